Context: an optimization exercise on an open-source flow, tuned for small area, a short achievable clock period and few clock cycles per item. The choices shown serve that exercise and are no tape-out recipe. Where RTL was checked, it was by simulation tests only, not by an equivalence proof against the original. The runs stand in the order in which they began. Some may have run side by side, so a run need not build on the results above it, and the first need not be the original design. Some runs may be left out. An edit can pass the tests and still lose a function that they never use. For runs 1 to 6, 9, 10, 22 and 23, only the layout was checked, not whether the RTL still works.

`design/flow/design.v`:
```
module circular_alpha_mask_premultiply_unit (
  input  logic        clk,
  input  logic        rst_n,
  input  logic        cfg_we,
  input  logic [11:0] cfg_wdata,
  input  logic        in_valid,
  output logic        in_stall,
  input  logic [11:0] in_pos_x,
  input  logic [11:0] in_pos_y,
  input  logic [7:0]  in_blue_in,
  input  logic [7:0]  in_green_in,
  input  logic [7:0]  in_red_in,
  input  logic [7:0]  in_alpha_in,
  output logic        out_valid,
  input  logic        out_stall,
  output logic [7:0]  out_blue_out,
  output logic [7:0]  out_green_out,
  output logic [7:0]  out_red_out,
  output logic [7:0]  out_alpha_out,
  output logic [1:0]  out_region
);
  localparam int NV = 11;
  logic          run, kv, ov, busy;
  logic          en;
  logic [NV:1]   v;
  logic          inj1, inj2;
  assign en       = run;
  logic [11:0] size_r;
  logic [25:0] p2_r;        
  logic [25:0] p2n;
  logic [25:0] g_c;
  always_ff @(posedge clk) begin
    if (!rst_n)      size_r <= 12'd256;
    else if (cfg_we) size_r <= cfg_wdata;
  end
  always_ff @(posedge clk) begin
    if (!rst_n)             p2_r <= 26'd65536;
    else if (cfg_we)        p2_r <= 26'd0;
    else if (inj2 && en)    p2_r <= g_c;
  end
  assign p2n = ~p2_r;
  logic [16:0] t1_r, t2_r, t3_r, t4_r, t5_r, t6_r;
  logic [8:0]  shi_m1;
  always_ff @(posedge clk) begin
    t1_r <= {4'b0, size_r, 1'b0} - 17'd1;
    t2_r <= {3'b0, size_r, 2'b0} - 17'd4;
    t3_r <= {3'b0, size_r, 2'b0} + {4'b0, size_r, 1'b0} - 17'd9;
    t4_r <= {2'b0, size_r, 3'b0} - 17'd16;
    t5_r <= {2'b0, size_r, 3'b0} + {4'b0, size_r, 1'b0} - 17'd25;
    t6_r <= {2'b0, size_r, 3'b0} + {3'b0, size_r, 2'b0} - 17'd36;
  end
  assign shi_m1 = size_r[11:3] - 9'd1;
  always_ff @(posedge clk) begin
    if (!rst_n)  v <= '0;
    else if (en) v <= {v[NV-1:1], in_valid && !busy};
  end
  always_ff @(posedge clk) begin
    if (!rst_n) begin
      inj1 <= 1'b0;
      inj2 <= 1'b0;
    end else if (en) begin
      inj1 <= cfg_we;
      inj2 <= inj1;
    end
  end
  logic [13:0] dxs_c, dys_c;
  logic [11:0] zx1, zy1;
  logic        sx1, sy1, far1;
  logic [31:0] pix1;
  always_comb begin
    dxs_c = {1'b0, in_pos_x, 1'b1} - {2'b0, size_r};
    dys_c = {1'b0, in_pos_y, 1'b1} - {2'b0, size_r};
  end
  always_ff @(posedge clk) begin
    if (en) begin
      zx1  <= cfg_we ? cfg_wdata : (dxs_c[11:0] ^ {12{dxs_c[13]}});
      sx1  <= dxs_c[13] && !cfg_we;
      zy1  <= cfg_we ? 12'd0 : (dys_c[11:0] ^ {12{dys_c[13]}});
      sy1  <= dys_c[13] && !cfg_we;
      far1 <= (in_pos_x >= size_r) || (in_pos_y >= size_r);
      pix1 <= {in_blue_in, in_green_in, in_red_in, in_alpha_in};
    end
  end
  logic [25:0] sq_ra, sq_rb;
  logic sq_w1;
  logic sq_w2;
  assign sq_w1 = (zx1[0] & zx1[9]) ^ (zx1[1] & zx1[8]) ^ (zx1[2] & zx1[7]);
  assign sq_w2 = ((zx1[0] & zx1[9]) & (zx1[1] & zx1[8])) | ((zx1[2] & zx1[7]) & ((zx1[0] & zx1[9]) ^ (zx1[1] & zx1[8])));
  logic sq_w3;
  logic sq_w4;
  assign sq_w3 = (zx1[0] & zx1[10]) ^ (zx1[1] & zx1[9]);
  assign sq_w4 = (zx1[0] & zx1[10]) & (zx1[1] & zx1[9]);
  logic sq_w5;
  logic sq_w6;
  assign sq_w5 = (zx1[0] & zx1[11]) ^ (zx1[1] & zx1[10]) ^ (zx1[2] & zx1[9]);
  assign sq_w6 = ((zx1[0] & zx1[11]) & (zx1[1] & zx1[10])) | ((zx1[2] & zx1[9]) & ((zx1[0] & zx1[11]) ^ (zx1[1] & zx1[10])));
  logic sq_w7;
  logic sq_w8;
  assign sq_w7 = (zx1[3] & zx1[8]) ^ (zx1[4] & zx1[7]) ^ (zx1[5] & zx1[6]);
  assign sq_w8 = ((zx1[3] & zx1[8]) & (zx1[4] & zx1[7])) | ((zx1[5] & zx1[6]) & ((zx1[3] & zx1[8]) ^ (zx1[4] & zx1[7])));
  logic sq_w9;
  logic sq_w10;
  assign sq_w9 = zx1[6] ^ (sx1 & zx1[11]);
  assign sq_w10 = zx1[6] & (sx1 & zx1[11]);
  logic sq_w11;
  logic sq_w12;
  assign sq_w11 = (zx1[1] & zx1[11]) ^ (zx1[2] & zx1[10]);
  assign sq_w12 = (zx1[1] & zx1[11]) & (zx1[2] & zx1[10]);
  logic sq_w13;
  logic sq_w14;
  assign sq_w13 = (zx1[2] & zx1[11]) ^ (zx1[3] & zx1[10]);
  assign sq_w14 = (zx1[2] & zx1[11]) & (zx1[3] & zx1[10]);
  logic sq_w15;
  logic sq_w16;
  assign sq_w15 = (zx1[0] & zx1[5]) ^ (zx1[1] & zx1[4]) ^ (zx1[2] & zx1[3]);
  assign sq_w16 = ((zx1[0] & zx1[5]) & (zx1[1] & zx1[4])) | ((zx1[2] & zx1[3]) & ((zx1[0] & zx1[5]) ^ (zx1[1] & zx1[4])));
  logic sq_w17;
  logic sq_w18;
  assign sq_w17 = (zx1[0] & zx1[6]) ^ (zx1[1] & zx1[5]);
  assign sq_w18 = (zx1[0] & zx1[6]) & (zx1[1] & zx1[5]);
  logic sq_w19;
  logic sq_w20;
  assign sq_w19 = (zx1[0] & zx1[7]) ^ (zx1[1] & zx1[6]) ^ (zx1[2] & zx1[5]);
  assign sq_w20 = ((zx1[0] & zx1[7]) & (zx1[1] & zx1[6])) | ((zx1[2] & zx1[5]) & ((zx1[0] & zx1[7]) ^ (zx1[1] & zx1[6])));
  logic sq_w21;
  logic sq_w22;
  assign sq_w21 = (zx1[3] & zx1[4]) ^ zx1[4] ^ (sx1 & zx1[7]);
  assign sq_w22 = ((zx1[3] & zx1[4]) & zx1[4]) | ((sx1 & zx1[7]) & ((zx1[3] & zx1[4]) ^ zx1[4]));
  logic sq_w23;
  logic sq_w24;
  assign sq_w23 = (zy1[0] & zy1[7]) ^ (zy1[1] & zy1[6]);
  assign sq_w24 = (zy1[0] & zy1[7]) & (zy1[1] & zy1[6]);
  logic sq_w25;
  logic sq_w26;
  assign sq_w25 = (zx1[0] & zx1[8]) ^ (zx1[1] & zx1[7]) ^ (zx1[2] & zx1[6]);
  assign sq_w26 = ((zx1[0] & zx1[8]) & (zx1[1] & zx1[7])) | ((zx1[2] & zx1[6]) & ((zx1[0] & zx1[8]) ^ (zx1[1] & zx1[7])));
  logic sq_w27;
  logic sq_w28;
  assign sq_w27 = (zx1[3] & zx1[5]) ^ (sx1 & zx1[8]) ^ (zy1[0] & zy1[8]);
  assign sq_w28 = ((zx1[3] & zx1[5]) & (sx1 & zx1[8])) | ((zy1[0] & zy1[8]) & ((zx1[3] & zx1[5]) ^ (sx1 & zx1[8])));
  logic sq_w29;
  logic sq_w30;
  assign sq_w29 = (zy1[1] & zy1[7]) ^ (zy1[2] & zy1[6]);
  assign sq_w30 = (zy1[1] & zy1[7]) & (zy1[2] & zy1[6]);
  logic sq_w31;
  logic sq_w32;
  assign sq_w31 = sq_w1 ^ (zx1[3] & zx1[6]) ^ (zx1[4] & zx1[5]);
  assign sq_w32 = (sq_w1 & (zx1[3] & zx1[6])) | ((zx1[4] & zx1[5]) & (sq_w1 ^ (zx1[3] & zx1[6])));
  logic sq_w33;
  logic sq_w34;
  assign sq_w33 = zx1[5] ^ (sx1 & zx1[9]) ^ (zy1[0] & zy1[9]);
  assign sq_w34 = (zx1[5] & (sx1 & zx1[9])) | ((zy1[0] & zy1[9]) & (zx1[5] ^ (sx1 & zx1[9])));
  logic sq_w35;
  logic sq_w36;
  assign sq_w35 = (zy1[1] & zy1[8]) ^ (zy1[2] & zy1[7]) ^ (zy1[3] & zy1[6]);
  assign sq_w36 = ((zy1[1] & zy1[8]) & (zy1[2] & zy1[7])) | ((zy1[3] & zy1[6]) & ((zy1[1] & zy1[8]) ^ (zy1[2] & zy1[7])));
  logic sq_w37;
  logic sq_w38;
  assign sq_w37 = (zy1[4] & zy1[5]) ^ zy1[5];
  assign sq_w38 = (zy1[4] & zy1[5]) & zy1[5];
  logic sq_w39;
  logic sq_w40;
  assign sq_w39 = sq_w3 ^ (zx1[2] & zx1[8]) ^ (zx1[3] & zx1[7]);
  assign sq_w40 = (sq_w3 & (zx1[2] & zx1[8])) | ((zx1[3] & zx1[7]) & (sq_w3 ^ (zx1[2] & zx1[8])));
  logic sq_w41;
  logic sq_w42;
  assign sq_w41 = (zx1[4] & zx1[6]) ^ (sx1 & zx1[10]) ^ (zy1[0] & zy1[10]);
  assign sq_w42 = ((zx1[4] & zx1[6]) & (sx1 & zx1[10])) | ((zy1[0] & zy1[10]) & ((zx1[4] & zx1[6]) ^ (sx1 & zx1[10])));
  logic sq_w43;
  logic sq_w44;
  assign sq_w43 = (zy1[1] & zy1[9]) ^ (zy1[2] & zy1[8]) ^ (zy1[3] & zy1[7]);
  assign sq_w44 = ((zy1[1] & zy1[9]) & (zy1[2] & zy1[8])) | ((zy1[3] & zy1[7]) & ((zy1[1] & zy1[9]) ^ (zy1[2] & zy1[8])));
  logic sq_w45;
  logic sq_w46;
  assign sq_w45 = (zy1[4] & zy1[6]) ^ (sy1 & zy1[10]) ^ p2n[11];
  assign sq_w46 = ((zy1[4] & zy1[6]) & (sy1 & zy1[10])) | (p2n[11] & ((zy1[4] & zy1[6]) ^ (sy1 & zy1[10])));
  logic sq_w47;
  logic sq_w48;
  assign sq_w47 = sq_w5 ^ sq_w7 ^ sq_w9;
  assign sq_w48 = (sq_w5 & sq_w7) | (sq_w9 & (sq_w5 ^ sq_w7));
  logic sq_w49;
  logic sq_w50;
  assign sq_w49 = (zy1[0] & zy1[11]) ^ (zy1[1] & zy1[10]) ^ (zy1[2] & zy1[9]);
  assign sq_w50 = ((zy1[0] & zy1[11]) & (zy1[1] & zy1[10])) | ((zy1[2] & zy1[9]) & ((zy1[0] & zy1[11]) ^ (zy1[1] & zy1[10])));
  logic sq_w51;
  logic sq_w52;
  assign sq_w51 = (zy1[3] & zy1[8]) ^ (zy1[4] & zy1[7]) ^ (zy1[5] & zy1[6]);
  assign sq_w52 = ((zy1[3] & zy1[8]) & (zy1[4] & zy1[7])) | ((zy1[5] & zy1[6]) & ((zy1[3] & zy1[8]) ^ (zy1[4] & zy1[7])));
  logic sq_w53;
  logic sq_w54;
  assign sq_w53 = zy1[6] ^ (sy1 & zy1[11]) ^ p2n[12];
  assign sq_w54 = (zy1[6] & (sy1 & zy1[11])) | (p2n[12] & (zy1[6] ^ (sy1 & zy1[11])));
  logic sq_w55;
  logic sq_w56;
  assign sq_w55 = sq_w11 ^ (zx1[3] & zx1[9]) ^ (zx1[4] & zx1[8]);
  assign sq_w56 = (sq_w11 & (zx1[3] & zx1[9])) | ((zx1[4] & zx1[8]) & (sq_w11 ^ (zx1[3] & zx1[9])));
  logic sq_w57;
  logic sq_w58;
  assign sq_w57 = (zx1[5] & zx1[7]) ^ (zy1[1] & zy1[11]) ^ (zy1[2] & zy1[10]);
  assign sq_w58 = ((zx1[5] & zx1[7]) & (zy1[1] & zy1[11])) | ((zy1[2] & zy1[10]) & ((zx1[5] & zx1[7]) ^ (zy1[1] & zy1[11])));
  logic sq_w59;
  logic sq_w60;
  assign sq_w59 = (zy1[3] & zy1[9]) ^ (zy1[4] & zy1[8]) ^ (zy1[5] & zy1[7]);
  assign sq_w60 = ((zy1[3] & zy1[9]) & (zy1[4] & zy1[8])) | ((zy1[5] & zy1[7]) & ((zy1[3] & zy1[9]) ^ (zy1[4] & zy1[8])));
  logic sq_w61;
  logic sq_w62;
  assign sq_w61 = p2n[13] ^ sq_w6 ^ sq_w8;
  assign sq_w62 = (p2n[13] & sq_w6) | (sq_w8 & (p2n[13] ^ sq_w6));
  logic sq_w63;
  logic sq_w64;
  assign sq_w63 = sq_w13 ^ (zx1[4] & zx1[9]) ^ (zx1[5] & zx1[8]);
  assign sq_w64 = (sq_w13 & (zx1[4] & zx1[9])) | ((zx1[5] & zx1[8]) & (sq_w13 ^ (zx1[4] & zx1[9])));
  logic sq_w65;
  logic sq_w66;
  assign sq_w65 = (zx1[6] & zx1[7]) ^ zx1[7] ^ (zy1[2] & zy1[11]);
  assign sq_w66 = ((zx1[6] & zx1[7]) & zx1[7]) | ((zy1[2] & zy1[11]) & ((zx1[6] & zx1[7]) ^ zx1[7]));
  logic sq_w67;
  logic sq_w68;
  assign sq_w67 = (zy1[3] & zy1[10]) ^ (zy1[4] & zy1[9]) ^ (zy1[5] & zy1[8]);
  assign sq_w68 = ((zy1[3] & zy1[10]) & (zy1[4] & zy1[9])) | ((zy1[5] & zy1[8]) & ((zy1[3] & zy1[10]) ^ (zy1[4] & zy1[9])));
  logic sq_w69;
  logic sq_w70;
  assign sq_w69 = (zy1[6] & zy1[7]) ^ zy1[7] ^ p2n[14];
  assign sq_w70 = ((zy1[6] & zy1[7]) & zy1[7]) | (p2n[14] & ((zy1[6] & zy1[7]) ^ zy1[7]));
  logic sq_w71;
  logic sq_w72;
  assign sq_w71 = (zx1[3] & zx1[11]) ^ (zx1[4] & zx1[10]) ^ (zx1[5] & zx1[9]);
  assign sq_w72 = ((zx1[3] & zx1[11]) & (zx1[4] & zx1[10])) | ((zx1[5] & zx1[9]) & ((zx1[3] & zx1[11]) ^ (zx1[4] & zx1[10])));
  logic sq_w73;
  logic sq_w74;
  assign sq_w73 = (zx1[6] & zx1[8]) ^ (zy1[3] & zy1[11]) ^ (zy1[4] & zy1[10]);
  assign sq_w74 = ((zx1[6] & zx1[8]) & (zy1[3] & zy1[11])) | ((zy1[4] & zy1[10]) & ((zx1[6] & zx1[8]) ^ (zy1[3] & zy1[11])));
  logic sq_w75;
  logic sq_w76;
  assign sq_w75 = (zy1[5] & zy1[9]) ^ (zy1[6] & zy1[8]);
  assign sq_w76 = (zy1[5] & zy1[9]) & (zy1[6] & zy1[8]);
  logic sq_w77;
  logic sq_w78;
  assign sq_w77 = (zx1[4] & zx1[11]) ^ (zx1[5] & zx1[10]) ^ (zx1[6] & zx1[9]);
  assign sq_w78 = ((zx1[4] & zx1[11]) & (zx1[5] & zx1[10])) | ((zx1[6] & zx1[9]) & ((zx1[4] & zx1[11]) ^ (zx1[5] & zx1[10])));
  logic sq_w79;
  logic sq_w80;
  assign sq_w79 = (zx1[7] & zx1[8]) ^ zx1[8] ^ (zy1[4] & zy1[11]);
  assign sq_w80 = ((zx1[7] & zx1[8]) & zx1[8]) | ((zy1[4] & zy1[11]) & ((zx1[7] & zx1[8]) ^ zx1[8]));
  logic sq_w81;
  logic sq_w82;
  assign sq_w81 = (zy1[5] & zy1[10]) ^ (zy1[6] & zy1[9]);
  assign sq_w82 = (zy1[5] & zy1[10]) & (zy1[6] & zy1[9]);
  logic sq_w83;
  logic sq_w84;
  assign sq_w83 = (zx1[5] & zx1[11]) ^ (zx1[6] & zx1[10]);
  assign sq_w84 = (zx1[5] & zx1[11]) & (zx1[6] & zx1[10]);
  logic sq_w85;
  logic sq_w86;
  assign sq_w85 = (zx1[6] & zx1[11]) ^ (zx1[7] & zx1[10]);
  assign sq_w86 = (zx1[6] & zx1[11]) & (zx1[7] & zx1[10]);
  logic sq_w87;
  logic sq_w88;
  assign sq_w87 = (zx1[0] & zx1[1]) ^ zx1[1];
  assign sq_w88 = (zx1[0] & zx1[1]) & zx1[1];
  logic sq_w89;
  logic sq_w90;
  assign sq_w89 = (zx1[0] & zx1[3]) ^ (zx1[1] & zx1[2]) ^ zx1[2];
  assign sq_w90 = ((zx1[0] & zx1[3]) & (zx1[1] & zx1[2])) | (zx1[2] & ((zx1[0] & zx1[3]) ^ (zx1[1] & zx1[2])));
  logic sq_w91;
  logic sq_w92;
  assign sq_w91 = (sx1 & zx1[3]) ^ (zy1[0] & zy1[3]);
  assign sq_w92 = (sx1 & zx1[3]) & (zy1[0] & zy1[3]);
  logic sq_w93;
  logic sq_w94;
  assign sq_w93 = (zx1[0] & zx1[4]) ^ (zx1[1] & zx1[3]) ^ (sx1 & zx1[4]);
  assign sq_w94 = ((zx1[0] & zx1[4]) & (zx1[1] & zx1[3])) | ((sx1 & zx1[4]) & ((zx1[0] & zx1[4]) ^ (zx1[1] & zx1[3])));
  logic sq_w95;
  logic sq_w96;
  assign sq_w95 = (zy1[0] & zy1[4]) ^ (zy1[1] & zy1[3]);
  assign sq_w96 = (zy1[0] & zy1[4]) & (zy1[1] & zy1[3]);
  logic sq_w97;
  logic sq_w98;
  assign sq_w97 = sq_w15 ^ zx1[3] ^ (sx1 & zx1[5]);
  assign sq_w98 = (sq_w15 & zx1[3]) | ((sx1 & zx1[5]) & (sq_w15 ^ zx1[3]));
  logic sq_w99;
  logic sq_w100;
  assign sq_w99 = (zy1[0] & zy1[5]) ^ (zy1[1] & zy1[4]) ^ (zy1[2] & zy1[3]);
  assign sq_w100 = ((zy1[0] & zy1[5]) & (zy1[1] & zy1[4])) | ((zy1[2] & zy1[3]) & ((zy1[0] & zy1[5]) ^ (zy1[1] & zy1[4])));
  logic sq_w101;
  logic sq_w102;
  assign sq_w101 = zy1[3] ^ (sy1 & zy1[5]);
  assign sq_w102 = zy1[3] & (sy1 & zy1[5]);
  logic sq_w103;
  logic sq_w104;
  assign sq_w103 = sq_w17 ^ (zx1[2] & zx1[4]) ^ (sx1 & zx1[6]);
  assign sq_w104 = (sq_w17 & (zx1[2] & zx1[4])) | ((sx1 & zx1[6]) & (sq_w17 ^ (zx1[2] & zx1[4])));
  logic sq_w105;
  logic sq_w106;
  assign sq_w105 = (zy1[0] & zy1[6]) ^ (zy1[1] & zy1[5]) ^ (zy1[2] & zy1[4]);
  assign sq_w106 = ((zy1[0] & zy1[6]) & (zy1[1] & zy1[5])) | ((zy1[2] & zy1[4]) & ((zy1[0] & zy1[6]) ^ (zy1[1] & zy1[5])));
  logic sq_w107;
  logic sq_w108;
  assign sq_w107 = (sy1 & zy1[6]) ^ p2n[7] ^ sq_w16;
  assign sq_w108 = ((sy1 & zy1[6]) & p2n[7]) | (sq_w16 & ((sy1 & zy1[6]) ^ p2n[7]));
  logic sq_w109;
  logic sq_w110;
  assign sq_w109 = sq_w19 ^ sq_w21 ^ sq_w23;
  assign sq_w110 = (sq_w19 & sq_w21) | (sq_w23 & (sq_w19 ^ sq_w21));
  logic sq_w111;
  logic sq_w112;
  assign sq_w111 = (zy1[2] & zy1[5]) ^ (zy1[3] & zy1[4]) ^ zy1[4];
  assign sq_w112 = ((zy1[2] & zy1[5]) & (zy1[3] & zy1[4])) | (zy1[4] & ((zy1[2] & zy1[5]) ^ (zy1[3] & zy1[4])));
  logic sq_w113;
  logic sq_w114;
  assign sq_w113 = (sy1 & zy1[7]) ^ p2n[8] ^ sq_w18;
  assign sq_w114 = ((sy1 & zy1[7]) & p2n[8]) | (sq_w18 & ((sy1 & zy1[7]) ^ p2n[8]));
  logic sq_w115;
  logic sq_w116;
  assign sq_w115 = sq_w25 ^ sq_w27 ^ sq_w29;
  assign sq_w116 = (sq_w25 & sq_w27) | (sq_w29 & (sq_w25 ^ sq_w27));
  logic sq_w117;
  logic sq_w118;
  assign sq_w117 = (zy1[3] & zy1[5]) ^ (sy1 & zy1[8]) ^ p2n[9];
  assign sq_w118 = ((zy1[3] & zy1[5]) & (sy1 & zy1[8])) | (p2n[9] & ((zy1[3] & zy1[5]) ^ (sy1 & zy1[8])));
  logic sq_w119;
  logic sq_w120;
  assign sq_w119 = sq_w20 ^ sq_w22 ^ sq_w24;
  assign sq_w120 = (sq_w20 & sq_w22) | (sq_w24 & (sq_w20 ^ sq_w22));
  logic sq_w121;
  logic sq_w122;
  assign sq_w121 = sq_w31 ^ sq_w33 ^ sq_w35;
  assign sq_w122 = (sq_w31 & sq_w33) | (sq_w35 & (sq_w31 ^ sq_w33));
  logic sq_w123;
  logic sq_w124;
  assign sq_w123 = sq_w37 ^ (sy1 & zy1[9]) ^ p2n[10];
  assign sq_w124 = (sq_w37 & (sy1 & zy1[9])) | (p2n[10] & (sq_w37 ^ (sy1 & zy1[9])));
  logic sq_w125;
  logic sq_w126;
  assign sq_w125 = sq_w26 ^ sq_w28 ^ sq_w30;
  assign sq_w126 = (sq_w26 & sq_w28) | (sq_w30 & (sq_w26 ^ sq_w28));
  logic sq_w127;
  logic sq_w128;
  assign sq_w127 = sq_w39 ^ sq_w41 ^ sq_w43;
  assign sq_w128 = (sq_w39 & sq_w41) | (sq_w43 & (sq_w39 ^ sq_w41));
  logic sq_w129;
  logic sq_w130;
  assign sq_w129 = sq_w45 ^ sq_w2 ^ sq_w32;
  assign sq_w130 = (sq_w45 & sq_w2) | (sq_w32 & (sq_w45 ^ sq_w2));
  logic sq_w131;
  logic sq_w132;
  assign sq_w131 = sq_w34 ^ sq_w36 ^ sq_w38;
  assign sq_w132 = (sq_w34 & sq_w36) | (sq_w38 & (sq_w34 ^ sq_w36));
  logic sq_w133;
  logic sq_w134;
  assign sq_w133 = sq_w47 ^ sq_w49 ^ sq_w51;
  assign sq_w134 = (sq_w47 & sq_w49) | (sq_w51 & (sq_w47 ^ sq_w49));
  logic sq_w135;
  logic sq_w136;
  assign sq_w135 = sq_w53 ^ sq_w4 ^ sq_w40;
  assign sq_w136 = (sq_w53 & sq_w4) | (sq_w40 & (sq_w53 ^ sq_w4));
  logic sq_w137;
  logic sq_w138;
  assign sq_w137 = sq_w42 ^ sq_w44 ^ sq_w46;
  assign sq_w138 = (sq_w42 & sq_w44) | (sq_w46 & (sq_w42 ^ sq_w44));
  logic sq_w139;
  logic sq_w140;
  assign sq_w139 = sq_w55 ^ sq_w57 ^ sq_w59;
  assign sq_w140 = (sq_w55 & sq_w57) | (sq_w59 & (sq_w55 ^ sq_w57));
  logic sq_w141;
  logic sq_w142;
  assign sq_w141 = sq_w61 ^ sq_w10 ^ sq_w48;
  assign sq_w142 = (sq_w61 & sq_w10) | (sq_w48 & (sq_w61 ^ sq_w10));
  logic sq_w143;
  logic sq_w144;
  assign sq_w143 = sq_w50 ^ sq_w52 ^ sq_w54;
  assign sq_w144 = (sq_w50 & sq_w52) | (sq_w54 & (sq_w50 ^ sq_w52));
  logic sq_w145;
  logic sq_w146;
  assign sq_w145 = sq_w63 ^ sq_w65 ^ sq_w67;
  assign sq_w146 = (sq_w63 & sq_w65) | (sq_w67 & (sq_w63 ^ sq_w65));
  logic sq_w147;
  logic sq_w148;
  assign sq_w147 = sq_w69 ^ sq_w12 ^ sq_w56;
  assign sq_w148 = (sq_w69 & sq_w12) | (sq_w56 & (sq_w69 ^ sq_w12));
  logic sq_w149;
  logic sq_w150;
  assign sq_w149 = sq_w58 ^ sq_w60 ^ sq_w62;
  assign sq_w150 = (sq_w58 & sq_w60) | (sq_w62 & (sq_w58 ^ sq_w60));
  logic sq_w151;
  logic sq_w152;
  assign sq_w151 = sq_w71 ^ sq_w73 ^ sq_w75;
  assign sq_w152 = (sq_w71 & sq_w73) | (sq_w75 & (sq_w71 ^ sq_w73));
  logic sq_w153;
  logic sq_w154;
  assign sq_w153 = p2n[15] ^ sq_w14 ^ sq_w64;
  assign sq_w154 = (p2n[15] & sq_w14) | (sq_w64 & (p2n[15] ^ sq_w14));
  logic sq_w155;
  logic sq_w156;
  assign sq_w155 = sq_w66 ^ sq_w68 ^ sq_w70;
  assign sq_w156 = (sq_w66 & sq_w68) | (sq_w70 & (sq_w66 ^ sq_w68));
  logic sq_w157;
  logic sq_w158;
  assign sq_w157 = sq_w77 ^ sq_w79 ^ sq_w81;
  assign sq_w158 = (sq_w77 & sq_w79) | (sq_w81 & (sq_w77 ^ sq_w79));
  logic sq_w159;
  logic sq_w160;
  assign sq_w159 = (zy1[7] & zy1[8]) ^ zy1[8] ^ p2n[16];
  assign sq_w160 = ((zy1[7] & zy1[8]) & zy1[8]) | (p2n[16] & ((zy1[7] & zy1[8]) ^ zy1[8]));
  logic sq_w161;
  logic sq_w162;
  assign sq_w161 = sq_w72 ^ sq_w74 ^ sq_w76;
  assign sq_w162 = (sq_w72 & sq_w74) | (sq_w76 & (sq_w72 ^ sq_w74));
  logic sq_w163;
  logic sq_w164;
  assign sq_w163 = sq_w83 ^ (zx1[7] & zx1[9]) ^ (zy1[5] & zy1[11]);
  assign sq_w164 = (sq_w83 & (zx1[7] & zx1[9])) | ((zy1[5] & zy1[11]) & (sq_w83 ^ (zx1[7] & zx1[9])));
  logic sq_w165;
  logic sq_w166;
  assign sq_w165 = (zy1[6] & zy1[10]) ^ (zy1[7] & zy1[9]) ^ p2n[17];
  assign sq_w166 = ((zy1[6] & zy1[10]) & (zy1[7] & zy1[9])) | (p2n[17] & ((zy1[6] & zy1[10]) ^ (zy1[7] & zy1[9])));
  logic sq_w167;
  logic sq_w168;
  assign sq_w167 = sq_w78 ^ sq_w80 ^ sq_w82;
  assign sq_w168 = (sq_w78 & sq_w80) | (sq_w82 & (sq_w78 ^ sq_w80));
  logic sq_w169;
  logic sq_w170;
  assign sq_w169 = sq_w85 ^ (zx1[8] & zx1[9]) ^ zx1[9];
  assign sq_w170 = (sq_w85 & (zx1[8] & zx1[9])) | (zx1[9] & (sq_w85 ^ (zx1[8] & zx1[9])));
  logic sq_w171;
  logic sq_w172;
  assign sq_w171 = (zy1[6] & zy1[11]) ^ (zy1[7] & zy1[10]) ^ (zy1[8] & zy1[9]);
  assign sq_w172 = ((zy1[6] & zy1[11]) & (zy1[7] & zy1[10])) | ((zy1[8] & zy1[9]) & ((zy1[6] & zy1[11]) ^ (zy1[7] & zy1[10])));
  logic sq_w173;
  logic sq_w174;
  assign sq_w173 = zy1[9] ^ p2n[18] ^ sq_w84;
  assign sq_w174 = (zy1[9] & p2n[18]) | (sq_w84 & (zy1[9] ^ p2n[18]));
  logic sq_w175;
  logic sq_w176;
  assign sq_w175 = (zx1[7] & zx1[11]) ^ (zx1[8] & zx1[10]) ^ (zy1[7] & zy1[11]);
  assign sq_w176 = ((zx1[7] & zx1[11]) & (zx1[8] & zx1[10])) | ((zy1[7] & zy1[11]) & ((zx1[7] & zx1[11]) ^ (zx1[8] & zx1[10])));
  logic sq_w177;
  logic sq_w178;
  assign sq_w177 = (zy1[8] & zy1[10]) ^ p2n[19];
  assign sq_w178 = (zy1[8] & zy1[10]) & p2n[19];
  logic sq_w179;
  logic sq_w180;
  assign sq_w179 = (zx1[8] & zx1[11]) ^ (zx1[9] & zx1[10]) ^ zx1[10];
  assign sq_w180 = ((zx1[8] & zx1[11]) & (zx1[9] & zx1[10])) | (zx1[10] & ((zx1[8] & zx1[11]) ^ (zx1[9] & zx1[10])));
  logic sq_w181;
  logic sq_w182;
  assign sq_w181 = (zy1[8] & zy1[11]) ^ (zy1[9] & zy1[10]);
  assign sq_w182 = (zy1[8] & zy1[11]) & (zy1[9] & zy1[10]);
  logic sq_w183;
  logic sq_w184;
  assign sq_w183 = zx1[0] ^ sx1 ^ zy1[0];
  assign sq_w184 = (zx1[0] & sx1) | (zy1[0] & (zx1[0] ^ sx1));
  logic sq_w185;
  logic sq_w186;
  assign sq_w185 = sq_w87 ^ (sx1 & zx1[1]) ^ (zy1[0] & zy1[1]);
  assign sq_w186 = (sq_w87 & (sx1 & zx1[1])) | ((zy1[0] & zy1[1]) & (sq_w87 ^ (sx1 & zx1[1])));
  logic sq_w187;
  logic sq_w188;
  assign sq_w187 = (zx1[0] & zx1[2]) ^ (sx1 & zx1[2]) ^ (zy1[0] & zy1[2]);
  assign sq_w188 = ((zx1[0] & zx1[2]) & (sx1 & zx1[2])) | ((zy1[0] & zy1[2]) & ((zx1[0] & zx1[2]) ^ (sx1 & zx1[2])));
  logic sq_w189;
  logic sq_w190;
  assign sq_w189 = (sy1 & zy1[2]) ^ p2n[3];
  assign sq_w190 = (sy1 & zy1[2]) & p2n[3];
  logic sq_w191;
  logic sq_w192;
  assign sq_w191 = sq_w89 ^ sq_w91 ^ (zy1[1] & zy1[2]);
  assign sq_w192 = (sq_w89 & sq_w91) | ((zy1[1] & zy1[2]) & (sq_w89 ^ sq_w91));
  logic sq_w193;
  logic sq_w194;
  assign sq_w193 = zy1[2] ^ (sy1 & zy1[3]) ^ p2n[4];
  assign sq_w194 = (zy1[2] & (sy1 & zy1[3])) | (p2n[4] & (zy1[2] ^ (sy1 & zy1[3])));
  logic sq_w195;
  logic sq_w196;
  assign sq_w195 = sq_w93 ^ sq_w95 ^ (sy1 & zy1[4]);
  assign sq_w196 = (sq_w93 & sq_w95) | ((sy1 & zy1[4]) & (sq_w93 ^ sq_w95));
  logic sq_w197;
  logic sq_w198;
  assign sq_w197 = p2n[5] ^ sq_w90 ^ sq_w92;
  assign sq_w198 = (p2n[5] & sq_w90) | (sq_w92 & (p2n[5] ^ sq_w90));
  logic sq_w199;
  logic sq_w200;
  assign sq_w199 = sq_w97 ^ sq_w99 ^ sq_w101;
  assign sq_w200 = (sq_w97 & sq_w99) | (sq_w101 & (sq_w97 ^ sq_w99));
  logic sq_w201;
  logic sq_w202;
  assign sq_w201 = p2n[6] ^ sq_w94 ^ sq_w96;
  assign sq_w202 = (p2n[6] & sq_w94) | (sq_w96 & (p2n[6] ^ sq_w94));
  logic sq_w203;
  logic sq_w204;
  assign sq_w203 = sq_w103 ^ sq_w105 ^ sq_w107;
  assign sq_w204 = (sq_w103 & sq_w105) | (sq_w107 & (sq_w103 ^ sq_w105));
  logic sq_w205;
  logic sq_w206;
  assign sq_w205 = sq_w98 ^ sq_w100 ^ sq_w102;
  assign sq_w206 = (sq_w98 & sq_w100) | (sq_w102 & (sq_w98 ^ sq_w100));
  logic sq_w207;
  logic sq_w208;
  assign sq_w207 = sq_w109 ^ sq_w111 ^ sq_w113;
  assign sq_w208 = (sq_w109 & sq_w111) | (sq_w113 & (sq_w109 ^ sq_w111));
  logic sq_w209;
  logic sq_w210;
  assign sq_w209 = sq_w104 ^ sq_w106 ^ sq_w108;
  assign sq_w210 = (sq_w104 & sq_w106) | (sq_w108 & (sq_w104 ^ sq_w106));
  logic sq_w211;
  logic sq_w212;
  assign sq_w211 = sq_w115 ^ sq_w117 ^ sq_w119;
  assign sq_w212 = (sq_w115 & sq_w117) | (sq_w119 & (sq_w115 ^ sq_w117));
  logic sq_w213;
  logic sq_w214;
  assign sq_w213 = sq_w110 ^ sq_w112 ^ sq_w114;
  assign sq_w214 = (sq_w110 & sq_w112) | (sq_w114 & (sq_w110 ^ sq_w112));
  logic sq_w215;
  logic sq_w216;
  assign sq_w215 = sq_w121 ^ sq_w123 ^ sq_w125;
  assign sq_w216 = (sq_w121 & sq_w123) | (sq_w125 & (sq_w121 ^ sq_w123));
  logic sq_w217;
  logic sq_w218;
  assign sq_w217 = sq_w116 ^ sq_w118 ^ sq_w120;
  assign sq_w218 = (sq_w116 & sq_w118) | (sq_w120 & (sq_w116 ^ sq_w118));
  logic sq_w219;
  logic sq_w220;
  assign sq_w219 = sq_w127 ^ sq_w129 ^ sq_w131;
  assign sq_w220 = (sq_w127 & sq_w129) | (sq_w131 & (sq_w127 ^ sq_w129));
  logic sq_w221;
  logic sq_w222;
  assign sq_w221 = sq_w122 ^ sq_w124 ^ sq_w126;
  assign sq_w222 = (sq_w122 & sq_w124) | (sq_w126 & (sq_w122 ^ sq_w124));
  logic sq_w223;
  logic sq_w224;
  assign sq_w223 = sq_w133 ^ sq_w135 ^ sq_w137;
  assign sq_w224 = (sq_w133 & sq_w135) | (sq_w137 & (sq_w133 ^ sq_w135));
  logic sq_w225;
  logic sq_w226;
  assign sq_w225 = sq_w128 ^ sq_w130 ^ sq_w132;
  assign sq_w226 = (sq_w128 & sq_w130) | (sq_w132 & (sq_w128 ^ sq_w130));
  logic sq_w227;
  logic sq_w228;
  assign sq_w227 = sq_w139 ^ sq_w141 ^ sq_w143;
  assign sq_w228 = (sq_w139 & sq_w141) | (sq_w143 & (sq_w139 ^ sq_w141));
  logic sq_w229;
  logic sq_w230;
  assign sq_w229 = sq_w134 ^ sq_w136 ^ sq_w138;
  assign sq_w230 = (sq_w134 & sq_w136) | (sq_w138 & (sq_w134 ^ sq_w136));
  logic sq_w231;
  logic sq_w232;
  assign sq_w231 = sq_w145 ^ sq_w147 ^ sq_w149;
  assign sq_w232 = (sq_w145 & sq_w147) | (sq_w149 & (sq_w145 ^ sq_w147));
  logic sq_w233;
  logic sq_w234;
  assign sq_w233 = sq_w140 ^ sq_w142 ^ sq_w144;
  assign sq_w234 = (sq_w140 & sq_w142) | (sq_w144 & (sq_w140 ^ sq_w142));
  logic sq_w235;
  logic sq_w236;
  assign sq_w235 = sq_w151 ^ sq_w153 ^ sq_w155;
  assign sq_w236 = (sq_w151 & sq_w153) | (sq_w155 & (sq_w151 ^ sq_w153));
  logic sq_w237;
  logic sq_w238;
  assign sq_w237 = sq_w146 ^ sq_w148 ^ sq_w150;
  assign sq_w238 = (sq_w146 & sq_w148) | (sq_w150 & (sq_w146 ^ sq_w148));
  logic sq_w239;
  logic sq_w240;
  assign sq_w239 = sq_w157 ^ sq_w159 ^ sq_w161;
  assign sq_w240 = (sq_w157 & sq_w159) | (sq_w161 & (sq_w157 ^ sq_w159));
  logic sq_w241;
  logic sq_w242;
  assign sq_w241 = sq_w152 ^ sq_w154 ^ sq_w156;
  assign sq_w242 = (sq_w152 & sq_w154) | (sq_w156 & (sq_w152 ^ sq_w154));
  logic sq_w243;
  logic sq_w244;
  assign sq_w243 = sq_w163 ^ sq_w165 ^ sq_w167;
  assign sq_w244 = (sq_w163 & sq_w165) | (sq_w167 & (sq_w163 ^ sq_w165));
  logic sq_w245;
  logic sq_w246;
  assign sq_w245 = sq_w158 ^ sq_w160 ^ sq_w162;
  assign sq_w246 = (sq_w158 & sq_w160) | (sq_w162 & (sq_w158 ^ sq_w160));
  logic sq_w247;
  logic sq_w248;
  assign sq_w247 = sq_w169 ^ sq_w171 ^ sq_w173;
  assign sq_w248 = (sq_w169 & sq_w171) | (sq_w173 & (sq_w169 ^ sq_w171));
  logic sq_w249;
  logic sq_w250;
  assign sq_w249 = sq_w164 ^ sq_w166 ^ sq_w168;
  assign sq_w250 = (sq_w164 & sq_w166) | (sq_w168 & (sq_w164 ^ sq_w166));
  logic sq_w251;
  logic sq_w252;
  assign sq_w251 = sq_w175 ^ sq_w177 ^ sq_w86;
  assign sq_w252 = (sq_w175 & sq_w177) | (sq_w86 & (sq_w175 ^ sq_w177));
  logic sq_w253;
  logic sq_w254;
  assign sq_w253 = sq_w170 ^ sq_w172 ^ sq_w174;
  assign sq_w254 = (sq_w170 & sq_w172) | (sq_w174 & (sq_w170 ^ sq_w172));
  logic sq_w255;
  logic sq_w256;
  assign sq_w255 = sq_w179 ^ sq_w181 ^ zy1[10];
  assign sq_w256 = (sq_w179 & sq_w181) | (zy1[10] & (sq_w179 ^ sq_w181));
  logic sq_w257;
  logic sq_w258;
  assign sq_w257 = p2n[20] ^ sq_w176 ^ sq_w178;
  assign sq_w258 = (p2n[20] & sq_w176) | (sq_w178 & (p2n[20] ^ sq_w176));
  logic sq_w259;
  logic sq_w260;
  assign sq_w259 = (zx1[9] & zx1[11]) ^ (zy1[9] & zy1[11]) ^ p2n[21];
  assign sq_w260 = ((zx1[9] & zx1[11]) & (zy1[9] & zy1[11])) | (p2n[21] & ((zx1[9] & zx1[11]) ^ (zy1[9] & zy1[11])));
  logic sq_w261;
  logic sq_w262;
  assign sq_w261 = sq_w180 ^ sq_w182;
  assign sq_w262 = sq_w180 & sq_w182;
  logic sq_w263;
  logic sq_w264;
  assign sq_w263 = (zx1[10] & zx1[11]) ^ zx1[11] ^ (zy1[10] & zy1[11]);
  assign sq_w264 = ((zx1[10] & zx1[11]) & zx1[11]) | ((zy1[10] & zy1[11]) & ((zx1[10] & zx1[11]) ^ zx1[11]));
  logic sq_w265;
  logic sq_w266;
  assign sq_w265 = zy1[11] ^ p2n[22];
  assign sq_w266 = zy1[11] & p2n[22];
  logic sq_w267;
  logic sq_w268;
  assign sq_w267 = sq_w183 ^ sy1;
  assign sq_w268 = sq_w183 & sy1;
  logic sq_w269;
  logic sq_w270;
  assign sq_w269 = (sx1 & zx1[0]) ^ (sy1 & zy1[0]) ^ p2n[1];
  assign sq_w270 = ((sx1 & zx1[0]) & (sy1 & zy1[0])) | (p2n[1] & ((sx1 & zx1[0]) ^ (sy1 & zy1[0])));
  logic sq_w271;
  logic sq_w272;
  assign sq_w271 = sq_w185 ^ zy1[1] ^ (sy1 & zy1[1]);
  assign sq_w272 = (sq_w185 & zy1[1]) | ((sy1 & zy1[1]) & (sq_w185 ^ zy1[1]));
  logic sq_w273;
  logic sq_w274;
  assign sq_w273 = sq_w187 ^ sq_w189 ^ sq_w88;
  assign sq_w274 = (sq_w187 & sq_w189) | (sq_w88 & (sq_w187 ^ sq_w189));
  logic sq_w275;
  logic sq_w276;
  assign sq_w275 = sq_w191 ^ sq_w193 ^ sq_w188;
  assign sq_w276 = (sq_w191 & sq_w193) | (sq_w188 & (sq_w191 ^ sq_w193));
  logic sq_w277;
  logic sq_w278;
  assign sq_w277 = sq_w195 ^ sq_w197 ^ sq_w192;
  assign sq_w278 = (sq_w195 & sq_w197) | (sq_w192 & (sq_w195 ^ sq_w197));
  logic sq_w279;
  logic sq_w280;
  assign sq_w279 = sq_w199 ^ sq_w201 ^ sq_w196;
  assign sq_w280 = (sq_w199 & sq_w201) | (sq_w196 & (sq_w199 ^ sq_w201));
  logic sq_w281;
  logic sq_w282;
  assign sq_w281 = sq_w203 ^ sq_w205 ^ sq_w200;
  assign sq_w282 = (sq_w203 & sq_w205) | (sq_w200 & (sq_w203 ^ sq_w205));
  logic sq_w283;
  logic sq_w284;
  assign sq_w283 = sq_w207 ^ sq_w209 ^ sq_w204;
  assign sq_w284 = (sq_w207 & sq_w209) | (sq_w204 & (sq_w207 ^ sq_w209));
  logic sq_w285;
  logic sq_w286;
  assign sq_w285 = sq_w211 ^ sq_w213 ^ sq_w208;
  assign sq_w286 = (sq_w211 & sq_w213) | (sq_w208 & (sq_w211 ^ sq_w213));
  logic sq_w287;
  logic sq_w288;
  assign sq_w287 = sq_w215 ^ sq_w217 ^ sq_w212;
  assign sq_w288 = (sq_w215 & sq_w217) | (sq_w212 & (sq_w215 ^ sq_w217));
  logic sq_w289;
  logic sq_w290;
  assign sq_w289 = sq_w219 ^ sq_w221 ^ sq_w216;
  assign sq_w290 = (sq_w219 & sq_w221) | (sq_w216 & (sq_w219 ^ sq_w221));
  logic sq_w291;
  logic sq_w292;
  assign sq_w291 = sq_w223 ^ sq_w225 ^ sq_w220;
  assign sq_w292 = (sq_w223 & sq_w225) | (sq_w220 & (sq_w223 ^ sq_w225));
  logic sq_w293;
  logic sq_w294;
  assign sq_w293 = sq_w227 ^ sq_w229 ^ sq_w224;
  assign sq_w294 = (sq_w227 & sq_w229) | (sq_w224 & (sq_w227 ^ sq_w229));
  logic sq_w295;
  logic sq_w296;
  assign sq_w295 = sq_w231 ^ sq_w233 ^ sq_w228;
  assign sq_w296 = (sq_w231 & sq_w233) | (sq_w228 & (sq_w231 ^ sq_w233));
  logic sq_w297;
  logic sq_w298;
  assign sq_w297 = sq_w235 ^ sq_w237 ^ sq_w232;
  assign sq_w298 = (sq_w235 & sq_w237) | (sq_w232 & (sq_w235 ^ sq_w237));
  logic sq_w299;
  logic sq_w300;
  assign sq_w299 = sq_w239 ^ sq_w241 ^ sq_w236;
  assign sq_w300 = (sq_w239 & sq_w241) | (sq_w236 & (sq_w239 ^ sq_w241));
  logic sq_w301;
  logic sq_w302;
  assign sq_w301 = sq_w243 ^ sq_w245 ^ sq_w240;
  assign sq_w302 = (sq_w243 & sq_w245) | (sq_w240 & (sq_w243 ^ sq_w245));
  logic sq_w303;
  logic sq_w304;
  assign sq_w303 = sq_w247 ^ sq_w249 ^ sq_w244;
  assign sq_w304 = (sq_w247 & sq_w249) | (sq_w244 & (sq_w247 ^ sq_w249));
  logic sq_w305;
  logic sq_w306;
  assign sq_w305 = sq_w251 ^ sq_w253 ^ sq_w248;
  assign sq_w306 = (sq_w251 & sq_w253) | (sq_w248 & (sq_w251 ^ sq_w253));
  logic sq_w307;
  logic sq_w308;
  assign sq_w307 = sq_w255 ^ sq_w257 ^ sq_w252;
  assign sq_w308 = (sq_w255 & sq_w257) | (sq_w252 & (sq_w255 ^ sq_w257));
  logic sq_w309;
  logic sq_w310;
  assign sq_w309 = sq_w259 ^ sq_w261 ^ sq_w256;
  assign sq_w310 = (sq_w259 & sq_w261) | (sq_w256 & (sq_w259 ^ sq_w261));
  logic sq_w311;
  logic sq_w312;
  assign sq_w311 = sq_w263 ^ sq_w265 ^ sq_w260;
  assign sq_w312 = (sq_w263 & sq_w265) | (sq_w260 & (sq_w263 ^ sq_w265));
  logic sq_w313;
  logic sq_w314;
  assign sq_w313 = p2n[23] ^ sq_w264;
  assign sq_w314 = p2n[23] & sq_w264;
  logic sq_w315;
  logic sq_w316;
  assign sq_w315 = sq_w267 ^ p2n[0];
  assign sq_w316 = sq_w267 & p2n[0];
  logic sq_w317;
  logic sq_w318;
  assign sq_w317 = sq_w269 ^ sq_w184 ^ sq_w268;
  assign sq_w318 = (sq_w269 & sq_w184) | (sq_w268 & (sq_w269 ^ sq_w184));
  logic sq_w319;
  logic sq_w320;
  assign sq_w319 = sq_w271 ^ p2n[2] ^ sq_w270;
  assign sq_w320 = (sq_w271 & p2n[2]) | (sq_w270 & (sq_w271 ^ p2n[2]));
  logic sq_w321;
  logic sq_w322;
  assign sq_w321 = sq_w273 ^ sq_w186 ^ sq_w272;
  assign sq_w322 = (sq_w273 & sq_w186) | (sq_w272 & (sq_w273 ^ sq_w186));
  logic sq_w323;
  logic sq_w324;
  assign sq_w323 = sq_w275 ^ sq_w190 ^ sq_w274;
  assign sq_w324 = (sq_w275 & sq_w190) | (sq_w274 & (sq_w275 ^ sq_w190));
  logic sq_w325;
  logic sq_w326;
  assign sq_w325 = sq_w277 ^ sq_w194 ^ sq_w276;
  assign sq_w326 = (sq_w277 & sq_w194) | (sq_w276 & (sq_w277 ^ sq_w194));
  logic sq_w327;
  logic sq_w328;
  assign sq_w327 = sq_w279 ^ sq_w198 ^ sq_w278;
  assign sq_w328 = (sq_w279 & sq_w198) | (sq_w278 & (sq_w279 ^ sq_w198));
  logic sq_w329;
  logic sq_w330;
  assign sq_w329 = sq_w281 ^ sq_w202 ^ sq_w280;
  assign sq_w330 = (sq_w281 & sq_w202) | (sq_w280 & (sq_w281 ^ sq_w202));
  logic sq_w331;
  logic sq_w332;
  assign sq_w331 = sq_w283 ^ sq_w206 ^ sq_w282;
  assign sq_w332 = (sq_w283 & sq_w206) | (sq_w282 & (sq_w283 ^ sq_w206));
  logic sq_w333;
  logic sq_w334;
  assign sq_w333 = sq_w285 ^ sq_w210 ^ sq_w284;
  assign sq_w334 = (sq_w285 & sq_w210) | (sq_w284 & (sq_w285 ^ sq_w210));
  logic sq_w335;
  logic sq_w336;
  assign sq_w335 = sq_w287 ^ sq_w214 ^ sq_w286;
  assign sq_w336 = (sq_w287 & sq_w214) | (sq_w286 & (sq_w287 ^ sq_w214));
  logic sq_w337;
  logic sq_w338;
  assign sq_w337 = sq_w289 ^ sq_w218 ^ sq_w288;
  assign sq_w338 = (sq_w289 & sq_w218) | (sq_w288 & (sq_w289 ^ sq_w218));
  logic sq_w339;
  logic sq_w340;
  assign sq_w339 = sq_w291 ^ sq_w222 ^ sq_w290;
  assign sq_w340 = (sq_w291 & sq_w222) | (sq_w290 & (sq_w291 ^ sq_w222));
  logic sq_w341;
  logic sq_w342;
  assign sq_w341 = sq_w293 ^ sq_w226 ^ sq_w292;
  assign sq_w342 = (sq_w293 & sq_w226) | (sq_w292 & (sq_w293 ^ sq_w226));
  logic sq_w343;
  logic sq_w344;
  assign sq_w343 = sq_w295 ^ sq_w230 ^ sq_w294;
  assign sq_w344 = (sq_w295 & sq_w230) | (sq_w294 & (sq_w295 ^ sq_w230));
  logic sq_w345;
  logic sq_w346;
  assign sq_w345 = sq_w297 ^ sq_w234 ^ sq_w296;
  assign sq_w346 = (sq_w297 & sq_w234) | (sq_w296 & (sq_w297 ^ sq_w234));
  logic sq_w347;
  logic sq_w348;
  assign sq_w347 = sq_w299 ^ sq_w238 ^ sq_w298;
  assign sq_w348 = (sq_w299 & sq_w238) | (sq_w298 & (sq_w299 ^ sq_w238));
  logic sq_w349;
  logic sq_w350;
  assign sq_w349 = sq_w301 ^ sq_w242 ^ sq_w300;
  assign sq_w350 = (sq_w301 & sq_w242) | (sq_w300 & (sq_w301 ^ sq_w242));
  logic sq_w351;
  logic sq_w352;
  assign sq_w351 = sq_w303 ^ sq_w246 ^ sq_w302;
  assign sq_w352 = (sq_w303 & sq_w246) | (sq_w302 & (sq_w303 ^ sq_w246));
  logic sq_w353;
  logic sq_w354;
  assign sq_w353 = sq_w305 ^ sq_w250 ^ sq_w304;
  assign sq_w354 = (sq_w305 & sq_w250) | (sq_w304 & (sq_w305 ^ sq_w250));
  logic sq_w355;
  logic sq_w356;
  assign sq_w355 = sq_w307 ^ sq_w254 ^ sq_w306;
  assign sq_w356 = (sq_w307 & sq_w254) | (sq_w306 & (sq_w307 ^ sq_w254));
  logic sq_w357;
  logic sq_w358;
  assign sq_w357 = sq_w309 ^ sq_w258 ^ sq_w308;
  assign sq_w358 = (sq_w309 & sq_w258) | (sq_w308 & (sq_w309 ^ sq_w258));
  logic sq_w359;
  logic sq_w360;
  assign sq_w359 = sq_w311 ^ sq_w262 ^ sq_w310;
  assign sq_w360 = (sq_w311 & sq_w262) | (sq_w310 & (sq_w311 ^ sq_w262));
  logic sq_w361;
  logic sq_w362;
  assign sq_w361 = sq_w313 ^ sq_w266 ^ sq_w312;
  assign sq_w362 = (sq_w313 & sq_w266) | (sq_w312 & (sq_w313 ^ sq_w266));
  logic sq_w363;
  logic sq_w364;
  assign sq_w363 = p2n[24] ^ sq_w314;
  assign sq_w364 = p2n[24] & sq_w314;
  assign sq_ra = {p2n[25], sq_w363, sq_w361, sq_w359, sq_w357, sq_w355, sq_w353, sq_w351, sq_w349, sq_w347, sq_w345, sq_w343, sq_w341, sq_w339, sq_w337, sq_w335, sq_w333, sq_w331, sq_w329, sq_w327, sq_w325, sq_w323, sq_w321, sq_w319, sq_w317, sq_w315};
  assign sq_rb = {sq_w364, sq_w362, sq_w360, sq_w358, sq_w356, sq_w354, sq_w352, sq_w350, sq_w348, sq_w346, sq_w344, sq_w342, sq_w340, sq_w338, sq_w336, sq_w334, sq_w332, sq_w330, sq_w328, sq_w326, sq_w324, sq_w322, sq_w320, sq_w318, sq_w316, 1'b1};
  logic [25:0] ra2, rb2;
  logic        far2;
  logic [31:0] pix2;
  always_ff @(posedge clk) begin
    if (en) begin
      ra2  <= sq_ra;
      rb2  <= sq_rb;
      far2 <= far1;
      pix2 <= pix1;
    end
  end
  logic [16:0] rk1, rk2, rk3, rk4, rk5, rk6;
  logic [1:0]  reg_c;
  logic [2:0]  km_c;
  logic [12:0] r_c;
  logic [2:0]  klo_c;
  logic [3:0]  ulo_c;
  logic [11:0] u_c;
  assign g_c = ra2 + rb2;
  always_comb begin
    rk1 = t1_r + ra2[16:0] + rb2[16:0];
    rk2 = t2_r + ra2[16:0] + rb2[16:0];
    rk3 = t3_r + ra2[16:0] + rb2[16:0];
    rk4 = t4_r + ra2[16:0] + rb2[16:0];
    rk5 = t5_r + ra2[16:0] + rb2[16:0];
    rk6 = t6_r + ra2[16:0] + rb2[16:0];
    if (far2 || !g_c[25])                 reg_c = 2'd0;
    else if ((&g_c[25:16]) && !rk6[16])   reg_c = 2'd1;
    else                                  reg_c = 2'd2;
    if (!rk1[16])      begin km_c = 3'd0; r_c = rk1[12:0]; end
    else if (!rk2[16]) begin km_c = 3'd1; r_c = rk2[12:0]; end
    else if (!rk3[16]) begin km_c = 3'd2; r_c = rk3[12:0]; end
    else if (!rk4[16]) begin km_c = 3'd3; r_c = rk4[12:0]; end
    else if (!rk5[16]) begin km_c = 3'd4; r_c = rk5[12:0]; end
    else               begin km_c = 3'd5; r_c = rk6[12:0]; end
    ulo_c = {1'b0, size_r[2:0]} - {1'b0, km_c} - 4'd1;
    u_c   = {ulo_c[3] ? shi_m1 : size_r[11:3], ulo_c[2:0]};
  end
  logic [1:0]  reg3;
  logic [2:0]  km3;
  logic [12:0] r3;
  logic [11:0] u3;
  logic [31:0] pix3;
  always_ff @(posedge clk) begin
    if (en) begin
      reg3 <= reg_c;
      km3  <= km_c;
      r3   <= r_c;
      u3   <= u_c;
      pix3 <= pix2;
    end
  end
  logic [14:0] R4;  logic [13:0] Q4;
  logic [16:0] R5;  logic [15:0] Q5;
  logic [18:0] R6;  logic [17:0] Q6;
  logic [7:0]  f7;
  logic [2:0]  km4, km5, km6, km7;
  logic [1:0]  reg4, reg5, reg6, reg7;
  logic [31:0] pix4, pix5, pix6, pix7;
  logic [17:0] s1c1, s1c2, s1c3;
  logic [1:0]  s1d;
  logic [14:0] s1r;
  always_comb begin
    s1c1 = {1'b0, r3, 4'b0} - {3'b0, u3, 3'b001};
    s1c2 = {1'b0, r3, 4'b0} - {2'b0, u3, 4'b0100};
    s1c3 = {1'b0, r3, 4'b0} - {2'b0, u3, 4'b0} - {3'b0, u3, 3'b0} - 18'd9;
    if (!s1c3[17])      begin s1d = 2'd3; s1r = s1c3[14:0]; end
    else if (!s1c2[17]) begin s1d = 2'd2; s1r = s1c2[14:0]; end
    else if (!s1c1[17]) begin s1d = 2'd1; s1r = s1c1[14:0]; end
    else                begin s1d = 2'd0; s1r = {r3[10:0], 4'b0}; end
  end
  always_ff @(posedge clk) begin
    if (en) begin
      R4 <= s1r; Q4 <= {u3, s1d};
      km4 <= km3; reg4 <= reg3; pix4 <= pix3;
    end
  end
  logic [19:0] s2c1, s2c2, s2c3;
  logic [1:0]  s2d;
  logic [16:0] s2r;
  always_comb begin
    s2c1 = {1'b0, R4, 4'b0} - {3'b0, Q4, 3'b001};
    s2c2 = {1'b0, R4, 4'b0} - {2'b0, Q4, 4'b0100};
    s2c3 = {1'b0, R4, 4'b0} - {2'b0, Q4, 4'b0} - {3'b0, Q4, 3'b0} - 20'd9;
    if (!s2c3[19])      begin s2d = 2'd3; s2r = s2c3[16:0]; end
    else if (!s2c2[19]) begin s2d = 2'd2; s2r = s2c2[16:0]; end
    else if (!s2c1[19]) begin s2d = 2'd1; s2r = s2c1[16:0]; end
    else                begin s2d = 2'd0; s2r = {R4[12:0], 4'b0}; end
  end
  always_ff @(posedge clk) begin
    if (en) begin
      R5 <= s2r; Q5 <= {Q4, s2d};
      km5 <= km4; reg5 <= reg4; pix5 <= pix4;
    end
  end
  logic [21:0] s3c1, s3c2, s3c3;
  logic [1:0]  s3d;
  logic [18:0] s3r;
  always_comb begin
    s3c1 = {1'b0, R5, 4'b0} - {3'b0, Q5, 3'b001};
    s3c2 = {1'b0, R5, 4'b0} - {2'b0, Q5, 4'b0100};
    s3c3 = {1'b0, R5, 4'b0} - {2'b0, Q5, 4'b0} - {3'b0, Q5, 3'b0} - 22'd9;
    if (!s3c3[21])      begin s3d = 2'd3; s3r = s3c3[18:0]; end
    else if (!s3c2[21]) begin s3d = 2'd2; s3r = s3c2[18:0]; end
    else if (!s3c1[21]) begin s3d = 2'd1; s3r = s3c1[18:0]; end
    else                begin s3d = 2'd0; s3r = {R5[14:0], 4'b0}; end
  end
  always_ff @(posedge clk) begin
    if (en) begin
      R6 <= s3r; Q6 <= {Q5, s3d};
      km6 <= km5; reg6 <= reg5; pix6 <= pix5;
    end
  end
  logic [23:0] s4c1, s4c2, s4c3;
  logic [1:0]  s4d;
  always_comb begin
    s4c1 = {1'b0, R6, 4'b0} - {3'b0, Q6, 3'b001};
    s4c2 = {1'b0, R6, 4'b0} - {2'b0, Q6, 4'b0100};
    s4c3 = {1'b0, R6, 4'b0} - {2'b0, Q6, 4'b0} - {3'b0, Q6, 3'b0} - 24'd9;
    if (!s4c3[23])      s4d = 2'd3;
    else if (!s4c2[23]) s4d = 2'd2;
    else if (!s4c1[23]) s4d = 2'd1;
    else                s4d = 2'd0;
  end
  always_ff @(posedge clk) begin
    if (en) begin
      f7 <= {Q6[5:0], s4d};
      km7 <= km6; reg7 <= reg6; pix7 <= pix6;
    end
  end
  logic [7:0]  a7;
  logic [18:0] an_ra, an_rb;
  assign a7 = pix7[7:0];
  logic an_w1;
  logic an_w2;
  assign an_w1 = (a7[0] & ~f7[5]) ^ (a7[1] & ~f7[4]);
  assign an_w2 = (a7[0] & ~f7[5]) & (a7[1] & ~f7[4]);
  logic an_w3;
  logic an_w4;
  assign an_w3 = (a7[0] & ~f7[6]) ^ (a7[1] & ~f7[5]) ^ (a7[2] & ~f7[4]);
  assign an_w4 = ((a7[0] & ~f7[6]) & (a7[1] & ~f7[5])) | ((a7[2] & ~f7[4]) & ((a7[0] & ~f7[6]) ^ (a7[1] & ~f7[5])));
  logic an_w5;
  logic an_w6;
  assign an_w5 = (a7[3] & ~f7[3]) ^ (a7[4] & ~f7[2]);
  assign an_w6 = (a7[3] & ~f7[3]) & (a7[4] & ~f7[2]);
  logic an_w7;
  logic an_w8;
  assign an_w7 = (a7[0] & ~f7[7]) ^ (a7[1] & ~f7[6]) ^ (a7[2] & ~f7[5]);
  assign an_w8 = ((a7[0] & ~f7[7]) & (a7[1] & ~f7[6])) | ((a7[2] & ~f7[5]) & ((a7[0] & ~f7[7]) ^ (a7[1] & ~f7[6])));
  logic an_w9;
  logic an_w10;
  assign an_w9 = (a7[3] & ~f7[4]) ^ (a7[4] & ~f7[3]) ^ (a7[5] & ~f7[2]);
  assign an_w10 = ((a7[3] & ~f7[4]) & (a7[4] & ~f7[3])) | ((a7[5] & ~f7[2]) & ((a7[3] & ~f7[4]) ^ (a7[4] & ~f7[3])));
  logic an_w11;
  logic an_w12;
  assign an_w11 = (a7[6] & ~f7[1]) ^ (a7[7] & ~f7[0]);
  assign an_w12 = (a7[6] & ~f7[1]) & (a7[7] & ~f7[0]);
  logic an_w13;
  logic an_w14;
  assign an_w13 = (a7[0] & km7[0]) ^ (a7[1] & ~f7[7]) ^ (a7[2] & ~f7[6]);
  assign an_w14 = ((a7[0] & km7[0]) & (a7[1] & ~f7[7])) | ((a7[2] & ~f7[6]) & ((a7[0] & km7[0]) ^ (a7[1] & ~f7[7])));
  logic an_w15;
  logic an_w16;
  assign an_w15 = (a7[3] & ~f7[5]) ^ (a7[4] & ~f7[4]) ^ (a7[5] & ~f7[3]);
  assign an_w16 = ((a7[3] & ~f7[5]) & (a7[4] & ~f7[4])) | ((a7[5] & ~f7[3]) & ((a7[3] & ~f7[5]) ^ (a7[4] & ~f7[4])));
  logic an_w17;
  logic an_w18;
  assign an_w17 = (a7[6] & ~f7[2]) ^ (a7[7] & ~f7[1]);
  assign an_w18 = (a7[6] & ~f7[2]) & (a7[7] & ~f7[1]);
  logic an_w19;
  logic an_w20;
  assign an_w19 = (a7[0] & km7[1]) ^ (a7[1] & km7[0]) ^ (a7[2] & ~f7[7]);
  assign an_w20 = ((a7[0] & km7[1]) & (a7[1] & km7[0])) | ((a7[2] & ~f7[7]) & ((a7[0] & km7[1]) ^ (a7[1] & km7[0])));
  logic an_w21;
  logic an_w22;
  assign an_w21 = (a7[3] & ~f7[6]) ^ (a7[4] & ~f7[5]) ^ (a7[5] & ~f7[4]);
  assign an_w22 = ((a7[3] & ~f7[6]) & (a7[4] & ~f7[5])) | ((a7[5] & ~f7[4]) & ((a7[3] & ~f7[6]) ^ (a7[4] & ~f7[5])));
  logic an_w23;
  logic an_w24;
  assign an_w23 = (a7[6] & ~f7[3]) ^ (a7[7] & ~f7[2]);
  assign an_w24 = (a7[6] & ~f7[3]) & (a7[7] & ~f7[2]);
  logic an_w25;
  logic an_w26;
  assign an_w25 = (a7[0] & km7[2]) ^ (a7[1] & km7[1]) ^ (a7[2] & km7[0]);
  assign an_w26 = ((a7[0] & km7[2]) & (a7[1] & km7[1])) | ((a7[2] & km7[0]) & ((a7[0] & km7[2]) ^ (a7[1] & km7[1])));
  logic an_w27;
  logic an_w28;
  assign an_w27 = (a7[3] & ~f7[7]) ^ (a7[4] & ~f7[6]) ^ (a7[5] & ~f7[5]);
  assign an_w28 = ((a7[3] & ~f7[7]) & (a7[4] & ~f7[6])) | ((a7[5] & ~f7[5]) & ((a7[3] & ~f7[7]) ^ (a7[4] & ~f7[6])));
  logic an_w29;
  logic an_w30;
  assign an_w29 = (a7[6] & ~f7[4]) ^ (a7[7] & ~f7[3]);
  assign an_w30 = (a7[6] & ~f7[4]) & (a7[7] & ~f7[3]);
  logic an_w31;
  logic an_w32;
  assign an_w31 = (a7[1] & km7[2]) ^ (a7[2] & km7[1]) ^ (a7[3] & km7[0]);
  assign an_w32 = ((a7[1] & km7[2]) & (a7[2] & km7[1])) | ((a7[3] & km7[0]) & ((a7[1] & km7[2]) ^ (a7[2] & km7[1])));
  logic an_w33;
  logic an_w34;
  assign an_w33 = (a7[4] & ~f7[7]) ^ (a7[5] & ~f7[6]) ^ (a7[6] & ~f7[5]);
  assign an_w34 = ((a7[4] & ~f7[7]) & (a7[5] & ~f7[6])) | ((a7[6] & ~f7[5]) & ((a7[4] & ~f7[7]) ^ (a7[5] & ~f7[6])));
  logic an_w35;
  logic an_w36;
  assign an_w35 = (a7[2] & km7[2]) ^ (a7[3] & km7[1]) ^ (a7[4] & km7[0]);
  assign an_w36 = ((a7[2] & km7[2]) & (a7[3] & km7[1])) | ((a7[4] & km7[0]) & ((a7[2] & km7[2]) ^ (a7[3] & km7[1])));
  logic an_w37;
  logic an_w38;
  assign an_w37 = (a7[0] & ~f7[3]) ^ (a7[1] & ~f7[2]);
  assign an_w38 = (a7[0] & ~f7[3]) & (a7[1] & ~f7[2]);
  logic an_w39;
  logic an_w40;
  assign an_w39 = (a7[0] & ~f7[4]) ^ (a7[1] & ~f7[3]) ^ (a7[2] & ~f7[2]);
  assign an_w40 = ((a7[0] & ~f7[4]) & (a7[1] & ~f7[3])) | ((a7[2] & ~f7[2]) & ((a7[0] & ~f7[4]) ^ (a7[1] & ~f7[3])));
  logic an_w41;
  logic an_w42;
  assign an_w41 = (a7[3] & ~f7[1]) ^ (a7[4] & ~f7[0]);
  assign an_w42 = (a7[3] & ~f7[1]) & (a7[4] & ~f7[0]);
  logic an_w43;
  logic an_w44;
  assign an_w43 = an_w1 ^ (a7[2] & ~f7[3]) ^ (a7[3] & ~f7[2]);
  assign an_w44 = (an_w1 & (a7[2] & ~f7[3])) | ((a7[3] & ~f7[2]) & (an_w1 ^ (a7[2] & ~f7[3])));
  logic an_w45;
  logic an_w46;
  assign an_w45 = (a7[4] & ~f7[1]) ^ (a7[5] & ~f7[0]) ^ a7[5];
  assign an_w46 = ((a7[4] & ~f7[1]) & (a7[5] & ~f7[0])) | (a7[5] & ((a7[4] & ~f7[1]) ^ (a7[5] & ~f7[0])));
  logic an_w47;
  logic an_w48;
  assign an_w47 = an_w3 ^ an_w5 ^ (a7[5] & ~f7[1]);
  assign an_w48 = (an_w3 & an_w5) | ((a7[5] & ~f7[1]) & (an_w3 ^ an_w5));
  logic an_w49;
  logic an_w50;
  assign an_w49 = (a7[6] & ~f7[0]) ^ a7[6] ^ an_w2;
  assign an_w50 = ((a7[6] & ~f7[0]) & a7[6]) | (an_w2 & ((a7[6] & ~f7[0]) ^ a7[6]));
  logic an_w51;
  logic an_w52;
  assign an_w51 = an_w7 ^ an_w9 ^ an_w11;
  assign an_w52 = (an_w7 & an_w9) | (an_w11 & (an_w7 ^ an_w9));
  logic an_w53;
  logic an_w54;
  assign an_w53 = a7[7] ^ an_w4 ^ an_w6;
  assign an_w54 = (a7[7] & an_w4) | (an_w6 & (a7[7] ^ an_w4));
  logic an_w55;
  logic an_w56;
  assign an_w55 = an_w13 ^ an_w15 ^ an_w17;
  assign an_w56 = (an_w13 & an_w15) | (an_w17 & (an_w13 ^ an_w15));
  logic an_w57;
  logic an_w58;
  assign an_w57 = an_w8 ^ an_w10 ^ an_w12;
  assign an_w58 = (an_w8 & an_w10) | (an_w12 & (an_w8 ^ an_w10));
  logic an_w59;
  logic an_w60;
  assign an_w59 = an_w19 ^ an_w21 ^ an_w23;
  assign an_w60 = (an_w19 & an_w21) | (an_w23 & (an_w19 ^ an_w21));
  logic an_w61;
  logic an_w62;
  assign an_w61 = an_w14 ^ an_w16 ^ an_w18;
  assign an_w62 = (an_w14 & an_w16) | (an_w18 & (an_w14 ^ an_w16));
  logic an_w63;
  logic an_w64;
  assign an_w63 = an_w25 ^ an_w27 ^ an_w29;
  assign an_w64 = (an_w25 & an_w27) | (an_w29 & (an_w25 ^ an_w27));
  logic an_w65;
  logic an_w66;
  assign an_w65 = an_w20 ^ an_w22 ^ an_w24;
  assign an_w66 = (an_w20 & an_w22) | (an_w24 & (an_w20 ^ an_w22));
  logic an_w67;
  logic an_w68;
  assign an_w67 = an_w31 ^ an_w33 ^ (a7[7] & ~f7[4]);
  assign an_w68 = (an_w31 & an_w33) | ((a7[7] & ~f7[4]) & (an_w31 ^ an_w33));
  logic an_w69;
  logic an_w70;
  assign an_w69 = an_w26 ^ an_w28 ^ an_w30;
  assign an_w70 = (an_w26 & an_w28) | (an_w30 & (an_w26 ^ an_w28));
  logic an_w71;
  logic an_w72;
  assign an_w71 = an_w35 ^ (a7[5] & ~f7[7]) ^ (a7[6] & ~f7[6]);
  assign an_w72 = (an_w35 & (a7[5] & ~f7[7])) | ((a7[6] & ~f7[6]) & (an_w35 ^ (a7[5] & ~f7[7])));
  logic an_w73;
  logic an_w74;
  assign an_w73 = (a7[7] & ~f7[5]) ^ an_w32 ^ an_w34;
  assign an_w74 = ((a7[7] & ~f7[5]) & an_w32) | (an_w34 & ((a7[7] & ~f7[5]) ^ an_w32));
  logic an_w75;
  logic an_w76;
  assign an_w75 = (a7[3] & km7[2]) ^ (a7[4] & km7[1]) ^ (a7[5] & km7[0]);
  assign an_w76 = ((a7[3] & km7[2]) & (a7[4] & km7[1])) | ((a7[5] & km7[0]) & ((a7[3] & km7[2]) ^ (a7[4] & km7[1])));
  logic an_w77;
  logic an_w78;
  assign an_w77 = (a7[6] & ~f7[7]) ^ (a7[7] & ~f7[6]) ^ an_w36;
  assign an_w78 = ((a7[6] & ~f7[7]) & (a7[7] & ~f7[6])) | (an_w36 & ((a7[6] & ~f7[7]) ^ (a7[7] & ~f7[6])));
  logic an_w79;
  logic an_w80;
  assign an_w79 = (a7[4] & km7[2]) ^ (a7[5] & km7[1]) ^ (a7[6] & km7[0]);
  assign an_w80 = ((a7[4] & km7[2]) & (a7[5] & km7[1])) | ((a7[6] & km7[0]) & ((a7[4] & km7[2]) ^ (a7[5] & km7[1])));
  logic an_w81;
  logic an_w82;
  assign an_w81 = (a7[0] & ~f7[2]) ^ (a7[1] & ~f7[1]);
  assign an_w82 = (a7[0] & ~f7[2]) & (a7[1] & ~f7[1]);
  logic an_w83;
  logic an_w84;
  assign an_w83 = an_w37 ^ (a7[2] & ~f7[1]) ^ (a7[3] & ~f7[0]);
  assign an_w84 = (an_w37 & (a7[2] & ~f7[1])) | ((a7[3] & ~f7[0]) & (an_w37 ^ (a7[2] & ~f7[1])));
  logic an_w85;
  logic an_w86;
  assign an_w85 = an_w39 ^ an_w41 ^ a7[4];
  assign an_w86 = (an_w39 & an_w41) | (a7[4] & (an_w39 ^ an_w41));
  logic an_w87;
  logic an_w88;
  assign an_w87 = an_w43 ^ an_w45 ^ an_w40;
  assign an_w88 = (an_w43 & an_w45) | (an_w40 & (an_w43 ^ an_w45));
  logic an_w89;
  logic an_w90;
  assign an_w89 = an_w47 ^ an_w49 ^ an_w44;
  assign an_w90 = (an_w47 & an_w49) | (an_w44 & (an_w47 ^ an_w49));
  logic an_w91;
  logic an_w92;
  assign an_w91 = an_w51 ^ an_w53 ^ an_w48;
  assign an_w92 = (an_w51 & an_w53) | (an_w48 & (an_w51 ^ an_w53));
  logic an_w93;
  logic an_w94;
  assign an_w93 = an_w55 ^ an_w57 ^ an_w52;
  assign an_w94 = (an_w55 & an_w57) | (an_w52 & (an_w55 ^ an_w57));
  logic an_w95;
  logic an_w96;
  assign an_w95 = an_w59 ^ an_w61 ^ an_w56;
  assign an_w96 = (an_w59 & an_w61) | (an_w56 & (an_w59 ^ an_w61));
  logic an_w97;
  logic an_w98;
  assign an_w97 = an_w63 ^ an_w65 ^ an_w60;
  assign an_w98 = (an_w63 & an_w65) | (an_w60 & (an_w63 ^ an_w65));
  logic an_w99;
  logic an_w100;
  assign an_w99 = an_w67 ^ an_w69 ^ an_w64;
  assign an_w100 = (an_w67 & an_w69) | (an_w64 & (an_w67 ^ an_w69));
  logic an_w101;
  logic an_w102;
  assign an_w101 = an_w71 ^ an_w73 ^ an_w68;
  assign an_w102 = (an_w71 & an_w73) | (an_w68 & (an_w71 ^ an_w73));
  logic an_w103;
  logic an_w104;
  assign an_w103 = an_w75 ^ an_w77 ^ an_w72;
  assign an_w104 = (an_w75 & an_w77) | (an_w72 & (an_w75 ^ an_w77));
  logic an_w105;
  logic an_w106;
  assign an_w105 = an_w79 ^ (a7[7] & ~f7[7]) ^ an_w76;
  assign an_w106 = (an_w79 & (a7[7] & ~f7[7])) | (an_w76 & (an_w79 ^ (a7[7] & ~f7[7])));
  logic an_w107;
  logic an_w108;
  assign an_w107 = (a7[5] & km7[2]) ^ (a7[6] & km7[1]) ^ (a7[7] & km7[0]);
  assign an_w108 = ((a7[5] & km7[2]) & (a7[6] & km7[1])) | ((a7[7] & km7[0]) & ((a7[5] & km7[2]) ^ (a7[6] & km7[1])));
  logic an_w109;
  logic an_w110;
  assign an_w109 = (a7[0] & ~f7[1]) ^ (a7[1] & ~f7[0]);
  assign an_w110 = (a7[0] & ~f7[1]) & (a7[1] & ~f7[0]);
  logic an_w111;
  logic an_w112;
  assign an_w111 = an_w81 ^ (a7[2] & ~f7[0]) ^ a7[2];
  assign an_w112 = (an_w81 & (a7[2] & ~f7[0])) | (a7[2] & (an_w81 ^ (a7[2] & ~f7[0])));
  logic an_w113;
  logic an_w114;
  assign an_w113 = an_w83 ^ a7[3] ^ an_w82;
  assign an_w114 = (an_w83 & a7[3]) | (an_w82 & (an_w83 ^ a7[3]));
  logic an_w115;
  logic an_w116;
  assign an_w115 = an_w85 ^ an_w38 ^ an_w84;
  assign an_w116 = (an_w85 & an_w38) | (an_w84 & (an_w85 ^ an_w38));
  logic an_w117;
  logic an_w118;
  assign an_w117 = an_w87 ^ an_w42 ^ an_w86;
  assign an_w118 = (an_w87 & an_w42) | (an_w86 & (an_w87 ^ an_w42));
  logic an_w119;
  logic an_w120;
  assign an_w119 = an_w89 ^ an_w46 ^ an_w88;
  assign an_w120 = (an_w89 & an_w46) | (an_w88 & (an_w89 ^ an_w46));
  logic an_w121;
  logic an_w122;
  assign an_w121 = an_w91 ^ an_w50 ^ an_w90;
  assign an_w122 = (an_w91 & an_w50) | (an_w90 & (an_w91 ^ an_w50));
  logic an_w123;
  logic an_w124;
  assign an_w123 = an_w93 ^ an_w54 ^ an_w92;
  assign an_w124 = (an_w93 & an_w54) | (an_w92 & (an_w93 ^ an_w54));
  logic an_w125;
  logic an_w126;
  assign an_w125 = an_w95 ^ an_w58 ^ an_w94;
  assign an_w126 = (an_w95 & an_w58) | (an_w94 & (an_w95 ^ an_w58));
  logic an_w127;
  logic an_w128;
  assign an_w127 = an_w97 ^ an_w62 ^ an_w96;
  assign an_w128 = (an_w97 & an_w62) | (an_w96 & (an_w97 ^ an_w62));
  logic an_w129;
  logic an_w130;
  assign an_w129 = an_w99 ^ an_w66 ^ an_w98;
  assign an_w130 = (an_w99 & an_w66) | (an_w98 & (an_w99 ^ an_w66));
  logic an_w131;
  logic an_w132;
  assign an_w131 = an_w101 ^ an_w70 ^ an_w100;
  assign an_w132 = (an_w101 & an_w70) | (an_w100 & (an_w101 ^ an_w70));
  logic an_w133;
  logic an_w134;
  assign an_w133 = an_w103 ^ an_w74 ^ an_w102;
  assign an_w134 = (an_w103 & an_w74) | (an_w102 & (an_w103 ^ an_w74));
  logic an_w135;
  logic an_w136;
  assign an_w135 = an_w105 ^ an_w78 ^ an_w104;
  assign an_w136 = (an_w105 & an_w78) | (an_w104 & (an_w105 ^ an_w78));
  logic an_w137;
  logic an_w138;
  assign an_w137 = an_w107 ^ an_w80 ^ an_w106;
  assign an_w138 = (an_w107 & an_w80) | (an_w106 & (an_w107 ^ an_w80));
  logic an_w139;
  logic an_w140;
  assign an_w139 = (a7[6] & km7[2]) ^ (a7[7] & km7[1]) ^ an_w108;
  assign an_w140 = ((a7[6] & km7[2]) & (a7[7] & km7[1])) | (an_w108 & ((a7[6] & km7[2]) ^ (a7[7] & km7[1])));
  assign an_ra = {1'b0, (a7[7] & km7[2]), an_w139, an_w137, an_w135, an_w133, an_w131, an_w129, an_w127, an_w125, an_w123, an_w121, an_w119, an_w117, an_w115, an_w113, an_w111, an_w109, (a7[0] & ~f7[0])};
  assign an_rb = {1'b0, an_w140, an_w138, an_w136, an_w134, an_w132, an_w130, an_w128, an_w126, an_w124, an_w122, an_w120, an_w118, an_w116, an_w114, an_w112, an_w110, a7[1], a7[0]};
  logic [18:0] an_ra8, an_rb8;
  logic [1:0]  reg8;
  logic [31:0] pix8;
  always_ff @(posedge clk) begin
    if (en) begin
      an_ra8 <= an_ra;
      an_rb8 <= an_rb;
      reg8   <= reg7;
      pix8   <= pix7;
    end
  end
  logic [18:0] x_c;
  logic [9:0]  m9;
  logic [1:0]  reg9;
  logic [31:0] pix9;
  assign x_c = an_ra8 + an_rb8;
  always_ff @(posedge clk) begin
    if (en) begin
      m9   <= x_c[18:9];
      reg9 <= reg8;
      pix9 <= pix8;
    end
  end
  logic [19:0] m6_ra, m6_rb, q3_c;
  logic m6_w1;
  logic m6_w2;
  assign m6_w1 = m9[0] ^ m9[2];
  assign m6_w2 = m9[0] & m9[2];
  logic m6_w3;
  logic m6_w4;
  assign m6_w3 = m9[1] ^ m9[3] ^ m9[5];
  assign m6_w4 = (m9[1] & m9[3]) | (m9[5] & (m9[1] ^ m9[3]));
  logic m6_w5;
  logic m6_w6;
  assign m6_w5 = m9[0] ^ m9[2] ^ m9[4];
  assign m6_w6 = (m9[0] & m9[2]) | (m9[4] & (m9[0] ^ m9[2]));
  logic m6_w7;
  logic m6_w8;
  assign m6_w7 = m9[6] ^ m9[8];
  assign m6_w8 = m9[6] & m9[8];
  logic m6_w9;
  logic m6_w10;
  assign m6_w9 = m9[1] ^ m9[3] ^ m9[5];
  assign m6_w10 = (m9[1] & m9[3]) | (m9[5] & (m9[1] ^ m9[3]));
  logic m6_w11;
  logic m6_w12;
  assign m6_w11 = m9[7] ^ m9[9];
  assign m6_w12 = m9[7] & m9[9];
  logic m6_w13;
  logic m6_w14;
  assign m6_w13 = m9[2] ^ m9[4] ^ m9[6];
  assign m6_w14 = (m9[2] & m9[4]) | (m9[6] & (m9[2] ^ m9[4]));
  logic m6_w15;
  logic m6_w16;
  assign m6_w15 = m9[3] ^ m9[5];
  assign m6_w16 = m9[3] & m9[5];
  logic m6_w17;
  logic m6_w18;
  assign m6_w17 = m9[0] ^ m9[2];
  assign m6_w18 = m9[0] & m9[2];
  logic m6_w19;
  logic m6_w20;
  assign m6_w19 = m9[1] ^ m9[3] ^ m9[5];
  assign m6_w20 = (m9[1] & m9[3]) | (m9[5] & (m9[1] ^ m9[3]));
  logic m6_w21;
  logic m6_w22;
  assign m6_w21 = m6_w1 ^ m9[4] ^ m9[6];
  assign m6_w22 = (m6_w1 & m9[4]) | (m9[6] & (m6_w1 ^ m9[4]));
  logic m6_w23;
  logic m6_w24;
  assign m6_w23 = m6_w3 ^ m9[7] ^ m9[8];
  assign m6_w24 = (m6_w3 & m9[7]) | (m9[8] & (m6_w3 ^ m9[7]));
  logic m6_w25;
  logic m6_w26;
  assign m6_w25 = m6_w5 ^ m6_w7 ^ m9[9];
  assign m6_w26 = (m6_w5 & m6_w7) | (m9[9] & (m6_w5 ^ m6_w7));
  logic m6_w27;
  logic m6_w28;
  assign m6_w27 = m6_w9 ^ m6_w11 ^ m6_w6;
  assign m6_w28 = (m6_w9 & m6_w11) | (m6_w6 & (m6_w9 ^ m6_w11));
  logic m6_w29;
  logic m6_w30;
  assign m6_w29 = m6_w13 ^ m9[8] ^ m6_w10;
  assign m6_w30 = (m6_w13 & m9[8]) | (m6_w10 & (m6_w13 ^ m9[8]));
  logic m6_w31;
  logic m6_w32;
  assign m6_w31 = m6_w15 ^ m9[7] ^ m9[9];
  assign m6_w32 = (m6_w15 & m9[7]) | (m9[9] & (m6_w15 ^ m9[7]));
  logic m6_w33;
  logic m6_w34;
  assign m6_w33 = m9[4] ^ m9[6] ^ m9[8];
  assign m6_w34 = (m9[4] & m9[6]) | (m9[8] & (m9[4] ^ m9[6]));
  logic m6_w35;
  logic m6_w36;
  assign m6_w35 = m9[5] ^ m9[7];
  assign m6_w36 = m9[5] & m9[7];
  logic m6_w37;
  logic m6_w38;
  assign m6_w37 = m9[0] ^ m9[2];
  assign m6_w38 = m9[0] & m9[2];
  logic m6_w39;
  logic m6_w40;
  assign m6_w39 = m9[1] ^ m9[3] ^ m9[4];
  assign m6_w40 = (m9[1] & m9[3]) | (m9[4] & (m9[1] ^ m9[3]));
  logic m6_w41;
  logic m6_w42;
  assign m6_w41 = m6_w17 ^ m9[4] ^ m9[5];
  assign m6_w42 = (m6_w17 & m9[4]) | (m9[5] & (m6_w17 ^ m9[4]));
  logic m6_w43;
  logic m6_w44;
  assign m6_w43 = m6_w19 ^ m9[6] ^ m6_w18;
  assign m6_w44 = (m6_w19 & m9[6]) | (m6_w18 & (m6_w19 ^ m9[6]));
  logic m6_w45;
  logic m6_w46;
  assign m6_w45 = m6_w21 ^ m9[7] ^ m6_w20;
  assign m6_w46 = (m6_w21 & m9[7]) | (m6_w20 & (m6_w21 ^ m9[7]));
  logic m6_w47;
  logic m6_w48;
  assign m6_w47 = m6_w23 ^ m6_w2 ^ m6_w22;
  assign m6_w48 = (m6_w23 & m6_w2) | (m6_w22 & (m6_w23 ^ m6_w2));
  logic m6_w49;
  logic m6_w50;
  assign m6_w49 = m6_w25 ^ m6_w4 ^ m6_w24;
  assign m6_w50 = (m6_w25 & m6_w4) | (m6_w24 & (m6_w25 ^ m6_w4));
  logic m6_w51;
  logic m6_w52;
  assign m6_w51 = m6_w27 ^ m6_w8 ^ m6_w26;
  assign m6_w52 = (m6_w27 & m6_w8) | (m6_w26 & (m6_w27 ^ m6_w8));
  logic m6_w53;
  logic m6_w54;
  assign m6_w53 = m6_w29 ^ m6_w12 ^ m6_w28;
  assign m6_w54 = (m6_w29 & m6_w12) | (m6_w28 & (m6_w29 ^ m6_w12));
  logic m6_w55;
  logic m6_w56;
  assign m6_w55 = m6_w31 ^ m6_w14 ^ m6_w30;
  assign m6_w56 = (m6_w31 & m6_w14) | (m6_w30 & (m6_w31 ^ m6_w14));
  logic m6_w57;
  logic m6_w58;
  assign m6_w57 = m6_w33 ^ m6_w16 ^ m6_w32;
  assign m6_w58 = (m6_w33 & m6_w16) | (m6_w32 & (m6_w33 ^ m6_w16));
  logic m6_w59;
  logic m6_w60;
  assign m6_w59 = m6_w35 ^ m9[9] ^ m6_w34;
  assign m6_w60 = (m6_w35 & m9[9]) | (m6_w34 & (m6_w35 ^ m9[9]));
  logic m6_w61;
  logic m6_w62;
  assign m6_w61 = m9[6] ^ m9[8] ^ m6_w36;
  assign m6_w62 = (m9[6] & m9[8]) | (m6_w36 & (m9[6] ^ m9[8]));
  logic m6_w63;
  logic m6_w64;
  assign m6_w63 = m9[7] ^ m9[9];
  assign m6_w64 = m9[7] & m9[9];
  assign m6_ra = {1'b0, m9[9], m9[8], m6_w63, m6_w61, m6_w59, m6_w57, m6_w55, m6_w53, m6_w51, m6_w49, m6_w47, m6_w45, m6_w43, m6_w41, m6_w39, m6_w37, m9[1], m9[0], m9[0]};
  assign m6_rb = {1'b0, 1'b0, m6_w64, m6_w62, m6_w60, m6_w58, m6_w56, m6_w54, m6_w52, m6_w50, m6_w48, m6_w46, m6_w44, m6_w42, m6_w40, m6_w38, m9[3], m9[2], m9[1], 1'b0};
  assign q3_c = m6_ra + m6_rb;
  logic [7:0]  al_c, al10;
  logic [1:0]  reg10;
  logic [23:0] col10;
  always_comb begin
    case (reg9)
      2'd1:    al_c = q3_c[18:11];
      2'd2:    al_c = pix9[7:0];
      default: al_c = 8'd0;
    endcase
  end
  always_ff @(posedge clk) begin
    if (en) begin
      al10  <= al_c;
      reg10 <= reg9;
      col10 <= pix9[31:8];
    end
  end
  logic [7:0]  cb10, cg10, cr10;
  logic [15:0] pmb_ra, pmb_rb, pmg_ra, pmg_rb, pmr_ra, pmr_rb;
  assign cb10 = col10[23:16];
  assign cg10 = col10[15:8];
  assign cr10 = col10[7:0];
  logic pmb_w1;
  logic pmb_w2;
  assign pmb_w1 = (cb10[0] & al10[6]) ^ (cb10[1] & al10[5]);
  assign pmb_w2 = (cb10[0] & al10[6]) & (cb10[1] & al10[5]);
  logic pmb_w3;
  logic pmb_w4;
  assign pmb_w3 = (cb10[0] & al10[7]) ^ (cb10[1] & al10[6]) ^ (cb10[2] & al10[5]);
  assign pmb_w4 = ((cb10[0] & al10[7]) & (cb10[1] & al10[6])) | ((cb10[2] & al10[5]) & ((cb10[0] & al10[7]) ^ (cb10[1] & al10[6])));
  logic pmb_w5;
  logic pmb_w6;
  assign pmb_w5 = (cb10[3] & al10[4]) ^ (cb10[4] & al10[3]);
  assign pmb_w6 = (cb10[3] & al10[4]) & (cb10[4] & al10[3]);
  logic pmb_w7;
  logic pmb_w8;
  assign pmb_w7 = (cb10[1] & al10[7]) ^ (cb10[2] & al10[6]) ^ (cb10[3] & al10[5]);
  assign pmb_w8 = ((cb10[1] & al10[7]) & (cb10[2] & al10[6])) | ((cb10[3] & al10[5]) & ((cb10[1] & al10[7]) ^ (cb10[2] & al10[6])));
  logic pmb_w9;
  logic pmb_w10;
  assign pmb_w9 = (cb10[4] & al10[4]) ^ (cb10[5] & al10[3]);
  assign pmb_w10 = (cb10[4] & al10[4]) & (cb10[5] & al10[3]);
  logic pmb_w11;
  logic pmb_w12;
  assign pmb_w11 = (cb10[2] & al10[7]) ^ (cb10[3] & al10[6]) ^ (cb10[4] & al10[5]);
  assign pmb_w12 = ((cb10[2] & al10[7]) & (cb10[3] & al10[6])) | ((cb10[4] & al10[5]) & ((cb10[2] & al10[7]) ^ (cb10[3] & al10[6])));
  logic pmb_w13;
  logic pmb_w14;
  assign pmb_w13 = (cb10[0] & al10[4]) ^ (cb10[1] & al10[3]);
  assign pmb_w14 = (cb10[0] & al10[4]) & (cb10[1] & al10[3]);
  logic pmb_w15;
  logic pmb_w16;
  assign pmb_w15 = (cb10[0] & al10[5]) ^ (cb10[1] & al10[4]) ^ (cb10[2] & al10[3]);
  assign pmb_w16 = ((cb10[0] & al10[5]) & (cb10[1] & al10[4])) | ((cb10[2] & al10[3]) & ((cb10[0] & al10[5]) ^ (cb10[1] & al10[4])));
  logic pmb_w17;
  logic pmb_w18;
  assign pmb_w17 = (cb10[3] & al10[2]) ^ (cb10[4] & al10[1]);
  assign pmb_w18 = (cb10[3] & al10[2]) & (cb10[4] & al10[1]);
  logic pmb_w19;
  logic pmb_w20;
  assign pmb_w19 = pmb_w1 ^ (cb10[2] & al10[4]) ^ (cb10[3] & al10[3]);
  assign pmb_w20 = (pmb_w1 & (cb10[2] & al10[4])) | ((cb10[3] & al10[3]) & (pmb_w1 ^ (cb10[2] & al10[4])));
  logic pmb_w21;
  logic pmb_w22;
  assign pmb_w21 = (cb10[4] & al10[2]) ^ (cb10[5] & al10[1]) ^ (cb10[6] & al10[0]);
  assign pmb_w22 = ((cb10[4] & al10[2]) & (cb10[5] & al10[1])) | ((cb10[6] & al10[0]) & ((cb10[4] & al10[2]) ^ (cb10[5] & al10[1])));
  logic pmb_w23;
  logic pmb_w24;
  assign pmb_w23 = pmb_w3 ^ pmb_w5 ^ (cb10[5] & al10[2]);
  assign pmb_w24 = (pmb_w3 & pmb_w5) | ((cb10[5] & al10[2]) & (pmb_w3 ^ pmb_w5));
  logic pmb_w25;
  logic pmb_w26;
  assign pmb_w25 = (cb10[6] & al10[1]) ^ (cb10[7] & al10[0]) ^ pmb_w2;
  assign pmb_w26 = ((cb10[6] & al10[1]) & (cb10[7] & al10[0])) | (pmb_w2 & ((cb10[6] & al10[1]) ^ (cb10[7] & al10[0])));
  logic pmb_w27;
  logic pmb_w28;
  assign pmb_w27 = pmb_w7 ^ pmb_w9 ^ (cb10[6] & al10[2]);
  assign pmb_w28 = (pmb_w7 & pmb_w9) | ((cb10[6] & al10[2]) & (pmb_w7 ^ pmb_w9));
  logic pmb_w29;
  logic pmb_w30;
  assign pmb_w29 = (cb10[7] & al10[1]) ^ pmb_w4 ^ pmb_w6;
  assign pmb_w30 = ((cb10[7] & al10[1]) & pmb_w4) | (pmb_w6 & ((cb10[7] & al10[1]) ^ pmb_w4));
  logic pmb_w31;
  logic pmb_w32;
  assign pmb_w31 = pmb_w11 ^ (cb10[5] & al10[4]) ^ (cb10[6] & al10[3]);
  assign pmb_w32 = (pmb_w11 & (cb10[5] & al10[4])) | ((cb10[6] & al10[3]) & (pmb_w11 ^ (cb10[5] & al10[4])));
  logic pmb_w33;
  logic pmb_w34;
  assign pmb_w33 = (cb10[7] & al10[2]) ^ pmb_w8 ^ pmb_w10;
  assign pmb_w34 = ((cb10[7] & al10[2]) & pmb_w8) | (pmb_w10 & ((cb10[7] & al10[2]) ^ pmb_w8));
  logic pmb_w35;
  logic pmb_w36;
  assign pmb_w35 = (cb10[3] & al10[7]) ^ (cb10[4] & al10[6]) ^ (cb10[5] & al10[5]);
  assign pmb_w36 = ((cb10[3] & al10[7]) & (cb10[4] & al10[6])) | ((cb10[5] & al10[5]) & ((cb10[3] & al10[7]) ^ (cb10[4] & al10[6])));
  logic pmb_w37;
  logic pmb_w38;
  assign pmb_w37 = (cb10[6] & al10[4]) ^ (cb10[7] & al10[3]) ^ pmb_w12;
  assign pmb_w38 = ((cb10[6] & al10[4]) & (cb10[7] & al10[3])) | (pmb_w12 & ((cb10[6] & al10[4]) ^ (cb10[7] & al10[3])));
  logic pmb_w39;
  logic pmb_w40;
  assign pmb_w39 = (cb10[4] & al10[7]) ^ (cb10[5] & al10[6]) ^ (cb10[6] & al10[5]);
  assign pmb_w40 = ((cb10[4] & al10[7]) & (cb10[5] & al10[6])) | ((cb10[6] & al10[5]) & ((cb10[4] & al10[7]) ^ (cb10[5] & al10[6])));
  logic pmb_w41;
  logic pmb_w42;
  assign pmb_w41 = (cb10[0] & al10[3]) ^ (cb10[1] & al10[2]);
  assign pmb_w42 = (cb10[0] & al10[3]) & (cb10[1] & al10[2]);
  logic pmb_w43;
  logic pmb_w44;
  assign pmb_w43 = pmb_w13 ^ (cb10[2] & al10[2]) ^ (cb10[3] & al10[1]);
  assign pmb_w44 = (pmb_w13 & (cb10[2] & al10[2])) | ((cb10[3] & al10[1]) & (pmb_w13 ^ (cb10[2] & al10[2])));
  logic pmb_w45;
  logic pmb_w46;
  assign pmb_w45 = pmb_w15 ^ pmb_w17 ^ (cb10[5] & al10[0]);
  assign pmb_w46 = (pmb_w15 & pmb_w17) | ((cb10[5] & al10[0]) & (pmb_w15 ^ pmb_w17));
  logic pmb_w47;
  logic pmb_w48;
  assign pmb_w47 = pmb_w19 ^ pmb_w21 ^ pmb_w16;
  assign pmb_w48 = (pmb_w19 & pmb_w21) | (pmb_w16 & (pmb_w19 ^ pmb_w21));
  logic pmb_w49;
  logic pmb_w50;
  assign pmb_w49 = pmb_w23 ^ pmb_w25 ^ pmb_w20;
  assign pmb_w50 = (pmb_w23 & pmb_w25) | (pmb_w20 & (pmb_w23 ^ pmb_w25));
  logic pmb_w51;
  logic pmb_w52;
  assign pmb_w51 = pmb_w27 ^ pmb_w29 ^ pmb_w24;
  assign pmb_w52 = (pmb_w27 & pmb_w29) | (pmb_w24 & (pmb_w27 ^ pmb_w29));
  logic pmb_w53;
  logic pmb_w54;
  assign pmb_w53 = pmb_w31 ^ pmb_w33 ^ pmb_w28;
  assign pmb_w54 = (pmb_w31 & pmb_w33) | (pmb_w28 & (pmb_w31 ^ pmb_w33));
  logic pmb_w55;
  logic pmb_w56;
  assign pmb_w55 = pmb_w35 ^ pmb_w37 ^ pmb_w32;
  assign pmb_w56 = (pmb_w35 & pmb_w37) | (pmb_w32 & (pmb_w35 ^ pmb_w37));
  logic pmb_w57;
  logic pmb_w58;
  assign pmb_w57 = pmb_w39 ^ (cb10[7] & al10[4]) ^ pmb_w36;
  assign pmb_w58 = (pmb_w39 & (cb10[7] & al10[4])) | (pmb_w36 & (pmb_w39 ^ (cb10[7] & al10[4])));
  logic pmb_w59;
  logic pmb_w60;
  assign pmb_w59 = (cb10[5] & al10[7]) ^ (cb10[6] & al10[6]) ^ (cb10[7] & al10[5]);
  assign pmb_w60 = ((cb10[5] & al10[7]) & (cb10[6] & al10[6])) | ((cb10[7] & al10[5]) & ((cb10[5] & al10[7]) ^ (cb10[6] & al10[6])));
  logic pmb_w61;
  logic pmb_w62;
  assign pmb_w61 = (cb10[0] & al10[2]) ^ (cb10[1] & al10[1]);
  assign pmb_w62 = (cb10[0] & al10[2]) & (cb10[1] & al10[1]);
  logic pmb_w63;
  logic pmb_w64;
  assign pmb_w63 = pmb_w41 ^ (cb10[2] & al10[1]) ^ (cb10[3] & al10[0]);
  assign pmb_w64 = (pmb_w41 & (cb10[2] & al10[1])) | ((cb10[3] & al10[0]) & (pmb_w41 ^ (cb10[2] & al10[1])));
  logic pmb_w65;
  logic pmb_w66;
  assign pmb_w65 = pmb_w43 ^ (cb10[4] & al10[0]) ^ pmb_w42;
  assign pmb_w66 = (pmb_w43 & (cb10[4] & al10[0])) | (pmb_w42 & (pmb_w43 ^ (cb10[4] & al10[0])));
  logic pmb_w67;
  logic pmb_w68;
  assign pmb_w67 = pmb_w45 ^ pmb_w14 ^ pmb_w44;
  assign pmb_w68 = (pmb_w45 & pmb_w14) | (pmb_w44 & (pmb_w45 ^ pmb_w14));
  logic pmb_w69;
  logic pmb_w70;
  assign pmb_w69 = pmb_w47 ^ pmb_w18 ^ pmb_w46;
  assign pmb_w70 = (pmb_w47 & pmb_w18) | (pmb_w46 & (pmb_w47 ^ pmb_w18));
  logic pmb_w71;
  logic pmb_w72;
  assign pmb_w71 = pmb_w49 ^ pmb_w22 ^ pmb_w48;
  assign pmb_w72 = (pmb_w49 & pmb_w22) | (pmb_w48 & (pmb_w49 ^ pmb_w22));
  logic pmb_w73;
  logic pmb_w74;
  assign pmb_w73 = pmb_w51 ^ pmb_w26 ^ pmb_w50;
  assign pmb_w74 = (pmb_w51 & pmb_w26) | (pmb_w50 & (pmb_w51 ^ pmb_w26));
  logic pmb_w75;
  logic pmb_w76;
  assign pmb_w75 = pmb_w53 ^ pmb_w30 ^ pmb_w52;
  assign pmb_w76 = (pmb_w53 & pmb_w30) | (pmb_w52 & (pmb_w53 ^ pmb_w30));
  logic pmb_w77;
  logic pmb_w78;
  assign pmb_w77 = pmb_w55 ^ pmb_w34 ^ pmb_w54;
  assign pmb_w78 = (pmb_w55 & pmb_w34) | (pmb_w54 & (pmb_w55 ^ pmb_w34));
  logic pmb_w79;
  logic pmb_w80;
  assign pmb_w79 = pmb_w57 ^ pmb_w38 ^ pmb_w56;
  assign pmb_w80 = (pmb_w57 & pmb_w38) | (pmb_w56 & (pmb_w57 ^ pmb_w38));
  logic pmb_w81;
  logic pmb_w82;
  assign pmb_w81 = pmb_w59 ^ pmb_w40 ^ pmb_w58;
  assign pmb_w82 = (pmb_w59 & pmb_w40) | (pmb_w58 & (pmb_w59 ^ pmb_w40));
  logic pmb_w83;
  logic pmb_w84;
  assign pmb_w83 = (cb10[6] & al10[7]) ^ (cb10[7] & al10[6]) ^ pmb_w60;
  assign pmb_w84 = ((cb10[6] & al10[7]) & (cb10[7] & al10[6])) | (pmb_w60 & ((cb10[6] & al10[7]) ^ (cb10[7] & al10[6])));
  assign pmb_ra = {1'b0, (cb10[7] & al10[7]), pmb_w83, pmb_w81, pmb_w79, pmb_w77, pmb_w75, pmb_w73, pmb_w71, pmb_w69, pmb_w67, pmb_w65, pmb_w63, pmb_w61, (cb10[0] & al10[1]), (cb10[0] & al10[0])};
  assign pmb_rb = {1'b0, pmb_w84, pmb_w82, pmb_w80, pmb_w78, pmb_w76, pmb_w74, pmb_w72, pmb_w70, pmb_w68, pmb_w66, pmb_w64, pmb_w62, (cb10[2] & al10[0]), (cb10[1] & al10[0]), 1'b0};
  logic pmg_w1;
  logic pmg_w2;
  assign pmg_w1 = (cg10[0] & al10[6]) ^ (cg10[1] & al10[5]);
  assign pmg_w2 = (cg10[0] & al10[6]) & (cg10[1] & al10[5]);
  logic pmg_w3;
  logic pmg_w4;
  assign pmg_w3 = (cg10[0] & al10[7]) ^ (cg10[1] & al10[6]) ^ (cg10[2] & al10[5]);
  assign pmg_w4 = ((cg10[0] & al10[7]) & (cg10[1] & al10[6])) | ((cg10[2] & al10[5]) & ((cg10[0] & al10[7]) ^ (cg10[1] & al10[6])));
  logic pmg_w5;
  logic pmg_w6;
  assign pmg_w5 = (cg10[3] & al10[4]) ^ (cg10[4] & al10[3]);
  assign pmg_w6 = (cg10[3] & al10[4]) & (cg10[4] & al10[3]);
  logic pmg_w7;
  logic pmg_w8;
  assign pmg_w7 = (cg10[1] & al10[7]) ^ (cg10[2] & al10[6]) ^ (cg10[3] & al10[5]);
  assign pmg_w8 = ((cg10[1] & al10[7]) & (cg10[2] & al10[6])) | ((cg10[3] & al10[5]) & ((cg10[1] & al10[7]) ^ (cg10[2] & al10[6])));
  logic pmg_w9;
  logic pmg_w10;
  assign pmg_w9 = (cg10[4] & al10[4]) ^ (cg10[5] & al10[3]);
  assign pmg_w10 = (cg10[4] & al10[4]) & (cg10[5] & al10[3]);
  logic pmg_w11;
  logic pmg_w12;
  assign pmg_w11 = (cg10[2] & al10[7]) ^ (cg10[3] & al10[6]) ^ (cg10[4] & al10[5]);
  assign pmg_w12 = ((cg10[2] & al10[7]) & (cg10[3] & al10[6])) | ((cg10[4] & al10[5]) & ((cg10[2] & al10[7]) ^ (cg10[3] & al10[6])));
  logic pmg_w13;
  logic pmg_w14;
  assign pmg_w13 = (cg10[0] & al10[4]) ^ (cg10[1] & al10[3]);
  assign pmg_w14 = (cg10[0] & al10[4]) & (cg10[1] & al10[3]);
  logic pmg_w15;
  logic pmg_w16;
  assign pmg_w15 = (cg10[0] & al10[5]) ^ (cg10[1] & al10[4]) ^ (cg10[2] & al10[3]);
  assign pmg_w16 = ((cg10[0] & al10[5]) & (cg10[1] & al10[4])) | ((cg10[2] & al10[3]) & ((cg10[0] & al10[5]) ^ (cg10[1] & al10[4])));
  logic pmg_w17;
  logic pmg_w18;
  assign pmg_w17 = (cg10[3] & al10[2]) ^ (cg10[4] & al10[1]);
  assign pmg_w18 = (cg10[3] & al10[2]) & (cg10[4] & al10[1]);
  logic pmg_w19;
  logic pmg_w20;
  assign pmg_w19 = pmg_w1 ^ (cg10[2] & al10[4]) ^ (cg10[3] & al10[3]);
  assign pmg_w20 = (pmg_w1 & (cg10[2] & al10[4])) | ((cg10[3] & al10[3]) & (pmg_w1 ^ (cg10[2] & al10[4])));
  logic pmg_w21;
  logic pmg_w22;
  assign pmg_w21 = (cg10[4] & al10[2]) ^ (cg10[5] & al10[1]) ^ (cg10[6] & al10[0]);
  assign pmg_w22 = ((cg10[4] & al10[2]) & (cg10[5] & al10[1])) | ((cg10[6] & al10[0]) & ((cg10[4] & al10[2]) ^ (cg10[5] & al10[1])));
  logic pmg_w23;
  logic pmg_w24;
  assign pmg_w23 = pmg_w3 ^ pmg_w5 ^ (cg10[5] & al10[2]);
  assign pmg_w24 = (pmg_w3 & pmg_w5) | ((cg10[5] & al10[2]) & (pmg_w3 ^ pmg_w5));
  logic pmg_w25;
  logic pmg_w26;
  assign pmg_w25 = (cg10[6] & al10[1]) ^ (cg10[7] & al10[0]) ^ pmg_w2;
  assign pmg_w26 = ((cg10[6] & al10[1]) & (cg10[7] & al10[0])) | (pmg_w2 & ((cg10[6] & al10[1]) ^ (cg10[7] & al10[0])));
  logic pmg_w27;
  logic pmg_w28;
  assign pmg_w27 = pmg_w7 ^ pmg_w9 ^ (cg10[6] & al10[2]);
  assign pmg_w28 = (pmg_w7 & pmg_w9) | ((cg10[6] & al10[2]) & (pmg_w7 ^ pmg_w9));
  logic pmg_w29;
  logic pmg_w30;
  assign pmg_w29 = (cg10[7] & al10[1]) ^ pmg_w4 ^ pmg_w6;
  assign pmg_w30 = ((cg10[7] & al10[1]) & pmg_w4) | (pmg_w6 & ((cg10[7] & al10[1]) ^ pmg_w4));
  logic pmg_w31;
  logic pmg_w32;
  assign pmg_w31 = pmg_w11 ^ (cg10[5] & al10[4]) ^ (cg10[6] & al10[3]);
  assign pmg_w32 = (pmg_w11 & (cg10[5] & al10[4])) | ((cg10[6] & al10[3]) & (pmg_w11 ^ (cg10[5] & al10[4])));
  logic pmg_w33;
  logic pmg_w34;
  assign pmg_w33 = (cg10[7] & al10[2]) ^ pmg_w8 ^ pmg_w10;
  assign pmg_w34 = ((cg10[7] & al10[2]) & pmg_w8) | (pmg_w10 & ((cg10[7] & al10[2]) ^ pmg_w8));
  logic pmg_w35;
  logic pmg_w36;
  assign pmg_w35 = (cg10[3] & al10[7]) ^ (cg10[4] & al10[6]) ^ (cg10[5] & al10[5]);
  assign pmg_w36 = ((cg10[3] & al10[7]) & (cg10[4] & al10[6])) | ((cg10[5] & al10[5]) & ((cg10[3] & al10[7]) ^ (cg10[4] & al10[6])));
  logic pmg_w37;
  logic pmg_w38;
  assign pmg_w37 = (cg10[6] & al10[4]) ^ (cg10[7] & al10[3]) ^ pmg_w12;
  assign pmg_w38 = ((cg10[6] & al10[4]) & (cg10[7] & al10[3])) | (pmg_w12 & ((cg10[6] & al10[4]) ^ (cg10[7] & al10[3])));
  logic pmg_w39;
  logic pmg_w40;
  assign pmg_w39 = (cg10[4] & al10[7]) ^ (cg10[5] & al10[6]) ^ (cg10[6] & al10[5]);
  assign pmg_w40 = ((cg10[4] & al10[7]) & (cg10[5] & al10[6])) | ((cg10[6] & al10[5]) & ((cg10[4] & al10[7]) ^ (cg10[5] & al10[6])));
  logic pmg_w41;
  logic pmg_w42;
  assign pmg_w41 = (cg10[0] & al10[3]) ^ (cg10[1] & al10[2]);
  assign pmg_w42 = (cg10[0] & al10[3]) & (cg10[1] & al10[2]);
  logic pmg_w43;
  logic pmg_w44;
  assign pmg_w43 = pmg_w13 ^ (cg10[2] & al10[2]) ^ (cg10[3] & al10[1]);
  assign pmg_w44 = (pmg_w13 & (cg10[2] & al10[2])) | ((cg10[3] & al10[1]) & (pmg_w13 ^ (cg10[2] & al10[2])));
  logic pmg_w45;
  logic pmg_w46;
  assign pmg_w45 = pmg_w15 ^ pmg_w17 ^ (cg10[5] & al10[0]);
  assign pmg_w46 = (pmg_w15 & pmg_w17) | ((cg10[5] & al10[0]) & (pmg_w15 ^ pmg_w17));
  logic pmg_w47;
  logic pmg_w48;
  assign pmg_w47 = pmg_w19 ^ pmg_w21 ^ pmg_w16;
  assign pmg_w48 = (pmg_w19 & pmg_w21) | (pmg_w16 & (pmg_w19 ^ pmg_w21));
  logic pmg_w49;
  logic pmg_w50;
  assign pmg_w49 = pmg_w23 ^ pmg_w25 ^ pmg_w20;
  assign pmg_w50 = (pmg_w23 & pmg_w25) | (pmg_w20 & (pmg_w23 ^ pmg_w25));
  logic pmg_w51;
  logic pmg_w52;
  assign pmg_w51 = pmg_w27 ^ pmg_w29 ^ pmg_w24;
  assign pmg_w52 = (pmg_w27 & pmg_w29) | (pmg_w24 & (pmg_w27 ^ pmg_w29));
  logic pmg_w53;
  logic pmg_w54;
  assign pmg_w53 = pmg_w31 ^ pmg_w33 ^ pmg_w28;
  assign pmg_w54 = (pmg_w31 & pmg_w33) | (pmg_w28 & (pmg_w31 ^ pmg_w33));
  logic pmg_w55;
  logic pmg_w56;
  assign pmg_w55 = pmg_w35 ^ pmg_w37 ^ pmg_w32;
  assign pmg_w56 = (pmg_w35 & pmg_w37) | (pmg_w32 & (pmg_w35 ^ pmg_w37));
  logic pmg_w57;
  logic pmg_w58;
  assign pmg_w57 = pmg_w39 ^ (cg10[7] & al10[4]) ^ pmg_w36;
  assign pmg_w58 = (pmg_w39 & (cg10[7] & al10[4])) | (pmg_w36 & (pmg_w39 ^ (cg10[7] & al10[4])));
  logic pmg_w59;
  logic pmg_w60;
  assign pmg_w59 = (cg10[5] & al10[7]) ^ (cg10[6] & al10[6]) ^ (cg10[7] & al10[5]);
  assign pmg_w60 = ((cg10[5] & al10[7]) & (cg10[6] & al10[6])) | ((cg10[7] & al10[5]) & ((cg10[5] & al10[7]) ^ (cg10[6] & al10[6])));
  logic pmg_w61;
  logic pmg_w62;
  assign pmg_w61 = (cg10[0] & al10[2]) ^ (cg10[1] & al10[1]);
  assign pmg_w62 = (cg10[0] & al10[2]) & (cg10[1] & al10[1]);
  logic pmg_w63;
  logic pmg_w64;
  assign pmg_w63 = pmg_w41 ^ (cg10[2] & al10[1]) ^ (cg10[3] & al10[0]);
  assign pmg_w64 = (pmg_w41 & (cg10[2] & al10[1])) | ((cg10[3] & al10[0]) & (pmg_w41 ^ (cg10[2] & al10[1])));
  logic pmg_w65;
  logic pmg_w66;
  assign pmg_w65 = pmg_w43 ^ (cg10[4] & al10[0]) ^ pmg_w42;
  assign pmg_w66 = (pmg_w43 & (cg10[4] & al10[0])) | (pmg_w42 & (pmg_w43 ^ (cg10[4] & al10[0])));
  logic pmg_w67;
  logic pmg_w68;
  assign pmg_w67 = pmg_w45 ^ pmg_w14 ^ pmg_w44;
  assign pmg_w68 = (pmg_w45 & pmg_w14) | (pmg_w44 & (pmg_w45 ^ pmg_w14));
  logic pmg_w69;
  logic pmg_w70;
  assign pmg_w69 = pmg_w47 ^ pmg_w18 ^ pmg_w46;
  assign pmg_w70 = (pmg_w47 & pmg_w18) | (pmg_w46 & (pmg_w47 ^ pmg_w18));
  logic pmg_w71;
  logic pmg_w72;
  assign pmg_w71 = pmg_w49 ^ pmg_w22 ^ pmg_w48;
  assign pmg_w72 = (pmg_w49 & pmg_w22) | (pmg_w48 & (pmg_w49 ^ pmg_w22));
  logic pmg_w73;
  logic pmg_w74;
  assign pmg_w73 = pmg_w51 ^ pmg_w26 ^ pmg_w50;
  assign pmg_w74 = (pmg_w51 & pmg_w26) | (pmg_w50 & (pmg_w51 ^ pmg_w26));
  logic pmg_w75;
  logic pmg_w76;
  assign pmg_w75 = pmg_w53 ^ pmg_w30 ^ pmg_w52;
  assign pmg_w76 = (pmg_w53 & pmg_w30) | (pmg_w52 & (pmg_w53 ^ pmg_w30));
  logic pmg_w77;
  logic pmg_w78;
  assign pmg_w77 = pmg_w55 ^ pmg_w34 ^ pmg_w54;
  assign pmg_w78 = (pmg_w55 & pmg_w34) | (pmg_w54 & (pmg_w55 ^ pmg_w34));
  logic pmg_w79;
  logic pmg_w80;
  assign pmg_w79 = pmg_w57 ^ pmg_w38 ^ pmg_w56;
  assign pmg_w80 = (pmg_w57 & pmg_w38) | (pmg_w56 & (pmg_w57 ^ pmg_w38));
  logic pmg_w81;
  logic pmg_w82;
  assign pmg_w81 = pmg_w59 ^ pmg_w40 ^ pmg_w58;
  assign pmg_w82 = (pmg_w59 & pmg_w40) | (pmg_w58 & (pmg_w59 ^ pmg_w40));
  logic pmg_w83;
  logic pmg_w84;
  assign pmg_w83 = (cg10[6] & al10[7]) ^ (cg10[7] & al10[6]) ^ pmg_w60;
  assign pmg_w84 = ((cg10[6] & al10[7]) & (cg10[7] & al10[6])) | (pmg_w60 & ((cg10[6] & al10[7]) ^ (cg10[7] & al10[6])));
  assign pmg_ra = {1'b0, (cg10[7] & al10[7]), pmg_w83, pmg_w81, pmg_w79, pmg_w77, pmg_w75, pmg_w73, pmg_w71, pmg_w69, pmg_w67, pmg_w65, pmg_w63, pmg_w61, (cg10[0] & al10[1]), (cg10[0] & al10[0])};
  assign pmg_rb = {1'b0, pmg_w84, pmg_w82, pmg_w80, pmg_w78, pmg_w76, pmg_w74, pmg_w72, pmg_w70, pmg_w68, pmg_w66, pmg_w64, pmg_w62, (cg10[2] & al10[0]), (cg10[1] & al10[0]), 1'b0};
  logic pmr_w1;
  logic pmr_w2;
  assign pmr_w1 = (cr10[0] & al10[6]) ^ (cr10[1] & al10[5]);
  assign pmr_w2 = (cr10[0] & al10[6]) & (cr10[1] & al10[5]);
  logic pmr_w3;
  logic pmr_w4;
  assign pmr_w3 = (cr10[0] & al10[7]) ^ (cr10[1] & al10[6]) ^ (cr10[2] & al10[5]);
  assign pmr_w4 = ((cr10[0] & al10[7]) & (cr10[1] & al10[6])) | ((cr10[2] & al10[5]) & ((cr10[0] & al10[7]) ^ (cr10[1] & al10[6])));
  logic pmr_w5;
  logic pmr_w6;
  assign pmr_w5 = (cr10[3] & al10[4]) ^ (cr10[4] & al10[3]);
  assign pmr_w6 = (cr10[3] & al10[4]) & (cr10[4] & al10[3]);
  logic pmr_w7;
  logic pmr_w8;
  assign pmr_w7 = (cr10[1] & al10[7]) ^ (cr10[2] & al10[6]) ^ (cr10[3] & al10[5]);
  assign pmr_w8 = ((cr10[1] & al10[7]) & (cr10[2] & al10[6])) | ((cr10[3] & al10[5]) & ((cr10[1] & al10[7]) ^ (cr10[2] & al10[6])));
  logic pmr_w9;
  logic pmr_w10;
  assign pmr_w9 = (cr10[4] & al10[4]) ^ (cr10[5] & al10[3]);
  assign pmr_w10 = (cr10[4] & al10[4]) & (cr10[5] & al10[3]);
  logic pmr_w11;
  logic pmr_w12;
  assign pmr_w11 = (cr10[2] & al10[7]) ^ (cr10[3] & al10[6]) ^ (cr10[4] & al10[5]);
  assign pmr_w12 = ((cr10[2] & al10[7]) & (cr10[3] & al10[6])) | ((cr10[4] & al10[5]) & ((cr10[2] & al10[7]) ^ (cr10[3] & al10[6])));
  logic pmr_w13;
  logic pmr_w14;
  assign pmr_w13 = (cr10[0] & al10[4]) ^ (cr10[1] & al10[3]);
  assign pmr_w14 = (cr10[0] & al10[4]) & (cr10[1] & al10[3]);
  logic pmr_w15;
  logic pmr_w16;
  assign pmr_w15 = (cr10[0] & al10[5]) ^ (cr10[1] & al10[4]) ^ (cr10[2] & al10[3]);
  assign pmr_w16 = ((cr10[0] & al10[5]) & (cr10[1] & al10[4])) | ((cr10[2] & al10[3]) & ((cr10[0] & al10[5]) ^ (cr10[1] & al10[4])));
  logic pmr_w17;
  logic pmr_w18;
  assign pmr_w17 = (cr10[3] & al10[2]) ^ (cr10[4] & al10[1]);
  assign pmr_w18 = (cr10[3] & al10[2]) & (cr10[4] & al10[1]);
  logic pmr_w19;
  logic pmr_w20;
  assign pmr_w19 = pmr_w1 ^ (cr10[2] & al10[4]) ^ (cr10[3] & al10[3]);
  assign pmr_w20 = (pmr_w1 & (cr10[2] & al10[4])) | ((cr10[3] & al10[3]) & (pmr_w1 ^ (cr10[2] & al10[4])));
  logic pmr_w21;
  logic pmr_w22;
  assign pmr_w21 = (cr10[4] & al10[2]) ^ (cr10[5] & al10[1]) ^ (cr10[6] & al10[0]);
  assign pmr_w22 = ((cr10[4] & al10[2]) & (cr10[5] & al10[1])) | ((cr10[6] & al10[0]) & ((cr10[4] & al10[2]) ^ (cr10[5] & al10[1])));
  logic pmr_w23;
  logic pmr_w24;
  assign pmr_w23 = pmr_w3 ^ pmr_w5 ^ (cr10[5] & al10[2]);
  assign pmr_w24 = (pmr_w3 & pmr_w5) | ((cr10[5] & al10[2]) & (pmr_w3 ^ pmr_w5));
  logic pmr_w25;
  logic pmr_w26;
  assign pmr_w25 = (cr10[6] & al10[1]) ^ (cr10[7] & al10[0]) ^ pmr_w2;
  assign pmr_w26 = ((cr10[6] & al10[1]) & (cr10[7] & al10[0])) | (pmr_w2 & ((cr10[6] & al10[1]) ^ (cr10[7] & al10[0])));
  logic pmr_w27;
  logic pmr_w28;
  assign pmr_w27 = pmr_w7 ^ pmr_w9 ^ (cr10[6] & al10[2]);
  assign pmr_w28 = (pmr_w7 & pmr_w9) | ((cr10[6] & al10[2]) & (pmr_w7 ^ pmr_w9));
  logic pmr_w29;
  logic pmr_w30;
  assign pmr_w29 = (cr10[7] & al10[1]) ^ pmr_w4 ^ pmr_w6;
  assign pmr_w30 = ((cr10[7] & al10[1]) & pmr_w4) | (pmr_w6 & ((cr10[7] & al10[1]) ^ pmr_w4));
  logic pmr_w31;
  logic pmr_w32;
  assign pmr_w31 = pmr_w11 ^ (cr10[5] & al10[4]) ^ (cr10[6] & al10[3]);
  assign pmr_w32 = (pmr_w11 & (cr10[5] & al10[4])) | ((cr10[6] & al10[3]) & (pmr_w11 ^ (cr10[5] & al10[4])));
  logic pmr_w33;
  logic pmr_w34;
  assign pmr_w33 = (cr10[7] & al10[2]) ^ pmr_w8 ^ pmr_w10;
  assign pmr_w34 = ((cr10[7] & al10[2]) & pmr_w8) | (pmr_w10 & ((cr10[7] & al10[2]) ^ pmr_w8));
  logic pmr_w35;
  logic pmr_w36;
  assign pmr_w35 = (cr10[3] & al10[7]) ^ (cr10[4] & al10[6]) ^ (cr10[5] & al10[5]);
  assign pmr_w36 = ((cr10[3] & al10[7]) & (cr10[4] & al10[6])) | ((cr10[5] & al10[5]) & ((cr10[3] & al10[7]) ^ (cr10[4] & al10[6])));
  logic pmr_w37;
  logic pmr_w38;
  assign pmr_w37 = (cr10[6] & al10[4]) ^ (cr10[7] & al10[3]) ^ pmr_w12;
  assign pmr_w38 = ((cr10[6] & al10[4]) & (cr10[7] & al10[3])) | (pmr_w12 & ((cr10[6] & al10[4]) ^ (cr10[7] & al10[3])));
  logic pmr_w39;
  logic pmr_w40;
  assign pmr_w39 = (cr10[4] & al10[7]) ^ (cr10[5] & al10[6]) ^ (cr10[6] & al10[5]);
  assign pmr_w40 = ((cr10[4] & al10[7]) & (cr10[5] & al10[6])) | ((cr10[6] & al10[5]) & ((cr10[4] & al10[7]) ^ (cr10[5] & al10[6])));
  logic pmr_w41;
  logic pmr_w42;
  assign pmr_w41 = (cr10[0] & al10[3]) ^ (cr10[1] & al10[2]);
  assign pmr_w42 = (cr10[0] & al10[3]) & (cr10[1] & al10[2]);
  logic pmr_w43;
  logic pmr_w44;
  assign pmr_w43 = pmr_w13 ^ (cr10[2] & al10[2]) ^ (cr10[3] & al10[1]);
  assign pmr_w44 = (pmr_w13 & (cr10[2] & al10[2])) | ((cr10[3] & al10[1]) & (pmr_w13 ^ (cr10[2] & al10[2])));
  logic pmr_w45;
  logic pmr_w46;
  assign pmr_w45 = pmr_w15 ^ pmr_w17 ^ (cr10[5] & al10[0]);
  assign pmr_w46 = (pmr_w15 & pmr_w17) | ((cr10[5] & al10[0]) & (pmr_w15 ^ pmr_w17));
  logic pmr_w47;
  logic pmr_w48;
  assign pmr_w47 = pmr_w19 ^ pmr_w21 ^ pmr_w16;
  assign pmr_w48 = (pmr_w19 & pmr_w21) | (pmr_w16 & (pmr_w19 ^ pmr_w21));
  logic pmr_w49;
  logic pmr_w50;
  assign pmr_w49 = pmr_w23 ^ pmr_w25 ^ pmr_w20;
  assign pmr_w50 = (pmr_w23 & pmr_w25) | (pmr_w20 & (pmr_w23 ^ pmr_w25));
  logic pmr_w51;
  logic pmr_w52;
  assign pmr_w51 = pmr_w27 ^ pmr_w29 ^ pmr_w24;
  assign pmr_w52 = (pmr_w27 & pmr_w29) | (pmr_w24 & (pmr_w27 ^ pmr_w29));
  logic pmr_w53;
  logic pmr_w54;
  assign pmr_w53 = pmr_w31 ^ pmr_w33 ^ pmr_w28;
  assign pmr_w54 = (pmr_w31 & pmr_w33) | (pmr_w28 & (pmr_w31 ^ pmr_w33));
  logic pmr_w55;
  logic pmr_w56;
  assign pmr_w55 = pmr_w35 ^ pmr_w37 ^ pmr_w32;
  assign pmr_w56 = (pmr_w35 & pmr_w37) | (pmr_w32 & (pmr_w35 ^ pmr_w37));
  logic pmr_w57;
  logic pmr_w58;
  assign pmr_w57 = pmr_w39 ^ (cr10[7] & al10[4]) ^ pmr_w36;
  assign pmr_w58 = (pmr_w39 & (cr10[7] & al10[4])) | (pmr_w36 & (pmr_w39 ^ (cr10[7] & al10[4])));
  logic pmr_w59;
  logic pmr_w60;
  assign pmr_w59 = (cr10[5] & al10[7]) ^ (cr10[6] & al10[6]) ^ (cr10[7] & al10[5]);
  assign pmr_w60 = ((cr10[5] & al10[7]) & (cr10[6] & al10[6])) | ((cr10[7] & al10[5]) & ((cr10[5] & al10[7]) ^ (cr10[6] & al10[6])));
  logic pmr_w61;
  logic pmr_w62;
  assign pmr_w61 = (cr10[0] & al10[2]) ^ (cr10[1] & al10[1]);
  assign pmr_w62 = (cr10[0] & al10[2]) & (cr10[1] & al10[1]);
  logic pmr_w63;
  logic pmr_w64;
  assign pmr_w63 = pmr_w41 ^ (cr10[2] & al10[1]) ^ (cr10[3] & al10[0]);
  assign pmr_w64 = (pmr_w41 & (cr10[2] & al10[1])) | ((cr10[3] & al10[0]) & (pmr_w41 ^ (cr10[2] & al10[1])));
  logic pmr_w65;
  logic pmr_w66;
  assign pmr_w65 = pmr_w43 ^ (cr10[4] & al10[0]) ^ pmr_w42;
  assign pmr_w66 = (pmr_w43 & (cr10[4] & al10[0])) | (pmr_w42 & (pmr_w43 ^ (cr10[4] & al10[0])));
  logic pmr_w67;
  logic pmr_w68;
  assign pmr_w67 = pmr_w45 ^ pmr_w14 ^ pmr_w44;
  assign pmr_w68 = (pmr_w45 & pmr_w14) | (pmr_w44 & (pmr_w45 ^ pmr_w14));
  logic pmr_w69;
  logic pmr_w70;
  assign pmr_w69 = pmr_w47 ^ pmr_w18 ^ pmr_w46;
  assign pmr_w70 = (pmr_w47 & pmr_w18) | (pmr_w46 & (pmr_w47 ^ pmr_w18));
  logic pmr_w71;
  logic pmr_w72;
  assign pmr_w71 = pmr_w49 ^ pmr_w22 ^ pmr_w48;
  assign pmr_w72 = (pmr_w49 & pmr_w22) | (pmr_w48 & (pmr_w49 ^ pmr_w22));
  logic pmr_w73;
  logic pmr_w74;
  assign pmr_w73 = pmr_w51 ^ pmr_w26 ^ pmr_w50;
  assign pmr_w74 = (pmr_w51 & pmr_w26) | (pmr_w50 & (pmr_w51 ^ pmr_w26));
  logic pmr_w75;
  logic pmr_w76;
  assign pmr_w75 = pmr_w53 ^ pmr_w30 ^ pmr_w52;
  assign pmr_w76 = (pmr_w53 & pmr_w30) | (pmr_w52 & (pmr_w53 ^ pmr_w30));
  logic pmr_w77;
  logic pmr_w78;
  assign pmr_w77 = pmr_w55 ^ pmr_w34 ^ pmr_w54;
  assign pmr_w78 = (pmr_w55 & pmr_w34) | (pmr_w54 & (pmr_w55 ^ pmr_w34));
  logic pmr_w79;
  logic pmr_w80;
  assign pmr_w79 = pmr_w57 ^ pmr_w38 ^ pmr_w56;
  assign pmr_w80 = (pmr_w57 & pmr_w38) | (pmr_w56 & (pmr_w57 ^ pmr_w38));
  logic pmr_w81;
  logic pmr_w82;
  assign pmr_w81 = pmr_w59 ^ pmr_w40 ^ pmr_w58;
  assign pmr_w82 = (pmr_w59 & pmr_w40) | (pmr_w58 & (pmr_w59 ^ pmr_w40));
  logic pmr_w83;
  logic pmr_w84;
  assign pmr_w83 = (cr10[6] & al10[7]) ^ (cr10[7] & al10[6]) ^ pmr_w60;
  assign pmr_w84 = ((cr10[6] & al10[7]) & (cr10[7] & al10[6])) | (pmr_w60 & ((cr10[6] & al10[7]) ^ (cr10[7] & al10[6])));
  assign pmr_ra = {1'b0, (cr10[7] & al10[7]), pmr_w83, pmr_w81, pmr_w79, pmr_w77, pmr_w75, pmr_w73, pmr_w71, pmr_w69, pmr_w67, pmr_w65, pmr_w63, pmr_w61, (cr10[0] & al10[1]), (cr10[0] & al10[0])};
  assign pmr_rb = {1'b0, pmr_w84, pmr_w82, pmr_w80, pmr_w78, pmr_w76, pmr_w74, pmr_w72, pmr_w70, pmr_w68, pmr_w66, pmr_w64, pmr_w62, (cr10[2] & al10[0]), (cr10[1] & al10[0]), 1'b0};
  logic [15:0] pb11, pg11, pr11;
  logic [7:0]  al11;
  logic [1:0]  reg11;
  always_ff @(posedge clk) begin
    if (en) begin
      pb11  <= pmb_ra + pmb_rb;
      pg11  <= pmg_ra + pmg_rb;
      pr11  <= pmr_ra + pmr_rb;
      al11  <= al10;
      reg11 <= reg10;
    end
  end
  function automatic logic [7:0] div255(input logic [15:0] p);
    logic [8:0] lo;
    lo = {1'b0, p[7:0]} + {1'b0, p[15:8]} + 9'd1;
    div255 = p[15:8] + {7'd0, lo[8]};
  endfunction
  logic [33:0] w_c, k_r;
  logic        blocked;
  assign w_c     = {div255(pb11), div255(pg11), div255(pr11), al11, reg11};
  assign blocked = ov && out_stall;
  always_ff @(posedge clk) begin
    if (!rst_n) begin
      ov  <= 1'b0;
      kv  <= 1'b0;
      run <= 1'b1;
    end else if (!kv) begin
      if (!blocked) begin
        ov <= v[NV];
      end else begin
        kv  <= v[NV];
        run <= !v[NV];
      end
    end else if (!blocked) begin
      ov  <= 1'b1;
      kv  <= 1'b0;
      run <= 1'b1;
    end
  end
  always_ff @(posedge clk) begin
    if (!rst_n) busy <= 1'b0;
    else        busy <= cfg_we;
  end
  always_ff @(posedge clk) begin
    if (!rst_n) in_stall <= 1'b0;
    else        in_stall <= cfg_we || (kv ? blocked : (blocked && v[NV]));
  end
  always_ff @(posedge clk) begin
    if (!kv) begin
      if (!blocked) {out_blue_out, out_green_out, out_red_out, out_alpha_out, out_region} <= w_c;
      else          k_r <= w_c;
    end else if (!blocked) begin
      {out_blue_out, out_green_out, out_red_out, out_alpha_out, out_region} <= k_r;
    end
  end
  assign out_valid = ov;
endmodule
```
`design/flow/config.mk`:
```
export PLATFORM = sky130hd
export DESIGN_NAME = circular_alpha_mask_premultiply_unit
export DESIGN_NICKNAME = circular_alpha_mask_premultiply_unit
export VERILOG_FILES = /design/flow/design.v
export SDC_FILE = /design/flow/constraint.sdc
export NUM_CORES = 4
export LEC_CHECK = 0
export CAP_MARGIN = 20
export CORE_MARGIN = 2
export CORE_UTILIZATION = 40
export SETUP_SLACK_MARGIN = 2.5
export SLEW_MARGIN = 20
```
`design/flow/constraint.sdc`:
```
create_clock -name core_clock -period 7.5 [get_ports {clk}]
set_input_delay 1.5000 -clock core_clock [delete_from_list [all_inputs] [get_ports {clk}]]
set_output_delay 1.5000 -clock core_clock [all_outputs]
set_load 0.01 [all_outputs]
```
`design/flow/run.sh`:
```
#!/bin/bash
# synth_recipe.tcl (not shown) runs the flow's synth.tcl, then flattens the netlist and writes it again
# the make line also repeats each setting of config.mk as NAME=value (left out here)
make -C /OpenROAD-flow-scripts/flow DESIGN_CONFIG=/design/flow/config.mk WORK_HOME=/design/flow/orfs CLKGATE_MAP_FILE= SYNTH_SCRIPT=/design/flow/synth_recipe.tcl finish
```
==> results of run 1 <==
==> area by class of cell <==
cell class / count / share of cell area [%]
multi-input combinational: 3629 / 49.2
tap: 2030 / 3.68
inverter: 748 / 4.07
clock inverter: 70 / 1.62
timing repair buffer: 195 / 2.63
clock buffer: 110 / 3.63
sequential: 849 / 35.2
antenna: 2 / 0.00725
==> flip-flops by register name, summed over array words and instances (netlist names), 18 cells and up <==
signal and count:
k_r 34, rb2 25, an_ra8 18, pix1 32, pix3 32, R6 18
pix7 32, pix6 32, pix4 32, pix9 32, ra2 26, p2_r 26
pix8 32, pix2 32, col10 24, pix5 32
==> worst max-delay path, cell delays in order, from the launching register on <==
cell and delay, ns:
edfxtp_1 0.42, buf_4 0.17, fa_1 0.56, ha_4 0.23, or3_1 0.38, nand4_1 0.12
o21ai_0 0.16, o41ai_2 0.45, o21ai_1 0.15, xnor2_2 0.23, buf_6 0.13, nor2b_1 0.03
o31a_1 0.39, ha_1 0.25, a21o_1 0.21, a21oi_4 0.24, buf_4 0.16, nand4_1 0.10
xnor2_1 0.17
==> through the flow <==
step,area [sq um],setup WS [ns],hold slack (ns),instances
final,69000,2.67,0.386,7633
after global routing,69000,2.46,0.378,7631
after CTS,68600,2.48,0.383,7601
after detailed placement,64800,1.68,0.405,7399
after global placement,64800,1.77,0.401,7399
after floorplan,61300,1.70,0.400,5337
==> cell usage after synthesis (all sizes together), types with 6 or more instances <==
master     n
a31o      15
mux2      68
o2111ai    6
mux2i     75
o41ai      8
clkbuf    94
nand2    288
a31oi     25
a21o     142
nor2     205
or3       30
o211ai    23
nor2b     98
nor4      11
buf       17
a22o       8
o31a      12
o221ai     8
dfxtp    123
nand4     26
and3      25
edfxtp   726
o21bai    44
fa       492
xor2      89
nor3      67
nand2b    43
inv      746
and4      10
o21a      59
nand3     58
a211o     10
ha       622
o21ai    178
or2       15
a221oi     7
and2     258
a2111oi   10
xnor2    229
o31ai     14
a21boi     8
a21oi    237
a211oi    32
==> how the worst max path moves through the flow <==
stage,endpoint,slack (ns),startpoint,cells after the start
after global routing,pb11[15],2.46,al10[6],15
after floorplan,p2_r[13],1.70,run,6
after detailed placement,u3[10],1.68,ra2[5],17
after global placement,u3[10],1.77,ra2[5],17
final,u3[8],2.67,ra2[5],18
after CTS,u3[10],2.48,ra2[6],17
==> repair_timing <==
| item | in CTS | in global routing |
|---|---|---|
| endpoints found under the setup margin | 18 | 19 |
| gates resized for setup | 8 | 20 |
| setup buffers | 22 | 30 |
| pin swaps | 2 | 9 |
| cloned | 0 | 0 |
==> cells by family after synthesis <==
kind of cell             Yosys count  share of synthesized area (%)
AND/OR/NAND/NOR                 1155                           9.64
adder cells (fa/ha/maj)         1114                           28.8
AO/OA/AOI/OAI                    897                           9.65
buffers and inverters            859                           5.29
flip-flops                       849                           39.6
XOR/XNOR                         318                           4.57
multiplexers                     143                           2.47
other                              1                        0.00612
==> routing by layer <==
metal	up-vias	wire (um)	GRT usage, %
li1	18720	-	-
met1	19174	65000	25.0
met2	791	63100	28.6
met3	203	7410	3.11
met4	6	4170	5.81
met5	-	29	0
==> flow_metrics.tcl, run 1 <==
set metrics [dict create \
    rr_endpoint "u3[8]" \
    track_usage_pct 18.0 \
    rsz0062_at_grt "true" \
    setup_tns_ns 0 \
    hold_depth 0 \
    grt_first_pass_wirelength_um 221000 \
    grt_pass1_vias 39886 \
    worst-path-max-fanout 8 \
    yosysUniqueCellTypes 86 \
    clk_latency_ns 0.73 \
    yosys.area.top_type "edfxtp_1" \
    max_freq_mhz 207 \
    via_count 38894 \
    fp.dieH_um 395 \
    min_from "pix4[9]" \
    post-route-period-util_pct 64.5 \
    placementRows 143 \
    synth_cells 5336 \
    initial_core_util_pct 40.3 \
    min_to "pix5[9]" \
    cts_hold_buf 0 \
    die_x_um 395 \
    portBuffers 108 \
    start_kind "flip-flop" \
    gp_congestion 0.916 \
    cts.sinks 849 \
    min_path_type "flip-flop to flip-flop" \
    ys_warn_count 1 \
    finalHoldViolCount 0 \
    grt_overflow 0 \
    status "no timing/DRC/antenna violations" \
    critical_path_class "flip-flop to flip-flop" \
    final_common_cell "inv_1" \
    tritoncts "built" \
    ys_ff_latch 849 \
    worstMarginPinSlew_ns 1.04 \
    area_delta_synth_final_pct 12.6 \
    layout.nets 6706 \
    clockRootBuffer "clkbuf_16" \
    post-route-util_pct 45.4 \
    clkSlewWorstSetupHoldPaths_ns 0.06 \
    num_io_pins 109 \
    drt-vias-per-instance 5.10 \
    first_pass_iters 7 \
    cap_viol_max_count 0 \
    hpwl_um 106000 \
    setup_viol_count_final 0 \
    multi_input_area_sq_mm 0.0339 \
    wl_per_cell_um 18.3 \
    synthFlopType "edfxtp_1" \
    yosysSeqAreaShare_pct 39.6 \
    filler_cell_count 14016 \
    slew_headroom_pct 30.6 \
    worst_ep_required_time_ns 7.94 \
    htree_levels 3 \
    reg2reg_slack_ns 2.67 \
    synth-edff-count 726 \
    skew_ns 0.0611 \
    cp-end-kind "flip-flop" \
    drive_gt1_share_pct 6.75 \
    r2r_cells 18 \
    seq_area_sq_mm 0.0243 \
    slew_viol_final 0 \
    floorplan.die_area_sq_mm 0.156 \
    core-area_sq_mm 0.152 \
    drt-total-wl_um 140000 \
    cts_buffers 96 \
    netlist_top_cells_area "edfxtp_1 (36%), fa_1 (16%), ha_1 (13%)" \
    final_cell_mix "inv_1 (745), edfxtp_1 (726), ha_1 (620)" \
    async_flop_share_pct 0 \
    grt_max_degree 185 \
    cp.arrival_ns 5.28 \
    rr_startpoint "ra2[5]" \
    drt_iter0_markers 2434 \
    drc 0 \
    netlist_area_sq_mm 0.0613 \
    fin_crit_ns 4.83 \
    ant_nets 0 \
    synth_top_area_share_pct 35.6 \
    cts_buffer_depth 3 \
    antenna_found_initial 6 \
    synth_area_per_cell_sq_um 11.5 \
]
Power of run 1 is not shown: the default activity estimate is doubtful for this run.
==> inputs of run 2 (changes only) <==
--- a/design/flow/config.mk
+++ b/design/flow/config.mk
@@ -8,5 +8,4 @@
 export CAP_MARGIN = 20
 export CORE_MARGIN = 2
 export CORE_UTILIZATION = 40
-export SETUP_SLACK_MARGIN = 2.5
 export SLEW_MARGIN = 20
==> flow_metrics.tcl, run 2 <==
set metrics [dict create \
    worst-path-max-fanout 11 \
    slew_viol_final 0 \
    cap_viol_max_count 0 \
    n_antenna_cell 0 \
    floorplan.die_area_sq_mm 0.156 \
    initial_core_util_pct 40.3 \
    grt_max_degree 194 \
    cts_buffers 98 \
    synthXorXnorAreaFrac_pct 4.57 \
    synth.mux.area_fraction_pct 2.47 \
    dpl_cell_area_sq_mm 0.0647 \
    largest_register_ffs 34 \
    synth.most_common_cell "inv_1" \
    max_freq_mhz 169 \
    drt_iter0_markers 2269 \
    wl_per_cell_um 18.2 \
    synth_area_per_cell_sq_um 11.5 \
    top_register "k_r" \
    htree_levels 3 \
    synth_top_area_share_pct 35.6 \
    portBuffers 108 \
    core-area_sq_mm 0.152 \
    start_kind "flip-flop" \
    ys_warn_count 1 \
    synth-simple-area-share_pct 9.64 \
    cts_buffer_depth 3 \
    placementRows 143 \
    rsz0062_at_grt "false" \
    cp-end-kind "flip-flop" \
    first_pass_iters 5 \
    clkSlewWorstSetupHoldPaths_ns 0.07 \
    final_cell_mix "inv_1 (745), edfxtp_1 (726), ha_1 (621)" \
    clockRootBuffer "clkbuf_16" \
    track_usage_pct 17.8 \
    drt-total-wl_um 138000 \
    stdcell_area_sq_mm 0.0681 \
    hold-worst-slack_ns 0.390 \
    tritoncts "built" \
    via_count 38577 \
    post_cts_buffers 0 \
    netlist_area_sq_mm 0.0613 \
    worst_slack_ns 1.58 \
    setup_viol_count_final 0 \
    critical_path_class "flip-flop to flip-flop" \
    worstMarginPinSlew_ns 1.17 \
    synth_compound_gate_area_share_pct 9.65 \
    fp.dieH_um 395 \
    finalHoldViolCount 0 \
    die_x_um 395 \
    num_io_pins 109 \
    gp_congestion 0.909 \
    synthFlopType "edfxtp_1" \
    async_flop_share_pct 0 \
    area_delta_synth_final_pct 11.1 \
    synth_comb_area_leader "adder cells" \
    cts.repair.resized 0 \
    clk_latency_ns 0.73 \
    min_path_type "flip-flop to flip-flop" \
    ys_ff_latch 849 \
    grt_first_pass_wirelength_um 221000 \
    ant_nets 0 \
    drc 0 \
    antenna_found_initial 4 \
    cts.sinks 849 \
    pre_cts_ws_ns 1.67 \
    reg2reg_slack_ns 1.58 \
    synthAdderAreaFrac_pct 28.8 \
    layout.nets 6653 \
    drt-vias-per-instance 5.09 \
    yosysUniqueCellTypes 86 \
    cp.arrival_ns 6.37 \
    yosys.area.top_type "edfxtp_1" \
    setup_tns_ns 0 \
    slew_headroom_pct 22.1 \
    drive_gt1_share_pct 5.60 \
    grt_overflow 0 \
    post-route-period-util_pct 78.9 \
    yosysSeqAreaShare_pct 39.6 \
    skew_ns 0.0505 \
    synth_commonest_cells "inv_1 (745), edfxtp_1 (726), ha_1 (622), fa_1 (492), nand2_1 (288)" \
    grt_pass1_vias 39827 \
    final_common_cell "inv_1" \
    fin_crit_ns 5.92 \
    status "no timing/DRC/antenna violations" \
    netlist_top_cells_area "edfxtp_1 (36%), fa_1 (16%), ha_1 (13%)" \
    hpwl_um 106000 \
    cts_hold_buf 0 \
    synth-edff-count 726 \
    synth_cells 5336 \
    worst_ep_required_time_ns 7.96 \
]
==> run 2: cell counts after synthesis <==
Identical to the previous run, type by type.
==> run 2: path summary, 6_finish.rpt <==
| check | end | depth (start not counted) | start |
|---|---|---|---|
| setup reg to reg | u3[10] | 15 | ra2[3] |
| hold / removal | pix7[2] | 0 | pix6[2] |
| hold reg to reg | pix7[2] | 0 | pix6[2] |
| setup / recovery | u3[10] | 15 | ra2[3] |
==> run 2: metal layers <==
layer	global-route usage [%]	vias to the layer above	routed length (um)
li1	-	18600	-
met1	24.9	18973	64200
met2	29.1	818	63800
met3	2.48	186	6800
met4	4.75	0	2940
met5	0	-	0
==> run 2: logic make-up (layout without fill, tap and decap cells) <==
group	Yosys count	count (layout)
and+or+nand+nor	1155	1155
adders and majority gates	1114	1114
AOI/OAI and AO/OA	897	897
buffers and inverters	859	1073
DFF	849	849
xor gates and xnor gates	318	318
muxes	143	143
other	1	2
==> run 2: layout make-up <==
cell class | instances | area (sq um)
fill | 14048 | 84000
multi-input combinational | 3629 | 33800
sequential | 849 | 24300
inverter | 748 | 2810
clock buffer | 125 | 2720
tap | 2030 | 2540
timing repair buffer | 140 | 1340
clock inverter | 60 | 628
==> run 2: through the flow <==
| step | instances | utilization, % |
|---|---|---|
| after floorplan | 5337 | - |
| after global placement | 7396 | 42.6 |
| after detailed placement | 7396 | 42.6 |
| after CTS | 7581 | 44.8 |
| after global routing | 7581 | 44.8 |
| final | 7581 | 44.8 |
==> run 2: worst max-delay path, cell delays in order (launching register included) <==
cell and delay, ns:
edfxtp_1 0.65, fa_1 0.51, ha_1 0.36, o21ai_0 0.25
o21ai_1 0.16, a2111oi_0 0.98, or3_1 0.29, a21oi_1 0.09
nor3_2 0.53, o21ai_0 0.30, ha_1 0.34, a21o_1 0.15
a21oi_1 0.57, nand3_1 0.22, nor2_1 0.16, xnor2_1 0.08
Power of run 2 is not shown: the default activity estimate is doubtful for this run.
==> inputs of run 3 (changes only) <==
--- a/design/flow/design.v
+++ b/design/flow/design.v
@@ -19,12 +19,14 @@
   output logic [7:0]  out_alpha_out,
   output logic [1:0]  out_region
 );
-  localparam int NV = 11;
-  logic          run, kv, ov, busy;
+  localparam int NV = 13;
+  logic          busy;
   logic          en;
   logic [NV:1]   v;
   logic          inj1, inj2;
-  assign en       = run;
+  assign en        = !(v[NV] && out_stall);
+  assign in_stall  = !en || busy;
+  assign out_valid = v[NV];
   logic [11:0] size_r;
   logic [25:0] p2_r;        
   logic [25:0] p2n;
@@ -34,22 +36,33 @@
     else if (cfg_we) size_r <= cfg_wdata;
   end
   always_ff @(posedge clk) begin
-    if (!rst_n)             p2_r <= 26'd65536;
+    if (!rst_n)             p2_r <= 26'd62500;
     else if (cfg_we)        p2_r <= 26'd0;
     else if (inj2 && en)    p2_r <= g_c;
   end
   assign p2n = ~p2_r;
-  logic [16:0] t1_r, t2_r, t3_r, t4_r, t5_r, t6_r;
+  logic [25:0] t6_r;
+  logic [16:0] c4_r, c2_r;
   logic [8:0]  shi_m1;
+  logic [11:0] sm1, sm2, sm3, sm4, sm5, sm6;
   always_ff @(posedge clk) begin
-    t1_r <= {4'b0, size_r, 1'b0} - 17'd1;
-    t2_r <= {3'b0, size_r, 2'b0} - 17'd4;
-    t3_r <= {3'b0, size_r, 2'b0} + {4'b0, size_r, 1'b0} - 17'd9;
-    t4_r <= {2'b0, size_r, 3'b0} - 17'd16;
-    t5_r <= {2'b0, size_r, 3'b0} + {4'b0, size_r, 1'b0} - 17'd25;
-    t6_r <= {2'b0, size_r, 3'b0} + {3'b0, size_r, 2'b0} - 17'd36;
+    t6_r <= 26'({size_r, 3'b0} + {size_r, 2'b0}) - 26'd36;
+    c4_r <= 17'({size_r, 3'b0}) - 17'd32;
+    c2_r <= 17'({size_r, 2'b0}) - 17'd20;
   end
   assign shi_m1 = size_r[11:3] - 9'd1;
+  function automatic logic [11:0] sminus(input logic [11:0] sz, input logic [8:0] hm1,
+                                         input logic [2:0] c);
+    logic [3:0] lo;
+    lo = {1'b0, sz[2:0]} - {1'b0, c};
+    sminus = {lo[3] ? hm1 : sz[11:3], lo[2:0]};
+  endfunction
+  assign sm1 = sminus(size_r, shi_m1, 3'd1);
+  assign sm2 = sminus(size_r, shi_m1, 3'd2);
+  assign sm3 = sminus(size_r, shi_m1, 3'd3);
+  assign sm4 = sminus(size_r, shi_m1, 3'd4);
+  assign sm5 = sminus(size_r, shi_m1, 3'd5);
+  assign sm6 = sminus(size_r, shi_m1, 3'd6);
   always_ff @(posedge clk) begin
     if (!rst_n)  v <= '0;
     else if (en) v <= {v[NV-1:1], in_valid && !busy};
@@ -67,14 +80,16 @@
   logic [11:0] zx1, zy1;
   logic        sx1, sy1, far1;
   logic [31:0] pix1;
+  logic [12:0] cs_c;
   always_comb begin
     dxs_c = {1'b0, in_pos_x, 1'b1} - {2'b0, size_r};
     dys_c = {1'b0, in_pos_y, 1'b1} - {2'b0, size_r};
+    cs_c  = {1'b0, cfg_wdata} - 13'd6;
   end
   always_ff @(posedge clk) begin
     if (en) begin
-      zx1  <= cfg_we ? cfg_wdata : (dxs_c[11:0] ^ {12{dxs_c[13]}});
-      sx1  <= dxs_c[13] && !cfg_we;
+      zx1  <= cfg_we ? (cs_c[11:0] ^ {12{cs_c[12]}}) : (dxs_c[11:0] ^ {12{dxs_c[13]}});
+      sx1  <= cfg_we ? cs_c[12] : dxs_c[13];
       zy1  <= cfg_we ? 12'd0 : (dys_c[11:0] ^ {12{dys_c[13]}});
       sy1  <= dys_c[13] && !cfg_we;
       far1 <= (in_pos_x >= size_r) || (in_pos_y >= size_r);
@@ -823,47 +838,77 @@
       pix2 <= pix1;
     end
   end
-  logic [16:0] rk1, rk2, rk3, rk4, rk5, rk6;
+  logic [25:0] o_s, o_c, om_c;
+  logic [16:0] a4_s, a4_c, a4_d, a2_s, a2_c, a2_d;
   logic [1:0]  reg_c;
-  logic [2:0]  km_c;
-  logic [12:0] r_c;
-  logic [2:0]  klo_c;
-  logic [3:0]  ulo_c;
-  logic [11:0] u_c;
-  assign g_c = ra2 + rb2;
+  logic [1:0]  ta_c;
+  logic [15:0] r1_c;
   always_comb begin
-    rk1 = t1_r + ra2[16:0] + rb2[16:0];
-    rk2 = t2_r + ra2[16:0] + rb2[16:0];
-    rk3 = t3_r + ra2[16:0] + rb2[16:0];
-    rk4 = t4_r + ra2[16:0] + rb2[16:0];
-    rk5 = t5_r + ra2[16:0] + rb2[16:0];
-    rk6 = t6_r + ra2[16:0] + rb2[16:0];
-    if (far2 || !g_c[25])                 reg_c = 2'd0;
-    else if ((&g_c[25:16]) && !rk6[16])   reg_c = 2'd1;
-    else                                  reg_c = 2'd2;
-    if (!rk1[16])      begin km_c = 3'd0; r_c = rk1[12:0]; end
-    else if (!rk2[16]) begin km_c = 3'd1; r_c = rk2[12:0]; end
-    else if (!rk3[16]) begin km_c = 3'd2; r_c = rk3[12:0]; end
-    else if (!rk4[16]) begin km_c = 3'd3; r_c = rk4[12:0]; end
-    else if (!rk5[16]) begin km_c = 3'd4; r_c = rk5[12:0]; end
-    else               begin km_c = 3'd5; r_c = rk6[12:0]; end
-    ulo_c = {1'b0, size_r[2:0]} - {1'b0, km_c} - 4'd1;
-    u_c   = {ulo_c[3] ? shi_m1 : size_r[11:3], ulo_c[2:0]};
-  end
-  logic [1:0]  reg3;
-  logic [2:0]  km3;
-  logic [12:0] r3;
-  logic [11:0] u3;
+    o_s  = ra2 ^ rb2 ^ ~t6_r;
+    o_c  = {((ra2[24:0] & rb2[24:0]) | (~t6_r[24:0] & (ra2[24:0] ^ rb2[24:0]))), 1'b1};
+    om_c = o_s + o_c;
+    a4_s = ra2[16:0] ^ rb2[16:0] ^ ~c4_r;
+    a4_c = {((ra2[15:0] & rb2[15:0]) | (~c4_r[15:0] & (ra2[15:0] ^ rb2[15:0]))), 1'b1};
+    a4_d = a4_s + a4_c;
+    a2_s = ra2[16:0] ^ rb2[16:0] ^ ~c2_r;
+    a2_c = {((ra2[15:0] & rb2[15:0]) | (~c2_r[15:0] & (ra2[15:0] ^ rb2[15:0]))), 1'b1};
+    a2_d = a2_s + a2_c;
+    if (far2 || !om_c[25])  reg_c = 2'd0;
+    else if (!g_c[25])      reg_c = 2'd1;
+    else                    reg_c = 2'd2;
+    if (!a4_d[16])      begin ta_c = 2'd2; r1_c = a4_d[15:0]; end
+    else if (!a2_d[16]) begin ta_c = 2'd1; r1_c = a2_d[15:0]; end
+    else                begin ta_c = 2'd0; r1_c = g_c[15:0]; end
+  end
+  assign g_c = ra2 + rb2;
+  logic [1:0]  reg3, ta3;
+  logic [15:0] r3;
   logic [31:0] pix3;
   always_ff @(posedge clk) begin
     if (en) begin
       reg3 <= reg_c;
-      km3  <= km_c;
-      r3   <= r_c;
-      u3   <= u_c;
+      ta3  <= ta_c;
+      r3   <= r1_c;
       pix3 <= pix2;
     end
   end
+  logic [11:0] ua_c, ub_c;
+  logic [16:0] b_d;
+  logic [1:0]  reg4b;
+  logic [2:0]  km_c;
+  logic [12:0] r2_c;
+  logic [11:0] u_c;
+  always_comb begin
+    case (ta3)
+      2'd2:    begin ua_c = sm2; ub_c = sm1; end
+      2'd1:    begin ua_c = sm4; ub_c = sm3; end
+      default: begin ua_c = sm6; ub_c = sm5; end
+    endcase
+    b_d = {1'b0, r3} - {4'b0, ua_c, 1'b1};
+    if (!b_d[16]) begin
+      r2_c = b_d[12:0];
+      u_c  = ub_c;
+      km_c = 3'd4 - {ta3, 1'b0};
+    end else begin
+      r2_c = r3[12:0];
+      u_c  = ua_c;
+      km_c = 3'd5 - {ta3, 1'b0};
+    end
+  end
+  logic [1:0]  regb;
+  logic [2:0]  kmb;
+  logic [12:0] rb;
+  logic [11:0] ub;
+  logic [31:0] pixb;
+  always_ff @(posedge clk) begin
+    if (en) begin
+      regb <= reg3;
+      kmb  <= km_c;
+      rb   <= r2_c;
+      ub   <= u_c;
+      pixb <= pix3;
+    end
+  end
   logic [14:0] R4;  logic [13:0] Q4;
   logic [16:0] R5;  logic [15:0] Q5;
   logic [18:0] R6;  logic [17:0] Q6;
@@ -875,18 +920,18 @@
   logic [1:0]  s1d;
   logic [14:0] s1r;
   always_comb begin
-    s1c1 = {1'b0, r3, 4'b0} - {3'b0, u3, 3'b001};
-    s1c2 = {1'b0, r3, 4'b0} - {2'b0, u3, 4'b0100};
-    s1c3 = {1'b0, r3, 4'b0} - {2'b0, u3, 4'b0} - {3'b0, u3, 3'b0} - 18'd9;
+    s1c1 = {1'b0, rb, 4'b0} - {3'b0, ub, 3'b001};
+    s1c2 = {1'b0, rb, 4'b0} - {2'b0, ub, 4'b0100};
+    s1c3 = {1'b0, rb, 4'b0} - {2'b0, ub, 4'b0} - {3'b0, ub, 3'b0} - 18'd9;
     if (!s1c3[17])      begin s1d = 2'd3; s1r = s1c3[14:0]; end
     else if (!s1c2[17]) begin s1d = 2'd2; s1r = s1c2[14:0]; end
     else if (!s1c1[17]) begin s1d = 2'd1; s1r = s1c1[14:0]; end
-    else                begin s1d = 2'd0; s1r = {r3[10:0], 4'b0}; end
+    else                begin s1d = 2'd0; s1r = {rb[10:0], 4'b0}; end
   end
   always_ff @(posedge clk) begin
     if (en) begin
-      R4 <= s1r; Q4 <= {u3, s1d};
-      km4 <= km3; reg4 <= reg3; pix4 <= pix3;
+      R4 <= s1r; Q4 <= {ub, s1d};
+      km4 <= kmb; reg4 <= regb; pix4 <= pixb;
     end
   end
   logic [19:0] s2c1, s2c2, s2c3;
@@ -1250,144 +1295,36 @@
       pix9 <= pix8;
     end
   end
-  logic [19:0] m6_ra, m6_rb, q3_c;
-  logic m6_w1;
-  logic m6_w2;
-  assign m6_w1 = m9[0] ^ m9[2];
-  assign m6_w2 = m9[0] & m9[2];
-  logic m6_w3;
-  logic m6_w4;
-  assign m6_w3 = m9[1] ^ m9[3] ^ m9[5];
-  assign m6_w4 = (m9[1] & m9[3]) | (m9[5] & (m9[1] ^ m9[3]));
-  logic m6_w5;
-  logic m6_w6;
-  assign m6_w5 = m9[0] ^ m9[2] ^ m9[4];
-  assign m6_w6 = (m9[0] & m9[2]) | (m9[4] & (m9[0] ^ m9[2]));
-  logic m6_w7;
-  logic m6_w8;
-  assign m6_w7 = m9[6] ^ m9[8];
-  assign m6_w8 = m9[6] & m9[8];
-  logic m6_w9;
-  logic m6_w10;
-  assign m6_w9 = m9[1] ^ m9[3] ^ m9[5];
-  assign m6_w10 = (m9[1] & m9[3]) | (m9[5] & (m9[1] ^ m9[3]));
-  logic m6_w11;
-  logic m6_w12;
-  assign m6_w11 = m9[7] ^ m9[9];
-  assign m6_w12 = m9[7] & m9[9];
-  logic m6_w13;
-  logic m6_w14;
-  assign m6_w13 = m9[2] ^ m9[4] ^ m9[6];
-  assign m6_w14 = (m9[2] & m9[4]) | (m9[6] & (m9[2] ^ m9[4]));
-  logic m6_w15;
-  logic m6_w16;
-  assign m6_w15 = m9[3] ^ m9[5];
-  assign m6_w16 = m9[3] & m9[5];
-  logic m6_w17;
-  logic m6_w18;
-  assign m6_w17 = m9[0] ^ m9[2];
-  assign m6_w18 = m9[0] & m9[2];
-  logic m6_w19;
-  logic m6_w20;
-  assign m6_w19 = m9[1] ^ m9[3] ^ m9[5];
-  assign m6_w20 = (m9[1] & m9[3]) | (m9[5] & (m9[1] ^ m9[3]));
-  logic m6_w21;
-  logic m6_w22;
-  assign m6_w21 = m6_w1 ^ m9[4] ^ m9[6];
-  assign m6_w22 = (m6_w1 & m9[4]) | (m9[6] & (m6_w1 ^ m9[4]));
-  logic m6_w23;
-  logic m6_w24;
-  assign m6_w23 = m6_w3 ^ m9[7] ^ m9[8];
-  assign m6_w24 = (m6_w3 & m9[7]) | (m9[8] & (m6_w3 ^ m9[7]));
-  logic m6_w25;
-  logic m6_w26;
-  assign m6_w25 = m6_w5 ^ m6_w7 ^ m9[9];
-  assign m6_w26 = (m6_w5 & m6_w7) | (m9[9] & (m6_w5 ^ m6_w7));
-  logic m6_w27;
-  logic m6_w28;
-  assign m6_w27 = m6_w9 ^ m6_w11 ^ m6_w6;
-  assign m6_w28 = (m6_w9 & m6_w11) | (m6_w6 & (m6_w9 ^ m6_w11));
-  logic m6_w29;
-  logic m6_w30;
-  assign m6_w29 = m6_w13 ^ m9[8] ^ m6_w10;
-  assign m6_w30 = (m6_w13 & m9[8]) | (m6_w10 & (m6_w13 ^ m9[8]));
-  logic m6_w31;
-  logic m6_w32;
-  assign m6_w31 = m6_w15 ^ m9[7] ^ m9[9];
-  assign m6_w32 = (m6_w15 & m9[7]) | (m9[9] & (m6_w15 ^ m9[7]));
-  logic m6_w33;
-  logic m6_w34;
-  assign m6_w33 = m9[4] ^ m9[6] ^ m9[8];
-  assign m6_w34 = (m9[4] & m9[6]) | (m9[8] & (m9[4] ^ m9[6]));
-  logic m6_w35;
-  logic m6_w36;
-  assign m6_w35 = m9[5] ^ m9[7];
-  assign m6_w36 = m9[5] & m9[7];
-  logic m6_w37;
-  logic m6_w38;
-  assign m6_w37 = m9[0] ^ m9[2];
-  assign m6_w38 = m9[0] & m9[2];
-  logic m6_w39;
-  logic m6_w40;
-  assign m6_w39 = m9[1] ^ m9[3] ^ m9[4];
-  assign m6_w40 = (m9[1] & m9[3]) | (m9[4] & (m9[1] ^ m9[3]));
-  logic m6_w41;
-  logic m6_w42;
-  assign m6_w41 = m6_w17 ^ m9[4] ^ m9[5];
-  assign m6_w42 = (m6_w17 & m9[4]) | (m9[5] & (m6_w17 ^ m9[4]));
-  logic m6_w43;
-  logic m6_w44;
-  assign m6_w43 = m6_w19 ^ m9[6] ^ m6_w18;
-  assign m6_w44 = (m6_w19 & m9[6]) | (m6_w18 & (m6_w19 ^ m9[6]));
-  logic m6_w45;
-  logic m6_w46;
-  assign m6_w45 = m6_w21 ^ m9[7] ^ m6_w20;
-  assign m6_w46 = (m6_w21 & m9[7]) | (m6_w20 & (m6_w21 ^ m9[7]));
-  logic m6_w47;
-  logic m6_w48;
-  assign m6_w47 = m6_w23 ^ m6_w2 ^ m6_w22;
-  assign m6_w48 = (m6_w23 & m6_w2) | (m6_w22 & (m6_w23 ^ m6_w2));
-  logic m6_w49;
-  logic m6_w50;
-  assign m6_w49 = m6_w25 ^ m6_w4 ^ m6_w24;
-  assign m6_w50 = (m6_w25 & m6_w4) | (m6_w24 & (m6_w25 ^ m6_w4));
-  logic m6_w51;
-  logic m6_w52;
-  assign m6_w51 = m6_w27 ^ m6_w8 ^ m6_w26;
-  assign m6_w52 = (m6_w27 & m6_w8) | (m6_w26 & (m6_w27 ^ m6_w8));
-  logic m6_w53;
-  logic m6_w54;
-  assign m6_w53 = m6_w29 ^ m6_w12 ^ m6_w28;
-  assign m6_w54 = (m6_w29 & m6_w12) | (m6_w28 & (m6_w29 ^ m6_w12));
-  logic m6_w55;
-  logic m6_w56;
-  assign m6_w55 = m6_w31 ^ m6_w14 ^ m6_w30;
-  assign m6_w56 = (m6_w31 & m6_w14) | (m6_w30 & (m6_w31 ^ m6_w14));
-  logic m6_w57;
-  logic m6_w58;
-  assign m6_w57 = m6_w33 ^ m6_w16 ^ m6_w32;
-  assign m6_w58 = (m6_w33 & m6_w16) | (m6_w32 & (m6_w33 ^ m6_w16));
-  logic m6_w59;
-  logic m6_w60;
-  assign m6_w59 = m6_w35 ^ m9[9] ^ m6_w34;
-  assign m6_w60 = (m6_w35 & m9[9]) | (m6_w34 & (m6_w35 ^ m9[9]));
-  logic m6_w61;
-  logic m6_w62;
-  assign m6_w61 = m9[6] ^ m9[8] ^ m6_w36;
-  assign m6_w62 = (m9[6] & m9[8]) | (m6_w36 & (m9[6] ^ m9[8]));
-  logic m6_w63;
-  logic m6_w64;
-  assign m6_w63 = m9[7] ^ m9[9];
-  assign m6_w64 = m9[7] & m9[9];
-  assign m6_ra = {1'b0, m9[9], m9[8], m6_w63, m6_w61, m6_w59, m6_w57, m6_w55, m6_w53, m6_w51, m6_w49, m6_w47, m6_w45, m6_w43, m6_w41, m6_w39, m6_w37, m9[1], m9[0], m9[0]};
-  assign m6_rb = {1'b0, 1'b0, m6_w64, m6_w62, m6_w60, m6_w58, m6_w56, m6_w54, m6_w52, m6_w50, m6_w48, m6_w46, m6_w44, m6_w42, m6_w40, m6_w38, m9[3], m9[2], m9[1], 1'b0};
-  assign q3_c = m6_ra + m6_rb;
+  function automatic logic [1:0] mod3add(input logic [1:0] a, input logic [1:0] b);
+    logic [2:0] t;
+    t = {1'b0, a} + {1'b0, b};
+    mod3add = (t >= 3'd3) ? 2'(t - 3'd3) : t[1:0];
+  endfunction
+  function automatic logic [7:0] div3(input logic [9:0] m);
+    logic [1:0] p  [0:9];
+    logic [1:0] np [0:9];
+    logic [1:0] hi;
+    for (int i = 0; i < 10; i++) p[i] = {1'b0, m[i]};
+    for (int d = 1; d < 10; d = d * 2) begin
+      for (int i = 0; i < 10; i++) begin
+        if (i + d <= 9) begin
+          hi = p[i + d];
+          if (d == 1) hi = {hi[0], hi[1]};    
+          np[i] = mod3add(hi, p[i]);
+        end else begin
+          np[i] = p[i];
+        end
+      end
+      for (int i = 0; i < 10; i++) p[i] = np[i];
+    end
+    for (int i = 0; i < 8; i++) div3[i] = (p[i + 1] == 2'd2) || ((p[i + 1] == 2'd1) && m[i]);
+  endfunction
   logic [7:0]  al_c, al10;
   logic [1:0]  reg10;
   logic [23:0] col10;
   always_comb begin
     case (reg9)
-      2'd1:    al_c = q3_c[18:11];
+      2'd1:    al_c = div3(m9);
       2'd2:    al_c = pix9[7:0];
       default: al_c = 8'd0;
     endcase
@@ -1931,43 +1868,17 @@
     lo = {1'b0, p[7:0]} + {1'b0, p[15:8]} + 9'd1;
     div255 = p[15:8] + {7'd0, lo[8]};
   endfunction
-  logic [33:0] w_c, k_r;
-  logic        blocked;
-  assign w_c     = {div255(pb11), div255(pg11), div255(pr11), al11, reg11};
-  assign blocked = ov && out_stall;
-  always_ff @(posedge clk) begin
-    if (!rst_n) begin
-      ov  <= 1'b0;
-      kv  <= 1'b0;
-      run <= 1'b1;
-    end else if (!kv) begin
-      if (!blocked) begin
-        ov <= v[NV];
-      end else begin
-        kv  <= v[NV];
-        run <= !v[NV];
-      end
-    end else if (!blocked) begin
-      ov  <= 1'b1;
-      kv  <= 1'b0;
-      run <= 1'b1;
-    end
-  end
   always_ff @(posedge clk) begin
     if (!rst_n) busy <= 1'b0;
     else        busy <= cfg_we;
   end
   always_ff @(posedge clk) begin
-    if (!rst_n) in_stall <= 1'b0;
-    else        in_stall <= cfg_we || (kv ? blocked : (blocked && v[NV]));
-  end
-  always_ff @(posedge clk) begin
-    if (!kv) begin
-      if (!blocked) {out_blue_out, out_green_out, out_red_out, out_alpha_out, out_region} <= w_c;
-      else          k_r <= w_c;
-    end else if (!blocked) begin
-      {out_blue_out, out_green_out, out_red_out, out_alpha_out, out_region} <= k_r;
+    if (en) begin
+      out_blue_out  <= div255(pb11);
+      out_green_out <= div255(pg11);
+      out_red_out   <= div255(pr11);
+      out_alpha_out <= al11;
+      out_region    <= reg11;
     end
   end
-  assign out_valid = ov;
 endmodule
--- a/design/flow/config.mk
+++ b/design/flow/config.mk
@@ -8,4 +8,5 @@
 export CAP_MARGIN = 20
 export CORE_MARGIN = 2
 export CORE_UTILIZATION = 40
+export SETUP_SLACK_MARGIN = 3.0
 export SLEW_MARGIN = 20
==> flow_metrics.tcl, run 3 <==
set metrics [dict create \
    synth_top_area_share_pct 37.4 \
    grt_pass1_vias 39335 \
    yosys.area.top_type "edfxtp_1" \
    rr_startpoint "m9[4]" \
    synth.mux.area_fraction_pct 1.35 \
    reg2reg_slack_ns 3.06 \
    track_usage_pct 17.4 \
    portBuffers 108 \
    cp-startpoint "m9[4]" \
    start_kind "flip-flop" \
    layout.nets 6677 \
    status "no timing/DRC/antenna violations" \
    setup_tns_ns 0 \
    clkSlewWorstSetupHoldPaths_ns 0.06 \
    drt_iter0_markers 2222 \
    synthXorXnorAreaFrac_pct 4.33 \
    worstMarginPinSlew_ns 0.997 \
    placementRows 141 \
    stdcell_area_sq_mm 0.0673 \
    die_x_um 391 \
    synth_compound_gate_area_share_pct 9.81 \
    via_count 38292 \
    worst-path-max-fanout 5 \
    grt_max_degree 191 \
    synth_cells 5389 \
    async_flop_share_pct 0 \
    ys_ff_latch 838 \
    final_common_cell "inv_1" \
    slew_headroom_pct 33.6 \
    floorplan.die_area_sq_mm 0.153 \
    cts_buffer_depth 3 \
    skew_ns 0.0767 \
    initial_core_util_pct 40.4 \
    slew_viol_final 0 \
    cts.sinks 838 \
    cp-end-kind "flip-flop" \
    fp.dieH_um 391 \
    cp.arrival_ns 4.90 \
    dpl_cell_area_sq_mm 0.0630 \
    synth-edff-count 744 \
    setup_viol_count_final 0 \
    synth_commonest_cells "inv_1 (825), edfxtp_1 (744), ha_1 (587), fa_1 (447), nand2_1 (365)" \
    grt_overflow 0 \
    rr_endpoint "al10[0]" \
    clockRootBuffer "clkbuf_16" \
    hpwl_um 95900 \
    grt_first_pass_wirelength_um 211000 \
    gp_congestion 0.873 \
    fin_crit_ns 4.44 \
    ys_warn_count 3 \
    r2r_cells 20 \
    min_path_type "flip-flop to flip-flop" \
    area_delta_synth_final_pct 12.5 \
    finalHoldViolCount 0 \
    post-route-period-util_pct 59.2 \
    worst_ep_required_time_ns 7.96 \
    cap_viol_max_count 0 \
    synth_comb_area_leader "adder cells" \
    antenna_found_initial 6 \
    clk_latency_ns 0.72 \
    synth.most_common_cell "inv_1" \
    final_cells 7578 \
    ant_nets 0 \
    yosysUniqueCellTypes 83 \
    netlist_top_cells_area "edfxtp_1 (37%), fa_1 (15%), ha_1 (12%)" \
    drt-vias-per-instance 5.05 \
    drive_gt1_share_pct 6.64 \
    synthFlopType "edfxtp_1" \
    cts_buffers 93 \
    first_pass_iters 6 \
    cts_hold_buf 0 \
    critical_path_class "flip-flop to flip-flop" \
    tritoncts "built" \
    synthAdderAreaFrac_pct 27.2 \
    synth_area_per_cell_sq_um 11.1 \
    netlist_area_sq_mm 0.0598 \
    wl_per_cell_um 17.3 \
    drc 0 \
    final_cell_mix "inv_1 (822), edfxtp_1 (744), ha_1 (569)" \
    num_io_pins 109 \
    yosysSeqAreaShare_pct 40.5 \
    htree_levels 3 \
    synth-simple-area-share_pct 10.6 \
    hold-worst-slack_ns 0.389 \
    dp_cells 7332 \
    rsz0062_at_grt "true" \
    max_freq_mhz 225 \
    critPathCapture "al10[0]" \
    core-area_sq_mm 0.148 \
    drt-total-wl_um 131000 \
]
run 3: cell types whose count changed after synthesis, sizes merged, moves of 29 or more:
cell / previous run / this run
nand2: 288 / 365
inv: 746 / 825
xnor2: 229 / 200
o21ai: 178 / 246
fa: 492 / 447
dfxtp: 123 / 94
mux2: 68 / 6
ha: 622 / 587
a21o: 142 / 106
run 3: worst min path at each step:
stage	from	end	slack, ns	cells after the start
global route	pix3[15]	pixb[15]	0.40	0
detailed placement	pix9[8]	col10[0]	0.40	0
CTS	pix4[16]	pix5[16]	0.39	0
finish	pix4[16]	pix5[16]	0.39	0
floorplan	pix9[8]	col10[0]	0.40	0
global placement	pix4[14]	pix5[14]	0.40	0
run 3: worst max-delay path, stage by stage, from the launching register on:
cell,delay [ns]
edfxtp_1,0.47
nor2b_2,0.19
ha_1,0.18
fa_1,0.44
ha_2,0.22
nor2_4,0.12
nand3b_1,0.10
o21ai_2,0.08
ha_2,0.19
fa_2,0.47
ha_4,0.20
nor2_4,0.10
nand3b_1,0.08
o21ai_1,0.10
ha_2,0.23
ha_4,0.21
ha_4,0.22
o21ai_1,0.14
o21ai_1,0.09
o311ai_1,0.26
a21oi_1,0.10
run 3: cells by family (layout without fill, tap and decap cells):
group           count (synthesis)  count (layout)
compound gates                925             926
xor+xnor                      294             294
fa+ha+maj                    1034            1034
buf+inv                       955            1210
flops                         838             838
mux                            80              80
other cells                     1               4
simple gates                 1262            1262
run 3: timing repair:
action	in CTS	in global routing
gates cloned	2	2
setup endpoints to repair	55	45
resized for setup	35	77
pin swaps	7	45
setup buffers	28	41
hold endpoints to repair	0	0
run 3: through the flow:
step | util (%) | setup slack, ns
after floorplan | - | 3.02
after global placement | 42.6 | 2.15
after CTS | 44.9 | 3.01
after global routing | 45.4 | 2.82
final | 45.4 | 3.06
after detailed placement | 42.6 | 1.97
run 3: metal layers:
| layer | vias up | share of wire [%] | GRT usage, % |
|---|---|---|---|
| met2 | 692 | 49 | 29.8 |
| li1 | 18651 | - | - |
| met4 | 0 | 2.6 | 4.94 |
| met5 | - | 0 | 0 |
| met1 | 18748 | 45 | 23.0 |
| met3 | 201 | 3.7 | 2.35 |
run 3: final cells by class:
cell class | count | area, sq um
inverters | 827 | 3130
clock buffers | 117 | 2470
flip-flops and latches | 838 | 24200
fillers | 13595 | 80800
diodes | 2 | 5.00
clock inverters | 54 | 561
multi-input cells | 3598 | 32400
repair inverters | 1 | 8.76
well taps | 1930 | 2410
repair buffers | 211 | 2030
Power of run 3 is not shown: the default activity estimate is doubtful for this run.
==> inputs of run 4 (changes only) <==
--- a/design/flow/config.mk
+++ b/design/flow/config.mk
@@ -8,5 +8,5 @@
 export CAP_MARGIN = 20
 export CORE_MARGIN = 2
 export CORE_UTILIZATION = 40
-export SETUP_SLACK_MARGIN = 3.0
+export SETUP_SLACK_MARGIN = 3.5
 export SLEW_MARGIN = 20
==> flow_metrics.tcl, run 4 <==
set metrics [dict create \
    seq_area_sq_mm 0.0242 \
    drt-vias-per-instance 5.08 \
    num_io_pins 109 \
    hpwl_um 95800 \
    clockRootBuffer "clkbuf_16" \
    final_cell_mix "inv_1 (800), edfxtp_1 (744), ha_1 (553)" \
    cts_buffer_depth 3 \
    cp.arrival_ns 4.77 \
    area_delta_synth_final_pct 15.2 \
    wl_per_cell_um 17.5 \
    yosysUniqueCellTypes 83 \
    fp.dieH_um 391 \
    initial_core_util_pct 40.4 \
    filler_cell_count 13459 \
    worst_ep_required_time_ns 7.98 \
    cts_hold_buf 0 \
    grt_first_pass_wirelength_um 214000 \
    via_count 39005 \
    synth-edff-count 744 \
    drive_gt1_share_pct 10.2 \
    clk_latency_ns 0.74 \
    grt_pass1_vias 39956 \
    n_antenna_cell 0 \
    antenna_found_initial 3 \
    synth_cells 5389 \
    status "no timing/DRC/antenna violations" \
    grt_max_degree 196 \
    post-route-period-util_pct 57.1 \
    synth_top_area_share_pct 37.4 \
    ys_warn_count 3 \
    track_usage_pct 17.6 \
    ant_nets 0 \
    netlist_area_sq_mm 0.0598 \
    stdcell_area_sq_mm 0.0689 \
    portBuffers 108 \
    worstMarginPinSlew_ns 1.12 \
    skew_ns 0.0852 \
    cts_buffers 96 \
    dpl_cell_area_sq_mm 0.0634 \
    floorplan.die_area_sq_mm 0.153 \
    synth.most_common_cell "inv_1" \
    async_flop_share_pct 0 \
    placementRows 141 \
    yosys.area.top_type "edfxtp_1" \
    tritoncts "built" \
    netlist_top_cells_area "edfxtp_1 (37%), fa_1 (15%), ha_1 (12%)" \
    core-area_sq_mm 0.148 \
    synthFlopType "edfxtp_1" \
    critical_path_class "flip-flop to flip-flop" \
    ys_ff_latch 838 \
    drc 0 \
    drt-total-wl_um 134000 \
    multi_input_area_sq_mm 0.0330 \
    gp_congestion 0.874 \
    min_path_type "flip-flop to flip-flop" \
    cp-end-kind "flip-flop" \
    htree_levels 3 \
    rsz0062_at_grt "true" \
    first_pass_iters 5 \
    max_freq_mhz 233 \
    finalHoldViolCount 0 \
    layout.nets 6766 \
    setup_viol_count_final 0 \
    die_x_um 391 \
    final_common_cell "inv_1" \
    yosysSeqAreaShare_pct 40.5 \
    synth_area_per_cell_sq_um 11.1 \
    slew_headroom_pct 25.6 \
    slew_viol_final 0 \
    cts.sinks 838 \
    drt_iter0_markers 1967 \
    setup_tns_ns 0 \
    clkSlewWorstSetupHoldPaths_ns 0.06 \
    fin_crit_ns 4.28 \
    grt_overflow 0 \
    worst-path-max-fanout 5 \
    synth_commonest_cells "inv_1 (825), edfxtp_1 (744), ha_1 (587), fa_1 (447), nand2_1 (365)" \
    start_kind "flip-flop" \
    cap_viol_max_count 0 \
    post-route-util_pct 46.5 \
]
## run 4: per-stage QoR
step | setup slack, ns | cells | hold slack (ns)
2_1_floorplan | 3.32 | 5390 | 0.400
4_1_cts | 3.21 | 7606 | 0.353
3_5_place_dp | 2.02 | 7330 | 0.405
6_report | 3.22 | 7671 | 0.361
5_1_grt | 2.98 | 7671 | 0.366
3_3_place_gp | 2.09 | 7329 | 0.400
## run 4: logic make-up after synthesis
logic type,after synthesis,synth area share (%)
XOR/XNOR,294,4.33
AND/OR/NAND/NOR,1262,10.6
adder cells (fa/ha/maj),1034,27.2
flip-flops,838,40.5
buffers and inverters,955,6.10
AO/OA/AOI/OAI,925,9.81
multiplexers,80,1.35
other,1,0.00627
## run 4: layout make-up
cell class,count,area share [%]
Sequential cell,838,35.2
Inverter,827,4.60
Tap cell,1930,3.51
Clock buffer,127,3.73
Clock inverter,53,0.923
Timing Repair Buffer,294,4.05
Multi-Input combinational cell,3599,47.9
Timing Repair inverter,3,0.0708
## run 4: worst max-delay path, cell delays in order (launching register included)
cell and delay [ns]:
edfxtp_1 0.47, nor2b_4 0.18, ha_4 0.15, fa_2 0.46
ha_4 0.20, nor2_4 0.10, nand3b_1 0.10, o21ai_2 0.09
ha_2 0.19, fa_2 0.46, ha_4 0.20, nor2_4 0.08
nand3b_1 0.09, o21ai_1 0.09, ha_2 0.20, ha_4 0.20
ha_4 0.22, o21ai_2 0.10, o21ai_1 0.07, o311ai_1 0.27
a21oi_1 0.10
## run 4: final timing paths
path / startpoint / to / slack, ns / depth (start not counted)
worst max-delay path: m9[6] / al10[0] / 3.22 / 20
worst min-delay path: pix8[7] / pix9[7] / 0.36 / 0
worst max register to register: m9[6] / al10[0] / 3.22 / 20
worst min register to register: pix8[7] / pix9[7] / 0.36 / 0
## run 4: layer usage
metal / global-route usage, % / vias to the layer above / wire (um)
met5: 0 / - / 0
met4: 5.61 / 0 / 3780
met3: 2.30 / 207 / 5350
met2: 30.7 / 739 / 66100
met1: 22.7 / 19217 / 58800
li1: - / 18842 / -
## run 4: what timing repair did
item	in CTS	in global routing
setup buffers	91	62
resized for setup	98	117
setup endpoints to repair	98	131
pin swaps	64	78
gates cloned	5	3
Power of run 4 is not shown: the default activity estimate is doubtful for this run.
==> inputs of run 5 (changes only) <==
--- a/design/flow/design.v
+++ b/design/flow/design.v
@@ -19,7 +19,7 @@
   output logic [7:0]  out_alpha_out,
   output logic [1:0]  out_region
 );
-  localparam int NV = 13;
+  localparam int NV = 12;
   logic          busy;
   logic          en;
   logic [NV:1]   v;
@@ -1285,20 +1285,25 @@
   end
   logic [18:0] x_c;
   logic [9:0]  m9;
+  assign x_c = an_ra8 + an_rb8;
+  assign m9  = x_c[18:9];
   logic [1:0]  reg9;
   logic [31:0] pix9;
-  assign x_c = an_ra8 + an_rb8;
-  always_ff @(posedge clk) begin
-    if (en) begin
-      m9   <= x_c[18:9];
-      reg9 <= reg8;
-      pix9 <= pix8;
-    end
-  end
+  assign reg9 = reg8;
+  assign pix9 = pix8;
   function automatic logic [1:0] mod3add(input logic [1:0] a, input logic [1:0] b);
-    logic [2:0] t;
-    t = {1'b0, a} + {1'b0, b};
-    mod3add = (t >= 3'd3) ? 2'(t - 3'd3) : t[1:0];
+    case ({a, b})
+      4'b0000: mod3add = 2'd0;
+      4'b0001: mod3add = 2'd1;
+      4'b0010: mod3add = 2'd2;
+      4'b0100: mod3add = 2'd1;
+      4'b0101: mod3add = 2'd2;
+      4'b0110: mod3add = 2'd0;
+      4'b1000: mod3add = 2'd2;
+      4'b1001: mod3add = 2'd0;
+      4'b1010: mod3add = 2'd1;
+      default: mod3add = 2'd0;
+    endcase
   endfunction
   function automatic logic [7:0] div3(input logic [9:0] m);
     logic [1:0] p  [0:9];
==> flow_metrics.tcl, run 5 <==
set metrics [dict create \
    async_flop_share_pct 0 \
    cts.sinks 793 \
    ys_ff_latch 793 \
    drt-vias-per-instance 5.07 \
    final_common_cell "inv_1" \
    drc 0 \
    synthAdderAreaFrac_pct 27.6 \
    cts_buffers 91 \
    floorplan.die_area_sq_mm 0.147 \
    drt_iter0_markers 2244 \
    worstMarginPinSlew_ns 1.02 \
    final_cell_mix "inv_1 (807), edfxtp_1 (700), ha_1 (533)" \
    ant_nets 0 \
    ys_warn_count 3 \
    skew_ns 0.0826 \
    synth.mux.area_fraction_pct 1.13 \
    start_kind "flip-flop" \
    clkSlewWorstSetupHoldPaths_ns 0.07 \
    fp.dieH_um 383 \
    initial_core_util_pct 40.2 \
    netlist_top_cells_area "edfxtp_1 (37%), fa_1 (15%), ha_1 (12%)" \
    critical_path_class "flip-flop to flip-flop" \
    synthXorXnorAreaFrac_pct 4.39 \
    worst-path-max-fanout 6 \
    hold-worst-slack_ns 0.378 \
    status "no timing/DRC/antenna violations" \
    synth_commonest_cells "inv_1 (857), edfxtp_1 (700), ha_1 (574), fa_1 (433), nand2_1 (386)" \
    clockRootBuffer "clkbuf_16" \
    yosysSeqAreaShare_pct 39.7 \
    die_x_um 383 \
    max_freq_mhz 222 \
    grt_pass1_vias 39244 \
    gp_congestion 0.876 \
    track_usage_pct 18.0 \
    grt_first_pass_wirelength_um 211000 \
    synth_cells 5300 \
    netlist_area_sq_mm 0.0576 \
    synth.most_common_cell "inv_1" \
    portBuffers 108 \
    synth_area_per_cell_sq_um 10.9 \
    finalHoldViolCount 0 \
    rsz0062_at_grt "true" \
    wl_per_cell_um 17.4 \
    synth-simple-area-share_pct 10.6 \
    placementRows 139 \
    clk_latency_ns 0.73 \
    slew_headroom_pct 31.8 \
    filler_cell_count 12949 \
    min_path_type "flip-flop to flip-flop" \
    area_delta_synth_final_pct 18.6 \
    grt_overflow 0 \
    first_pass_iters 5 \
    slew_viol_final 0 \
    via_count 38813 \
    synth-edff-count 700 \
    drive_gt1_share_pct 13.8 \
    drt-total-wl_um 133000 \
    setup_viol_count_final 0 \
    cap_viol_max_count 0 \
    cp-end-kind "flip-flop" \
    tritoncts "built" \
    hpwl_um 94100 \
    synth_compound_gate_area_share_pct 10.1 \
    yosys.area.top_type "edfxtp_1" \
    antenna_found_initial 2 \
    post-route-period-util_pct 60.2 \
    worst_ep_required_time_ns 7.99 \
    fin_crit_ns 4.51 \
    grt_max_degree 181 \
    synth_top_area_share_pct 36.5 \
    core-area_sq_mm 0.143 \
    htree_levels 3 \
    setup_tns_ns 0 \
    cts_buffer_depth 3 \
    layout.nets 6750 \
    cp.arrival_ns 5.00 \
    num_io_pins 109 \
    synthFlopType "edfxtp_1" \
    post-route-util_pct 47.7 \
    synth_comb_area_leader "adder cells" \
    yosysUniqueCellTypes 81 \
]
[run 5: layout make-up]
cell class	instances	area (sq um)	area share, %
flip-flops and latches	793	22900	33.5
well taps	1903	2380	3.49
clock buffers	106	2370	3.48
diodes	2	5.00	0.00733
inverters	858	3290	4.82
repair inverters	3	48.8	0.0714
multi-input cells	3526	32800	48.0
clock inverters	62	776	1.14
repair buffers	397	3740	5.47
[run 5: what timing repair did]
item / CTS / global route
endpoints found under the setup margin: 140 / 148
pin swaps: 126 / 142
hold buffers: 0 / 0
gates cloned: 7 / 5
setup buffers: 162 / 90
gates resized for setup: 219 / 240
[run 5: cells by family after synthesis]
| family | count (synthesis) |
|---|---|
| xor gates and xnor gates | 288 |
| buffers and inverters | 984 |
| AOI/OAI and AO/OA | 922 |
| other | 1 |
| and+or+nand+nor | 1239 |
| adders and majority gates | 1009 |
| muxes | 64 |
| DFF | 793 |
[run 5: layer usage]
layer  track usage [%]  vias up  wire (um)
li1                  -    18642          -
met5                 0        -          0
met4              4.47        0       2970
met2              31.3      800      65600
met3              2.58      187       5970
met1              23.6    19184      58300
[run 5: worst max-delay path: stages, from the launching register on]
cell	delay, ns
edfxtp_1	0.41
buf_6	0.16
buf_4	0.14
and2_1	0.16
ha_1	0.27
inv_1	0.05
fa_1	0.53
inv_1	0.05
fa_1	0.50
inv_1	0.07
fa_1	0.53
inv_1	0.06
ha_4	0.22
nand2_1	0.08
o21ai_2	0.06
or4_4	0.49
a31o_4	0.24
a21oi_2	0.16
xnor2_1	0.08
[run 5: final timing paths]
check,slack (ns),cells after the start,to,start
setup reg to reg,2.99,18,pb11[14],al10[3]
setup / recovery,2.99,18,pb11[14],al10[3]
hold / removal,0.38,0,pix5[0],pix4[0]
hold reg to reg,0.38,0,pix5[0],pix4[0]
[run 5: metrics by stage]
| stage | cell area, sq um | std cells | setup WS, ns |
|---|---|---|---|
| after floorplan | 58000 | 5301 | 3.20 |
| after global routing | 68300 | 7649 | 2.87 |
| after detailed placement | 61100 | 7216 | 2.35 |
| after global placement | 61100 | 7216 | 2.32 |
| after CTS | 66600 | 7553 | 2.99 |
| final | 68300 | 7650 | 2.99 |
Power of run 5 is not shown: the default activity estimate is doubtful for this run.
==> inputs of run 6 (changes only) <==
--- a/design/flow/config.mk
+++ b/design/flow/config.mk
@@ -7,6 +7,6 @@
 export LEC_CHECK = 0
 export CAP_MARGIN = 20
 export CORE_MARGIN = 2
-export CORE_UTILIZATION = 40
+export CORE_UTILIZATION = 60
 export SETUP_SLACK_MARGIN = 3.5
 export SLEW_MARGIN = 20
==> flow_metrics.tcl, run 6 <==
set metrics [dict create \
    htree_levels 3 \
    drive_gt1_share_pct 11.9 \
    final_common_cell "inv_1" \
    die_x_um 314 \
    synth_area_per_cell_sq_um 10.9 \
    clockRootBuffer "clkbuf_16" \
    synth_compound_gate_area_share_pct 10.1 \
    ant_nets 0 \
    setup_viol_count_final 0 \
    fp.dieH_um 314 \
    synth-simple-area-share_pct 10.6 \
    hpwl_um 90900 \
    yosysUniqueCellTypes 81 \
    status "no timing/DRC/antenna violations" \
    ys_ff_latch 793 \
    grt_overflow 0 \
    min_path_type "flip-flop to flip-flop" \
    tritoncts "built" \
    fin_crit_ns 4.50 \
    synth.most_common_cell "inv_1" \
    post-route-period-util_pct 60.1 \
    setup_tns_ns 0 \
    clk_latency_ns 0.70 \
    clkSlewWorstSetupHoldPaths_ns 0.06 \
    via_count 38521 \
    grt_pass1_vias 37925 \
    gp_congestion 0.913 \
    synth-edff-count 700 \
    synth_comb_area_leader "adder cells" \
    placementRows 113 \
    yosys.area.top_type "edfxtp_1" \
    cap_viol_max_count 0 \
    cts.sinks 793 \
    area_delta_synth_final_pct 15.9 \
    yosysSeqAreaShare_pct 39.7 \
    layout.nets 6678 \
    cts_buffers 88 \
    final_cell_mix "inv_1 (807), edfxtp_1 (700), ha_1 (533)" \
    synthFlopType "edfxtp_1" \
    ys_warn_count 3 \
    max_freq_mhz 222 \
    grt_first_pass_wirelength_um 200000 \
    drt-total-wl_um 128000 \
    initial_core_util_pct 60.6 \
    portBuffers 108 \
    drt-vias-per-instance 5.55 \
    first_pass_iters 6 \
    slew_headroom_pct 33.8 \
    start_kind "flip-flop" \
    netlist_area_sq_mm 0.0576 \
    synthAdderAreaFrac_pct 27.6 \
    worst-path-max-fanout 5 \
    rsz0062_at_grt "true" \
    synthXorXnorAreaFrac_pct 4.39 \
    worst_ep_required_time_ns 7.93 \
    drc 0 \
    netlist_top_cells_area "edfxtp_1 (37%), fa_1 (15%), ha_1 (12%)" \
    wl_per_cell_um 18.4 \
    synth_top_area_share_pct 36.5 \
    synth.mux.area_fraction_pct 1.13 \
    cp.arrival_ns 4.93 \
    cp-end-kind "flip-flop" \
    cts_hold_buf 0 \
    n_antenna_cell 0 \
    floorplan.die_area_sq_mm 0.0985 \
    cts_buffer_depth 3 \
    worstMarginPinSlew_ns 0.990 \
    crit_slowest_cell "fa_1" \
    skew_ns 0.0656 \
    path_common_cell "fa_1" \
    cp_cell_sequence "buf_6 -> clkbuf_16 -> and2_4 -> ha_4 -> inv_2 -> fa_1 -> inv_2 -> fa_1 -> fa_1 -> ha_4 -> a21oi_4 -> o21ai_2 -> or4_4 -> a31o_2 -> a21oi_2 -> xnor2_1" \
    grt_max_degree 163 \
    synth_commonest_cells "inv_1 (857), edfxtp_1 (700), ha_1 (574), fa_1 (433), nand2_1 (386)" \
    synth_cells 5300 \
    drt_iter0_markers 2634 \
    core-area_sq_mm 0.0950 \
    track_usage_pct 25.6 \
    async_flop_share_pct 0 \
    slew_viol_final 0 \
    finalHoldViolCount 0 \
    num_io_pins 109 \
    critical_path_class "flip-flop to flip-flop" \
    cp_slowest_stage_delay_ns 0.59 \
    antenna_found_initial 4 \
]
-- run 6: cell counts after synthesis --
Identical to the previous run, type by type.
-- run 6: critical path: cells and delay by family (launching register included) --
family	cells	cell delay, ns
fa+ha+maj	5	2.08
flops	1	0.52
buf+inv	4	0.41
compound gates	4	0.59
xor+xnor	1	0.07
simple gates	2	0.57
-- run 6: path summary, 6_finish.rpt --
| kind | cells past startpoint | start | slack, ns | end |
|---|---|---|---|---|
| min reg2reg | 0 | pixb[25] | 0.37 | pix4[25] |
| max | 16 | al10[3] | 3.00 | pr11[14] |
| min | 0 | pixb[25] | 0.37 | pix4[25] |
| max reg2reg | 16 | al10[3] | 3.00 | pr11[14] |
-- run 6: metrics by stage --
stage | cells | utilization (%) | worst slack, ns | hold slack [ns] | area [sq um]
final | 6936 | 70.2 | 3.00 | 0.371 | 66700
after global routing | 6936 | 70.2 | 2.86 | 0.394 | 66700
after CTS | 6837 | 68.3 | 2.99 | 0.364 | 64900
after detailed placement | 6576 | 63.5 | 2.51 | 0.405 | 60300
after global placement | 6576 | 63.5 | 2.58 | 0.400 | 60300
after floorplan | 5301 | - | 3.20 | 0.400 | 58000
-- run 6: final cells by class --
type | instances | area (sq um)
Inverter | 858 | 3300
Sequential cell | 793 | 22900
Multi-Input combinational cell | 3525 | 32700
Clock inverter | 63 | 847
Tap cell | 1265 | 1580
Clock buffer | 100 | 2250
Fill cell | 7123 | 28300
Timing Repair inverter | 3 | 48.8
Timing Repair Buffer | 329 | 3160
-- run 6: routing by layer --
layer  vias to the layer above  wire [um]  track usage, %
met5                         -         13               0
met4                         2       3750            7.37
met1                     18894      57100            35.9
met3                       219       5860            3.33
li1                      18476          -               -
met2                       930      61100            42.1
-- run 6: repair_timing --
item                                    in CTS  in global routing
hold endpoints to repair                     0                  0
setup buffers                               93                 88
gates cloned                                 5                 11
endpoints found under the setup margin     138                148
pin swaps                                   64                168
resized for setup                          156                235
-- run 6: kinds of logic after synthesis --
group,count (synthesis)
buf+inv,984
fa+ha+maj,1009
mux,64
other cells,1
xor+xnor,288
compound gates,922
simple gates,1239
flops,793
Power of run 6 is not shown: the default activity estimate is doubtful for this run.
==> inputs of run 7 (changes only) <==
--- a/design/flow/design.v
+++ b/design/flow/design.v
@@ -916,16 +916,21 @@
   logic [2:0]  km4, km5, km6, km7;
   logic [1:0]  reg4, reg5, reg6, reg7;
   logic [31:0] pix4, pix5, pix6, pix7;
-  logic [17:0] s1c1, s1c2, s1c3;
+  logic [14:0] s1w1, s1w2, s1w3, s1a, s1b, s1c, s1cs, s1cc;
   logic [1:0]  s1d;
   logic [14:0] s1r;
   always_comb begin
-    s1c1 = {1'b0, rb, 4'b0} - {3'b0, ub, 3'b001};
-    s1c2 = {1'b0, rb, 4'b0} - {2'b0, ub, 4'b0100};
-    s1c3 = {1'b0, rb, 4'b0} - {2'b0, ub, 4'b0} - {3'b0, ub, 3'b0} - 18'd9;
-    if (!s1c3[17])      begin s1d = 2'd3; s1r = s1c3[14:0]; end
-    else if (!s1c2[17]) begin s1d = 2'd2; s1r = s1c2[14:0]; end
-    else if (!s1c1[17]) begin s1d = 2'd1; s1r = s1c1[14:0]; end
+    s1a  = {1'b0, rb, 1'b0};
+    s1b  = ~{2'b0, ub, 1'b0};
+    s1c  = ~{3'b0, ub};
+    s1w1 = s1a + s1c;
+    s1w2 = {2'b0, rb} + s1c;
+    s1cs = s1a ^ s1b ^ s1c;
+    s1cc = {((s1a[13:0] & s1b[13:0]) | (s1c[13:0] & (s1a[13:0] ^ s1b[13:0]))), 1'b0};
+    s1w3 = s1cs + s1cc;
+    if (!s1w3[14])      begin s1d = 2'd3; s1r = {s1w3[11:0], 3'b111}; end
+    else if (!s1w2[14]) begin s1d = 2'd2; s1r = {s1w2[10:0], 4'b1100}; end
+    else if (!s1w1[14]) begin s1d = 2'd1; s1r = {s1w1[11:0], 3'b111}; end
     else                begin s1d = 2'd0; s1r = {rb[10:0], 4'b0}; end
   end
   always_ff @(posedge clk) begin
@@ -934,16 +939,21 @@
       km4 <= kmb; reg4 <= regb; pix4 <= pixb;
     end
   end
-  logic [19:0] s2c1, s2c2, s2c3;
+  logic [16:0] s2w1, s2w2, s2w3, s2a, s2b, s2c, s2cs, s2cc;
   logic [1:0]  s2d;
   logic [16:0] s2r;
   always_comb begin
-    s2c1 = {1'b0, R4, 4'b0} - {3'b0, Q4, 3'b001};
-    s2c2 = {1'b0, R4, 4'b0} - {2'b0, Q4, 4'b0100};
-    s2c3 = {1'b0, R4, 4'b0} - {2'b0, Q4, 4'b0} - {3'b0, Q4, 3'b0} - 20'd9;
-    if (!s2c3[19])      begin s2d = 2'd3; s2r = s2c3[16:0]; end
-    else if (!s2c2[19]) begin s2d = 2'd2; s2r = s2c2[16:0]; end
-    else if (!s2c1[19]) begin s2d = 2'd1; s2r = s2c1[16:0]; end
+    s2a  = {1'b0, R4, 1'b0};
+    s2b  = ~{2'b0, Q4, 1'b0};
+    s2c  = ~{3'b0, Q4};
+    s2w1 = s2a + s2c;
+    s2w2 = {2'b0, R4} + s2c;
+    s2cs = s2a ^ s2b ^ s2c;
+    s2cc = {((s2a[15:0] & s2b[15:0]) | (s2c[15:0] & (s2a[15:0] ^ s2b[15:0]))), 1'b0};
+    s2w3 = s2cs + s2cc;
+    if (!s2w3[16])      begin s2d = 2'd3; s2r = {s2w3[13:0], 3'b111}; end
+    else if (!s2w2[16]) begin s2d = 2'd2; s2r = {s2w2[12:0], 4'b1100}; end
+    else if (!s2w1[16]) begin s2d = 2'd1; s2r = {s2w1[13:0], 3'b111}; end
     else                begin s2d = 2'd0; s2r = {R4[12:0], 4'b0}; end
   end
   always_ff @(posedge clk) begin
@@ -952,16 +962,21 @@
       km5 <= km4; reg5 <= reg4; pix5 <= pix4;
     end
   end
-  logic [21:0] s3c1, s3c2, s3c3;
+  logic [18:0] s3w1, s3w2, s3w3, s3a, s3b, s3c, s3cs, s3cc;
   logic [1:0]  s3d;
   logic [18:0] s3r;
   always_comb begin
-    s3c1 = {1'b0, R5, 4'b0} - {3'b0, Q5, 3'b001};
-    s3c2 = {1'b0, R5, 4'b0} - {2'b0, Q5, 4'b0100};
-    s3c3 = {1'b0, R5, 4'b0} - {2'b0, Q5, 4'b0} - {3'b0, Q5, 3'b0} - 22'd9;
-    if (!s3c3[21])      begin s3d = 2'd3; s3r = s3c3[18:0]; end
-    else if (!s3c2[21]) begin s3d = 2'd2; s3r = s3c2[18:0]; end
-    else if (!s3c1[21]) begin s3d = 2'd1; s3r = s3c1[18:0]; end
+    s3a  = {1'b0, R5, 1'b0};
+    s3b  = ~{2'b0, Q5, 1'b0};
+    s3c  = ~{3'b0, Q5};
+    s3w1 = s3a + s3c;
+    s3w2 = {2'b0, R5} + s3c;
+    s3cs = s3a ^ s3b ^ s3c;
+    s3cc = {((s3a[17:0] & s3b[17:0]) | (s3c[17:0] & (s3a[17:0] ^ s3b[17:0]))), 1'b0};
+    s3w3 = s3cs + s3cc;
+    if (!s3w3[18])      begin s3d = 2'd3; s3r = {s3w3[15:0], 3'b111}; end
+    else if (!s3w2[18]) begin s3d = 2'd2; s3r = {s3w2[14:0], 4'b1100}; end
+    else if (!s3w1[18]) begin s3d = 2'd1; s3r = {s3w1[15:0], 3'b111}; end
     else                begin s3d = 2'd0; s3r = {R5[14:0], 4'b0}; end
   end
   always_ff @(posedge clk) begin
@@ -970,15 +985,20 @@
       km6 <= km5; reg6 <= reg5; pix6 <= pix5;
     end
   end
-  logic [23:0] s4c1, s4c2, s4c3;
+  logic [20:0] s4w1, s4w2, s4w3, s4a, s4b, s4c, s4cs, s4cc;
   logic [1:0]  s4d;
   always_comb begin
-    s4c1 = {1'b0, R6, 4'b0} - {3'b0, Q6, 3'b001};
-    s4c2 = {1'b0, R6, 4'b0} - {2'b0, Q6, 4'b0100};
-    s4c3 = {1'b0, R6, 4'b0} - {2'b0, Q6, 4'b0} - {3'b0, Q6, 3'b0} - 24'd9;
-    if (!s4c3[23])      s4d = 2'd3;
-    else if (!s4c2[23]) s4d = 2'd2;
-    else if (!s4c1[23]) s4d = 2'd1;
+    s4a  = {1'b0, R6, 1'b0};
+    s4b  = ~{2'b0, Q6, 1'b0};
+    s4c  = ~{3'b0, Q6};
+    s4w1 = s4a + s4c;
+    s4w2 = {2'b0, R6} + s4c;
+    s4cs = s4a ^ s4b ^ s4c;
+    s4cc = {((s4a[19:0] & s4b[19:0]) | (s4c[19:0] & (s4a[19:0] ^ s4b[19:0]))), 1'b0};
+    s4w3 = s4cs + s4cc;
+    if (!s4w3[20])      s4d = 2'd3;
+    else if (!s4w2[20]) s4d = 2'd2;
+    else if (!s4w1[20]) s4d = 2'd1;
     else                s4d = 2'd0;
   end
   always_ff @(posedge clk) begin
@@ -1856,22 +1876,30 @@
   assign pmr_w84 = ((cr10[6] & al10[7]) & (cr10[7] & al10[6])) | (pmr_w60 & ((cr10[6] & al10[7]) ^ (cr10[7] & al10[6])));
   assign pmr_ra = {1'b0, (cr10[7] & al10[7]), pmr_w83, pmr_w81, pmr_w79, pmr_w77, pmr_w75, pmr_w73, pmr_w71, pmr_w69, pmr_w67, pmr_w65, pmr_w63, pmr_w61, (cr10[0] & al10[1]), (cr10[0] & al10[0])};
   assign pmr_rb = {1'b0, pmr_w84, pmr_w82, pmr_w80, pmr_w78, pmr_w76, pmr_w74, pmr_w72, pmr_w70, pmr_w68, pmr_w66, pmr_w64, pmr_w62, (cr10[2] & al10[0]), (cr10[1] & al10[0]), 1'b0};
-  logic [15:0] pb11, pg11, pr11;
+  logic [8:0]  pbl_c, pgl_c, prl_c;
+  logic [7:0]  pbl11, pgl11, prl11, pbha11, pbhb11, pgha11, pghb11, prha11, prhb11;
+  logic        pbc11, pgc11, prc11;
   logic [7:0]  al11;
   logic [1:0]  reg11;
+  assign pbl_c = {1'b0, pmb_ra[7:0]} + {1'b0, pmb_rb[7:0]};
+  assign pgl_c = {1'b0, pmg_ra[7:0]} + {1'b0, pmg_rb[7:0]};
+  assign prl_c = {1'b0, pmr_ra[7:0]} + {1'b0, pmr_rb[7:0]};
   always_ff @(posedge clk) begin
     if (en) begin
-      pb11  <= pmb_ra + pmb_rb;
-      pg11  <= pmg_ra + pmg_rb;
-      pr11  <= pmr_ra + pmr_rb;
+      pbl11 <= pbl_c[7:0]; pbc11 <= pbl_c[8]; pbha11 <= pmb_ra[15:8]; pbhb11 <= pmb_rb[15:8];
+      pgl11 <= pgl_c[7:0]; pgc11 <= pgl_c[8]; pgha11 <= pmg_ra[15:8]; pghb11 <= pmg_rb[15:8];
+      prl11 <= prl_c[7:0]; prc11 <= prl_c[8]; prha11 <= pmr_ra[15:8]; prhb11 <= pmr_rb[15:8];
       al11  <= al10;
       reg11 <= reg10;
     end
   end
-  function automatic logic [7:0] div255(input logic [15:0] p);
-    logic [8:0] lo;
-    lo = {1'b0, p[7:0]} + {1'b0, p[15:8]} + 9'd1;
-    div255 = p[15:8] + {7'd0, lo[8]};
+  function automatic logic [7:0] div255(input logic [7:0] lo, input logic [7:0] ha,
+                                        input logic [7:0] hb, input logic ci);
+    logic [7:0] hi;
+    logic [8:0] t;
+    hi = ha + hb + {7'd0, ci};
+    t  = {1'b0, lo} + {1'b0, hi} + 9'd1;
+    div255 = hi + {7'd0, t[8]};
   endfunction
   always_ff @(posedge clk) begin
     if (!rst_n) busy <= 1'b0;
@@ -1879,9 +1907,9 @@
   end
   always_ff @(posedge clk) begin
     if (en) begin
-      out_blue_out  <= div255(pb11);
-      out_green_out <= div255(pg11);
-      out_red_out   <= div255(pr11);
+      out_blue_out  <= div255(pbl11, pbha11, pbhb11, pbc11);
+      out_green_out <= div255(pgl11, pgha11, pghb11, pgc11);
+      out_red_out   <= div255(prl11, prha11, prhb11, prc11);
       out_alpha_out <= al11;
       out_region    <= reg11;
     end
--- a/design/flow/config.mk
+++ b/design/flow/config.mk
@@ -7,6 +7,6 @@
 export LEC_CHECK = 0
 export CAP_MARGIN = 20
 export CORE_MARGIN = 2
-export CORE_UTILIZATION = 60
+export CORE_UTILIZATION = 40
 export SETUP_SLACK_MARGIN = 3.5
 export SLEW_MARGIN = 20
==> flow_metrics.tcl, run 7 <==
set metrics [dict create \
    status "no timing/DRC/antenna violations" \
    crit_slowest_cell "fa_2" \
    wl_met1_um 51400 \
    core-area_sq_mm 0.143 \
    rsz0062_at_grt "true" \
    cp_num_buf_inv 4 \
    cts_buffer_depth 3 \
    portBuffers 108 \
    slew_headroom_pct 30.9 \
    cp-startpoint "zx1[2]" \
    clkSlewWorstSetupHoldPaths_ns 0.06 \
    pre_cts_ws_ns 2.29 \
    finalHoldViolCount 0 \
    yosysUniqueCellTypes 95 \
    floorplan.die_area_sq_mm 0.147 \
    wl_per_cell_um 16.6 \
    post-route-period-util_pct 53.8 \
    area_delta_synth_final_pct 14.8 \
    drive_gt1_share_pct 9.44 \
    synthFlopType "edfxtp_1" \
    grt_pass1_vias 38306 \
    drc 0 \
    netlist_area_sq_mm 0.0575 \
    worst_slack_ns 3.47 \
    ys_warn_count 3 \
    synth-edff-count 721 \
    cp.arrival_ns 4.50 \
    async_flop_share_pct 0 \
    min_from "km5[1]" \
    ys_ff_latch 814 \
    first_pass_iters 5 \
    num_io_pins 109 \
    synth_commonest_cells "inv_1 (890), edfxtp_1 (721), ha_1 (507), fa_1 (440), and2_1 (292)" \
    cts.sinks 814 \
    tritoncts "built" \
    min_path_type "flip-flop to flip-flop" \
    placementRows 139 \
    final_common_cell "inv_1" \
    antenna_found_initial 1 \
    cp-end-kind "flip-flop" \
    yosysSeqAreaShare_pct 40.9 \
    rr_startpoint "zx1[2]" \
    synth.most_common_cell "inv_1" \
    final_cells 7424 \
    hpwl_um 89100 \
    crit_family "adder cells" \
    track_usage_pct 16.8 \
    clockRootBuffer "clkbuf_16" \
    setup_tns_ns 0 \
    grt_first_pass_wirelength_um 198000 \
    start_kind "flip-flop" \
    drt-vias-per-instance 4.94 \
    synth_area_per_cell_sq_um 11.1 \
    gp_congestion 0.842 \
    yosys.area.top_type "edfxtp_1" \
    setup_viol_count_final 0 \
    dr.max_layer_used "met4" \
    worst-path-max-fanout 4 \
    fp.dieH_um 383 \
    final_cell_mix "inv_1 (868), edfxtp_1 (721), ha_1 (496)" \
    grt_overflow 0 \
    synth_top_area_share_pct 37.7 \
    critical_path_class "flip-flop to flip-flop" \
    cp_cell_sequence "buf_4 -> inv_2 -> nor2_4 -> fa_2 -> inv_1 -> fa_1 -> fa_2 -> fa_1 -> inv_1 -> fa_1 -> fa_2" \
    ant_nets 0 \
    cap_viol_max_count 0 \
    synth_cells 5167 \
    worst_ep_required_time_ns 7.97 \
    initial_core_util_pct 40.1 \
    die_x_um 383 \
    max_freq_mhz 248 \
    cp_slowest_stage_delay_ns 0.52 \
    cts_buffers 93 \
    clk_latency_ns 0.73 \
    slew_viol_final 0 \
    via_count 36683 \
    netlist_top_cells_area "edfxtp_1 (38%), fa_1 (15%), ha_1 (11%)" \
    layout.nets 6460 \
    fin_crit_ns 4.03 \
    drt-total-wl_um 124000 \
    htree_levels 3 \
    wl_met2_um 64300 \
    skew_ns 0.0671 \
    routed-wl-met3_um 3950 \
    cts_hold_buf 0 \
    dp_cells 7095 \
    filler_cell_count 13083 \
    worstMarginPinSlew_ns 1.04 \
    drt_iter0_markers 1720 \
    hold-worst-slack_ns 0.368 \
    grt_max_degree 148 \
]
## run 7: changes by cell type after synthesis, moves of 14 or more
cell | previous run | this run
a21o_1 | 94 | 126
a211oi_1 | 39 | 19
inv_1 | 857 | 890
nor3_1 | 75 | 55
and2_1 | 243 | 292
ha_1 | 574 | 507
o21ai_0 | 218 | 173
edfxtp_1 | 700 | 721
o211ai_1 | 17 | 38
nand2_1 | 386 | 289
nand2b_1 | 67 | 53
a21oi_1 | 276 | 247
mux2i_1 | 58 | 79
## run 7: area by class of cell
class,instances,area [sq um],share of cell area (%)
tap,1903,2380,3.61
clock buffer,115,2460,3.73
timing repair buffer,287,2660,4.03
multi-input combinational,3349,30800,46.7
clock inverter,60,664,1.01
antenna,1,2.50,0.00379
sequential,814,23500,35.7
inverter,892,3410,5.17
timing repair inverter,3,48.8,0.0740
## run 7: cells by family (layout without fill, tap and decap cells)
kind of cell / Yosys count / count (layout) / share of synthesized area (%)
buffers and inverters: 1006 / 1357 / 6.62
xor gates and xnor gates: 283 / 283 / 4.39
other: 1 / 3 / 0.00653
muxes: 93 / 93 / 1.67
and+or+nand+nor: 1167 / 1167 / 10.3
DFF: 814 / 814 / 40.9
AOI/OAI and AO/OA: 852 / 853 / 9.62
adders and majority gates: 951 / 951 / 26.5
## run 7: path summary, 6_finish.rpt
check,end,slack [ns],cells past startpoint
worst max-delay path,ra2[12],3.47,11
worst min-delay path,km6[1],0.37,0
worst max register to register,ra2[12],3.47,11
worst min register to register,km6[1],0.37,0
## run 7: through the flow
step	util, %	instance area (sq um)
5_1_grt	46.1	66000
3_5_place_dp	42.5	60800
4_1_cts	45.3	64800
6_report	46.1	66000
3_3_place_gp	42.5	60800
2_1_floorplan	-	57600
## run 7: metal layers
layer  up-vias  GRT usage (%)
met1     18016           19.8
li1      17890              -
met2       576           31.4
met3       201           2.02
met5         -              0
met4         0           5.90
## run 7: what timing repair did
item	4_1_cts	5_1_grt
gates cloned	3	5
resized for setup	77	128
setup buffers	68	77
pin swaps	38	74
endpoints found under the setup margin	140	134
Testbench counts for the RTL of run 7, summed over its fixed seeds: cycles 12,392, items 12,288.
Power of run 7 is not shown: the default activity estimate is doubtful for this run.
==> inputs of run 8 (changes only) <==
--- a/design/flow/config.mk
+++ b/design/flow/config.mk
@@ -8,5 +8,5 @@
 export CAP_MARGIN = 20
 export CORE_MARGIN = 2
 export CORE_UTILIZATION = 40
-export SETUP_SLACK_MARGIN = 3.5
+export SETUP_SLACK_MARGIN = 4.0
 export SLEW_MARGIN = 20
==> flow_metrics.tcl, run 8 <==
set metrics [dict create \
    synthXorXnorAreaFrac_pct 4.39 \
    synth.most_common_cell "inv_1" \
    worstMarginPinSlew_ns 1.13 \
    synth-edff-count 721 \
    netlist_area_sq_mm 0.0575 \
    worst_ep_required_time_ns 7.96 \
    drc 0 \
    drive_gt1_share_pct 19.9 \
    core-area_sq_mm 0.143 \
    portBuffers 108 \
    final_common_cell "inv_1" \
    post-route-period-util_pct 54.7 \
    clockRootBuffer "clkbuf_16" \
    cap_viol_max_count 0 \
    ys_ff_latch 814 \
    setup_tns_ns 0 \
    yosysSeqAreaShare_pct 40.9 \
    clk_latency_ns 0.73 \
    cts.sinks 814 \
    layout.nets 6665 \
    drt-vias-per-instance 5.04 \
    wl_per_cell_um 18.1 \
    synth_cells 5167 \
    synth-simple-area-share_pct 10.3 \
    cts_buffer_depth 3 \
    ys_warn_count 3 \
    clkSlewWorstSetupHoldPaths_ns 0.06 \
    setup_viol_count_final 0 \
    min_path_type "flip-flop to flip-flop" \
    track_usage_pct 18.6 \
    antenna_found_initial 1 \
    fp.dieH_um 383 \
    cts_buffers 92 \
    fin_crit_ns 4.10 \
    synth_top_area_share_pct 37.7 \
    die_x_um 383 \
    placementRows 139 \
    drt-total-wl_um 138000 \
    start_kind "flip-flop" \
    async_flop_share_pct 0 \
    initial_core_util_pct 40.1 \
    critical_path_class "flip-flop to flip-flop" \
    finalHoldViolCount 0 \
    num_io_pins 109 \
    grt_first_pass_wirelength_um 216000 \
    via_count 38415 \
    synthFlopType "edfxtp_1" \
    rr_startpoint "zx1[11]" \
    yosys.area.top_type "edfxtp_1" \
    worst-path-max-fanout 2 \
    n_antenna_cell 0 \
    yosysUniqueCellTypes 95 \
    ant_nets 0 \
    grt_overflow 0 \
    synth.mux.area_fraction_pct 1.67 \
    synth_compound_gate_area_share_pct 9.62 \
    hold_depth 0 \
    grt_max_degree 187 \
    tritoncts "built" \
    min_from "pixb[8]" \
    slew_viol_final 0 \
    htree_levels 3 \
    rsz0062_at_grt "true" \
    cp-end-kind "flip-flop" \
    rr_endpoint "ra2[12]" \
    status "no timing/DRC/antenna violations" \
    synth_comb_area_leader "adder cells" \
    drt_iter0_markers 2007 \
    cp.arrival_ns 4.56 \
    synthAdderAreaFrac_pct 26.5 \
    netlist_top_cells_area "edfxtp_1 (38%), fa_1 (15%), ha_1 (11%)" \
    skew_ns 0.0670 \
    max_freq_mhz 244 \
    gp_congestion 0.891 \
    final_cell_mix "inv_1 (816), edfxtp_1 (721), ha_1 (447)" \
    synth_area_per_cell_sq_um 11.1 \
    r2r_cells 9 \
    min_to "pix4[8]" \
    hpwl_um 92300 \
    first_pass_iters 8 \
    reg2reg_slack_ns 3.40 \
    grt_pass1_vias 39365 \
    floorplan.die_area_sq_mm 0.147 \
    slew_headroom_pct 24.9 \
    area_delta_synth_final_pct 22.5 \
    synth_commonest_cells "inv_1 (890), edfxtp_1 (721), ha_1 (507), fa_1 (440), and2_1 (292)" \
]
-- run 8: routing by layer --
metal	GRT usage, %	vias to the layer above	wire [um]
met5	0	-	0
met4	6.53	0	4720
met3	2.72	256	6170
met2	32.2	845	67700
met1	23.8	18997	59500
li1	-	18317	-
-- run 8: how the worst max path moves through the flow --
stage | startpoint | to | cells after the start
floorplan | out_stall | Q4[10] | 4
global route | zx1[8] | ra2[12] | 9
CTS | zx1[8] | ra2[12] | 9
global placement | in_pos_x[0] | zx1[2] | 15
finish | zx1[11] | ra2[12] | 9
detailed placement | in_pos_x[0] | zx1[2] | 15
-- run 8: worst max-delay path, stage by stage, from the launching register on --
cell and delay [ns]:
edfxtp_1 0.51, and2_4 0.20, fa_2 0.55, inv_1 0.05
fa_1 0.51, fa_2 0.46, fa_2 0.56, inv_2 0.05
fa_2 0.54, fa_2 0.43
-- run 8: area by class of cell --
class / count / area, sq um
Fill cell: 12619 / 72700
Multi-Input combinational cell: 3350 / 33000
Sequential cell: 814 / 23500
Timing Repair Buffer: 492 / 4830
Inverter: 892 / 3470
Clock buffer: 113 / 2470
Tap cell: 1903 / 2380
Clock inverter: 59 / 609
Timing Repair inverter: 3 / 48.8
-- run 8: cells by family (layout without fill, tap and decap cells) --
family	after synthesis	in the layout
other cells	1	2
flops	814	814
fa+ha+maj	951	951
compound gates	852	854
xor+xnor	283	283
simple gates	1167	1167
mux	93	93
buf+inv	1006	1559
-- run 8: stage by stage --
| stage | setup slack (ns) | instance area, sq um | hold slack [ns] | instances | utilization (%) |
|---|---|---|---|---|---|
| 3_5_place_dp | 2.56 | 61100 | 0.405 | 7093 | 42.7 |
| 4_1_cts | 3.40 | 68200 | 0.388 | 7524 | 47.7 |
| 5_1_grt | 3.33 | 70400 | 0.401 | 7626 | 49.2 |
| 2_1_floorplan | 3.44 | 58000 | 0.396 | 5168 | - |
| 6_report | 3.40 | 70400 | 0.385 | 7626 | 49.2 |
| 3_3_place_gp | 2.59 | 61100 | 0.401 | 7093 | 42.7 |
-- run 8: repair_timing --
| action | CTS | global route |
|---|---|---|
| resized for setup | 447 | 325 |
| hold buffers | 0 | 0 |
| setup buffers | 237 | 100 |
| gates cloned | 22 | 2 |
| setup endpoints to repair | 375 | 314 |
| pin swaps | 219 | 190 |
Power of run 8 is not shown: the default activity estimate is doubtful for this run.
## Run 9: large edit since run 8, in outline
design/flow/design.v: 1917 -> 1797 lines; modules unchanged: 0
  circular_alpha_mask_premultiply_unit: edited, 1917 -> 1797 lines, shown in part
==> module circular_alpha_mask_premultiply_unit, changes in run 9, first 60 of 1132 lines <==
@@ -19,7 +19,7 @@
   output logic [7:0]  out_alpha_out,
   output logic [1:0]  out_region
 );
-  localparam int NV = 12;
+  localparam int NV = 13;
   logic          busy;
   logic          en;
   logic [NV:1]   v;
@@ -69,764 +69,642 @@
   end
   always_ff @(posedge clk) begin
     if (!rst_n) begin
+      cw0  <= 1'b0;
       inj1 <= 1'b0;
       inj2 <= 1'b0;
     end else if (en) begin
-      inj1 <= cfg_we;
+      cw0  <= cfg_we;
+      inj1 <= cw0;
       inj2 <= inj1;
     end
   end
-  logic [13:0] dxs_c, dys_c;
-  logic [11:0] zx1, zy1;
-  logic        sx1, sy1, far1;
+  logic [11:0] x0, y0;
+  logic        cw0;
+  logic [31:0] pix0;
+  always_ff @(posedge clk) begin
+    if (en) begin
+      x0   <= in_pos_x;
+      y0   <= in_pos_y;
+      pix0 <= {in_blue_in, in_green_in, in_red_in, in_alpha_in};
+    end
+  end
+  logic [13:0] dxp_c, dxn_c, dyp_c, dyn_c;
+  logic [12:0] csp_c, csn_c;
+  logic [11:0] ax1, ay1, csa_c, xa_c, xb_c, ya_c, yb_c;
+  logic        far1;
   logic [31:0] pix1;
-  logic [12:0] cs_c;
   always_comb begin
-    dxs_c = {1'b0, in_pos_x, 1'b1} - {2'b0, size_r};
-    dys_c = {1'b0, in_pos_y, 1'b1} - {2'b0, size_r};
-    cs_c  = {1'b0, cfg_wdata} - 13'd6;
+    dxp_c = {1'b0, x0, 1'b1} - {2'b0, size_r};
+    dxn_c = {2'b0, size_r} - {1'b0, x0, 1'b1};
+    dyp_c = {1'b0, y0, 1'b1} - {2'b0, size_r};
+    dyn_c = {2'b0, size_r} - {1'b0, y0, 1'b1};
+    csp_c = {1'b0, size_r} - 13'd6;
+    csn_c = 13'd6 - {1'b0, size_r};
+    csa_c = csp_c[12] ? csn_c[11:0] : csp_c[11:0];
+    xa_c  = cw0 ? csa_c : dxn_c[11:0];
+    xb_c  = cw0 ? csa_c : dxp_c[11:0];
+    ya_c  = dyn_c[11:0] & {12{!cw0}};
+    yb_c  = dyp_c[11:0] & {12{!cw0}};
   end
   always_ff @(posedge clk) begin
     if (en) begin
--- a/design/flow/config.mk
+++ b/design/flow/config.mk
@@ -7,6 +7,6 @@
 export LEC_CHECK = 0
 export CAP_MARGIN = 20
 export CORE_MARGIN = 2
-export CORE_UTILIZATION = 40
-export SETUP_SLACK_MARGIN = 4.0
+export CORE_UTILIZATION = 60
+export SETUP_SLACK_MARGIN = 3.6
 export SLEW_MARGIN = 20
==> flow_metrics.tcl, run 9 <==
set metrics [dict create \
    grt_first_pass_wirelength_um 204000 \
    area_delta_synth_final_pct 13.3 \
    skew_ns 0.0331 \
    ys_warn_count 3 \
    final_cell_mix "inv_1 (841), edfxtp_1 (760), ha_1 (497)" \
    start_kind "flip-flop" \
    slew_headroom_pct 30.4 \
    async_flop_share_pct 0 \
    fp.dieH_um 317 \
    gp_congestion 0.913 \
    cts_hold_buf 0 \
    netlist_area_sq_mm 0.0588 \
    synth-edff-count 760 \
    synth_compound_gate_area_share_pct 10.6 \
    drt-vias-per-instance 5.50 \
    grt_overflow 0 \
    hpwl_um 92900 \
    hold-worst-slack_ns 0.403 \
    synth_comb_area_leader "adder cells" \
    final_cells 6936 \
    synthXorXnorAreaFrac_pct 4.04 \
    multi_input_area_sq_mm 0.0309 \
    grt_pass1_vias 38099 \
    drive_gt1_share_pct 8.94 \
    portBuffers 108 \
    yosys.area.top_type "edfxtp_1" \
    min_path_type "flip-flop to flip-flop" \
    yosysSeqAreaShare_pct 42.1 \
    first_pass_iters 8 \
    worstMarginPinSlew_ns 1.04 \
    cp_slowest_stage_delay_ns 0.41 \
    tritoncts "built" \
    ant_nets 0 \
    clockRootBuffer "clkbuf_16" \
    synth_cells 5318 \
    finalHoldViolCount 0 \
    synth_commonest_cells "inv_1 (875), edfxtp_1 (760), ha_1 (516), fa_1 (424), nand2_1 (315)" \
    post-route-util_pct 68.8 \
    yosysUniqueCellTypes 91 \
    clk_latency_ns 0.69 \
    filler_cell_count 7364 \
    setup_viol_count_final 0 \
    synthFlopType "edfxtp_1" \
    num_io_pins 109 \
    synth.most_common_cell "inv_1" \
    netlist_top_cells_area "edfxtp_1 (39%), fa_1 (14%), ha_1 (11%)" \
    htree_levels 3 \
    worst_ep_required_time_ns 7.93 \
    status "no timing/DRC/antenna violations" \
    drt-total-wl_um 129000 \
    synth-simple-area-share_pct 10.6 \
    grt_max_degree 183 \
    critical_path_class "flip-flop to flip-flop" \
    antenna_found_initial 7 \
    core-area_sq_mm 0.0969 \
    n_antenna_cell 0 \
    fin_crit_ns 3.85 \
    placementRows 114 \
    synth.mux.area_fraction_pct 0.811 \
    seq_area_sq_mm 0.0247 \
    ys_ff_latch 855 \
    setup_tns_ns 0 \
    cp_cell_sequence "inv_1 -> fa_2 -> inv_2 -> fa_2 -> a21oi_4 -> nor2b_1 -> nor2_1 -> xor2_2 -> inv_2 -> ha_4 -> mux2i_2 -> o21ai_2 -> nor2_2 -> nand2_1 -> a211oi_2 -> a31oi_1 -> a32oi_1 -> o21ai_1 -> mux2i_1 -> o31ai_1" \
    max_freq_mhz 259 \
    cts.sinks 855 \
    worst-path-max-fanout 5 \
    cts_buffer_depth 3 \
    drt_iter0_markers 2729 \
    track_usage_pct 26.1 \
    wl_per_cell_um 18.6 \
    layout.nets 6593 \
    slew_viol_final 0 \
    post-route-period-util_pct 51.4 \
    rsz0062_at_grt "true" \
    cp.arrival_ns 4.28 \
    synth_area_per_cell_sq_um 11.0 \
    cts_buffers 94 \
    drc 0 \
    via_count 38172 \
    dp_cells 6606 \
    synth_top_area_share_pct 38.8 \
    crit_slowest_cell "fa_2" \
    die_x_um 317 \
    initial_core_util_pct 60.7 \
    clkSlewWorstSetupHoldPaths_ns 0.06 \
    cp-end-kind "flip-flop" \
    synthAdderAreaFrac_pct 25.5 \
    final_common_cell "inv_1" \
    cap_viol_max_count 0 \
    floorplan.die_area_sq_mm 0.100 \
]
run 9: cell count changes in the layout (fill, tap and decap cells not counted), moves of 36 or more:
cell,delta
edfxtp_1,+39
nand2_1,+36
buf_4,-113
o21ai_0,+69
a21oi_1,+107
ha_4,-39
a21oi_2,-51
fa_2,-49
ha_1,+50
buf_6,-64
run 9: path summary, 6_finish.rpt:
kind	from	slack [ns]	to	cells past startpoint
min reg2reg	pix1[31]	0.40	pix2[31]	0
min	pix1[31]	0.40	pix2[31]	0
max reg2reg	an_c8	3.65	al10[0]	20
max	an_c8	3.65	al10[0]	20
run 9: per-stage QoR:
stage | worst slack (ns) | instance area (sq um)
floorplan | 3.35 | 58800
global placement | 2.70 | 61200
detailed placement | 2.64 | 61200
CTS | 3.57 | 65200
global route | 3.42 | 66600
finish | 3.65 | 66600
run 9: layout make-up:
type / instances / area share, %
inverters: 880 / 5.08
repair buffers: 288 / 4.04
flip-flops and latches: 855 / 37.2
clock inverters: 62 / 1.01
repair inverters: 3 / 0.0733
multi-input cells: 3458 / 46.4
clock buffers: 114 / 3.82
well taps: 1276 / 2.40
run 9: layer usage:
| layer | global-route usage, % | vias up | part of all wire [%] |
|---|---|---|---|
| li1 | - | 18476 | - |
| met4 | 8.06 | 0 | 2.7 |
| met1 | 37.1 | 18617 | 46 |
| met3 | 4.24 | 188 | 5.7 |
| met5 | 0 | - | 0 |
| met2 | 41.3 | 891 | 46 |
run 9: repair_timing:
| action | 4_1_cts | 5_1_grt |
|---|---|---|
| endpoints found under the setup margin | 95 | 366 |
| setup buffers | 47 | 98 |
| gates cloned | 4 | 4 |
| pin swaps | 8 | 40 |
| gates resized for setup | 83 | 123 |
run 9: worst max-delay path: cells and delay by family (launching register included):
family	cells	cell delay [ns]
fa+ha+maj	3	0.82
flops	1	0.38
buf+inv	3	0.23
mux	2	0.38
simple gates	4	0.54
compound gates	7	0.99
xor+xnor	1	0.26
run 9: cell families (layout without fill, tap and decap cells):
group           after synthesis  in the layout
xor+xnor                    268            268
simple gates               1235           1235
fa+ha+maj                   941            941
mux                          47             47
buf+inv                    1007           1347
flops                       855            855
other cells                   1              2
compound gates              964            965
Power of run 9 is not shown: the default activity estimate is doubtful for this run.
==> inputs of run 10 (changes only) <==
--- a/design/flow/config.mk
+++ b/design/flow/config.mk
@@ -8,5 +8,5 @@
 export CAP_MARGIN = 20
 export CORE_MARGIN = 2
 export CORE_UTILIZATION = 60
-export SETUP_SLACK_MARGIN = 3.6
+export SETUP_SLACK_MARGIN = 3.8
 export SLEW_MARGIN = 20
==> flow_metrics.tcl, run 10 <==
set metrics [dict create \
    worst-path-max-fanout 23 \
    initial_core_util_pct 60.7 \
    first_pass_iters 6 \
    setup_viol_count_final 0 \
    clk_latency_ns 0.69 \
    cp-end-kind "flip-flop" \
    clkSlewWorstSetupHoldPaths_ns 0.06 \
    cts_buffer_depth 3 \
    min_path_type "flip-flop to flip-flop" \
    clockRootBuffer "clkbuf_16" \
    min_to "pix4[10]" \
    ant_nets 0 \
    track_usage_pct 26.6 \
    num_io_pins 109 \
    worst_ep_required_time_ns 7.90 \
    min_from "pixb[10]" \
    cp.arrival_ns 4.12 \
    tritoncts "built" \
    drt_iter0_markers 2700 \
    final_cell_mix "inv_1 (829), edfxtp_1 (760), ha_1 (487)" \
    post-route-util_pct 70.3 \
    slew_viol_final 0 \
    post-route-period-util_pct 49.7 \
    async_flop_share_pct 0 \
    worstMarginPinSlew_ns 0.961 \
    netlist_area_sq_mm 0.0588 \
    start_kind "flip-flop" \
    core-area_sq_mm 0.0969 \
    rr_endpoint "rb[1]" \
    gp_congestion 0.898 \
    final_common_cell "inv_1" \
    max_freq_mhz 268 \
    synth_area_per_cell_sq_um 11.0 \
    synth_cells 5318 \
    rsz0062_at_grt "true" \
    cts_hold_buf 0 \
    hold-worst-slack_ns 0.404 \
    cap_viol_max_count 0 \
    ys_ff_latch 855 \
    cts.sinks 855 \
    fin_crit_ns 3.73 \
    synth_top_area_share_pct 38.8 \
    floorplan.die_area_sq_mm 0.100 \
    area_delta_synth_final_pct 15.9 \
    yosys.area.top_type "edfxtp_1" \
    netlist_top_cells_area "edfxtp_1 (39%), fa_1 (14%), ha_1 (11%)" \
    skew_ns 0.0450 \
    drt-total-wl_um 133000 \
    critical_path_class "flip-flop to flip-flop" \
    grt_overflow 0 \
    crit_slowest_cell "dfxtp_4" \
    drt-vias-per-instance 5.57 \
    layout.nets 6699 \
    drc 0 \
    synth.most_common_cell "inv_1" \
    htree_levels 3 \
    die_x_um 317 \
    synth_commonest_cells "inv_1 (875), edfxtp_1 (760), ha_1 (516), fa_1 (424), nand2_1 (315)" \
    hold_depth 0 \
    finalHoldViolCount 0 \
    hpwl_um 93400 \
    grt_first_pass_wirelength_um 209000 \
    yosysUniqueCellTypes 91 \
    portBuffers 108 \
    setup_tns_ns 0 \
    n_antenna_cell 0 \
    slew_headroom_pct 35.9 \
    yosysSeqAreaShare_pct 42.1 \
    cts_buffers 94 \
    rr_startpoint "size_r[2]" \
    crit_family "compound AO/OA/AOI/OAI gates" \
    antenna_found_initial 2 \
    synth-edff-count 760 \
    status "no timing/DRC/antenna violations" \
    cp_num_buf_inv 4 \
    fp.dieH_um 317 \
    r2r_cells 15 \
    synthFlopType "edfxtp_1" \
    grt_pass1_vias 38879 \
    reg2reg_slack_ns 3.77 \
    ys_warn_count 3 \
    placementRows 114 \
    cp_slowest_stage_delay_ns 0.36 \
    grt_max_degree 159 \
    via_count 39212 \
    wl_per_cell_um 19.0 \
    drive_gt1_share_pct 12.7 \
    cp_cell_sequence "clkinvlp_4 -> buf_4 -> ha_1 -> o21ai_0 -> mux2i_1 -> buf_4 -> ha_1 -> a21oi_2 -> nor2b_1 -> o21a_1 -> o221a_2 -> a41oi_4 -> a21o_4 -> buf_6 -> mux2_2" \
]
## run 10: cell counts after synthesis
Identical to the previous run, type by type.
## run 10: final cells by class
cell class / instances / area (sq um)
multi-input combinational: 3461 / 31500
fill: 7119 / 28800
sequential: 855 / 24800
timing repair buffer: 390 / 3510
inverter: 880 / 3390
clock buffer: 116 / 2560
tap: 1276 / 1600
clock inverter: 61 / 686
timing repair inverter: 4 / 65.1
## run 10: cell families after synthesis
group,after synthesis,synth area share (%)
simple gates,1235,10.6
buf+inv,1007,6.47
compound gates,964,10.6
fa+ha+maj,941,25.5
flops,855,42.1
xor+xnor,268,4.04
mux,47,0.811
other cells,1,0.00638
## run 10: per-stage QoR
| stage | std cells | cell area (sq um) | worst slack (ns) |
|---|---|---|---|
| 6_report | 7043 | 68100 | 3.77 |
| 5_1_grt | 7043 | 68100 | 3.57 |
| 4_1_cts | 6963 | 66600 | 3.72 |
| 3_5_place_dp | 6604 | 61300 | 2.20 |
| 3_3_place_gp | 6604 | 61300 | 2.26 |
| 2_1_floorplan | 5319 | 58900 | 3.35 |
## run 10: metal layers
layer	share of wire [%]	vias up	track usage, %	wire [um]
li1	-	18684	-	-
met1	45	19254	37.8	60200
met2	47	1032	42.9	62300
met3	5.6	242	3.86	7440
met4	2.6	0	7.25	3460
met5	0	-	0	0
## run 10: worst max path at each step
stage | from | end | slack (ns) | depth (start not counted)
after floorplan | out_stall | Q4[10] | 3.35 | 4
after global placement | size_r[2] | rb[1] | 2.26 | 14
after detailed placement | size_r[2] | rb[1] | 2.20 | 13
after CTS | ra2[3] | r3[2] | 3.72 | 16
after global routing | an_c8 | al10[0] | 3.57 | 19
final | size_r[2] | rb[1] | 3.77 | 15
## run 10: what timing repair did
action / 4_1_cts / 5_1_grt
resized for setup: 152 / 223
gates cloned: 11 / 2
setup buffers: 171 / 78
pin swaps: 52 / 113
endpoints found under the setup margin: 253 / 200
Power of run 10 is not shown: the default activity estimate is doubtful for this run.
==> inputs of run 11 (changes only) <==
--- a/design/flow/design.v
+++ b/design/flow/design.v
@@ -44,7 +44,7 @@
   logic [25:0] t6_r;
   logic [16:0] c4_r, c2_r;
   logic [8:0]  shi_m1;
-  logic [11:0] sm1, sm2, sm3, sm4, sm5, sm6;
+  logic [11:0] sm2, sm4, sm6;
   always_ff @(posedge clk) begin
     t6_r <= 26'({size_r, 3'b0} + {size_r, 2'b0}) - 26'd36;
     c4_r <= 17'({size_r, 3'b0}) - 17'd32;
@@ -57,11 +57,8 @@
     lo = {1'b0, sz[2:0]} - {1'b0, c};
     sminus = {lo[3] ? hm1 : sz[11:3], lo[2:0]};
   endfunction
-  assign sm1 = sminus(size_r, shi_m1, 3'd1);
   assign sm2 = sminus(size_r, shi_m1, 3'd2);
-  assign sm3 = sminus(size_r, shi_m1, 3'd3);
   assign sm4 = sminus(size_r, shi_m1, 3'd4);
-  assign sm5 = sminus(size_r, shi_m1, 3'd5);
   assign sm6 = sminus(size_r, shi_m1, 3'd6);
   always_ff @(posedge clk) begin
     if (!rst_n)  v <= '0;
@@ -721,6 +718,7 @@
   logic [1:0]  reg_c;
   logic [1:0]  ta_c;
   logic [15:0] r1_c;
+  logic [11:0] ua_c;
   always_comb begin
     o_s  = ra2 ^ rb2 ^ ~t6_r;
     o_c  = {((ra2[24:0] & rb2[24:0]) | (~t6_r[24:0] & (ra2[24:0] ^ rb2[24:0]))), 1'b1};
@@ -734,42 +732,38 @@
     if (far2 || !om_c[25])  reg_c = 2'd0;
     else if (!g_c[25])      reg_c = 2'd1;
     else                    reg_c = 2'd2;
-    if (!a4_d[16])      begin ta_c = 2'd2; r1_c = a4_d[15:0]; end
-    else if (!a2_d[16]) begin ta_c = 2'd1; r1_c = a2_d[15:0]; end
-    else                begin ta_c = 2'd0; r1_c = g_c[15:0]; end
+    if (!a4_d[16])      begin ta_c = 2'd2; r1_c = a4_d[15:0]; ua_c = sm2; end
+    else if (!a2_d[16]) begin ta_c = 2'd1; r1_c = a2_d[15:0]; ua_c = sm4; end
+    else                begin ta_c = 2'd0; r1_c = g_c[15:0];  ua_c = sm6; end
   end
   assign g_c = ra2 + rb2;
   logic [1:0]  reg3, ta3;
   logic [15:0] r3;
+  logic [11:0] ua3;
   logic [31:0] pix3;
   always_ff @(posedge clk) begin
     if (en) begin
       reg3 <= reg_c;
       ta3  <= ta_c;
       r3   <= r1_c;
+      ua3  <= ua_c;
       pix3 <= pix2;
     end
   end
-  logic [11:0] ua_c, ub_c;
   logic [16:0] b_d;
   logic [1:0]  reg4b;
   logic [2:0]  km_c;
   logic [12:0] r2_c;
   logic [11:0] u_c;
   always_comb begin
-    case (ta3)
-      2'd2:    begin ua_c = sm2; ub_c = sm1; end
-      2'd1:    begin ua_c = sm4; ub_c = sm3; end
-      default: begin ua_c = sm6; ub_c = sm5; end
-    endcase
-    b_d = {1'b0, r3} - {4'b0, ua_c, 1'b1};
+    b_d = {1'b0, r3} - {4'b0, ua3, 1'b1};
     if (!b_d[16]) begin
       r2_c = b_d[12:0];
-      u_c  = ub_c;
+      u_c  = ua3 + 12'd1;
       km_c = 3'd4 - {ta3, 1'b0};
     end else begin
       r2_c = r3[12:0];
-      u_c  = ua_c;
+      u_c  = ua3;
       km_c = 3'd5 - {ta3, 1'b0};
     end
   end
--- a/design/flow/config.mk
+++ b/design/flow/config.mk
@@ -8,5 +8,5 @@
 export CAP_MARGIN = 20
 export CORE_MARGIN = 2
 export CORE_UTILIZATION = 60
-export SETUP_SLACK_MARGIN = 3.8
+export SETUP_SLACK_MARGIN = 4.0
 export SLEW_MARGIN = 20
==> flow_metrics.tcl, run 11 <==
set metrics [dict create \
    cp_cell_sequence "inv_2 -> fa_2 -> inv_2 -> fa_2 -> a21oi_4 -> and2b_1 -> nor2_2 -> xor2_2 -> buf_6 -> ha_4 -> inv_2 -> a31oi_1 -> nor2_1 -> a31oi_2 -> o211ai_1 -> a21oi_2 -> o2111ai_2 -> a21oi_1" \
    cap_viol_max_count 0 \
    drt-vias-per-instance 5.45 \
    hpwl_um 88900 \
    synth.most_common_cell "inv_1" \
    netlist_top_cells_area "edfxtp_1 (40%), fa_1 (15%), ha_1 (11%)" \
    cts_buffers 95 \
    synth_top_area_share_pct 39.9 \
    cp-startpoint "an_ra8[0]" \
    core-area_sq_mm 0.0964 \
    area_delta_synth_final_pct 19.1 \
    min_from "pix6[16]" \
    tritoncts "built" \
    slew_headroom_pct 26.7 \
    synth_commonest_cells "inv_1 (914), edfxtp_1 (772), ha_1 (512), fa_1 (424), and2_1 (284)" \
    first_pass_iters 6 \
    drt_iter0_markers 2204 \
    worstMarginPinSlew_ns 1.10 \
    worst_ep_required_time_ns 8.03 \
    cp_slowest_stage_delay_ns 0.38 \
    min_path_type "flip-flop to flip-flop" \
    grt_pass1_vias 38403 \
    clk_latency_ns 0.72 \
    ant_nets 0 \
    placementRows 114 \
    floorplan.die_area_sq_mm 0.0994 \
    synth_cells 5164 \
    critical_path_class "flip-flop to flip-flop" \
    cts.sinks 867 \
    grt_first_pass_wirelength_um 203000 \
    yosysUniqueCellTypes 80 \
    drt-total-wl_um 130000 \
    clkSlewWorstSetupHoldPaths_ns 0.06 \
    drive_gt1_share_pct 17.4 \
    antenna_found_initial 3 \
    grt_overflow 0 \
    crit_slowest_cell "edfxtp_1" \
    crit_family "compound AO/OA/AOI/OAI gates" \
    clockRootBuffer "clkbuf_16" \
    cp-end-kind "flip-flop" \
    initial_core_util_pct 60.3 \
    yosysSeqAreaShare_pct 43.1 \
    start_kind "flip-flop" \
    n_antenna_cell 0 \
    cts_hold_buf 0 \
    setup_tns_ns 0 \
    rr_startpoint "an_ra8[0]" \
    final_cell_mix "inv_1 (850), edfxtp_1 (772), ha_1 (467)" \
    num_io_pins 109 \
    netlist_area_sq_mm 0.0581 \
    cp.arrival_ns 4.28 \
    post-route-period-util_pct 50.0 \
    cp_num_buf_inv 4 \
    worst-path-max-fanout 5 \
    cts_buffer_depth 3 \
    ys_warn_count 3 \
    synth-edff-count 772 \
    portBuffers 108 \
    status "no timing/DRC/antenna violations" \
    skew_ns 0.0418 \
    layout.nets 6616 \
    synth_area_per_cell_sq_um 11.3 \
    setup_viol_count_final 0 \
    rsz0062_at_grt "true" \
    slew_viol_final 0 \
    grt_max_degree 184 \
    async_flop_share_pct 0 \
    max_freq_mhz 267 \
    via_count 37985 \
    ys_ff_latch 867 \
    htree_levels 3 \
    wl_per_cell_um 18.7 \
    path_common_cell "inv_2" \
    synthFlopType "edfxtp_1" \
    finalHoldViolCount 0 \
    track_usage_pct 26.1 \
    drc 0 \
    final_common_cell "inv_1" \
    fp.dieH_um 315 \
    gp_congestion 0.892 \
    yosys.area.top_type "edfxtp_1" \
    die_x_um 315 \
    fin_crit_ns 3.75 \
]
[run 11: cell types whose count changed in the layout (fill, tap and decap cells not counted), sizes merged, moves of 15 or more]
cell,previous run,this run
buf,282,339
inv,872,910
nand2,316,278
nor3,71,38
o21a,53,21
a21oi,295,271
nor2,244,221
o21bai,37,60
nand2b,74,52
o21ai,200,180
o221ai,2,20
a211oi,43,26
xnor2,187,202
[run 11: layer usage]
metal / global-route usage (%) / vias up / wire length (um) / share of wire [%]
li1: - / 18201 / - / -
met1: 34.1 / 18688 / 55000 / 42
met2: 45.1 / 856 / 65100 / 50
met3: 3.20 / 240 / 6060 / 4.6
met4: 8.95 / 0 / 4310 / 3.3
met5: 0 / - / 0 / 0
[run 11: worst paths after layout]
path                            endpoint  slack [ns]  depth (start not counted)
worst max register to register   al10[2]        3.75                         18
worst min-delay path            pix7[16]        0.40                          0
worst max-delay path             al10[2]        3.75                         18
worst min register to register  pix7[16]        0.40                          0
[run 11: metrics by stage]
step | cell area, sq um | setup slack [ns] | std cells | hold WS, ns | util, %
2_1_floorplan | 58500 | 3.32 | 5165 | 0.400 | -
3_3_place_gp | 60800 | 2.58 | 6460 | 0.400 | 63.1
3_5_place_dp | 60800 | 2.57 | 6460 | 0.405 | 63.1
4_1_cts | 67400 | 3.84 | 6888 | 0.414 | 69.9
5_1_grt | 69300 | 3.60 | 6964 | 0.404 | 71.9
6_report | 69300 | 3.75 | 6964 | 0.405 | 71.9
[run 11: kinds of logic (layout without fill, tap and decap cells)]
| family | count (synthesis) | after routing | synth area share [%] |
|---|---|---|---|
| other | 1 | 2 | 0.00645 |
| XOR/XNOR | 288 | 288 | 4.37 |
| multiplexers | 57 | 57 | 1.00 |
| flip-flops | 867 | 867 | 43.1 |
| AO/OA/AOI/OAI | 868 | 869 | 9.47 |
| AND/OR/NAND/NOR | 1114 | 1118 | 9.70 |
| buffers and inverters | 1032 | 1550 | 6.68 |
| adder cells (fa/ha/maj) | 937 | 937 | 25.6 |
[run 11: final cells by class]
type | count | area [sq um]
Timing Repair Buffer | 452 | 4160
Multi-Input combinational cell | 3271 | 31600
Clock buffer | 125 | 2630
Clock inverter | 53 | 604
Fill cell | 6931 | 27100
Inverter | 917 | 3520
Timing Repair inverter | 3 | 48.8
Sequential cell | 867 | 25100
Tap cell | 1276 | 1600
[run 11: what timing repair did]
action / CTS / global route
setup buffers: 240 / 67
setup endpoints to repair: 509 / 322
gates cloned: 10 / 9
pin swaps: 174 / 243
gates resized for setup: 327 / 310
[run 11: worst reg2reg max path, stage by stage (launching register included)]
cell       delay [ns]
edfxtp_1         0.38
inv_2            0.07
fa_2             0.22
inv_2            0.05
fa_2             0.38
a21oi_4          0.19
and2b_1          0.20
nor2_2           0.13
xor2_2           0.12
buf_6            0.15
ha_4             0.30
inv_2            0.05
a31oi_1          0.16
nor2_1           0.08
a31oi_2          0.28
o211ai_1         0.20
a21oi_2          0.23
o2111ai_2        0.22
a21oi_1          0.18
Testbench counts for the RTL of run 11, summed over its fixed seeds: cycles 12,400, items 12,288.
Power of run 11 is not shown: the default activity estimate is doubtful for this run.
==> inputs of run 12 (changes only) <==
--- a/design/flow/config.mk
+++ b/design/flow/config.mk
@@ -8,5 +8,5 @@
 export CAP_MARGIN = 20
 export CORE_MARGIN = 2
 export CORE_UTILIZATION = 60
-export SETUP_SLACK_MARGIN = 4.0
+export SETUP_SLACK_MARGIN = 3.8
 export SLEW_MARGIN = 20
==> flow_metrics.tcl, run 12 <==
set metrics [dict create \
    grt_max_degree 152 \
    synth.most_common_cell "inv_1" \
    grt_overflow 0 \
    cp_slowest_stage_delay_ns 0.55 \
    cap_viol_max_count 0 \
    gp_congestion 0.864 \
    grt_use_met3_pct 3.08 \
    floorplan.die_area_sq_mm 0.0994 \
    crit_slowest_cell "fa_1" \
    filler_cell_count 7266 \
    r2r_cells 10 \
    htree_levels 3 \
    cp-startpoint "ax1[8]" \
    drt-total-wl_um 126000 \
    core-area_sq_mm 0.0964 \
    setup_viol_count_final 0 \
    fp.dieH_um 315 \
    die_x_um 315 \
    via_count 37156 \
    clk_latency_ns 0.69 \
    worst_slack_ns 3.75 \
    rr_startpoint "ax1[8]" \
    yosysUniqueCellTypes 80 \
    worst-path-max-fanout 5 \
    netlist_top_cells_area "edfxtp_1 (40%), fa_1 (15%), ha_1 (11%)" \
    stdcell_area_sq_mm 0.0669 \
    final_common_cell "inv_1" \
    reg2reg_slack_ns 3.75 \
    ant_nets 0 \
    synthFlopType "edfxtp_1" \
    drt_iter0_markers 2022 \
    start_kind "flip-flop" \
    num_io_pins 109 \
    tritoncts "built" \
    post-route-period-util_pct 50.0 \
    fin_crit_ns 3.75 \
    netlist_area_sq_mm 0.0581 \
    synth_top_area_share_pct 39.9 \
    cts.sinks 867 \
    synth_cells 5164 \
    initial_core_util_pct 60.3 \
    track_usage_pct 25.4 \
    cp_cell_sequence "buf_6 -> buf_12 -> and2_1 -> fa_2 -> inv_1 -> fa_2 -> fa_1 -> inv_1 -> fa_1 -> fa_2" \
    clkSlewWorstSetupHoldPaths_ns 0.07 \
    clockRootBuffer "clkbuf_16" \
    max_freq_mhz 267 \
    layout.nets 6512 \
    cts_buffers 90 \
    critical_path_class "flip-flop to flip-flop" \
    wl_per_cell_um 18.3 \
    cp.arrival_ns 4.15 \
    worst_ep_required_time_ns 7.90 \
    n_antenna_cell 0 \
    slew_viol_final 0 \
    rr_endpoint "ra2[15]" \
    slew_headroom_pct 29.2 \
    path_common_cell "fa_2" \
    portBuffers 108 \
    final_cell_mix "inv_1 (874), edfxtp_1 (772), ha_1 (497)" \
    setup_tns_ns 0 \
    area_delta_synth_final_pct 15.1 \
    synth-edff-count 772 \
    grt_first_pass_wirelength_um 198000 \
    rsz0062_at_grt "true" \
    worstMarginPinSlew_ns 1.06 \
    first_pass_iters 5 \
    skew_ns 0.0306 \
    seq_area_sq_mm 0.0251 \
    finalHoldViolCount 0 \
    antenna_found_initial 1 \
    async_flop_share_pct 0 \
    placementRows 114 \
    min_path_type "flip-flop to flip-flop" \
    critPathCapture "ra2[15]" \
    grt_pass1_vias 37476 \
    drc 0 \
    cp-end-kind "flip-flop" \
    dpl_cell_area_sq_mm 0.0607 \
    cts_hold_buf 0 \
    hpwl_um 86600 \
    synth_area_per_cell_sq_um 11.3 \
    yosysSeqAreaShare_pct 43.1 \
    ys_warn_count 3 \
    drive_gt1_share_pct 12.3 \
    yosys.area.top_type "edfxtp_1" \
    drt-vias-per-instance 5.42 \
    cts_buffer_depth 3 \
    post-route-util_pct 69.4 \
    ys_ff_latch 867 \
    grt.busiest_layer "met2" \
    grt.met2_usage_pct 43.6 \
    status "no timing/DRC/antenna violations" \
    pre_cts_ws_ns 2.65 \
    synth_commonest_cells "inv_1 (914), edfxtp_1 (772), ha_1 (512), fa_1 (424), and2_1 (284)" \
    use_met1_pct 33.6 \
    multi_input_area_sq_mm 0.0303 \
]
-- run 12: cell counts after synthesis --
Identical to the previous run, type by type.
-- run 12: metal layers --
| metal | vias up | share of wire, % |
|---|---|---|
| met2 | 762 | 49 |
| met4 | 2 | 3.6 |
| met5 | - | 0.0095 |
| met3 | 251 | 3.8 |
| met1 | 18144 | 43 |
| li1 | 17997 | - |
-- run 12: repair_timing --
item,4_1_cts,5_1_grt
pin swaps,67,156
setup buffers,143,69
gates cloned,9,6
endpoints found under the setup margin,304,309
resized for setup,127,245
-- run 12: stage by stage --
| step | hold slack [ns] | cells |
|---|---|---|
| final | 0.410 | 6853 |
| after CTS | 0.413 | 6778 |
| after floorplan | 0.400 | 5165 |
| after global routing | 0.412 | 6853 |
| after detailed placement | 0.405 | 6460 |
| after global placement | 0.400 | 6460 |
-- run 12: final cells by class --
class,count,share of cell area [%]
Clock buffer,114,3.64
Clock inverter,52,0.882
Inverter,917,5.27
Multi-Input combinational cell,3269,45.3
Sequential cell,867,37.5
Tap cell,1276,2.38
Timing Repair Buffer,355,4.95
Timing Repair inverter,3,0.0729
-- run 12: cell families after synthesis --
kind of cell,synth area share [%]
adder cells (fa/ha/maj),25.6
XOR/XNOR,4.37
buffers and inverters,6.68
flip-flops,43.1
AND/OR/NAND/NOR,9.70
multiplexers,1.00
other,0.00645
AO/OA/AOI/OAI,9.47
-- run 12: worst max-delay path: cells and delay by family, from the launching register on --
| kind | cells | cell delay, ns |
|---|---|---|
| adder cells (fa/ha/maj) | 5 | 2.48 |
| flip-flops | 1 | 0.43 |
| buffers and inverters | 4 | 0.38 |
| AND/OR/NAND/NOR | 1 | 0.17 |
-- run 12: worst min-delay path by stage --
stage | cells after the start | from | to
2_1_floorplan | 0 | pix8[8] | col10[0]
3_3_place_gp | 0 | pix3[4] | pixb[4]
3_5_place_dp | 0 | al11[3] | out_alpha_out[3]
4_1_cts | 0 | pix2[14] | pix3[14]
5_1_grt | 0 | pix5[21] | pix6[21]
6_report | 0 | pix4[24] | pix5[24]
Power of run 12 is not shown: the default activity estimate is doubtful for this run.
==> inputs of run 13 (changes only) <==
--- a/design/flow/config.mk
+++ b/design/flow/config.mk
@@ -5,8 +5,8 @@
 export SDC_FILE = /design/flow/constraint.sdc
 export NUM_CORES = 4
 export LEC_CHECK = 0
-export CAP_MARGIN = 20
+export CAP_MARGIN = 5
 export CORE_MARGIN = 2
 export CORE_UTILIZATION = 60
 export SETUP_SLACK_MARGIN = 3.8
-export SLEW_MARGIN = 20
+export SLEW_MARGIN = 5
==> flow_metrics.tcl, run 13 <==
set metrics [dict create \
    clockRootBuffer "clkbuf_16" \
    synthFlopType "edfxtp_1" \
    post-route-period-util_pct 50.0 \
    core-area_sq_mm 0.0964 \
    final_common_cell "inv_1" \
    worstMarginPinSlew_ns 1.06 \
    worst-path-max-fanout 5 \
    skew_ns 0.0306 \
    seq_area_sq_mm 0.0251 \
    first_pass_iters 5 \
    clk_latency_ns 0.69 \
    cp-end-kind "flip-flop" \
    synth-edff-count 772 \
    wl_per_cell_um 18.3 \
    setup_tns_ns 0 \
    antenna_found_initial 1 \
    fp.dieH_um 315 \
    grt_overflow 0 \
    cts.sinks 867 \
    floorplan.die_area_sq_mm 0.0994 \
    grt_first_pass_wirelength_um 198000 \
    cts_buffers 90 \
    gp_congestion 0.864 \
    portBuffers 108 \
    drt-vias-per-instance 5.42 \
    multi_input_area_sq_mm 0.0303 \
    yosysUniqueCellTypes 80 \
    critical_path_class "flip-flop to flip-flop" \
    fin_crit_ns 3.75 \
    cp.arrival_ns 4.15 \
    n_antenna_cell 0 \
    max_freq_mhz 267 \
    grt_pass1_vias 37476 \
    tritoncts "built" \
    ys_warn_count 3 \
    hpwl_um 86600 \
    rsz0062_at_grt "true" \
    yosysSeqAreaShare_pct 43.1 \
    filler_cell_count 7266 \
    synth.most_common_cell "inv_1" \
    status "no timing/DRC/antenna violations" \
    synth_area_per_cell_sq_um 11.3 \
    drc 0 \
    cap_viol_max_count 0 \
    grt_max_degree 152 \
    finalHoldViolCount 0 \
    via_count 37156 \
    worst_ep_required_time_ns 7.90 \
    cts_buffer_depth 3 \
    htree_levels 3 \
    synth_top_area_share_pct 39.9 \
    track_usage_pct 25.4 \
    initial_core_util_pct 60.3 \
    slew_headroom_pct 29.2 \
    synth_cells 5164 \
    hold_depth 0 \
    min_path_type "flip-flop to flip-flop" \
    yosys.area.top_type "edfxtp_1" \
    num_io_pins 109 \
    clkSlewWorstSetupHoldPaths_ns 0.07 \
    die_x_um 315 \
    drt_iter0_markers 2022 \
    area_delta_synth_final_pct 15.1 \
    final_cell_mix "inv_1 (874), edfxtp_1 (772), ha_1 (497)" \
    slew_viol_final 0 \
    netlist_top_cells_area "edfxtp_1 (40%), fa_1 (15%), ha_1 (11%)" \
    drive_gt1_share_pct 12.3 \
    layout.nets 6512 \
    setup_viol_count_final 0 \
    ant_nets 0 \
    async_flop_share_pct 0 \
    drt-total-wl_um 126000 \
    netlist_area_sq_mm 0.0581 \
    r2r_cells 10 \
    placementRows 114 \
    synth_commonest_cells "inv_1 (914), edfxtp_1 (772), ha_1 (512), fa_1 (424), and2_1 (284)" \
    ys_ff_latch 867 \
    start_kind "flip-flop" \
]
run 13: cell counts after synthesis:
No cell type changed its count.
run 13: path summary, 6_finish.rpt:
path | from | end | slack [ns]
max | ax1[8] | ra2[15] | 3.75
min | pix4[24] | pix5[24] | 0.41
max reg2reg | ax1[8] | ra2[15] | 3.75
min reg2reg | pix4[24] | pix5[24] | 0.41
run 13: layer usage:
metal  track usage (%)  wire length (um)  vias up
li1                  -                 -    17997
met1              33.6             54500    18144
met2              43.6             61800      762
met3              3.08              4840      251
met4              8.47              4540        2
met5                 0                12        -
run 13: what timing repair did:
action                                  4_1_cts  5_1_grt
setup buffers                               143       69
hold endpoints to repair                      0        0
gates cloned                                  9        6
endpoints found under the setup margin      304      309
pin swaps                                    67      156
hold buffers                                  0        0
resized for setup                           127      245
run 13: logic make-up (layout without fill, tap and decap cells):
family,after synthesis,in the layout,share of synthesized area (%)
compound gates,868,869,9.47
xor+xnor,288,288,4.37
fa+ha+maj,937,937,25.6
buf+inv,1032,1441,6.68
flops,867,867,43.1
mux,57,57,1.00
other cells,1,2,0.00645
simple gates,1114,1116,9.70
run 13: final cells by class:
cell class / instances / share of cell area [%]
Timing Repair Buffer: 355 / 4.95
Timing Repair inverter: 3 / 0.0729
Sequential cell: 867 / 37.5
Clock buffer: 114 / 3.64
Multi-Input combinational cell: 3269 / 45.3
Tap cell: 1276 / 2.38
Clock inverter: 52 / 0.882
Inverter: 917 / 5.27
run 13: per-stage QoR:
stage / utilization [%] / cells / instance area [sq um] / worst slack, ns / hold slack (ns)
3_3_place_gp: 62.9 / 6460 / 60700 / 2.67 / 0.400
4_1_cts: 68.0 / 6778 / 65500 / 3.57 / 0.413
5_1_grt: 69.4 / 6853 / 66900 / 3.45 / 0.412
2_1_floorplan: - / 5165 / 58300 / 3.32 / 0.400
6_report: 69.4 / 6853 / 66900 / 3.75 / 0.410
3_5_place_dp: 62.9 / 6460 / 60700 / 2.65 / 0.405
run 13: worst max-delay path: stages (launching register included):
cell	delay, ns
edfxtp_1	0.43
buf_6	0.15
buf_12	0.13
and2_1	0.17
fa_2	0.53
inv_1	0.05
fa_2	0.43
fa_1	0.51
inv_1	0.05
fa_1	0.55
fa_2	0.46
Power of run 13 is not shown: the default activity estimate is doubtful for this run.
==> inputs of run 14 (changes only) <==
--- a/design/flow/config.mk
+++ b/design/flow/config.mk
@@ -5,8 +5,10 @@
 export SDC_FILE = /design/flow/constraint.sdc
 export NUM_CORES = 4
 export LEC_CHECK = 0
-export CAP_MARGIN = 5
+export CAP_MARGIN = 20
 export CORE_MARGIN = 2
 export CORE_UTILIZATION = 60
+export CTS_CLUSTER_DIAMETER = 110
+export CTS_CLUSTER_SIZE = 30
 export SETUP_SLACK_MARGIN = 3.8
-export SLEW_MARGIN = 5
+export SLEW_MARGIN = 20
==> flow_metrics.tcl, run 14 <==
set metrics [dict create \
    synth-simple-area-share_pct 9.70 \
    max_freq_mhz 266 \
    cap_viol_max_count 0 \
    skew_ns 0.0284 \
    portBuffers 108 \
    cts_buffers 40 \
    n_antenna_cell 0 \
    rsz0062_at_grt "true" \
    final_common_cell "inv_1" \
    min_to "reg6[0]" \
    yosys.area.top_type "edfxtp_1" \
    ys_ff_latch 867 \
    via_count 36837 \
    crit_slowest_cell "edfxtp_1" \
    r2r_cells 19 \
    rr_endpoint "al10[2]" \
    final_cell_mix "inv_1 (873), edfxtp_1 (772), ha_1 (493)" \
    reg2reg_slack_ns 3.73 \
    clk_latency_ns 0.65 \
    finalHoldViolCount 0 \
    cp_cell_sequence "inv_2 -> fa_2 -> inv_2 -> fa_2 -> a21oi_4 -> o2111ai_2 -> xor2_2 -> buf_4 -> inv_2 -> ha_2 -> nand3b_1 -> o21ai_0 -> a32oi_1 -> inv_1 -> a21oi_1 -> o22ai_1 -> a21oi_1 -> o2111ai_1 -> a21oi_1" \
    synth-edff-count 772 \
    async_flop_share_pct 0 \
    ant_nets 0 \
    start_kind "flip-flop" \
    gp_congestion 0.864 \
    cp.arrival_ns 4.26 \
    status "no timing/DRC/antenna violations" \
    min_path_type "flip-flop to flip-flop" \
    cp-startpoint "an_c8" \
    wl_per_cell_um 18.3 \
    layout.nets 6469 \
    multi_input_area_sq_mm 0.0304 \
    yosysSeqAreaShare_pct 43.1 \
    synthXorXnorAreaFrac_pct 4.37 \
    hold_depth 0 \
    critical_path_class "flip-flop to flip-flop" \
    setup_tns_ns 0 \
    drive_gt1_share_pct 11.1 \
    synth_commonest_cells "inv_1 (914), edfxtp_1 (772), ha_1 (512), fa_1 (424), and2_1 (284)" \
    antenna_found_initial 3 \
    grt_overflow 0 \
    ys_warn_count 3 \
    grt_first_pass_wirelength_um 195000 \
    grt_max_degree 152 \
    setup_viol_count_final 0 \
    die_x_um 315 \
    floorplan.die_area_sq_mm 0.0994 \
    netlist_top_cells_area "edfxtp_1 (40%), fa_1 (15%), ha_1 (11%)" \
    cp_num_buf_inv 5 \
    synth_top_area_share_pct 39.9 \
    synth.mux.area_fraction_pct 1.00 \
    slew_viol_final 0 \
    core-area_sq_mm 0.0964 \
    synthFlopType "edfxtp_1" \
    synth_area_per_cell_sq_um 11.3 \
    cts_buffer_depth 3 \
    grt.busiest_layer "met2" \
    grt_use_met3_pct 2.64 \
    fp.dieH_um 315 \
    netlist_area_sq_mm 0.0581 \
    clockRootBuffer "clkbuf_16" \
    synth.most_common_cell "inv_1" \
    hpwl_um 86600 \
    min_from "reg5[0]" \
    num_io_pins 109 \
    drt-vias-per-instance 5.45 \
    clkSlewWorstSetupHoldPaths_ns 0.11 \
    worst_ep_required_time_ns 7.99 \
    fin_crit_ns 3.77 \
    worstMarginPinSlew_ns 1.06 \
    track_usage_pct 24.9 \
    worst-path-max-fanout 12 \
    post-route-period-util_pct 50.2 \
    placementRows 114 \
    drc 0 \
    grt.met2_usage_pct 43.3 \
    drt-total-wl_um 124000 \
    cp_slowest_stage_delay_ns 0.41 \
    drt_iter0_markers 2188 \
    rr_startpoint "an_c8" \
    initial_core_util_pct 60.3 \
    synthAdderAreaFrac_pct 25.6 \
    grt_pass1_vias 36789 \
    seq_area_sq_mm 0.0251 \
    area_delta_synth_final_pct 12.3 \
    first_pass_iters 7 \
    cp-end-kind "flip-flop" \
    htree_levels 2 \
    filler_cell_count 7403 \
    crit_family "compound AO/OA/AOI/OAI gates" \
    synth_comb_area_leader "adder cells" \
    use_met1_pct 33.7 \
    synth_compound_gate_area_share_pct 9.47 \
    tritoncts "built" \
    slew_headroom_pct 29.3 \
    yosysUniqueCellTypes 80 \
    cts.sinks 867 \
    synth_cells 5164 \
]
==> run 14: repair_timing <==
item | CTS | global route
endpoints found under the setup margin | 308 | 228
resized for setup | 119 | 247
hold buffers | 0 | 0
setup buffers | 145 | 75
gates cloned | 8 | 6
pin swaps | 61 | 156
==> run 14: routing by layer <==
metal / up-vias / wire, um
met2: 656 / 61400
met4: 4 / 3460
met5: - / 25
li1: 17855 / -
met3: 179 / 4510
met1: 18143 / 54400
==> run 14: logic make-up (layout without fill, tap and decap cells) <==
kind of cell               after synthesis  in the layout
other                                    1              2
buffers and inverters                 1032           1350
and+or+nand+nor                       1114           1116
DFF                                    867            867
adders and majority gates              937            937
xor gates and xnor gates               288            288
AOI/OAI and AO/OA                      868            870
muxes                                   57             57
==> run 14: how the worst max path moves through the flow <==
stage                to  slack, ns  depth (start not counted)
2_1_floorplan    Q4[10]       3.32                          4
5_1_grt         al10[2]       3.53                         19
6_report        al10[2]       3.73                         19
3_3_place_gp   in_stall       2.67                          5
3_5_place_dp   in_stall       2.65                          5
4_1_cts          R6[15]       3.79                         16
==> run 14: cell type report <==
cell class | count | share of cell area [%]
flip-flops and latches | 867 | 38.4
multi-input cells | 3270 | 46.6
repair inverters | 3 | 0.0747
inverters | 917 | 5.38
well taps | 1276 | 2.44
repair buffers | 361 | 5.10
clock inverters | 17 | 0.358
clock buffers | 52 | 1.63
==> run 14: through the flow <==
step / setup WS, ns / hold slack (ns) / instances / util [%] / instance area, sq um
after floorplan: 3.32 / 0.400 / 5165 / - / 58300
after global placement: 2.67 / 0.400 / 6460 / 62.9 / 60700
after detailed placement: 2.65 / 0.405 / 6460 / 62.9 / 60700
after CTS: 3.79 / 0.419 / 6682 / 66.1 / 63800
after global routing: 3.53 / 0.422 / 6763 / 67.7 / 65300
final: 3.73 / 0.415 / 6763 / 67.7 / 65300
==> run 14: worst register-to-register path, delay by kind of cell (launching register included) <==
| kind | cells | cell delay, ns |
|---|---|---|
| AOI/OAI and AO/OA | 9 | 1.48 |
| xor gates and xnor gates | 1 | 0.21 |
| adders and majority gates | 3 | 0.90 |
| buffers and inverters | 5 | 0.48 |
| DFF | 1 | 0.41 |
| and+or+nand+nor | 1 | 0.14 |
Power of run 14 is not shown: the default activity estimate is doubtful for this run.
==> inputs of run 15 (changes only) <==
--- a/design/flow/config.mk
+++ b/design/flow/config.mk
@@ -8,7 +8,8 @@
 export CAP_MARGIN = 20
 export CORE_MARGIN = 2
 export CORE_UTILIZATION = 60
-export CTS_CLUSTER_DIAMETER = 110
-export CTS_CLUSTER_SIZE = 30
+export CTS_CLUSTER_DIAMETER = 100
+export CTS_CLUSTER_SIZE = 24
 export SETUP_SLACK_MARGIN = 3.8
 export SLEW_MARGIN = 20
+export TNS_END_PERCENT = 5
==> flow_metrics.tcl, run 15 <==
set metrics [dict create \
    status "no timing/DRC/antenna violations" \
    cp_num_cells 15 \
    clkSlewWorstSetupHoldPaths_ns 0.10 \
    grt_max_degree 155 \
    cts_buffers 46 \
    yosys.area.top_type "edfxtp_1" \
    crit_family "compound AO/OA/AOI/OAI gates" \
    synth.most_common_cell "inv_1" \
    fp.dieH_um 315 \
    slew_headroom_pct 35.2 \
    fin_crit_ns 3.79 \
    worst_ep_required_time_ns 7.90 \
    placementRows 114 \
    ant_nets 0 \
    die_x_um 315 \
    drt-vias-per-instance 5.42 \
    cts_buffer_depth 3 \
    setup_viol_count_final 0 \
    cts_hold_buf 0 \
    cp_num_buf_inv 2 \
    worstMarginPinSlew_ns 0.972 \
    synth-edff-count 772 \
    worst-path-max-fanout 6 \
    final_cell_mix "inv_1 (881), edfxtp_1 (772), ha_1 (491)" \
    skew_ns 0.0258 \
    core-area_sq_mm 0.0964 \
    drt-total-wl_um 122000 \
    portBuffers 108 \
    finalHoldViolCount 0 \
    netlist_area_sq_mm 0.0581 \
    hold-worst-slack_ns 0.418 \
    cp.arrival_ns 4.20 \
    yosysUniqueCellTypes 80 \
    synthFlopType "edfxtp_1" \
    setup_tns_ns 0 \
    slew_viol_final 0 \
    grt_pass1_vias 36603 \
    cap_viol_max_count 0 \
    layout.nets 6415 \
    cp-startpoint "Q5[1]" \
    rsz0062_at_grt "true" \
    synth_commonest_cells "inv_1 (914), edfxtp_1 (772), ha_1 (512), fa_1 (424), and2_1 (284)" \
    synth_area_per_cell_sq_um 11.3 \
    grt_first_pass_wirelength_um 195000 \
    floorplan.die_area_sq_mm 0.0994 \
    wl_per_cell_um 18.1 \
    drc 0 \
    final_common_cell "inv_1" \
    grt_overflow 0 \
    first_pass_iters 5 \
    area_delta_synth_final_pct 11.3 \
    start_kind "flip-flop" \
    reg2reg_slack_ns 3.71 \
    tritoncts "built" \
    post-route-period-util_pct 50.6 \
    path_common_cell "a21o_1" \
    drive_gt1_share_pct 9.12 \
    rr_endpoint "R6[15]" \
    htree_levels 2 \
    async_flop_share_pct 0 \
    antenna_found_initial 0 \
    yosysSeqAreaShare_pct 43.1 \
    clockRootBuffer "clkbuf_16" \
    max_freq_mhz 264 \
    critical_path_class "flip-flop to flip-flop" \
    clk_latency_ns 0.67 \
    gp_congestion 0.876 \
    track_usage_pct 24.8 \
    drt_iter0_markers 2068 \
    n_antenna_cell 0 \
    cp-end-kind "flip-flop" \
    r2r_cells 15 \
    ys_warn_count 3 \
    min_path_type "flip-flop to flip-flop" \
    via_count 36427 \
    cts.sinks 867 \
    rr_startpoint "Q5[1]" \
    num_io_pins 109 \
    synth_cells 5164 \
    cp_slowest_stage_delay_ns 0.57 \
    ys_ff_latch 867 \
    hold_depth 0 \
    cp_cell_sequence "fa_1 -> inv_1 -> ha_1 -> a21o_1 -> a21oi_2 -> o21ai_1 -> a21oi_2 -> o21bai_1 -> a211o_1 -> a21o_1 -> a21o_1 -> a21oi_4 -> buf_12 -> o21ai_0 -> o22a_1" \
    synth_top_area_share_pct 39.9 \
    hpwl_um 88400 \
    critPathCapture "R6[15]" \
    initial_core_util_pct 60.3 \
    crit_slowest_cell "fa_1" \
    netlist_top_cells_area "edfxtp_1 (40%), fa_1 (15%), ha_1 (11%)" \
]
[run 15: cell types whose count changed in the layout (fill, tap and decap cells not counted), moves of 9 or more]
cell,before,now
inv_2,33,22
o21ai_0,140,149
and2_4,12,1
a21boi_0,11,21
buf_4,208,169
buf_6,21,12
and2_1,272,283
a21oi_2,35,26
fa_1,405,414
a21boi_1,12,0
fa_2,19,10
[run 15: cell families (layout without fill, tap and decap cells)]
group | after synthesis | in the layout | synth area share (%)
AND/OR/NAND/NOR | 1114 | 1115 | 9.70
buffers and inverters | 1032 | 1304 | 6.68
adder cells (fa/ha/maj) | 937 | 937 | 25.6
AO/OA/AOI/OAI | 868 | 869 | 9.47
flip-flops | 867 | 867 | 43.1
XOR/XNOR | 288 | 288 | 4.37
multiplexers | 57 | 57 | 1.00
other | 1 | 2 | 0.00645
[run 15: repair_timing]
| item | in CTS | in global routing |
|---|---|---|
| pin swaps | 12 | 92 |
| setup buffers | 77 | 85 |
| cloned | 7 | 2 |
| setup endpoints to repair | 388 | 371 |
| resized for setup | 72 | 220 |
[run 15: worst register-to-register path: cells and delay by family, from the launching register on]
family | cells | cell delay (ns)
flip-flops | 1 | 0.48
adder cells (fa/ha/maj) | 2 | 0.84
AO/OA/AOI/OAI | 11 | 2.02
buffers and inverters | 2 | 0.22
[run 15: cell type report]
cell class              instances  area [sq um]
clock buffers                  64          1280
clock inverters                17           195
fillers                      7522         31700
inverters                     917          3520
multi-input cells            3268         30200
flip-flops and latches        867         25100
well taps                    1276          1600
repair buffers                303          2760
repair inverters                3          48.8
[run 15: layer usage]
| layer | track usage (%) | vias up | part of all wire, % |
|---|---|---|---|
| li1 | - | 17757 | - |
| met1 | 33.4 | 17833 | 44 |
| met2 | 42.4 | 655 | 49 |
| met3 | 2.59 | 182 | 3.8 |
| met4 | 8.11 | 0 | 3.7 |
| met5 | 0 | - | 0 |
[run 15: worst min path at each step]
stage | startpoint | end
2_1_floorplan | pix8[8] | col10[0]
4_1_cts | pix0[3] | pix1[3]
3_3_place_gp | pix8[30] | col10[22]
5_1_grt | pix0[3] | pix1[3]
3_5_place_dp | al11[5] | out_alpha_out[5]
6_report | pixb[0] | pix4[0]
[run 15: through the flow]
| step | instances | util [%] | setup WS [ns] | instance area, sq um |
|---|---|---|---|---|
| after floorplan | 5165 | - | 3.32 | 58200 |
| after global placement | 6463 | 62.9 | 2.61 | 60700 |
| after detailed placement | 6463 | 62.9 | 2.61 | 60700 |
| after CTS | 6628 | 65.5 | 3.62 | 63100 |
| after global routing | 6715 | 67.1 | 3.59 | 64700 |
| final | 6715 | 67.1 | 3.71 | 64700 |
Power of run 15 is not shown: the default activity estimate is doubtful for this run.
==> inputs of run 16 (changes only) <==
--- a/design/flow/config.mk
+++ b/design/flow/config.mk
@@ -12,4 +12,3 @@
 export CTS_CLUSTER_SIZE = 24
 export SETUP_SLACK_MARGIN = 3.8
 export SLEW_MARGIN = 20
-export TNS_END_PERCENT = 5
==> flow_metrics.tcl, run 16 <==
set metrics [dict create \
    ant_nets 0 \
    rsz0062_at_grt "true" \
    drc 0 \
    initial_core_util_pct 60.3 \
    antenna_found_initial 1 \
    synth_commonest_cells "inv_1 (914), edfxtp_1 (772), ha_1 (512), fa_1 (424), and2_1 (284)" \
    multi_input_area_sq_mm 0.0303 \
    synth_cells 5164 \
    cts_buffers 46 \
    tritoncts "built" \
    post-route-period-util_pct 49.8 \
    floorplan.die_area_sq_mm 0.0994 \
    setup_viol_count_final 0 \
    path_common_cell "fa_1" \
    fin_crit_ns 3.73 \
    yosysSeqAreaShare_pct 43.1 \
    start_kind "flip-flop" \
    yosys.area.top_type "edfxtp_1" \
    dpl_cell_area_sq_mm 0.0607 \
    die_x_um 315 \
    crit_slowest_cell "fa_2" \
    drt-total-wl_um 124000 \
    grt_pass1_vias 36851 \
    portBuffers 108 \
    layout.nets 6479 \
    ys_ff_latch 867 \
    cp-end-kind "flip-flop" \
    cts_hold_buf 0 \
    yosysUniqueCellTypes 80 \
    placementRows 114 \
    drt_iter0_markers 2187 \
    grt_overflow 0 \
    r2r_cells 10 \
    worst_slack_ns 3.77 \
    setup_tns_ns 0 \
    core-area_sq_mm 0.0964 \
    cts_buffer_depth 3 \
    filler_cell_count 7428 \
    wl_per_cell_um 18.2 \
    final_cell_mix "inv_1 (873), edfxtp_1 (772), ha_1 (494)" \
    synth_top_area_share_pct 39.9 \
    worstMarginPinSlew_ns 1.07 \
    status "no timing/DRC/antenna violations" \
    synth.most_common_cell "inv_1" \
    min_path_type "flip-flop to flip-flop" \
    seq_area_sq_mm 0.0251 \
    pre_cts_ws_ns 2.65 \
    max_freq_mhz 268 \
    hold_depth 0 \
    netlist_area_sq_mm 0.0581 \
    cap_viol_max_count 0 \
    n_antenna_cell 0 \
    synth_area_per_cell_sq_um 11.3 \
    hpwl_um 86600 \
    finalHoldViolCount 0 \
    final_common_cell "inv_1" \
    async_flop_share_pct 0 \
    clk_latency_ns 0.67 \
    drive_gt1_share_pct 11.2 \
    skew_ns 0.0403 \
    via_count 36712 \
    grt_first_pass_wirelength_um 195000 \
    critical_path_class "flip-flop to flip-flop" \
    slew_viol_final 0 \
    cp_slowest_stage_delay_ns 0.55 \
    post-route-util_pct 67.9 \
    fp.dieH_um 315 \
    drt-vias-per-instance 5.41 \
    grt_max_degree 152 \
    gp_congestion 0.864 \
    cp_cell_sequence "buf_12 -> buf_12 -> and2_1 -> fa_1 -> fa_1 -> inv_2 -> fa_1 -> inv_1 -> fa_2 -> fa_2" \
    area_delta_synth_final_pct 12.5 \
    synth-edff-count 772 \
    track_usage_pct 24.9 \
    clockRootBuffer "clkbuf_16" \
    ys_warn_count 3 \
    first_pass_iters 6 \
    worst-path-max-fanout 4 \
    cp.arrival_ns 4.11 \
    stdcell_area_sq_mm 0.0654 \
    netlist_top_cells_area "edfxtp_1 (40%), fa_1 (15%), ha_1 (11%)" \
    num_io_pins 109 \
    slew_headroom_pct 28.7 \
    worst_ep_required_time_ns 7.88 \
    htree_levels 2 \
    synthFlopType "edfxtp_1" \
    cts.sinks 867 \
    clkSlewWorstSetupHoldPaths_ns 0.10 \
]
==> run 16: cell counts after synthesis <==
No cell type changed its count.
==> run 16: kinds of logic after synthesis <==
group / count (synthesis) / share of synthesized area [%]
xor+xnor: 288 / 4.37
simple gates: 1114 / 9.70
buf+inv: 1032 / 6.68
other cells: 1 / 0.00645
flops: 867 / 43.1
compound gates: 868 / 9.47
fa+ha+maj: 937 / 25.6
mux: 57 / 1.00
==> run 16: worst paths after layout <==
kind	slack, ns	start	end
hold / removal	0.40	pix5[21]	pix6[21]
setup reg to reg	3.77	ax1[5]	ra2[16]
hold reg to reg	0.40	pix5[21]	pix6[21]
setup / recovery	3.77	ax1[5]	ra2[16]
==> run 16: layout make-up <==
| class | instances | share of cell area [%] |
|---|---|---|
| clock buffer | 69 | 1.94 |
| sequential | 867 | 38.4 |
| timing repair inverter | 3 | 0.0746 |
| timing repair buffer | 366 | 5.15 |
| multi-input combinational | 3269 | 46.4 |
| clock inverter | 16 | 0.281 |
| inverter | 917 | 5.38 |
| tap | 1276 | 2.44 |
==> run 16: through the flow <==
| step | hold slack [ns] | instances |
|---|---|---|
| floorplan | 0.400 | 5165 |
| global placement | 0.400 | 6460 |
| detailed placement | 0.405 | 6460 |
| CTS | 0.404 | 6696 |
| global route | 0.419 | 6783 |
| finish | 0.401 | 6783 |
==> run 16: worst max-delay path: cells and delay by family, from the launching register on <==
kind                       cells  cell delay (ns)
buffers and inverters          4             0.39
and+or+nand+nor                1             0.16
adders and majority gates      5             2.47
DFF                            1             0.43
==> run 16: what timing repair did <==
item / CTS / global route
setup endpoints to repair: 306 / 225
cloned: 7 / 5
resized for setup: 126 / 245
setup buffers: 144 / 82
pin swaps: 67 / 136
==> run 16: per-layer routing <==
metal / routed length, um / global-route usage (%) / vias to the layer above
met4: 3540 / 6.54 / 2
li1: - / - / 17878
met5: 13 / 0 / -
met1: 54000 / 33.7 / 17974
met2: 61000 / 43.0 / 692
met3: 4980 / 2.78 / 166
Power of run 16 is not shown: the default activity estimate is doubtful for this run.
==> inputs of run 17 (changes only) <==
--- a/design/flow/config.mk
+++ b/design/flow/config.mk
@@ -7,8 +7,9 @@
 export LEC_CHECK = 0
 export CAP_MARGIN = 20
 export CORE_MARGIN = 2
-export CORE_UTILIZATION = 60
+export CORE_UTILIZATION = 70
 export CTS_CLUSTER_DIAMETER = 100
 export CTS_CLUSTER_SIZE = 24
+export PLACE_DENSITY = 0.75
 export SETUP_SLACK_MARGIN = 3.8
 export SLEW_MARGIN = 20
==> flow_metrics.tcl, run 17 <==
set metrics [dict create \
    crit_slowest_cell "fa_1" \
    ys_ff_latch 867 \
    antenna_found_initial 2 \
    yosys.area.top_type "edfxtp_1" \
    drt-vias-per-instance 5.75 \
    cp-end-kind "flip-flop" \
    floorplan.die_area_sq_mm 0.0854 \
    via_count 37831 \
    worst-path-max-fanout 8 \
    synthAdderAreaFrac_pct 25.6 \
    synth_comb_area_leader "adder cells" \
    die_x_um 292 \
    rsz0062_at_grt "true" \
    synthXorXnorAreaFrac_pct 4.37 \
    drt_iter0_markers 2868 \
    drive_gt1_share_pct 11.8 \
    htree_levels 2 \
    ys_warn_count 3 \
    rr_endpoint "ua3[10]" \
    synth.most_common_cell "inv_1" \
    synth_area_per_cell_sq_um 11.3 \
    max_freq_mhz 254 \
    track_usage_pct 28.8 \
    synth-edff-count 772 \
    drc 0 \
    setup_tns_ns 0 \
    min_from "pix6[10]" \
    num_io_pins 109 \
    cap_viol_max_count 0 \
    fp.dieH_um 292 \
    initial_core_util_pct 70.8 \
    final_cell_mix "inv_1 (873), edfxtp_1 (772), ha_1 (483)" \
    wl_per_cell_um 19.0 \
    ant_nets 0 \
    synth_top_area_share_pct 39.9 \
    grt_overflow 0 \
    synth_cells 5164 \
    placementRows 105 \
    grt_pass1_vias 38003 \
    yosysSeqAreaShare_pct 43.1 \
    hold_depth 0 \
    tritoncts "built" \
    cp_slowest_stage_delay_ns 0.52 \
    synth-simple-area-share_pct 9.70 \
    clk_latency_ns 0.65 \
    slew_headroom_pct 36.2 \
    hpwl_um 85600 \
    area_delta_synth_final_pct 12.6 \
    clkSlewWorstSetupHoldPaths_ns 0.10 \
    cp-startpoint "rb2[2]" \
    synth_compound_gate_area_share_pct 9.47 \
    grt_first_pass_wirelength_um 195000 \
    core-area_sq_mm 0.0821 \
    netlist_area_sq_mm 0.0581 \
    worstMarginPinSlew_ns 0.933 \
    crit_family "compound AO/OA/AOI/OAI gates" \
    cp_num_buf_inv 3 \
    clockRootBuffer "clkbuf_16" \
    synth.mux.area_fraction_pct 1.00 \
    cp.arrival_ns 4.32 \
    status "no timing/DRC/antenna violations" \
    reg2reg_slack_ns 3.57 \
    synthFlopType "edfxtp_1" \
    slew_viol_final 0 \
    skew_ns 0.0282 \
    cts.sinks 867 \
    netlist_top_cells_area "edfxtp_1 (40%), fa_1 (15%), ha_1 (11%)" \
    layout.nets 6486 \
    cts_buffers 45 \
    synth_commonest_cells "inv_1 (914), edfxtp_1 (772), ha_1 (512), fa_1 (424), and2_1 (284)" \
    gp_congestion 0.923 \
    r2r_cells 16 \
    fin_crit_ns 3.93 \
    first_pass_iters 6 \
    drt-total-wl_um 125000 \
    async_flop_share_pct 0 \
    setup_viol_count_final 0 \
    post-route-period-util_pct 52.4 \
    yosysUniqueCellTypes 80 \
    start_kind "flip-flop" \
    min_path_type "flip-flop to flip-flop" \
    portBuffers 108 \
    finalHoldViolCount 0 \
    rr_startpoint "rb2[2]" \
    cp_cell_sequence "inv_2 -> fa_1 -> inv_2 -> ha_4 -> nor2b_4 -> o21a_1 -> o21ai_2 -> a21o_1 -> a2111oi_4 -> or3_4 -> buf_6 -> nand4_1 -> a21boi_2 -> mux2_4 -> nand4_1 -> xnor2_1" \
    worst_ep_required_time_ns 7.89 \
    min_to "pix7[10]" \
    cts_buffer_depth 3 \
    critical_path_class "flip-flop to flip-flop" \
    final_common_cell "inv_1" \
    grt_max_degree 170 \
]
==> run 17: area by class of cell <==
class	instances	area (sq um)
timing repair inverter	3	48.8
timing repair buffer	374	3480
multi-input combinational	3269	30600
clock inverter	13	229
inverter	917	3520
antenna	1	2.50
tap	1070	1340
fill	5008	16600
clock buffer	61	1190
sequential	867	25100
==> run 17: worst register-to-register path, cell delays in order (launching register included) <==
cell and delay [ns]:
edfxtp_1 0.39, inv_2 0.06, fa_1 0.52, inv_2 0.05
ha_4 0.27, nor2b_4 0.12, o21a_1 0.16, o21ai_2 0.07
a21o_1 0.20, a2111oi_4 0.44, or3_4 0.24, buf_6 0.10
nand4_1 0.25, a21boi_2 0.27, mux2_4 0.33, nand4_1 0.12
xnor2_1 0.08
==> run 17: what timing repair did <==
action,4_1_cts,5_1_grt
setup buffers,152,82
pin swaps,65,171
hold buffers,0,0
gates resized for setup,148,261
gates cloned,8,6
setup endpoints to repair,364,207
==> run 17: kinds of logic (layout without fill, tap and decap cells) <==
kind of cell | after synthesis | count (layout)
simple gates | 1114 | 1116
flops | 867 | 867
fa+ha+maj | 937 | 937
buf+inv | 1032 | 1368
compound gates | 868 | 869
xor+xnor | 288 | 288
other cells | 1 | 3
mux | 57 | 57
==> run 17: per-layer routing <==
| metal | vias up | track usage [%] | share of wire (%) |
|---|---|---|---|
| met5 | - | 0 | 0 |
| met4 | 0 | 12.3 | 4.8 |
| met3 | 315 | 3.46 | 5.4 |
| met2 | 1158 | 49.7 | 50 |
| met1 | 18468 | 37.1 | 40 |
| li1 | 17890 | - | - |
==> run 17: worst max path at each step <==
stage,end,slack [ns],cells after the start
after global placement,in_stall,2.56,5
after floorplan,Q4[10],3.32,4
final,ua3[10],3.57,16
after detailed placement,in_stall,2.55,5
after global routing,al10[2],3.41,16
after CTS,R6[15],3.78,16
==> run 17: per-stage QoR <==
step / hold slack (ns) / cells / setup slack (ns) / util (%) / instance area [sq um]
floorplan: 0.400 / 5165 / 3.32 / - / 58300
global placement: 0.400 / 6251 / 2.56 / 73.5 / 60400
detailed placement: 0.405 / 6251 / 2.55 / 73.5 / 60400
CTS: 0.416 / 6485 / 3.78 / 77.5 / 63700
global route: 0.425 / 6575 / 3.41 / 79.8 / 65500
finish: 0.413 / 6575 / 3.57 / 79.8 / 65500
Power of run 17 is not shown: the default activity estimate is doubtful for this run.
==> inputs of run 18 (changes only) <==
--- a/design/flow/config.mk
+++ b/design/flow/config.mk
@@ -7,9 +7,8 @@
 export LEC_CHECK = 0
 export CAP_MARGIN = 20
 export CORE_MARGIN = 2
-export CORE_UTILIZATION = 70
+export CORE_UTILIZATION = 60
 export CTS_CLUSTER_DIAMETER = 100
 export CTS_CLUSTER_SIZE = 24
-export PLACE_DENSITY = 0.75
-export SETUP_SLACK_MARGIN = 3.8
+export SETUP_SLACK_MARGIN = 3.9
 export SLEW_MARGIN = 20
==> flow_metrics.tcl, run 18 <==
set metrics [dict create \
    status "no timing/DRC/antenna violations" \
    ys_ff_latch 867 \
    post-route-period-util_pct 50.2 \
    setup_viol_count_final 0 \
    fin_crit_ns 3.77 \
    max_freq_mhz 266 \
    min_path_type "flip-flop to flip-flop" \
    cap_viol_max_count 0 \
    die_x_um 315 \
    cts_buffer_depth 3 \
    area_delta_synth_final_pct 16.0 \
    placementRows 114 \
    initial_core_util_pct 60.3 \
    htree_levels 2 \
    via_count 37450 \
    cp_num_cells 16 \
    n_antenna_cell 0 \
    track_usage_pct 25.2 \
    layout.nets 6546 \
    drive_gt1_share_pct 15.8 \
    rr_endpoint "ua3[4]" \
    finalHoldViolCount 0 \
    fp.dieH_um 315 \
    drt_iter0_markers 2070 \
    synth_cells 5164 \
    portBuffers 108 \
    rr_startpoint "rb2[2]" \
    ant_nets 0 \
    grt_overflow 0 \
    cts_buffers 46 \
    cp_num_buf_inv 3 \
    synthFlopType "edfxtp_1" \
    clockRootBuffer "clkbuf_16" \
    crit_family "compound AO/OA/AOI/OAI gates" \
    synth-edff-count 772 \
    tritoncts "built" \
    hpwl_um 87600 \
    grt_pass1_vias 36919 \
    clkSlewWorstSetupHoldPaths_ns 0.10 \
    slew_viol_final 0 \
    cp-end-kind "flip-flop" \
    r2r_cells 16 \
    rsz0062_at_grt "true" \
    cts_hold_buf 0 \
    drt-vias-per-instance 5.47 \
    grt_first_pass_wirelength_um 197000 \
    worst_ep_required_time_ns 7.92 \
    crit_slowest_cell "fa_1" \
    synth_commonest_cells "inv_1 (914), edfxtp_1 (772), ha_1 (512), fa_1 (424), and2_1 (284)" \
    cts.sinks 867 \
    synth.most_common_cell "inv_1" \
    reg2reg_slack_ns 3.73 \
    wl_per_cell_um 18.6 \
    cp.arrival_ns 4.19 \
    slew_headroom_pct 24.7 \
    setup_tns_ns 0 \
    worstMarginPinSlew_ns 1.13 \
    critPathCapture "ua3[4]" \
    cp_slowest_stage_delay_ns 0.52 \
    path_common_cell "inv_2" \
    clk_latency_ns 0.68 \
    num_io_pins 109 \
    netlist_top_cells_area "edfxtp_1 (40%), fa_1 (15%), ha_1 (11%)" \
    grt_max_degree 176 \
    synth_top_area_share_pct 39.9 \
    synth_area_per_cell_sq_um 11.3 \
    antenna_found_initial 3 \
    worst-path-max-fanout 7 \
    yosysUniqueCellTypes 80 \
    ys_warn_count 3 \
    cp-startpoint "rb2[2]" \
    netlist_area_sq_mm 0.0581 \
    drt-total-wl_um 128000 \
    final_common_cell "inv_1" \
    yosys.area.top_type "edfxtp_1" \
    skew_ns 0.0262 \
    floorplan.die_area_sq_mm 0.0994 \
    gp_congestion 0.880 \
    start_kind "flip-flop" \
    cp_cell_sequence "inv_2 -> fa_1 -> inv_2 -> ha_4 -> nor2b_4 -> o21a_1 -> o21ai_2 -> a21o_1 -> a2111oi_4 -> or3_4 -> nand4_1 -> a21boi_2 -> mux2_4 -> buf_4 -> nor2_1 -> a21oi_1" \
    drc 0 \
    async_flop_share_pct 0 \
    first_pass_iters 5 \
    core-area_sq_mm 0.0964 \
    yosysSeqAreaShare_pct 43.1 \
    critical_path_class "flip-flop to flip-flop" \
    final_cell_mix "inv_1 (839), edfxtp_1 (772), ha_1 (471)" \
]
[run 18: cell counts after synthesis]
No cell type changed its count.
[run 18: cell type report]
type / count / area [sq um]
Multi-Input combinational cell: 3270 / 31500
Fill cell: 7181 / 28900
Sequential cell: 867 / 25100
Timing Repair Buffer: 432 / 4210
Inverter: 917 / 3530
Tap cell: 1276 / 1600
Clock buffer: 69 / 1270
Clock inverter: 17 / 253
Timing Repair inverter: 3 / 48.8
[run 18: logic make-up (layout without fill, tap and decap cells)]
logic type	Yosys count	in the layout	share of synthesized area (%)
AND/OR/NAND/NOR	1114	1117	9.70
buffers and inverters	1032	1438	6.68
adder cells (fa/ha/maj)	937	937	25.6
AO/OA/AOI/OAI	868	869	9.47
flip-flops	867	867	43.1
XOR/XNOR	288	288	4.37
multiplexers	57	57	1.00
other	1	2	0.00645
[run 18: how the worst min path moves through the flow]
stage             start         to  slack [ns]  cells past startpoint
2_1_floorplan   pix8[8]   col10[0]        0.40                      0
3_3_place_gp   pix1[30]   pix2[30]        0.40                      0
3_5_place_dp   pix8[28]  col10[20]        0.40                      0
4_1_cts        pixb[21]   pix4[21]        0.41                      0
5_1_grt        pix4[17]   pix5[17]        0.42                      0
6_report       pix8[23]  col10[15]        0.41                      0
[run 18: what timing repair did]
item | CTS | global route
endpoints found under the setup margin | 347 | 234
hold endpoints to repair | 0 | 0
pin swaps | 129 | 292
cloned | 11 | 10
setup buffers | 176 | 108
gates resized for setup | 248 | 413
[run 18: routing by layer]
layer  vias to the layer above  global-route usage (%)  share of wire [%]
met4                         0                    6.70                3.0
li1                      18037                       -                  -
met1                     18473                    34.6                 44
met2                       751                    43.2                 49
met3                       189                    2.66                4.0
met5                         -                       0                  0
[run 18: stage by stage]
| stage | cells | utilization (%) | setup slack (ns) | cell area (sq um) | hold slack [ns] |
|---|---|---|---|---|---|
| final | 6851 | 70.0 | 3.73 | 67500 | 0.413 |
| after global placement | 6460 | 63.0 | 2.65 | 60700 | 0.400 |
| after global routing | 6851 | 70.0 | 3.56 | 67500 | 0.417 |
| after detailed placement | 6460 | 63.0 | 2.65 | 60700 | 0.405 |
| after CTS | 6733 | 67.3 | 3.79 | 64900 | 0.414 |
| after floorplan | 5165 | - | 3.32 | 58300 | 0.400 |
Power of run 18 is not shown: the default activity estimate is doubtful for this run.
==> inputs of run 19 (changes only) <==
--- a/design/flow/config.mk
+++ b/design/flow/config.mk
@@ -10,5 +10,5 @@
 export CORE_UTILIZATION = 60
 export CTS_CLUSTER_DIAMETER = 100
 export CTS_CLUSTER_SIZE = 24
-export SETUP_SLACK_MARGIN = 3.9
+export SETUP_SLACK_MARGIN = 3.7
 export SLEW_MARGIN = 20
==> flow_metrics.tcl, run 19 <==
set metrics [dict create \
    status "no timing/DRC/antenna violations" \
    drt_iter0_markers 2006 \
    post-route-period-util_pct 50.1 \
    rsz0062_at_grt "true" \
    skew_ns 0.0345 \
    yosysSeqAreaShare_pct 43.1 \
    track_usage_pct 24.4 \
    yosysUniqueCellTypes 80 \
    setup_viol_count_final 0 \
    clk_latency_ns 0.68 \
    worst-path-max-fanout 4 \
    cp.arrival_ns 4.27 \
    cts.sinks 867 \
    first_pass_iters 5 \
    placementRows 114 \
    max_freq_mhz 266 \
    critical_path_class "flip-flop to flip-flop" \
    cts_buffer_depth 3 \
    wl_per_cell_um 17.8 \
    netlist_area_sq_mm 0.0581 \
    multi_input_area_sq_mm 0.0300 \
    worstMarginPinSlew_ns 0.990 \
    die_x_um 315 \
    clkSlewWorstSetupHoldPaths_ns 0.11 \
    drc 0 \
    cap_viol_max_count 0 \
    fp.dieH_um 315 \
    num_io_pins 109 \
    rr_endpoint "al10[0]" \
    antenna_found_initial 1 \
    start_kind "flip-flop" \
    final_common_cell "inv_1" \
    core-area_sq_mm 0.0964 \
    ys_warn_count 3 \
    critPathCapture "al10[0]" \
    ys_ff_latch 867 \
    min_from "regb[0]" \
    routed-wl-met3_um 3980 \
    cp-end-kind "flip-flop" \
    synth_area_per_cell_sq_um 11.3 \
    dp_cells 6465 \
    synth.most_common_cell "inv_1" \
    synth_commonest_cells "inv_1 (914), edfxtp_1 (772), ha_1 (512), fa_1 (424), and2_1 (284)" \
    seq_area_sq_mm 0.0251 \
    setup_tns_ns 0 \
    netlist_top_cells_area "edfxtp_1 (40%), fa_1 (15%), ha_1 (11%)" \
    hpwl_um 87300 \
    final_cell_mix "inv_1 (890), edfxtp_1 (772), ha_1 (500)" \
    clockRootBuffer "clkbuf_16" \
    dr.max_layer_used "met4" \
    cts_buffers 45 \
    area_delta_synth_final_pct 10.9 \
    rr_startpoint "an_ra8[0]" \
    initial_core_util_pct 60.3 \
    final_cells 6718 \
    drt-vias-per-instance 5.40 \
    cp-startpoint "an_ra8[0]" \
    min_path_type "flip-flop to flip-flop" \
    finalHoldViolCount 0 \
    drt-total-wl_um 120000 \
    synth_top_area_share_pct 39.9 \
    synth-edff-count 772 \
    filler_cell_count 7529 \
    grt_max_degree 207 \
    wl_met1_um 52300 \
    fin_crit_ns 3.75 \
    yosys.area.top_type "edfxtp_1" \
    reg2reg_slack_ns 3.75 \
    n_antenna_cell 0 \
    async_flop_share_pct 0 \
    r2r_cells 18 \
    slew_viol_final 0 \
    wl_met2_um 59800 \
    htree_levels 2 \
    grt_first_pass_wirelength_um 192000 \
    gp_congestion 0.881 \
    via_count 36309 \
    floorplan.die_area_sq_mm 0.0994 \
    synthFlopType "edfxtp_1" \
    worst_ep_required_time_ns 8.01 \
    grt_overflow 0 \
    tritoncts "built" \
    grt_pass1_vias 36432 \
    layout.nets 6420 \
    portBuffers 108 \
    drive_gt1_share_pct 8.73 \
    ant_nets 0 \
    cts_hold_buf 0 \
    slew_headroom_pct 33.9 \
    synth_cells 5164 \
]
==> run 19: changes by cell type in the layout (fill, tap and decap cells not counted), moves of 29 or more <==
cell | before | now
a21oi_1 | 204 | 241
a21oi_2 | 62 | 27
buf_4 | 245 | 170
ha_1 | 471 | 500
inv_1 | 839 | 890
inv_2 | 63 | 13
o21ai_0 | 115 | 153
==> run 19: per-layer routing <==
metal	track usage, %	up-vias
li1	-	17736
met1	32.5	17789
met2	42.6	624
met3	2.65	160
met4	6.92	0
met5	0	-
==> run 19: worst max-delay path: stages (launching register included) <==
cell      delay (ns)
edfxtp_1        0.37
inv_1           0.09
fa_2            0.22
inv_1           0.06
fa_2            0.40
a21oi_4         0.18
and2b_1         0.20
nor2_2          0.14
xor2_2          0.23
inv_2           0.09
ha_2            0.21
nor2b_1         0.15
a21oi_1         0.06
o22a_2          0.29
nor4_4          0.35
a211oi_4        0.07
a21oi_1         0.15
o21ai_1         0.08
a311oi_1        0.24
==> run 19: cell families after synthesis <==
kind of cell               count (synthesis)  share of synthesized area [%]
AOI/OAI and AO/OA                        868                           9.47
xor gates and xnor gates                 288                           4.37
adders and majority gates                937                           25.6
buffers and inverters                   1032                           6.68
DFF                                      867                           43.1
muxes                                     57                           1.00
other                                      1                        0.00645
and+or+nand+nor                         1114                           9.70
==> run 19: timing repair <==
| item | CTS | global route |
|---|---|---|
| gates resized for setup | 90 | 156 |
| setup buffers | 106 | 61 |
| endpoints found under the hold margin | 0 | 0 |
| cloned | 6 | 1 |
| pin swaps | 18 | 88 |
| setup endpoints to repair | 121 | 267 |
==> run 19: through the flow <==
stage / hold slack [ns] / worst slack, ns / utilization (%) / instance area (sq um)
floorplan: 0.400 / 3.32 / - / 58200
global placement: 0.400 / 2.63 / 63.0 / 60700
detailed placement: 0.405 / 2.64 / 63.0 / 60700
CTS: 0.417 / 3.71 / 65.7 / 63300
global route: 0.426 / 3.56 / 66.9 / 64500
finish: 0.414 / 3.75 / 66.9 / 64500
==> run 19: worst min-delay path by stage <==
stage,end,slack (ns),cells after the start
after detailed placement,col10[11],0.40,0
after CTS,pixb[2],0.42,0
after floorplan,col10[0],0.40,0
after global placement,pix7[26],0.40,0
final,reg4[0],0.41,0
after global routing,pix6[27],0.43,0
==> run 19: layout make-up <==
| type | count | share of cell area [%] |
|---|---|---|
| clock inverters | 16 | 0.273 |
| repair inverters | 3 | 0.0756 |
| well taps | 1276 | 2.47 |
| clock buffers | 62 | 1.89 |
| flip-flops and latches | 867 | 38.9 |
| multi-input cells | 3268 | 46.5 |
| repair buffers | 309 | 4.41 |
| inverters | 917 | 5.45 |
Power of run 19 is not shown: the default activity estimate is doubtful for this run.
==> inputs of run 20 (changes only) <==
--- a/design/flow/config.mk
+++ b/design/flow/config.mk
@@ -10,5 +10,5 @@
 export CORE_UTILIZATION = 60
 export CTS_CLUSTER_DIAMETER = 100
 export CTS_CLUSTER_SIZE = 24
-export SETUP_SLACK_MARGIN = 3.7
+export SETUP_SLACK_MARGIN = 3.6
 export SLEW_MARGIN = 20
==> flow_metrics.tcl, run 20 <==
set metrics [dict create \
    status "no timing/DRC/antenna violations" \
    placementRows 114 \
    dp_cells 6460 \
    cp.arrival_ns 4.27 \
    synth_cells 5164 \
    slew_headroom_pct 34.0 \
    grt_pass1_vias 36364 \
    layout.nets 6381 \
    cp-end-kind "flip-flop" \
    slew_viol_final 0 \
    grt.met2_usage_pct 42.3 \
    fin_crit_ns 3.85 \
    synthXorXnorAreaFrac_pct 4.37 \
    max_freq_mhz 260 \
    synth.most_common_cell "inv_1" \
    pre_cts_ws_ns 2.65 \
    synth_compound_gate_area_share_pct 9.47 \
    cts_hold_buf 0 \
    die_x_um 315 \
    synth-simple-area-share_pct 9.70 \
    synth_comb_area_leader "adder cells" \
    area_delta_synth_final_pct 9.89 \
    drt-total-wl_um 120000 \
    wl_per_cell_um 18.0 \
    track_usage_pct 24.4 \
    drive_gt1_share_pct 6.87 \
    min_path_type "flip-flop to flip-flop" \
    worst_ep_required_time_ns 7.92 \
    filler_cell_count 7626 \
    synth_top_area_share_pct 39.9 \
    rsz0062_at_grt "true" \
    yosysSeqAreaShare_pct 43.1 \
    synth_area_per_cell_sq_um 11.3 \
    initial_core_util_pct 60.3 \
    final_cells 6680 \
    netlist_area_sq_mm 0.0581 \
    yosysUniqueCellTypes 80 \
    synthAdderAreaFrac_pct 25.6 \
    reg2reg_slack_ns 3.65 \
    htree_levels 2 \
    grt_use_met3_pct 2.21 \
    finalHoldViolCount 0 \
    tritoncts "built" \
    worst_slack_ns 3.65 \
    clk_latency_ns 0.67 \
    synthFlopType "edfxtp_1" \
    setup_viol_count_final 0 \
    drt-vias-per-instance 5.44 \
    portBuffers 108 \
    ys_ff_latch 867 \
    synth_commonest_cells "inv_1 (914), edfxtp_1 (772), ha_1 (512), fa_1 (424), and2_1 (284)" \
    clockRootBuffer "clkbuf_16" \
    first_pass_iters 6 \
    via_count 36346 \
    num_io_pins 109 \
    grt_max_degree 161 \
    critPathCapture "ay1[11]" \
    hold_depth 0 \
    synth-edff-count 772 \
    cts_buffer_depth 3 \
    drc 0 \
    yosys.area.top_type "edfxtp_1" \
    synth.mux.area_fraction_pct 1.00 \
    grt_first_pass_wirelength_um 191000 \
    rr_endpoint "ay1[11]" \
    netlist_top_cells_area "edfxtp_1 (40%), fa_1 (15%), ha_1 (11%)" \
    core-area_sq_mm 0.0964 \
    r2r_cells 16 \
    cap_viol_max_count 0 \
    worstMarginPinSlew_ns 0.990 \
    n_antenna_cell 0 \
    cp-startpoint "size_r[1]" \
    clkSlewWorstSetupHoldPaths_ns 0.10 \
    gp_congestion 0.892 \
    skew_ns 0.0229 \
    cts.sinks 867 \
    start_kind "flip-flop" \
    grt.busiest_layer "met2" \
    rr_startpoint "size_r[1]" \
    use_met1_pct 32.7 \
    async_flop_share_pct 0 \
    setup_tns_ns 0 \
    antenna_found_initial 2 \
    floorplan.die_area_sq_mm 0.0994 \
    drt_iter0_markers 2144 \
    worst-path-max-fanout 9 \
    hpwl_um 87100 \
    fp.dieH_um 315 \
    critical_path_class "flip-flop to flip-flop" \
    final_cell_mix "inv_1 (900), edfxtp_1 (772), ha_1 (509)" \
    post-route-period-util_pct 51.4 \
    ant_nets 0 \
    cts_buffers 46 \
    grt_overflow 0 \
    final_common_cell "inv_1" \
    ys_warn_count 3 \
]
run 20: cell counts after synthesis:
Identical to the previous run, type by type.
run 20: area by class of cell:
type,count,area (sq um),share of cell area (%)
Sequential cell,867,25100,39.3
Timing Repair inverter,3,48.8,0.0764
Multi-Input combinational cell,3269,29700,46.5
Inverter,917,3490,5.46
Timing Repair Buffer,268,2520,3.94
Clock inverter,17,199,0.311
Clock buffer,63,1240,1.95
Tap cell,1276,1600,2.50
run 20: worst max-delay path, cell delays in order (launching register included):
cell and delay [ns]:
dfxtp_4 0.38, buf_8 0.15, ha_1 0.16, inv_1 0.06
fa_2 0.37, a21o_1 0.20, a21oi_2 0.17, o21a_1 0.15
o21ai_1 0.11, a311o_2 0.49, buf_4 0.18, a211oi_1 0.22
a21o_1 0.12, o221ai_1 0.18, a221oi_1 0.42, xor2_1 0.19
nor2_1 0.05
run 20: what timing repair did:
action                                  in CTS  in global routing
resized for setup                           54                109
cloned                                       6                  4
pin swaps                                    8                 45
endpoints found under the setup margin     112                107
setup buffers                               72                 58
run 20: worst min-delay path by stage:
| stage | slack [ns] | from | endpoint |
|---|---|---|---|
| final | 0.41 | al11[0] | out_alpha_out[0] |
| after global routing | 0.42 | pix4[13] | pix5[13] |
| after CTS | 0.42 | pix4[20] | pix5[20] |
| after detailed placement | 0.40 | pix8[19] | col10[11] |
| after global placement | 0.40 | pix0[9] | pix1[9] |
| after floorplan | 0.40 | pix8[8] | col10[0] |
run 20: stage by stage:
step	area (sq um)	hold WS (ns)	util, %
after global routing	63900	0.422	66.3
after floorplan	58200	0.400	-
after detailed placement	60700	0.405	62.9
final	63900	0.415	66.3
after global placement	60700	0.400	62.9
after CTS	63000	0.415	65.3
run 20: routing by layer:
metal  part of all wire, %  up-vias
li1                      -    17684
met1                    44    17840
met2                    50      651
met3                   3.5      171
met4                   3.0        0
met5                     0        -
run 20: cells by family (layout without fill, tap and decap cells):
| kind of cell | Yosys count | in the layout |
|---|---|---|
| and+or+nand+nor | 1114 | 1115 |
| buffers and inverters | 1032 | 1268 |
| adders and majority gates | 937 | 937 |
| AOI/OAI and AO/OA | 868 | 870 |
| DFF | 867 | 867 |
| xor gates and xnor gates | 288 | 288 |
| muxes | 57 | 57 |
| other | 1 | 2 |
Power of run 20 is not shown: the default activity estimate is doubtful for this run.
==> inputs of run 21 (changes only) <==
--- a/design/flow/config.mk
+++ b/design/flow/config.mk
@@ -10,5 +10,5 @@
 export CORE_UTILIZATION = 60
 export CTS_CLUSTER_DIAMETER = 100
 export CTS_CLUSTER_SIZE = 24
-export SETUP_SLACK_MARGIN = 3.6
+export SETUP_SLACK_MARGIN = 3.4
 export SLEW_MARGIN = 20
==> flow_metrics.tcl, run 21 <==
set metrics [dict create \
    status "no timing/DRC/antenna violations" \
    cap_viol_max_count 0 \
    async_flop_share_pct 0 \
    die_x_um 315 \
    setup_tns_ns 0 \
    synthFlopType "edfxtp_1" \
    core-area_sq_mm 0.0964 \
    portBuffers 108 \
    antenna_found_initial 2 \
    area_delta_synth_final_pct 8.16 \
    htree_levels 2 \
    final_common_cell "inv_1" \
    first_pass_iters 5 \
    cp_cell_sequence "clkdlybuf4s50_1 -> and2_4 -> clkinv_16 -> nand2b_1 -> clkdlybuf4s15_2" \
    start_kind "input pin" \
    grt_overflow 0 \
    post-route-period-util_pct 53.6 \
    worst_ep_required_time_ns 6.00 \
    n_antenna_cell 0 \
    drc 0 \
    setup_viol_count_final 0 \
    clkSlewWorstSetupHoldPaths_ns 0.10 \
    crit_family "buffers and inverters" \
    cts_hold_buf 0 \
    cp-startpoint "out_stall" \
    grt_pass1_vias 35878 \
    min_from "kmb[2]" \
    slew_viol_final 0 \
    drt-total-wl_um 119000 \
    finalHoldViolCount 0 \
    floorplan.die_area_sq_mm 0.0994 \
    yosys.area.top_type "edfxtp_1" \
    synth-edff-count 772 \
    critical_path_class "input pin to output port" \
    num_io_pins 109 \
    worstMarginPinSlew_ns 1.07 \
    ys_ff_latch 867 \
    multi_input_area_sq_mm 0.0294 \
    drt-vias-per-instance 5.42 \
    cp.arrival_ns 2.52 \
    ant_nets 0 \
    min_path_type "flip-flop to flip-flop" \
    rsz0062_at_grt "true" \
    synth_area_per_cell_sq_um 11.3 \
    via_count 35842 \
    cp_num_cells 5 \
    synth_top_area_share_pct 39.9 \
    filler_cell_count 7699 \
    cts_buffers 45 \
    worst-path-max-fanout 2 \
    yosysUniqueCellTypes 80 \
    max_freq_mhz 249 \
    synth_commonest_cells "inv_1 (914), edfxtp_1 (772), ha_1 (512), fa_1 (424), and2_1 (284)" \
    wl_per_cell_um 17.9 \
    layout.nets 6307 \
    grt_max_degree 195 \
    drive_gt1_share_pct 4.35 \
    fp.dieH_um 315 \
    yosysSeqAreaShare_pct 43.1 \
    cp-end-kind "output port" \
    final_cell_mix "inv_1 (910), edfxtp_1 (772), ha_1 (512)" \
    netlist_area_sq_mm 0.0581 \
    placementRows 114 \
    seq_area_sq_mm 0.0251 \
    cts.sinks 867 \
    rr_startpoint "ax1[4]" \
    drt_iter0_markers 2158 \
    slew_headroom_pct 28.8 \
    tritoncts "built" \
    clk_latency_ns 0.67 \
    hold-worst-slack_ns 0.415 \
    r2r_cells 8 \
    netlist_top_cells_area "edfxtp_1 (40%), fa_1 (15%), ha_1 (11%)" \
    rr_endpoint "ra2[9]" \
    initial_core_util_pct 60.3 \
    skew_ns 0.0337 \
    clockRootBuffer "clkbuf_16" \
    fin_crit_ns 4.02 \
    synth.most_common_cell "inv_1" \
    reg2reg_slack_ns 3.53 \
    critPathCapture "in_stall" \
    cp_slowest_stage_delay_ns 0.45 \
    hpwl_um 87700 \
    synth_cells 5164 \
    ys_warn_count 3 \
    track_usage_pct 24.1 \
    cp_num_buf_inv 3 \
    grt_first_pass_wirelength_um 189000 \
    gp_congestion 0.871 \
    cts_buffer_depth 3 \
    crit_slowest_cell "clkdlybuf4s50_1" \
]
==> run 21: worst min path at each step <==
stage / depth (start not counted) / to
6_report: 0 / km4[2]
3_3_place_gp: 0 / pix5[5]
4_1_cts: 0 / pix5[20]
5_1_grt: 0 / km4[2]
2_1_floorplan: 0 / col10[0]
3_5_place_dp: 0 / col10[22]
==> run 21: stage by stage <==
stage | instances | setup slack, ns | cell area [sq um] | util, %
5_1_grt | 6610 | 3.32 | 62900 | 65.2
4_1_cts | 6567 | 3.40 | 62300 | 64.6
3_5_place_dp | 6464 | 2.59 | 60700 | 62.9
2_1_floorplan | 5165 | 3.32 | 58200 | -
3_3_place_gp | 6464 | 2.75 | 60700 | 62.9
6_report | 6610 | 3.48 | 62900 | 65.2
==> run 21: kinds of logic (layout without fill, tap and decap cells) <==
| logic type | Yosys count | after routing | share of synthesized area, % |
|---|---|---|---|
| AND/OR/NAND/NOR | 1114 | 1115 | 9.70 |
| buffers and inverters | 1032 | 1198 | 6.68 |
| flip-flops | 867 | 867 | 43.1 |
| multiplexers | 57 | 57 | 1.00 |
| AO/OA/AOI/OAI | 868 | 870 | 9.47 |
| adder cells (fa/ha/maj) | 937 | 937 | 25.6 |
| other | 1 | 2 | 0.00645 |
| XOR/XNOR | 288 | 288 | 4.37 |
==> run 21: per-layer routing <==
| layer | up-vias | GRT usage (%) | routed length (um) |
|---|---|---|---|
| li1 | 17537 | - | - |
| met1 | 17460 | 32.5 | 52200 |
| met2 | 649 | 40.3 | 56900 |
| met3 | 194 | 3.31 | 5110 |
| met4 | 2 | 8.64 | 4340 |
| met5 | - | 0 | 16 |
==> run 21: worst reg2reg max path, delay by kind of cell, from the launching register on <==
kind,cells,cell delay [ns]
flip-flops,1,0.69
adder cells (fa/ha/maj),5,2.62
buffers and inverters,2,0.12
AND/OR/NAND/NOR,1,0.31
==> run 21: repair_timing <==
action | CTS | global route
resized for setup | 21 | 48
pin swaps | 2 | 8
cloned | 4 | 2
setup buffers | 16 | 41
endpoints found under the setup margin | 65 | 82
==> run 21: layout make-up <==
type                            instances  area share [%]
Clock inverter                         10           0.207
Sequential cell                       867            39.9
Timing Repair inverter                  2          0.0517
Clock buffer                           73            2.01
Tap cell                             1276            2.54
Multi-Input combinational cell       3269            46.8
Timing Repair Buffer                  196            2.99
Inverter                              917            5.53
Power of run 21 is not shown: the default activity estimate is doubtful for this run.
==> inputs of run 22 (changes only) <==
--- a/design/flow/design.v
+++ b/design/flow/design.v
@@ -19,37 +19,48 @@
   output logic [7:0]  out_alpha_out,
   output logic [1:0]  out_region
 );
-  localparam int NV = 13;
-  logic          busy;
+  localparam int NV = 12;
+  logic [2:0]    ic;         
+  logic          inj;
   logic          en;
   logic [NV:1]   v;
-  logic          inj1, inj2;
+  logic          ij1, ij2;
+  logic [1:0]    id1, id2;
+  assign inj       = (ic != 3'd0);
   assign en        = !(v[NV] && out_stall);
-  assign in_stall  = !en || busy;
+  assign in_stall  = !en || inj;
   assign out_valid = v[NV];
   logic [11:0] size_r;
-  logic [25:0] p2_r;        
-  logic [25:0] p2n;
-  logic [25:0] g_c;
   always_ff @(posedge clk) begin
     if (!rst_n)      size_r <= 12'd256;
     else if (cfg_we) size_r <= cfg_wdata;
   end
+  logic [25:0] p0_r, p6_r;
+  logic [16:0] p2_r, p4_r;
+  logic [25:0] g_c, om_c;
+  logic [16:0] a4_d, a2_d;
   always_ff @(posedge clk) begin
-    if (!rst_n)             p2_r <= 26'd62500;
-    else if (cfg_we)        p2_r <= 26'd0;
-    else if (inj2 && en)    p2_r <= g_c;
-  end
-  assign p2n = ~p2_r;
-  logic [25:0] t6_r;
-  logic [16:0] c4_r, c2_r;
+    if (!rst_n) begin
+      p0_r <= 26'd65536;
+      p6_r <= 26'd62500;
+      p2_r <= 17'd64516;
+      p4_r <= 17'd63504;
+    end else if (cfg_we) begin
+      p0_r <= 26'd0;
+      p6_r <= 26'd0;
+      p2_r <= 17'd0;
+      p4_r <= 17'd0;
+    end else if (ij2 && en) begin
+      case (id2)
+        2'd0:    p6_r <= g_c;
+        2'd1:    p0_r <= om_c;
+        2'd2:    p2_r <= a4_d;
+        default: p4_r <= a2_d;
+      endcase
+    end
+  end
   logic [8:0]  shi_m1;
   logic [11:0] sm2, sm4, sm6;
-  always_ff @(posedge clk) begin
-    t6_r <= 26'({size_r, 3'b0} + {size_r, 2'b0}) - 26'd36;
-    c4_r <= 17'({size_r, 3'b0}) - 17'd32;
-    c2_r <= 17'({size_r, 2'b0}) - 17'd20;
-  end
   assign shi_m1 = size_r[11:3] - 9'd1;
   function automatic logic [11:0] sminus(input logic [11:0] sz, input logic [8:0] hm1,
                                          input logic [2:0] c);
@@ -62,472 +73,472 @@
   assign sm6 = sminus(size_r, shi_m1, 3'd6);
   always_ff @(posedge clk) begin
     if (!rst_n)  v <= '0;
-    else if (en) v <= {v[NV-1:1], in_valid && !busy};
+    else if (en) v <= {v[NV-1:1], in_valid && !inj};
   end
   always_ff @(posedge clk) begin
     if (!rst_n) begin
-      cw0  <= 1'b0;
-      inj1 <= 1'b0;
-      inj2 <= 1'b0;
-    end else if (en) begin
-      cw0  <= cfg_we;
-      inj1 <= cw0;
-      inj2 <= inj1;
-    end
-  end
-  logic [11:0] x0, y0;
-  logic        cw0;
-  logic [31:0] pix0;
-  always_ff @(posedge clk) begin
-    if (en) begin
-      x0   <= in_pos_x;
-      y0   <= in_pos_y;
-      pix0 <= {in_blue_in, in_green_in, in_red_in, in_alpha_in};
+      ic  <= 3'd0;
+      ij1 <= 1'b0;
+      ij2 <= 1'b0;
+    end else begin
+      if (cfg_we)          ic <= 3'd1;
+      else if (inj && en)  ic <= (ic == 3'd4) ? 3'd0 : ic + 3'd1;
+      if (en) begin
+        ij1 <= inj && !cfg_we;
+        ij2 <= ij1 && !cfg_we;
+      end
     end
   end
-  logic [13:0] dxp_c, dxn_c, dyp_c, dyn_c;
-  logic [12:0] csp_c, csn_c;
-  logic [11:0] ax1, ay1, csa_c, xa_c, xb_c, ya_c, yb_c;
-  logic        far1;
+  logic [13:0] dxs_c, dys_c;
+  logic [12:0] cs_c;
+  logic [2:0]  cc_c;
+  logic [11:0] zx1, zy1;
+  logic        sx1, sy1, far1;
   logic [31:0] pix1;
   always_comb begin
-    dxp_c = {1'b0, x0, 1'b1} - {2'b0, size_r};
-    dxn_c = {2'b0, size_r} - {1'b0, x0, 1'b1};
-    dyp_c = {1'b0, y0, 1'b1} - {2'b0, size_r};
-    dyn_c = {2'b0, size_r} - {1'b0, y0, 1'b1};
-    csp_c = {1'b0, size_r} - 13'd6;
-    csn_c = 13'd6 - {1'b0, size_r};
-    csa_c = csp_c[12] ? csn_c[11:0] : csp_c[11:0];
-    xa_c  = cw0 ? csa_c : dxn_c[11:0];
-    xb_c  = cw0 ? csa_c : dxp_c[11:0];
-    ya_c  = dyn_c[11:0] & {12{!cw0}};
-    yb_c  = dyp_c[11:0] & {12{!cw0}};
+    case (ic)
+      3'd1:    cc_c = 3'd6;
+      3'd2:    cc_c = 3'd0;
+      3'd3:    cc_c = 3'd2;
+      default: cc_c = 3'd4;
+    endcase
+    dxs_c = {1'b0, in_pos_x, 1'b1} - {2'b0, size_r};
+    dys_c = {1'b0, in_pos_y, 1'b1} - {2'b0, size_r};
+    cs_c  = {1'b0, size_r} - {10'd0, cc_c};
   end
   always_ff @(posedge clk) begin
     if (en) begin
-      ax1  <= dxp_c[13] ? xa_c : xb_c;
-      ay1  <= dyp_c[13] ? ya_c : yb_c;
-      far1 <= (x0 >= size_r) || (y0 >= size_r);
-      pix1 <= pix0;
+      zx1  <= inj ? (cs_c[11:0] ^ {12{cs_c[12]}}) : (dxs_c[11:0] ^ {12{dxs_c[13]}});
+      sx1  <= inj ? cs_c[12] : dxs_c[13];
+      zy1  <= (dys_c[11:0] ^ {12{dys_c[13]}}) & {12{!inj}};
+      sy1  <= dys_c[13] && !inj;
+      far1 <= (in_pos_x >= size_r) || (in_pos_y >= size_r);
+      pix1 <= {in_blue_in, in_green_in, in_red_in, in_alpha_in};
+      id1  <= ic[1:0] - 2'd1;
     end
   end
   logic [25:0] sq_ra, sq_rb;
+  logic sq_h11s, sq_h11c, sq_f12s, sq_f12c;
+  assign sq_h11s = (sx1 & zx1[10]) ^ (sy1 & zy1[10]);
+  assign sq_h11c = (sx1 & zx1[10]) & (sy1 & zy1[10]);
+  assign sq_f12s = (sx1 & zx1[11]) ^ (sy1 & zy1[11]) ^ sq_h11c;
+  assign sq_f12c = ((sx1 & zx1[11]) & (sy1 & zy1[11])) | (sq_h11c & ((sx1 & zx1[11]) ^ (sy1 & zy1[11])));
   logic sq_w1;
   logic sq_w2;
-  assign sq_w1 = (ax1[4] & ax1[3]) ^ (ax1[0] & ax1[8]) ^ (ax1[1] & ax1[7]);
-  assign sq_w2 = ((ax1[4] & ax1[3]) & (ax1[0] & ax1[8])) | ((ax1[1] & ax1[7]) & ((ax1[4] & ax1[3]) ^ (ax1[0] & ax1[8])));
+  assign sq_w1 = (zx1[3] & zx1[2]) ^ (zx1[0] & zx1[6]);
+  assign sq_w2 = (zx1[3] & zx1[2]) & (zx1[0] & zx1[6]);
   logic sq_w3;
   logic sq_w4;
-  assign sq_w3 = (ax1[5] & ~ax1[4]) ^ (ax1[0] & ax1[9]) ^ (ax1[1] & ax1[8]);
-  assign sq_w4 = ((ax1[5] & ~ax1[4]) & (ax1[0] & ax1[9])) | ((ax1[1] & ax1[8]) & ((ax1[5] & ~ax1[4]) ^ (ax1[0] & ax1[9])));
+  assign sq_w3 = (zx1[4] & ~zx1[3]) ^ (zx1[0] & zx1[7]) ^ (zx1[1] & zx1[6]);
+  assign sq_w4 = ((zx1[4] & ~zx1[3]) & (zx1[0] & zx1[7])) | ((zx1[1] & zx1[6]) & ((zx1[4] & ~zx1[3]) ^ (zx1[0] & zx1[7])));
   logic sq_w5;
   logic sq_w6;
-  assign sq_w5 = (ax1[2] & ax1[7]) ^ (ax1[3] & ax1[6]);
-  assign sq_w6 = (ax1[2] & ax1[7]) & (ax1[3] & ax1[6]);
+  assign sq_w5 = (zx1[4] & zx1[3]) ^ (zx1[0] & zx1[8]) ^ (zx1[1] & zx1[7]);
+  assign sq_w6 = ((zx1[4] & zx1[3]) & (zx1[0] & zx1[8])) | ((zx1[1] & zx1[7]) & ((zx1[4] & zx1[3]) ^ (zx1[0] & zx1[8])));
   logic sq_w7;
   logic sq_w8;
-  assign sq_w7 = (ax1[5] & ax1[4]) ^ (ax1[0] & ax1[10]) ^ (ax1[1] & ax1[9]);
-  assign sq_w8 = ((ax1[5] & ax1[4]) & (ax1[0] & ax1[10])) | ((ax1[1] & ax1[9]) & ((ax1[5] & ax1[4]) ^ (ax1[0] & ax1[10])));
+  assign sq_w7 = (zx1[2] & zx1[6]) ^ (zx1[3] & zx1[5]) ^ (sx1 & zx1[8]);
+  assign sq_w8 = ((zx1[2] & zx1[6]) & (zx1[3] & zx1[5])) | ((sx1 & zx1[8]) & ((zx1[2] & zx1[6]) ^ (zx1[3] & zx1[5])));
   logic sq_w9;
   logic sq_w10;
-  assign sq_w9 = (ax1[2] & ax1[8]) ^ (ax1[3] & ax1[7]) ^ (ax1[4] & ax1[6]);
-  assign sq_w10 = ((ax1[2] & ax1[8]) & (ax1[3] & ax1[7])) | ((ax1[4] & ax1[6]) & ((ax1[2] & ax1[8]) ^ (ax1[3] & ax1[7])));
+  assign sq_w9 = (zx1[5] & ~zx1[4]) ^ (zx1[0] & zx1[9]) ^ (zx1[1] & zx1[8]);
+  assign sq_w10 = ((zx1[5] & ~zx1[4]) & (zx1[0] & zx1[9])) | ((zx1[1] & zx1[8]) & ((zx1[5] & ~zx1[4]) ^ (zx1[0] & zx1[9])));
   logic sq_w11;
   logic sq_w12;
-  assign sq_w11 = (ay1[5] & ay1[4]) ^ (ay1[0] & ay1[10]) ^ (ay1[1] & ay1[9]);
-  assign sq_w12 = ((ay1[5] & ay1[4]) & (ay1[0] & ay1[10])) | ((ay1[1] & ay1[9]) & ((ay1[5] & ay1[4]) ^ (ay1[0] & ay1[10])));
+  assign sq_w11 = (zx1[2] & zx1[7]) ^ (zx1[3] & zx1[6]) ^ (sx1 & zx1[9]);
+  assign sq_w12 = ((zx1[2] & zx1[7]) & (zx1[3] & zx1[6])) | ((sx1 & zx1[9]) & ((zx1[2] & zx1[7]) ^ (zx1[3] & zx1[6])));
   logic sq_w13;
   logic sq_w14;
-  assign sq_w13 = (ax1[6] & ~ax1[5]) ^ (ax1[0] & ax1[11]) ^ (ax1[1] & ax1[10]);
-  assign sq_w14 = ((ax1[6] & ~ax1[5]) & (ax1[0] & ax1[11])) | ((ax1[1] & ax1[10]) & ((ax1[6] & ~ax1[5]) ^ (ax1[0] & ax1[11])));
+  assign sq_w13 = (zy1[5] & ~zy1[4]) ^ (zy1[0] & zy1[9]);
+  assign sq_w14 = (zy1[5] & ~zy1[4]) & (zy1[0] & zy1[9]);
   logic sq_w15;
   logic sq_w16;
-  assign sq_w15 = (ax1[2] & ax1[9]) ^ (ax1[3] & ax1[8]) ^ (ax1[4] & ax1[7]);
-  assign sq_w16 = ((ax1[2] & ax1[9]) & (ax1[3] & ax1[8])) | ((ax1[4] & ax1[7]) & ((ax1[2] & ax1[9]) ^ (ax1[3] & ax1[8])));
+  assign sq_w15 = (zx1[5] & zx1[4]) ^ (zx1[0] & zx1[10]) ^ (zx1[1] & zx1[9]);
+  assign sq_w16 = ((zx1[5] & zx1[4]) & (zx1[0] & zx1[10])) | ((zx1[1] & zx1[9]) & ((zx1[5] & zx1[4]) ^ (zx1[0] & zx1[10])));
   logic sq_w17;
   logic sq_w18;
-  assign sq_w17 = (ay1[6] & ~ay1[5]) ^ (ay1[0] & ay1[11]) ^ (ay1[1] & ay1[10]);
-  assign sq_w18 = ((ay1[6] & ~ay1[5]) & (ay1[0] & ay1[11])) | ((ay1[1] & ay1[10]) & ((ay1[6] & ~ay1[5]) ^ (ay1[0] & ay1[11])));
+  assign sq_w17 = (zx1[2] & zx1[8]) ^ (zx1[3] & zx1[7]) ^ (zx1[4] & zx1[6]);
+  assign sq_w18 = ((zx1[2] & zx1[8]) & (zx1[3] & zx1[7])) | ((zx1[4] & zx1[6]) & ((zx1[2] & zx1[8]) ^ (zx1[3] & zx1[7])));
   logic sq_w19;
   logic sq_w20;
-  assign sq_w19 = (ay1[2] & ay1[9]) ^ (ay1[3] & ay1[8]);
-  assign sq_w20 = (ay1[2] & ay1[9]) & (ay1[3] & ay1[8]);
+  assign sq_w19 = (zy1[5] & zy1[4]) ^ (zy1[0] & zy1[10]) ^ (zy1[1] & zy1[9]);
+  assign sq_w20 = ((zy1[5] & zy1[4]) & (zy1[0] & zy1[10])) | ((zy1[1] & zy1[9]) & ((zy1[5] & zy1[4]) ^ (zy1[0] & zy1[10])));
   logic sq_w21;
   logic sq_w22;
-  assign sq_w21 = (ax1[6] & ax1[5]) ^ (ax1[1] & ax1[11]) ^ (ax1[2] & ax1[10]);
-  assign sq_w22 = ((ax1[6] & ax1[5]) & (ax1[1] & ax1[11])) | ((ax1[2] & ax1[10]) & ((ax1[6] & ax1[5]) ^ (ax1[1] & ax1[11])));
+  assign sq_w21 = (zy1[2] & zy1[8]) ^ (zy1[3] & zy1[7]);
+  assign sq_w22 = (zy1[2] & zy1[8]) & (zy1[3] & zy1[7]);
   logic sq_w23;
   logic sq_w24;
-  assign sq_w23 = (ax1[3] & ax1[9]) ^ (ax1[4] & ax1[8]) ^ (ax1[5] & ax1[7]);
-  assign sq_w24 = ((ax1[3] & ax1[9]) & (ax1[4] & ax1[8])) | ((ax1[5] & ax1[7]) & ((ax1[3] & ax1[9]) ^ (ax1[4] & ax1[8])));
+  assign sq_w23 = (zx1[6] & ~zx1[5]) ^ (zx1[0] & zx1[11]) ^ (zx1[1] & zx1[10]);
+  assign sq_w24 = ((zx1[6] & ~zx1[5]) & (zx1[0] & zx1[11])) | ((zx1[1] & zx1[10]) & ((zx1[6] & ~zx1[5]) ^ (zx1[0] & zx1[11])));
   logic sq_w25;
   logic sq_w26;
-  assign sq_w25 = (ay1[6] & ay1[5]) ^ (ay1[1] & ay1[11]) ^ (ay1[2] & ay1[10]);
-  assign sq_w26 = ((ay1[6] & ay1[5]) & (ay1[1] & ay1[11])) | ((ay1[2] & ay1[10]) & ((ay1[6] & ay1[5]) ^ (ay1[1] & ay1[11])));
+  assign sq_w25 = (zx1[2] & zx1[9]) ^ (zx1[3] & zx1[8]) ^ (zx1[4] & zx1[7]);
+  assign sq_w26 = ((zx1[2] & zx1[9]) & (zx1[3] & zx1[8])) | ((zx1[4] & zx1[7]) & ((zx1[2] & zx1[9]) ^ (zx1[3] & zx1[8])));
   logic sq_w27;
   logic sq_w28;
-  assign sq_w27 = (ay1[3] & ay1[9]) ^ (ay1[4] & ay1[8]) ^ (ay1[5] & ay1[7]);
-  assign sq_w28 = ((ay1[3] & ay1[9]) & (ay1[4] & ay1[8])) | ((ay1[5] & ay1[7]) & ((ay1[3] & ay1[9]) ^ (ay1[4] & ay1[8])));
+  assign sq_w27 = (zy1[6] & ~zy1[5]) ^ (zy1[0] & zy1[11]) ^ (zy1[1] & zy1[10]);
+  assign sq_w28 = ((zy1[6] & ~zy1[5]) & (zy1[0] & zy1[11])) | ((zy1[1] & zy1[10]) & ((zy1[6] & ~zy1[5]) ^ (zy1[0] & zy1[11])));
   logic sq_w29;
   logic sq_w30;
-  assign sq_w29 = (ax1[7] & ~ax1[6]) ^ (ax1[2] & ax1[11]) ^ (ax1[3] & ax1[10]);
-  assign sq_w30 = ((ax1[7] & ~ax1[6]) & (ax1[2] & ax1[11])) | ((ax1[3] & ax1[10]) & ((ax1[7] & ~ax1[6]) ^ (ax1[2] & ax1[11])));
+  assign sq_w29 = (zy1[2] & zy1[9]) ^ (zy1[3] & zy1[8]) ^ (zy1[4] & zy1[7]);
+  assign sq_w30 = ((zy1[2] & zy1[9]) & (zy1[3] & zy1[8])) | ((zy1[4] & zy1[7]) & ((zy1[2] & zy1[9]) ^ (zy1[3] & zy1[8])));
   logic sq_w31;
   logic sq_w32;
-  assign sq_w31 = (ax1[4] & ax1[9]) ^ (ax1[5] & ax1[8]) ^ (ay1[7] & ~ay1[6]);
-  assign sq_w32 = ((ax1[4] & ax1[9]) & (ax1[5] & ax1[8])) | ((ay1[7] & ~ay1[6]) & ((ax1[4] & ax1[9]) ^ (ax1[5] & ax1[8])));
+  assign sq_w31 = (zx1[6] & zx1[5]) ^ (zx1[1] & zx1[11]) ^ (zx1[2] & zx1[10]);
+  assign sq_w32 = ((zx1[6] & zx1[5]) & (zx1[1] & zx1[11])) | ((zx1[2] & zx1[10]) & ((zx1[6] & zx1[5]) ^ (zx1[1] & zx1[11])));
   logic sq_w33;
   logic sq_w34;
-  assign sq_w33 = (ay1[2] & ay1[11]) ^ (ay1[3] & ay1[10]) ^ (ay1[4] & ay1[9]);
-  assign sq_w34 = ((ay1[2] & ay1[11]) & (ay1[3] & ay1[10])) | ((ay1[4] & ay1[9]) & ((ay1[2] & ay1[11]) ^ (ay1[3] & ay1[10])));
+  assign sq_w33 = (zx1[3] & zx1[9]) ^ (zx1[4] & zx1[8]) ^ (zx1[5] & zx1[7]);
+  assign sq_w34 = ((zx1[3] & zx1[9]) & (zx1[4] & zx1[8])) | ((zx1[5] & zx1[7]) & ((zx1[3] & zx1[9]) ^ (zx1[4] & zx1[8])));
   logic sq_w35;
   logic sq_w36;
-  assign sq_w35 = (ax1[7] & ax1[6]) ^ (ax1[3] & ax1[11]) ^ (ax1[4] & ax1[10]);
-  assign sq_w36 = ((ax1[7] & ax1[6]) & (ax1[3] & ax1[11])) | ((ax1[4] & ax1[10]) & ((ax1[7] & ax1[6]) ^ (ax1[3] & ax1[11])));
+  assign sq_w35 = (zy1[6] & zy1[5]) ^ (zy1[1] & zy1[11]) ^ (zy1[2] & zy1[10]);
+  assign sq_w36 = ((zy1[6] & zy1[5]) & (zy1[1] & zy1[11])) | ((zy1[2] & zy1[10]) & ((zy1[6] & zy1[5]) ^ (zy1[1] & zy1[11])));
   logic sq_w37;
   logic sq_w38;
-  assign sq_w37 = (ax1[5] & ax1[9]) ^ (ax1[6] & ax1[8]) ^ (ay1[7] & ay1[6]);
-  assign sq_w38 = ((ax1[5] & ax1[9]) & (ax1[6] & ax1[8])) | ((ay1[7] & ay1[6]) & ((ax1[5] & ax1[9]) ^ (ax1[6] & ax1[8])));
+  assign sq_w37 = (zy1[3] & zy1[9]) ^ (zy1[4] & zy1[8]) ^ (zy1[5] & zy1[7]);
+  assign sq_w38 = ((zy1[3] & zy1[9]) & (zy1[4] & zy1[8])) | ((zy1[5] & zy1[7]) & ((zy1[3] & zy1[9]) ^ (zy1[4] & zy1[8])));
   logic sq_w39;
   logic sq_w40;
-  assign sq_w39 = (ay1[3] & ay1[11]) ^ (ay1[4] & ay1[10]);
-  assign sq_w40 = (ay1[3] & ay1[11]) & (ay1[4] & ay1[10]);
+  assign sq_w39 = (zx1[7] & ~zx1[6]) ^ (zx1[2] & zx1[11]) ^ (zx1[3] & zx1[10]);
+  assign sq_w40 = ((zx1[7] & ~zx1[6]) & (zx1[2] & zx1[11])) | ((zx1[3] & zx1[10]) & ((zx1[7] & ~zx1[6]) ^ (zx1[2] & zx1[11])));
   logic sq_w41;
   logic sq_w42;
-  assign sq_w41 = (ax1[8] & ~ax1[7]) ^ (ax1[4] & ax1[11]) ^ (ax1[5] & ax1[10]);
-  assign sq_w42 = ((ax1[8] & ~ax1[7]) & (ax1[4] & ax1[11])) | ((ax1[5] & ax1[10]) & ((ax1[8] & ~ax1[7]) ^ (ax1[4] & ax1[11])));
+  assign sq_w41 = (zx1[4] & zx1[9]) ^ (zx1[5] & zx1[8]) ^ (zy1[7] & ~zy1[6]);
+  assign sq_w42 = ((zx1[4] & zx1[9]) & (zx1[5] & zx1[8])) | ((zy1[7] & ~zy1[6]) & ((zx1[4] & zx1[9]) ^ (zx1[5] & zx1[8])));
   logic sq_w43;
   logic sq_w44;
-  assign sq_w43 = (ax1[6] & ax1[9]) ^ (ay1[8] & ~ay1[7]);
-  assign sq_w44 = (ax1[6] & ax1[9]) & (ay1[8] & ~ay1[7]);
+  assign sq_w43 = (zy1[2] & zy1[11]) ^ (zy1[3] & zy1[10]);
+  assign sq_w44 = (zy1[2] & zy1[11]) & (zy1[3] & zy1[10]);
   logic sq_w45;
   logic sq_w46;
-  assign sq_w45 = (ax1[8] & ax1[7]) ^ (ax1[5] & ax1[11]) ^ (ax1[6] & ax1[10]);
-  assign sq_w46 = ((ax1[8] & ax1[7]) & (ax1[5] & ax1[11])) | ((ax1[6] & ax1[10]) & ((ax1[8] & ax1[7]) ^ (ax1[5] & ax1[11])));
+  assign sq_w45 = (zx1[7] & zx1[6]) ^ (zx1[3] & zx1[11]) ^ (zx1[4] & zx1[10]);
+  assign sq_w46 = ((zx1[7] & zx1[6]) & (zx1[3] & zx1[11])) | ((zx1[4] & zx1[10]) & ((zx1[7] & zx1[6]) ^ (zx1[3] & zx1[11])));
   logic sq_w47;
   logic sq_w48;
-  assign sq_w47 = (ax1[2] & ax1[1]) ^ (ax1[0] & ax1[4]);
-  assign sq_w48 = (ax1[2] & ax1[1]) & (ax1[0] & ax1[4]);
+  assign sq_w47 = (zx1[5] & zx1[9]) ^ (zx1[6] & zx1[8]) ^ (zy1[7] & zy1[6]);
+  assign sq_w48 = ((zx1[5] & zx1[9]) & (zx1[6] & zx1[8])) | ((zy1[7] & zy1[6]) & ((zx1[5] & zx1[9]) ^ (zx1[6] & zx1[8])));
   logic sq_w49;
   logic sq_w50;
-  assign sq_w49 = (ax1[3] & ~ax1[2]) ^ (ax1[0] & ax1[5]) ^ (ax1[1] & ax1[4]);
-  assign sq_w50 = ((ax1[3] & ~ax1[2]) & (ax1[0] & ax1[5])) | ((ax1[1] & ax1[4]) & ((ax1[3] & ~ax1[2]) ^ (ax1[0] & ax1[5])));
+  assign sq_w49 = (zx1[8] & ~zx1[7]) ^ (zx1[4] & zx1[11]);
+  assign sq_w50 = (zx1[8] & ~zx1[7]) & (zx1[4] & zx1[11]);
   logic sq_w51;
   logic sq_w52;
-  assign sq_w51 = (ax1[3] & ax1[2]) ^ (ax1[0] & ax1[6]) ^ (ax1[1] & ax1[5]);
-  assign sq_w52 = ((ax1[3] & ax1[2]) & (ax1[0] & ax1[6])) | ((ax1[1] & ax1[5]) & ((ax1[3] & ax1[2]) ^ (ax1[0] & ax1[6])));
+  assign sq_w51 = (zx1[2] & zx1[1]) ^ (zx1[0] & zx1[4]) ^ (zx1[1] & zx1[3]);
+  assign sq_w52 = ((zx1[2] & zx1[1]) & (zx1[0] & zx1[4])) | ((zx1[1] & zx1[3]) & ((zx1[2] & zx1[1]) ^ (zx1[0] & zx1[4])));
   logic sq_w53;
   logic sq_w54;
-  assign sq_w53 = (ax1[2] & ax1[4]) ^ (ay1[3] & ay1[2]) ^ (ay1[0] & ay1[6]);
-  assign sq_w54 = ((ax1[2] & ax1[4]) & (ay1[3] & ay1[2])) | ((ay1[0] & ay1[6]) & ((ax1[2] & ax1[4]) ^ (ay1[3] & ay1[2])));
+  assign sq_w53 = (zx1[3] & ~zx1[2]) ^ (zx1[0] & zx1[5]) ^ (zx1[1] & zx1[4]);
+  assign sq_w54 = ((zx1[3] & ~zx1[2]) & (zx1[0] & zx1[5])) | ((zx1[1] & zx1[4]) & ((zx1[3] & ~zx1[2]) ^ (zx1[0] & zx1[5])));
   logic sq_w55;
   logic sq_w56;
-  assign sq_w55 = (ax1[4] & ~ax1[3]) ^ (ax1[0] & ax1[7]) ^ (ax1[1] & ax1[6]);
-  assign sq_w56 = ((ax1[4] & ~ax1[3]) & (ax1[0] & ax1[7])) | ((ax1[1] & ax1[6]) & ((ax1[4] & ~ax1[3]) ^ (ax1[0] & ax1[7])));
+  assign sq_w55 = (sx1 & zx1[5]) ^ (zy1[3] & ~zy1[2]);
+  assign sq_w56 = (sx1 & zx1[5]) & (zy1[3] & ~zy1[2]);
   logic sq_w57;
   logic sq_w58;
-  assign sq_w57 = (ax1[2] & ax1[5]) ^ (ay1[4] & ~ay1[3]) ^ (ay1[0] & ay1[7]);
-  assign sq_w58 = ((ax1[2] & ax1[5]) & (ay1[4] & ~ay1[3])) | ((ay1[0] & ay1[7]) & ((ax1[2] & ax1[5]) ^ (ay1[4] & ~ay1[3])));
+  assign sq_w57 = sq_w1 ^ (zx1[1] & zx1[5]) ^ (zx1[2] & zx1[4]);
+  assign sq_w58 = (sq_w1 & (zx1[1] & zx1[5])) | ((zx1[2] & zx1[4]) & (sq_w1 ^ (zx1[1] & zx1[5])));
   logic sq_w59;
   logic sq_w60;
-  assign sq_w59 = (ay1[1] & ay1[6]) ^ (ay1[2] & ay1[5]);
-  assign sq_w60 = (ay1[1] & ay1[6]) & (ay1[2] & ay1[5]);
+  assign sq_w59 = (sx1 & zx1[6]) ^ (zy1[3] & zy1[2]) ^ (zy1[0] & zy1[6]);
+  assign sq_w60 = ((sx1 & zx1[6]) & (zy1[3] & zy1[2])) | ((zy1[0] & zy1[6]) & ((sx1 & zx1[6]) ^ (zy1[3] & zy1[2])));
   logic sq_w61;
   logic sq_w62;
-  assign sq_w61 = sq_w1 ^ (ax1[2] & ax1[6]) ^ (ax1[3] & ax1[5]);
-  assign sq_w62 = (sq_w1 & (ax1[2] & ax1[6])) | ((ax1[3] & ax1[5]) & (sq_w1 ^ (ax1[2] & ax1[6])));
+  assign sq_w61 = (zy1[1] & zy1[5]) ^ (zy1[2] & zy1[4]);
+  assign sq_w62 = (zy1[1] & zy1[5]) & (zy1[2] & zy1[4]);
   logic sq_w63;
   logic sq_w64;
-  assign sq_w63 = (ay1[4] & ay1[3]) ^ (ay1[0] & ay1[8]) ^ (ay1[1] & ay1[7]);
-  assign sq_w64 = ((ay1[4] & ay1[3]) & (ay1[0] & ay1[8])) | ((ay1[1] & ay1[7]) & ((ay1[4] & ay1[3]) ^ (ay1[0] & ay1[8])));
+  assign sq_w63 = sq_w3 ^ (zx1[2] & zx1[5]) ^ (sx1 & zx1[7]);
+  assign sq_w64 = (sq_w3 & (zx1[2] & zx1[5])) | ((sx1 & zx1[7]) & (sq_w3 ^ (zx1[2] & zx1[5])));
   logic sq_w65;
   logic sq_w66;
-  assign sq_w65 = (ay1[2] & ay1[6]) ^ (ay1[3] & ay1[5]) ^ p2n[9];
-  assign sq_w66 = ((ay1[2] & ay1[6]) & (ay1[3] & ay1[5])) | (p2n[9] & ((ay1[2] & ay1[6]) ^ (ay1[3] & ay1[5])));
+  assign sq_w65 = (zy1[4] & ~zy1[3]) ^ (zy1[0] & zy1[7]) ^ (zy1[1] & zy1[6]);
+  assign sq_w66 = ((zy1[4] & ~zy1[3]) & (zy1[0] & zy1[7])) | ((zy1[1] & zy1[6]) & ((zy1[4] & ~zy1[3]) ^ (zy1[0] & zy1[7])));
   logic sq_w67;
   logic sq_w68;
-  assign sq_w67 = sq_w3 ^ sq_w5 ^ (ay1[5] & ~ay1[4]);
-  assign sq_w68 = (sq_w3 & sq_w5) | ((ay1[5] & ~ay1[4]) & (sq_w3 ^ sq_w5));
+  assign sq_w67 = (zy1[2] & zy1[5]) ^ (sy1 & zy1[7]) ^ sq_w2;
+  assign sq_w68 = ((zy1[2] & zy1[5]) & (sy1 & zy1[7])) | (sq_w2 & ((zy1[2] & zy1[5]) ^ (sy1 & zy1[7])));
   logic sq_w69;
   logic sq_w70;
-  assign sq_w69 = (ay1[0] & ay1[9]) ^ (ay1[1] & ay1[8]) ^ (ay1[2] & ay1[7]);
-  assign sq_w70 = ((ay1[0] & ay1[9]) & (ay1[1] & ay1[8])) | ((ay1[2] & ay1[7]) & ((ay1[0] & ay1[9]) ^ (ay1[1] & ay1[8])));
+  assign sq_w69 = sq_w5 ^ sq_w7 ^ (zy1[4] & zy1[3]);
+  assign sq_w70 = (sq_w5 & sq_w7) | ((zy1[4] & zy1[3]) & (sq_w5 ^ sq_w7));
   logic sq_w71;
   logic sq_w72;
-  assign sq_w71 = (ay1[3] & ay1[6]) ^ p2n[10] ^ sq_w2;
-  assign sq_w72 = ((ay1[3] & ay1[6]) & p2n[10]) | (sq_w2 & ((ay1[3] & ay1[6]) ^ p2n[10]));
+  assign sq_w71 = (zy1[0] & zy1[8]) ^ (zy1[1] & zy1[7]) ^ (zy1[2] & zy1[6]);
+  assign sq_w72 = ((zy1[0] & zy1[8]) & (zy1[1] & zy1[7])) | ((zy1[2] & zy1[6]) & ((zy1[0] & zy1[8]) ^ (zy1[1] & zy1[7])));
   logic sq_w73;
   logic sq_w74;
-  assign sq_w73 = sq_w7 ^ sq_w9 ^ sq_w11;
-  assign sq_w74 = (sq_w7 & sq_w9) | (sq_w11 & (sq_w7 ^ sq_w9));
+  assign sq_w73 = (zy1[3] & zy1[5]) ^ (sy1 & zy1[8]) ^ sq_w4;
+  assign sq_w74 = ((zy1[3] & zy1[5]) & (sy1 & zy1[8])) | (sq_w4 & ((zy1[3] & zy1[5]) ^ (sy1 & zy1[8])));
   logic sq_w75;
   logic sq_w76;
-  assign sq_w75 = (ay1[2] & ay1[8]) ^ (ay1[3] & ay1[7]) ^ (ay1[4] & ay1[6]);
-  assign sq_w76 = ((ay1[2] & ay1[8]) & (ay1[3] & ay1[7])) | ((ay1[4] & ay1[6]) & ((ay1[2] & ay1[8]) ^ (ay1[3] & ay1[7])));
+  assign sq_w75 = sq_w9 ^ sq_w11 ^ sq_w13;
+  assign sq_w76 = (sq_w9 & sq_w11) | (sq_w13 & (sq_w9 ^ sq_w11));
   logic sq_w77;
   logic sq_w78;
-  assign sq_w77 = p2n[11] ^ sq_w4 ^ sq_w6;
-  assign sq_w78 = (p2n[11] & sq_w4) | (sq_w6 & (p2n[11] ^ sq_w4));
+  assign sq_w77 = (zy1[1] & zy1[8]) ^ (zy1[2] & zy1[7]) ^ (zy1[3] & zy1[6]);
+  assign sq_w78 = ((zy1[1] & zy1[8]) & (zy1[2] & zy1[7])) | ((zy1[3] & zy1[6]) & ((zy1[1] & zy1[8]) ^ (zy1[2] & zy1[7])));
   logic sq_w79;
   logic sq_w80;
-  assign sq_w79 = sq_w13 ^ sq_w15 ^ sq_w17;
-  assign sq_w80 = (sq_w13 & sq_w15) | (sq_w17 & (sq_w13 ^ sq_w15));
+  assign sq_w79 = (sy1 & zy1[9]) ^ sq_w6 ^ sq_w8;
+  assign sq_w80 = ((sy1 & zy1[9]) & sq_w6) | (sq_w8 & ((sy1 & zy1[9]) ^ sq_w6));
   logic sq_w81;
   logic sq_w82;
-  assign sq_w81 = sq_w19 ^ (ay1[4] & ay1[7]) ^ p2n[12];
-  assign sq_w82 = (sq_w19 & (ay1[4] & ay1[7])) | (p2n[12] & (sq_w19 ^ (ay1[4] & ay1[7])));
+  assign sq_w81 = sq_w15 ^ sq_w17 ^ sq_w19;
+  assign sq_w82 = (sq_w15 & sq_w17) | (sq_w19 & (sq_w15 ^ sq_w17));
   logic sq_w83;
   logic sq_w84;
-  assign sq_w83 = sq_w8 ^ sq_w10 ^ sq_w12;
-  assign sq_w84 = (sq_w8 & sq_w10) | (sq_w12 & (sq_w8 ^ sq_w10));
+  assign sq_w83 = sq_w21 ^ (zy1[4] & zy1[6]) ^ sq_h11s;
+  assign sq_w84 = (sq_w21 & (zy1[4] & zy1[6])) | (sq_h11s & (sq_w21 ^ (zy1[4] & zy1[6])));
   logic sq_w85;
   logic sq_w86;
-  assign sq_w85 = sq_w21 ^ sq_w23 ^ sq_w25;
-  assign sq_w86 = (sq_w21 & sq_w23) | (sq_w25 & (sq_w21 ^ sq_w23));
+  assign sq_w85 = sq_w10 ^ sq_w12 ^ sq_w14;
+  assign sq_w86 = (sq_w10 & sq_w12) | (sq_w14 & (sq_w10 ^ sq_w12));
   logic sq_w87;
   logic sq_w88;
-  assign sq_w87 = sq_w27 ^ p2n[13] ^ sq_w14;
-  assign sq_w88 = (sq_w27 & p2n[13]) | (sq_w14 & (sq_w27 ^ p2n[13]));
+  assign sq_w87 = sq_w23 ^ sq_w25 ^ sq_w27;
+  assign sq_w88 = (sq_w23 & sq_w25) | (sq_w27 & (sq_w23 ^ sq_w25));
   logic sq_w89;
   logic sq_w90;
-  assign sq_w89 = sq_w16 ^ sq_w18 ^ sq_w20;
-  assign sq_w90 = (sq_w16 & sq_w18) | (sq_w20 & (sq_w16 ^ sq_w18));
+  assign sq_w89 = sq_w29 ^ sq_f12s ^ sq_w16;
+  assign sq_w90 = (sq_w29 & sq_f12s) | (sq_w16 & (sq_w29 ^ sq_f12s));
   logic sq_w91;
   logic sq_w92;
-  assign sq_w91 = sq_w29 ^ sq_w31 ^ sq_w33;
-  assign sq_w92 = (sq_w29 & sq_w31) | (sq_w33 & (sq_w29 ^ sq_w31));
+  assign sq_w91 = sq_w18 ^ sq_w20 ^ sq_w22;
+  assign sq_w92 = (sq_w18 & sq_w20) | (sq_w22 & (sq_w18 ^ sq_w20));
   logic sq_w93;
   logic sq_w94;
-  assign sq_w93 = (ay1[5] & ay1[8]) ^ p2n[14] ^ sq_w22;
-  assign sq_w94 = ((ay1[5] & ay1[8]) & p2n[14]) | (sq_w22 & ((ay1[5] & ay1[8]) ^ p2n[14]));
+  assign sq_w93 = sq_w31 ^ sq_w33 ^ sq_w35;
+  assign sq_w94 = (sq_w31 & sq_w33) | (sq_w35 & (sq_w31 ^ sq_w33));
   logic sq_w95;
   logic sq_w96;
-  assign sq_w95 = sq_w24 ^ sq_w26 ^ sq_w28;
-  assign sq_w96 = (sq_w24 & sq_w26) | (sq_w28 & (sq_w24 ^ sq_w26));
+  assign sq_w95 = sq_w37 ^ sq_f12c ^ sq_w24;
+  assign sq_w96 = (sq_w37 & sq_f12c) | (sq_w24 & (sq_w37 ^ sq_f12c));
   logic sq_w97;
   logic sq_w98;
-  assign sq_w97 = sq_w35 ^ sq_w37 ^ sq_w39;
-  assign sq_w98 = (sq_w35 & sq_w37) | (sq_w39 & (sq_w35 ^ sq_w37));
+  assign sq_w97 = sq_w26 ^ sq_w28 ^ sq_w30;
+  assign sq_w98 = (sq_w26 & sq_w28) | (sq_w30 & (sq_w26 ^ sq_w28));
   logic sq_w99;
   logic sq_w100;
-  assign sq_w99 = (ay1[5] & ay1[9]) ^ (ay1[6] & ay1[8]) ^ p2n[15];
-  assign sq_w100 = ((ay1[5] & ay1[9]) & (ay1[6] & ay1[8])) | (p2n[15] & ((ay1[5] & ay1[9]) ^ (ay1[6] & ay1[8])));
+  assign sq_w99 = sq_w39 ^ sq_w41 ^ sq_w43;
+  assign sq_w100 = (sq_w39 & sq_w41) | (sq_w43 & (sq_w39 ^ sq_w41));
   logic sq_w101;
   logic sq_w102;
-  assign sq_w101 = sq_w30 ^ sq_w32 ^ sq_w34;
-  assign sq_w102 = (sq_w30 & sq_w32) | (sq_w34 & (sq_w30 ^ sq_w32));
+  assign sq_w101 = (zy1[4] & zy1[9]) ^ (zy1[5] & zy1[8]) ^ sq_w32;
+  assign sq_w102 = ((zy1[4] & zy1[9]) & (zy1[5] & zy1[8])) | (sq_w32 & ((zy1[4] & zy1[9]) ^ (zy1[5] & zy1[8])));
   logic sq_w103;
   logic sq_w104;
-  assign sq_w103 = sq_w41 ^ sq_w43 ^ (ay1[4] & ay1[11]);
-  assign sq_w104 = (sq_w41 & sq_w43) | ((ay1[4] & ay1[11]) & (sq_w41 ^ sq_w43));
+  assign sq_w103 = sq_w34 ^ sq_w36 ^ sq_w38;
+  assign sq_w104 = (sq_w34 & sq_w36) | (sq_w38 & (sq_w34 ^ sq_w36));
   logic sq_w105;
   logic sq_w106;
-  assign sq_w105 = (ay1[5] & ay1[10]) ^ (ay1[6] & ay1[9]) ^ p2n[16];
-  assign sq_w106 = ((ay1[5] & ay1[10]) & (ay1[6] & ay1[9])) | (p2n[16] & ((ay1[5] & ay1[10]) ^ (ay1[6] & ay1[9])));
+  assign sq_w105 = sq_w45 ^ sq_w47 ^ (zy1[3] & zy1[11]);
+  assign sq_w106 = (sq_w45 & sq_w47) | ((zy1[3] & zy1[11]) & (sq_w45 ^ sq_w47));
   logic sq_w107;
   logic sq_w108;
-  assign sq_w107 = sq_w36 ^ sq_w38 ^ sq_w40;
-  assign sq_w108 = (sq_w36 & sq_w38) | (sq_w40 & (sq_w36 ^ sq_w38));
+  assign sq_w107 = (zy1[4] & zy1[10]) ^ (zy1[5] & zy1[9]) ^ (zy1[6] & zy1[8]);
+  assign sq_w108 = ((zy1[4] & zy1[10]) & (zy1[5] & zy1[9])) | ((zy1[6] & zy1[8]) & ((zy1[4] & zy1[10]) ^ (zy1[5] & zy1[9])));
   logic sq_w109;
   logic sq_w110;
-  assign sq_w109 = sq_w45 ^ (ax1[7] & ax1[9]) ^ (ay1[8] & ay1[7]);
-  assign sq_w110 = (sq_w45 & (ax1[7] & ax1[9])) | ((ay1[8] & ay1[7]) & (sq_w45 ^ (ax1[7] & ax1[9])));
+  assign sq_w109 = sq_w40 ^ sq_w42 ^ sq_w44;
+  assign sq_w110 = (sq_w40 & sq_w42) | (sq_w44 & (sq_w40 ^ sq_w42));
   logic sq_w111;
   logic sq_w112;
-  assign sq_w111 = (ay1[5] & ay1[11]) ^ (ay1[6] & ay1[10]) ^ (ay1[7] & ay1[9]);
-  assign sq_w112 = ((ay1[5] & ay1[11]) & (ay1[6] & ay1[10])) | ((ay1[7] & ay1[9]) & ((ay1[5] & ay1[11]) ^ (ay1[6] & ay1[10])));
+  assign sq_w111 = sq_w49 ^ (zx1[5] & zx1[10]) ^ (zx1[6] & zx1[9]);
+  assign sq_w112 = (sq_w49 & (zx1[5] & zx1[10])) | ((zx1[6] & zx1[9]) & (sq_w49 ^ (zx1[5] & zx1[10])));
   logic sq_w113;
   logic sq_w114;
-  assign sq_w113 = p2n[17] ^ sq_w42 ^ sq_w44;
-  assign sq_w114 = (p2n[17] & sq_w42) | (sq_w44 & (p2n[17] ^ sq_w42));
+  assign sq_w113 = (zy1[8] & ~zy1[7]) ^ (zy1[4] & zy1[11]) ^ (zy1[5] & zy1[10]);
+  assign sq_w114 = ((zy1[8] & ~zy1[7]) & (zy1[4] & zy1[11])) | ((zy1[5] & zy1[10]) & ((zy1[8] & ~zy1[7]) ^ (zy1[4] & zy1[11])));
   logic sq_w115;
   logic sq_w116;
-  assign sq_w115 = (ax1[9] & ~ax1[8]) ^ (ax1[6] & ax1[11]) ^ (ax1[7] & ax1[10]);
-  assign sq_w116 = ((ax1[9] & ~ax1[8]) & (ax1[6] & ax1[11])) | ((ax1[7] & ax1[10]) & ((ax1[9] & ~ax1[8]) ^ (ax1[6] & ax1[11])));
+  assign sq_w115 = (zy1[6] & zy1[9]) ^ sq_w46 ^ sq_w48;
+  assign sq_w116 = ((zy1[6] & zy1[9]) & sq_w46) | (sq_w48 & ((zy1[6] & zy1[9]) ^ sq_w46));
   logic sq_w117;
   logic sq_w118;
-  assign sq_w117 = (ay1[9] & ~ay1[8]) ^ (ay1[6] & ay1[11]) ^ (ay1[7] & ay1[10]);
-  assign sq_w118 = ((ay1[9] & ~ay1[8]) & (ay1[6] & ay1[11])) | ((ay1[7] & ay1[10]) & ((ay1[9] & ~ay1[8]) ^ (ay1[6] & ay1[11])));
+  assign sq_w117 = (zx1[8] & zx1[7]) ^ (zx1[5] & zx1[11]) ^ (zx1[6] & zx1[10]);
+  assign sq_w118 = ((zx1[8] & zx1[7]) & (zx1[5] & zx1[11])) | ((zx1[6] & zx1[10]) & ((zx1[8] & zx1[7]) ^ (zx1[5] & zx1[11])));
   logic sq_w119;
   logic sq_w120;
-  assign sq_w119 = p2n[18] ^ sq_w46;
-  assign sq_w120 = p2n[18] & sq_w46;
+  assign sq_w119 = (zx1[7] & zx1[9]) ^ (zy1[8] & zy1[7]) ^ (zy1[5] & zy1[11]);
+  assign sq_w120 = ((zx1[7] & zx1[9]) & (zy1[8] & zy1[7])) | ((zy1[5] & zy1[11]) & ((zx1[7] & zx1[9]) ^ (zy1[8] & zy1[7])));
   logic sq_w121;
   logic sq_w122;
-  assign sq_w121 = (ax1[9] & ax1[8]) ^ (ax1[7] & ax1[11]) ^ (ax1[8] & ax1[10]);
-  assign sq_w122 = ((ax1[9] & ax1[8]) & (ax1[7] & ax1[11])) | ((ax1[8] & ax1[10]) & ((ax1[9] & ax1[8]) ^ (ax1[7] & ax1[11])));
+  assign sq_w121 = (zy1[6] & zy1[10]) ^ (zy1[7] & zy1[9]) ^ sq_w50;
+  assign sq_w122 = ((zy1[6] & zy1[10]) & (zy1[7] & zy1[9])) | (sq_w50 & ((zy1[6] & zy1[10]) ^ (zy1[7] & zy1[9])));
   logic sq_w123;
   logic sq_w124;
-  assign sq_w123 = (ay1[9] & ay1[8]) ^ (ay1[7] & ay1[11]) ^ (ay1[8] & ay1[10]);
-  assign sq_w124 = ((ay1[9] & ay1[8]) & (ay1[7] & ay1[11])) | ((ay1[8] & ay1[10]) & ((ay1[9] & ay1[8]) ^ (ay1[7] & ay1[11])));
+  assign sq_w123 = (zx1[9] & ~zx1[8]) ^ (zx1[6] & zx1[11]) ^ (zx1[7] & zx1[10]);
+  assign sq_w124 = ((zx1[9] & ~zx1[8]) & (zx1[6] & zx1[11])) | ((zx1[7] & zx1[10]) & ((zx1[9] & ~zx1[8]) ^ (zx1[6] & zx1[11])));
   logic sq_w125;
   logic sq_w126;
-  assign sq_w125 = (ax1[10] & ~ax1[9]) ^ (ax1[8] & ax1[11]);
-  assign sq_w126 = (ax1[10] & ~ax1[9]) & (ax1[8] & ax1[11]);
+  assign sq_w125 = (zy1[9] & ~zy1[8]) ^ (zy1[6] & zy1[11]);
+  assign sq_w126 = (zy1[9] & ~zy1[8]) & (zy1[6] & zy1[11]);
   logic sq_w127;
   logic sq_w128;
-  assign sq_w127 = (ax1[1] & ax1[0]) ^ (ax1[0] & ax1[2]);
-  assign sq_w128 = (ax1[1] & ax1[0]) & (ax1[0] & ax1[2]);
+  assign sq_w127 = (zx1[9] & zx1[8]) ^ (zx1[7] & zx1[11]) ^ (zx1[8] & zx1[10]);
+  assign sq_w128 = ((zx1[9] & zx1[8]) & (zx1[7] & zx1[11])) | ((zx1[8] & zx1[10]) & ((zx1[9] & zx1[8]) ^ (zx1[7] & zx1[11])));
   logic sq_w129;
   logic sq_w130;
-  assign sq_w129 = (ax1[2] & ~ax1[1]) ^ (ax1[0] & ax1[3]) ^ (ay1[2] & ~ay1[1]);
-  assign sq_w130 = ((ax1[2] & ~ax1[1]) & (ax1[0] & ax1[3])) | ((ay1[2] & ~ay1[1]) & ((ax1[2] & ~ax1[1]) ^ (ax1[0] & ax1[3])));
+  assign sq_w129 = (zx1[1] & zx1[0]) ^ (zx1[0] & zx1[2]) ^ (sx1 & zx1[2]);
+  assign sq_w130 = ((zx1[1] & zx1[0]) & (zx1[0] & zx1[2])) | ((sx1 & zx1[2]) & ((zx1[1] & zx1[0]) ^ (zx1[0] & zx1[2])));
   logic sq_w131;
   logic sq_w132;
-  assign sq_w131 = sq_w47 ^ (ax1[1] & ax1[3]) ^ (ay1[2] & ay1[1]);
-  assign sq_w132 = (sq_w47 & (ax1[1] & ax1[3])) | ((ay1[2] & ay1[1]) & (sq_w47 ^ (ax1[1] & ax1[3])));
+  assign sq_w131 = (zx1[2] & ~zx1[1]) ^ (zx1[0] & zx1[3]) ^ (sx1 & zx1[3]);
+  assign sq_w132 = ((zx1[2] & ~zx1[1]) & (zx1[0] & zx1[3])) | ((sx1 & zx1[3]) & ((zx1[2] & ~zx1[1]) ^ (zx1[0] & zx1[3])));
   logic sq_w133;
   logic sq_w134;
-  assign sq_w133 = (ay1[0] & ay1[4]) ^ (ay1[1] & ay1[3]);
-  assign sq_w134 = (ay1[0] & ay1[4]) & (ay1[1] & ay1[3]);
+  assign sq_w133 = (zy1[2] & ~zy1[1]) ^ (zy1[0] & zy1[3]);
+  assign sq_w134 = (zy1[2] & ~zy1[1]) & (zy1[0] & zy1[3]);
   logic sq_w135;
   logic sq_w136;
-  assign sq_w135 = sq_w49 ^ (ay1[3] & ~ay1[2]) ^ (ay1[0] & ay1[5]);
-  assign sq_w136 = (sq_w49 & (ay1[3] & ~ay1[2])) | ((ay1[0] & ay1[5]) & (sq_w49 ^ (ay1[3] & ~ay1[2])));
+  assign sq_w135 = sq_w51 ^ (sx1 & zx1[4]) ^ (zy1[2] & zy1[1]);
+  assign sq_w136 = (sq_w51 & (sx1 & zx1[4])) | ((zy1[2] & zy1[1]) & (sq_w51 ^ (sx1 & zx1[4])));
   logic sq_w137;
   logic sq_w138;
-  assign sq_w137 = (ay1[1] & ay1[4]) ^ p2n[6] ^ sq_w48;
-  assign sq_w138 = ((ay1[1] & ay1[4]) & p2n[6]) | (sq_w48 & ((ay1[1] & ay1[4]) ^ p2n[6]));
+  assign sq_w137 = (zy1[0] & zy1[4]) ^ (zy1[1] & zy1[3]) ^ (sy1 & zy1[4]);
+  assign sq_w138 = ((zy1[0] & zy1[4]) & (zy1[1] & zy1[3])) | ((sy1 & zy1[4]) & ((zy1[0] & zy1[4]) ^ (zy1[1] & zy1[3])));
   logic sq_w139;
   logic sq_w140;
-  assign sq_w139 = sq_w51 ^ sq_w53 ^ (ay1[1] & ay1[5]);
-  assign sq_w140 = (sq_w51 & sq_w53) | ((ay1[1] & ay1[5]) & (sq_w51 ^ sq_w53));
+  assign sq_w139 = sq_w53 ^ sq_w55 ^ (zy1[0] & zy1[5]);
+  assign sq_w140 = (sq_w53 & sq_w55) | ((zy1[0] & zy1[5]) & (sq_w53 ^ sq_w55));
   logic sq_w141;
   logic sq_w142;
-  assign sq_w141 = (ay1[2] & ay1[4]) ^ p2n[7] ^ sq_w50;
-  assign sq_w142 = ((ay1[2] & ay1[4]) & p2n[7]) | (sq_w50 & ((ay1[2] & ay1[4]) ^ p2n[7]));
+  assign sq_w141 = (zy1[1] & zy1[4]) ^ (sy1 & zy1[5]) ^ sq_w52;
+  assign sq_w142 = ((zy1[1] & zy1[4]) & (sy1 & zy1[5])) | (sq_w52 & ((zy1[1] & zy1[4]) ^ (sy1 & zy1[5])));
   logic sq_w143;
   logic sq_w144;
-  assign sq_w143 = sq_w55 ^ sq_w57 ^ sq_w59;
-  assign sq_w144 = (sq_w55 & sq_w57) | (sq_w59 & (sq_w55 ^ sq_w57));
+  assign sq_w143 = sq_w57 ^ sq_w59 ^ sq_w61;
+  assign sq_w144 = (sq_w57 & sq_w59) | (sq_w61 & (sq_w57 ^ sq_w59));
   logic sq_w145;
   logic sq_w146;
-  assign sq_w145 = p2n[8] ^ sq_w52 ^ sq_w54;
-  assign sq_w146 = (p2n[8] & sq_w52) | (sq_w54 & (p2n[8] ^ sq_w52));
+  assign sq_w145 = (sy1 & zy1[6]) ^ sq_w54 ^ sq_w56;
+  assign sq_w146 = ((sy1 & zy1[6]) & sq_w54) | (sq_w56 & ((sy1 & zy1[6]) ^ sq_w54));
   logic sq_w147;
   logic sq_w148;
-  assign sq_w147 = sq_w61 ^ sq_w63 ^ sq_w65;
-  assign sq_w148 = (sq_w61 & sq_w63) | (sq_w65 & (sq_w61 ^ sq_w63));
+  assign sq_w147 = sq_w63 ^ sq_w65 ^ sq_w67;
+  assign sq_w148 = (sq_w63 & sq_w65) | (sq_w67 & (sq_w63 ^ sq_w65));
   logic sq_w149;
   logic sq_w150;
-  assign sq_w149 = sq_w56 ^ sq_w58 ^ sq_w60;
-  assign sq_w150 = (sq_w56 & sq_w58) | (sq_w60 & (sq_w56 ^ sq_w58));
+  assign sq_w149 = sq_w58 ^ sq_w60 ^ sq_w62;
+  assign sq_w150 = (sq_w58 & sq_w60) | (sq_w62 & (sq_w58 ^ sq_w60));
   logic sq_w151;
   logic sq_w152;
-  assign sq_w151 = sq_w67 ^ sq_w69 ^ sq_w71;
-  assign sq_w152 = (sq_w67 & sq_w69) | (sq_w71 & (sq_w67 ^ sq_w69));
+  assign sq_w151 = sq_w69 ^ sq_w71 ^ sq_w73;
+  assign sq_w152 = (sq_w69 & sq_w71) | (sq_w73 & (sq_w69 ^ sq_w71));
   logic sq_w153;
   logic sq_w154;
-  assign sq_w153 = sq_w62 ^ sq_w64 ^ sq_w66;
-  assign sq_w154 = (sq_w62 & sq_w64) | (sq_w66 & (sq_w62 ^ sq_w64));
+  assign sq_w153 = sq_w64 ^ sq_w66 ^ sq_w68;
+  assign sq_w154 = (sq_w64 & sq_w66) | (sq_w68 & (sq_w64 ^ sq_w66));
   logic sq_w155;
   logic sq_w156;
-  assign sq_w155 = sq_w73 ^ sq_w75 ^ sq_w77;
-  assign sq_w156 = (sq_w73 & sq_w75) | (sq_w77 & (sq_w73 ^ sq_w75));
+  assign sq_w155 = sq_w75 ^ sq_w77 ^ sq_w79;
+  assign sq_w156 = (sq_w75 & sq_w77) | (sq_w79 & (sq_w75 ^ sq_w77));
   logic sq_w157;
   logic sq_w158;
-  assign sq_w157 = sq_w68 ^ sq_w70 ^ sq_w72;
-  assign sq_w158 = (sq_w68 & sq_w70) | (sq_w72 & (sq_w68 ^ sq_w70));
+  assign sq_w157 = sq_w70 ^ sq_w72 ^ sq_w74;
+  assign sq_w158 = (sq_w70 & sq_w72) | (sq_w74 & (sq_w70 ^ sq_w72));
   logic sq_w159;
   logic sq_w160;
-  assign sq_w159 = sq_w79 ^ sq_w81 ^ sq_w83;
-  assign sq_w160 = (sq_w79 & sq_w81) | (sq_w83 & (sq_w79 ^ sq_w81));
+  assign sq_w159 = sq_w81 ^ sq_w83 ^ sq_w85;
+  assign sq_w160 = (sq_w81 & sq_w83) | (sq_w85 & (sq_w81 ^ sq_w83));
   logic sq_w161;
   logic sq_w162;
-  assign sq_w161 = sq_w74 ^ sq_w76 ^ sq_w78;
-  assign sq_w162 = (sq_w74 & sq_w76) | (sq_w78 & (sq_w74 ^ sq_w76));
+  assign sq_w161 = sq_w76 ^ sq_w78 ^ sq_w80;
+  assign sq_w162 = (sq_w76 & sq_w78) | (sq_w80 & (sq_w76 ^ sq_w78));
   logic sq_w163;
   logic sq_w164;
-  assign sq_w163 = sq_w85 ^ sq_w87 ^ sq_w89;
-  assign sq_w164 = (sq_w85 & sq_w87) | (sq_w89 & (sq_w85 ^ sq_w87));
+  assign sq_w163 = sq_w87 ^ sq_w89 ^ sq_w91;
+  assign sq_w164 = (sq_w87 & sq_w89) | (sq_w91 & (sq_w87 ^ sq_w89));
   logic sq_w165;
   logic sq_w166;
-  assign sq_w165 = sq_w80 ^ sq_w82 ^ sq_w84;
-  assign sq_w166 = (sq_w80 & sq_w82) | (sq_w84 & (sq_w80 ^ sq_w82));
+  assign sq_w165 = sq_w82 ^ sq_w84 ^ sq_w86;
+  assign sq_w166 = (sq_w82 & sq_w84) | (sq_w86 & (sq_w82 ^ sq_w84));
   logic sq_w167;
   logic sq_w168;
-  assign sq_w167 = sq_w91 ^ sq_w93 ^ sq_w95;
-  assign sq_w168 = (sq_w91 & sq_w93) | (sq_w95 & (sq_w91 ^ sq_w93));
+  assign sq_w167 = sq_w93 ^ sq_w95 ^ sq_w97;
+  assign sq_w168 = (sq_w93 & sq_w95) | (sq_w97 & (sq_w93 ^ sq_w95));
   logic sq_w169;
   logic sq_w170;
-  assign sq_w169 = sq_w86 ^ sq_w88 ^ sq_w90;
-  assign sq_w170 = (sq_w86 & sq_w88) | (sq_w90 & (sq_w86 ^ sq_w88));
+  assign sq_w169 = sq_w88 ^ sq_w90 ^ sq_w92;
+  assign sq_w170 = (sq_w88 & sq_w90) | (sq_w92 & (sq_w88 ^ sq_w90));
   logic sq_w171;
   logic sq_w172;
-  assign sq_w171 = sq_w97 ^ sq_w99 ^ sq_w101;
-  assign sq_w172 = (sq_w97 & sq_w99) | (sq_w101 & (sq_w97 ^ sq_w99));
+  assign sq_w171 = sq_w99 ^ sq_w101 ^ sq_w103;
+  assign sq_w172 = (sq_w99 & sq_w101) | (sq_w103 & (sq_w99 ^ sq_w101));
   logic sq_w173;
   logic sq_w174;
-  assign sq_w173 = sq_w92 ^ sq_w94 ^ sq_w96;
-  assign sq_w174 = (sq_w92 & sq_w94) | (sq_w96 & (sq_w92 ^ sq_w94));
+  assign sq_w173 = sq_w94 ^ sq_w96 ^ sq_w98;
+  assign sq_w174 = (sq_w94 & sq_w96) | (sq_w98 & (sq_w94 ^ sq_w96));
   logic sq_w175;
   logic sq_w176;
-  assign sq_w175 = sq_w103 ^ sq_w105 ^ sq_w107;
-  assign sq_w176 = (sq_w103 & sq_w105) | (sq_w107 & (sq_w103 ^ sq_w105));
+  assign sq_w175 = sq_w105 ^ sq_w107 ^ sq_w109;
+  assign sq_w176 = (sq_w105 & sq_w107) | (sq_w109 & (sq_w105 ^ sq_w107));
   logic sq_w177;
   logic sq_w178;
-  assign sq_w177 = sq_w98 ^ sq_w100 ^ sq_w102;
-  assign sq_w178 = (sq_w98 & sq_w100) | (sq_w102 & (sq_w98 ^ sq_w100));
+  assign sq_w177 = sq_w100 ^ sq_w102 ^ sq_w104;
+  assign sq_w178 = (sq_w100 & sq_w102) | (sq_w104 & (sq_w100 ^ sq_w102));
   logic sq_w179;
   logic sq_w180;
-  assign sq_w179 = sq_w109 ^ sq_w111 ^ sq_w113;
-  assign sq_w180 = (sq_w109 & sq_w111) | (sq_w113 & (sq_w109 ^ sq_w111));
+  assign sq_w179 = sq_w111 ^ sq_w113 ^ sq_w115;
+  assign sq_w180 = (sq_w111 & sq_w113) | (sq_w115 & (sq_w111 ^ sq_w113));
   logic sq_w181;
   logic sq_w182;
-  assign sq_w181 = sq_w104 ^ sq_w106 ^ sq_w108;
-  assign sq_w182 = (sq_w104 & sq_w106) | (sq_w108 & (sq_w104 ^ sq_w106));
+  assign sq_w181 = sq_w106 ^ sq_w108 ^ sq_w110;
+  assign sq_w182 = (sq_w106 & sq_w108) | (sq_w110 & (sq_w106 ^ sq_w108));
   logic sq_w183;
   logic sq_w184;
-  assign sq_w183 = sq_w115 ^ sq_w117 ^ sq_w119;
-  assign sq_w184 = (sq_w115 & sq_w117) | (sq_w119 & (sq_w115 ^ sq_w117));
+  assign sq_w183 = sq_w117 ^ sq_w119 ^ sq_w121;
+  assign sq_w184 = (sq_w117 & sq_w119) | (sq_w121 & (sq_w117 ^ sq_w119));
   logic sq_w185;
   logic sq_w186;
-  assign sq_w185 = sq_w110 ^ sq_w112 ^ sq_w114;
-  assign sq_w186 = (sq_w110 & sq_w112) | (sq_w114 & (sq_w110 ^ sq_w112));
+  assign sq_w185 = sq_w112 ^ sq_w114 ^ sq_w116;
+  assign sq_w186 = (sq_w112 & sq_w114) | (sq_w116 & (sq_w112 ^ sq_w114));
   logic sq_w187;
   logic sq_w188;
-  assign sq_w187 = sq_w121 ^ sq_w123 ^ p2n[19];
-  assign sq_w188 = (sq_w121 & sq_w123) | (p2n[19] & (sq_w121 ^ sq_w123));
+  assign sq_w187 = sq_w123 ^ sq_w125 ^ (zy1[7] & zy1[10]);
+  assign sq_w188 = (sq_w123 & sq_w125) | ((zy1[7] & zy1[10]) & (sq_w123 ^ sq_w125));
   logic sq_w189;
   logic sq_w190;
-  assign sq_w189 = sq_w116 ^ sq_w118 ^ sq_w120;
-  assign sq_w190 = (sq_w116 & sq_w118) | (sq_w120 & (sq_w116 ^ sq_w118));
+  assign sq_w189 = sq_w118 ^ sq_w120 ^ sq_w122;
+  assign sq_w190 = (sq_w118 & sq_w120) | (sq_w122 & (sq_w118 ^ sq_w120));
   logic sq_w191;
   logic sq_w192;
-  assign sq_w191 = sq_w125 ^ (ay1[10] & ~ay1[9]) ^ (ay1[8] & ay1[11]);
-  assign sq_w192 = (sq_w125 & (ay1[10] & ~ay1[9])) | ((ay1[8] & ay1[11]) & (sq_w125 ^ (ay1[10] & ~ay1[9])));
+  assign sq_w191 = sq_w127 ^ (zy1[9] & zy1[8]) ^ (zy1[7] & zy1[11]);
+  assign sq_w192 = (sq_w127 & (zy1[9] & zy1[8])) | ((zy1[7] & zy1[11]) & (sq_w127 ^ (zy1[9] & zy1[8])));
   logic sq_w193;
   logic sq_w194;
-  assign sq_w193 = p2n[20] ^ sq_w122 ^ sq_w124;
-  assign sq_w194 = (p2n[20] & sq_w122) | (sq_w124 & (p2n[20] ^ sq_w122));
+  assign sq_w193 = (zy1[8] & zy1[10]) ^ sq_w124 ^ sq_w126;
+  assign sq_w194 = ((zy1[8] & zy1[10]) & sq_w124) | (sq_w126 & ((zy1[8] & zy1[10]) ^ sq_w124));
   logic sq_w195;
   logic sq_w196;
-  assign sq_w195 = (ax1[10] & ax1[9]) ^ (ax1[9] & ax1[11]) ^ (ay1[10] & ay1[9]);
-  assign sq_w196 = ((ax1[10] & ax1[9]) & (ax1[9] & ax1[11])) | ((ay1[10] & ay1[9]) & ((ax1[10] & ax1[9]) ^ (ax1[9] & ax1[11])));
+  assign sq_w195 = (zx1[10] & ~zx1[9]) ^ (zx1[8] & zx1[11]) ^ (zy1[10] & ~zy1[9]);
+  assign sq_w196 = ((zx1[10] & ~zx1[9]) & (zx1[8] & zx1[11])) | ((zy1[10] & ~zy1[9]) & ((zx1[10] & ~zx1[9]) ^ (zx1[8] & zx1[11])));
   logic sq_w197;
   logic sq_w198;
-  assign sq_w197 = (ay1[9] & ay1[11]) ^ p2n[21] ^ sq_w126;
-  assign sq_w198 = ((ay1[9] & ay1[11]) & p2n[21]) | (sq_w126 & ((ay1[9] & ay1[11]) ^ p2n[21]));
+  assign sq_w197 = (zy1[8] & zy1[11]) ^ sq_w128;
+  assign sq_w198 = (zy1[8] & zy1[11]) & sq_w128;
   logic sq_w199;
   logic sq_w200;
-  assign sq_w199 = (ax1[11] & ~ax1[10]) ^ (ay1[11] & ~ay1[10]);
-  assign sq_w200 = (ax1[11] & ~ax1[10]) & (ay1[11] & ~ay1[10]);
+  assign sq_w199 = (zx1[10] & zx1[9]) ^ (zx1[9] & zx1[11]) ^ (zy1[10] & zy1[9]);
+  assign sq_w200 = ((zx1[10] & zx1[9]) & (zx1[9] & zx1[11])) | ((zy1[10] & zy1[9]) & ((zx1[10] & zx1[9]) ^ (zx1[9] & zx1[11])));
   logic sq_w201;
   logic sq_w202;
-  assign sq_w201 = ax1[0] ^ ay1[0];
-  assign sq_w202 = ax1[0] & ay1[0];
+  assign sq_w201 = zx1[0] ^ sx1;
+  assign sq_w202 = zx1[0] & sx1;
   logic sq_w203;
   logic sq_w204;
-  assign sq_w203 = sq_w127 ^ (ay1[1] & ay1[0]);
-  assign sq_w204 = sq_w127 & (ay1[1] & ay1[0]);
+  assign sq_w203 = (zx1[1] & ~zx1[0]) ^ (sx1 & zx1[1]);
+  assign sq_w204 = (zx1[1] & ~zx1[0]) & (sx1 & zx1[1]);
   logic sq_w205;
   logic sq_w206;
-  assign sq_w205 = sq_w129 ^ (ay1[0] & ay1[3]) ^ p2n[4];
-  assign sq_w206 = (sq_w129 & (ay1[0] & ay1[3])) | (p2n[4] & (sq_w129 ^ (ay1[0] & ay1[3])));
+  assign sq_w205 = sq_w129 ^ (zy1[1] & zy1[0]) ^ (zy1[0] & zy1[2]);
+  assign sq_w206 = (sq_w129 & (zy1[1] & zy1[0])) | ((zy1[0] & zy1[2]) & (sq_w129 ^ (zy1[1] & zy1[0])));
   logic sq_w207;
   logic sq_w208;
-  assign sq_w207 = sq_w131 ^ sq_w133 ^ p2n[5];
-  assign sq_w208 = (sq_w131 & sq_w133) | (p2n[5] & (sq_w131 ^ sq_w133));
+  assign sq_w207 = sq_w131 ^ sq_w133 ^ (sy1 & zy1[3]);
+  assign sq_w208 = (sq_w131 & sq_w133) | ((sy1 & zy1[3]) & (sq_w131 ^ sq_w133));
   logic sq_w209;
   logic sq_w210;
   assign sq_w209 = sq_w135 ^ sq_w137 ^ sq_w132;
@@ -594,114 +605,110 @@
   assign sq_w240 = (sq_w195 & sq_w197) | (sq_w192 & (sq_w195 ^ sq_w197));
   logic sq_w241;
   logic sq_w242;
-  assign sq_w241 = sq_w199 ^ p2n[22] ^ sq_w196;
-  assign sq_w242 = (sq_w199 & p2n[22]) | (sq_w196 & (sq_w199 ^ p2n[22]));
+  assign sq_w241 = sq_w199 ^ (zy1[9] & zy1[11]) ^ sq_w196;
+  assign sq_w242 = (sq_w199 & (zy1[9] & zy1[11])) | (sq_w196 & (sq_w199 ^ (zy1[9] & zy1[11])));
   logic sq_w243;
   logic sq_w244;
-  assign sq_w243 = (ax1[11] & ax1[10]) ^ (ay1[11] & ay1[10]) ^ p2n[23];
-  assign sq_w244 = ((ax1[11] & ax1[10]) & (ay1[11] & ay1[10])) | (p2n[23] & ((ax1[11] & ax1[10]) ^ (ay1[11] & ay1[10])));
+  assign sq_w243 = (zx1[11] & ~zx1[10]) ^ (zy1[11] & ~zy1[10]);
+  assign sq_w244 = (zx1[11] & ~zx1[10]) & (zy1[11] & ~zy1[10]);
   logic sq_w245;
   logic sq_w246;
-  assign sq_w245 = sq_w201 ^ p2n[0];
-  assign sq_w246 = sq_w201 & p2n[0];
+  assign sq_w245 = sq_w201 ^ zy1[0];
+  assign sq_w246 = sq_w201 & zy1[0];
   logic sq_w247;
   logic sq_w248;
-  assign sq_w247 = p2n[1] ^ sq_w202;
-  assign sq_w248 = p2n[1] & sq_w202;
+  assign sq_w247 = (sx1 & zx1[0]) ^ (sy1 & zy1[0]) ^ sq_w202;
+  assign sq_w248 = ((sx1 & zx1[0]) & (sy1 & zy1[0])) | (sq_w202 & ((sx1 & zx1[0]) ^ (sy1 & zy1[0])));
   logic sq_w249;
   logic sq_w250;
-  assign sq_w249 = (ax1[1] & ~ax1[0]) ^ (ay1[1] & ~ay1[0]) ^ p2n[2];
-  assign sq_w250 = ((ax1[1] & ~ax1[0]) & (ay1[1] & ~ay1[0])) | (p2n[2] & ((ax1[1] & ~ax1[0]) ^ (ay1[1] & ~ay1[0])));
+  assign sq_w249 = sq_w203 ^ (zy1[1] & ~zy1[0]) ^ (sy1 & zy1[1]);
+  assign sq_w250 = (sq_w203 & (zy1[1] & ~zy1[0])) | ((sy1 & zy1[1]) & (sq_w203 ^ (zy1[1] & ~zy1[0])));
   logic sq_w251;
   logic sq_w252;
-  assign sq_w251 = sq_w203 ^ (ay1[0] & ay1[2]) ^ p2n[3];
-  assign sq_w252 = (sq_w203 & (ay1[0] & ay1[2])) | (p2n[3] & (sq_w203 ^ (ay1[0] & ay1[2])));
+  assign sq_w251 = sq_w205 ^ (sy1 & zy1[2]) ^ sq_w204;
+  assign sq_w252 = (sq_w205 & (sy1 & zy1[2])) | (sq_w204 & (sq_w205 ^ (sy1 & zy1[2])));
   logic sq_w253;
   logic sq_w254;
-  assign sq_w253 = sq_w205 ^ sq_w128 ^ sq_w204;
-  assign sq_w254 = (sq_w205 & sq_w128) | (sq_w204 & (sq_w205 ^ sq_w128));
+  assign sq_w253 = sq_w207 ^ sq_w130 ^ sq_w206;
+  assign sq_w254 = (sq_w207 & sq_w130) | (sq_w206 & (sq_w207 ^ sq_w130));
   logic sq_w255;
   logic sq_w256;
-  assign sq_w255 = sq_w207 ^ sq_w130 ^ sq_w206;
-  assign sq_w256 = (sq_w207 & sq_w130) | (sq_w206 & (sq_w207 ^ sq_w130));
+  assign sq_w255 = sq_w209 ^ sq_w134 ^ sq_w208;
+  assign sq_w256 = (sq_w209 & sq_w134) | (sq_w208 & (sq_w209 ^ sq_w134));
   logic sq_w257;
   logic sq_w258;
-  assign sq_w257 = sq_w209 ^ sq_w134 ^ sq_w208;
-  assign sq_w258 = (sq_w209 & sq_w134) | (sq_w208 & (sq_w209 ^ sq_w134));
+  assign sq_w257 = sq_w211 ^ sq_w138 ^ sq_w210;
+  assign sq_w258 = (sq_w211 & sq_w138) | (sq_w210 & (sq_w211 ^ sq_w138));
   logic sq_w259;
   logic sq_w260;
-  assign sq_w259 = sq_w211 ^ sq_w138 ^ sq_w210;
-  assign sq_w260 = (sq_w211 & sq_w138) | (sq_w210 & (sq_w211 ^ sq_w138));
+  assign sq_w259 = sq_w213 ^ sq_w142 ^ sq_w212;
+  assign sq_w260 = (sq_w213 & sq_w142) | (sq_w212 & (sq_w213 ^ sq_w142));
   logic sq_w261;
   logic sq_w262;
-  assign sq_w261 = sq_w213 ^ sq_w142 ^ sq_w212;
-  assign sq_w262 = (sq_w213 & sq_w142) | (sq_w212 & (sq_w213 ^ sq_w142));
+  assign sq_w261 = sq_w215 ^ sq_w146 ^ sq_w214;
+  assign sq_w262 = (sq_w215 & sq_w146) | (sq_w214 & (sq_w215 ^ sq_w146));
   logic sq_w263;
   logic sq_w264;
-  assign sq_w263 = sq_w215 ^ sq_w146 ^ sq_w214;
-  assign sq_w264 = (sq_w215 & sq_w146) | (sq_w214 & (sq_w215 ^ sq_w146));
+  assign sq_w263 = sq_w217 ^ sq_w150 ^ sq_w216;
+  assign sq_w264 = (sq_w217 & sq_w150) | (sq_w216 & (sq_w217 ^ sq_w150));
   logic sq_w265;
   logic sq_w266;
-  assign sq_w265 = sq_w217 ^ sq_w150 ^ sq_w216;
-  assign sq_w266 = (sq_w217 & sq_w150) | (sq_w216 & (sq_w217 ^ sq_w150));
+  assign sq_w265 = sq_w219 ^ sq_w154 ^ sq_w218;
+  assign sq_w266 = (sq_w219 & sq_w154) | (sq_w218 & (sq_w219 ^ sq_w154));
   logic sq_w267;
   logic sq_w268;
-  assign sq_w267 = sq_w219 ^ sq_w154 ^ sq_w218;
-  assign sq_w268 = (sq_w219 & sq_w154) | (sq_w218 & (sq_w219 ^ sq_w154));
+  assign sq_w267 = sq_w221 ^ sq_w158 ^ sq_w220;
+  assign sq_w268 = (sq_w221 & sq_w158) | (sq_w220 & (sq_w221 ^ sq_w158));
   logic sq_w269;
   logic sq_w270;
-  assign sq_w269 = sq_w221 ^ sq_w158 ^ sq_w220;
-  assign sq_w270 = (sq_w221 & sq_w158) | (sq_w220 & (sq_w221 ^ sq_w158));
+  assign sq_w269 = sq_w223 ^ sq_w162 ^ sq_w222;
+  assign sq_w270 = (sq_w223 & sq_w162) | (sq_w222 & (sq_w223 ^ sq_w162));
   logic sq_w271;
   logic sq_w272;
-  assign sq_w271 = sq_w223 ^ sq_w162 ^ sq_w222;
-  assign sq_w272 = (sq_w223 & sq_w162) | (sq_w222 & (sq_w223 ^ sq_w162));
+  assign sq_w271 = sq_w225 ^ sq_w166 ^ sq_w224;
+  assign sq_w272 = (sq_w225 & sq_w166) | (sq_w224 & (sq_w225 ^ sq_w166));
   logic sq_w273;
   logic sq_w274;
-  assign sq_w273 = sq_w225 ^ sq_w166 ^ sq_w224;
-  assign sq_w274 = (sq_w225 & sq_w166) | (sq_w224 & (sq_w225 ^ sq_w166));
+  assign sq_w273 = sq_w227 ^ sq_w170 ^ sq_w226;
+  assign sq_w274 = (sq_w227 & sq_w170) | (sq_w226 & (sq_w227 ^ sq_w170));
   logic sq_w275;
   logic sq_w276;
-  assign sq_w275 = sq_w227 ^ sq_w170 ^ sq_w226;
-  assign sq_w276 = (sq_w227 & sq_w170) | (sq_w226 & (sq_w227 ^ sq_w170));
+  assign sq_w275 = sq_w229 ^ sq_w174 ^ sq_w228;
+  assign sq_w276 = (sq_w229 & sq_w174) | (sq_w228 & (sq_w229 ^ sq_w174));
   logic sq_w277;
   logic sq_w278;
-  assign sq_w277 = sq_w229 ^ sq_w174 ^ sq_w228;
-  assign sq_w278 = (sq_w229 & sq_w174) | (sq_w228 & (sq_w229 ^ sq_w174));
+  assign sq_w277 = sq_w231 ^ sq_w178 ^ sq_w230;
+  assign sq_w278 = (sq_w231 & sq_w178) | (sq_w230 & (sq_w231 ^ sq_w178));
   logic sq_w279;
   logic sq_w280;
-  assign sq_w279 = sq_w231 ^ sq_w178 ^ sq_w230;
-  assign sq_w280 = (sq_w231 & sq_w178) | (sq_w230 & (sq_w231 ^ sq_w178));
+  assign sq_w279 = sq_w233 ^ sq_w182 ^ sq_w232;
+  assign sq_w280 = (sq_w233 & sq_w182) | (sq_w232 & (sq_w233 ^ sq_w182));
   logic sq_w281;
   logic sq_w282;
-  assign sq_w281 = sq_w233 ^ sq_w182 ^ sq_w232;
-  assign sq_w282 = (sq_w233 & sq_w182) | (sq_w232 & (sq_w233 ^ sq_w182));
+  assign sq_w281 = sq_w235 ^ sq_w186 ^ sq_w234;
+  assign sq_w282 = (sq_w235 & sq_w186) | (sq_w234 & (sq_w235 ^ sq_w186));
   logic sq_w283;
   logic sq_w284;
-  assign sq_w283 = sq_w235 ^ sq_w186 ^ sq_w234;
-  assign sq_w284 = (sq_w235 & sq_w186) | (sq_w234 & (sq_w235 ^ sq_w186));
+  assign sq_w283 = sq_w237 ^ sq_w190 ^ sq_w236;
+  assign sq_w284 = (sq_w237 & sq_w190) | (sq_w236 & (sq_w237 ^ sq_w190));
   logic sq_w285;
   logic sq_w286;
-  assign sq_w285 = sq_w237 ^ sq_w190 ^ sq_w236;
-  assign sq_w286 = (sq_w237 & sq_w190) | (sq_w236 & (sq_w237 ^ sq_w190));
+  assign sq_w285 = sq_w239 ^ sq_w194 ^ sq_w238;
+  assign sq_w286 = (sq_w239 & sq_w194) | (sq_w238 & (sq_w239 ^ sq_w194));
   logic sq_w287;
   logic sq_w288;
-  assign sq_w287 = sq_w239 ^ sq_w194 ^ sq_w238;
-  assign sq_w288 = (sq_w239 & sq_w194) | (sq_w238 & (sq_w239 ^ sq_w194));
+  assign sq_w287 = sq_w241 ^ sq_w198 ^ sq_w240;
+  assign sq_w288 = (sq_w241 & sq_w198) | (sq_w240 & (sq_w241 ^ sq_w198));
   logic sq_w289;
   logic sq_w290;
-  assign sq_w289 = sq_w241 ^ sq_w198 ^ sq_w240;
-  assign sq_w290 = (sq_w241 & sq_w198) | (sq_w240 & (sq_w241 ^ sq_w198));
+  assign sq_w289 = sq_w243 ^ sq_w200 ^ sq_w242;
+  assign sq_w290 = (sq_w243 & sq_w200) | (sq_w242 & (sq_w243 ^ sq_w200));
   logic sq_w291;
   logic sq_w292;
-  assign sq_w291 = sq_w243 ^ sq_w200 ^ sq_w242;
-  assign sq_w292 = (sq_w243 & sq_w200) | (sq_w242 & (sq_w243 ^ sq_w200));
-  logic sq_w293;
-  logic sq_w294;
-  assign sq_w293 = p2n[24] ^ sq_w244;
-  assign sq_w294 = p2n[24] & sq_w244;
-  assign sq_ra = {p2n[25], sq_w293, sq_w291, sq_w289, sq_w287, sq_w285, sq_w283, sq_w281, sq_w279, sq_w277, sq_w275, sq_w273, sq_w271, sq_w269, sq_w267, sq_w265, sq_w263, sq_w261, sq_w259, sq_w257, sq_w255, sq_w253, sq_w251, sq_w249, sq_w247, sq_w245};
-  assign sq_rb = {sq_w294, sq_w292, sq_w290, sq_w288, sq_w286, sq_w284, sq_w282, sq_w280, sq_w278, sq_w276, sq_w274, sq_w272, sq_w270, sq_w268, sq_w266, sq_w264, sq_w262, sq_w260, sq_w258, sq_w256, sq_w254, sq_w252, sq_w250, sq_w248, sq_w246, 1'b1};
+  assign sq_w291 = (zx1[11] & zx1[10]) ^ (zy1[11] & zy1[10]) ^ sq_w244;
+  assign sq_w292 = ((zx1[11] & zx1[10]) & (zy1[11] & zy1[10])) | (sq_w244 & ((zx1[11] & zx1[10]) ^ (zy1[11] & zy1[10])));
+  assign sq_ra = {1'b0, sq_w292, sq_w291, sq_w289, sq_w287, sq_w285, sq_w283, sq_w281, sq_w279, sq_w277, sq_w275, sq_w273, sq_w271, sq_w269, sq_w267, sq_w265, sq_w263, sq_w261, sq_w259, sq_w257, sq_w255, sq_w253, sq_w251, sq_w249, sq_w247, sq_w245};
+  assign sq_rb = {1'b0, 1'b0, sq_w290, sq_w288, sq_w286, sq_w284, sq_w282, sq_w280, sq_w278, sq_w276, sq_w274, sq_w272, sq_w270, sq_w268, sq_w266, sq_w264, sq_w262, sq_w260, sq_w258, sq_w256, sq_w254, sq_w252, sq_w250, sq_w248, sq_w246, sy1};
   logic [25:0] ra2, rb2;
   logic        far2;
   logic [31:0] pix2;
@@ -711,23 +718,27 @@
       rb2  <= sq_rb;
       far2 <= far1;
       pix2 <= pix1;
+      id2  <= id1;
     end
   end
-  logic [25:0] o_s, o_c, om_c;
-  logic [16:0] a4_s, a4_c, a4_d, a2_s, a2_c, a2_d;
+  logic [25:0] o_s, o_c, g_s, g_cy;
+  logic [16:0] a4_s, a4_c, a2_s, a2_c;
   logic [1:0]  reg_c;
   logic [1:0]  ta_c;
   logic [15:0] r1_c;
   logic [11:0] ua_c;
   always_comb begin
-    o_s  = ra2 ^ rb2 ^ ~t6_r;
-    o_c  = {((ra2[24:0] & rb2[24:0]) | (~t6_r[24:0] & (ra2[24:0] ^ rb2[24:0]))), 1'b1};
+    o_s  = ra2 ^ rb2 ^ ~p0_r;
+    o_c  = {((ra2[24:0] & rb2[24:0]) | (~p0_r[24:0] & (ra2[24:0] ^ rb2[24:0]))), 1'b1};
     om_c = o_s + o_c;
-    a4_s = ra2[16:0] ^ rb2[16:0] ^ ~c4_r;
-    a4_c = {((ra2[15:0] & rb2[15:0]) | (~c4_r[15:0] & (ra2[15:0] ^ rb2[15:0]))), 1'b1};
+    g_s  = ra2 ^ rb2 ^ ~p6_r;
+    g_cy = {((ra2[24:0] & rb2[24:0]) | (~p6_r[24:0] & (ra2[24:0] ^ rb2[24:0]))), 1'b1};
+    g_c  = g_s + g_cy;
+    a4_s = ra2[16:0] ^ rb2[16:0] ^ ~p2_r;
+    a4_c = {((ra2[15:0] & rb2[15:0]) | (~p2_r[15:0] & (ra2[15:0] ^ rb2[15:0]))), 1'b1};
     a4_d = a4_s + a4_c;
-    a2_s = ra2[16:0] ^ rb2[16:0] ^ ~c2_r;
-    a2_c = {((ra2[15:0] & rb2[15:0]) | (~c2_r[15:0] & (ra2[15:0] ^ rb2[15:0]))), 1'b1};
+    a2_s = ra2[16:0] ^ rb2[16:0] ^ ~p4_r;
+    a2_c = {((ra2[15:0] & rb2[15:0]) | (~p4_r[15:0] & (ra2[15:0] ^ rb2[15:0]))), 1'b1};
     a2_d = a2_s + a2_c;
     if (far2 || !om_c[25])  reg_c = 2'd0;
     else if (!g_c[25])      reg_c = 2'd1;
@@ -736,7 +747,6 @@
     else if (!a2_d[16]) begin ta_c = 2'd1; r1_c = a2_d[15:0]; ua_c = sm4; end
     else                begin ta_c = 2'd0; r1_c = g_c[15:0];  ua_c = sm6; end
   end
-  assign g_c = ra2 + rb2;
   logic [1:0]  reg3, ta3;
   logic [15:0] r3;
   logic [11:0] ua3;
@@ -1776,10 +1786,6 @@
     div255 = hi + {7'd0, t[8]};
   endfunction
   always_ff @(posedge clk) begin
-    if (!rst_n) busy <= 1'b0;
-    else        busy <= cfg_we;
-  end
-  always_ff @(posedge clk) begin
     if (en) begin
       out_blue_out  <= div255(pbl11, pbha11, pbhb11, pbc11);
       out_green_out <= div255(pgl11, pgha11, pghb11, pgc11);
--- a/design/flow/config.mk
+++ b/design/flow/config.mk
@@ -10,5 +10,5 @@
 export CORE_UTILIZATION = 60
 export CTS_CLUSTER_DIAMETER = 100
 export CTS_CLUSTER_SIZE = 24
-export SETUP_SLACK_MARGIN = 3.4
+export SETUP_SLACK_MARGIN = 3.8
 export SLEW_MARGIN = 20
==> flow_metrics.tcl, run 22 <==
set metrics [dict create \
    status "no timing/DRC/antenna violations" \
    synth-edff-count 720 \
    post-route-period-util_pct 51.5 \
    fin_crit_ns 3.86 \
    finalHoldViolCount 0 \
    cap_viol_max_count 0 \
    yosys.area.top_type "edfxtp_1" \
    wl_per_cell_um 18.1 \
    die_x_um 316 \
    area_delta_synth_final_pct 13.6 \
    synth_area_per_cell_sq_um 10.9 \
    drc 0 \
    grt_max_degree 169 \
    async_flop_share_pct 0 \
    synth.most_common_cell "inv_1" \
    tritoncts "built" \
    cts.sinks 835 \
    synthAdderAreaFrac_pct 25.9 \
    grt_overflow 0 \
    cp_num_buf_inv 7 \
    netlist_top_cells_area "edfxtp_1 (37%), fa_1 (16%), ha_1 (10%)" \
    clockRootBuffer "clkbuf_16" \
    grt_first_pass_wirelength_um 200000 \
    drt-total-wl_um 126000 \
    ys_warn_count 3 \
    worst-path-max-fanout 7 \
    first_pass_iters 5 \
    initial_core_util_pct 60.5 \
    drt-vias-per-instance 5.45 \
    cp.arrival_ns 4.28 \
    slew_headroom_pct 36.1 \
    num_io_pins 109 \
    cp_num_cells 17 \
    gp_congestion 0.885 \
    layout.nets 6661 \
    placementRows 114 \
    synthXorXnorAreaFrac_pct 4.13 \
    slew_viol_final 0 \
    antenna_found_initial 1 \
    cts_buffers 43 \
    synthFlopType "edfxtp_1" \
    portBuffers 108 \
    setup_tns_ns 0 \
    final_cells 6966 \
    cp_cell_sequence "inv_2 -> fa_1 -> inv_2 -> fa_2 -> a21o_1 -> a21o_1 -> a21oi_2 -> o21a_1 -> buf_6 -> o211a_1 -> a311oi_4 -> buf_6 -> buf_4 -> buf_8 -> buf_6 -> mux2i_2 -> mux2i_2" \
    synth-simple-area-share_pct 10.5 \
    fp.dieH_um 316 \
    max_freq_mhz 259 \
    hpwl_um 88300 \
    cp-end-kind "flip-flop" \
    htree_levels 2 \
    cp_slowest_stage_delay_ns 0.55 \
    yosysUniqueCellTypes 85 \
    crit_slowest_cell "fa_1" \
    synth_cells 5338 \
    grt_pass1_vias 38091 \
    final_common_cell "inv_1" \
    floorplan.die_area_sq_mm 0.0998 \
    worstMarginPinSlew_ns 0.935 \
    via_count 37930 \
    clk_latency_ns 0.65 \
    min_from "pix8[17]" \
    synth_compound_gate_area_share_pct 10.2 \
    synth_commonest_cells "inv_1 (927), edfxtp_1 (720), ha_1 (476), fa_1 (457), nand2_1 (317)" \
    yosysSeqAreaShare_pct 41.0 \
    critPathCapture "r3[11]" \
    track_usage_pct 25.1 \
    ys_ff_latch 835 \
    cp-startpoint "ra2[1]" \
    drt_iter0_markers 2273 \
    rsz0062_at_grt "true" \
    critical_path_class "flip-flop to flip-flop" \
    worst_ep_required_time_ns 7.92 \
    rr_startpoint "ra2[1]" \
    synth.mux.area_fraction_pct 1.52 \
    cts_hold_buf 0 \
    dp_cells 6624 \
    setup_viol_count_final 0 \
    r2r_cells 17 \
    clkSlewWorstSetupHoldPaths_ns 0.10 \
    reg2reg_slack_ns 3.64 \
    skew_ns 0.0354 \
    drive_gt1_share_pct 12.7 \
    rr_endpoint "r3[11]" \
    final_cell_mix "inv_1 (874), edfxtp_1 (720), ha_1 (454)" \
    synth_comb_area_leader "adder cells" \
    crit_family "compound AO/OA/AOI/OAI gates" \
    start_kind "flip-flop" \
    synth_top_area_share_pct 37.0 \
    min_path_type "flip-flop to flip-flop" \
    core-area_sq_mm 0.0966 \
    netlist_area_sq_mm 0.0584 \
    path_common_cell "buf_6" \
    cts_buffer_depth 3 \
    ant_nets 0 \
]
run 22: cell count changes in the layout (fill, tap and decap cells not counted), sizes merged, moves of 18 or more:
cell    before  now
dfxtp       95  115
mux2i       48   69
a21oi      272  300
edfxtp     772  720
nand3       55   73
nand2      277  317
fa         424  457
buf         87  290
ha         512  476
and2       284  305
run 22: layout make-up:
type                    count  area, sq um
repair buffers            399         3820
multi-input cells        3446        32100
diodes                      1         2.50
flip-flops and latches    835        23900
repair inverters            2         17.5
clock inverters             9         82.6
clock buffers              70         1260
fillers                  7331        30300
well taps                1276         1600
inverters                 928         3520
run 22: stage by stage:
stage | area (sq um) | setup slack, ns | hold WS, ns | util [%]
3_3_place_gp | 61100 | 2.25 | 0.401 | 63.3
5_1_grt | 66300 | 3.51 | 0.418 | 68.7
4_1_cts | 64500 | 3.66 | 0.411 | 66.8
2_1_floorplan | 58700 | 2.23 | 0.400 | -
6_report | 66300 | 3.64 | 0.412 | 68.7
3_5_place_dp | 61100 | 2.24 | 0.405 | 63.3
run 22: repair_timing:
action                                  4_1_cts  5_1_grt
gates resized for setup                     171      265
gates cloned                                  7        8
endpoints found under the setup margin      334      173
pin swaps                                    93      159
setup buffers                               146      101
run 22: cells by family (layout without fill, tap and decap cells):
| family | count (synthesis) | in the layout |
|---|---|---|
| compound gates | 937 | 939 |
| xor+xnor | 275 | 275 |
| fa+ha+maj | 934 | 934 |
| buf+inv | 1060 | 1408 |
| flops | 835 | 835 |
| mux | 86 | 86 |
| other cells | 1 | 3 |
| simple gates | 1210 | 1210 |
run 22: routing by layer:
metal / up-vias / global-route usage [%] / part of all wire, %
li1: 18441 / - / -
met1: 18629 / 32.9 / 43
met2: 684 / 44.3 / 50
met3: 176 / 2.25 / 3.6
met4: 0 / 7.98 / 3.7
met5: - / 0 / 0
run 22: worst min path at each step:
stage          slack [ns]  cells past startpoint         to
3_5_place_dp         0.40                      0  col10[14]
5_1_grt              0.42                      0   col10[9]
6_report             0.41                      0   col10[9]
3_3_place_gp         0.40                      0   pix8[14]
2_1_floorplan        0.40                      0   col10[0]
4_1_cts              0.41                      0   col10[9]
Power of run 22 is not shown: the default activity estimate is doubtful for this run.
==> inputs of run 23 (changes only) <==
--- a/design/flow/config.mk
+++ b/design/flow/config.mk
@@ -10,5 +10,5 @@
 export CORE_UTILIZATION = 60
 export CTS_CLUSTER_DIAMETER = 100
 export CTS_CLUSTER_SIZE = 24
-export SETUP_SLACK_MARGIN = 3.8
+export SETUP_SLACK_MARGIN = 3.7
 export SLEW_MARGIN = 20
==> flow_metrics.tcl, run 23 <==
set metrics [dict create \
    synth_top_area_share_pct 37.0 \
    initial_core_util_pct 60.5 \
    netlist_area_sq_mm 0.0584 \
    drive_gt1_share_pct 10.2 \
    status "no timing/DRC/antenna violations" \
    finalHoldViolCount 0 \
    fin_crit_ns 3.81 \
    final_common_cell "inv_1" \
    num_io_pins 109 \
    htree_levels 2 \
    grt_max_degree 207 \
    wl_per_cell_um 17.8 \
    synth_cells 5338 \
    critPathCapture "reg3[0]" \
    layout.nets 6611 \
    antenna_found_initial 2 \
    core-area_sq_mm 0.0966 \
    clockRootBuffer "clkbuf_16" \
    synth-edff-count 720 \
    via_count 37603 \
    fp.dieH_um 316 \
    cts.sinks 835 \
    synthFlopType "edfxtp_1" \
    placementRows 114 \
    setup_viol_count_final 0 \
    floorplan.die_area_sq_mm 0.0998 \
    ys_warn_count 3 \
    synth_area_per_cell_sq_um 10.9 \
    cp-startpoint "rb2[5]" \
    die_x_um 316 \
    area_delta_synth_final_pct 12.1 \
    slew_viol_final 0 \
    synth_commonest_cells "inv_1 (927), edfxtp_1 (720), ha_1 (476), fa_1 (457), nand2_1 (317)" \
    netlist_top_cells_area "edfxtp_1 (37%), fa_1 (16%), ha_1 (10%)" \
    min_path_type "flip-flop to flip-flop" \
    async_flop_share_pct 0 \
    slew_headroom_pct 25.9 \
    start_kind "flip-flop" \
    setup_tns_ns 0 \
    reg2reg_slack_ns 3.69 \
    ys_ff_latch 835 \
    cts_buffers 45 \
    skew_ns 0.0226 \
    max_freq_mhz 262 \
    rsz0062_at_grt "true" \
    clkSlewWorstSetupHoldPaths_ns 0.10 \
    worst_ep_required_time_ns 7.91 \
    drt-vias-per-instance 5.44 \
    post-route-period-util_pct 50.9 \
    rr_startpoint "rb2[5]" \
    grt_first_pass_wirelength_um 198000 \
    drc 0 \
    grt_overflow 0 \
    rr_endpoint "reg3[0]" \
    cap_viol_max_count 0 \
    final_cell_mix "inv_1 (898), edfxtp_1 (720), ha_1 (455)" \
    yosysUniqueCellTypes 85 \
    cts_buffer_depth 3 \
    cp.arrival_ns 4.22 \
    worst-path-max-fanout 6 \
    tritoncts "built" \
    critical_path_class "flip-flop to flip-flop" \
    r2r_cells 14 \
    first_pass_iters 5 \
    grt_pass1_vias 38761 \
    cp-end-kind "flip-flop" \
    track_usage_pct 25.0 \
    drt_iter0_markers 1750 \
    cts_hold_buf 0 \
    worstMarginPinSlew_ns 1.11 \
    gp_congestion 0.875 \
    hold_depth 0 \
    portBuffers 108 \
    synth.most_common_cell "inv_1" \
    ant_nets 0 \
    drt-total-wl_um 123000 \
    yosysSeqAreaShare_pct 41.0 \
    clk_latency_ns 0.66 \
    hpwl_um 88500 \
    yosys.area.top_type "edfxtp_1" \
]
-- run 23: cell types whose count changed in the layout (fill, tap and decap cells not counted), moves of 10 or more --
cell,delta
inv_2,-22
o21ai_0,+21
o21ai_1,-11
fa_2,-16
fa_1,+16
a21oi_1,+12
clkbuf_1,-12
buf_4,-28
buf_6,-10
inv_1,+24
a21oi_2,-13
-- run 23: kinds of logic after synthesis --
family                   after synthesis  share of synthesized area, %
AO/OA/AOI/OAI                        937                          10.2
XOR/XNOR                             275                          4.13
buffers and inverters               1060                          6.85
flip-flops                           835                          41.0
other                                  1                       0.00642
multiplexers                          86                          1.52
adder cells (fa/ha/maj)              934                          25.9
AND/OR/NAND/NOR                     1210                          10.5
-- run 23: through the flow --
step	area, sq um	utilization [%]	worst slack, ns	hold WS [ns]	instances
2_1_floorplan	58600	-	2.23	0.400	5339
3_3_place_gp	61000	63.2	2.35	0.400	6624
3_5_place_dp	61000	63.2	2.29	0.405	6624
4_1_cts	64100	66.3	3.62	0.417	6821
5_1_grt	65400	67.8	3.50	0.420	6908
6_report	65400	67.8	3.69	0.418	6909
-- run 23: final cells by class --
| type | instances | area (sq um) |
|---|---|---|
| diodes | 1 | 2.50 |
| repair inverters | 2 | 17.5 |
| fillers | 7445 | 31100 |
| multi-input cells | 3446 | 31700 |
| repair buffers | 347 | 3230 |
| inverters | 928 | 3520 |
| clock inverters | 16 | 189 |
| flip-flops and latches | 835 | 23900 |
| well taps | 1276 | 1600 |
| clock buffers | 58 | 1240 |
-- run 23: worst min-delay path by stage --
stage | start | end | slack, ns
2_1_floorplan | pix8[8] | col10[0] | 0.40
3_3_place_gp | pix2[14] | pix3[14] | 0.40
3_5_place_dp | pix8[17] | col10[9] | 0.40
4_1_cts | pix4[26] | pix5[26] | 0.42
5_1_grt | pix4[26] | pix5[26] | 0.42
6_report | pix3[5] | pixb[5] | 0.42
-- run 23: what timing repair did --
item,4_1_cts,5_1_grt
setup buffers,120,80
pin swaps,46,98
gates resized for setup,127,172
gates cloned,3,7
setup endpoints to repair,153,143
-- run 23: critical path: stages, from the launching register on --
cell and delay [ns]:
edfxtp_1 0.40, inv_1 0.12, fa_1 0.50, inv_1 0.05
ha_2 0.38, nand2_1 0.11, a2111oi_4 0.40, nor2_4 0.11
o31ai_4 0.30, o41ai_4 0.13, or2_1 0.25, a311oi_2 0.23
xor2_1 0.27, xor2_1 0.24, nor3b_1 0.08
-- run 23: metal layers --
layer	share of wire [%]	routed length (um)	track usage, %
met1	42	51500	30.9
met2	52	64200	46.1
met3	2.9	3580	2.53
met5	0	0	0
met4	3.2	3940	7.46
Power of run 23 is not shown: the default activity estimate is doubtful for this run.
==> inputs of run 24 (changes only) <==
--- a/design/flow/design.v
+++ b/design/flow/design.v
@@ -19,48 +19,37 @@
   output logic [7:0]  out_alpha_out,
   output logic [1:0]  out_region
 );
-  localparam int NV = 12;
-  logic [2:0]    ic;         
-  logic          inj;
+  localparam int NV = 13;
+  logic          busy;
   logic          en;
   logic [NV:1]   v;
-  logic          ij1, ij2;
-  logic [1:0]    id1, id2;
-  assign inj       = (ic != 3'd0);
+  logic          inj1, inj2;
   assign en        = !(v[NV] && out_stall);
-  assign in_stall  = !en || inj;
+  assign in_stall  = !en || busy;
   assign out_valid = v[NV];
   logic [11:0] size_r;
+  logic [25:0] p2_r;        
+  logic [25:0] p2n;
+  logic [25:0] g_c;
   always_ff @(posedge clk) begin
     if (!rst_n)      size_r <= 12'd256;
     else if (cfg_we) size_r <= cfg_wdata;
   end
-  logic [25:0] p0_r, p6_r;
-  logic [16:0] p2_r, p4_r;
-  logic [25:0] g_c, om_c;
-  logic [16:0] a4_d, a2_d;
   always_ff @(posedge clk) begin
-    if (!rst_n) begin
-      p0_r <= 26'd65536;
-      p6_r <= 26'd62500;
-      p2_r <= 17'd64516;
-      p4_r <= 17'd63504;
-    end else if (cfg_we) begin
-      p0_r <= 26'd0;
-      p6_r <= 26'd0;
-      p2_r <= 17'd0;
-      p4_r <= 17'd0;
-    end else if (ij2 && en) begin
-      case (id2)
-        2'd0:    p6_r <= g_c;
-        2'd1:    p0_r <= om_c;
-        2'd2:    p2_r <= a4_d;
-        default: p4_r <= a2_d;
-      endcase
-    end
-  end
+    if (!rst_n)             p2_r <= 26'd62500;
+    else if (cfg_we)        p2_r <= 26'd0;
+    else if (inj2 && en)    p2_r <= g_c;
+  end
+  assign p2n = ~p2_r;
+  logic [25:0] t6_r;
+  logic [16:0] c4_r, c2_r;
   logic [8:0]  shi_m1;
   logic [11:0] sm2, sm4, sm6;
+  always_ff @(posedge clk) begin
+    t6_r <= 26'({size_r, 3'b0} + {size_r, 2'b0}) - 26'd36;
+    c4_r <= 17'({size_r, 3'b0}) - 17'd32;
+    c2_r <= 17'({size_r, 2'b0}) - 17'd20;
+  end
   assign shi_m1 = size_r[11:3] - 9'd1;
   function automatic logic [11:0] sminus(input logic [11:0] sz, input logic [8:0] hm1,
                                          input logic [2:0] c);
@@ -73,472 +62,472 @@
   assign sm6 = sminus(size_r, shi_m1, 3'd6);
   always_ff @(posedge clk) begin
     if (!rst_n)  v <= '0;
-    else if (en) v <= {v[NV-1:1], in_valid && !inj};
+    else if (en) v <= {v[NV-1:1], in_valid && !busy};
   end
   always_ff @(posedge clk) begin
     if (!rst_n) begin
-      ic  <= 3'd0;
-      ij1 <= 1'b0;
-      ij2 <= 1'b0;
-    end else begin
-      if (cfg_we)          ic <= 3'd1;
-      else if (inj && en)  ic <= (ic == 3'd4) ? 3'd0 : ic + 3'd1;
-      if (en) begin
-        ij1 <= inj && !cfg_we;
-        ij2 <= ij1 && !cfg_we;
-      end
+      cw0  <= 1'b0;
+      inj1 <= 1'b0;
+      inj2 <= 1'b0;
+    end else if (en) begin
+      cw0  <= cfg_we;
+      inj1 <= cw0 && !cfg_we;
+      inj2 <= inj1 && !cfg_we;
     end
   end
-  logic [13:0] dxs_c, dys_c;
-  logic [12:0] cs_c;
-  logic [2:0]  cc_c;
-  logic [11:0] zx1, zy1;
-  logic        sx1, sy1, far1;
+  logic [11:0] x0, y0;
+  logic        cw0;
+  logic [31:0] pix0;
+  always_ff @(posedge clk) begin
+    if (en) begin
+      x0   <= in_pos_x;
+      y0   <= in_pos_y;
+      pix0 <= {in_blue_in, in_green_in, in_red_in, in_alpha_in};
+    end
+  end
+  logic [13:0] dxp_c, dxn_c, dyp_c, dyn_c;
+  logic [12:0] csp_c, csn_c;
+  logic [11:0] ax1, ay1, csa_c, xa_c, xb_c, ya_c, yb_c;
+  logic        far1;
   logic [31:0] pix1;
   always_comb begin
-    case (ic)
-      3'd1:    cc_c = 3'd6;
-      3'd2:    cc_c = 3'd0;
-      3'd3:    cc_c = 3'd2;
-      default: cc_c = 3'd4;
-    endcase
-    dxs_c = {1'b0, in_pos_x, 1'b1} - {2'b0, size_r};
-    dys_c = {1'b0, in_pos_y, 1'b1} - {2'b0, size_r};
-    cs_c  = {1'b0, size_r} - {10'd0, cc_c};
+    dxp_c = {1'b0, x0, 1'b1} - {2'b0, size_r};
+    dxn_c = {2'b0, size_r} - {1'b0, x0, 1'b1};
+    dyp_c = {1'b0, y0, 1'b1} - {2'b0, size_r};
+    dyn_c = {2'b0, size_r} - {1'b0, y0, 1'b1};
+    csp_c = {1'b0, size_r} - 13'd6;
+    csn_c = 13'd6 - {1'b0, size_r};
+    csa_c = csp_c[12] ? csn_c[11:0] : csp_c[11:0];
+    xa_c  = cw0 ? csa_c : dxn_c[11:0];
+    xb_c  = cw0 ? csa_c : dxp_c[11:0];
+    ya_c  = dyn_c[11:0] & {12{!cw0}};
+    yb_c  = dyp_c[11:0] & {12{!cw0}};
   end
   always_ff @(posedge clk) begin
     if (en) begin
-      zx1  <= inj ? (cs_c[11:0] ^ {12{cs_c[12]}}) : (dxs_c[11:0] ^ {12{dxs_c[13]}});
-      sx1  <= inj ? cs_c[12] : dxs_c[13];
-      zy1  <= (dys_c[11:0] ^ {12{dys_c[13]}}) & {12{!inj}};
-      sy1  <= dys_c[13] && !inj;
-      far1 <= (in_pos_x >= size_r) || (in_pos_y >= size_r);
-      pix1 <= {in_blue_in, in_green_in, in_red_in, in_alpha_in};
-      id1  <= ic[1:0] - 2'd1;
+      ax1  <= dxp_c[13] ? xa_c : xb_c;
+      ay1  <= dyp_c[13] ? ya_c : yb_c;
+      far1 <= (x0 >= size_r) || (y0 >= size_r);
+      pix1 <= pix0;
     end
   end
   logic [25:0] sq_ra, sq_rb;
-  logic sq_h11s, sq_h11c, sq_f12s, sq_f12c;
-  assign sq_h11s = (sx1 & zx1[10]) ^ (sy1 & zy1[10]);
-  assign sq_h11c = (sx1 & zx1[10]) & (sy1 & zy1[10]);
-  assign sq_f12s = (sx1 & zx1[11]) ^ (sy1 & zy1[11]) ^ sq_h11c;
-  assign sq_f12c = ((sx1 & zx1[11]) & (sy1 & zy1[11])) | (sq_h11c & ((sx1 & zx1[11]) ^ (sy1 & zy1[11])));
   logic sq_w1;
   logic sq_w2;
-  assign sq_w1 = (zx1[3] & zx1[2]) ^ (zx1[0] & zx1[6]);
-  assign sq_w2 = (zx1[3] & zx1[2]) & (zx1[0] & zx1[6]);
+  assign sq_w1 = (ax1[4] & ax1[3]) ^ (ax1[0] & ax1[8]) ^ (ax1[1] & ax1[7]);
+  assign sq_w2 = ((ax1[4] & ax1[3]) & (ax1[0] & ax1[8])) | ((ax1[1] & ax1[7]) & ((ax1[4] & ax1[3]) ^ (ax1[0] & ax1[8])));
   logic sq_w3;
   logic sq_w4;
-  assign sq_w3 = (zx1[4] & ~zx1[3]) ^ (zx1[0] & zx1[7]) ^ (zx1[1] & zx1[6]);
-  assign sq_w4 = ((zx1[4] & ~zx1[3]) & (zx1[0] & zx1[7])) | ((zx1[1] & zx1[6]) & ((zx1[4] & ~zx1[3]) ^ (zx1[0] & zx1[7])));
+  assign sq_w3 = (ax1[5] & ~ax1[4]) ^ (ax1[0] & ax1[9]) ^ (ax1[1] & ax1[8]);
+  assign sq_w4 = ((ax1[5] & ~ax1[4]) & (ax1[0] & ax1[9])) | ((ax1[1] & ax1[8]) & ((ax1[5] & ~ax1[4]) ^ (ax1[0] & ax1[9])));
   logic sq_w5;
   logic sq_w6;
-  assign sq_w5 = (zx1[4] & zx1[3]) ^ (zx1[0] & zx1[8]) ^ (zx1[1] & zx1[7]);
-  assign sq_w6 = ((zx1[4] & zx1[3]) & (zx1[0] & zx1[8])) | ((zx1[1] & zx1[7]) & ((zx1[4] & zx1[3]) ^ (zx1[0] & zx1[8])));
+  assign sq_w5 = (ax1[2] & ax1[7]) ^ (ax1[3] & ax1[6]);
+  assign sq_w6 = (ax1[2] & ax1[7]) & (ax1[3] & ax1[6]);
   logic sq_w7;
   logic sq_w8;
-  assign sq_w7 = (zx1[2] & zx1[6]) ^ (zx1[3] & zx1[5]) ^ (sx1 & zx1[8]);
-  assign sq_w8 = ((zx1[2] & zx1[6]) & (zx1[3] & zx1[5])) | ((sx1 & zx1[8]) & ((zx1[2] & zx1[6]) ^ (zx1[3] & zx1[5])));
+  assign sq_w7 = (ax1[5] & ax1[4]) ^ (ax1[0] & ax1[10]) ^ (ax1[1] & ax1[9]);
+  assign sq_w8 = ((ax1[5] & ax1[4]) & (ax1[0] & ax1[10])) | ((ax1[1] & ax1[9]) & ((ax1[5] & ax1[4]) ^ (ax1[0] & ax1[10])));
   logic sq_w9;
   logic sq_w10;
-  assign sq_w9 = (zx1[5] & ~zx1[4]) ^ (zx1[0] & zx1[9]) ^ (zx1[1] & zx1[8]);
-  assign sq_w10 = ((zx1[5] & ~zx1[4]) & (zx1[0] & zx1[9])) | ((zx1[1] & zx1[8]) & ((zx1[5] & ~zx1[4]) ^ (zx1[0] & zx1[9])));
+  assign sq_w9 = (ax1[2] & ax1[8]) ^ (ax1[3] & ax1[7]) ^ (ax1[4] & ax1[6]);
+  assign sq_w10 = ((ax1[2] & ax1[8]) & (ax1[3] & ax1[7])) | ((ax1[4] & ax1[6]) & ((ax1[2] & ax1[8]) ^ (ax1[3] & ax1[7])));
   logic sq_w11;
   logic sq_w12;
-  assign sq_w11 = (zx1[2] & zx1[7]) ^ (zx1[3] & zx1[6]) ^ (sx1 & zx1[9]);
-  assign sq_w12 = ((zx1[2] & zx1[7]) & (zx1[3] & zx1[6])) | ((sx1 & zx1[9]) & ((zx1[2] & zx1[7]) ^ (zx1[3] & zx1[6])));
+  assign sq_w11 = (ay1[5] & ay1[4]) ^ (ay1[0] & ay1[10]) ^ (ay1[1] & ay1[9]);
+  assign sq_w12 = ((ay1[5] & ay1[4]) & (ay1[0] & ay1[10])) | ((ay1[1] & ay1[9]) & ((ay1[5] & ay1[4]) ^ (ay1[0] & ay1[10])));
   logic sq_w13;
   logic sq_w14;
-  assign sq_w13 = (zy1[5] & ~zy1[4]) ^ (zy1[0] & zy1[9]);
-  assign sq_w14 = (zy1[5] & ~zy1[4]) & (zy1[0] & zy1[9]);
+  assign sq_w13 = (ax1[6] & ~ax1[5]) ^ (ax1[0] & ax1[11]) ^ (ax1[1] & ax1[10]);
+  assign sq_w14 = ((ax1[6] & ~ax1[5]) & (ax1[0] & ax1[11])) | ((ax1[1] & ax1[10]) & ((ax1[6] & ~ax1[5]) ^ (ax1[0] & ax1[11])));
   logic sq_w15;
   logic sq_w16;
-  assign sq_w15 = (zx1[5] & zx1[4]) ^ (zx1[0] & zx1[10]) ^ (zx1[1] & zx1[9]);
-  assign sq_w16 = ((zx1[5] & zx1[4]) & (zx1[0] & zx1[10])) | ((zx1[1] & zx1[9]) & ((zx1[5] & zx1[4]) ^ (zx1[0] & zx1[10])));
+  assign sq_w15 = (ax1[2] & ax1[9]) ^ (ax1[3] & ax1[8]) ^ (ax1[4] & ax1[7]);
+  assign sq_w16 = ((ax1[2] & ax1[9]) & (ax1[3] & ax1[8])) | ((ax1[4] & ax1[7]) & ((ax1[2] & ax1[9]) ^ (ax1[3] & ax1[8])));
   logic sq_w17;
   logic sq_w18;
-  assign sq_w17 = (zx1[2] & zx1[8]) ^ (zx1[3] & zx1[7]) ^ (zx1[4] & zx1[6]);
-  assign sq_w18 = ((zx1[2] & zx1[8]) & (zx1[3] & zx1[7])) | ((zx1[4] & zx1[6]) & ((zx1[2] & zx1[8]) ^ (zx1[3] & zx1[7])));
+  assign sq_w17 = (ay1[6] & ~ay1[5]) ^ (ay1[0] & ay1[11]) ^ (ay1[1] & ay1[10]);
+  assign sq_w18 = ((ay1[6] & ~ay1[5]) & (ay1[0] & ay1[11])) | ((ay1[1] & ay1[10]) & ((ay1[6] & ~ay1[5]) ^ (ay1[0] & ay1[11])));
   logic sq_w19;
   logic sq_w20;
-  assign sq_w19 = (zy1[5] & zy1[4]) ^ (zy1[0] & zy1[10]) ^ (zy1[1] & zy1[9]);
-  assign sq_w20 = ((zy1[5] & zy1[4]) & (zy1[0] & zy1[10])) | ((zy1[1] & zy1[9]) & ((zy1[5] & zy1[4]) ^ (zy1[0] & zy1[10])));
+  assign sq_w19 = (ay1[2] & ay1[9]) ^ (ay1[3] & ay1[8]);
+  assign sq_w20 = (ay1[2] & ay1[9]) & (ay1[3] & ay1[8]);
   logic sq_w21;
   logic sq_w22;
-  assign sq_w21 = (zy1[2] & zy1[8]) ^ (zy1[3] & zy1[7]);
-  assign sq_w22 = (zy1[2] & zy1[8]) & (zy1[3] & zy1[7]);
+  assign sq_w21 = (ax1[6] & ax1[5]) ^ (ax1[1] & ax1[11]) ^ (ax1[2] & ax1[10]);
+  assign sq_w22 = ((ax1[6] & ax1[5]) & (ax1[1] & ax1[11])) | ((ax1[2] & ax1[10]) & ((ax1[6] & ax1[5]) ^ (ax1[1] & ax1[11])));
   logic sq_w23;
   logic sq_w24;
-  assign sq_w23 = (zx1[6] & ~zx1[5]) ^ (zx1[0] & zx1[11]) ^ (zx1[1] & zx1[10]);
-  assign sq_w24 = ((zx1[6] & ~zx1[5]) & (zx1[0] & zx1[11])) | ((zx1[1] & zx1[10]) & ((zx1[6] & ~zx1[5]) ^ (zx1[0] & zx1[11])));
+  assign sq_w23 = (ax1[3] & ax1[9]) ^ (ax1[4] & ax1[8]) ^ (ax1[5] & ax1[7]);
+  assign sq_w24 = ((ax1[3] & ax1[9]) & (ax1[4] & ax1[8])) | ((ax1[5] & ax1[7]) & ((ax1[3] & ax1[9]) ^ (ax1[4] & ax1[8])));
   logic sq_w25;
   logic sq_w26;
-  assign sq_w25 = (zx1[2] & zx1[9]) ^ (zx1[3] & zx1[8]) ^ (zx1[4] & zx1[7]);
-  assign sq_w26 = ((zx1[2] & zx1[9]) & (zx1[3] & zx1[8])) | ((zx1[4] & zx1[7]) & ((zx1[2] & zx1[9]) ^ (zx1[3] & zx1[8])));
+  assign sq_w25 = (ay1[6] & ay1[5]) ^ (ay1[1] & ay1[11]) ^ (ay1[2] & ay1[10]);
+  assign sq_w26 = ((ay1[6] & ay1[5]) & (ay1[1] & ay1[11])) | ((ay1[2] & ay1[10]) & ((ay1[6] & ay1[5]) ^ (ay1[1] & ay1[11])));
   logic sq_w27;
   logic sq_w28;
-  assign sq_w27 = (zy1[6] & ~zy1[5]) ^ (zy1[0] & zy1[11]) ^ (zy1[1] & zy1[10]);
-  assign sq_w28 = ((zy1[6] & ~zy1[5]) & (zy1[0] & zy1[11])) | ((zy1[1] & zy1[10]) & ((zy1[6] & ~zy1[5]) ^ (zy1[0] & zy1[11])));
+  assign sq_w27 = (ay1[3] & ay1[9]) ^ (ay1[4] & ay1[8]) ^ (ay1[5] & ay1[7]);
+  assign sq_w28 = ((ay1[3] & ay1[9]) & (ay1[4] & ay1[8])) | ((ay1[5] & ay1[7]) & ((ay1[3] & ay1[9]) ^ (ay1[4] & ay1[8])));
   logic sq_w29;
   logic sq_w30;
-  assign sq_w29 = (zy1[2] & zy1[9]) ^ (zy1[3] & zy1[8]) ^ (zy1[4] & zy1[7]);
-  assign sq_w30 = ((zy1[2] & zy1[9]) & (zy1[3] & zy1[8])) | ((zy1[4] & zy1[7]) & ((zy1[2] & zy1[9]) ^ (zy1[3] & zy1[8])));
+  assign sq_w29 = (ax1[7] & ~ax1[6]) ^ (ax1[2] & ax1[11]) ^ (ax1[3] & ax1[10]);
+  assign sq_w30 = ((ax1[7] & ~ax1[6]) & (ax1[2] & ax1[11])) | ((ax1[3] & ax1[10]) & ((ax1[7] & ~ax1[6]) ^ (ax1[2] & ax1[11])));
   logic sq_w31;
   logic sq_w32;
-  assign sq_w31 = (zx1[6] & zx1[5]) ^ (zx1[1] & zx1[11]) ^ (zx1[2] & zx1[10]);
-  assign sq_w32 = ((zx1[6] & zx1[5]) & (zx1[1] & zx1[11])) | ((zx1[2] & zx1[10]) & ((zx1[6] & zx1[5]) ^ (zx1[1] & zx1[11])));
+  assign sq_w31 = (ax1[4] & ax1[9]) ^ (ax1[5] & ax1[8]) ^ (ay1[7] & ~ay1[6]);
+  assign sq_w32 = ((ax1[4] & ax1[9]) & (ax1[5] & ax1[8])) | ((ay1[7] & ~ay1[6]) & ((ax1[4] & ax1[9]) ^ (ax1[5] & ax1[8])));
   logic sq_w33;
   logic sq_w34;
-  assign sq_w33 = (zx1[3] & zx1[9]) ^ (zx1[4] & zx1[8]) ^ (zx1[5] & zx1[7]);
-  assign sq_w34 = ((zx1[3] & zx1[9]) & (zx1[4] & zx1[8])) | ((zx1[5] & zx1[7]) & ((zx1[3] & zx1[9]) ^ (zx1[4] & zx1[8])));
+  assign sq_w33 = (ay1[2] & ay1[11]) ^ (ay1[3] & ay1[10]) ^ (ay1[4] & ay1[9]);
+  assign sq_w34 = ((ay1[2] & ay1[11]) & (ay1[3] & ay1[10])) | ((ay1[4] & ay1[9]) & ((ay1[2] & ay1[11]) ^ (ay1[3] & ay1[10])));
   logic sq_w35;
   logic sq_w36;
-  assign sq_w35 = (zy1[6] & zy1[5]) ^ (zy1[1] & zy1[11]) ^ (zy1[2] & zy1[10]);
-  assign sq_w36 = ((zy1[6] & zy1[5]) & (zy1[1] & zy1[11])) | ((zy1[2] & zy1[10]) & ((zy1[6] & zy1[5]) ^ (zy1[1] & zy1[11])));
+  assign sq_w35 = (ax1[7] & ax1[6]) ^ (ax1[3] & ax1[11]) ^ (ax1[4] & ax1[10]);
+  assign sq_w36 = ((ax1[7] & ax1[6]) & (ax1[3] & ax1[11])) | ((ax1[4] & ax1[10]) & ((ax1[7] & ax1[6]) ^ (ax1[3] & ax1[11])));
   logic sq_w37;
   logic sq_w38;
-  assign sq_w37 = (zy1[3] & zy1[9]) ^ (zy1[4] & zy1[8]) ^ (zy1[5] & zy1[7]);
-  assign sq_w38 = ((zy1[3] & zy1[9]) & (zy1[4] & zy1[8])) | ((zy1[5] & zy1[7]) & ((zy1[3] & zy1[9]) ^ (zy1[4] & zy1[8])));
+  assign sq_w37 = (ax1[5] & ax1[9]) ^ (ax1[6] & ax1[8]) ^ (ay1[7] & ay1[6]);
+  assign sq_w38 = ((ax1[5] & ax1[9]) & (ax1[6] & ax1[8])) | ((ay1[7] & ay1[6]) & ((ax1[5] & ax1[9]) ^ (ax1[6] & ax1[8])));
   logic sq_w39;
   logic sq_w40;
-  assign sq_w39 = (zx1[7] & ~zx1[6]) ^ (zx1[2] & zx1[11]) ^ (zx1[3] & zx1[10]);
-  assign sq_w40 = ((zx1[7] & ~zx1[6]) & (zx1[2] & zx1[11])) | ((zx1[3] & zx1[10]) & ((zx1[7] & ~zx1[6]) ^ (zx1[2] & zx1[11])));
+  assign sq_w39 = (ay1[3] & ay1[11]) ^ (ay1[4] & ay1[10]);
+  assign sq_w40 = (ay1[3] & ay1[11]) & (ay1[4] & ay1[10]);
   logic sq_w41;
   logic sq_w42;
-  assign sq_w41 = (zx1[4] & zx1[9]) ^ (zx1[5] & zx1[8]) ^ (zy1[7] & ~zy1[6]);
-  assign sq_w42 = ((zx1[4] & zx1[9]) & (zx1[5] & zx1[8])) | ((zy1[7] & ~zy1[6]) & ((zx1[4] & zx1[9]) ^ (zx1[5] & zx1[8])));
+  assign sq_w41 = (ax1[8] & ~ax1[7]) ^ (ax1[4] & ax1[11]) ^ (ax1[5] & ax1[10]);
+  assign sq_w42 = ((ax1[8] & ~ax1[7]) & (ax1[4] & ax1[11])) | ((ax1[5] & ax1[10]) & ((ax1[8] & ~ax1[7]) ^ (ax1[4] & ax1[11])));
   logic sq_w43;
   logic sq_w44;
-  assign sq_w43 = (zy1[2] & zy1[11]) ^ (zy1[3] & zy1[10]);
-  assign sq_w44 = (zy1[2] & zy1[11]) & (zy1[3] & zy1[10]);
+  assign sq_w43 = (ax1[6] & ax1[9]) ^ (ay1[8] & ~ay1[7]);
+  assign sq_w44 = (ax1[6] & ax1[9]) & (ay1[8] & ~ay1[7]);
   logic sq_w45;
   logic sq_w46;
-  assign sq_w45 = (zx1[7] & zx1[6]) ^ (zx1[3] & zx1[11]) ^ (zx1[4] & zx1[10]);
-  assign sq_w46 = ((zx1[7] & zx1[6]) & (zx1[3] & zx1[11])) | ((zx1[4] & zx1[10]) & ((zx1[7] & zx1[6]) ^ (zx1[3] & zx1[11])));
+  assign sq_w45 = (ax1[8] & ax1[7]) ^ (ax1[5] & ax1[11]) ^ (ax1[6] & ax1[10]);
+  assign sq_w46 = ((ax1[8] & ax1[7]) & (ax1[5] & ax1[11])) | ((ax1[6] & ax1[10]) & ((ax1[8] & ax1[7]) ^ (ax1[5] & ax1[11])));
   logic sq_w47;
   logic sq_w48;
-  assign sq_w47 = (zx1[5] & zx1[9]) ^ (zx1[6] & zx1[8]) ^ (zy1[7] & zy1[6]);
-  assign sq_w48 = ((zx1[5] & zx1[9]) & (zx1[6] & zx1[8])) | ((zy1[7] & zy1[6]) & ((zx1[5] & zx1[9]) ^ (zx1[6] & zx1[8])));
+  assign sq_w47 = (ax1[2] & ax1[1]) ^ (ax1[0] & ax1[4]);
+  assign sq_w48 = (ax1[2] & ax1[1]) & (ax1[0] & ax1[4]);
   logic sq_w49;
   logic sq_w50;
-  assign sq_w49 = (zx1[8] & ~zx1[7]) ^ (zx1[4] & zx1[11]);
-  assign sq_w50 = (zx1[8] & ~zx1[7]) & (zx1[4] & zx1[11]);
+  assign sq_w49 = (ax1[3] & ~ax1[2]) ^ (ax1[0] & ax1[5]) ^ (ax1[1] & ax1[4]);
+  assign sq_w50 = ((ax1[3] & ~ax1[2]) & (ax1[0] & ax1[5])) | ((ax1[1] & ax1[4]) & ((ax1[3] & ~ax1[2]) ^ (ax1[0] & ax1[5])));
   logic sq_w51;
   logic sq_w52;
-  assign sq_w51 = (zx1[2] & zx1[1]) ^ (zx1[0] & zx1[4]) ^ (zx1[1] & zx1[3]);
-  assign sq_w52 = ((zx1[2] & zx1[1]) & (zx1[0] & zx1[4])) | ((zx1[1] & zx1[3]) & ((zx1[2] & zx1[1]) ^ (zx1[0] & zx1[4])));
+  assign sq_w51 = (ax1[3] & ax1[2]) ^ (ax1[0] & ax1[6]) ^ (ax1[1] & ax1[5]);
+  assign sq_w52 = ((ax1[3] & ax1[2]) & (ax1[0] & ax1[6])) | ((ax1[1] & ax1[5]) & ((ax1[3] & ax1[2]) ^ (ax1[0] & ax1[6])));
   logic sq_w53;
   logic sq_w54;
-  assign sq_w53 = (zx1[3] & ~zx1[2]) ^ (zx1[0] & zx1[5]) ^ (zx1[1] & zx1[4]);
-  assign sq_w54 = ((zx1[3] & ~zx1[2]) & (zx1[0] & zx1[5])) | ((zx1[1] & zx1[4]) & ((zx1[3] & ~zx1[2]) ^ (zx1[0] & zx1[5])));
+  assign sq_w53 = (ax1[2] & ax1[4]) ^ (ay1[3] & ay1[2]) ^ (ay1[0] & ay1[6]);
+  assign sq_w54 = ((ax1[2] & ax1[4]) & (ay1[3] & ay1[2])) | ((ay1[0] & ay1[6]) & ((ax1[2] & ax1[4]) ^ (ay1[3] & ay1[2])));
   logic sq_w55;
   logic sq_w56;
-  assign sq_w55 = (sx1 & zx1[5]) ^ (zy1[3] & ~zy1[2]);
-  assign sq_w56 = (sx1 & zx1[5]) & (zy1[3] & ~zy1[2]);
+  assign sq_w55 = (ax1[4] & ~ax1[3]) ^ (ax1[0] & ax1[7]) ^ (ax1[1] & ax1[6]);
+  assign sq_w56 = ((ax1[4] & ~ax1[3]) & (ax1[0] & ax1[7])) | ((ax1[1] & ax1[6]) & ((ax1[4] & ~ax1[3]) ^ (ax1[0] & ax1[7])));
   logic sq_w57;
   logic sq_w58;
-  assign sq_w57 = sq_w1 ^ (zx1[1] & zx1[5]) ^ (zx1[2] & zx1[4]);
-  assign sq_w58 = (sq_w1 & (zx1[1] & zx1[5])) | ((zx1[2] & zx1[4]) & (sq_w1 ^ (zx1[1] & zx1[5])));
+  assign sq_w57 = (ax1[2] & ax1[5]) ^ (ay1[4] & ~ay1[3]) ^ (ay1[0] & ay1[7]);
+  assign sq_w58 = ((ax1[2] & ax1[5]) & (ay1[4] & ~ay1[3])) | ((ay1[0] & ay1[7]) & ((ax1[2] & ax1[5]) ^ (ay1[4] & ~ay1[3])));
   logic sq_w59;
   logic sq_w60;
-  assign sq_w59 = (sx1 & zx1[6]) ^ (zy1[3] & zy1[2]) ^ (zy1[0] & zy1[6]);
-  assign sq_w60 = ((sx1 & zx1[6]) & (zy1[3] & zy1[2])) | ((zy1[0] & zy1[6]) & ((sx1 & zx1[6]) ^ (zy1[3] & zy1[2])));
+  assign sq_w59 = (ay1[1] & ay1[6]) ^ (ay1[2] & ay1[5]);
+  assign sq_w60 = (ay1[1] & ay1[6]) & (ay1[2] & ay1[5]);
   logic sq_w61;
   logic sq_w62;
-  assign sq_w61 = (zy1[1] & zy1[5]) ^ (zy1[2] & zy1[4]);
-  assign sq_w62 = (zy1[1] & zy1[5]) & (zy1[2] & zy1[4]);
+  assign sq_w61 = sq_w1 ^ (ax1[2] & ax1[6]) ^ (ax1[3] & ax1[5]);
+  assign sq_w62 = (sq_w1 & (ax1[2] & ax1[6])) | ((ax1[3] & ax1[5]) & (sq_w1 ^ (ax1[2] & ax1[6])));
   logic sq_w63;
   logic sq_w64;
-  assign sq_w63 = sq_w3 ^ (zx1[2] & zx1[5]) ^ (sx1 & zx1[7]);
-  assign sq_w64 = (sq_w3 & (zx1[2] & zx1[5])) | ((sx1 & zx1[7]) & (sq_w3 ^ (zx1[2] & zx1[5])));
+  assign sq_w63 = (ay1[4] & ay1[3]) ^ (ay1[0] & ay1[8]) ^ (ay1[1] & ay1[7]);
+  assign sq_w64 = ((ay1[4] & ay1[3]) & (ay1[0] & ay1[8])) | ((ay1[1] & ay1[7]) & ((ay1[4] & ay1[3]) ^ (ay1[0] & ay1[8])));
   logic sq_w65;
   logic sq_w66;
-  assign sq_w65 = (zy1[4] & ~zy1[3]) ^ (zy1[0] & zy1[7]) ^ (zy1[1] & zy1[6]);
-  assign sq_w66 = ((zy1[4] & ~zy1[3]) & (zy1[0] & zy1[7])) | ((zy1[1] & zy1[6]) & ((zy1[4] & ~zy1[3]) ^ (zy1[0] & zy1[7])));
+  assign sq_w65 = (ay1[2] & ay1[6]) ^ (ay1[3] & ay1[5]) ^ p2n[9];
+  assign sq_w66 = ((ay1[2] & ay1[6]) & (ay1[3] & ay1[5])) | (p2n[9] & ((ay1[2] & ay1[6]) ^ (ay1[3] & ay1[5])));
   logic sq_w67;
   logic sq_w68;
-  assign sq_w67 = (zy1[2] & zy1[5]) ^ (sy1 & zy1[7]) ^ sq_w2;
-  assign sq_w68 = ((zy1[2] & zy1[5]) & (sy1 & zy1[7])) | (sq_w2 & ((zy1[2] & zy1[5]) ^ (sy1 & zy1[7])));
+  assign sq_w67 = sq_w3 ^ sq_w5 ^ (ay1[5] & ~ay1[4]);
+  assign sq_w68 = (sq_w3 & sq_w5) | ((ay1[5] & ~ay1[4]) & (sq_w3 ^ sq_w5));
   logic sq_w69;
   logic sq_w70;
-  assign sq_w69 = sq_w5 ^ sq_w7 ^ (zy1[4] & zy1[3]);
-  assign sq_w70 = (sq_w5 & sq_w7) | ((zy1[4] & zy1[3]) & (sq_w5 ^ sq_w7));
+  assign sq_w69 = (ay1[0] & ay1[9]) ^ (ay1[1] & ay1[8]) ^ (ay1[2] & ay1[7]);
+  assign sq_w70 = ((ay1[0] & ay1[9]) & (ay1[1] & ay1[8])) | ((ay1[2] & ay1[7]) & ((ay1[0] & ay1[9]) ^ (ay1[1] & ay1[8])));
   logic sq_w71;
   logic sq_w72;
-  assign sq_w71 = (zy1[0] & zy1[8]) ^ (zy1[1] & zy1[7]) ^ (zy1[2] & zy1[6]);
-  assign sq_w72 = ((zy1[0] & zy1[8]) & (zy1[1] & zy1[7])) | ((zy1[2] & zy1[6]) & ((zy1[0] & zy1[8]) ^ (zy1[1] & zy1[7])));
+  assign sq_w71 = (ay1[3] & ay1[6]) ^ p2n[10] ^ sq_w2;
+  assign sq_w72 = ((ay1[3] & ay1[6]) & p2n[10]) | (sq_w2 & ((ay1[3] & ay1[6]) ^ p2n[10]));
   logic sq_w73;
   logic sq_w74;
-  assign sq_w73 = (zy1[3] & zy1[5]) ^ (sy1 & zy1[8]) ^ sq_w4;
-  assign sq_w74 = ((zy1[3] & zy1[5]) & (sy1 & zy1[8])) | (sq_w4 & ((zy1[3] & zy1[5]) ^ (sy1 & zy1[8])));
+  assign sq_w73 = sq_w7 ^ sq_w9 ^ sq_w11;
+  assign sq_w74 = (sq_w7 & sq_w9) | (sq_w11 & (sq_w7 ^ sq_w9));
   logic sq_w75;
   logic sq_w76;
-  assign sq_w75 = sq_w9 ^ sq_w11 ^ sq_w13;
-  assign sq_w76 = (sq_w9 & sq_w11) | (sq_w13 & (sq_w9 ^ sq_w11));
+  assign sq_w75 = (ay1[2] & ay1[8]) ^ (ay1[3] & ay1[7]) ^ (ay1[4] & ay1[6]);
+  assign sq_w76 = ((ay1[2] & ay1[8]) & (ay1[3] & ay1[7])) | ((ay1[4] & ay1[6]) & ((ay1[2] & ay1[8]) ^ (ay1[3] & ay1[7])));
   logic sq_w77;
   logic sq_w78;
-  assign sq_w77 = (zy1[1] & zy1[8]) ^ (zy1[2] & zy1[7]) ^ (zy1[3] & zy1[6]);
-  assign sq_w78 = ((zy1[1] & zy1[8]) & (zy1[2] & zy1[7])) | ((zy1[3] & zy1[6]) & ((zy1[1] & zy1[8]) ^ (zy1[2] & zy1[7])));
+  assign sq_w77 = p2n[11] ^ sq_w4 ^ sq_w6;
+  assign sq_w78 = (p2n[11] & sq_w4) | (sq_w6 & (p2n[11] ^ sq_w4));
   logic sq_w79;
   logic sq_w80;
-  assign sq_w79 = (sy1 & zy1[9]) ^ sq_w6 ^ sq_w8;
-  assign sq_w80 = ((sy1 & zy1[9]) & sq_w6) | (sq_w8 & ((sy1 & zy1[9]) ^ sq_w6));
+  assign sq_w79 = sq_w13 ^ sq_w15 ^ sq_w17;
+  assign sq_w80 = (sq_w13 & sq_w15) | (sq_w17 & (sq_w13 ^ sq_w15));
   logic sq_w81;
   logic sq_w82;
-  assign sq_w81 = sq_w15 ^ sq_w17 ^ sq_w19;
-  assign sq_w82 = (sq_w15 & sq_w17) | (sq_w19 & (sq_w15 ^ sq_w17));
+  assign sq_w81 = sq_w19 ^ (ay1[4] & ay1[7]) ^ p2n[12];
+  assign sq_w82 = (sq_w19 & (ay1[4] & ay1[7])) | (p2n[12] & (sq_w19 ^ (ay1[4] & ay1[7])));
   logic sq_w83;
   logic sq_w84;
-  assign sq_w83 = sq_w21 ^ (zy1[4] & zy1[6]) ^ sq_h11s;
-  assign sq_w84 = (sq_w21 & (zy1[4] & zy1[6])) | (sq_h11s & (sq_w21 ^ (zy1[4] & zy1[6])));
+  assign sq_w83 = sq_w8 ^ sq_w10 ^ sq_w12;
+  assign sq_w84 = (sq_w8 & sq_w10) | (sq_w12 & (sq_w8 ^ sq_w10));
   logic sq_w85;
   logic sq_w86;
-  assign sq_w85 = sq_w10 ^ sq_w12 ^ sq_w14;
-  assign sq_w86 = (sq_w10 & sq_w12) | (sq_w14 & (sq_w10 ^ sq_w12));
+  assign sq_w85 = sq_w21 ^ sq_w23 ^ sq_w25;
+  assign sq_w86 = (sq_w21 & sq_w23) | (sq_w25 & (sq_w21 ^ sq_w23));
   logic sq_w87;
   logic sq_w88;
-  assign sq_w87 = sq_w23 ^ sq_w25 ^ sq_w27;
-  assign sq_w88 = (sq_w23 & sq_w25) | (sq_w27 & (sq_w23 ^ sq_w25));
+  assign sq_w87 = sq_w27 ^ p2n[13] ^ sq_w14;
+  assign sq_w88 = (sq_w27 & p2n[13]) | (sq_w14 & (sq_w27 ^ p2n[13]));
   logic sq_w89;
   logic sq_w90;
-  assign sq_w89 = sq_w29 ^ sq_f12s ^ sq_w16;
-  assign sq_w90 = (sq_w29 & sq_f12s) | (sq_w16 & (sq_w29 ^ sq_f12s));
+  assign sq_w89 = sq_w16 ^ sq_w18 ^ sq_w20;
+  assign sq_w90 = (sq_w16 & sq_w18) | (sq_w20 & (sq_w16 ^ sq_w18));
   logic sq_w91;
   logic sq_w92;
-  assign sq_w91 = sq_w18 ^ sq_w20 ^ sq_w22;
-  assign sq_w92 = (sq_w18 & sq_w20) | (sq_w22 & (sq_w18 ^ sq_w20));
+  assign sq_w91 = sq_w29 ^ sq_w31 ^ sq_w33;
+  assign sq_w92 = (sq_w29 & sq_w31) | (sq_w33 & (sq_w29 ^ sq_w31));
   logic sq_w93;
   logic sq_w94;
-  assign sq_w93 = sq_w31 ^ sq_w33 ^ sq_w35;
-  assign sq_w94 = (sq_w31 & sq_w33) | (sq_w35 & (sq_w31 ^ sq_w33));
+  assign sq_w93 = (ay1[5] & ay1[8]) ^ p2n[14] ^ sq_w22;
+  assign sq_w94 = ((ay1[5] & ay1[8]) & p2n[14]) | (sq_w22 & ((ay1[5] & ay1[8]) ^ p2n[14]));
   logic sq_w95;
   logic sq_w96;
-  assign sq_w95 = sq_w37 ^ sq_f12c ^ sq_w24;
-  assign sq_w96 = (sq_w37 & sq_f12c) | (sq_w24 & (sq_w37 ^ sq_f12c));
+  assign sq_w95 = sq_w24 ^ sq_w26 ^ sq_w28;
+  assign sq_w96 = (sq_w24 & sq_w26) | (sq_w28 & (sq_w24 ^ sq_w26));
   logic sq_w97;
   logic sq_w98;
-  assign sq_w97 = sq_w26 ^ sq_w28 ^ sq_w30;
-  assign sq_w98 = (sq_w26 & sq_w28) | (sq_w30 & (sq_w26 ^ sq_w28));
+  assign sq_w97 = sq_w35 ^ sq_w37 ^ sq_w39;
+  assign sq_w98 = (sq_w35 & sq_w37) | (sq_w39 & (sq_w35 ^ sq_w37));
   logic sq_w99;
   logic sq_w100;
-  assign sq_w99 = sq_w39 ^ sq_w41 ^ sq_w43;
-  assign sq_w100 = (sq_w39 & sq_w41) | (sq_w43 & (sq_w39 ^ sq_w41));
+  assign sq_w99 = (ay1[5] & ay1[9]) ^ (ay1[6] & ay1[8]) ^ p2n[15];
+  assign sq_w100 = ((ay1[5] & ay1[9]) & (ay1[6] & ay1[8])) | (p2n[15] & ((ay1[5] & ay1[9]) ^ (ay1[6] & ay1[8])));
   logic sq_w101;
   logic sq_w102;
-  assign sq_w101 = (zy1[4] & zy1[9]) ^ (zy1[5] & zy1[8]) ^ sq_w32;
-  assign sq_w102 = ((zy1[4] & zy1[9]) & (zy1[5] & zy1[8])) | (sq_w32 & ((zy1[4] & zy1[9]) ^ (zy1[5] & zy1[8])));
+  assign sq_w101 = sq_w30 ^ sq_w32 ^ sq_w34;
+  assign sq_w102 = (sq_w30 & sq_w32) | (sq_w34 & (sq_w30 ^ sq_w32));
   logic sq_w103;
   logic sq_w104;
-  assign sq_w103 = sq_w34 ^ sq_w36 ^ sq_w38;
-  assign sq_w104 = (sq_w34 & sq_w36) | (sq_w38 & (sq_w34 ^ sq_w36));
+  assign sq_w103 = sq_w41 ^ sq_w43 ^ (ay1[4] & ay1[11]);
+  assign sq_w104 = (sq_w41 & sq_w43) | ((ay1[4] & ay1[11]) & (sq_w41 ^ sq_w43));
   logic sq_w105;
   logic sq_w106;
-  assign sq_w105 = sq_w45 ^ sq_w47 ^ (zy1[3] & zy1[11]);
-  assign sq_w106 = (sq_w45 & sq_w47) | ((zy1[3] & zy1[11]) & (sq_w45 ^ sq_w47));
+  assign sq_w105 = (ay1[5] & ay1[10]) ^ (ay1[6] & ay1[9]) ^ p2n[16];
+  assign sq_w106 = ((ay1[5] & ay1[10]) & (ay1[6] & ay1[9])) | (p2n[16] & ((ay1[5] & ay1[10]) ^ (ay1[6] & ay1[9])));
   logic sq_w107;
   logic sq_w108;
-  assign sq_w107 = (zy1[4] & zy1[10]) ^ (zy1[5] & zy1[9]) ^ (zy1[6] & zy1[8]);
-  assign sq_w108 = ((zy1[4] & zy1[10]) & (zy1[5] & zy1[9])) | ((zy1[6] & zy1[8]) & ((zy1[4] & zy1[10]) ^ (zy1[5] & zy1[9])));
+  assign sq_w107 = sq_w36 ^ sq_w38 ^ sq_w40;
+  assign sq_w108 = (sq_w36 & sq_w38) | (sq_w40 & (sq_w36 ^ sq_w38));
   logic sq_w109;
   logic sq_w110;
-  assign sq_w109 = sq_w40 ^ sq_w42 ^ sq_w44;
-  assign sq_w110 = (sq_w40 & sq_w42) | (sq_w44 & (sq_w40 ^ sq_w42));
+  assign sq_w109 = sq_w45 ^ (ax1[7] & ax1[9]) ^ (ay1[8] & ay1[7]);
+  assign sq_w110 = (sq_w45 & (ax1[7] & ax1[9])) | ((ay1[8] & ay1[7]) & (sq_w45 ^ (ax1[7] & ax1[9])));
   logic sq_w111;
   logic sq_w112;
-  assign sq_w111 = sq_w49 ^ (zx1[5] & zx1[10]) ^ (zx1[6] & zx1[9]);
-  assign sq_w112 = (sq_w49 & (zx1[5] & zx1[10])) | ((zx1[6] & zx1[9]) & (sq_w49 ^ (zx1[5] & zx1[10])));
+  assign sq_w111 = (ay1[5] & ay1[11]) ^ (ay1[6] & ay1[10]) ^ (ay1[7] & ay1[9]);
+  assign sq_w112 = ((ay1[5] & ay1[11]) & (ay1[6] & ay1[10])) | ((ay1[7] & ay1[9]) & ((ay1[5] & ay1[11]) ^ (ay1[6] & ay1[10])));
   logic sq_w113;
   logic sq_w114;
-  assign sq_w113 = (zy1[8] & ~zy1[7]) ^ (zy1[4] & zy1[11]) ^ (zy1[5] & zy1[10]);
-  assign sq_w114 = ((zy1[8] & ~zy1[7]) & (zy1[4] & zy1[11])) | ((zy1[5] & zy1[10]) & ((zy1[8] & ~zy1[7]) ^ (zy1[4] & zy1[11])));
+  assign sq_w113 = p2n[17] ^ sq_w42 ^ sq_w44;
+  assign sq_w114 = (p2n[17] & sq_w42) | (sq_w44 & (p2n[17] ^ sq_w42));
   logic sq_w115;
   logic sq_w116;
-  assign sq_w115 = (zy1[6] & zy1[9]) ^ sq_w46 ^ sq_w48;
-  assign sq_w116 = ((zy1[6] & zy1[9]) & sq_w46) | (sq_w48 & ((zy1[6] & zy1[9]) ^ sq_w46));
+  assign sq_w115 = (ax1[9] & ~ax1[8]) ^ (ax1[6] & ax1[11]) ^ (ax1[7] & ax1[10]);
+  assign sq_w116 = ((ax1[9] & ~ax1[8]) & (ax1[6] & ax1[11])) | ((ax1[7] & ax1[10]) & ((ax1[9] & ~ax1[8]) ^ (ax1[6] & ax1[11])));
   logic sq_w117;
   logic sq_w118;
-  assign sq_w117 = (zx1[8] & zx1[7]) ^ (zx1[5] & zx1[11]) ^ (zx1[6] & zx1[10]);
-  assign sq_w118 = ((zx1[8] & zx1[7]) & (zx1[5] & zx1[11])) | ((zx1[6] & zx1[10]) & ((zx1[8] & zx1[7]) ^ (zx1[5] & zx1[11])));
+  assign sq_w117 = (ay1[9] & ~ay1[8]) ^ (ay1[6] & ay1[11]) ^ (ay1[7] & ay1[10]);
+  assign sq_w118 = ((ay1[9] & ~ay1[8]) & (ay1[6] & ay1[11])) | ((ay1[7] & ay1[10]) & ((ay1[9] & ~ay1[8]) ^ (ay1[6] & ay1[11])));
   logic sq_w119;
   logic sq_w120;
-  assign sq_w119 = (zx1[7] & zx1[9]) ^ (zy1[8] & zy1[7]) ^ (zy1[5] & zy1[11]);
-  assign sq_w120 = ((zx1[7] & zx1[9]) & (zy1[8] & zy1[7])) | ((zy1[5] & zy1[11]) & ((zx1[7] & zx1[9]) ^ (zy1[8] & zy1[7])));
+  assign sq_w119 = p2n[18] ^ sq_w46;
+  assign sq_w120 = p2n[18] & sq_w46;
   logic sq_w121;
   logic sq_w122;
-  assign sq_w121 = (zy1[6] & zy1[10]) ^ (zy1[7] & zy1[9]) ^ sq_w50;
-  assign sq_w122 = ((zy1[6] & zy1[10]) & (zy1[7] & zy1[9])) | (sq_w50 & ((zy1[6] & zy1[10]) ^ (zy1[7] & zy1[9])));
+  assign sq_w121 = (ax1[9] & ax1[8]) ^ (ax1[7] & ax1[11]) ^ (ax1[8] & ax1[10]);
+  assign sq_w122 = ((ax1[9] & ax1[8]) & (ax1[7] & ax1[11])) | ((ax1[8] & ax1[10]) & ((ax1[9] & ax1[8]) ^ (ax1[7] & ax1[11])));
   logic sq_w123;
   logic sq_w124;
-  assign sq_w123 = (zx1[9] & ~zx1[8]) ^ (zx1[6] & zx1[11]) ^ (zx1[7] & zx1[10]);
-  assign sq_w124 = ((zx1[9] & ~zx1[8]) & (zx1[6] & zx1[11])) | ((zx1[7] & zx1[10]) & ((zx1[9] & ~zx1[8]) ^ (zx1[6] & zx1[11])));
+  assign sq_w123 = (ay1[9] & ay1[8]) ^ (ay1[7] & ay1[11]) ^ (ay1[8] & ay1[10]);
+  assign sq_w124 = ((ay1[9] & ay1[8]) & (ay1[7] & ay1[11])) | ((ay1[8] & ay1[10]) & ((ay1[9] & ay1[8]) ^ (ay1[7] & ay1[11])));
   logic sq_w125;
   logic sq_w126;
-  assign sq_w125 = (zy1[9] & ~zy1[8]) ^ (zy1[6] & zy1[11]);
-  assign sq_w126 = (zy1[9] & ~zy1[8]) & (zy1[6] & zy1[11]);
+  assign sq_w125 = (ax1[10] & ~ax1[9]) ^ (ax1[8] & ax1[11]);
+  assign sq_w126 = (ax1[10] & ~ax1[9]) & (ax1[8] & ax1[11]);
   logic sq_w127;
   logic sq_w128;
-  assign sq_w127 = (zx1[9] & zx1[8]) ^ (zx1[7] & zx1[11]) ^ (zx1[8] & zx1[10]);
-  assign sq_w128 = ((zx1[9] & zx1[8]) & (zx1[7] & zx1[11])) | ((zx1[8] & zx1[10]) & ((zx1[9] & zx1[8]) ^ (zx1[7] & zx1[11])));
+  assign sq_w127 = (ax1[1] & ax1[0]) ^ (ax1[0] & ax1[2]);
+  assign sq_w128 = (ax1[1] & ax1[0]) & (ax1[0] & ax1[2]);
   logic sq_w129;
   logic sq_w130;
-  assign sq_w129 = (zx1[1] & zx1[0]) ^ (zx1[0] & zx1[2]) ^ (sx1 & zx1[2]);
-  assign sq_w130 = ((zx1[1] & zx1[0]) & (zx1[0] & zx1[2])) | ((sx1 & zx1[2]) & ((zx1[1] & zx1[0]) ^ (zx1[0] & zx1[2])));
+  assign sq_w129 = (ax1[2] & ~ax1[1]) ^ (ax1[0] & ax1[3]) ^ (ay1[2] & ~ay1[1]);
+  assign sq_w130 = ((ax1[2] & ~ax1[1]) & (ax1[0] & ax1[3])) | ((ay1[2] & ~ay1[1]) & ((ax1[2] & ~ax1[1]) ^ (ax1[0] & ax1[3])));
   logic sq_w131;
   logic sq_w132;
-  assign sq_w131 = (zx1[2] & ~zx1[1]) ^ (zx1[0] & zx1[3]) ^ (sx1 & zx1[3]);
-  assign sq_w132 = ((zx1[2] & ~zx1[1]) & (zx1[0] & zx1[3])) | ((sx1 & zx1[3]) & ((zx1[2] & ~zx1[1]) ^ (zx1[0] & zx1[3])));
+  assign sq_w131 = sq_w47 ^ (ax1[1] & ax1[3]) ^ (ay1[2] & ay1[1]);
+  assign sq_w132 = (sq_w47 & (ax1[1] & ax1[3])) | ((ay1[2] & ay1[1]) & (sq_w47 ^ (ax1[1] & ax1[3])));
   logic sq_w133;
   logic sq_w134;
-  assign sq_w133 = (zy1[2] & ~zy1[1]) ^ (zy1[0] & zy1[3]);
-  assign sq_w134 = (zy1[2] & ~zy1[1]) & (zy1[0] & zy1[3]);
+  assign sq_w133 = (ay1[0] & ay1[4]) ^ (ay1[1] & ay1[3]);
+  assign sq_w134 = (ay1[0] & ay1[4]) & (ay1[1] & ay1[3]);
   logic sq_w135;
   logic sq_w136;
-  assign sq_w135 = sq_w51 ^ (sx1 & zx1[4]) ^ (zy1[2] & zy1[1]);
-  assign sq_w136 = (sq_w51 & (sx1 & zx1[4])) | ((zy1[2] & zy1[1]) & (sq_w51 ^ (sx1 & zx1[4])));
+  assign sq_w135 = sq_w49 ^ (ay1[3] & ~ay1[2]) ^ (ay1[0] & ay1[5]);
+  assign sq_w136 = (sq_w49 & (ay1[3] & ~ay1[2])) | ((ay1[0] & ay1[5]) & (sq_w49 ^ (ay1[3] & ~ay1[2])));
   logic sq_w137;
   logic sq_w138;
-  assign sq_w137 = (zy1[0] & zy1[4]) ^ (zy1[1] & zy1[3]) ^ (sy1 & zy1[4]);
-  assign sq_w138 = ((zy1[0] & zy1[4]) & (zy1[1] & zy1[3])) | ((sy1 & zy1[4]) & ((zy1[0] & zy1[4]) ^ (zy1[1] & zy1[3])));
+  assign sq_w137 = (ay1[1] & ay1[4]) ^ p2n[6] ^ sq_w48;
+  assign sq_w138 = ((ay1[1] & ay1[4]) & p2n[6]) | (sq_w48 & ((ay1[1] & ay1[4]) ^ p2n[6]));
   logic sq_w139;
   logic sq_w140;
-  assign sq_w139 = sq_w53 ^ sq_w55 ^ (zy1[0] & zy1[5]);
-  assign sq_w140 = (sq_w53 & sq_w55) | ((zy1[0] & zy1[5]) & (sq_w53 ^ sq_w55));
+  assign sq_w139 = sq_w51 ^ sq_w53 ^ (ay1[1] & ay1[5]);
+  assign sq_w140 = (sq_w51 & sq_w53) | ((ay1[1] & ay1[5]) & (sq_w51 ^ sq_w53));
   logic sq_w141;
   logic sq_w142;
-  assign sq_w141 = (zy1[1] & zy1[4]) ^ (sy1 & zy1[5]) ^ sq_w52;
-  assign sq_w142 = ((zy1[1] & zy1[4]) & (sy1 & zy1[5])) | (sq_w52 & ((zy1[1] & zy1[4]) ^ (sy1 & zy1[5])));
+  assign sq_w141 = (ay1[2] & ay1[4]) ^ p2n[7] ^ sq_w50;
+  assign sq_w142 = ((ay1[2] & ay1[4]) & p2n[7]) | (sq_w50 & ((ay1[2] & ay1[4]) ^ p2n[7]));
   logic sq_w143;
   logic sq_w144;
-  assign sq_w143 = sq_w57 ^ sq_w59 ^ sq_w61;
-  assign sq_w144 = (sq_w57 & sq_w59) | (sq_w61 & (sq_w57 ^ sq_w59));
+  assign sq_w143 = sq_w55 ^ sq_w57 ^ sq_w59;
+  assign sq_w144 = (sq_w55 & sq_w57) | (sq_w59 & (sq_w55 ^ sq_w57));
   logic sq_w145;
   logic sq_w146;
-  assign sq_w145 = (sy1 & zy1[6]) ^ sq_w54 ^ sq_w56;
-  assign sq_w146 = ((sy1 & zy1[6]) & sq_w54) | (sq_w56 & ((sy1 & zy1[6]) ^ sq_w54));
+  assign sq_w145 = p2n[8] ^ sq_w52 ^ sq_w54;
+  assign sq_w146 = (p2n[8] & sq_w52) | (sq_w54 & (p2n[8] ^ sq_w52));
   logic sq_w147;
   logic sq_w148;
-  assign sq_w147 = sq_w63 ^ sq_w65 ^ sq_w67;
-  assign sq_w148 = (sq_w63 & sq_w65) | (sq_w67 & (sq_w63 ^ sq_w65));
+  assign sq_w147 = sq_w61 ^ sq_w63 ^ sq_w65;
+  assign sq_w148 = (sq_w61 & sq_w63) | (sq_w65 & (sq_w61 ^ sq_w63));
   logic sq_w149;
   logic sq_w150;
-  assign sq_w149 = sq_w58 ^ sq_w60 ^ sq_w62;
-  assign sq_w150 = (sq_w58 & sq_w60) | (sq_w62 & (sq_w58 ^ sq_w60));
+  assign sq_w149 = sq_w56 ^ sq_w58 ^ sq_w60;
+  assign sq_w150 = (sq_w56 & sq_w58) | (sq_w60 & (sq_w56 ^ sq_w58));
   logic sq_w151;
   logic sq_w152;
-  assign sq_w151 = sq_w69 ^ sq_w71 ^ sq_w73;
-  assign sq_w152 = (sq_w69 & sq_w71) | (sq_w73 & (sq_w69 ^ sq_w71));
+  assign sq_w151 = sq_w67 ^ sq_w69 ^ sq_w71;
+  assign sq_w152 = (sq_w67 & sq_w69) | (sq_w71 & (sq_w67 ^ sq_w69));
   logic sq_w153;
   logic sq_w154;
-  assign sq_w153 = sq_w64 ^ sq_w66 ^ sq_w68;
-  assign sq_w154 = (sq_w64 & sq_w66) | (sq_w68 & (sq_w64 ^ sq_w66));
+  assign sq_w153 = sq_w62 ^ sq_w64 ^ sq_w66;
+  assign sq_w154 = (sq_w62 & sq_w64) | (sq_w66 & (sq_w62 ^ sq_w64));
   logic sq_w155;
   logic sq_w156;
-  assign sq_w155 = sq_w75 ^ sq_w77 ^ sq_w79;
-  assign sq_w156 = (sq_w75 & sq_w77) | (sq_w79 & (sq_w75 ^ sq_w77));
+  assign sq_w155 = sq_w73 ^ sq_w75 ^ sq_w77;
+  assign sq_w156 = (sq_w73 & sq_w75) | (sq_w77 & (sq_w73 ^ sq_w75));
   logic sq_w157;
   logic sq_w158;
-  assign sq_w157 = sq_w70 ^ sq_w72 ^ sq_w74;
-  assign sq_w158 = (sq_w70 & sq_w72) | (sq_w74 & (sq_w70 ^ sq_w72));
+  assign sq_w157 = sq_w68 ^ sq_w70 ^ sq_w72;
+  assign sq_w158 = (sq_w68 & sq_w70) | (sq_w72 & (sq_w68 ^ sq_w70));
   logic sq_w159;
   logic sq_w160;
-  assign sq_w159 = sq_w81 ^ sq_w83 ^ sq_w85;
-  assign sq_w160 = (sq_w81 & sq_w83) | (sq_w85 & (sq_w81 ^ sq_w83));
+  assign sq_w159 = sq_w79 ^ sq_w81 ^ sq_w83;
+  assign sq_w160 = (sq_w79 & sq_w81) | (sq_w83 & (sq_w79 ^ sq_w81));
   logic sq_w161;
   logic sq_w162;
-  assign sq_w161 = sq_w76 ^ sq_w78 ^ sq_w80;
-  assign sq_w162 = (sq_w76 & sq_w78) | (sq_w80 & (sq_w76 ^ sq_w78));
+  assign sq_w161 = sq_w74 ^ sq_w76 ^ sq_w78;
+  assign sq_w162 = (sq_w74 & sq_w76) | (sq_w78 & (sq_w74 ^ sq_w76));
   logic sq_w163;
   logic sq_w164;
-  assign sq_w163 = sq_w87 ^ sq_w89 ^ sq_w91;
-  assign sq_w164 = (sq_w87 & sq_w89) | (sq_w91 & (sq_w87 ^ sq_w89));
+  assign sq_w163 = sq_w85 ^ sq_w87 ^ sq_w89;
+  assign sq_w164 = (sq_w85 & sq_w87) | (sq_w89 & (sq_w85 ^ sq_w87));
   logic sq_w165;
   logic sq_w166;
-  assign sq_w165 = sq_w82 ^ sq_w84 ^ sq_w86;
-  assign sq_w166 = (sq_w82 & sq_w84) | (sq_w86 & (sq_w82 ^ sq_w84));
+  assign sq_w165 = sq_w80 ^ sq_w82 ^ sq_w84;
+  assign sq_w166 = (sq_w80 & sq_w82) | (sq_w84 & (sq_w80 ^ sq_w82));
   logic sq_w167;
   logic sq_w168;
-  assign sq_w167 = sq_w93 ^ sq_w95 ^ sq_w97;
-  assign sq_w168 = (sq_w93 & sq_w95) | (sq_w97 & (sq_w93 ^ sq_w95));
+  assign sq_w167 = sq_w91 ^ sq_w93 ^ sq_w95;
+  assign sq_w168 = (sq_w91 & sq_w93) | (sq_w95 & (sq_w91 ^ sq_w93));
   logic sq_w169;
   logic sq_w170;
-  assign sq_w169 = sq_w88 ^ sq_w90 ^ sq_w92;
-  assign sq_w170 = (sq_w88 & sq_w90) | (sq_w92 & (sq_w88 ^ sq_w90));
+  assign sq_w169 = sq_w86 ^ sq_w88 ^ sq_w90;
+  assign sq_w170 = (sq_w86 & sq_w88) | (sq_w90 & (sq_w86 ^ sq_w88));
   logic sq_w171;
   logic sq_w172;
-  assign sq_w171 = sq_w99 ^ sq_w101 ^ sq_w103;
-  assign sq_w172 = (sq_w99 & sq_w101) | (sq_w103 & (sq_w99 ^ sq_w101));
+  assign sq_w171 = sq_w97 ^ sq_w99 ^ sq_w101;
+  assign sq_w172 = (sq_w97 & sq_w99) | (sq_w101 & (sq_w97 ^ sq_w99));
   logic sq_w173;
   logic sq_w174;
-  assign sq_w173 = sq_w94 ^ sq_w96 ^ sq_w98;
-  assign sq_w174 = (sq_w94 & sq_w96) | (sq_w98 & (sq_w94 ^ sq_w96));
+  assign sq_w173 = sq_w92 ^ sq_w94 ^ sq_w96;
+  assign sq_w174 = (sq_w92 & sq_w94) | (sq_w96 & (sq_w92 ^ sq_w94));
   logic sq_w175;
   logic sq_w176;
-  assign sq_w175 = sq_w105 ^ sq_w107 ^ sq_w109;
-  assign sq_w176 = (sq_w105 & sq_w107) | (sq_w109 & (sq_w105 ^ sq_w107));
+  assign sq_w175 = sq_w103 ^ sq_w105 ^ sq_w107;
+  assign sq_w176 = (sq_w103 & sq_w105) | (sq_w107 & (sq_w103 ^ sq_w105));
   logic sq_w177;
   logic sq_w178;
-  assign sq_w177 = sq_w100 ^ sq_w102 ^ sq_w104;
-  assign sq_w178 = (sq_w100 & sq_w102) | (sq_w104 & (sq_w100 ^ sq_w102));
+  assign sq_w177 = sq_w98 ^ sq_w100 ^ sq_w102;
+  assign sq_w178 = (sq_w98 & sq_w100) | (sq_w102 & (sq_w98 ^ sq_w100));
   logic sq_w179;
   logic sq_w180;
-  assign sq_w179 = sq_w111 ^ sq_w113 ^ sq_w115;
-  assign sq_w180 = (sq_w111 & sq_w113) | (sq_w115 & (sq_w111 ^ sq_w113));
+  assign sq_w179 = sq_w109 ^ sq_w111 ^ sq_w113;
+  assign sq_w180 = (sq_w109 & sq_w111) | (sq_w113 & (sq_w109 ^ sq_w111));
   logic sq_w181;
   logic sq_w182;
-  assign sq_w181 = sq_w106 ^ sq_w108 ^ sq_w110;
-  assign sq_w182 = (sq_w106 & sq_w108) | (sq_w110 & (sq_w106 ^ sq_w108));
+  assign sq_w181 = sq_w104 ^ sq_w106 ^ sq_w108;
+  assign sq_w182 = (sq_w104 & sq_w106) | (sq_w108 & (sq_w104 ^ sq_w106));
   logic sq_w183;
   logic sq_w184;
-  assign sq_w183 = sq_w117 ^ sq_w119 ^ sq_w121;
-  assign sq_w184 = (sq_w117 & sq_w119) | (sq_w121 & (sq_w117 ^ sq_w119));
+  assign sq_w183 = sq_w115 ^ sq_w117 ^ sq_w119;
+  assign sq_w184 = (sq_w115 & sq_w117) | (sq_w119 & (sq_w115 ^ sq_w117));
   logic sq_w185;
   logic sq_w186;
-  assign sq_w185 = sq_w112 ^ sq_w114 ^ sq_w116;
-  assign sq_w186 = (sq_w112 & sq_w114) | (sq_w116 & (sq_w112 ^ sq_w114));
+  assign sq_w185 = sq_w110 ^ sq_w112 ^ sq_w114;
+  assign sq_w186 = (sq_w110 & sq_w112) | (sq_w114 & (sq_w110 ^ sq_w112));
   logic sq_w187;
   logic sq_w188;
-  assign sq_w187 = sq_w123 ^ sq_w125 ^ (zy1[7] & zy1[10]);
-  assign sq_w188 = (sq_w123 & sq_w125) | ((zy1[7] & zy1[10]) & (sq_w123 ^ sq_w125));
+  assign sq_w187 = sq_w121 ^ sq_w123 ^ p2n[19];
+  assign sq_w188 = (sq_w121 & sq_w123) | (p2n[19] & (sq_w121 ^ sq_w123));
   logic sq_w189;
   logic sq_w190;
-  assign sq_w189 = sq_w118 ^ sq_w120 ^ sq_w122;
-  assign sq_w190 = (sq_w118 & sq_w120) | (sq_w122 & (sq_w118 ^ sq_w120));
+  assign sq_w189 = sq_w116 ^ sq_w118 ^ sq_w120;
+  assign sq_w190 = (sq_w116 & sq_w118) | (sq_w120 & (sq_w116 ^ sq_w118));
   logic sq_w191;
   logic sq_w192;
-  assign sq_w191 = sq_w127 ^ (zy1[9] & zy1[8]) ^ (zy1[7] & zy1[11]);
-  assign sq_w192 = (sq_w127 & (zy1[9] & zy1[8])) | ((zy1[7] & zy1[11]) & (sq_w127 ^ (zy1[9] & zy1[8])));
+  assign sq_w191 = sq_w125 ^ (ay1[10] & ~ay1[9]) ^ (ay1[8] & ay1[11]);
+  assign sq_w192 = (sq_w125 & (ay1[10] & ~ay1[9])) | ((ay1[8] & ay1[11]) & (sq_w125 ^ (ay1[10] & ~ay1[9])));
   logic sq_w193;
   logic sq_w194;
-  assign sq_w193 = (zy1[8] & zy1[10]) ^ sq_w124 ^ sq_w126;
-  assign sq_w194 = ((zy1[8] & zy1[10]) & sq_w124) | (sq_w126 & ((zy1[8] & zy1[10]) ^ sq_w124));
+  assign sq_w193 = p2n[20] ^ sq_w122 ^ sq_w124;
+  assign sq_w194 = (p2n[20] & sq_w122) | (sq_w124 & (p2n[20] ^ sq_w122));
   logic sq_w195;
   logic sq_w196;
-  assign sq_w195 = (zx1[10] & ~zx1[9]) ^ (zx1[8] & zx1[11]) ^ (zy1[10] & ~zy1[9]);
-  assign sq_w196 = ((zx1[10] & ~zx1[9]) & (zx1[8] & zx1[11])) | ((zy1[10] & ~zy1[9]) & ((zx1[10] & ~zx1[9]) ^ (zx1[8] & zx1[11])));
+  assign sq_w195 = (ax1[10] & ax1[9]) ^ (ax1[9] & ax1[11]) ^ (ay1[10] & ay1[9]);
+  assign sq_w196 = ((ax1[10] & ax1[9]) & (ax1[9] & ax1[11])) | ((ay1[10] & ay1[9]) & ((ax1[10] & ax1[9]) ^ (ax1[9] & ax1[11])));
   logic sq_w197;
   logic sq_w198;
-  assign sq_w197 = (zy1[8] & zy1[11]) ^ sq_w128;
-  assign sq_w198 = (zy1[8] & zy1[11]) & sq_w128;
+  assign sq_w197 = (ay1[9] & ay1[11]) ^ p2n[21] ^ sq_w126;
+  assign sq_w198 = ((ay1[9] & ay1[11]) & p2n[21]) | (sq_w126 & ((ay1[9] & ay1[11]) ^ p2n[21]));
   logic sq_w199;
   logic sq_w200;
-  assign sq_w199 = (zx1[10] & zx1[9]) ^ (zx1[9] & zx1[11]) ^ (zy1[10] & zy1[9]);
-  assign sq_w200 = ((zx1[10] & zx1[9]) & (zx1[9] & zx1[11])) | ((zy1[10] & zy1[9]) & ((zx1[10] & zx1[9]) ^ (zx1[9] & zx1[11])));
+  assign sq_w199 = (ax1[11] & ~ax1[10]) ^ (ay1[11] & ~ay1[10]);
+  assign sq_w200 = (ax1[11] & ~ax1[10]) & (ay1[11] & ~ay1[10]);
   logic sq_w201;
   logic sq_w202;
-  assign sq_w201 = zx1[0] ^ sx1;
-  assign sq_w202 = zx1[0] & sx1;
+  assign sq_w201 = ax1[0] ^ ay1[0];
+  assign sq_w202 = ax1[0] & ay1[0];
   logic sq_w203;
   logic sq_w204;
-  assign sq_w203 = (zx1[1] & ~zx1[0]) ^ (sx1 & zx1[1]);
-  assign sq_w204 = (zx1[1] & ~zx1[0]) & (sx1 & zx1[1]);
+  assign sq_w203 = sq_w127 ^ (ay1[1] & ay1[0]);
+  assign sq_w204 = sq_w127 & (ay1[1] & ay1[0]);
   logic sq_w205;
   logic sq_w206;
-  assign sq_w205 = sq_w129 ^ (zy1[1] & zy1[0]) ^ (zy1[0] & zy1[2]);
-  assign sq_w206 = (sq_w129 & (zy1[1] & zy1[0])) | ((zy1[0] & zy1[2]) & (sq_w129 ^ (zy1[1] & zy1[0])));
+  assign sq_w205 = sq_w129 ^ (ay1[0] & ay1[3]) ^ p2n[4];
+  assign sq_w206 = (sq_w129 & (ay1[0] & ay1[3])) | (p2n[4] & (sq_w129 ^ (ay1[0] & ay1[3])));
   logic sq_w207;
   logic sq_w208;
-  assign sq_w207 = sq_w131 ^ sq_w133 ^ (sy1 & zy1[3]);
-  assign sq_w208 = (sq_w131 & sq_w133) | ((sy1 & zy1[3]) & (sq_w131 ^ sq_w133));
+  assign sq_w207 = sq_w131 ^ sq_w133 ^ p2n[5];
+  assign sq_w208 = (sq_w131 & sq_w133) | (p2n[5] & (sq_w131 ^ sq_w133));
   logic sq_w209;
   logic sq_w210;
   assign sq_w209 = sq_w135 ^ sq_w137 ^ sq_w132;
@@ -605,110 +594,114 @@
   assign sq_w240 = (sq_w195 & sq_w197) | (sq_w192 & (sq_w195 ^ sq_w197));
   logic sq_w241;
   logic sq_w242;
-  assign sq_w241 = sq_w199 ^ (zy1[9] & zy1[11]) ^ sq_w196;
-  assign sq_w242 = (sq_w199 & (zy1[9] & zy1[11])) | (sq_w196 & (sq_w199 ^ (zy1[9] & zy1[11])));
+  assign sq_w241 = sq_w199 ^ p2n[22] ^ sq_w196;
+  assign sq_w242 = (sq_w199 & p2n[22]) | (sq_w196 & (sq_w199 ^ p2n[22]));
   logic sq_w243;
   logic sq_w244;
-  assign sq_w243 = (zx1[11] & ~zx1[10]) ^ (zy1[11] & ~zy1[10]);
-  assign sq_w244 = (zx1[11] & ~zx1[10]) & (zy1[11] & ~zy1[10]);
+  assign sq_w243 = (ax1[11] & ax1[10]) ^ (ay1[11] & ay1[10]) ^ p2n[23];
+  assign sq_w244 = ((ax1[11] & ax1[10]) & (ay1[11] & ay1[10])) | (p2n[23] & ((ax1[11] & ax1[10]) ^ (ay1[11] & ay1[10])));
   logic sq_w245;
   logic sq_w246;
-  assign sq_w245 = sq_w201 ^ zy1[0];
-  assign sq_w246 = sq_w201 & zy1[0];
+  assign sq_w245 = sq_w201 ^ p2n[0];
+  assign sq_w246 = sq_w201 & p2n[0];
   logic sq_w247;
   logic sq_w248;
-  assign sq_w247 = (sx1 & zx1[0]) ^ (sy1 & zy1[0]) ^ sq_w202;
-  assign sq_w248 = ((sx1 & zx1[0]) & (sy1 & zy1[0])) | (sq_w202 & ((sx1 & zx1[0]) ^ (sy1 & zy1[0])));
+  assign sq_w247 = p2n[1] ^ sq_w202;
+  assign sq_w248 = p2n[1] & sq_w202;
   logic sq_w249;
   logic sq_w250;
-  assign sq_w249 = sq_w203 ^ (zy1[1] & ~zy1[0]) ^ (sy1 & zy1[1]);
-  assign sq_w250 = (sq_w203 & (zy1[1] & ~zy1[0])) | ((sy1 & zy1[1]) & (sq_w203 ^ (zy1[1] & ~zy1[0])));
+  assign sq_w249 = (ax1[1] & ~ax1[0]) ^ (ay1[1] & ~ay1[0]) ^ p2n[2];
+  assign sq_w250 = ((ax1[1] & ~ax1[0]) & (ay1[1] & ~ay1[0])) | (p2n[2] & ((ax1[1] & ~ax1[0]) ^ (ay1[1] & ~ay1[0])));
   logic sq_w251;
   logic sq_w252;
-  assign sq_w251 = sq_w205 ^ (sy1 & zy1[2]) ^ sq_w204;
-  assign sq_w252 = (sq_w205 & (sy1 & zy1[2])) | (sq_w204 & (sq_w205 ^ (sy1 & zy1[2])));
+  assign sq_w251 = sq_w203 ^ (ay1[0] & ay1[2]) ^ p2n[3];
+  assign sq_w252 = (sq_w203 & (ay1[0] & ay1[2])) | (p2n[3] & (sq_w203 ^ (ay1[0] & ay1[2])));
   logic sq_w253;
   logic sq_w254;
-  assign sq_w253 = sq_w207 ^ sq_w130 ^ sq_w206;
-  assign sq_w254 = (sq_w207 & sq_w130) | (sq_w206 & (sq_w207 ^ sq_w130));
+  assign sq_w253 = sq_w205 ^ sq_w128 ^ sq_w204;
+  assign sq_w254 = (sq_w205 & sq_w128) | (sq_w204 & (sq_w205 ^ sq_w128));
   logic sq_w255;
   logic sq_w256;
-  assign sq_w255 = sq_w209 ^ sq_w134 ^ sq_w208;
-  assign sq_w256 = (sq_w209 & sq_w134) | (sq_w208 & (sq_w209 ^ sq_w134));
+  assign sq_w255 = sq_w207 ^ sq_w130 ^ sq_w206;
+  assign sq_w256 = (sq_w207 & sq_w130) | (sq_w206 & (sq_w207 ^ sq_w130));
   logic sq_w257;
   logic sq_w258;
-  assign sq_w257 = sq_w211 ^ sq_w138 ^ sq_w210;
-  assign sq_w258 = (sq_w211 & sq_w138) | (sq_w210 & (sq_w211 ^ sq_w138));
+  assign sq_w257 = sq_w209 ^ sq_w134 ^ sq_w208;
+  assign sq_w258 = (sq_w209 & sq_w134) | (sq_w208 & (sq_w209 ^ sq_w134));
   logic sq_w259;
   logic sq_w260;
-  assign sq_w259 = sq_w213 ^ sq_w142 ^ sq_w212;
-  assign sq_w260 = (sq_w213 & sq_w142) | (sq_w212 & (sq_w213 ^ sq_w142));
+  assign sq_w259 = sq_w211 ^ sq_w138 ^ sq_w210;
+  assign sq_w260 = (sq_w211 & sq_w138) | (sq_w210 & (sq_w211 ^ sq_w138));
   logic sq_w261;
   logic sq_w262;
-  assign sq_w261 = sq_w215 ^ sq_w146 ^ sq_w214;
-  assign sq_w262 = (sq_w215 & sq_w146) | (sq_w214 & (sq_w215 ^ sq_w146));
+  assign sq_w261 = sq_w213 ^ sq_w142 ^ sq_w212;
+  assign sq_w262 = (sq_w213 & sq_w142) | (sq_w212 & (sq_w213 ^ sq_w142));
   logic sq_w263;
   logic sq_w264;
-  assign sq_w263 = sq_w217 ^ sq_w150 ^ sq_w216;
-  assign sq_w264 = (sq_w217 & sq_w150) | (sq_w216 & (sq_w217 ^ sq_w150));
+  assign sq_w263 = sq_w215 ^ sq_w146 ^ sq_w214;
+  assign sq_w264 = (sq_w215 & sq_w146) | (sq_w214 & (sq_w215 ^ sq_w146));
   logic sq_w265;
   logic sq_w266;
-  assign sq_w265 = sq_w219 ^ sq_w154 ^ sq_w218;
-  assign sq_w266 = (sq_w219 & sq_w154) | (sq_w218 & (sq_w219 ^ sq_w154));
+  assign sq_w265 = sq_w217 ^ sq_w150 ^ sq_w216;
+  assign sq_w266 = (sq_w217 & sq_w150) | (sq_w216 & (sq_w217 ^ sq_w150));
   logic sq_w267;
   logic sq_w268;
-  assign sq_w267 = sq_w221 ^ sq_w158 ^ sq_w220;
-  assign sq_w268 = (sq_w221 & sq_w158) | (sq_w220 & (sq_w221 ^ sq_w158));
+  assign sq_w267 = sq_w219 ^ sq_w154 ^ sq_w218;
+  assign sq_w268 = (sq_w219 & sq_w154) | (sq_w218 & (sq_w219 ^ sq_w154));
   logic sq_w269;
   logic sq_w270;
-  assign sq_w269 = sq_w223 ^ sq_w162 ^ sq_w222;
-  assign sq_w270 = (sq_w223 & sq_w162) | (sq_w222 & (sq_w223 ^ sq_w162));
+  assign sq_w269 = sq_w221 ^ sq_w158 ^ sq_w220;
+  assign sq_w270 = (sq_w221 & sq_w158) | (sq_w220 & (sq_w221 ^ sq_w158));
   logic sq_w271;
   logic sq_w272;
-  assign sq_w271 = sq_w225 ^ sq_w166 ^ sq_w224;
-  assign sq_w272 = (sq_w225 & sq_w166) | (sq_w224 & (sq_w225 ^ sq_w166));
+  assign sq_w271 = sq_w223 ^ sq_w162 ^ sq_w222;
+  assign sq_w272 = (sq_w223 & sq_w162) | (sq_w222 & (sq_w223 ^ sq_w162));
   logic sq_w273;
   logic sq_w274;
-  assign sq_w273 = sq_w227 ^ sq_w170 ^ sq_w226;
-  assign sq_w274 = (sq_w227 & sq_w170) | (sq_w226 & (sq_w227 ^ sq_w170));
+  assign sq_w273 = sq_w225 ^ sq_w166 ^ sq_w224;
+  assign sq_w274 = (sq_w225 & sq_w166) | (sq_w224 & (sq_w225 ^ sq_w166));
   logic sq_w275;
   logic sq_w276;
-  assign sq_w275 = sq_w229 ^ sq_w174 ^ sq_w228;
-  assign sq_w276 = (sq_w229 & sq_w174) | (sq_w228 & (sq_w229 ^ sq_w174));
+  assign sq_w275 = sq_w227 ^ sq_w170 ^ sq_w226;
+  assign sq_w276 = (sq_w227 & sq_w170) | (sq_w226 & (sq_w227 ^ sq_w170));
   logic sq_w277;
   logic sq_w278;
-  assign sq_w277 = sq_w231 ^ sq_w178 ^ sq_w230;
-  assign sq_w278 = (sq_w231 & sq_w178) | (sq_w230 & (sq_w231 ^ sq_w178));
+  assign sq_w277 = sq_w229 ^ sq_w174 ^ sq_w228;
+  assign sq_w278 = (sq_w229 & sq_w174) | (sq_w228 & (sq_w229 ^ sq_w174));
   logic sq_w279;
   logic sq_w280;
-  assign sq_w279 = sq_w233 ^ sq_w182 ^ sq_w232;
-  assign sq_w280 = (sq_w233 & sq_w182) | (sq_w232 & (sq_w233 ^ sq_w182));
+  assign sq_w279 = sq_w231 ^ sq_w178 ^ sq_w230;
+  assign sq_w280 = (sq_w231 & sq_w178) | (sq_w230 & (sq_w231 ^ sq_w178));
   logic sq_w281;
   logic sq_w282;
-  assign sq_w281 = sq_w235 ^ sq_w186 ^ sq_w234;
-  assign sq_w282 = (sq_w235 & sq_w186) | (sq_w234 & (sq_w235 ^ sq_w186));
+  assign sq_w281 = sq_w233 ^ sq_w182 ^ sq_w232;
+  assign sq_w282 = (sq_w233 & sq_w182) | (sq_w232 & (sq_w233 ^ sq_w182));
   logic sq_w283;
   logic sq_w284;
-  assign sq_w283 = sq_w237 ^ sq_w190 ^ sq_w236;
-  assign sq_w284 = (sq_w237 & sq_w190) | (sq_w236 & (sq_w237 ^ sq_w190));
+  assign sq_w283 = sq_w235 ^ sq_w186 ^ sq_w234;
+  assign sq_w284 = (sq_w235 & sq_w186) | (sq_w234 & (sq_w235 ^ sq_w186));
   logic sq_w285;
   logic sq_w286;
-  assign sq_w285 = sq_w239 ^ sq_w194 ^ sq_w238;
-  assign sq_w286 = (sq_w239 & sq_w194) | (sq_w238 & (sq_w239 ^ sq_w194));
+  assign sq_w285 = sq_w237 ^ sq_w190 ^ sq_w236;
+  assign sq_w286 = (sq_w237 & sq_w190) | (sq_w236 & (sq_w237 ^ sq_w190));
   logic sq_w287;
   logic sq_w288;
-  assign sq_w287 = sq_w241 ^ sq_w198 ^ sq_w240;
-  assign sq_w288 = (sq_w241 & sq_w198) | (sq_w240 & (sq_w241 ^ sq_w198));
+  assign sq_w287 = sq_w239 ^ sq_w194 ^ sq_w238;
+  assign sq_w288 = (sq_w239 & sq_w194) | (sq_w238 & (sq_w239 ^ sq_w194));
   logic sq_w289;
   logic sq_w290;
-  assign sq_w289 = sq_w243 ^ sq_w200 ^ sq_w242;
-  assign sq_w290 = (sq_w243 & sq_w200) | (sq_w242 & (sq_w243 ^ sq_w200));
+  assign sq_w289 = sq_w241 ^ sq_w198 ^ sq_w240;
+  assign sq_w290 = (sq_w241 & sq_w198) | (sq_w240 & (sq_w241 ^ sq_w198));
   logic sq_w291;
   logic sq_w292;
-  assign sq_w291 = (zx1[11] & zx1[10]) ^ (zy1[11] & zy1[10]) ^ sq_w244;
-  assign sq_w292 = ((zx1[11] & zx1[10]) & (zy1[11] & zy1[10])) | (sq_w244 & ((zx1[11] & zx1[10]) ^ (zy1[11] & zy1[10])));
-  assign sq_ra = {1'b0, sq_w292, sq_w291, sq_w289, sq_w287, sq_w285, sq_w283, sq_w281, sq_w279, sq_w277, sq_w275, sq_w273, sq_w271, sq_w269, sq_w267, sq_w265, sq_w263, sq_w261, sq_w259, sq_w257, sq_w255, sq_w253, sq_w251, sq_w249, sq_w247, sq_w245};
-  assign sq_rb = {1'b0, 1'b0, sq_w290, sq_w288, sq_w286, sq_w284, sq_w282, sq_w280, sq_w278, sq_w276, sq_w274, sq_w272, sq_w270, sq_w268, sq_w266, sq_w264, sq_w262, sq_w260, sq_w258, sq_w256, sq_w254, sq_w252, sq_w250, sq_w248, sq_w246, sy1};
+  assign sq_w291 = sq_w243 ^ sq_w200 ^ sq_w242;
+  assign sq_w292 = (sq_w243 & sq_w200) | (sq_w242 & (sq_w243 ^ sq_w200));
+  logic sq_w293;
+  logic sq_w294;
+  assign sq_w293 = p2n[24] ^ sq_w244;
+  assign sq_w294 = p2n[24] & sq_w244;
+  assign sq_ra = {p2n[25], sq_w293, sq_w291, sq_w289, sq_w287, sq_w285, sq_w283, sq_w281, sq_w279, sq_w277, sq_w275, sq_w273, sq_w271, sq_w269, sq_w267, sq_w265, sq_w263, sq_w261, sq_w259, sq_w257, sq_w255, sq_w253, sq_w251, sq_w249, sq_w247, sq_w245};
+  assign sq_rb = {sq_w294, sq_w292, sq_w290, sq_w288, sq_w286, sq_w284, sq_w282, sq_w280, sq_w278, sq_w276, sq_w274, sq_w272, sq_w270, sq_w268, sq_w266, sq_w264, sq_w262, sq_w260, sq_w258, sq_w256, sq_w254, sq_w252, sq_w250, sq_w248, sq_w246, 1'b1};
   logic [25:0] ra2, rb2;
   logic        far2;
   logic [31:0] pix2;
@@ -718,27 +711,23 @@
       rb2  <= sq_rb;
       far2 <= far1;
       pix2 <= pix1;
-      id2  <= id1;
     end
   end
-  logic [25:0] o_s, o_c, g_s, g_cy;
-  logic [16:0] a4_s, a4_c, a2_s, a2_c;
+  logic [25:0] o_s, o_c, om_c;
+  logic [16:0] a4_s, a4_c, a4_d, a2_s, a2_c, a2_d;
   logic [1:0]  reg_c;
   logic [1:0]  ta_c;
   logic [15:0] r1_c;
   logic [11:0] ua_c;
   always_comb begin
-    o_s  = ra2 ^ rb2 ^ ~p0_r;
-    o_c  = {((ra2[24:0] & rb2[24:0]) | (~p0_r[24:0] & (ra2[24:0] ^ rb2[24:0]))), 1'b1};
+    o_s  = ra2 ^ rb2 ^ ~t6_r;
+    o_c  = {((ra2[24:0] & rb2[24:0]) | (~t6_r[24:0] & (ra2[24:0] ^ rb2[24:0]))), 1'b1};
     om_c = o_s + o_c;
-    g_s  = ra2 ^ rb2 ^ ~p6_r;
-    g_cy = {((ra2[24:0] & rb2[24:0]) | (~p6_r[24:0] & (ra2[24:0] ^ rb2[24:0]))), 1'b1};
-    g_c  = g_s + g_cy;
-    a4_s = ra2[16:0] ^ rb2[16:0] ^ ~p2_r;
-    a4_c = {((ra2[15:0] & rb2[15:0]) | (~p2_r[15:0] & (ra2[15:0] ^ rb2[15:0]))), 1'b1};
+    a4_s = ra2[16:0] ^ rb2[16:0] ^ ~c4_r;
+    a4_c = {((ra2[15:0] & rb2[15:0]) | (~c4_r[15:0] & (ra2[15:0] ^ rb2[15:0]))), 1'b1};
     a4_d = a4_s + a4_c;
-    a2_s = ra2[16:0] ^ rb2[16:0] ^ ~p4_r;
-    a2_c = {((ra2[15:0] & rb2[15:0]) | (~p4_r[15:0] & (ra2[15:0] ^ rb2[15:0]))), 1'b1};
+    a2_s = ra2[16:0] ^ rb2[16:0] ^ ~c2_r;
+    a2_c = {((ra2[15:0] & rb2[15:0]) | (~c2_r[15:0] & (ra2[15:0] ^ rb2[15:0]))), 1'b1};
     a2_d = a2_s + a2_c;
     if (far2 || !om_c[25])  reg_c = 2'd0;
     else if (!g_c[25])      reg_c = 2'd1;
@@ -747,6 +736,7 @@
     else if (!a2_d[16]) begin ta_c = 2'd1; r1_c = a2_d[15:0]; ua_c = sm4; end
     else                begin ta_c = 2'd0; r1_c = g_c[15:0];  ua_c = sm6; end
   end
+  assign g_c = ra2 + rb2;
   logic [1:0]  reg3, ta3;
   logic [15:0] r3;
   logic [11:0] ua3;
@@ -1786,6 +1776,10 @@
     div255 = hi + {7'd0, t[8]};
   endfunction
   always_ff @(posedge clk) begin
+    if (!rst_n) busy <= 1'b0;
+    else        busy <= cfg_we;
+  end
+  always_ff @(posedge clk) begin
     if (en) begin
       out_blue_out  <= div255(pbl11, pbha11, pbhb11, pbc11);
       out_green_out <= div255(pgl11, pgha11, pghb11, pgc11);
--- a/design/flow/config.mk
+++ b/design/flow/config.mk
@@ -10,5 +10,5 @@
 export CORE_UTILIZATION = 60
 export CTS_CLUSTER_DIAMETER = 100
 export CTS_CLUSTER_SIZE = 24
-export SETUP_SLACK_MARGIN = 3.7
+export SETUP_SLACK_MARGIN = 3.8
 export SLEW_MARGIN = 20
==> flow_metrics.tcl, run 24 <==
set metrics [dict create \
    status "no timing/DRC/antenna violations" \
    placementRows 114 \
    htree_levels 2 \
    filler_cell_count 7252 \
    initial_core_util_pct 60.7 \
    wl_met2_um 61500 \
    cts.sinks 867 \
    drt-vias-per-instance 5.51 \
    async_flop_share_pct 0 \
    setup_tns_ns 0 \
    grt_overflow 0 \
    slew_headroom_pct 24.9 \
    hpwl_um 91000 \
    drt-total-wl_um 129000 \
    cp_num_cells 18 \
    via_count 37921 \
    r2r_cells 18 \
    grt_pass1_vias 37663 \
    cts_buffers 46 \
    area_delta_synth_final_pct 13.3 \
    ant_nets 0 \
    finalHoldViolCount 0 \
    cp-end-kind "flip-flop" \
    dr.max_layer_used "met5" \
    synth-edff-count 772 \
    skew_ns 0.0217 \
    rsz0062_at_grt "true" \
    synth_cells 5260 \
    die_x_um 317 \
    wl_per_cell_um 18.7 \
    drt_iter0_markers 2245 \
    tritoncts "built" \
    worstMarginPinSlew_ns 1.12 \
    grt_max_degree 187 \
    netlist_top_cells_area "edfxtp_1 (39%), fa_1 (14%), ha_1 (11%)" \
    routed-wl-met3_um 5680 \
    cp_num_buf_inv 6 \
    crit_slowest_cell "edfxtp_1" \
    cap_viol_max_count 0 \
    crit_family "compound AO/OA/AOI/OAI gates" \
    yosys.area.top_type "edfxtp_1" \
    setup_viol_count_final 0 \
    min_path_type "flip-flop to flip-flop" \
    fp.dieH_um 317 \
    first_pass_iters 5 \
    post-route-period-util_pct 51.0 \
    worst_ep_required_time_ns 8.01 \
    final_cell_mix "inv_1 (869), edfxtp_1 (772), ha_1 (480)" \
    cts_buffer_depth 3 \
    synth.most_common_cell "inv_1" \
    portBuffers 108 \
    yosysUniqueCellTypes 81 \
    num_io_pins 109 \
    critical_path_class "flip-flop to flip-flop" \
    hold_depth 0 \
    final_common_cell "inv_1" \
    synthFlopType "edfxtp_1" \
    start_kind "flip-flop" \
    wl_met1_um 56300 \
    clkSlewWorstSetupHoldPaths_ns 0.10 \
    cp_cell_sequence "inv_2 -> fa_2 -> inv_2 -> fa_2 -> a21o_1 -> a221o_1 -> buf_4 -> nor2_4 -> xor2_2 -> buf_4 -> ha_4 -> clkinvlp_4 -> a211o_1 -> buf_6 -> maj3_2 -> nor2_2 -> o21ai_2 -> a21oi_1" \
    cp_slowest_stage_delay_ns 0.40 \
    synth_area_per_cell_sq_um 11.2 \
    ys_ff_latch 867 \
    yosysSeqAreaShare_pct 42.6 \
    max_freq_mhz 262 \
    fin_crit_ns 3.82 \
    core-area_sq_mm 0.0969 \
    worst-path-max-fanout 6 \
    netlist_area_sq_mm 0.0588 \
    drc 0 \
    gp_congestion 0.917 \
    synth_commonest_cells "inv_1 (917), edfxtp_1 (772), ha_1 (512), fa_1 (424), nand2_1 (304)" \
    grt_first_pass_wirelength_um 202000 \
    clk_latency_ns 0.66 \
    layout.nets 6579 \
    synth_top_area_share_pct 39.4 \
    slew_viol_final 0 \
    antenna_found_initial 4 \
    track_usage_pct 25.6 \
    cp.arrival_ns 4.33 \
    drive_gt1_share_pct 11.7 \
    clockRootBuffer "clkbuf_16" \
    floorplan.die_area_sq_mm 0.101 \
    ys_warn_count 3 \
]
## run 24: changes by cell type in the layout (fill, tap and decap cells not counted), sizes merged, moves of 22 or more
cell    before  now
a211oi      20   46
edfxtp     720  772
ha         476  512
inv        937  915
a21oi      300  250
fa         457  424
## run 24: cells by family (layout without fill, tap and decap cells)
| group | count (synthesis) | in the layout | synth area share, % |
|---|---|---|---|
| and+or+nand+nor | 1176 | 1176 | 10.1 |
| buffers and inverters | 1035 | 1381 | 6.61 |
| adders and majority gates | 937 | 937 | 25.3 |
| AOI/OAI and AO/OA | 908 | 909 | 10.0 |
| DFF | 867 | 867 | 42.6 |
| xor gates and xnor gates | 266 | 266 | 4.02 |
| muxes | 70 | 70 | 1.21 |
| other | 1 | 3 | 0.00638 |
## run 24: area by class of cell
cell class	count	area (sq um)	share of cell area, %
flip-flops and latches	867	25100	37.7
diodes	1	2.50	0.00375
multi-input cells	3360	31400	47.1
repair buffers	371	3500	5.25
inverters	919	3520	5.28
repair inverters	5	72.6	0.109
clock buffers	70	1280	1.92
clock inverters	16	201	0.302
well taps	1276	1600	2.39
## run 24: worst reg2reg max path, stage by stage (launching register included)
cell and delay (ns):
edfxtp_1 0.40, inv_2 0.07, fa_2 0.21, inv_2 0.04
fa_2 0.33, a21o_1 0.20, a221o_1 0.35, buf_4 0.16
nor2_4 0.09, xor2_2 0.21, buf_4 0.17, ha_4 0.17
clkinvlp_4 0.15, a211o_1 0.33, buf_6 0.14, maj3_2 0.30
nor2_2 0.12, o21ai_2 0.07, a21oi_1 0.17
## run 24: layer usage
layer  vias to the layer above  global-route usage, %
li1                      18344                      -
met3                       221                   3.38
met2                       768                   42.8
met5                         -                      0
met4                         4                   9.53
met1                     18584                   34.5
## run 24: final timing paths
kind / end / slack, ns / startpoint
worst max-delay path: al10[4] / 3.68 / an_c8
worst min-delay path: pix6[14] / 0.41 / pix5[14]
worst max register to register: al10[4] / 3.68 / an_c8
worst min register to register: pix6[14] / 0.41 / pix5[14]
## run 24: through the flow
stage / util (%) / area [sq um] / setup slack [ns] / hold slack (ns) / cells
6_report: 68.8 / 66700 / 3.68 / 0.411 / 6885
5_1_grt: 68.8 / 66700 / 3.54 / 0.427 / 6884
4_1_cts: 66.7 / 64600 / 3.55 / 0.413 / 6782
3_5_place_dp: 63.3 / 61400 / 2.55 / 0.405 / 6554
3_3_place_gp: 63.3 / 61400 / 2.53 / 0.400 / 6554
2_1_floorplan: - / 58900 / 3.34 / 0.400 / 5261
## run 24: timing repair
| action | in CTS | in global routing |
|---|---|---|
| setup endpoints to repair | 288 | 231 |
| pin swaps | 47 | 155 |
| cloned | 8 | 9 |
| hold buffers | 0 | 0 |
| setup buffers | 134 | 93 |
| resized for setup | 145 | 286 |
Testbench counts for the RTL of run 24, summed over its fixed seeds: cycles 12,400, items 12,288.
Power of run 24 is not shown: the default activity estimate is doubtful for this run.
==> inputs of run 25 (changes only) <==
--- a/design/flow/config.mk
+++ b/design/flow/config.mk
@@ -10,5 +10,7 @@
 export CORE_UTILIZATION = 60
 export CTS_CLUSTER_DIAMETER = 100
 export CTS_CLUSTER_SIZE = 24
+export GPL_ROUTABILITY_DRIVEN = 0
+export PLACE_DENSITY = 0.7
 export SETUP_SLACK_MARGIN = 3.8
 export SLEW_MARGIN = 20
==> flow_metrics.tcl, run 25 <==
set metrics [dict create \
    synth-simple-area-share_pct 10.1 \
    worst_ep_required_time_ns 7.93 \
    synth_comb_area_leader "adder cells" \
    die_x_um 317 \
    setup_viol_count_final 0 \
    ys_ff_latch 867 \
    async_flop_share_pct 0 \
    synth_compound_gate_area_share_pct 10.0 \
    via_count 38748 \
    synth_cells 5260 \
    clk_latency_ns 0.69 \
    fin_crit_ns 3.85 \
    final_cell_mix "inv_1 (873), edfxtp_1 (772), ha_1 (483)" \
    grt_overflow 0 \
    start_kind "flip-flop" \
    track_usage_pct 25.6 \
    cts.sinks 867 \
    yosys.area.top_type "edfxtp_1" \
    worstMarginPinSlew_ns 1.20 \
    post-route-period-util_pct 51.3 \
    setup_tns_ns 0 \
    critical_path_class "flip-flop to flip-flop" \
    final_common_cell "inv_1" \
    placementRows 114 \
    slew_viol_final 0 \
    status "no timing/DRC/antenna violations" \
    htree_levels 2 \
    cp.arrival_ns 4.27 \
    worst-path-max-fanout 6 \
    fp.dieH_um 317 \
    synth_top_area_share_pct 39.4 \
    ant_nets 0 \
    synth-edff-count 772 \
    cts_buffer_depth 3 \
    max_freq_mhz 260 \
    multi_input_area_sq_mm 0.0313 \
    synth.most_common_cell "inv_1" \
    min_path_type "flip-flop to flip-flop" \
    wl_per_cell_um 18.9 \
    area_delta_synth_final_pct 13.5 \
    antenna_found_initial 1 \
    cap_viol_max_count 0 \
    grt_max_degree 184 \
    synthAdderAreaFrac_pct 25.3 \
    yosysSeqAreaShare_pct 42.6 \
    clockRootBuffer "clkbuf_16" \
    filler_cell_count 7111 \
    grt_first_pass_wirelength_um 202000 \
    drt_iter0_markers 3004 \
    floorplan.die_area_sq_mm 0.101 \
    synthFlopType "edfxtp_1" \
    yosysUniqueCellTypes 81 \
    ys_warn_count 3 \
    synthXorXnorAreaFrac_pct 4.02 \
    grt_pass1_vias 38592 \
    drive_gt1_share_pct 11.9 \
    dp_cells 6556 \
    netlist_top_cells_area "edfxtp_1 (39%), fa_1 (14%), ha_1 (11%)" \
    synth_area_per_cell_sq_um 11.2 \
    drt-vias-per-instance 5.61 \
    netlist_area_sq_mm 0.0588 \
    clkSlewWorstSetupHoldPaths_ns 0.10 \
    drc 0 \
    layout.nets 6599 \
    final_cells 6902 \
    first_pass_iters 9 \
    synth_commonest_cells "inv_1 (917), edfxtp_1 (772), ha_1 (512), fa_1 (424), nand2_1 (304)" \
    finalHoldViolCount 0 \
    initial_core_util_pct 60.7 \
    core-area_sq_mm 0.0969 \
    tritoncts "built" \
    hold_depth 0 \
    r2r_cells 19 \
    slew_headroom_pct 19.2 \
    cp-end-kind "flip-flop" \
    num_io_pins 109 \
    synth.mux.area_fraction_pct 1.21 \
    skew_ns 0.0318 \
    rsz0062_at_grt "true" \
    portBuffers 108 \
    cts_buffers 46 \
    seq_area_sq_mm 0.0251 \
    drt-total-wl_um 130000 \
    hpwl_um 90200 \
]
==> run 25: area by class of cell <==
class                           instances  area share (%)
Timing Repair inverter                  5          0.0919
Multi-Input combinational cell       3360            46.9
Clock inverter                         17           0.339
Sequential cell                       867            37.6
Clock buffer                           66            1.85
Tap cell                             1276            2.39
Inverter                              919            5.27
Antenna cell                            1         0.00375
Timing Repair Buffer                  391            5.56
==> run 25: kinds of logic after synthesis <==
logic type	Yosys count
AO/OA/AOI/OAI	908
XOR/XNOR	266
adder cells (fa/ha/maj)	937
buffers and inverters	1035
flip-flops	867
multiplexers	70
other	1
AND/OR/NAND/NOR	1176
==> run 25: path summary, 6_finish.rpt <==
check | start | to | slack (ns)
worst min-delay path | reg7[1] | reg8[1] | 0.40
worst max-delay path | rb2[2] | ua3[10] | 3.65
worst min register to register | reg7[1] | reg8[1] | 0.40
worst max register to register | rb2[2] | ua3[10] | 3.65
==> run 25: worst max-delay path: stages, from the launching register on <==
cell and delay, ns:
edfxtp_1 0.38, inv_2 0.06, buf_6 0.11, ha_4 0.28
inv_4 0.04, ha_4 0.27, nor2b_4 0.16, o21ai_4 0.07
a21o_1 0.23, a21o_1 0.24, a31oi_4 0.22, o211a_1 0.16
a211o_1 0.16, buf_12 0.13, clkinvlp_4 0.18, buf_6 0.18
a211oi_4 0.22, buf_6 0.18, o2111ai_2 0.13, xnor2_1 0.17
==> run 25: what timing repair did <==
action | 4_1_cts | 5_1_grt
setup buffers | 148 | 95
hold endpoints to repair | 0 | 0
hold buffers | 0 | 0
pin swaps | 74 | 152
gates cloned | 11 | 8
setup endpoints to repair | 546 | 236
gates resized for setup | 159 | 294
==> run 25: per-layer routing <==
layer	routed length (um)	global-route usage, %	vias up	part of all wire [%]
met2	63500	43.6	1018	49
met4	5020	9.37	0	3.8
li1	-	-	18366	-
met1	54700	33.2	19107	42
met3	7170	4.02	257	5.5
met5	0	0	-	0
==> run 25: stage by stage <==
stage                     setup WS [ns]  instance area, sq um  hold slack, ns  utilization [%]
after CTS                          3.66                 64800           0.391             66.9
after floorplan                    3.34                 58900           0.400                -
after detailed placement           2.45                 61300           0.405             63.3
after global placement             2.52                 61300           0.400             63.3
final                              3.65                 66700           0.401             68.9
after global routing               3.58                 66700           0.395             68.9
Power of run 25 is not shown: the default activity estimate is doubtful for this run.
==> inputs of run 26 (changes only) <==
--- a/design/flow/config.mk
+++ b/design/flow/config.mk
@@ -10,7 +10,5 @@
 export CORE_UTILIZATION = 60
 export CTS_CLUSTER_DIAMETER = 100
 export CTS_CLUSTER_SIZE = 24
-export GPL_ROUTABILITY_DRIVEN = 0
-export PLACE_DENSITY = 0.7
-export SETUP_SLACK_MARGIN = 3.8
+export SETUP_SLACK_MARGIN = 3.7
 export SLEW_MARGIN = 20
==> flow_metrics.tcl, run 26 <==
set metrics [dict create \
    status "no timing/DRC/antenna violations" \
    core-area_sq_mm 0.0969 \
    final_cell_mix "inv_1 (881), edfxtp_1 (772), ha_1 (493)" \
    ant_nets 0 \
    synth-edff-count 772 \
    start_kind "flip-flop" \
    skew_ns 0.0225 \
    setup_tns_ns 0 \
    clk_latency_ns 0.66 \
    clkSlewWorstSetupHoldPaths_ns 0.10 \
    die_x_um 317 \
    fp.dieH_um 317 \
    first_pass_iters 8 \
    floorplan.die_area_sq_mm 0.101 \
    cts.sinks 867 \
    slew_headroom_pct 27.5 \
    drt_iter0_markers 2089 \
    via_count 37534 \
    post-route-util_pct 67.5 \
    dpl_cell_area_sq_mm 0.0614 \
    worst-path-max-fanout 7 \
    grt_max_degree 187 \
    cts_hold_buf 0 \
    async_flop_share_pct 0 \
    cap_viol_max_count 0 \
    synth_area_per_cell_sq_um 11.2 \
    placementRows 114 \
    grt_overflow 0 \
    yosysSeqAreaShare_pct 42.6 \
    finalHoldViolCount 0 \
    area_delta_synth_final_pct 11.2 \
    synthFlopType "edfxtp_1" \
    cp-end-kind "flip-flop" \
    slew_viol_final 0 \
    grt_pass1_vias 37362 \
    min_path_type "flip-flop to flip-flop" \
    hpwl_um 91000 \
    cts_buffer_depth 3 \
    critical_path_class "flip-flop to flip-flop" \
    drt-total-wl_um 126000 \
    antenna_found_initial 5 \
    netlist_area_sq_mm 0.0588 \
    synth_commonest_cells "inv_1 (917), edfxtp_1 (772), ha_1 (512), fa_1 (424), nand2_1 (304)" \
    wl_per_cell_um 18.5 \
    netlist_top_cells_area "edfxtp_1 (39%), fa_1 (14%), ha_1 (11%)" \
    cp_cell_sequence "inv_2 -> fa_1 -> inv_1 -> ha_2 -> a21o_1 -> a21oi_1 -> o21ai_1 -> o21a_2 -> o311a_4 -> a211o_4 -> buf_4 -> and2_1 -> mux2i_2 -> a22oi_2" \
    stdcell_area_sq_mm 0.0654 \
    layout.nets 6516 \
    yosysUniqueCellTypes 81 \
    num_io_pins 109 \
    drc 0 \
    setup_viol_count_final 0 \
    ys_warn_count 3 \
    fin_crit_ns 3.84 \
    synth_cells 5260 \
    cts_buffers 46 \
    initial_core_util_pct 60.7 \
    synth.most_common_cell "inv_1" \
    crit_slowest_cell "edfxtp_1" \
    worst_ep_required_time_ns 7.88 \
    hold_depth 0 \
    r2r_cells 14 \
    max_freq_mhz 260 \
    ys_ff_latch 867 \
    post-route-period-util_pct 51.2 \
    track_usage_pct 25.3 \
    synth_top_area_share_pct 39.4 \
    clockRootBuffer "clkbuf_16" \
    grt_first_pass_wirelength_um 199000 \
    tritoncts "built" \
    cp.arrival_ns 4.22 \
    drive_gt1_share_pct 8.91 \
    portBuffers 108 \
    htree_levels 2 \
    final_common_cell "inv_1" \
    cp_slowest_stage_delay_ns 0.45 \
    yosys.area.top_type "edfxtp_1" \
    filler_cell_count 7416 \
    rsz0062_at_grt "true" \
    gp_congestion 0.917 \
    drt-vias-per-instance 5.50 \
    hold-worst-slack_ns 0.411 \
    worstMarginPinSlew_ns 1.08 \
]
==> run 26: area by class of cell <==
type	instances	area, sq um	share of cell area (%)
diodes	4	10.0	0.0153
flip-flops and latches	867	25100	38.4
well taps	1276	1600	2.44
multi-input cells	3360	30800	47.0
clock buffers	70	1280	1.96
inverters	919	3510	5.37
repair buffers	308	2870	4.39
repair inverters	5	72.6	0.111
clock inverters	16	201	0.308
==> run 26: worst max-delay path, delay by kind of cell (launching register included) <==
kind	cells	cell delay, ns
buffers and inverters	3	0.37
adders and majority gates	2	0.74
AOI/OAI and AO/OA	7	1.66
and+or+nand+nor	1	0.15
DFF	1	0.45
muxes	1	0.20
==> run 26: logic make-up after synthesis <==
logic type / after synthesis / synth area share [%]
AOI/OAI and AO/OA: 908 / 10.0
xor gates and xnor gates: 266 / 4.02
adders and majority gates: 937 / 25.3
buffers and inverters: 1035 / 6.61
DFF: 867 / 42.6
muxes: 70 / 1.21
other: 1 / 0.00638
and+or+nand+nor: 1176 / 10.1
==> run 26: per-stage QoR <==
step                      instances  setup slack, ns
after floorplan                5261             3.34
after global placement         6554             2.53
after detailed placement       6554             2.55
after CTS                      6738             3.53
after global routing           6821             3.50
final                          6825             3.66
==> run 26: worst paths after layout <==
| check | start | endpoint | slack [ns] |
|---|---|---|---|
| setup / recovery | rb2[10] | r3[12] | 3.66 |
| hold / removal | pix5[14] | pix6[14] | 0.41 |
| setup reg to reg | rb2[10] | r3[12] | 3.66 |
| hold reg to reg | pix5[14] | pix6[14] | 0.41 |
==> run 26: what timing repair did <==
item | CTS | global route
gates resized for setup | 86 | 195
setup endpoints to repair | 206 | 159
setup buffers | 92 | 79
cloned | 6 | 4
hold endpoints to repair | 0 | 0
pin swaps | 18 | 91
==> run 26: layer usage <==
metal	GRT usage, %	wire (um)	vias up
li1	-	-	18208
met1	34.0	56100	18415
met2	42.2	59600	688
met3	3.52	5130	219
met4	8.99	5170	4
met5	0	27	-
Power of run 26 is not shown: the default activity estimate is doubtful for this run.
==> inputs of run 27 (changes only) <==
--- a/design/flow/config.mk
+++ b/design/flow/config.mk
@@ -10,5 +10,5 @@
 export CORE_UTILIZATION = 60
 export CTS_CLUSTER_DIAMETER = 100
 export CTS_CLUSTER_SIZE = 24
-export SETUP_SLACK_MARGIN = 3.7
+export SETUP_SLACK_MARGIN = 3.75
 export SLEW_MARGIN = 20
==> flow_metrics.tcl, run 27 <==
set metrics [dict create \
    netlist_top_cells_area "edfxtp_1 (39%), fa_1 (14%), ha_1 (11%)" \
    rsz0062_at_grt "true" \
    worst_ep_required_time_ns 8.01 \
    cp-end-kind "flip-flop" \
    clockRootBuffer "clkbuf_16" \
    grt_first_pass_wirelength_um 201000 \
    synth_commonest_cells "inv_1 (917), edfxtp_1 (772), ha_1 (512), fa_1 (424), nand2_1 (304)" \
    synth_cells 5260 \
    critical_path_class "flip-flop to flip-flop" \
    first_pass_iters 5 \
    fp.dieH_um 317 \
    cap_viol_max_count 0 \
    post-route-period-util_pct 50.7 \
    area_delta_synth_final_pct 11.8 \
    layout.nets 6547 \
    finalHoldViolCount 0 \
    synth-edff-count 772 \
    async_flop_share_pct 0 \
    rr_startpoint "an_c8" \
    ys_warn_count 3 \
    tritoncts "built" \
    hpwl_um 91000 \
    track_usage_pct 25.6 \
    gp_congestion 0.917 \
    final_common_cell "inv_1" \
    crit_family "compound AO/OA/AOI/OAI gates" \
    netlist_area_sq_mm 0.0588 \
    synthFlopType "edfxtp_1" \
    drc 0 \
    worst-path-max-fanout 6 \
    status "no timing/DRC/antenna violations" \
    ant_nets 0 \
    synth.most_common_cell "inv_1" \
    slew_headroom_pct 28.0 \
    rr_endpoint "al10[4]" \
    min_to "pix6[14]" \
    crit_slowest_cell "edfxtp_1" \
    max_freq_mhz 263 \
    hold-worst-slack_ns 0.408 \
    clkSlewWorstSetupHoldPaths_ns 0.10 \
    hold_depth 0 \
    synth_area_per_cell_sq_um 11.2 \
    min_from "pix5[14]" \
    cts_buffers 46 \
    cp_slowest_stage_delay_ns 0.40 \
    grt_max_degree 187 \
    setup_viol_count_final 0 \
    initial_core_util_pct 60.7 \
    antenna_found_initial 4 \
    cts_buffer_depth 3 \
    drt-vias-per-instance 5.50 \
    cp_num_buf_inv 6 \
    via_count 37703 \
    yosys.area.top_type "edfxtp_1" \
    cp.arrival_ns 4.32 \
    ys_ff_latch 867 \
    die_x_um 317 \
    grt_pass1_vias 37577 \
    cts_hold_buf 0 \
    drt_iter0_markers 2436 \
    grt_overflow 0 \
    portBuffers 108 \
    clk_latency_ns 0.66 \
    start_kind "flip-flop" \
    placementRows 114 \
    drive_gt1_share_pct 9.68 \
    cts.sinks 867 \
    htree_levels 2 \
    reg2reg_slack_ns 3.69 \
    floorplan.die_area_sq_mm 0.101 \
    worstMarginPinSlew_ns 1.08 \
    r2r_cells 18 \
    setup_tns_ns 0 \
    fin_crit_ns 3.81 \
    cp_cell_sequence "inv_2 -> fa_2 -> inv_2 -> fa_2 -> a21o_1 -> a221o_1 -> buf_4 -> nor2_4 -> xor2_2 -> buf_4 -> ha_4 -> clkinvlp_4 -> a211o_1 -> buf_6 -> maj3_2 -> nor2_2 -> o21ai_2 -> a21oi_1" \
    min_path_type "flip-flop to flip-flop" \
    synth_top_area_share_pct 39.4 \
    skew_ns 0.0270 \
    drt-total-wl_um 127000 \
    yosysUniqueCellTypes 81 \
    core-area_sq_mm 0.0969 \
    final_cell_mix "inv_1 (876), edfxtp_1 (772), ha_1 (489)" \
    wl_per_cell_um 18.5 \
    num_io_pins 109 \
    slew_viol_final 0 \
    yosysSeqAreaShare_pct 42.6 \
]
[run 27: what timing repair did]
action                     4_1_cts  5_1_grt
setup endpoints to repair      216      215
resized for setup              113      194
hold endpoints to repair         0        0
setup buffers                  121       80
gates cloned                     8        3
pin swaps                       29      118
[run 27: worst max path at each step]
stage / depth (start not counted) / slack [ns] / to / from
final: 18 / 3.69 / al10[4] / an_c8
after global routing: 16 / 3.54 / al10[4] / an_rb8[0]
after CTS: 15 / 3.55 / al10[0] / an_c8
after detailed placement: 5 / 2.55 / in_stall / out_stall
after global placement: 5 / 2.53 / in_stall / out_stall
after floorplan: 4 / 3.34 / Q4[10] / out_stall
[run 27: layout make-up]
cell class	instances	area (sq um)
Antenna cell	2	5.00
Clock buffer	70	1280
Clock inverter	16	201
Fill cell	7350	31100
Inverter	919	3520
Multi-Input combinational cell	3360	30900
Sequential cell	867	25100
Tap cell	1276	1600
Timing Repair Buffer	339	3130
Timing Repair inverter	5	72.6
[run 27: layer usage]
layer	global-route usage [%]	wire length, um	share of wire, %
met5	0	26	0.021
met2	42.5	60300	48
met4	9.70	5260	4.1
met1	34.5	55900	44
met3	3.35	5280	4.2
[run 27: logic make-up after synthesis]
group           after synthesis  synth area share, %
mux                          70                 1.21
flops                       867                 42.6
xor+xnor                    266                 4.02
simple gates               1176                 10.1
other cells                   1              0.00638
fa+ha+maj                   937                 25.3
compound gates              908                 10.0
buf+inv                    1035                 6.61
[run 27: per-stage QoR]
stage | setup WS, ns | cell area, sq um | cells | util (%)
after floorplan | 3.34 | 58900 | 5261 | -
after global placement | 2.53 | 61400 | 6554 | 63.3
after detailed placement | 2.55 | 61400 | 6554 | 63.3
after CTS | 3.55 | 64400 | 6769 | 66.5
after global routing | 3.54 | 65800 | 6852 | 67.9
final | 3.69 | 65800 | 6854 | 67.9
Power of run 27 is not shown: the default activity estimate is doubtful for this run.
==> inputs of run 28 (changes only) <==
--- a/design/flow/config.mk
+++ b/design/flow/config.mk
@@ -10,5 +10,5 @@
 export CORE_UTILIZATION = 60
 export CTS_CLUSTER_DIAMETER = 100
 export CTS_CLUSTER_SIZE = 24
-export SETUP_SLACK_MARGIN = 3.75
+export SETUP_SLACK_MARGIN = 3.6
 export SLEW_MARGIN = 20
==> flow_metrics.tcl, run 28 <==
set metrics [dict create \
    cts_buffers 46 \
    track_usage_pct 25.0 \
    rsz0062_at_grt "true" \
    netlist_top_cells_area "edfxtp_1 (39%), fa_1 (14%), ha_1 (11%)" \
    drive_gt1_share_pct 6.72 \
    via_count 37253 \
    setup_viol_count_final 0 \
    cts.sinks 867 \
    min_path_type "flip-flop to flip-flop" \
    drt_iter0_markers 2214 \
    tritoncts "built" \
    r2r_cells 15 \
    yosys.area.top_type "edfxtp_1" \
    worst_ep_required_time_ns 7.91 \
    final_cell_mix "inv_1 (896), edfxtp_1 (772), ha_1 (500)" \
    cts_hold_buf 0 \
    clockRootBuffer "clkbuf_16" \
    reg2reg_slack_ns 3.68 \
    cp.arrival_ns 4.23 \
    worst-path-max-fanout 5 \
    htree_levels 2 \
    synthFlopType "edfxtp_1" \
    ant_nets 0 \
    area_delta_synth_final_pct 9.84 \
    synth_commonest_cells "inv_1 (917), edfxtp_1 (772), ha_1 (512), fa_1 (424), nand2_1 (304)" \
    num_io_pins 109 \
    die_x_um 317 \
    grt_first_pass_wirelength_um 197000 \
    grt_overflow 0 \
    drt-total-wl_um 124000 \
    initial_core_util_pct 60.7 \
    finalHoldViolCount 0 \
    final_common_cell "inv_1" \
    critical_path_class "flip-flop to flip-flop" \
    wl_per_cell_um 18.3 \
    cts_buffer_depth 3 \
    placementRows 114 \
    clkSlewWorstSetupHoldPaths_ns 0.09 \
    core-area_sq_mm 0.0969 \
    gp_congestion 0.917 \
    critPathCapture "al10[0]" \
    worstMarginPinSlew_ns 1.11 \
    start_kind "flip-flop" \
    cp-startpoint "an_c8" \
    yosysUniqueCellTypes 81 \
    ys_warn_count 3 \
    grt_pass1_vias 37150 \
    drc 0 \
    filler_cell_count 7513 \
    synth_area_per_cell_sq_um 11.2 \
    grt_max_degree 187 \
    synth_cells 5260 \
    max_freq_mhz 262 \
    yosysSeqAreaShare_pct 42.6 \
    slew_headroom_pct 26.1 \
    fin_crit_ns 3.82 \
    portBuffers 108 \
    async_flop_share_pct 0 \
    antenna_found_initial 5 \
    synth.most_common_cell "inv_1" \
    floorplan.die_area_sq_mm 0.101 \
    min_from "pix5[14]" \
    hpwl_um 91000 \
    drt-vias-per-instance 5.50 \
    setup_tns_ns 0 \
    synth-edff-count 772 \
    slew_viol_final 0 \
    layout.nets 6466 \
    cp-end-kind "flip-flop" \
    clk_latency_ns 0.66 \
    hold_depth 0 \
    ys_ff_latch 867 \
    fp.dieH_um 317 \
    status "no timing/DRC/antenna violations" \
    netlist_area_sq_mm 0.0588 \
    cap_viol_max_count 0 \
    post-route-period-util_pct 50.9 \
    synth_top_area_share_pct 39.4 \
    first_pass_iters 6 \
    rr_startpoint "an_c8" \
    rr_endpoint "al10[0]" \
    skew_ns 0.0212 \
]
-- run 28: layout make-up --
type | count | area [sq um] | area share, %
repair inverters | 5 | 72.6 | 0.112
flip-flops and latches | 867 | 25100 | 38.9
multi-input cells | 3360 | 30400 | 47.1
inverters | 919 | 3500 | 5.42
repair buffers | 258 | 2430 | 3.76
clock inverters | 16 | 201 | 0.312
clock buffers | 70 | 1280 | 1.99
well taps | 1276 | 1600 | 2.47
diodes | 4 | 10.0 | 0.0155
-- run 28: critical path, cell delays in order, from the launching register on --
cell	delay, ns
edfxtp_1	0.40
inv_2	0.07
fa_2	0.21
inv_2	0.04
fa_2	0.35
a21o_1	0.17
a221o_1	0.37
o41ai_4	0.21
buf_4	0.19
xor2_4	0.17
xnor3_2	0.34
a211o_4	0.39
a31oi_1	0.16
o32ai_1	0.09
a31oi_1	0.30
o22ai_1	0.10
-- run 28: kinds of logic (layout without fill, tap and decap cells) --
family	count (synthesis)	after routing	synth area share [%]
and+or+nand+nor	1176	1176	10.1
buffers and inverters	1035	1268	6.61
adders and majority gates	937	937	25.3
AOI/OAI and AO/OA	908	909	10.0
DFF	867	867	42.6
xor gates and xnor gates	266	266	4.02
muxes	70	70	1.21
other	1	6	0.00638
-- run 28: worst min path at each step --
stage,endpoint,slack [ns]
finish,pix6[14],0.41
floorplan,col10[0],0.40
detailed placement,km4[0],0.40
CTS,pix6[14],0.41
global placement,pixb[28],0.40
global route,col10[4],0.43
-- run 28: per-layer routing --
layer | vias to the layer above | part of all wire, % | GRT usage (%)
met2 | 776 | 47 | 42.0
met5 | - | 0.010 | 0
li1 | 18104 | - | -
met4 | 2 | 3.8 | 8.45
met1 | 18164 | 44 | 33.8
met3 | 207 | 4.9 | 3.33
-- run 28: stage by stage --
stage	cells	cell area (sq um)	utilization (%)	hold slack, ns	setup WS [ns]
final	6775	64600	66.7	0.412	3.68
after global routing	6771	64600	66.7	0.427	3.46
after CTS	6705	63600	65.7	0.413	3.48
after detailed placement	6554	61400	63.3	0.405	2.55
after global placement	6554	61400	63.3	0.400	2.53
after floorplan	5261	58900	-	0.400	3.34
-- run 28: what timing repair did --
action | 4_1_cts | 5_1_grt
endpoints found under the hold margin | 0 | 0
gates cloned | 5 | 2
setup buffers | 60 | 64
resized for setup | 51 | 117
pin swaps | 14 | 37
endpoints found under the setup margin | 107 | 113
Power of run 28 is not shown: the default activity estimate is doubtful for this run.

[port drivers added, routing unchanged]
No port has a modelled driver above. Below, the same layouts with a new extraction and two added sets of constraints.
Step 1 sets driving cells, clkbuf_16 on the clock port and buf_2 on the other inputs (assumed; they add their load-dependent delay and slew).
Step 2 adds t to the input delays and takes it off the output delays; t is the mean of the earliest and latest rising clock arrival at the registers after step 1. Input paths then give back, and output paths get back, about the clock's delay inside the block.
a / b / c = no drivers / after step 1 / after step 2; a / b = the first two.
run	shift t [ns]	setup slack, ns	worst setup path at the end	worst data-port slew with drivers (ns)
run 1	0.774	2.666 / 2.666 / 2.567	input to register	0.07
run 2	0.781	1.583 / 1.583 / 1.583	register to register	0.06
run 3	0.760	3.061 / 3.061 / 2.706	input to register	0.10
run 4	0.773	3.215 / 3.215 / 2.889	input to register	0.06
run 5	0.766	2.987 / 2.987 / 2.972	input to register	0.09
run 6	0.738	2.996 / 2.996 / 2.951	input to register	0.05
run 7	0.760	3.466 / 3.466 / 2.894	input to register	0.07
run 8	0.758	3.400 / 3.400 / 3.335	input to register	0.07
run 9	0.748	3.645 / 3.645 / 3.300	input to register	0.05
run 10	0.740	3.774 / 3.774 / 3.387	input to register	0.06
run 11	0.762	3.751 / 3.751 / 3.479	input to register	0.11
run 12	0.739	3.748 / 3.748 / 3.395	input to register	0.07
run 13	0.739	3.748 / 3.748 / 3.395	input to register	0.07
run 14	0.712	3.734 / 3.734 / 3.335	input to register	0.06
run 15	0.718	3.707 / 3.707 / 3.079	input to register	0.05
run 16	0.721	3.768 / 3.768 / 3.321	input to register	0.07
run 17	0.704	3.568 / 3.568 / 3.326	input to register	0.15
run 18	0.734	3.734 / 3.734 / 3.487	input to register	0.07
run 19	0.729	3.746 / 3.746 / 3.207	input to register	0.05
run 20	0.728	3.647 / 3.647 / 3.371	input to register	0.05
run 21	0.716	3.481 / 3.458 / 2.936	input to register	0.05
run 22	0.696	3.636 / 3.636 / 3.253	input to register	0.08
run 23	0.713	3.686 / 3.686 / 3.159	input to register	0.11
run 24	0.721	3.676 / 3.676 / 3.389	input to register	0.19
run 25	0.738	3.654 / 3.654 / 3.251	input to register	0.07
run 26	0.718	3.660 / 3.660 / 3.381	input to register	0.17
run 27	0.720	3.695 / 3.695 / 3.392	input to register	0.17
run 28	0.721	3.679 / 3.679 / 3.395	input to register	0.17
After both steps every run listed still meets setup and hold. The setup slack of run 15, which loses most, moves by 0.000 ns with the drivers and by -0.628 ns with both steps.
